This is an optimization exercise on Yosys and OpenROAD, whose aim is small area, not a production implementation.
RTL that was checked went through simulation tests only; none was proved equivalent to the original.
Runs are listed by start time; runs that overlapped did not see each other's results, and the first one shown may already differ from the original design.
Some runs may be left out. An edit can pass the tests and still lose a function that they never use.
Function not checked in runs 4, 10, 16, 18 and 26: the RTL went through the layout flow alone.

==> design.v <==
`timescale 1ns/1ps
package mflow_pkg;
   typedef logic [31:0] word_t;
   typedef logic [31:0] addr_t;
   typedef logic [31:0] vid_t;
   typedef logic [31:0] ts_t;
   typedef logic [2:0]  ttype_t;
   typedef struct packed {
      logic [63:0] args;
      ttype_t      ttype;
      vid_t        object;
      ts_t         ts;
   } task_t;
   typedef struct packed {
      addr_t addr;
   } rd_req_t;
   typedef struct packed {
      word_t data;
      addr_t addr;
   } wr_req_t;
   typedef struct packed {
      word_t data;    
      addr_t addr;
   } undo_entry_t;
   localparam ttype_t DISCHARGE_TASK  = 3'd0;
   localparam ttype_t GET_HEIGHT_TASK = 3'd1;
   localparam ttype_t PUSH_TASK       = 3'd2;
   localparam ttype_t RECEIVE_TASK    = 3'd3;
   localparam int VID_EXCESS_OFFSET = 0;
   localparam int VID_HEIGHT_OFFSET = 8;
   localparam int FLOW_BASE_WORD = 4;
   localparam int VERTEX_SHIFT = 6;    
endpackage
`timescale 1ns/1ps
module header_loader #(
   parameter logic [31:0] HEADER_BASE = '0
) (
   input  logic    clk,
   input  logic    rstn,
   input  logic    start,
   output mflow_pkg::rd_req_t hdr_rd_req,
   output logic    hdr_rd_valid,
   input  logic    hdr_rd_ready,
   input  logic    hdr_resp_valid,
   input  mflow_pkg::word_t   rd_data,
   output logic    hdr_ready,
   output mflow_pkg::addr_t   base_vertex_data,
   output mflow_pkg::vid_t    source_node,
   output mflow_pkg::vid_t    sink_node
);
   logic [1:0] word_cnt;    
   logic       loading;
   logic       waiting;     
   assign hdr_rd_valid = loading && !waiting;
   assign hdr_rd_req.addr = HEADER_BASE + mflow_pkg::addr_t'({word_cnt, 2'b00});
   always_ff @(posedge clk) begin
      if (!rstn) begin
         word_cnt  <= '0;
         loading   <= 1'b0;
         waiting   <= 1'b0;
         hdr_ready <= 1'b0;
      end else begin
         if (start && !hdr_ready && !loading) begin
            loading <= 1'b1;    
         end
         if (hdr_rd_valid && hdr_rd_ready) begin
            waiting <= 1'b1;
         end
         if (hdr_resp_valid) begin
            waiting  <= 1'b0;
            word_cnt <= word_cnt + 2'd1;
            if (word_cnt == 2'd2) begin
               loading   <= 1'b0;
               hdr_ready <= 1'b1;    
            end
         end
      end
   end
   always_ff @(posedge clk) begin
      if (hdr_resp_valid) begin
         case (word_cnt)
            2'd0:    base_vertex_data <= rd_data;
            2'd1:    source_node      <= rd_data;
            default: sink_node        <= rd_data;
         endcase
      end
   end
endmodule
`timescale 1ns/1ps
module mem_read_arbiter (
   input  logic    clk,
   input  logic    rstn,
   input  mflow_pkg::rd_req_t hdr_rd_req,
   input  logic    hdr_rd_valid,
   output logic    hdr_rd_ready,
   output logic    hdr_resp_valid,
   input  mflow_pkg::rd_req_t fsm_rd_req,
   input  logic    fsm_rd_valid,
   output logic    fsm_rd_ready,
   output logic    fsm_resp_valid,
   output mflow_pkg::rd_req_t mem_rd_req,
   output logic    mem_rd_valid,
   input  logic    mem_rd_ready,
   input  logic    mem_rd_resp_valid
);
   logic pending;      
   logic owner_hdr;    
   logic grant_hdr;
   assign grant_hdr = hdr_rd_valid;    
   assign mem_rd_valid = !pending && (hdr_rd_valid || fsm_rd_valid);
   assign mem_rd_req   = grant_hdr ? hdr_rd_req : fsm_rd_req;
   assign hdr_rd_ready = !pending && mem_rd_ready;
   assign fsm_rd_ready = !pending && mem_rd_ready && !grant_hdr;
   always_ff @(posedge clk) begin
      if (!rstn) begin
         pending   <= 1'b0;
         owner_hdr <= 1'b0;
      end else if (mem_rd_valid && mem_rd_ready) begin
         pending   <= 1'b1;
         owner_hdr <= grant_hdr;
      end else if (mem_rd_resp_valid) begin
         pending   <= 1'b0;
      end
   end
   assign hdr_resp_valid = mem_rd_resp_valid && pending && owner_hdr;
   assign fsm_resp_valid = mem_rd_resp_valid && pending && !owner_hdr;
endmodule
`timescale 1ns/1ps
module task_fsm #(
   parameter int FLOW_IDX_W = 4
) (
   input  logic        clk,
   input  logic        rstn,
   input  logic        start,
   input  mflow_pkg::task_t       task_in,
   output logic        done,
   output logic        idle,
   input  logic        hdr_ready,
   input  mflow_pkg::addr_t       base_vertex_data,
   input  mflow_pkg::vid_t        source_node,
   input  mflow_pkg::vid_t        sink_node,
   output mflow_pkg::rd_req_t     fsm_rd_req,
   output logic        fsm_rd_valid,
   input  logic        fsm_rd_ready,
   input  logic        fsm_resp_valid,
   input  mflow_pkg::word_t       rd_data,
   output mflow_pkg::wr_req_t     mem_wr_req,
   output logic        mem_wr_valid,
   input  logic        mem_wr_ready,
   output mflow_pkg::undo_entry_t undo_entry,
   output logic        undo_valid,
   input  logic        undo_ready,
   output mflow_pkg::task_t       task_out,
   output logic        task_out_valid,
   input  logic        task_out_ready
);
   typedef enum logic [3:0] {
      IDLE,
      WAIT_HDR,
      GH_READ,
      GH_WAIT,
      GH_ENQ,
      RX_READ_EXCESS,
      RX_WAIT_EXCESS,
      RX_READ_FLOW,
      RX_WAIT_FLOW,
      RX_UNDO_FLOW,
      RX_WRITE_FLOW,
      RX_UNDO_EXCESS,
      RX_WRITE_EXCESS,
      RX_ENQ,
      FINISH
   } fsm_state_t;
   fsm_state_t state, state_next;
   mflow_pkg::task_t cur_task;
   mflow_pkg::word_t vid_excess;
   mflow_pkg::word_t vid_height;
   mflow_pkg::word_t edge_flow;
   mflow_pkg::word_t                 arg0;
   mflow_pkg::word_t                 arg1;    
   logic [FLOW_IDX_W-1:0] flow_idx;
   mflow_pkg::addr_t                 vertex_addr;
   mflow_pkg::addr_t                 excess_addr;
   mflow_pkg::addr_t                 height_addr;
   mflow_pkg::addr_t                 flow_addr;
   logic                  activates;
   assign arg0     = cur_task.args[31:0];
   assign arg1     = cur_task.args[63:32];
   assign flow_idx = arg0[FLOW_IDX_W-1:0];
   assign vertex_addr = base_vertex_data + (mflow_pkg::addr_t'(cur_task.object) << mflow_pkg::VERTEX_SHIFT);
   assign excess_addr = vertex_addr + mflow_pkg::addr_t'(mflow_pkg::VID_EXCESS_OFFSET);
   assign height_addr = vertex_addr + mflow_pkg::addr_t'(mflow_pkg::VID_HEIGHT_OFFSET);
   assign flow_addr   = vertex_addr + ((mflow_pkg::addr_t'(mflow_pkg::FLOW_BASE_WORD) + mflow_pkg::addr_t'(flow_idx)) << 2);
   assign activates = (vid_excess == '0) && (cur_task.object != source_node)
                      && (cur_task.object != sink_node);
   assign done = (state == FINISH);
   assign idle = (state == IDLE);
   always_ff @(posedge clk) begin
      if (!rstn) begin
         state <= IDLE;
      end else begin
         state <= state_next;
      end
   end
   always_ff @(posedge clk) begin
      if (state == IDLE && start) begin
         cur_task <= task_in;
      end
      if (fsm_resp_valid) begin
         case (state)
            GH_WAIT:        vid_height <= rd_data;
            RX_WAIT_EXCESS: vid_excess <= rd_data;
            RX_WAIT_FLOW:   edge_flow  <= rd_data;
            default: ;
         endcase
      end
   end
   always_comb begin
      state_next      = state;
      fsm_rd_valid    = 1'b0;
      fsm_rd_req.addr = '0;
      mem_wr_valid    = 1'b0;
      mem_wr_req      = '0;
      undo_valid      = 1'b0;
      undo_entry      = '0;
      task_out_valid  = 1'b0;
      task_out        = '0;
      case (state)
         IDLE: begin
            if (start) begin
               state_next = WAIT_HDR;
            end
         end
         WAIT_HDR: begin
            if (hdr_ready) begin
               case (cur_task.ttype)
                  mflow_pkg::GET_HEIGHT_TASK: state_next = GH_READ;
                  mflow_pkg::RECEIVE_TASK:    state_next = RX_READ_EXCESS;
                  default:         state_next = FINISH;    
               endcase
            end
         end
         GH_READ: begin
            fsm_rd_valid    = 1'b1;
            fsm_rd_req.addr = height_addr;
            if (fsm_rd_ready) begin
               state_next = GH_WAIT;
            end
         end
         GH_WAIT: begin
            if (fsm_resp_valid) begin
               state_next = GH_ENQ;
            end
         end
         GH_ENQ: begin
            task_out_valid  = 1'b1;
            task_out.ttype  = mflow_pkg::PUSH_TASK;
            task_out.object = arg0;
            task_out.args   = {arg1, vid_height};
            task_out.ts     = cur_task.ts;
            if (task_out_ready) begin
               state_next = FINISH;
            end
         end
         RX_READ_EXCESS: begin
            fsm_rd_valid    = 1'b1;
            fsm_rd_req.addr = excess_addr;
            if (fsm_rd_ready) begin
               state_next = RX_WAIT_EXCESS;
            end
         end
         RX_WAIT_EXCESS: begin
            if (fsm_resp_valid) begin
               state_next = RX_READ_FLOW;
            end
         end
         RX_READ_FLOW: begin
            fsm_rd_valid    = 1'b1;
            fsm_rd_req.addr = flow_addr;    
            if (fsm_rd_ready) begin
               state_next = RX_WAIT_FLOW;
            end
         end
         RX_WAIT_FLOW: begin
            if (fsm_resp_valid) begin
               state_next = RX_UNDO_FLOW;
            end
         end
         RX_UNDO_FLOW: begin
            undo_valid      = 1'b1;
            undo_entry.addr = flow_addr;
            undo_entry.data = edge_flow;
            if (undo_ready) begin
               state_next = RX_WRITE_FLOW;
            end
         end
         RX_WRITE_FLOW: begin
            mem_wr_valid    = 1'b1;
            mem_wr_req.addr = flow_addr;
            mem_wr_req.data = edge_flow - arg1;
            if (mem_wr_ready) begin
               state_next = RX_UNDO_EXCESS;
            end
         end
         RX_UNDO_EXCESS: begin
            undo_valid      = 1'b1;
            undo_entry.addr = excess_addr;
            undo_entry.data = vid_excess;
            if (undo_ready) begin
               state_next = RX_WRITE_EXCESS;
            end
         end
         RX_WRITE_EXCESS: begin
            mem_wr_valid    = 1'b1;
            mem_wr_req.addr = excess_addr;
            mem_wr_req.data = vid_excess + arg1;
            if (mem_wr_ready) begin
               state_next = activates ? RX_ENQ : FINISH;
            end
         end
         RX_ENQ: begin
            task_out_valid  = 1'b1;
            task_out.ttype  = mflow_pkg::DISCHARGE_TASK;
            task_out.object = cur_task.object;
            task_out.args   = {cur_task.ts, 32'd0};
            task_out.ts     = cur_task.ts;
            if (task_out_ready) begin
               state_next = FINISH;
            end
         end
         FINISH: begin
            state_next = IDLE;
         end
         default: begin
            state_next = IDLE;
         end
      endcase
   end
endmodule
`timescale 1ns/1ps
module mflow_task_unit #(
   parameter logic [31:0] HEADER_BASE = '0,
   parameter int    FLOW_IDX_W  = 4
) (
   input  logic        clk,
   input  logic        rstn,
   input  logic        start,
   input  mflow_pkg::task_t       task_in,
   output logic        done,
   output logic        idle,
   output mflow_pkg::task_t       task_out,
   output logic        task_out_valid,
   input  logic        task_out_ready,
   output mflow_pkg::rd_req_t     mem_rd_req,
   output logic        mem_rd_valid,
   input  logic        mem_rd_ready,
   input  mflow_pkg::word_t       mem_rd_data,
   input  logic        mem_rd_resp_valid,
   output mflow_pkg::wr_req_t     mem_wr_req,
   output logic        mem_wr_valid,
   input  logic        mem_wr_ready,
   output mflow_pkg::undo_entry_t undo_entry,
   output logic        undo_valid,
   input  logic        undo_ready
);
   mflow_pkg::rd_req_t hdr_rd_req;
   logic    hdr_rd_valid;
   logic    hdr_rd_ready;
   logic    hdr_resp_valid;
   mflow_pkg::rd_req_t fsm_rd_req;
   logic    fsm_rd_valid;
   logic    fsm_rd_ready;
   logic    fsm_resp_valid;
   logic    hdr_ready;
   mflow_pkg::addr_t   base_vertex_data;
   mflow_pkg::vid_t    source_node;
   mflow_pkg::vid_t    sink_node;
   header_loader #(
      .HEADER_BASE (HEADER_BASE)
   ) u_header_loader (
      .clk              (clk),
      .rstn             (rstn),
      .start            (start),
      .hdr_rd_req       (hdr_rd_req),
      .hdr_rd_valid     (hdr_rd_valid),
      .hdr_rd_ready     (hdr_rd_ready),
      .hdr_resp_valid   (hdr_resp_valid),
      .rd_data          (mem_rd_data),
      .hdr_ready        (hdr_ready),
      .base_vertex_data (base_vertex_data),
      .source_node      (source_node),
      .sink_node        (sink_node)
   );
   mem_read_arbiter u_mem_read_arbiter (
      .clk               (clk),
      .rstn              (rstn),
      .hdr_rd_req        (hdr_rd_req),
      .hdr_rd_valid      (hdr_rd_valid),
      .hdr_rd_ready      (hdr_rd_ready),
      .hdr_resp_valid    (hdr_resp_valid),
      .fsm_rd_req        (fsm_rd_req),
      .fsm_rd_valid      (fsm_rd_valid),
      .fsm_rd_ready      (fsm_rd_ready),
      .fsm_resp_valid    (fsm_resp_valid),
      .mem_rd_req        (mem_rd_req),
      .mem_rd_valid      (mem_rd_valid),
      .mem_rd_ready      (mem_rd_ready),
      .mem_rd_resp_valid (mem_rd_resp_valid)
   );
   task_fsm #(
      .FLOW_IDX_W (FLOW_IDX_W)
   ) u_task_fsm (
      .clk              (clk),
      .rstn             (rstn),
      .start            (start),
      .task_in          (task_in),
      .done             (done),
      .idle             (idle),
      .hdr_ready        (hdr_ready),
      .base_vertex_data (base_vertex_data),
      .source_node      (source_node),
      .sink_node        (sink_node),
      .fsm_rd_req       (fsm_rd_req),
      .fsm_rd_valid     (fsm_rd_valid),
      .fsm_rd_ready     (fsm_rd_ready),
      .fsm_resp_valid   (fsm_resp_valid),
      .rd_data          (mem_rd_data),
      .mem_wr_req       (mem_wr_req),
      .mem_wr_valid     (mem_wr_valid),
      .mem_wr_ready     (mem_wr_ready),
      .undo_entry       (undo_entry),
      .undo_valid       (undo_valid),
      .undo_ready       (undo_ready),
      .task_out         (task_out),
      .task_out_valid   (task_out_valid),
      .task_out_ready   (task_out_ready)
   );
endmodule
`timescale 1ns/1ps
module mflow_top (
   input  logic        clk,
   input  logic        rstn,
   input  logic        start,
   input  logic [31:0] task_in_ts,
   input  logic [31:0] task_in_object,
   input  logic [2:0]  task_in_ttype,
   input  logic [63:0] task_in_args,
   output logic        done,
   output logic        idle,
   output logic [31:0] task_out_ts,
   output logic [31:0] task_out_object,
   output logic [2:0]  task_out_ttype,
   output logic [63:0] task_out_args,
   output logic        task_out_valid,
   input  logic        task_out_ready,
   output logic [31:0] mem_rd_addr,
   output logic        mem_rd_valid,
   input  logic        mem_rd_ready,
   input  logic [31:0] mem_rd_data,
   input  logic        mem_rd_resp_valid,
   output logic [31:0] mem_wr_addr,
   output logic [31:0] mem_wr_data,
   output logic        mem_wr_valid,
   input  logic        mem_wr_ready,
   output logic [31:0] undo_addr,
   output logic [31:0] undo_data,
   output logic        undo_valid,
   input  logic        undo_ready
);
   mflow_pkg::task_t       task_in_s;
   mflow_pkg::task_t       task_out_s;
   mflow_pkg::rd_req_t     rd_req_s;
   mflow_pkg::wr_req_t     wr_req_s;
   mflow_pkg::undo_entry_t undo_s;
   assign task_in_s.ts     = task_in_ts;
   assign task_in_s.object = task_in_object;
   assign task_in_s.ttype  = task_in_ttype;
   assign task_in_s.args   = task_in_args;
   assign task_out_ts     = task_out_s.ts;
   assign task_out_object = task_out_s.object;
   assign task_out_ttype  = task_out_s.ttype;
   assign task_out_args   = task_out_s.args;
   assign mem_rd_addr = rd_req_s.addr;
   assign mem_wr_addr = wr_req_s.addr;
   assign mem_wr_data = wr_req_s.data;
   assign undo_addr   = undo_s.addr;
   assign undo_data   = undo_s.data;
   mflow_task_unit #(
      .HEADER_BASE (32'h0),
      .FLOW_IDX_W  (4)
   ) u_unit (
      .clk               (clk),
      .rstn              (rstn),
      .start             (start),
      .task_in           (task_in_s),
      .done              (done),
      .idle              (idle),
      .task_out          (task_out_s),
      .task_out_valid    (task_out_valid),
      .task_out_ready    (task_out_ready),
      .mem_rd_req        (rd_req_s),
      .mem_rd_valid      (mem_rd_valid),
      .mem_rd_ready      (mem_rd_ready),
      .mem_rd_data       (mem_rd_data),
      .mem_rd_resp_valid (mem_rd_resp_valid),
      .mem_wr_req        (wr_req_s),
      .mem_wr_valid      (mem_wr_valid),
      .mem_wr_ready      (mem_wr_ready),
      .undo_entry        (undo_s),
      .undo_valid        (undo_valid),
      .undo_ready        (undo_ready)
   );
endmodule
==> run.sh <==
#!/bin/bash
# synth_recipe.tcl (not shown) runs the flow's synth.tcl, then flattens the netlist and writes it again
# the make line also repeats each setting of config.mk as NAME=value (left out here)
make -C /OpenROAD-flow-scripts/flow DESIGN_CONFIG=/design/flow/config.mk WORK_HOME=/design/flow/orfs CLKGATE_MAP_FILE= SYNTH_SCRIPT=/design/flow/synth_recipe.tcl finish
==> config.mk <==
export PLATFORM = sky130hd
export DESIGN_NAME = mflow_top
export DESIGN_NICKNAME = mflow_top
export VERILOG_FILES = /design/flow/design.v
export SDC_FILE = /design/flow/constraint.sdc
export NUM_CORES = 4
export LEC_CHECK = 0
export CAP_MARGIN = 20
export CORE_MARGIN = 2
export CORE_UTILIZATION = 40
export SLEW_MARGIN = 20
==> constraint.sdc <==
create_clock -name core_clock -period 10.0 [get_ports {clk}]
set_input_delay 2.0000 -clock core_clock [delete_from_list [all_inputs] [get_ports {clk}]]
set_output_delay 2.0000 -clock core_clock [all_outputs]
set_load 0.01 [all_outputs]
==> run summary, run 1 <==
syn_area_per_cell 11.0 sq um; row count 81; Setup Total Neg Slack 0 ps; crit end category primary output; Post-Layout Cell Count approximately 2.9k; post-synthesis sequential area ratio 50.0%; data required time of the worst path 8000 ps; final setup fails 0; busiest grt layer met2; DR iter-0 viols 1608; H-tree levels 2; Port-buffer cells 465; Syn Std Cell Area approximately 0.020 sq mm; RSZ-0062 raised after global routing no; share of layout cells above drive strength 1 5.57%; Routed WL per cell 25.3 microns; vias per cell 5.83; post-route antenna net violation count 0; Final min period 7340 ps; CP Class register to primary output; GR Util met1 39.1%; Fill cells 4278; flops & latches, synth 334; area taken by multi-input logic gates approximately 0.0094 sq mm; Max Buffers Root-to-Sink 3; most frequent cells in the layout clkdlybuf4s50_1 (465), edfxtp_1 (323), xnor2_1 (118), a21oi_1 (106), a22o_1 (105); Final Hold Vio Count 0; DRT Pass-1 Iters 6; number of max-cap violations 0; initial core utilization about two fifths; antenna violations before repair 1; worst slew pin tran 1220 ps; CP Launch Type register; width of the die 227 microns; Slew headroom 18.1%; register area 0.00992 sq mm; placed insts 2870; clk latency of the worst-skew pair slightly below 600 ps; number of global-route vias before repair ~17k; EDFF count, synth around 320; CTS tree done; status finished clean; DRC Markers 0; HPWL Detailed 55400 microns; Worst Hold Class register to register; post-CTS setup buffers 0; Total GRT Usage between 20% and 30%; crit share post-route 73.4%; met2 usage ~45%; Critical Path Fanout Max 7; largest area contributor in the netlist edfxtp_1; Ports 468; most common cell after layout, fill and taps aside clkdlybuf4s50_1; GPL Wtd Cong approximately 0.94; ranking of synthesized cells by area edfxtp_1 (49%), ha_1 (6.1%), xnor2_1 (5.2%); post-synth top area share 48.9%; fin util 54.3%; Top FF cell, synth edfxtp_1; Chip Height ~230 microns; Post-Synthesis Cells between 1.5k and 2k; worst hold margin 499 ps; Async S/R FF share, synth 0%; Syn. warnings 3; final slew viol count 0; Worst Skew 30.7 ps; Crit path arrival time between 5000 and 6000 ps; maximum clock frequency 136 MHz; Yosys cell types 87; largest net degree at the start of global routing 67; Core Box Area roughly 0.049 sq mm; Area Growth Syn to Fin 33.9%; Vias between 15k and 20k; TritonCTS buffer count 40; Clock Tree Root clkbuf_16; Sinks on Clock Net 334; die area a little over 0.05 sq mm; Hold Buf Count CTS 0; Routed WL 74300 microns; cts repair resizes 0; clk slew on worst S/H paths about 60 ps; post-layout net count 2520; met3 GRT Util around 5.2%; first-pass GRT wire length between 100000 and 150000 microns; total gr overflow 0
[flip-flops by register name (all words and copies together), names as in the netlist, 4 cells and up]
signal / count
u_unit.u_task_fsm.edge_flow: 32
u_unit.u_header_loader.base_vertex_data: 32
u_unit.u_header_loader.source_node: 32
u_unit.u_task_fsm.vid_excess: 32
u_unit.u_task_fsm.cur_task: 131
u_unit.u_header_loader.sink_node: 32
u_unit.u_task_fsm.state: 4
u_unit.u_task_fsm.vid_height: 32
[layout make-up]
type                            instances  share of cell area [%]
Multi-Input combinational cell       1315                    35.3
Timing Repair Buffer                  489                    18.2
Antenna cell                            1                 0.00942
Clock buffer                           48                    3.92
Inverter                               68                   0.961
Tap cell                              664                    3.13
Clock inverter                         25                    1.18
Sequential cell                       334                    37.3
[per-layer routing]
metal | vias up | part of all wire, %
li1 | 7803 | -
met1 | 8425 | 43
met2 | 815 | 46
met3 | 120 | 8.1
met4 | 2 | 2.8
met5 | - | 0.011
[synthesized netlist by cell type (48+ instances only)]
| master | count |
|---|---|
| xnor2_1 | 118 |
| clkbuf_1 | 74 |
| a21oi_1 | 106 |
| o22ai_1 | 75 |
| nor2_1 | 102 |
| ha_1 | 97 |
| and3_1 | 48 |
| edfxtp_1 | 323 |
| inv_1 | 68 |
| o21ai_0 | 71 |
| xor2_1 | 52 |
| a22o_1 | 105 |
| nand2_1 | 84 |
[worst paths after layout]
kind              slack, ps  cells past startpoint                      startpoint                             end
setup / recovery       2660                     13  u_unit.u_task_fsm.cur_task[33]                 mem_rd_addr[29]
hold / removal          500                      2  u_unit.u_header_loader.waiting  u_unit.u_header_loader.waiting
hold reg to reg         500                      2  u_unit.u_header_loader.waiting  u_unit.u_header_loader.waiting
setup reg to reg       6620                      4      u_unit.u_task_fsm.state[0]   u_unit.u_task_fsm.cur_task[1]
[worst max-delay path: stages, from the launching register on]
cell             delay, ps
edfxtp_1               490
ha_1                   350
a211oi_1               430
o211ai_1               250
a21oi_1                230
o211ai_1               400
a31oi_4                360
nand4_2                180
nor4_1                 540
nand3_1                200
nor3_1                 230
xor2_1                 150
o32ai_1                350
clkdlybuf4s50_1        610
[through the flow]
| step | worst slack (ps) | cell area, sq um |
|---|---|---|
| 4_1_cts | 2750 | 26600 |
| 6_report | 2660 | 26600 |
| 3_5_place_dp | 3340 | 25200 |
| 3_3_place_gp | 3460 | 25200 |
| 2_1_floorplan | 4080 | 19900 |
| 5_1_grt | 2350 | 26600 |
[logic make-up (layout without fill, tap and decap cells)]
kind of cell             after synthesis  in the layout  share of synthesized area [%]
adder cells (fa/ha/maj)              101            101                           6.52
buffers and inverters                160            630                           3.16
XOR/XNOR                             170            170                           7.50
multiplexers                           6              6                          0.309
AND/OR/NAND/NOR                      498            498                           13.6
flip-flops                           334            334                           50.0
AO/OA/AOI/OAI                        538            538                           18.9
other                                  1              3                         0.0189
Power of run 1 is not shown: the default activity estimate is doubtful for this run.
==> run 2, diff against run 1 <==
==> design.v (replaced) <==
`timescale 1ns/1ps
package mflow_pkg;
   typedef logic [31:0] word_t;
   typedef logic [31:0] addr_t;
   typedef logic [31:0] vid_t;
   typedef logic [31:0] ts_t;
   typedef logic [2:0]  ttype_t;
   typedef struct packed {
      logic [63:0] args;
      ttype_t      ttype;
      vid_t        object;
      ts_t         ts;
   } task_t;
   typedef struct packed {
      addr_t addr;
   } rd_req_t;
   typedef struct packed {
      word_t data;
      addr_t addr;
   } wr_req_t;
   typedef struct packed {
      word_t data;    
      addr_t addr;
   } undo_entry_t;
   localparam ttype_t DISCHARGE_TASK  = 3'd0;
   localparam ttype_t GET_HEIGHT_TASK = 3'd1;
   localparam ttype_t PUSH_TASK       = 3'd2;
   localparam ttype_t RECEIVE_TASK    = 3'd3;
   localparam int VID_EXCESS_OFFSET = 0;
   localparam int VID_HEIGHT_OFFSET = 8;
   localparam int FLOW_BASE_WORD = 4;
   localparam int VERTEX_SHIFT = 6;    
endpackage
`timescale 1ns/1ps
module mflow_top (
   input  logic        clk,
   input  logic        rstn,
   input  logic        start,
   input  logic [31:0] task_in_ts,
   input  logic [31:0] task_in_object,
   input  logic [2:0]  task_in_ttype,
   input  logic [63:0] task_in_args,
   output logic        done,
   output logic        idle,
   output logic [31:0] task_out_ts,
   output logic [31:0] task_out_object,
   output logic [2:0]  task_out_ttype,
   output logic [63:0] task_out_args,
   output logic        task_out_valid,
   input  logic        task_out_ready,
   output logic [31:0] mem_rd_addr,
   output logic        mem_rd_valid,
   input  logic        mem_rd_ready,
   input  logic [31:0] mem_rd_data,
   input  logic        mem_rd_resp_valid,
   output logic [31:0] mem_wr_addr,
   output logic [31:0] mem_wr_data,
   output logic        mem_wr_valid,
   input  logic        mem_wr_ready,
   output logic [31:0] undo_addr,
   output logic [31:0] undo_data,
   output logic        undo_valid,
   input  logic        undo_ready
);
   localparam logic [3:0] S_H0   = 4'd0,    
                          S_H1   = 4'd1,    
                          S_H2   = 4'd2,    
                          S_IDLE = 4'd3,
                          S_GH   = 4'd4,    
                          S_RE   = 4'd5,    
                          S_RF   = 4'd6,    
                          S_UF   = 4'd7,    
                          S_WF   = 4'd8,    
                          S_UE   = 4'd9,    
                          S_WE   = 4'd10,   
                          S_CG   = 4'd11,   
                          S_CR   = 4'd12,   
                          S_FIN  = 4'd13;
   logic [3:0]  state;
   logic        wt;         
   logic [31:0] base, src, snk;
   logic [31:0] r_ts;       
   logic [31:0] r_ob;       
   logic [31:0] r_x;        
   logic [31:0] r_a0;       
   logic [31:0] r_d;        
   logic [3:0]  idx;
   wire rd_st  = (state == S_H0) || (state == S_H1) || (state == S_H2) ||
                 (state == S_GH) || (state == S_RE) || (state == S_RF);
   wire hdr_st = (state == S_H0) || (state == S_H1) || (state == S_H2);
   wire resp   = mem_rd_resp_valid && wt;
   wire rd_go  = mem_rd_valid && mem_rd_ready;
   wire acc    = start && idle;
   logic [6:0]  off;
   always_comb begin
      case (state)
         S_GH:               off = 7'd8;
         S_RF, S_UF, S_WF:   off = 7'd16 + {1'b0, idx, 2'b00};
         default:            off = 7'd0;
      endcase
   end
   wire [31:0] vsum = base + {r_ob[25:0], 6'b0} + {25'b0, off};
   wire [31:0] addr = hdr_st ? {28'b0, state[1:0], 2'b00} : vsum;
   wire        sub   = (state == S_UF);
   wire [31:0] arith = r_a0 + (r_x ^ {32{sub}}) + {31'b0, sub};
   wire act = (r_a0 == 32'd0) && (r_ob != src) && (r_ob != snk);
   assign idle           = (state == S_IDLE);
   assign done           = (state == S_FIN);
   assign mem_rd_valid   = rd_st && !wt;
   assign mem_rd_addr    = addr;
   assign undo_valid     = (state == S_UF) || (state == S_UE);
   assign undo_addr      = addr;
   assign undo_data      = r_a0;
   assign mem_wr_valid   = (state == S_WF) || (state == S_WE);
   assign mem_wr_addr    = addr;
   assign mem_wr_data    = r_d;
   assign task_out_valid = (state == S_CG) || (state == S_CR);
   assign task_out_ts     = r_ts;
   assign task_out_object = r_ob;
   assign task_out_ttype  = {1'b0, state == S_CG, 1'b0};
   assign task_out_args   = {r_x, r_a0};
   always_ff @(posedge clk) begin
      if (!rstn) begin
         state <= S_H0;
         wt    <= 1'b0;
      end else begin
         if (rd_go) wt <= 1'b1;
         if (resp)  wt <= 1'b0;
         case (state)
            S_H0, S_H1, S_H2: if (resp) state <= state + 4'd1;
            S_IDLE: if (start) begin
               case (task_in_ttype)
                  3'd1:    state <= S_GH;
                  3'd3:    state <= S_RE;
                  default: state <= S_FIN;
               endcase
            end
            S_GH: if (resp) state <= S_CG;
            S_RE: if (resp) state <= S_RF;
            S_RF: if (resp) state <= S_UF;
            S_UF: if (undo_ready) state <= S_WF;
            S_WF: if (mem_wr_ready) state <= S_UE;
            S_UE: if (undo_ready) state <= S_WE;
            S_WE: if (mem_wr_ready) state <= act ? S_CR : S_FIN;
            S_CG, S_CR: if (task_out_ready) state <= S_FIN;
            default: state <= S_IDLE;
         endcase
      end
   end
   always_ff @(posedge clk) begin
      if (resp) begin
         if (state == S_H0) base <= mem_rd_data;
         if (state == S_H1) src  <= mem_rd_data;
         if (state == S_H2) snk  <= mem_rd_data;
      end
      if (acc) begin
         r_ts <= task_in_ts;
         r_ob <= task_in_object;
         r_x  <= task_in_args[63:32];
         r_d  <= task_in_args[31:0];
         idx  <= task_in_args[3:0];
      end
      if (state == S_GH && rd_go) r_ob <= r_d;
      if (resp && (state == S_GH || state == S_RF)) r_a0 <= mem_rd_data;
      if (resp && state == S_RE) r_d <= mem_rd_data;
      if (state == S_UF && undo_ready) begin
         r_d  <= arith;
         r_a0 <= r_d;
      end
      if (state == S_UE && undo_ready) begin
         r_d <= arith;
         r_x <= r_ts;
      end
   end
endmodule
==> run 2 against run 1 <==
- setup slack worse by 350 ps
- global-route usage down 3.8 points
- clock skew shrank 12 ps
- fmax down 4.6%
- synthesized area is 21% lower
- non-clock buffer count decreased by 12
- register-to-register slack got worse by 1900 ps
- core utilization increased by 0.36 points
- cell area down 21%
- critical endpoint is now mem_wr_addr[30]
==> run summary, run 2 <==
WHS Path Cells 1 (was 2); Total GRT Usage 24.4% (was 28.1%); cell mode on critical path ha_1 (was o211ai_1); Async S/R FF share, synth 0% (unchanged); DR iter-0 viols 793 (was 1608); share of layout cells above drive strength 1 11.0% (was 5.57%); Critical Path Fanout Max 9 (was 7); Crit path arrival time 5700 ps (was 5340 ps); Routed WL per cell 23.2 microns (was 25.3 microns); Final min period 7700 ps (was 7340 ps); H-tree levels 1 (was 2); HPWL Detailed 40000 microns (was 55400 microns); width of the die 202 microns (was 227 microns); CP Class register to primary output (unchanged); Hold Path Origin state[1] (was u_unit.u_header_loader.waiting); count leader, synth edfxtp_1 (unchanged); post-synth top area share 50.0% (was 48.9%); Critical Path, Cell by Cell inv_1 -> ha_1 -> or2_2 -> a22o_1 -> nor2b_1 -> ha_1 -> ha_1 -> a21o_1 -> a21o_1 -> a2111oi_4 -> nor2_1 -> a211oi_2 -> o21ai_1 -> a221oi_2 -> mux2i_1 -> clkdlybuf4s50_1 (was ha_1 -> a211oi_1 -> o211ai_1 -> a21oi_1 -> o211ai_1 -> a31oi_4 -> nand4_2 -> nor4_1 -> nand3_1 -> nor3_1 -> xor2_1 -> o32ai_1 -> clkdlybuf4s50_1); EDFF count, synth 260 (was 323); crit share post-route 77.0% (was 73.4%); Routed WL 51100 microns (was 74300 microns); largest net degree at the start of global routing 38 (was 67); GPL Wtd Cong 0.916 (was 0.938); Worst Skew 18.7 ps (was 30.7 ps); final setup fails 0 (unchanged); Yosys cell types 71 (was 87); syn_area_per_cell 12.2 sq um (was 11.0 sq um); worst hold margin 579 ps (was 499 ps); post-route antenna net violation count 0 (unchanged); Setup Total Neg Slack 0 ps (unchanged); Post-synth top cells edfxtp_1 (260), mux2_2 (102), buf_4 (99) (was edfxtp_1 (323), xnor2_1 (118), a21oi_1 (106)); number of global-route vias before repair 11.6k (was 16.6k); total gr overflow 0 (unchanged); Slew headroom 32.8% (was 18.1%); R2R Path End r_d[28] (was u_unit.u_task_fsm.cur_task[1]); flops & latches, synth 265 (was 334); row count 72 (was 81); most frequent cells in the layout clkdlybuf4s50_1 (465), edfxtp_1 (260), mux2_2 (102), ha_1 (91), xor2_1 (90) (was clkdlybuf4s50_1 (465), edfxtp_1 (323), xnor2_1 (118), a21oi_1 (106), a22o_1 (105)); Port-buffer cells 465 (unchanged); Sinks on Clock Net 265 (was 334); Area Growth Syn to Fin 35.0% (was 33.9%); status finished clean (unchanged); critical path's largest stage delay 590 ps (was 610 ps); data required time of the worst path 8000 ps (about the same); worst path buffer plus inverter count 2 (was 1); clk slew on worst S/H paths 60 ps (about the same); initial core utilization 40.5% (was 40.6%); Post-Synthesis Cells 1283 (was 1808); Core Box Area 0.0386 sq mm (was 0.0490 sq mm); largest area contributor in the netlist edfxtp_1 (unchanged); first-pass GRT wire length 74200 microns (was 107000 microns); maximum clock frequency 130 MHz (was 136 MHz); clk latency of the worst-skew pair 560 ps (was 580 ps); ranking of synthesized cells by area edfxtp_1 (50%), mux2_2 (7.4%), ha_1 (7.3%) (was edfxtp_1 (49%), ha_1 (6.1%), xnor2_1 (5.2%)); post-CTS setup buffers 0 (unchanged); Chip Height 202 microns (was 227 microns); cts repair resizes 0 (unchanged); worst reg2reg setup slack 4750 ps (was 6620 ps); slowest CP cell clkdlybuf4s50_1 (unchanged); Hold Path End state[1] (was u_unit.u_header_loader.waiting); Fill cells 3405 (was 4278); number of max-cap violations 0 (unchanged); Syn Std Cell Area 0.0156 sq mm (was 0.0199 sq mm); Max Buffers Root-to-Sink 3 (unchanged); Ports 468 (unchanged); CTS tree done (unchanged); RSZ-0062 raised after global routing no (unchanged); TritonCTS buffer count 29 (was 40); Hold Buf Count CTS 0 (unchanged); post-layout net count 1918 (was 2520); die area 0.0406 sq mm (was 0.0514 sq mm); post-synthesis sequential area ratio 50.7% (was 50.0%); antenna violations before repair 14 (was 1); worst slew pin tran 1000 ps (was 1220 ps); Syn. warnings 1 (was 3); final slew viol count 0 (unchanged); Top FF cell, synth edfxtp_1 (unchanged); CP Launch Type register (unchanged); DRT Pass-1 Iters 5 (was 6); Crit path max-delay family compound AO/OA/AOI/OAI gates (unchanged); worst reg-to-reg path cell count 12 (was 4); crit end category primary output (unchanged); RR Startpoint state[2] (was u_unit.u_task_fsm.state[0]); Clock Tree Root clkbuf_16 (unchanged); DRC Markers 0 (unchanged); Final Hold Vio Count 0 (unchanged); vias per cell 5.27 (was 5.83); most common cell after layout, fill and taps aside clkdlybuf4s50_1 (unchanged); Vias 11.6k (was 17.2k); Worst Hold Class register to register (unchanged)
==> run 2: changes by cell type in the layout (fill, tap and decap cells not counted), moves of 22 or more <==
cell      previous run  this run
a21oi_1            106        66
a22o_1             105         3
and2_1              44         7
and3_1              47         5
edfxtp_1           323       260
inv_1               68        21
mux2_2               1       102
nor2_1              97        56
o21ai_0             71        49
o22ai_1             75         1
xnor2_1            118        53
xor2_1              52        90
==> run 2: layout make-up <==
class                      instances  area, sq um  share of cell area, %
tap                              518          648                   3.08
timing repair buffer             477         4740                   22.5
antenna                            9         22.5                  0.107
sequential                       265         7910                   37.5
clock buffer                      34          744                   3.53
inverter                          23         86.3                  0.410
multi-input combinational        857         6740                   32.0
clock inverter                    18          174                  0.825
==> run 2: layer usage <==
metal	share of wire (%)	routed length [microns]	track usage, %
met1	41	20900	31.2
met3	7.3	3730	4.91
met4	2.5	1250	8.27
met2	49	25100	41.2
met5	0.080	41	0
==> run 2: through the flow <==
step / util, % / instance area, sq um / cells / setup WS, ps
finish: 54.6 / 21100 / 2201 / 2300
global route: 54.6 / 21100 / 2201 / 2040
CTS: 54.6 / 21000 / 2192 / 2290
detailed placement: 52.2 / 20100 / 2140 / 2910
global placement: 52.2 / 20100 / 2140 / 3030
floorplan: - / 15600 / 1284 / 3900
==> run 2: cells by family (layout without fill, tap and decap cells) <==
group	Yosys count	in the layout	share of synthesized area, %
AO/OA/AOI/OAI	234	234	9.98
XOR/XNOR	143	143	8.03
adder cells (fa/ha/maj)	94	94	7.68
buffers and inverters	162	552	6.41
flip-flops	265	265	50.7
multiplexers	128	128	9.03
other	1	11	0.0240
AND/OR/NAND/NOR	256	256	8.18
==> run 2: how the worst max path moves through the flow <==
stage | cells past startpoint | slack, ps | from | endpoint
after floorplan | 16 | 3900 | state[0] | mem_wr_addr[30]
after global placement | 16 | 3030 | state[0] | mem_rd_addr[30]
after detailed placement | 16 | 2910 | state[0] | undo_addr[30]
after CTS | 16 | 2290 | state[0] | undo_addr[30]
after global routing | 15 | 2040 | state[2] | mem_wr_addr[29]
final | 16 | 2300 | state[0] | mem_wr_addr[30]
==> run 2: worst register-to-register path: stages (launching register included) <==
cell and delay (ps):
dfxtp_1 720, nor2b_1 470, nand2_2 660, xnor2_1 400, fa_1 500, a211oi_1 320, o31ai_1 190, a31oi_1 550
o21ai_0 270, a21o_2 290, a31oi_1 260, xor2_1 250, a21oi_1 100
Power of run 2 is not shown: the default activity estimate is doubtful for this run.
==> run 3, diff against run 2 <==
==> flow/run.sh (new file) <==
#!/bin/bash
set -euo pipefail
export BUFFER_PORTS_ARGS="-buffer_cell sky130_fd_sc_hd__buf_1"
bash standard.sh finish > standard_flow.log 2>&1
==> standard.sh (new file) <==
#!/bin/bash
# synth_recipe.tcl (not shown) runs the flow's synth.tcl, then flattens the netlist and writes it again
# the make line also repeats each setting of config.mk as NAME=value (left out here)
make -C /OpenROAD-flow-scripts/flow DESIGN_CONFIG=/design/flow/config.mk WORK_HOME=/design/flow/orfs CLKGATE_MAP_FILE= SYNTH_SCRIPT=/design/flow/synth_recipe.tcl "${@:-finish}"
--- a/config.mk
+++ b/config.mk
@@ -8,4 +8,5 @@
 export CAP_MARGIN = 20
 export CORE_MARGIN = 2
 export CORE_UTILIZATION = 40
+export CTS_BUF_LIST = sky130_fd_sc_hd__clkbuf_4
 export SLEW_MARGIN = 20
removed: run.sh
==> run 3 against run 2 <==
- synthesized area stayed put
- fmax is 4.7% higher
- hold slack better by 1.9 ps
- wire length is 2.9% lower
- synthesized cell count stayed put
- still clean on timing, DRC and antenna
- clock skew is 29 ps higher
- critical path type unchanged
- via count is 1.3% higher
- core utilization is 7.7 points lower
- highest routed layer unchanged
==> run summary, run 3 <==
most frequent cells in the layout buf_1 (465), edfxtp_1 (260), clkbuf_4 (106), mux2_2 (102), ha_1 (91) (was clkdlybuf4s50_1 (465), edfxtp_1 (260), mux2_2 (102), ha_1 (91), xor2_1 (90)); WHS Path Cells 1 (unchanged); Yosys cell types 71 (unchanged); simple-gate share of the synthesized area 8.18% (unchanged); first-pass GRT wire length 71000 microns (was 74200 microns); Hold Path End r_x[23] (was state[1]); most common cell after layout, fill and taps aside buf_1 (was clkdlybuf4s50_1); XOR/XNOR Fraction of Synth Area 8.03% (unchanged); Routed WL 49600 microns (was 51100 microns); Routed WL per cell 21.9 microns (was 23.2 microns); Top Metal Used met5 (unchanged); Compound-Gate Fraction of Synth Area 9.98% (unchanged); die area 0.0406 sq mm (unchanged); data required time of the worst path 8000 ps (about the same); pre-CTS WS 3330 ps (was 2910 ps); Sinks on Clock Net 265 (unchanged); met2 wire length 24300 microns (was 25100 microns); HPWL Detailed 38600 microns (was 40000 microns); DRC Markers 0 (unchanged); worst reg-to-reg path cell count 12 (unchanged); Core Box Area 0.0386 sq mm (unchanged); Syn. warnings 1 (unchanged); Top FF cell, synth edfxtp_1 (unchanged); Port-buffer cells 465 (unchanged); Slew headroom 31.8% (was 32.8%); crit end category primary output (unchanged); Final Hold Vio Count 0 (unchanged); post-CTS setup buffers 0 (unchanged); Critical Path Fanout Max 19 (was 9); vias per cell 5.19 (was 5.27); DR iter-0 viols 756 (was 793); largest net degree at the start of global routing 38 (unchanged); placed insts 2140 (unchanged); total gr overflow 0 (unchanged); GPL Wtd Cong 0.887 (was 0.916); portion of netlist area occupied by mux cells 9.03% (unchanged); post-route setup slack 2650 ps (was 2300 ps); Vias 11.8k (was 11.6k); H-tree levels 3 (was 1); Worst Skew 47.8 ps (was 18.7 ps); Async S/R FF share, synth 0% (unchanged); Area Growth Syn to Fin 16.1% (was 35.0%); R2R Path End r_d[28] (unchanged); Post-Synthesis Cells 1283 (unchanged); largest family of logic cells by synthesized area compound AO/OA/AOI/OAI gates (unchanged); worst reg2reg setup slack 4730 ps (was 4750 ps); post-synth top area share 50.0% (unchanged); final slew viol count 0 (unchanged); flops & latches, synth 265 (unchanged); CTS tree done (unchanged); critical path's largest stage delay 710 ps (was 590 ps); Setup Total Neg Slack 0 ps (unchanged); cts repair resizes 0 (unchanged); Clock Tree Root clkbuf_4 (was clkbuf_16); Chip Height 202 microns (unchanged); Crit path arrival time 5350 ps (was 5700 ps); worst hold margin 581 ps (was 579 ps); final setup fails 0 (unchanged); largest area contributor in the netlist edfxtp_1 (unchanged); number of max-cap violations 0 (unchanged); initial core utilization 40.5% (unchanged); M1 wire length 21000 microns (was 20900 microns); Critical Path, Cell by Cell nor2b_1 -> a22o_1 -> nor2b_1 -> ha_1 -> ha_1 -> a21o_1 -> a21o_1 -> a2111oi_4 -> nor2_1 -> a211oi_2 -> o21ai_1 -> a221oi_2 -> mux2i_1 -> buf_1 (was inv_1 -> ha_1 -> or2_2 -> a22o_1 -> nor2b_1 -> ha_1 -> ha_1 -> a21o_1 -> a21o_1 -> a2111oi_4 -> nor2_1 -> a211oi_2 -> o21ai_1 -> a221oi_2 -> mux2i_1 -> clkdlybuf4s50_1); routed length on met3 3040 microns (was 3730 microns); CP Launch Type register (unchanged); number of global-route vias before repair 11.5k (was 11.6k); EDFF count, synth 260 (unchanged); Worst Hold Class register to register (unchanged); synthesized-area fraction occupied by adder cells 7.68% (unchanged); share of layout cells above drive strength 1 14.7% (was 11.0%); antenna violations before repair 8 (was 14); Ports 468 (unchanged); row count 72 (unchanged); CP Class register to primary output (unchanged); Hold Path Origin r_ts[23] (was state[1]); Final min period 7350 ps (was 7700 ps); DRT Pass-1 Iters 5 (unchanged); worst slew pin tran 1020 ps (was 1000 ps); Syn Std Cell Area 0.0156 sq mm (unchanged); count leader, synth edfxtp_1 (unchanged); RSZ-0062 raised after global routing no (unchanged); clk slew on worst S/H paths 60 ps (about the same); slowest CP cell dfxtp_1 (was clkdlybuf4s50_1); RR Startpoint state[2] (unchanged); syn_area_per_cell 12.2 sq um (unchanged); post-route antenna net violation count 0 (unchanged); status finished clean (unchanged); Post-Layout Cell Count 2265 (was 2201); TritonCTS buffer count 70 (was 29); maximum clock frequency 136 MHz (was 130 MHz); Max Buffers Root-to-Sink 3 (unchanged); post-layout net count 1959 (was 1918); ranking of synthesized cells by area edfxtp_1 (50%), mux2_2 (7.4%), ha_1 (7.3%) (unchanged); crit share post-route 73.5% (was 77.0%); Hold Buf Count CTS 0 (unchanged); Total GRT Usage 23.6% (was 24.4%); post-synthesis sequential area ratio 50.7% (unchanged); width of the die 202 microns (unchanged); clk latency of the worst-skew pair 710 ps (was 560 ps); Post-synth top cells edfxtp_1 (260), mux2_2 (102), buf_4 (99) (unchanged)
run 3: cell counts after synthesis:
Identical to the previous run, type by type.
run 3: cells by family (layout without fill, tap and decap cells):
group / after synthesis / in the layout
muxes: 128 / 128
other: 1 / 8
AOI/OAI and AO/OA: 234 / 234
buffers and inverters: 162 / 619
adders and majority gates: 94 / 94
xor gates and xnor gates: 143 / 143
DFF: 265 / 265
and+or+nand+nor: 256 / 256
run 3: how the worst max path moves through the flow:
stage | slack [ps] | cells past startpoint | start | endpoint
after global routing | 2250 | 14 | state[2] | undo_addr[30]
after CTS | 2550 | 14 | state[2] | mem_rd_addr[30]
after detailed placement | 3330 | 14 | state[2] | mem_rd_addr[30]
after floorplan | 3900 | 16 | state[0] | mem_wr_addr[30]
after global placement | 3420 | 14 | state[2] | mem_rd_addr[30]
final | 2650 | 14 | state[2] | mem_rd_addr[30]
run 3: worst max-delay path, delay by kind of cell (launching register included):
kind	cells	cell delay, ps
simple gates	3	810
compound gates	7	2070
mux	1	330
flops	1	710
fa+ha+maj	2	550
buf+inv	1	190
run 3: area by class of cell:
cell class	instances	area, sq um
clock buffers	106	796
diodes	6	15.0
well taps	518	648
inverters	23	86.3
multi-input cells	857	6740
fillers	3726	20400
repair buffers	477	1840
flip-flops and latches	265	7910
clock inverters	13	85.1
run 3: routing by layer:
| layer | up-vias | GRT usage [%] |
|---|---|---|
| met1 | 5653 | 30.0 |
| met2 | 483 | 39.9 |
| met5 | - | 0 |
| met3 | 68 | 4.36 |
| li1 | 5549 | - |
| met4 | 2 | 9.38 |
run 3: stage by stage:
stage	util, %	cell area (sq um)
after floorplan	-	15600
after global placement	44.6	17200
after detailed placement	44.6	17200
after CTS	46.9	18100
after global routing	47.0	18100
final	47.0	18100
Power of run 3 is not shown: the default activity estimate is doubtful for this run.
==> run 4, diff against run 3 <==
==> design.v (replaced) <==
`timescale 1ns/1ps
package mflow_pkg;
   typedef logic [31:0] word_t;
   typedef logic [31:0] addr_t;
   typedef logic [31:0] vid_t;
   typedef logic [31:0] ts_t;
   typedef logic [2:0]  ttype_t;
   typedef struct packed {
      logic [63:0] args;
      ttype_t      ttype;
      vid_t        object;
      ts_t         ts;
   } task_t;
   typedef struct packed {
      addr_t addr;
   } rd_req_t;
   typedef struct packed {
      word_t data;
      addr_t addr;
   } wr_req_t;
   typedef struct packed {
      word_t data;    
      addr_t addr;
   } undo_entry_t;
   localparam ttype_t DISCHARGE_TASK  = 3'd0;
   localparam ttype_t GET_HEIGHT_TASK = 3'd1;
   localparam ttype_t PUSH_TASK       = 3'd2;
   localparam ttype_t RECEIVE_TASK    = 3'd3;
   localparam int VID_EXCESS_OFFSET = 0;
   localparam int VID_HEIGHT_OFFSET = 8;
   localparam int FLOW_BASE_WORD = 4;
   localparam int VERTEX_SHIFT = 6;    
endpackage
`timescale 1ns/1ps
module mflow_top (
   input  logic        clk,
   input  logic        rstn,
   input  logic        start,
   input  logic [31:0] task_in_ts,
   input  logic [31:0] task_in_object,
   input  logic [2:0]  task_in_ttype,
   input  logic [63:0] task_in_args,
   output logic        done,
   output logic        idle,
   output logic [31:0] task_out_ts,
   output logic [31:0] task_out_object,
   output logic [2:0]  task_out_ttype,
   output logic [63:0] task_out_args,
   output logic        task_out_valid,
   input  logic        task_out_ready,
   output logic [31:0] mem_rd_addr,
   output logic        mem_rd_valid,
   input  logic        mem_rd_ready,
   input  logic [31:0] mem_rd_data,
   input  logic        mem_rd_resp_valid,
   output logic [31:0] mem_wr_addr,
   output logic [31:0] mem_wr_data,
   output logic        mem_wr_valid,
   input  logic        mem_wr_ready,
   output logic [31:0] undo_addr,
   output logic [31:0] undo_data,
   output logic        undo_valid,
   input  logic        undo_ready
);
   localparam logic [3:0] S_H0   = 4'd0,    
                          S_H1   = 4'd1,    
                          S_H2   = 4'd2,    
                          S_IDLE = 4'd3,
                          S_GH   = 4'd4,    
                          S_RE   = 4'd5,    
                          S_RF   = 4'd6,    
                          S_UF   = 4'd7,    
                          S_SUB  = 4'd8,    
                          S_WF   = 4'd9,    
                          S_UE   = 4'd10,   
                          S_ADD  = 4'd11,   
                          S_WE   = 4'd12,   
                          S_CG   = 4'd13,   
                          S_CR   = 4'd14,   
                          S_FIN  = 4'd15;
   logic [3:0]  state, nstate;
   logic        wt;         
   logic [1:0]  sc;         
   logic [31:0] base, src, snk;
   logic [31:0] r_ts;       
   logic [31:0] r_ob;       
   logic [31:0] r_x;        
   logic [31:0] r_a0;       
   logic [31:0] r_d;        
   logic [3:0]  idx;
   wire hdr  = (state == S_H0) || (state == S_H1) || (state == S_H2);
   wire rdst = hdr || (state == S_GH) || (state == S_RE) || (state == S_RF);
   wire ok   = sc[1];
   wire resp = mem_rd_resp_valid && wt;
   wire acc  = start && idle;
   wire flst = (state == S_RF) || (state == S_UF) || (state == S_WF);
   logic [6:0] off;
   always_comb begin
      if (state == S_GH)  off = 7'd8;
      else if (flst)      off = 7'd16 + {1'b0, idx, 2'b00};
      else                off = 7'd0;
   end
   logic [26:0] ic;
   logic [25:0] vi;         
   assign ic[0] = off[6];
   genvar gi;
   generate
      for (gi = 0; gi < 26; gi++) begin : g_inc
         assign vi[gi]    = r_ob[gi] ^ ic[gi];
         assign ic[gi+1]  = r_ob[gi] & ic[gi];
      end
   endgenerate
   wire [31:0] aop = {vi, off[5:0]};
   logic [32:0] ac;         
   logic [31:0] acin;       
   logic [31:0] asum;
   logic        ac11, ac22;    
   generate
      for (gi = 0; gi < 32; gi++) begin : g_addr
         if (gi == 0)       assign acin[gi] = 1'b0;
         else if (gi == 11) assign acin[gi] = ac11;
         else if (gi == 22) assign acin[gi] = ac22;
         else               assign acin[gi] = ac[gi];
         assign asum[gi]  = base[gi] ^ aop[gi] ^ acin[gi];
         assign ac[gi+1]  = (base[gi] & aop[gi]) | (base[gi] & acin[gi]) | (aop[gi] & acin[gi]);
      end
   endgenerate
   assign ac[0] = 1'b0;
   wire [31:0] addr = hdr ? {28'b0, state[1:0], 2'b00} : asum;
   wire        sub = (state == S_SUB);
   wire [31:0] xop = r_x ^ {32{sub}};
   logic [32:0] dc;
   logic [31:0] dcin;
   logic [31:0] dsum;
   logic        dc16;
   generate
      for (gi = 0; gi < 32; gi++) begin : g_arith
         if (gi == 0)       assign dcin[gi] = sub;
         else if (gi == 16) assign dcin[gi] = dc16;
         else               assign dcin[gi] = dc[gi];
         assign dsum[gi]  = r_d[gi] ^ xop[gi] ^ dcin[gi];
         assign dc[gi+1]  = (r_d[gi] & xop[gi]) | (r_d[gi] & dcin[gi]) | (xop[gi] & dcin[gi]);
      end
   endgenerate
   assign dc[0] = 1'b0;
   wire act = (r_a0 == 32'd0) && (r_ob != src) && (r_ob != snk);
   assign idle           = (state == S_IDLE);
   assign done           = (state == S_FIN);
   assign mem_rd_valid   = rdst && !wt && ok;
   assign mem_rd_addr    = addr;
   assign undo_valid     = ((state == S_UF) || (state == S_UE)) && ok;
   assign undo_addr      = addr;
   assign undo_data      = r_d;
   assign mem_wr_valid   = ((state == S_WF) || (state == S_WE)) && ok;
   assign mem_wr_addr    = addr;
   assign mem_wr_data    = r_d;
   assign task_out_valid = (state == S_CG) || (state == S_CR);
   assign task_out_ts     = r_ts;
   assign task_out_object = r_ob;
   assign task_out_ttype  = {1'b0, state == S_CG, 1'b0};
   assign task_out_args   = {r_x, r_a0};
   wire rd_go = mem_rd_valid && mem_rd_ready;
   always_comb begin
      nstate = state;
      case (state)
         S_H0, S_H1, S_H2: if (resp) nstate = state + 4'd1;
         S_IDLE: if (start) begin
            case (task_in_ttype)
               3'd1:    nstate = S_GH;
               3'd3:    nstate = S_RE;
               default: nstate = S_FIN;
            endcase
         end
         S_GH:  if (resp) nstate = S_CG;
         S_RE:  if (resp) nstate = S_RF;
         S_RF:  if (resp) nstate = S_UF;
         S_UF:  if (undo_valid && undo_ready) nstate = S_SUB;
         S_SUB: if (wt) nstate = S_WF;
         S_WF:  if (mem_wr_valid && mem_wr_ready) nstate = S_UE;
         S_UE:  if (undo_valid && undo_ready) nstate = S_ADD;
         S_ADD: if (wt) nstate = S_WE;
         S_WE:  if (mem_wr_valid && mem_wr_ready) nstate = act ? S_CR : S_FIN;
         S_CG, S_CR: if (task_out_ready) nstate = S_FIN;
         default: nstate = S_IDLE;
      endcase
   end
   wire arith = (state == S_SUB) || (state == S_ADD);
   always_ff @(posedge clk) begin
      if (!rstn) begin
         state <= S_H0;
         wt    <= 1'b0;
         sc    <= 2'd0;
      end else begin
         state <= nstate;
         if (nstate != state) sc <= 2'd0;
         else if (!sc[1])     sc <= sc + 2'd1;
         if (rd_go) wt <= 1'b1;
         if (resp)  wt <= 1'b0;
         if (arith) wt <= !wt;
      end
   end
   always_ff @(posedge clk) begin
      ac11 <= ac[11];
      ac22 <= ac[22];
      if (resp) begin
         if (state == S_H0) base <= mem_rd_data;
         if (state == S_H1) src  <= mem_rd_data;
         if (state == S_H2) snk  <= mem_rd_data;
      end
      if (acc) begin
         r_ts <= task_in_ts;
         r_ob <= task_in_object;
         r_x  <= task_in_args[63:32];
         r_d  <= task_in_args[31:0];
         idx  <= task_in_args[3:0];
      end
      if (state == S_GH && rd_go) r_ob <= r_d;
      if (resp && (state == S_GH || state == S_RE)) r_a0 <= mem_rd_data;
      if (resp && state == S_RF) r_d <= mem_rd_data;
      if (arith && !wt) begin
         r_d[15:0] <= dsum[15:0];
         dc16      <= dc[16];
      end
      if (arith && wt) r_d[31:16] <= dsum[31:16];
      if (state == S_ADD && wt) r_x <= r_ts;
      if (state == S_WF && mem_wr_valid && mem_wr_ready) r_d <= r_a0;
   end
endmodule
==> run 4 against run 3 <==
- register-to-register slack worse by 3500 ps
- fmax shrank 26%
- sequential cell count increased by 5
- die area decreased by 8.2%
- critical path depth up 23
- via count down 13%
- synthesized area decreased by 8.4%
==> run summary, run 4 <==
status finished clean (unchanged); H-tree levels 3 (unchanged); slowest CP cell dfxtp_4 (was dfxtp_1); EDFF count, synth 261 (was 260); clk latency of the worst-skew pair 740 ps (was 710 ps); Final min period 9970 ps (was 7350 ps); XOR/XNOR Fraction of Synth Area 6.43% (was 8.03%); CTS tree done (unchanged); initial core utilization 40.4% (was 40.5%); DRT Pass-1 Iters 5 (unchanged); first-pass GRT wire length 66000 microns (was 71000 microns); Worst Skew 53.7 ps (was 47.8 ps); post-route antenna net violation count 0 (unchanged); Chip Height 193 microns (was 202 microns); Compound-Gate Fraction of Synth Area 5.21% (was 9.98%); post-synthesis sequential area ratio 56.1% (was 50.7%); Final Hold Vio Count 0 (unchanged); Top FF cell, synth edfxtp_1 (unchanged); largest family of logic cells by synthesized area adder cells (was compound AO/OA/AOI/OAI gates); CP Launch Type register (unchanged); final slew viol count 0 (unchanged); total gr overflow 0 (unchanged); post-synth top area share 54.8% (was 50.0%); Crit path arrival time 7970 ps (was 5350 ps); Sinks on Clock Net 270 (was 265); data required time of the worst path 8000 ps (about the same); Core Box Area 0.0354 sq mm (was 0.0386 sq mm); Area Growth Syn to Fin 21.2% (was 16.1%); TritonCTS buffer count 74 (was 70); CP Class register to primary output (unchanged); critical path's largest stage delay 380 ps (was 710 ps); HPWL Detailed 36300 microns (was 38600 microns); crit share post-route 99.7% (was 73.5%); worst slew pin tran 1020 ps (about the same); GPL Wtd Cong 0.888 (was 0.887); Port-buffer cells 465 (unchanged); portion of netlist area occupied by mux cells 5.47% (was 9.03%); antenna violations before repair 3 (was 8); vias per cell 4.96 (was 5.19); Vias 10.2k (was 11.8k); maximum clock frequency 100 MHz (was 136 MHz); number of global-route vias before repair 10.2k (was 11.5k); worst hold margin 536 ps (was 581 ps); Slew headroom 31.9% (was 31.8%); largest net degree at the start of global routing 67 (was 38); simple-gate share of the synthesized area 7.70% (was 8.18%); Setup Total Neg Slack 0 ps (unchanged); Async S/R FF share, synth 0% (unchanged); synthesized-area fraction occupied by adder cells 11.0% (was 7.68%); Max Buffers Root-to-Sink 3 (unchanged); row count 69 (was 72); crit end category primary output (unchanged); die area 0.0373 sq mm (was 0.0406 sq mm); Routed WL per cell 23.1 microns (was 21.9 microns); Total GRT Usage 25.1% (was 23.6%); number of max-cap violations 0 (unchanged); RSZ-0062 raised after global routing yes (was no); clk slew on worst S/H paths 60 ps (about the same); flops & latches, synth 270 (was 265); DR iter-0 viols 734 (was 756); post-layout net count 1795 (was 1959); largest area contributor in the netlist edfxtp_1 (unchanged); most common cell after layout, fill and taps aside buf_1 (unchanged); Worst Hold Class register to register (unchanged); DRC Markers 0 (unchanged); Syn Std Cell Area 0.0143 sq mm (was 0.0156 sq mm); Clock Tree Root clkbuf_4 (unchanged); Post-synth top cells edfxtp_1 (261), buf_4 (98), nand2_1 (97) (was edfxtp_1 (260), mux2_2 (102), buf_4 (99)); Ports 468 (unchanged); count leader, synth edfxtp_1 (unchanged); Yosys cell types 51 (was 71); ranking of synthesized cells by area edfxtp_1 (55%), fa_1 (8.1%), buf_4 (5.1%) (was edfxtp_1 (50%), mux2_2 (7.4%), ha_1 (7.3%)); final setup fails 0 (unchanged); Post-Synthesis Cells 1102 (was 1283); most frequent cells in the layout buf_1 (459), edfxtp_1 (261), clkbuf_4 (112), nand2_1 (94), o21ai_0 (82) (was buf_1 (465), edfxtp_1 (260), clkbuf_4 (106), mux2_2 (102), ha_1 (91)); cell mode on critical path ha_4; syn_area_per_cell 13.0 sq um (was 12.2 sq um); Critical Path Fanout Max 5 (was 19); width of the die 193 microns (was 202 microns); Routed WL 47500 microns (was 49600 microns); Syn. warnings 1 (unchanged); share of layout cells above drive strength 1 17.7% (was 14.7%)
run 4: cell count changes after synthesis, moves of 37 or more:
| cell | delta |
|---|---|
| ha_1 | -58 |
| a21oi_1 | -42 |
| inv_1 | +39 |
| mux2_2 | -37 |
| fa_1 | +55 |
run 4: cells by family (layout without fill, tap and decap cells):
group,after synthesis,in the layout
flops,270,270
simple gates,231,231
buf+inv,203,692
compound gates,131,131
xor+xnor,105,105
fa+ha+maj,91,91
mux,70,70
other cells,1,5
run 4: per-stage QoR:
step	utilization, %	cells	setup WS (ps)	area [sq um]
global placement	45.1	1913	-146	16000
CTS	48.9	2052	-20.6	17300
detailed placement	45.2	1914	-284	16000
floorplan	-	1103	37.7	14300
finish	49.0	2056	34.0	17300
global route	49.0	2055	-213	17300
run 4: critical path, delay by kind of cell (launching register included):
| family | cells | cell delay [ps] |
|---|---|---|
| buffers and inverters | 4 | 290 |
| and+or+nand+nor | 2 | 290 |
| DFF | 1 | 380 |
| xor gates and xnor gates | 2 | 280 |
| adders and majority gates | 27 | 5670 |
| AOI/OAI and AO/OA | 2 | 290 |
run 4: per-layer routing:
metal	up-vias	track usage, %	part of all wire, %
li1	4682	-	-
met1	4996	31.7	41
met2	458	42.9	50
met3	53	6.21	7.8
met4	0	6.96	1.5
met5	-	0	0
run 4: final cells by class:
class	count	area, sq um
Antenna cell	3	7.51
Tap cell	461	577
Inverter	61	231
Clock inverter	23	166
Sequential cell	270	8030
Timing Repair Buffer	496	2010
Multi-Input combinational cell	630	5480
Clock buffer	112	841
Fill cell	3328	18100
run 4: path summary, 6_finish.rpt:
kind	start	endpoint	slack, ps	depth (start not counted)
max reg2reg	state[1]	r_d[31]	1250	27
min reg2reg	sc[0]	sc[1]	540	2
max	state[0]	mem_rd_addr[31]	30	37
min	sc[0]	sc[1]	540	2
run 4: repair_timing:
| action | CTS | global route |
|---|---|---|
| gates resized for setup | 57 | 4 |
| endpoints found under the setup margin | 15 | 6 |
| hold endpoints to repair | 0 | 0 |
| setup buffers | 3 | 1 |
| hold buffers | 0 | 0 |
| pin swaps | 17 | 1 |
Power of run 4 is not shown: the default activity estimate is doubtful for this run.
==> run 5, diff against run 4 <==
--- a/design.v
+++ b/design.v
@@ -100,16 +100,22 @@
       else if (flst)      off = 7'd16 + {1'b0, idx, 2'b00};
       else                off = 7'd0;
    end
-   logic [26:0] ic;
+   logic [26:0] ic;         
+   logic [25:0] icin;       
    logic [25:0] vi;         
-   assign ic[0] = off[6];
+   logic        ic5, ic16;  
    genvar gi;
    generate
       for (gi = 0; gi < 26; gi++) begin : g_inc
-         assign vi[gi]    = r_ob[gi] ^ ic[gi];
-         assign ic[gi+1]  = r_ob[gi] & ic[gi];
+         if (gi == 0)       assign icin[gi] = off[6];
+         else if (gi == 5)  assign icin[gi] = ic5;
+         else if (gi == 16) assign icin[gi] = ic16;
+         else               assign icin[gi] = ic[gi];
+         assign vi[gi]    = r_ob[gi] ^ icin[gi];
+         assign ic[gi+1]  = r_ob[gi] & icin[gi];
       end
    endgenerate
+   assign ic[0] = 1'b0;
    wire [31:0] aop = {vi, off[5:0]};
    logic [32:0] ac;         
    logic [31:0] acin;       
@@ -201,6 +207,8 @@
    end
    always_ff @(posedge clk) begin
       ac11 <= ac[11];
+      ic5  <= ic[5];
+      ic16 <= ic[16];
       ac22 <= ac[22];
       if (resp) begin
          if (state == S_H0) base <= mem_rd_data;
--- a/config.mk
+++ b/config.mk
@@ -8,5 +8,7 @@
 export CAP_MARGIN = 20
 export CORE_MARGIN = 2
 export CORE_UTILIZATION = 40
-export CTS_BUF_LIST = sky130_fd_sc_hd__clkbuf_4
+export CTS_BUF_LIST = sky130_fd_sc_hd__clkbuf_16
+export CTS_CLUSTER_DIAMETER = 100
+export CTS_CLUSTER_SIZE = 28
 export SLEW_MARGIN = 20
==> run 5 against run 4 <==
- register-to-register slack got worse by 210 ps
- critical path depth fell by 12
- core utilization fell by 2.5 points
- clock skew fell by 22 ps
- wire length fell by 2.2%
- global-route usage fell by 0.93 points
- fmax rose by 11%
- via count fell by 3.3%
- sequential share of layout area rose by 2.5 points
- final cell count fell by 5.7%
- synthesized area rose by 0.81%
- critical path type is now register to register
- critical endpoint is now r_d[31]
- highest routed layer unchanged
==> run summary, run 5 <==
Post-Layout Cell Count 1939 (was 2056); Slew headroom 38.6% (was 31.9%); Crit path max-delay family adder cells (unchanged); antenna violations before repair 6 (was 3); crit share post-route 89.6% (was 99.7%); CP Launch Type register (unchanged); CP Class register to register (was register to primary output); crit end category register (was primary output); Final Hold Vio Count 0 (unchanged); largest area contributor in the netlist edfxtp_1 (unchanged); CTS tree done (unchanged); TritonCTS buffer count 16 (was 74); Worst Skew 32.0 ps (was 53.7 ps); Final min period 8960 ps (was 9970 ps); Hold Path End sc[1] (unchanged); Routed WL per cell 24.0 microns (was 23.1 microns); Routed WL 46500 microns (was 47500 microns); DRT Pass-1 Iters 5 (unchanged); Clock Tree Root clkbuf_16 (was clkbuf_4); GPL Wtd Cong 0.930 (was 0.888); post-route antenna net violation count 0 (unchanged); H-tree levels 1 (was 3); clk latency of the worst-skew pair 530 ps (was 740 ps); share of layout cells above drive strength 1 7.79% (was 17.7%); Worst Hold Class register to register (unchanged); final setup fails 0 (unchanged); number of global-route vias before repair 9760 (was 10.2k); EDFF count, synth 261 (unchanged); vias per cell 5.08 (was 4.96); Yosys cell types 62 (was 51); clk slew on worst S/H paths 100 ps (was 60 ps); Max Buffers Root-to-Sink 3 (unchanged); Post-synth top cells edfxtp_1 (261), buf_4 (100), nand2_1 (95) (was edfxtp_1 (261), buf_4 (98), nand2_1 (97)); Setup Total Neg Slack 0 ps (unchanged); most frequent cells in the layout buf_1 (465), edfxtp_1 (261), nand2_1 (93), o21ai_0 (84), xnor2_1 (74) (was buf_1 (459), edfxtp_1 (261), clkbuf_4 (112), nand2_1 (94), o21ai_0 (82)); cell mode on critical path fa_1 (was ha_4); most common cell after layout, fill and taps aside buf_1 (unchanged); RSZ-0062 raised after global routing no (was yes); number of max-cap violations 0 (unchanged); post-CTS setup buffers 0 (was 3); Core Box Area 0.0356 sq mm (was 0.0354 sq mm); Async S/R FF share, synth 0% (unchanged); width of the die 194 microns (was 193 microns); Ports 468 (unchanged); Hold Path Origin sc[0] (unchanged); placed insts 1912 (was 1914); Crit path arrival time 9200 ps (was 7970 ps); final slew viol count 0 (unchanged); Top FF cell, synth edfxtp_1 (unchanged); ranking of synthesized cells by area edfxtp_1 (54%), fa_1 (8.1%), buf_4 (5.2%) (was edfxtp_1 (55%), fa_1 (8.1%), buf_4 (5.1%)); total gr overflow 0 (unchanged); flops & latches, synth 272 (was 270); Hold Buf Count CTS 0 (unchanged); status finished clean (unchanged); Chip Height 194 microns (was 193 microns); initial core utilization 40.5% (was 40.4%); Post-Synthesis Cells 1110 (was 1102); Total GRT Usage 24.2% (was 25.1%); R2R Path End r_d[31] (unchanged); post-synth top area share 54.4% (was 54.8%); critical path's largest stage delay 600 ps (was 380 ps); Critical Path Fanout Max 15 (was 5); Syn. warnings 1 (unchanged); worst reg-to-reg path cell count 25 (was 27); Vias 9848 (was 10.2k); worst reg2reg setup slack 1040 ps (was 1250 ps); fin util 46.5% (was 49.0%); DRC Markers 0 (unchanged); post-synthesis sequential area ratio 55.9% (was 56.1%); RR Startpoint state[0] (was state[1]); worst path buffer plus inverter count 2 (was 4); first-pass GRT wire length 66200 microns (was 66000 microns); HPWL Detailed 36300 microns (about the same); maximum clock frequency 112 MHz (was 100 MHz); die area 0.0376 sq mm (was 0.0373 sq mm); cts repair resizes 0 (was 57); Area Growth Syn to Fin 14.7% (was 21.2%); Port-buffer cells 465 (unchanged); worst slew pin tran 921 ps (was 1020 ps); row count 69 (unchanged); Syn Std Cell Area 0.0144 sq mm (was 0.0143 sq mm); slowest CP cell ha_1 (was dfxtp_4); Sinks on Clock Net 272 (was 270); count leader, synth edfxtp_1 (unchanged); syn_area_per_cell 13.0 sq um (about the same); DR iter-0 viols 723 (was 734); data required time of the worst path 10240 ps (was 8000 ps); largest net degree at the start of global routing 67 (unchanged); WHS Path Cells 2 (unchanged); post-layout net count 1732 (was 1795)
[run 5: cell count changes after synthesis, moves of 3 or more]
| cell | previous run | this run |
|---|---|---|
| xor2_1 | 63 | 29 |
| nor2b_1 | 4 | 7 |
| mux2_1 | 0 | 6 |
| inv_1 | 61 | 57 |
| mux2_2 | 65 | 58 |
| clkbuf_1 | 31 | 25 |
| a221o_1 | 3 | 0 |
| nand4_1 | 12 | 18 |
| nor4_1 | 22 | 12 |
| nand3_1 | 5 | 15 |
| xnor2_1 | 42 | 74 |
| nand2b_1 | 2 | 6 |
[run 5: area by class of cell]
type                    instances  area (sq um)
clock buffers                  17           425
diodes                          1          2.50
well taps                     461           577
repair buffers                481          1880
inverters                      57           214
flip-flops and latches        272          8060
clock inverters                 8           114
multi-input cells             642          5260
fillers                      3350         19000
[run 5: cells by family after synthesis]
logic type	after synthesis	share of synthesized area (%)
simple gates	243	8.44
compound gates	136	5.37
mux	67	5.21
other cells	1	0.0260
flops	272	55.9
buf+inv	197	7.87
fa+ha+maj	91	10.9
xor+xnor	103	6.26
[run 5: layer usage]
layer	vias up	wire length (microns)	track usage [%]
met3	56	3520	4.38
met1	4827	19400	32.8
met5	-	0	0
met4	0	1240	6.23
li1	4512	-	-
met2	453	22300	40.2
[run 5: per-stage QoR]
step	setup slack [ps]	cell area, sq um	hold slack [ps]
floorplan	1500	14400	487
global placement	1210	16000	496
detailed placement	1080	16000	509
CTS	1060	16500	522
global route	550	16500	572
finish	1040	16500	525
[run 5: how the worst max path moves through the flow]
stage,depth (start not counted),from,slack (ps),to
final,25,state[0],1040,r_d[31]
after global routing,25,state[0],550,r_d[31]
after CTS,25,state[0],1060,r_d[31]
after detailed placement,25,state[0],1080,r_d[31]
after global placement,25,state[0],1210,r_d[31]
after floorplan,27,state[0],1500,r_d[31]
[run 5: worst reg2reg max path, cell delays in order (launching register included)]
cell and delay, ps:
dfxtp_1 420, inv_1 190, ha_1 600, nand2_2 430, xnor2_1 330, fa_1 240
fa_1 170, inv_1 50, fa_1 430, fa_1 430, fa_1 430, fa_1 440
fa_1 460, fa_1 430, fa_1 430, fa_1 420, fa_1 420, fa_1 420
fa_1 420, fa_1 420, fa_1 410, xor2_1 160, xnor2_1 150, xnor2_1 120
o21ai_0 140, o21ai_0 90
Power of run 5 is not shown: the default activity estimate is doubtful for this run.
==> run 6, diff against run 5 <==
--- a/config.mk
+++ b/config.mk
@@ -8,7 +8,7 @@
 export CAP_MARGIN = 20
 export CORE_MARGIN = 2
 export CORE_UTILIZATION = 40
-export CTS_BUF_LIST = sky130_fd_sc_hd__clkbuf_16
-export CTS_CLUSTER_DIAMETER = 100
-export CTS_CLUSTER_SIZE = 28
+export CTS_BUF_LIST = sky130_fd_sc_hd__clkbuf_4
+export CTS_CLUSTER_DIAMETER = 60
+export CTS_CLUSTER_SIZE = 10
 export SLEW_MARGIN = 20
==> run 6 against run 5 <==
- clock skew increased by 36 ps
- sequential share of layout area increased by 0.078 points
- setup slack improved by 64 ps
- final cell count increased by 1.9%
==> run summary, run 6 <==
final setup fails 0 (unchanged); Critical Path Fanout Max 15 (unchanged); WHS Path Cells 2 (unchanged); HPWL Detailed 36300 microns (unchanged); Core Box Area 0.0356 sq mm (unchanged); Max Buffers Root-to-Sink 3 (unchanged); post-layout net count 1753 (was 1732); EDFF count, synth 261 (unchanged); number of max-cap violations 0 (unchanged); post-synth top area share 54.4% (unchanged); number of global-route vias before repair 9908 (was 9760); final slew viol count 0 (unchanged); width of the die 194 microns (unchanged); Final Hold Vio Count 0 (unchanged); maximum clock frequency 112 MHz (about the same); die area 0.0376 sq mm (unchanged); crit share post-route 88.9% (was 89.6%); share of layout cells above drive strength 1 9.91% (was 7.79%); Slew headroom 39.2% (was 38.6%); Chip Height 194 microns (unchanged); Syn. warnings 1 (unchanged); total gr overflow 0 (unchanged); CP Launch Type register (unchanged); post-synthesis sequential area ratio 55.9% (unchanged); Worst Skew 68.1 ps (was 32.0 ps); cts repair resizes 0 (unchanged); RSZ-0062 raised after global routing no (unchanged); ranking of synthesized cells by area edfxtp_1 (54%), fa_1 (8.1%), buf_4 (5.2%) (unchanged); vias per cell 5.08 (about the same); met2 wire length 22300 microns (about the same); Total GRT Usage 24.5% (was 24.2%); post-CTS setup buffers 0 (unchanged); worst slew pin tran 913 ps (was 921 ps); count leader, synth edfxtp_1 (unchanged); Post-synth top cells edfxtp_1 (261), buf_4 (100), nand2_1 (95) (unchanged); antenna violations before repair 5 (was 6); GPL Wtd Cong 0.930 (unchanged); Syn Std Cell Area 0.0144 sq mm (unchanged); Top Metal Used met4 (unchanged); M1 wire length 19700 microns (was 19400 microns); initial core utilization 40.5% (unchanged); Routed WL per cell 23.7 microns (was 24.0 microns); Port-buffer cells 465 (unchanged); most frequent cells in the layout buf_1 (465), edfxtp_1 (261), nand2_1 (93), o21ai_0 (84), xnor2_1 (74) (unchanged); Setup Total Neg Slack 0 ps (unchanged); crit end category register (unchanged); H-tree levels 2 (was 1); Async S/R FF share, synth 0% (unchanged); data required time of the worst path 10440 ps (was 10240 ps); Ports 468 (unchanged); Clock Tree Root clkbuf_4 (was clkbuf_16); Crit path arrival time 9330 ps (was 9200 ps); routed length on met3 3670 microns (was 3520 microns); DRT Pass-1 Iters 5 (unchanged); clk slew on worst S/H paths 120 ps (was 100 ps); flops & latches, synth 272 (unchanged); syn_area_per_cell 13.0 sq um (unchanged); first-pass GRT wire length 67000 microns (was 66200 microns); Worst Hold Class register to register (unchanged); Yosys cell types 62 (unchanged); largest net degree at the start of global routing 67 (unchanged); most common cell after layout, fill and taps aside buf_1 (unchanged); post-route antenna net violation count 0 (unchanged); clk latency of the worst-skew pair 700 ps (was 530 ps); Final min period 8890 ps (was 8960 ps); status finished clean (unchanged); Area Growth Syn to Fin 14.5% (was 14.7%); Top FF cell, synth edfxtp_1 (unchanged); Sinks on Clock Net 272 (unchanged); worst reg2reg setup slack 1110 ps (was 1040 ps); DR iter-0 viols 663 (was 723); Vias 10.0k (was 9848); row count 69 (unchanged); CTS tree done (unchanged); Hold Buf Count CTS 0 (unchanged); TritonCTS buffer count 37 (was 16); DRC Markers 0 (unchanged); CP Class register to register (unchanged); largest area contributor in the netlist edfxtp_1 (unchanged); Post-Synthesis Cells 1110 (unchanged); worst reg-to-reg path cell count 25 (unchanged); Routed WL 46900 microns (was 46500 microns)
## run 6: cell type report
| type | instances | area [sq um] |
|---|---|---|
| inverters | 57 | 214 |
| well taps | 461 | 577 |
| flip-flops and latches | 272 | 8060 |
| clock buffers | 47 | 353 |
| repair buffers | 481 | 1880 |
| multi-input cells | 642 | 5260 |
| diodes | 2 | 5.00 |
| fillers | 3380 | 19100 |
| clock inverters | 14 | 158 |
## run 6: worst max-delay path, cell delays in order, from the launching register on
cell	delay [ps]
dfxtp_1	420
inv_1	200
ha_1	610
nand2_2	430
xnor2_1	340
fa_1	250
fa_1	170
inv_1	50
fa_1	430
fa_1	430
fa_1	430
fa_1	440
fa_1	460
fa_1	430
fa_1	430
fa_1	420
fa_1	420
fa_1	420
fa_1	420
fa_1	420
fa_1	410
xor2_1	160
xnor2_1	150
xnor2_1	120
o21ai_0	140
o21ai_0	90
## run 6: final timing paths
path,startpoint,to
setup reg to reg,state[0],r_d[31]
hold reg to reg,sc[0],sc[1]
setup / recovery,state[0],r_d[31]
hold / removal,sc[0],sc[1]
## run 6: kinds of logic after synthesis
kind of cell / after synthesis / share of synthesized area, %
flip-flops: 272 / 55.9
AND/OR/NAND/NOR: 243 / 8.44
buffers and inverters: 197 / 7.87
AO/OA/AOI/OAI: 136 / 5.37
XOR/XNOR: 103 / 6.26
adder cells (fa/ha/maj): 91 / 10.9
multiplexers: 67 / 5.21
other: 1 / 0.0260
## run 6: stage by stage
stage               setup slack, ps  util (%)  instances  hold slack [ps]  instance area [sq um]
finish                         1110      46.4       1976              519                  16500
global route                    641      46.4       1976              561                  16500
CTS                            1160      46.3       1973              512                  16500
detailed placement             1080      44.9       1912              509                  16000
global placement               1210      44.9       1912              496                  16000
floorplan                      1500         -       1111              487                  14400
## run 6: routing by layer
layer / global-route usage, % / vias to the layer above
met3: 5.37 / 67
met2: 40.3 / 505
met4: 6.99 / 0
met5: 0 / -
met1: 32.7 / 4882
li1: - / 4581
Power of run 6 is not shown: the default activity estimate is doubtful for this run.
==> run 7, diff against run 6 <==
--- a/config.mk
+++ b/config.mk
@@ -8,7 +8,7 @@
 export CAP_MARGIN = 20
 export CORE_MARGIN = 2
 export CORE_UTILIZATION = 40
-export CTS_BUF_LIST = sky130_fd_sc_hd__clkbuf_4
-export CTS_CLUSTER_DIAMETER = 60
-export CTS_CLUSTER_SIZE = 10
+export CTS_BUF_LIST = sky130_fd_sc_hd__clkbuf_8
+export CTS_CLUSTER_DIAMETER = 80
+export CTS_CLUSTER_SIZE = 20
 export SLEW_MARGIN = 20
==> run 7 against run 6 <==
- still clean on timing, DRC and antenna
- synthesized cell count is the same
- die area unchanged
- sequential cell count unchanged
- register-to-register slack got worse by 20 ps
- wire length decreased by 0.56%
==> run summary, run 7 <==
DRC Markers 0 (unchanged); Syn. warnings 1 (unchanged); die area 0.0376 sq mm (unchanged); Setup Total Neg Slack 0 ps (unchanged); Hold Buf Count CTS 0 (unchanged); CP Class register to register (unchanged); Port-buffer cells 465 (unchanged); largest area contributor in the netlist edfxtp_1 (unchanged); ranking of synthesized cells by area edfxtp_1 (54%), fa_1 (8.1%), buf_4 (5.2%) (unchanged); most frequent cells in the layout buf_1 (465), edfxtp_1 (261), nand2_1 (93), o21ai_0 (84), xnor2_1 (74) (unchanged); Hold Path End sc[1] (unchanged); DRT Pass-1 Iters 5 (unchanged); count leader, synth edfxtp_1 (unchanged); TritonCTS buffer count 21 (was 37); RSZ-0062 raised after global routing no (unchanged); Critical Path Fanout Max 15 (unchanged); clk slew on worst S/H paths 120 ps (about the same); Crit path arrival time 9230 ps (was 9330 ps); Post-Layout Cell Count 1949 (was 1976); syn_area_per_cell 13.0 sq um (unchanged); Core Box Area 0.0356 sq mm (unchanged); Hold Path Origin sc[0] (unchanged); cts repair resizes 0 (unchanged); share of layout cells above drive strength 1 8.27% (was 9.91%); clk latency of the worst-skew pair 580 ps (was 700 ps); number of max-cap violations 0 (unchanged); DR iter-0 viols 645 (was 663); Worst Hold Class register to register (unchanged); Routed WL per cell 23.9 microns (was 23.7 microns); row count 69 (unchanged); first-pass GRT wire length 66700 microns (was 67000 microns); Sinks on Clock Net 272 (unchanged); most common cell after layout, fill and taps aside buf_1 (unchanged); Final Hold Vio Count 0 (unchanged); CP Launch Type register (unchanged); antenna violations before repair 5 (unchanged); Post-synth top cells edfxtp_1 (261), buf_4 (100), nand2_1 (95) (unchanged); final slew viol count 0 (unchanged); crit end category register (unchanged); vias per cell 5.12 (was 5.08); Max Buffers Root-to-Sink 3 (unchanged); RR Startpoint state[0] (unchanged); Clock Tree Root clkbuf_8 (was clkbuf_4); GPL Wtd Cong 0.930 (unchanged); post-synthesis sequential area ratio 55.9% (unchanged); Worst Skew 26.6 ps (was 68.1 ps); final setup fails 0 (unchanged); Async S/R FF share, synth 0% (unchanged); CTS tree done (unchanged); post-CTS setup buffers 0 (unchanged); EDFF count, synth 261 (unchanged); maximum clock frequency 112 MHz (about the same); post-layout net count 1737 (was 1753); post-route antenna net violation count 0 (unchanged); Total GRT Usage 24.2% (was 24.5%); worst slew pin tran 989 ps (was 913 ps); WHS Path Cells 2 (unchanged); Yosys cell types 62 (unchanged); status finished clean (unchanged); width of the die 194 microns (unchanged); Slew headroom 34.1% (was 39.2%); post-synth top area share 54.4% (unchanged); Routed WL 46600 microns (was 46900 microns); data required time of the worst path 10310 ps (was 10440 ps); number of global-route vias before repair 9836 (was 9908); Post-Synthesis Cells 1110 (unchanged); Vias 9971 (was 10.0k); total gr overflow 0 (unchanged); R2R Path End r_d[31] (unchanged); Chip Height 194 microns (unchanged); worst reg2reg setup slack 1080 ps (was 1110 ps); Syn Std Cell Area 0.0144 sq mm (unchanged); Top FF cell, synth edfxtp_1 (unchanged); largest net degree at the start of global routing 67 (unchanged); placed insts 1912 (unchanged); Ports 468 (unchanged); Area Growth Syn to Fin 14.1% (was 14.5%); crit share post-route 89.2% (was 88.9%); Final min period 8920 ps (was 8890 ps); HPWL Detailed 36300 microns (unchanged); H-tree levels 1 (was 2); worst reg-to-reg path cell count 25 (unchanged); flops & latches, synth 272 (unchanged); initial core utilization 40.5% (unchanged)
==> run 7: cell types whose count changed in the layout (fill, tap and decap cells not counted), moves of 3 or more <==
cell        previous run  this run
clkbuf_4              47         0
clkbuf_8               0        21
clkinvlp_4             4         1
inv_6                  0         3
==> run 7: layout make-up <==
cell class              instances  area (sq um)
fillers                      3350         19100
flip-flops and latches        272          8060
multi-input cells             642          5260
repair buffers                481          1880
well taps                     461           577
clock buffers                  21           289
inverters                      57           214
clock inverters                14           171
diodes                          1          2.50
==> run 7: cell families after synthesis <==
logic type	synth area share, %
compound gates	5.37
xor+xnor	6.26
fa+ha+maj	10.9
buf+inv	7.87
flops	55.9
mux	5.21
other cells	0.0260
simple gates	8.44
==> run 7: through the flow <==
step | util (%) | area [sq um] | hold WS, ps | setup slack, ps
final | 46.2 | 16400 | 534 | 1080
after global routing | 46.2 | 16400 | 576 | 544
after CTS | 46.2 | 16400 | 527 | 1070
after detailed placement | 44.9 | 16000 | 509 | 1080
after global placement | 44.9 | 16000 | 496 | 1210
after floorplan | - | 14400 | 487 | 1500
==> run 7: worst max-delay path: stages (launching register included) <==
cell and delay, ps:
dfxtp_1 430, inv_1 200, ha_1 590, nand2_2 420, xnor2_1 330, fa_1 240, fa_1 170, inv_1 50
fa_1 430, fa_1 430, fa_1 430, fa_1 440, fa_1 460, fa_1 430, fa_1 430, fa_1 420
fa_1 420, fa_1 420, fa_1 420, fa_1 420, fa_1 410, xor2_1 160, xnor2_1 150, xnor2_1 120
o21ai_0 140, o21ai_0 90
==> run 7: metal layers <==
layer	up-vias	share of wire, %	wire, microns	track usage, %
li1	4521	-	-	-
met4	0	3.1	1440	6.79
met1	4874	42	19400	33.0
met2	505	48	22200	39.9
met3	71	7.7	3590	4.35
met5	-	0	0	0
==> run 7: worst max-delay path by stage <==
stage | depth (start not counted) | start | to | slack, ps
finish | 25 | state[0] | r_d[31] | 1080
global route | 25 | state[0] | r_d[31] | 540
CTS | 25 | state[0] | r_d[31] | 1070
detailed placement | 25 | state[0] | r_d[31] | 1080
global placement | 25 | state[0] | r_d[31] | 1210
floorplan | 27 | state[0] | r_d[31] | 1500
Power of run 7 is not shown: the default activity estimate is doubtful for this run.
==> run 8, diff against run 7 <==
--- a/config.mk
+++ b/config.mk
@@ -9,6 +9,6 @@
 export CORE_MARGIN = 2
 export CORE_UTILIZATION = 40
 export CTS_BUF_LIST = sky130_fd_sc_hd__clkbuf_8
-export CTS_CLUSTER_DIAMETER = 80
-export CTS_CLUSTER_SIZE = 20
+export CTS_CLUSTER_DIAMETER = 70
+export CTS_CLUSTER_SIZE = 14
 export SLEW_MARGIN = 20
==> run 8 against run 7 <==
- highest routed layer unchanged
- largest cell class unchanged
- setup slack got worse by 22 ps
- synthesized area is the same
- still clean
- clock-buffer cell count is 6 higher
- cell area is 0.39% higher
- wire length grew 0.34%
- via count is 0.75% lower
- critical path depth unchanged
- first-iteration DRC count decreased by 4.5%
- critical endpoint unchanged
- non-clock buffer count did not move
- sequential share of layout area down 0.19 points
- sequential cell count is the same
==> run summary, run 8 <==
worst setup path endpoint r_d[31] (unchanged); RSZ-0062 raised after global routing no (unchanged); Sinks on Clock Net 272 (unchanged); TritonCTS buffer count 27 (was 21); clk slew on worst S/H paths 90 ps (was 120 ps); Crit path arrival time 9260 ps (was 9230 ps); Clock Tree Root clkbuf_8 (unchanged); Compound-Gate Fraction of Synth Area 5.37% (unchanged); Setup Total Neg Slack 0 ps (unchanged); worst reg2reg setup slack 1060 ps (was 1080 ps); XOR/XNOR Fraction of Synth Area 6.26% (unchanged); total gr overflow 0 (unchanged); Max Buffers Root-to-Sink 3 (unchanged); row count 69 (unchanged); Hold Buf Count CTS 0 (unchanged); Async S/R FF share, synth 0% (unchanged); pre-CTS WS 1080 ps (unchanged); DR iter-0 viols 616 (was 645); cell mode on critical path fa_1 (unchanged); Port-buffer cells 465 (unchanged); CP Launch Type register (unchanged); Routed WL per cell 23.9 microns (about the same); post-route antenna net violation count 0 (unchanged); Slew headroom 35.1% (was 34.1%); Final Hold Vio Count 0 (unchanged); Syn Std Cell Area 0.0144 sq mm (unchanged); data required time of the worst path 10320 ps (was 10310 ps); crit share post-route 89.4% (was 89.2%); Ports 468 (unchanged); synthesized-area fraction occupied by adder cells 10.9% (unchanged); Top FF cell, synth edfxtp_1 (unchanged); post-CTS setup buffers 0 (unchanged); CTS tree done (unchanged); Worst Hold Class register to register (unchanged); crit end category register (unchanged); H-tree levels 1 (unchanged); final setup fails 0 (unchanged); most frequent cells in the layout buf_1 (465), edfxtp_1 (261), nand2_1 (93), o21ai_0 (84), xnor2_1 (74) (unchanged); post-synthesis sequential area ratio 55.9% (unchanged); Fill cells 3358 (was 3350); Vias 9896 (was 9971); number of global-route vias before repair 9890 (was 9836); slowest CP cell ha_1 (unchanged); syn_area_per_cell 13.0 sq um (unchanged); CP Class register to register (unchanged); post-layout net count 1743 (was 1737); area taken by multi-input logic gates 0.00526 sq mm (unchanged); DRC Markers 0 (unchanged); status finished clean (unchanged); antenna violations before repair 6 (was 5); Worst Skew 35.5 ps (was 26.6 ps); vias per cell 5.04 (was 5.12); RR Startpoint state[0] (unchanged); largest area contributor in the netlist edfxtp_1 (unchanged); largest net degree at the start of global routing 67 (unchanged); die area 0.0376 sq mm (unchanged); critical path's largest stage delay 610 ps (was 590 ps); Post-synth top cells edfxtp_1 (261), buf_4 (100), nand2_1 (95) (unchanged); HPWL Detailed 36300 microns (unchanged); final slew viol count 0 (unchanged); cts repair resizes 0 (unchanged); placed insts 1912 (unchanged); EDFF count, synth 261 (unchanged); number of max-cap violations 0 (unchanged); ranking of synthesized cells by area edfxtp_1 (54%), fa_1 (8.1%), buf_4 (5.2%) (unchanged); register area 0.00806 sq mm (unchanged); Final min period 8940 ps (was 8920 ps); Core Box Area 0.0356 sq mm (unchanged); maximum clock frequency 112 MHz (about the same); first-pass GRT wire length 66700 microns (about the same); DRT Pass-1 Iters 5 (unchanged); worst slew pin tran 974 ps (was 989 ps); Post-Synthesis Cells 1110 (unchanged); share of layout cells above drive strength 1 8.47% (was 8.27%); Routed WL 46800 microns (was 46600 microns); Syn. warnings 1 (unchanged); Post-Layout Cell Count 1962 (was 1949); initial core utilization 40.5% (unchanged); worst reg-to-reg path cell count 25 (unchanged); CP Launch Point state[0] (unchanged); flops & latches, synth 272 (unchanged); width of the die 194 microns (unchanged); Area Growth Syn to Fin 14.6% (was 14.1%); post-route setup slack 1060 ps (was 1080 ps); most common cell after layout, fill and taps aside buf_1 (unchanged); R2R Path End r_d[31] (unchanged); GPL Wtd Cong 0.930 (unchanged); largest family of logic cells by synthesized area adder cells (unchanged); count leader, synth edfxtp_1 (unchanged); portion of netlist area occupied by mux cells 5.21% (unchanged); Total GRT Usage 24.2% (about the same); clk latency of the worst-skew pair 600 ps (was 580 ps); Critical Path Fanout Max 15 (unchanged); Yosys cell types 62 (unchanged); simple-gate share of the synthesized area 8.44% (unchanged); post-synth top area share 54.4% (unchanged); Chip Height 194 microns (unchanged)
run 8: cell counts after synthesis:
Identical to the previous run, type by type.
run 8: stage by stage:
stage	instance area, sq um	hold slack [ps]	util [%]
floorplan	14400	487	-
global placement	16000	496	44.9
detailed placement	16000	509	44.9
CTS	16500	518	46.3
global route	16500	567	46.4
finish	16500	521	46.4
run 8: layer usage:
metal / wire, microns / vias up / share of wire [%] / global-route usage, %
met2: 22400 / 459 / 48 / 40.2
met5: 0 / - / 0 / 0
li1: - / 4540 / - / -
met1: 19700 / 4824 / 42 / 32.8
met4: 1350 / 0 / 2.9 / 6.68
met3: 3370 / 73 / 7.2 / 4.38
run 8: final cells by class:
| type | instances | share of cell area, % |
|---|---|---|
| antenna | 1 | 0.0152 |
| clock buffer | 27 | 2.25 |
| clock inverter | 21 | 0.925 |
| inverter | 57 | 1.30 |
| multi-input combinational | 642 | 31.8 |
| sequential | 272 | 48.8 |
| tap | 461 | 3.49 |
| timing repair buffer | 481 | 11.4 |
run 8: worst min-delay path by stage:
stage | endpoint | startpoint | slack [ps] | cells after the start
2_1_floorplan | sc[1] | sc[0] | 490 | 2
3_3_place_gp | sc[1] | sc[0] | 500 | 2
3_5_place_dp | sc[1] | sc[0] | 510 | 2
4_1_cts | sc[1] | sc[0] | 520 | 2
5_1_grt | sc[1] | sc[0] | 570 | 2
6_report | sc[1] | sc[0] | 520 | 2
run 8: kinds of logic (layout without fill, tap and decap cells):
logic type                 after synthesis  after routing
buffers and inverters                  197            586
adders and majority gates               91             91
and+or+nand+nor                        243            243
muxes                                   67             67
other                                    1              3
AOI/OAI and AO/OA                      136            136
DFF                                    272            272
xor gates and xnor gates               103            103
run 8: critical path, delay by kind of cell, from the launching register on:
kind	cells	cell delay, ps
buffers and inverters	2	250
adders and majority gates	16	6580
AOI/OAI and AO/OA	2	230
and+or+nand+nor	1	430
xor gates and xnor gates	4	760
DFF	1	420
Power of run 8 is not shown: the default activity estimate is doubtful for this run.
==> run 9, diff against run 8 <==
==> flow/run.sh (replaced) <==
#!/bin/bash
set -euo pipefail
export BUFFER_PORTS_ARGS="-buffer_cell sky130_fd_sc_hd__buf_1"
bash standard.sh synth > standard_synth.log 2>&1
openroad -no_init -exit flow/restructure.tcl > restructure.log 2>&1
bash standard.sh finish > standard_finish.log 2>&1
==> flow/restructure.tcl (new file) <==
# Remap the synthesized netlist's combinational logic for area.
set plat $::env(FLOW_HOME)/platforms/$::env(FLOW_PLATFORM)
set res orfs/results/$::env(FLOW_PLATFORM)/mflow_top/base
read_liberty $plat/lib/sky130_fd_sc_hd__tt_025C_1v80.lib
read_db $res/1_synth.odb
read_sdc $res/1_synth.sdc
set_dont_use [get_lib_cells {*/sky130_fd_sc_hd__probe_p_8 */sky130_fd_sc_hd__probec_p_8 */sky130_fd_sc_hd__lpflow_*}]
source $plat/setRC.tcl
report_design_area
file mkdir restructure_work
restructure -target area -liberty_file $plat/lib/sky130_fd_sc_hd__tt_025C_1v80.lib \
   -tielo_port sky130_fd_sc_hd__conb_1/LO -tiehi_port sky130_fd_sc_hd__conb_1/HI \
   -work_dir restructure_work
report_design_area
report_worst_slack
write_db $res/1_synth.odb
==> run 9 against run 8 <==
- still clean
- wire length is 5.8% higher
- clock-buffer cell count is 2 lower
- fmax is 15% higher
- critical endpoint is now mem_rd_addr[21]
==> run summary, run 9 <==
status finished clean (unchanged); Ports 468 (unchanged); worst slew pin tran 1040 ps (was 974 ps); die area 0.0355 sq mm (was 0.0376 sq mm); Crit path arrival time 5790 ps (was 9260 ps); CP Class register to primary output (was register to register); HPWL Detailed 38200 microns (was 36300 microns); H-tree levels 1 (unchanged); number of global-route vias before repair 11.0k (was 9890); data required time of the worst path 8000 ps (was 10320 ps); Fill cells 3232 (was 3358); syn_area_per_cell 10.7 sq um (was 13.0 sq um); post-route setup slack 2210 ps (was 1060 ps); DRT Pass-1 Iters 5 (unchanged); TritonCTS buffer count 25 (was 27); Area Growth Syn to Fin 19.5% (was 14.6%); largest net degree at the start of global routing 49 (was 67); row count 67 (was 69); Vias 12.0k (was 9896); clk slew on worst S/H paths 90 ps (about the same); Worst Skew 39.7 ps (was 35.5 ps); antenna violations before repair 5 (was 6); CP Launch Type register (unchanged); Setup Total Neg Slack 0 ps (unchanged); most frequent cells in the layout buf_1 (465), edfxtp_1 (261), nor2_1 (159), o21ai_0 (131), clkinv_1 (99) (was buf_1 (465), edfxtp_1 (261), nand2_1 (93), o21ai_0 (84), xnor2_1 (74)); most common cell after layout, fill and taps aside buf_1 (unchanged); total gr overflow 0 (unchanged); pre-CTS WS 2570 ps (was 1080 ps); DR iter-0 viols 1082 (was 616); width of the die 188 microns (was 194 microns); Total GRT Usage 26.8% (was 24.2%); Critical Path Fanout Max 6 (was 15); Final min period 7790 ps (was 8940 ps); CTS tree done (unchanged); GPL Wtd Cong 0.952 (was 0.930); post-route antenna net violation count 0 (unchanged); clk latency of the worst-skew pair 600 ps (about the same); DRC Markers 0 (unchanged); Routed WL 49500 microns (was 46800 microns); fin util 48.4% (was 46.4%); Hold Buf Count CTS 0 (unchanged); final slew viol count 0 (unchanged); crit end category primary output (was register); Post-Synthesis Cells 1268 (was 1110); Core Box Area 0.0335 sq mm (was 0.0356 sq mm); Syn. warnings 1 (unchanged); Max Buffers Root-to-Sink 3 (unchanged); RSZ-0062 raised after global routing no (unchanged); Chip Height 188 microns (was 194 microns); worst hold margin 511 ps (was 521 ps); post-CTS setup buffers 0 (unchanged); share of layout cells above drive strength 1 3.64% (was 8.47%); vias per cell 5.58 (was 5.04); first-pass GRT wire length 70800 microns (was 66700 microns); Sinks on Clock Net 272 (unchanged); Clock Tree Root clkbuf_8 (unchanged); Worst Hold Class register to register (unchanged); initial core utilization 40.5% (about the same); number of max-cap violations 0 (unchanged); Slew headroom 30.4% (was 35.1%); Syn Std Cell Area 0.0136 sq mm (was 0.0144 sq mm); maximum clock frequency 128 MHz (was 112 MHz); cts repair resizes 0 (unchanged); Port-buffer cells 465 (unchanged); Routed WL per cell 23.0 microns (was 23.9 microns); Final Hold Vio Count 0 (unchanged); final setup fails 0 (unchanged); post-layout net count 1855 (was 1743); crit share post-route 77.9% (was 89.4%)
run 9: area by class of cell:
| type | instances | area, sq um | area share, % |
|---|---|---|---|
| Inverter | 98 | 368 | 2.26 |
| Clock inverter | 20 | 149 | 0.917 |
| Antenna cell | 1 | 2.50 | 0.0154 |
| Sequential cell | 272 | 8060 | 49.6 |
| Timing Repair Buffer | 485 | 1910 | 11.7 |
| Tap cell | 448 | 561 | 3.45 |
| Multi-Input combinational cell | 802 | 4850 | 29.9 |
| Clock buffer | 25 | 344 | 2.12 |
run 9: worst paths after layout:
path / from / to / slack, ps / cells past startpoint
worst max-delay path: r_ob[5] / mem_rd_addr[21] / 2210 / 27
worst min-delay path: sc[0] / sc[1] / 510 / 2
worst max register to register: state[2] / r_d[15] / 2370 / 39
worst min register to register: sc[0] / sc[1] / 510 / 2
run 9: worst max-delay path, stage by stage (launching register included):
cell and delay, ps:
edfxtp_1 380, clkinv_1 200, nor2_1 210, a21oi_1 90
o21ai_0 270, nor2_1 100, o21ai_0 260, nor2_1 90
o21ai_0 300, nor2_1 90, o21ai_0 280, nor2_1 100
o21ai_0 280, nor2_1 90, o21ai_0 270, nor2_1 90
o21ai_0 260, nor2_1 90, o21ai_0 270, nor2_1 90
o21ai_0 290, nor2_1 90, o21ai_0 290, nor2_1 100
a21oi_1 160, o21ai_0 90, a21oi_1 220, buf_1 180
run 9: through the flow:
step                      cells  area (sq um)
after global routing       2151         16200
after floorplan            1268         13600
after global placement     2104         15700
after detailed placement   2104         15700
final                      2151         16200
after CTS                  2149         16200
run 9: layer usage:
metal | vias up | track usage [%] | routed length [microns]
li1 | 5634 | - | -
met1 | 5680 | 34.9 | 20300
met2 | 603 | 45.8 | 23800
met3 | 82 | 4.82 | 4000
met4 | 0 | 8.02 | 1450
met5 | - | 0 | 0
Power of run 9 is not shown: the default activity estimate is doubtful for this run.
==> run 10, diff against run 9 <==
--- a/design.v
+++ b/design.v
@@ -80,7 +80,7 @@
                           S_FIN  = 4'd15;
    logic [3:0]  state, nstate;
    logic        wt;         
-   logic [1:0]  sc;         
+   logic [4:0]  sc;         
    logic [31:0] base, src, snk;
    logic [31:0] r_ts;       
    logic [31:0] r_ob;       
@@ -90,7 +90,7 @@
    logic [3:0]  idx;
    wire hdr  = (state == S_H0) || (state == S_H1) || (state == S_H2);
    wire rdst = hdr || (state == S_GH) || (state == S_RE) || (state == S_RF);
-   wire ok   = sc[1];
+   wire ok   = |sc[4:1];
    wire resp = mem_rd_resp_valid && wt;
    wire acc  = start && idle;
    wire flst = (state == S_RF) || (state == S_UF) || (state == S_WF);
@@ -133,22 +133,12 @@
    endgenerate
    assign ac[0] = 1'b0;
    wire [31:0] addr = hdr ? {28'b0, state[1:0], 2'b00} : asum;
-   wire        sub = (state == S_SUB);
-   wire [31:0] xop = r_x ^ {32{sub}};
-   logic [32:0] dc;
-   logic [31:0] dcin;
-   logic [31:0] dsum;
-   logic        dc16;
-   generate
-      for (gi = 0; gi < 32; gi++) begin : g_arith
-         if (gi == 0)       assign dcin[gi] = sub;
-         else if (gi == 16) assign dcin[gi] = dc16;
-         else               assign dcin[gi] = dc[gi];
-         assign dsum[gi]  = r_d[gi] ^ xop[gi] ^ dcin[gi];
-         assign dc[gi+1]  = (r_d[gi] & xop[gi]) | (r_d[gi] & dcin[gi]) | (xop[gi] & dcin[gi]);
-      end
-   endgenerate
-   assign dc[0] = 1'b0;
+   logic       dcf;        
+   wire        sub  = (state == S_SUB);
+   wire        xb   = r_x[sc] ^ sub;
+   wire        dcin = (sc == 5'd0) ? sub : dcf;
+   wire        dsb  = r_d[0] ^ xb ^ dcin;
+   wire        dco  = (r_d[0] & xb) | (r_d[0] & dcin) | (xb & dcin);
    wire act = (r_a0 == 32'd0) && (r_ob != src) && (r_ob != snk);
    assign idle           = (state == S_IDLE);
    assign done           = (state == S_FIN);
@@ -181,10 +171,10 @@
          S_RE:  if (resp) nstate = S_RF;
          S_RF:  if (resp) nstate = S_UF;
          S_UF:  if (undo_valid && undo_ready) nstate = S_SUB;
-         S_SUB: if (wt) nstate = S_WF;
+         S_SUB: if (sc == 5'd31) nstate = S_WF;
          S_WF:  if (mem_wr_valid && mem_wr_ready) nstate = S_UE;
          S_UE:  if (undo_valid && undo_ready) nstate = S_ADD;
-         S_ADD: if (wt) nstate = S_WE;
+         S_ADD: if (sc == 5'd31) nstate = S_WE;
          S_WE:  if (mem_wr_valid && mem_wr_ready) nstate = act ? S_CR : S_FIN;
          S_CG, S_CR: if (task_out_ready) nstate = S_FIN;
          default: nstate = S_IDLE;
@@ -195,14 +185,13 @@
       if (!rstn) begin
          state <= S_H0;
          wt    <= 1'b0;
-         sc    <= 2'd0;
+         sc    <= 5'd0;
       end else begin
          state <= nstate;
-         if (nstate != state) sc <= 2'd0;
-         else if (!sc[1])     sc <= sc + 2'd1;
+         if (nstate != state) sc <= 5'd0;
+         else if (sc != 5'd31) sc <= sc + 5'd1;
          if (rd_go) wt <= 1'b1;
          if (resp)  wt <= 1'b0;
-         if (arith) wt <= !wt;
       end
    end
    always_ff @(posedge clk) begin
@@ -225,12 +214,11 @@
       if (state == S_GH && rd_go) r_ob <= r_d;
       if (resp && (state == S_GH || state == S_RE)) r_a0 <= mem_rd_data;
       if (resp && state == S_RF) r_d <= mem_rd_data;
-      if (arith && !wt) begin
-         r_d[15:0] <= dsum[15:0];
-         dc16      <= dc[16];
-      end
-      if (arith && wt) r_d[31:16] <= dsum[31:16];
-      if (state == S_ADD && wt) r_x <= r_ts;
+      if (arith) begin
+         r_d <= {dsb, r_d[31:1]};
+         dcf <= dco;
+      end
+      if (state == S_ADD && sc == 5'd31) r_x <= r_ts;
       if (state == S_WF && mem_wr_valid && mem_wr_ready) r_d <= r_a0;
    end
 endmodule
==> flow/run.sh (replaced) <==
#!/bin/bash
set -euo pipefail
export BUFFER_PORTS_ARGS="-buffer_cell sky130_fd_sc_hd__buf_1"
bash standard.sh finish > standard_flow.log 2>&1
removed: flow/restructure.tcl
==> run 10 against run 9 <==
- critical path depth down 10
- still clean
- sequential cell count up 3
- highest routed layer unchanged
- sequential share of layout area up 1.5 points
- die area rose by 2.0%
- non-clock buffer count fell by 6
- register-to-register slack improved by 2500 ps
- first-iteration DRC count is 54% lower
==> run summary, run 10 <==
status finished clean (unchanged); initial core utilization 40.4% (was 40.5%); clk slew on worst S/H paths 100 ps (was 90 ps); flops & latches, synth 275; RSZ-0062 raised after global routing no (unchanged); die area 0.0362 sq mm (was 0.0355 sq mm); Total GRT Usage 23.4% (was 26.8%); post-CTS setup buffers 0 (unchanged); antenna violations before repair 0 (was 5); post-synth top area share between 50% and 60%; maximum clock frequency 121 MHz (was 128 MHz); cts repair resizes 0 (unchanged); critical path's largest stage delay 480 ps (was 380 ps); EDFF count, synth 261; CTS tree done (unchanged); DR iter-0 viols 493 (was 1082); width of the die 190 microns (was 188 microns); Post-synth top cells edfxtp_1 (261), buf_4 (101), mux2_2 (65); Clock Tree Root clkbuf_8 (unchanged); final setup fails 0 (unchanged); Routed WL 43200 microns (was 49500 microns); share of layout cells above drive strength 1 9.91% (was 3.64%); DRT Pass-1 Iters 4 (was 5); Crit path arrival time 6240 ps (was 5790 ps); largest net degree at the start of global routing 66 (was 49); post-layout net count 1611 (was 1855); Final Hold Vio Count 0 (unchanged); Async S/R FF share, synth 0%; GPL Wtd Cong 0.884 (was 0.952); ranking of synthesized cells by area edfxtp_1 (57%), buf_4 (5.5%), mux2_2 (5.3%); Syn Std Cell Area 0.0139 sq mm (was 0.0136 sq mm); Fill cells 3229 (was 3232); Ports 468 (unchanged); post-route antenna net violation count 0 (unchanged); Crit path max-delay family adder cells (was compound AO/OA/AOI/OAI gates); register area 0.00812 sq mm (was 0.00806 sq mm); Critical Path Fanout Max 4 (was 6); Yosys cell types 58; crit share post-route 82.4% (was 77.9%); data required time of the worst path 8000 ps (about the same); count leader, synth edfxtp_1; post-synthesis sequential area ratio 58.5%; TritonCTS buffer count 25 (unchanged); worst path buffer plus inverter count 4 (was 2); DRC Markers 0 (unchanged); Slew headroom 34.2% (was 30.4%); HPWL Detailed 33000 microns (was 38200 microns); number of global-route vias before repair 9463 (was 11.0k); most common cell after layout, fill and taps aside buf_1 (unchanged); CP Class register to primary output (unchanged); number of max-cap violations 0 (unchanged); Worst Hold Class register to register (unchanged); Worst Skew 31.9 ps (was 39.7 ps); worst slew pin tran 985 ps (was 1040 ps); slowest CP cell edfxtp_1 (unchanged); Max Buffers Root-to-Sink 3 (unchanged); total gr overflow 0 (unchanged); n_diodes 0 (was 1); Vias 9418 (was 12.0k); final slew viol count 0 (unchanged); cell mode on critical path fa_1; Syn. warnings 1 (unchanged); syn_area_per_cell 13.8 sq um (was 10.7 sq um); Core Box Area 0.0344 sq mm (was 0.0335 sq mm); first-pass GRT wire length 61600 microns (was 70800 microns); Sinks on Clock Net 275 (was 272); Final min period 8240 ps (was 7790 ps); Critical Path, Cell by Cell ha_1 -> inv_1 -> fa_1 -> fa_1 -> inv_1 -> fa_1 -> fa_1 -> fa_1 -> fa_1 -> fa_1 -> fa_1 -> fa_1 -> fa_1 -> inv_1 -> fa_1 -> nor2_1 -> buf_1; clk latency of the worst-skew pair 580 ps (was 600 ps); Area Growth Syn to Fin 14.5% (was 19.5%); Port-buffer cells 465 (unchanged); Setup Total Neg Slack 0 ps (unchanged); vias per cell 5.10 (was 5.58); Hold Buf Count CTS 0 (unchanged); most frequent cells in the layout buf_1 (465), edfxtp_1 (261), mux2_2 (65), nor2_1 (53), nand2_1 (50) (was buf_1 (465), edfxtp_1 (261), nor2_1 (159), o21ai_0 (131), clkinv_1 (99)); crit end category primary output (unchanged); Routed WL per cell 23.4 microns (was 23.0 microns); largest area contributor in the netlist edfxtp_1; Top FF cell, synth edfxtp_1; Post-Synthesis Cells 1004 (was 1268); Chip Height 190 microns (was 188 microns); H-tree levels 1 (unchanged); CP Launch Type register (unchanged); area taken by multi-input logic gates 0.00477 sq mm (was 0.00485 sq mm); row count 68 (was 67)
==> run 10: cell count changes in the layout (fill, tap and decap cells not counted), moves of 29 or more <==
cell	previous run	this run
nor2_1	159	53
clkinv_1	99	1
o21ai_0	131	41
mux2_2	0	65
a22o_1	62	1
ha_1	0	36
mux2i_1	0	36
xnor2_1	4	40
inv_1	11	45
a211oi_1	32	1
fa_1	0	29
o2bb2ai_1	29	0
==> run 10: path summary, 6_finish.rpt <==
check / slack (ps) / endpoint / from / cells after the start
max reg2reg: 4830 / ac22 / r_ob[5] / 16
max: 1760 / mem_wr_addr[21] / r_ob[5] / 17
min reg2reg: 520 / wt / wt / 2
min: 520 / wt / wt / 2
==> run 10: metrics by stage <==
step | instance area, sq um | instances | hold slack, ps | utilization, % | setup WS, ps
5_1_grt | 15900 | 1848 | 552 | 46.2 | 1500
6_report | 15900 | 1848 | 518 | 46.2 | 1760
2_1_floorplan | 13900 | 1005 | 464 | - | 2550
3_5_place_dp | 15400 | 1803 | 498 | 44.9 | 2360
4_1_cts | 15900 | 1848 | 512 | 46.2 | 1680
3_3_place_gp | 15400 | 1803 | 489 | 44.9 | 2390
==> run 10: worst reg2reg max path, stage by stage, from the launching register on <==
cell	delay [ps]
edfxtp_1	480
ha_1	330
inv_1	70
fa_1	190
fa_1	180
inv_1	60
fa_1	420
fa_1	440
fa_1	430
fa_1	440
fa_1	430
fa_1	440
fa_1	450
fa_1	400
inv_1	90
fa_1	180
inv_1	40
==> run 10: cell families (layout without fill, tap and decap cells) <==
| family | after synthesis | after routing | synth area share (%) |
|---|---|---|---|
| DFF | 275 | 275 | 58.5 |
| xor gates and xnor gates | 75 | 75 | 4.74 |
| muxes | 111 | 111 | 9.50 |
| other | 1 | 2 | 0.0270 |
| and+or+nand+nor | 211 | 211 | 7.95 |
| AOI/OAI and AO/OA | 99 | 99 | 4.28 |
| adders and majority gates | 66 | 66 | 7.50 |
| buffers and inverters | 166 | 554 | 7.48 |
==> run 10: final cells by class <==
class	instances	area share (%)
clock inverters	20	0.772
well taps	455	3.58
inverters	30	0.709
flip-flops and latches	275	51.1
multi-input cells	564	30.0
repair buffers	479	11.6
clock buffers	25	2.17
==> run 10: routing by layer <==
metal / vias to the layer above / GRT usage [%] / part of all wire [%]
met5: - / 0 / 0
met2: 424 / 42.0 / 51
met1: 4664 / 29.6 / 41
met4: 0 / 5.01 / 2.0
met3: 49 / 3.97 / 6.3
li1: 4281 / - / -
Power of run 10 is not shown: the default activity estimate is doubtful for this run.
==> run 11, diff against run 10 <==
--- a/design.v
+++ b/design.v
@@ -62,38 +62,48 @@
    output logic        undo_valid,
    input  logic        undo_ready
 );
-   localparam logic [3:0] S_H0   = 4'd0,    
-                          S_H1   = 4'd1,    
-                          S_H2   = 4'd2,    
-                          S_IDLE = 4'd3,
-                          S_GH   = 4'd4,    
-                          S_RE   = 4'd5,    
-                          S_RF   = 4'd6,    
-                          S_UF   = 4'd7,    
-                          S_SUB  = 4'd8,    
-                          S_WF   = 4'd9,    
-                          S_UE   = 4'd10,   
-                          S_ADD  = 4'd11,   
-                          S_WE   = 4'd12,   
-                          S_CG   = 4'd13,   
-                          S_CR   = 4'd14,   
-                          S_FIN  = 4'd15;
-   logic [3:0]  state, nstate;
+   localparam logic [4:0] S_H0   = 5'd0,    
+                          S_H1   = 5'd1,    
+                          S_H2   = 5'd2,    
+                          S_LD   = 5'd3,    
+                          S_IDLE = 5'd4,
+                          S_GH   = 5'd5,    
+                          S_RE   = 5'd6,    
+                          S_SE   = 5'd7,    
+                          S_RF   = 5'd8,    
+                          S_UF   = 5'd9,    
+                          S_SUB  = 5'd10,   
+                          S_WF   = 5'd11,   
+                          S_MV   = 5'd12,   
+                          S_UE   = 5'd13,   
+                          S_ADD  = 5'd14,   
+                          S_WE   = 5'd15,   
+                          S_CH   = 5'd16,   
+                          S_FIN  = 5'd17;
+   logic [4:0]  state, nstate;
    logic        wt;         
-   logic [4:0]  sc;         
-   logic [31:0] base, src, snk;
+   logic [4:0]  ph;         
+   logic        q1, q2;     
+   logic        arm;        
+   logic [31:0] base;
+   logic [31:0] srg, krg;   
+   logic [31:0] erg;        
    logic [31:0] r_ts;       
    logic [31:0] r_ob;       
    logic [31:0] r_x;        
-   logic [31:0] r_a0;       
    logic [31:0] r_d;        
    logic [3:0]  idx;
+   logic        dcf;        
+   logic        nes, nek;   
+   logic        nz;         
    wire hdr  = (state == S_H0) || (state == S_H1) || (state == S_H2);
    wire rdst = hdr || (state == S_GH) || (state == S_RE) || (state == S_RF);
-   wire ok   = |sc[4:1];
-   wire resp = mem_rd_resp_valid && wt;
+   wire ok   = q2;
+   wire resp = mem_rd_resp_valid && wt && rdst;
    wire acc  = start && idle;
    wire flst = (state == S_RF) || (state == S_UF) || (state == S_WF);
+   wire win  = arm;                   
+   wire wend = arm && (ph == 5'd31);  
    logic [6:0] off;
    always_comb begin
       if (state == S_GH)  off = 7'd8;
@@ -133,13 +143,16 @@
    endgenerate
    assign ac[0] = 1'b0;
    wire [31:0] addr = hdr ? {28'b0, state[1:0], 2'b00} : asum;
-   logic       dcf;        
-   wire        sub  = (state == S_SUB);
-   wire        xb   = r_x[sc] ^ sub;
-   wire        dcin = (sc == 5'd0) ? sub : dcf;
-   wire        dsb  = r_d[0] ^ xb ^ dcin;
-   wire        dco  = (r_d[0] & xb) | (r_d[0] & dcin) | (xb & dcin);
-   wire act = (r_a0 == 32'd0) && (r_ob != src) && (r_ob != snk);
+   wire sub  = (state == S_SUB);
+   wire xb   = r_x[ph] ^ sub;
+   wire dcin = (ph == 5'd0) ? sub : dcf;
+   wire dsb  = r_d[0] ^ xb ^ dcin;
+   wire dco  = (r_d[0] & xb) | (r_d[0] & dcin) | (xb & dcin);
+   wire dtop = (state == S_MV) ? erg[0] : dsb;
+   wire vb   = r_ob[ph];
+   wire ds   = srg[0] ^ vb;
+   wire dk   = krg[0] ^ vb;
+   wire act = nz == 1'b0 && nes && nek;
    assign idle           = (state == S_IDLE);
    assign done           = (state == S_FIN);
    assign mem_rd_valid   = rdst && !wt && ok;
@@ -150,16 +163,18 @@
    assign mem_wr_valid   = ((state == S_WF) || (state == S_WE)) && ok;
    assign mem_wr_addr    = addr;
    assign mem_wr_data    = r_d;
-   assign task_out_valid = (state == S_CG) || (state == S_CR);
+   assign task_out_valid = (state == S_CH);
    assign task_out_ts     = r_ts;
    assign task_out_object = r_ob;
-   assign task_out_ttype  = {1'b0, state == S_CG, 1'b0};
-   assign task_out_args   = {r_x, r_a0};
+   assign task_out_ttype  = {1'b0, wt, 1'b0};
+   assign task_out_args   = {r_x, r_d};
    wire rd_go = mem_rd_valid && mem_rd_ready;
    always_comb begin
       nstate = state;
       case (state)
-         S_H0, S_H1, S_H2: if (resp) nstate = state + 4'd1;
+         S_H0:  if (resp) nstate = S_H1;
+         S_H1, S_H2: if (resp) nstate = S_LD;
+         S_LD:  if (wend) nstate = wt ? S_H2 : S_IDLE;
          S_IDLE: if (start) begin
             case (task_in_ttype)
                3'd1:    nstate = S_GH;
@@ -167,43 +182,55 @@
                default: nstate = S_FIN;
             endcase
          end
-         S_GH:  if (resp) nstate = S_CG;
-         S_RE:  if (resp) nstate = S_RF;
+         S_GH:  if (resp) nstate = S_CH;
+         S_RE:  if (resp) nstate = S_SE;
+         S_SE:  if (wend) nstate = S_RF;
          S_RF:  if (resp) nstate = S_UF;
          S_UF:  if (undo_valid && undo_ready) nstate = S_SUB;
-         S_SUB: if (sc == 5'd31) nstate = S_WF;
-         S_WF:  if (mem_wr_valid && mem_wr_ready) nstate = S_UE;
+         S_SUB: if (wend) nstate = S_WF;
+         S_WF:  if (mem_wr_valid && mem_wr_ready) nstate = S_MV;
+         S_MV:  if (wend) nstate = wt ? S_CH : S_UE;
          S_UE:  if (undo_valid && undo_ready) nstate = S_ADD;
-         S_ADD: if (sc == 5'd31) nstate = S_WE;
-         S_WE:  if (mem_wr_valid && mem_wr_ready) nstate = act ? S_CR : S_FIN;
-         S_CG, S_CR: if (task_out_ready) nstate = S_FIN;
+         S_ADD: if (wend) nstate = S_WE;
+         S_WE:  if (mem_wr_valid && mem_wr_ready) nstate = act ? S_MV : S_FIN;
+         S_CH:  if (task_out_ready) nstate = S_FIN;
          default: nstate = S_IDLE;
       endcase
    end
-   wire arith = (state == S_SUB) || (state == S_ADD);
+   wire chg   = (nstate != state);
+   wire shift = win && ((state == S_SUB) || (state == S_ADD) || (state == S_LD) ||
+                        (state == S_SE) || (state == S_MV));
    always_ff @(posedge clk) begin
       if (!rstn) begin
          state <= S_H0;
          wt    <= 1'b0;
-         sc    <= 5'd0;
+         q1    <= 1'b0;
+         q2    <= 1'b0;
+         arm   <= 1'b0;
+         ph    <= 5'd0;
       end else begin
+         ph    <= ph + 5'd1;
          state <= nstate;
-         if (nstate != state) sc <= 5'd0;
-         else if (sc != 5'd31) sc <= sc + 5'd1;
+         q1    <= !chg;
+         q2    <= q1 && !chg;
+         arm   <= !chg && (arm || (ph == 5'd31));
          if (rd_go) wt <= 1'b1;
-         if (resp)  wt <= 1'b0;
+         if (resp)  wt <= (state == S_H1) || (state == S_GH);
+         if (state == S_LD && wend) wt <= 1'b0;
+         if (state == S_WE && mem_wr_valid && mem_wr_ready) wt <= act;
+         if (state == S_MV && wend) wt <= 1'b0;
+         if (state == S_CH && task_out_ready) wt <= 1'b0;
       end
    end
    always_ff @(posedge clk) begin
       ac11 <= ac[11];
+      ac22 <= ac[22];
       ic5  <= ic[5];
       ic16 <= ic[16];
-      ac22 <= ac[22];
-      if (resp) begin
-         if (state == S_H0) base <= mem_rd_data;
-         if (state == S_H1) src  <= mem_rd_data;
-         if (state == S_H2) snk  <= mem_rd_data;
-      end
+      srg  <= {(state == S_LD && win && wt)  ? r_d[0] : srg[0], srg[31:1]};
+      krg  <= {(state == S_LD && win && !wt) ? r_d[0] : krg[0], krg[31:1]};
+      erg  <= {(state == S_SE && win)        ? r_d[0] : erg[0], erg[31:1]};
+      if (resp && state == S_H0) base <= mem_rd_data;
       if (acc) begin
          r_ts <= task_in_ts;
          r_ob <= task_in_object;
@@ -212,13 +239,16 @@
          idx  <= task_in_args[3:0];
       end
       if (state == S_GH && rd_go) r_ob <= r_d;
-      if (resp && (state == S_GH || state == S_RE)) r_a0 <= mem_rd_data;
-      if (resp && state == S_RF) r_d <= mem_rd_data;
-      if (arith) begin
-         r_d <= {dsb, r_d[31:1]};
+      if (resp && state != S_H0) r_d <= mem_rd_data;
+      if (shift) begin
+         r_d <= {dtop, r_d[31:1]};
          dcf <= dco;
       end
-      if (state == S_ADD && sc == 5'd31) r_x <= r_ts;
-      if (state == S_WF && mem_wr_valid && mem_wr_ready) r_d <= r_a0;
+      if (state == S_SE && win) begin
+         nes <= (ph == 5'd0) ? ds : (nes || ds);
+         nek <= (ph == 5'd0) ? dk : (nek || dk);
+         nz  <= (ph == 5'd0) ? r_d[0] : (nz || r_d[0]);
+      end
+      if (state == S_ADD && wend) r_x <= r_ts;
    end
 endmodule
==> run 11 against run 10 <==
- still clean on timing, DRC and antenna
- setup slack worse by 5.1 ps
- highest routed layer unchanged
- first-iteration DRC count is 22% higher
- synthesized cell count fell by 6.2%
- global-route usage shrank 1.8 points
- via count is 10% lower
- die area is 8.4% lower
- sequential share of layout area is 0.37 points lower
- hold slack got worse by 200 ps
- core utilization down 0.20 points
- non-clock buffer count shrank 3
==> run summary, run 11 <==
EDFF count, synth 168 (was 261); Final min period 8240 ps (about the same); Total GRT Usage 21.6% (was 23.4%); n_diodes 0 (unchanged); largest net degree at the start of global routing 67 (was 66); ranking of synthesized cells by area edfxtp_1 (40%), dfxtp_1 (18%), buf_4 (7.8%) (was edfxtp_1 (57%), buf_4 (5.5%), mux2_2 (5.3%)); CTS tree done (unchanged); Hold Path End krg[8] (was wt); Hold Path Origin krg[9] (was wt); Async S/R FF share, synth 0% (unchanged); Area Growth Syn to Fin 13.9% (was 14.5%); crit end category primary output (unchanged); clk latency of the worst-skew pair 590 ps (was 580 ps); status finished clean (unchanged); GPL Wtd Cong 0.873 (was 0.884); post-route antenna net violation count 0 (unchanged); worst reg-to-reg path cell count 16 (unchanged); number of max-cap violations 0 (unchanged); data required time of the worst path 8000 ps (about the same); Setup Total Neg Slack 0 ps (unchanged); Syn Std Cell Area 0.0127 sq mm (was 0.0139 sq mm); largest area contributor in the netlist edfxtp_1 (unchanged); most common cell after layout, fill and taps aside buf_1 (unchanged); CP Launch Type register (unchanged); TritonCTS buffer count 28 (was 25); Worst Hold Class register to register (unchanged); WHS Path Cells 0 (was 2); Ports 468 (unchanged); Crit path arrival time 6240 ps (about the same); Hold Buf Count CTS 0 (unchanged); total gr overflow 0 (unchanged); Routed WL 36700 microns (was 43200 microns); Top FF cell, synth edfxtp_1 (unchanged); final slew viol count 0 (unchanged); Clock Tree Root clkbuf_8 (unchanged); syn_area_per_cell 13.5 sq um (was 13.8 sq um); cts repair resizes 0 (unchanged); Post-synth top cells edfxtp_1 (168), buf_4 (131), dfxtp_1 (114) (was edfxtp_1 (261), buf_4 (101), mux2_2 (65)); post-synthesis sequential area ratio 57.8% (was 58.5%); Core Box Area 0.0314 sq mm (was 0.0344 sq mm); die area 0.0331 sq mm (was 0.0362 sq mm); Routed WL per cell 21.6 microns (was 23.4 microns); DRC Markers 0 (unchanged); Worst Skew 23.7 ps (was 31.9 ps); Post-Layout Cell Count 1700 (was 1848); post-synth top area share 39.8% (was 56.5%); count leader, synth edfxtp_1 (unchanged); worst reg2reg setup slack 5000 ps (was 4830 ps); vias per cell 4.97 (was 5.10); width of the die 182 microns (was 190 microns); DR iter-0 viols 600 (was 493); post-CTS setup buffers 0 (unchanged); most frequent cells in the layout buf_1 (465), edfxtp_1 (168), dfxtp_1 (113), mux2_2 (68), nand2_1 (53) (was buf_1 (465), edfxtp_1 (261), mux2_2 (65), nor2_1 (53), nand2_1 (50)); Syn. warnings 1 (unchanged); row count 65 (was 68); Final Hold Vio Count 0 (unchanged); Sinks on Clock Net 282 (was 275); Fill cells 3000 (was 3229); post-layout net count 1507 (was 1611); HPWL Detailed 27800 microns (was 33000 microns); R2R Path End ac22 (unchanged); crit share post-route 82.4% (about the same); antenna violations before repair 0 (unchanged); Vias 8452 (was 9418); Port-buffer cells 465 (unchanged); maximum clock frequency 121 MHz (about the same); RSZ-0062 raised after global routing no (unchanged); flops & latches, synth 282 (was 275); Yosys cell types 58 (unchanged); final setup fails 0 (unchanged); worst slew pin tran 1010 ps (was 985 ps); placed insts 1648 (was 1803); CP Class register to primary output (unchanged); DRT Pass-1 Iters 4 (unchanged); RR Startpoint r_ob[5] (unchanged); Slew headroom 32.4% (was 34.2%); H-tree levels 1 (unchanged); first-pass GRT wire length 53100 microns (was 61600 microns); clk slew on worst S/H paths 90 ps (was 100 ps); Max Buffers Root-to-Sink 3 (unchanged); Critical Path Fanout Max 3 (was 4); initial core utilization 40.4% (about the same); Chip Height 182 microns (was 190 microns); Post-Synthesis Cells 942 (was 1004); number of global-route vias before repair 8458 (was 9463); share of layout cells above drive strength 1 11.6% (was 9.91%)
[run 11: worst max-delay path by stage]
| stage | end | from | cells after the start | slack (ps) |
|---|---|---|---|---|
| finish | mem_rd_addr[21] | r_ob[5] | 17 | 1760 |
| CTS | mem_wr_addr[21] | r_ob[5] | 17 | 1670 |
| global route | mem_wr_addr[21] | r_ob[5] | 17 | 1460 |
| detailed placement | mem_wr_addr[21] | r_ob[5] | 17 | 2320 |
| global placement | mem_rd_addr[21] | r_ob[5] | 17 | 2420 |
| floorplan | mem_wr_addr[21] | r_ob[5] | 17 | 2600 |
[run 11: layer usage]
layer | global-route usage [%] | vias to the layer above | share of wire, %
li1 | - | 3889 | -
met1 | 28.6 | 4139 | 43
met2 | 36.6 | 384 | 49
met3 | 4.11 | 40 | 6.3
met4 | 5.48 | 0 | 2.1
met5 | 0 | - | 0
[run 11: final cells by class]
class                      instances  area, sq um  share of cell area [%]
multi-input combinational        458         4110                    28.4
clock buffer                      28          385                    2.67
timing repair buffer             476         1850                    12.8
sequential                       282         7330                    50.7
inverter                          31          116                   0.806
tap                              402          503                    3.48
clock inverter                    23          159                    1.10
[run 11: logic make-up after synthesis]
family / after synthesis / share of synthesized area [%]
other: 1 / 0.0296
AND/OR/NAND/NOR: 174 / 6.97
adder cells (fa/ha/maj): 59 / 7.54
multiplexers: 122 / 12.3
AO/OA/AOI/OAI: 92 / 4.58
XOR/XNOR: 9 / 0.622
flip-flops: 282 / 57.8
buffers and inverters: 203 / 10.2
[run 11: worst max-delay path: stages, from the launching register on]
cell	delay, ps
edfxtp_1	440
ha_1	330
inv_1	80
fa_1	190
fa_1	170
inv_1	50
fa_1	410
fa_1	420
fa_1	420
fa_1	420
fa_1	430
fa_1	430
fa_1	430
fa_1	400
inv_1	80
fa_1	410
nor2_1	350
buf_1	200
[run 11: metrics by stage]
step	cell area [sq um]	setup WS [ps]	utilization, %	hold slack, ps
after floorplan	12700	2600	-	310
after global placement	13900	2420	44.2	311
after detailed placement	13900	2320	44.2	312
after CTS	14400	1670	45.9	319
after global routing	14400	1460	46.0	333
final	14400	1760	46.0	320
Power of run 11 is not shown: the default activity estimate is doubtful for this run.
==> run 12, diff against run 11 <==
==> flow/run.sh (replaced) <==
#!/bin/bash
set -euo pipefail
export BUFFER_PORTS_ARGS="-buffer_cell sky130_fd_sc_hd__buf_1"
bash standard.sh synth > standard_synth.log 2>&1
awk -f flow/filter_lib.awk "$FLOW_HOME/platforms/$FLOW_PLATFORM/lib/sky130_fd_sc_hd__tt_025C_1v80.lib" > restructure.lib
openroad -no_init -exit flow/restructure.tcl > restructure.log 2>&1
bash standard.sh finish > standard_finish.log 2>&1
==> flow/filter_lib.awk (new file) <==
# Drop the cells the platform marks don't-use (lpflow and probe cells) from a liberty file.
/^[ \t]*cell[ \t]*\(/ {
   if ($0 ~ /sky130_fd_sc_hd__(lpflow_|probe)/) { skip = 1; depth = 0 }
}
{
   if (skip) {
      n = gsub(/\{/, "{"); m = gsub(/\}/, "}");
      depth += n - m;
      if (depth <= 0 && (n > 0 || m > 0)) { skip = 0 }
      next
   }
   print
}
==> flow/restructure.tcl (new file) <==
# Remap the synthesized netlist's combinational logic for area.
set plat $::env(FLOW_HOME)/platforms/$::env(FLOW_PLATFORM)
set res orfs/results/$::env(FLOW_PLATFORM)/mflow_top/base
read_liberty $plat/lib/sky130_fd_sc_hd__tt_025C_1v80.lib
read_db $res/1_synth.odb
read_sdc $res/1_synth.sdc
set_dont_use [get_lib_cells {*/sky130_fd_sc_hd__probe_p_8 */sky130_fd_sc_hd__probec_p_8 */sky130_fd_sc_hd__lpflow_*}]
source $plat/setRC.tcl
report_design_area
file mkdir restructure_work
restructure -target area -liberty_file restructure.lib \
   -tielo_port sky130_fd_sc_hd__conb_1/LO -tiehi_port sky130_fd_sc_hd__conb_1/HI \
   -work_dir restructure_work
report_design_area
report_worst_slack
write_db $res/1_synth.odb
==> run 12 against run 11 <==
- wire length rose by 9.9%
- critical endpoint is now mem_rd_addr[10]
- final cell count increased by 9.2%
- synthesized cell count increased by 15%
- setup slack gained 18 ps
- clock-buffer cell count shrank 2
- register-to-register slack got worse by 80 ps
- still clean on timing, DRC and antenna
==> run summary, run 12 <==
Routed WL 40300 microns (was 36700 microns); Max Buffers Root-to-Sink 3 (unchanged); DRC Markers 0 (unchanged); Final min period 8230 ps (was 8240 ps); critical path's largest stage delay 650 ps (was 440 ps); post-layout net count 1625 (was 1507); R2R Path End ac11 (was ac22); RR Startpoint state[1] (was r_ob[5]); status finished clean (unchanged); most common cell after layout, fill and taps aside buf_1 (unchanged); row count 62 (was 65); Syn Std Cell Area 0.0115 sq mm (was 0.0127 sq mm); vias per cell 5.32 (was 4.97); DRT Pass-1 Iters 5 (was 4); crit end category primary output (unchanged); worst reg2reg setup slack 4920 ps (was 5000 ps); share of layout cells above drive strength 1 3.60% (was 11.6%); antenna violations before repair 0 (unchanged); TritonCTS buffer count 25 (was 28); post-CTS setup buffers 0 (unchanged); CTS tree done (unchanged); n_diodes 0 (unchanged); total gr overflow 0 (unchanged); Slew headroom 32.4% (about the same); number of global-route vias before repair 9511 (was 8458); Vias 9873 (was 8452); GPL Wtd Cong 0.898 (was 0.873); post-route setup slack 1770 ps (was 1760 ps); width of the die 174 microns (was 182 microns); Setup Total Neg Slack 0 ps (unchanged); Final Cell Area 0.0139 sq mm (was 0.0144 sq mm); Fill cells 2755 (was 3000); CP Launch Type register (unchanged); CP Class register to primary output (unchanged); die area 0.0302 sq mm (was 0.0331 sq mm); Port-buffer cells 465 (unchanged); data required time of the worst path 8000 ps (about the same); first-pass GRT wire length 58100 microns (was 53100 microns); fin util 48.6% (was 46.0%); cts repair resizes 0 (unchanged); final slew viol count 0 (unchanged); crit share post-route 82.3% (was 82.4%); syn_area_per_cell 10.7 sq um (was 13.5 sq um); Crit path arrival time 6230 ps (was 6240 ps); Worst Hold Class register to register (unchanged); Final Hold Vio Count 0 (unchanged); DR iter-0 viols 748 (was 600); slowest CP cell dfxtp_1 (was edfxtp_1); Critical Path Fanout Max 15 (was 3); Critical Path, Cell by Cell clkinv_1 -> o211ai_1 -> clkinv_1 -> a22oi_1 -> nor2_1 -> o21ai_0 -> nor2_1 -> o21ai_0 -> nor2_1 -> o21ai_0 -> nand2_1 -> a21oi_1 -> nand2_1 -> a21oi_1 -> nand2_1 -> a21oi_1 -> clkinv_1 -> o21ai_0 -> o21ai_0 -> and2_0 -> nor2_1 -> nor2_1 -> a211oi_1 -> buf_1 (was ha_1 -> inv_1 -> fa_1 -> fa_1 -> inv_1 -> fa_1 -> fa_1 -> fa_1 -> fa_1 -> fa_1 -> fa_1 -> fa_1 -> fa_1 -> inv_1 -> fa_1 -> nor2_1 -> buf_1); Clock Tree Root clkbuf_8 (unchanged); Total GRT Usage 25.6% (was 21.6%); CP Launch Point state[1] (was r_ob[5]); worst setup path endpoint mem_rd_addr[10] (was mem_rd_addr[21]); Area Growth Syn to Fin 20.2% (was 13.9%); Core Box Area 0.0285 sq mm (was 0.0314 sq mm); final setup fails 0 (unchanged); worst slew pin tran 1010 ps (about the same); Area after DPL 0.0134 sq mm (was 0.0139 sq mm); pre-CTS WS 2430 ps (was 2320 ps); largest net degree at the start of global routing 65 (was 67); RSZ-0062 raised after global routing no (unchanged); Routed WL per cell 21.7 microns (was 21.6 microns); maximum clock frequency 122 MHz (was 121 MHz); most frequent cells in the layout buf_1 (465), edfxtp_1 (168), dfxtp_1 (113), o22ai_1 (111), nor2_1 (104) (was buf_1 (465), edfxtp_1 (168), dfxtp_1 (113), mux2_2 (68), nand2_1 (53)); clk latency of the worst-skew pair 580 ps (was 590 ps); H-tree levels 1 (unchanged); Chip Height 174 microns (was 182 microns); worst reg-to-reg path cell count 22 (was 16); Worst Skew 28.2 ps (was 23.7 ps); post-route antenna net violation count 0 (unchanged); clk slew on worst S/H paths 100 ps (was 90 ps); Post-Synthesis Cells 1079 (was 942); Syn. warnings 1 (unchanged); HPWL Detailed 29800 microns (was 27800 microns); Hold Buf Count CTS 0 (unchanged); Sinks on Clock Net 282 (unchanged); number of max-cap violations 0 (unchanged); Ports 468 (unchanged); initial core utilization 40.5% (was 40.4%)
-- run 12: metrics by stage --
stage,hold WS (ps),std cells
2_1_floorplan,310,1079
3_5_place_dp,312,1811
5_1_grt,326,1856
3_3_place_gp,312,1811
6_report,318,1856
4_1_cts,326,1856
-- run 12: worst min path at each step --
stage / start / to / slack [ps] / cells past startpoint
after floorplan: erg[1] / erg[0] / 310 / 0
after global placement: srg[21] / srg[20] / 310 / 0
after detailed placement: erg[1] / erg[0] / 310 / 0
after CTS: krg[6] / krg[5] / 330 / 0
after global routing: krg[30] / krg[29] / 330 / 0
final: krg[6] / krg[5] / 320 / 0
-- run 12: critical path: cells and delay by family, from the launching register on --
| kind | cells | cell delay (ps) |
|---|---|---|
| buffers and inverters | 4 | 1090 |
| AO/OA/AOI/OAI | 11 | 3050 |
| flip-flops | 1 | 650 |
| AND/OR/NAND/NOR | 9 | 890 |
-- run 12: layout make-up --
class                           instances  area, sq um  share of cell area [%]
Clock inverter                         19         93.8                   0.676
Timing Repair Buffer                  477         1840                    13.2
Multi-Input combinational cell        571         3420                    24.6
Inverter                               97          365                    2.63
Tap cell                              384          480                    3.46
Sequential cell                       282         7330                    52.8
Clock buffer                           26          358                    2.58
-- run 12: routing by layer --
metal | up-vias | global-route usage, % | routed length (microns)
li1 | 4690 | - | -
met1 | 4634 | 31.7 | 16200
met2 | 483 | 44.8 | 19900
met3 | 66 | 5.58 | 3120
met4 | 0 | 7.56 | 1120
met5 | - | 0 | 0
Power of run 12 is not shown: the default activity estimate is doubtful for this run.
==> run 13, diff against run 12 <==
==> config.mk (replaced) <==
export PLATFORM = sky130hd
export DESIGN_NAME = mflow_top
export DESIGN_NICKNAME = mflow_top
export VERILOG_FILES = /design/flow/design.v
export SDC_FILE = /design/flow/constraint.sdc
export NUM_CORES = 4
export LEC_CHECK = 0
export CAP_MARGIN = 0
export CORE_MARGIN = 2
export CORE_UTILIZATION = 65
export CTS_BUF_LIST = sky130_fd_sc_hd__clkbuf_8
export CTS_CLUSTER_DIAMETER = 70
export CTS_CLUSTER_SIZE = 14
export SLEW_MARGIN = 0
==> run 13 against run 12 <==
- clock-buffer cell count decreased by 2
- synthesized area unchanged
- sequential cell count is the same
- hold slack better by 3.5 ps
- first-iteration DRC count is 69% higher
- register-to-register slack worse by 40 ps
==> run summary, run 13 <==
first-pass GRT wire length 62300 microns (was 58100 microns); Crit path arrival time 6450 ps (was 6230 ps); fin util 78.6% (was 48.6%); number of global-route vias before repair 10.3k (was 9511); crit end category primary output (unchanged); Fill cells 1109 (was 2755); antenna violations before repair 0 (unchanged); vias per cell 6.46 (was 5.32); Slew headroom 19.9% (was 32.4%); final slew viol count 0 (unchanged); initial core utilization 66.5% (was 40.5%); Critical Path Fanout Max 15 (unchanged); TritonCTS buffer count 24 (was 25); GPL Wtd Cong 0.990 (was 0.898); Crit path max-delay family compound AO/OA/AOI/OAI gates (unchanged); most common cell after layout, fill and taps aside buf_1 (unchanged); Routed WL 44500 microns (was 40300 microns); Critical Path, Cell by Cell clkinv_1 -> o211ai_1 -> clkinv_1 -> a22oi_1 -> nor2_1 -> o21ai_0 -> nor2_1 -> o21ai_0 -> nor2_1 -> o21ai_0 -> nand2_1 -> a21oi_1 -> nand2_1 -> a21oi_1 -> nand2_1 -> a21oi_1 -> clkinv_1 -> o21ai_0 -> o21ai_0 -> and2_0 -> nor2_1 -> nor2_1 -> a211oi_1 -> buf_1 (unchanged); Max Buffers Root-to-Sink 3 (unchanged); worst path buffer plus inverter count 4 (unchanged); Ports 468 (unchanged); CP Class register to primary output (unchanged); final setup fails 0 (unchanged); Routed WL per cell 26.2 microns (was 21.7 microns); row count 48 (was 62); number of max-cap violations 0 (unchanged); cts repair resizes 0 (unchanged); data required time of the worst path 8000 ps (about the same); Hold Buf Count CTS 0 (unchanged); Area after DPL 0.0132 sq mm (was 0.0134 sq mm); status finished clean (unchanged); Total GRT Usage 46.2% (was 25.6%); Chip Height 137 microns (was 174 microns); Syn. warnings 1 (unchanged); most frequent cells in the layout buf_1 (465), edfxtp_1 (168), dfxtp_1 (114), o22ai_1 (111), nor2_1 (104) (was buf_1 (465), edfxtp_1 (168), dfxtp_1 (113), o22ai_1 (111), nor2_1 (104)); post-CTS setup buffers 0 (unchanged); CP Launch Type register (unchanged); width of the die 137 microns (was 174 microns); clk latency of the worst-skew pair 570 ps (was 580 ps); post-layout net count 1623 (was 1625); total gr overflow 0 (unchanged); share of layout cells above drive strength 1 3.20% (was 3.60%); Worst Skew 27.0 ps (was 28.2 ps); DR iter-0 viols 1263 (was 748); clk slew on worst S/H paths 100 ps (about the same); Vias 11.0k (was 9873); largest net degree at the start of global routing 65 (unchanged); HPWL Detailed 32300 microns (was 29800 microns); Setup Total Neg Slack 0 ps (unchanged); H-tree levels 1 (unchanged); Clock Tree Root clkbuf_8 (unchanged); Post-Synthesis Cells 1079 (unchanged); slowest CP cell dfxtp_1 (unchanged); syn_area_per_cell 10.7 sq um (unchanged); Worst Hold Class register to register (unchanged); Port-buffer cells 465 (unchanged); RSZ-0062 raised after global routing no (unchanged); maximum clock frequency 118 MHz (was 122 MHz); pre-CTS WS 2280 ps (was 2430 ps); crit share post-route 84.5% (was 82.3%); critical path's largest stage delay 670 ps (was 650 ps); Final min period 8450 ps (was 8230 ps); post-route setup slack 1550 ps (was 1770 ps); Final Cell Area 0.0136 sq mm (was 0.0139 sq mm); DRT Pass-1 Iters 6 (was 5); Final Hold Vio Count 0 (unchanged); CTS tree done (unchanged); Core Box Area 0.0174 sq mm (was 0.0285 sq mm); die area 0.0189 sq mm (was 0.0302 sq mm); n_diodes 0 (unchanged); post-route antenna net violation count 0 (unchanged); Area Growth Syn to Fin 18.1% (was 20.2%); Sinks on Clock Net 282 (unchanged); worst slew pin tran 1190 ps (was 1010 ps); Syn Std Cell Area 0.0115 sq mm (unchanged); DRC Markers 0 (unchanged)
[run 13: per-stage QoR]
step                std cells  hold slack, ps
floorplan                1079             310
global placement         1651             310
detailed placement       1651             312
CTS                      1695             327
global route             1695             327
finish                   1695             321
[run 13: path summary, 6_finish.rpt]
kind,startpoint,endpoint,slack (ps),cells after the start
min reg2reg,srg[18],srg[17],320,0
max,state[1],undo_addr[10],1550,24
max reg2reg,state[1],ac11,4880,22
min,srg[18],srg[17],320,0
[run 13: cell type report]
class	count	area, sq um	area share, %
clock inverter	20	87.6	0.642
clock buffer	24	330	2.42
timing repair buffer	476	1830	13.4
sequential	282	7330	53.7
inverter	97	364	2.67
multi-input combinational	571	3420	25.1
tap	225	282	2.06
[run 13: worst reg2reg max path, stage by stage (launching register included)]
cell and delay, ps:
dfxtp_1 670, clkinv_1 570, o211ai_1 480, clkinv_1 180
a22oi_1 280, nor2_1 90, o21ai_0 270, nor2_1 60
o21ai_0 290, nor2_1 90, o21ai_0 280, nand2_1 90
a21oi_1 250, nand2_1 100, a21oi_1 240, nand2_1 80
a21oi_1 240, clkinv_1 130, o21ai_0 140, o21ai_0 140
and2_0 220, nor2_1 90, nor2_1 50
[run 13: routing by layer]
metal / wire length, microns / track usage, % / vias up
met5: 63 / 3.61 / -
met4: 4690 / 36.8 / 2
met3: 5240 / 14.7 / 247
met2: 20600 / 73.6 / 997
met1: 13900 / 50.7 / 5038
li1: - / - / 4668
Power of run 13 is not shown: the default activity estimate is doubtful for this run.
==> run 14, diff against run 13 <==
==> config.mk (replaced) <==
export PLATFORM = sky130hd
export DESIGN_NAME = mflow_top
export DESIGN_NICKNAME = mflow_top
export VERILOG_FILES = /design/flow/design.v
export SDC_FILE = /design/flow/constraint.sdc
export NUM_CORES = 4
export LEC_CHECK = 0
export CAP_MARGIN = 20
export CORE_MARGIN = 2
export CORE_UTILIZATION = 40
export CTS_BUF_LIST = sky130_fd_sc_hd__clkbuf_8
export CTS_CLUSTER_DIAMETER = 70
export CTS_CLUSTER_SIZE = 16
export SLEW_MARGIN = 20
==> run 14 against run 13 <==
- first-iteration DRC count shrank 48%
- still clean
- fmax up 2.3%
- register-to-register slack about the same
- clock-buffer cell count shrank 1
- hold slack hardly changed
- critical path depth stayed put
- synthesized area is the same
==> run summary, run 14 <==
Slew headroom 31.9% (was 19.9%); Syn. warnings 1 (unchanged); clk slew on worst S/H paths 100 ps (about the same); antenna violations before repair 0 (unchanged); worst hold margin 321 ps (about the same); crit share post-route 82.6% (was 84.5%); cts repair resizes 0 (unchanged); CP Class register to primary output (unchanged); Crit path max-delay family compound AO/OA/AOI/OAI gates (unchanged); most common cell after layout, fill and taps aside buf_1 (unchanged); width of the die 174 microns (was 137 microns); worst slew pin tran 1020 ps (was 1190 ps); Area Growth Syn to Fin 20.1% (was 18.1%); share of layout cells above drive strength 1 3.61% (was 3.20%); total gr overflow 0 (unchanged); vias per cell 5.31 (was 6.46); area taken by multi-input logic gates 0.00342 sq mm (unchanged); Critical Path, Cell by Cell clkinv_1 -> o211ai_1 -> clkinv_1 -> a22oi_1 -> nor2_1 -> o21ai_0 -> nor2_1 -> o21ai_0 -> nor2_1 -> o21ai_0 -> nand2_1 -> a21oi_1 -> nand2_1 -> a21oi_1 -> nand2_1 -> a21oi_1 -> clkinv_1 -> o21ai_0 -> o21ai_0 -> and2_0 -> nor2_1 -> nor2_1 -> a211oi_1 -> buf_1 (unchanged); CTS tree done (unchanged); final slew viol count 0 (unchanged); post-CTS setup buffers 0 (unchanged); RR Startpoint state[1] (unchanged); Final min period 8260 ps (was 8450 ps); Hold Path Origin krg[6] (was srg[18]); data required time of the worst path 8000 ps (about the same); initial core utilization 40.5% (was 66.5%); most frequent cells in the layout buf_1 (465), edfxtp_1 (168), dfxtp_1 (113), o22ai_1 (111), nor2_1 (104) (was buf_1 (465), edfxtp_1 (168), dfxtp_1 (114), o22ai_1 (111), nor2_1 (104)); H-tree levels 1 (unchanged); Critical Path Fanout Max 15 (unchanged); DRC Markers 0 (unchanged); Routed WL per cell 21.7 microns (was 26.2 microns); Routed WL 40300 microns (was 44500 microns); Final Hold Vio Count 0 (unchanged); Port-buffer cells 465 (unchanged); Core Box Area 0.0285 sq mm (was 0.0174 sq mm); clk latency of the worst-skew pair 570 ps (about the same); Worst Hold Class register to register (unchanged); RSZ-0062 raised after global routing no (unchanged); Syn Std Cell Area 0.0115 sq mm (unchanged); crit end category primary output (unchanged); Max Buffers Root-to-Sink 3 (unchanged); Vias 9850 (was 11.0k); Hold Buf Count CTS 0 (unchanged); post-route antenna net violation count 0 (unchanged); syn_area_per_cell 10.7 sq um (unchanged); largest net degree at the start of global routing 65 (unchanged); row count 62 (was 48); Ports 468 (unchanged); status finished clean (unchanged); post-layout net count 1623 (unchanged); first-pass GRT wire length 58000 microns (was 62300 microns); worst path buffer plus inverter count 4 (unchanged); maximum clock frequency 121 MHz (was 118 MHz); slowest CP cell dfxtp_1 (unchanged); die area 0.0302 sq mm (was 0.0189 sq mm); number of global-route vias before repair 9486 (was 10.3k); final setup fails 0 (unchanged); CP Launch Point state[1] (unchanged); critical path's largest stage delay 660 ps (was 670 ps); GPL Wtd Cong 0.898 (was 0.990); Post-Synthesis Cells 1079 (unchanged); Worst Skew 19.2 ps (was 27.0 ps); DR iter-0 viols 651 (was 1263); Fill cells 2758 (was 1109); DRT Pass-1 Iters 5 (was 6); register area 0.00733 sq mm (about the same); CP Launch Type register (unchanged); number of max-cap violations 0 (unchanged); TritonCTS buffer count 23 (was 24); Clock Tree Root clkbuf_8 (unchanged); Chip Height 174 microns (was 137 microns); Setup Total Neg Slack 0 ps (unchanged); HPWL Detailed 29800 microns (was 32300 microns); Sinks on Clock Net 282 (unchanged); Total GRT Usage 25.5% (was 46.2%); Crit path arrival time 6260 ps (was 6450 ps)
==> run 14: final timing paths <==
check | endpoint | slack, ps | cells past startpoint
worst max-delay path | mem_rd_addr[10] | 1740 | 24
worst min-delay path | krg[5] | 320 | 0
worst max register to register | ac11 | 4870 | 22
worst min register to register | krg[5] | 320 | 0
==> run 14: final cells by class <==
class                      instances  share of cell area, %
inverter                          97                   2.63
multi-input combinational        571                   24.7
sequential                       282                   52.8
timing repair buffer             477                   13.2
antenna                            1                 0.0180
clock buffer                      23                   2.28
tap                              384                   3.46
clock inverter                    19                  0.893
==> run 14: per-layer routing <==
metal	track usage (%)	routed length, microns
met2	44.4	19700
met5	0	0
met4	7.98	1150
met3	5.07	3050
met1	32.0	16300
==> run 14: stage by stage <==
step	area (sq um)	util (%)	instances	setup WS [ps]
2_1_floorplan	11500	-	1079	3420
3_3_place_gp	13400	47.0	1811	2520
3_5_place_dp	13400	47.0	1811	2430
4_1_cts	13900	48.6	1853	1760
5_1_grt	13900	48.6	1853	1120
6_report	13900	48.6	1854	1740
Power of run 14 is not shown: the default activity estimate is doubtful for this run.
==> run 15, diff against run 14 <==
--- a/config.mk
+++ b/config.mk
@@ -8,7 +8,7 @@
 export CAP_MARGIN = 20
 export CORE_MARGIN = 2
 export CORE_UTILIZATION = 40
-export CTS_BUF_LIST = sky130_fd_sc_hd__clkbuf_8
-export CTS_CLUSTER_DIAMETER = 70
-export CTS_CLUSTER_SIZE = 16
+export CTS_BUF_LIST = sky130_fd_sc_hd__clkbuf_4 sky130_fd_sc_hd__clkbuf_8
+export CTS_CLUSTER_DIAMETER = 60
+export CTS_CLUSTER_SIZE = 12
 export SLEW_MARGIN = 20
==> run 15 against run 14 <==
- cell area is 1.7% higher
- non-clock buffer count stayed put
- hold slack better by 0.60 ps
- global-route usage is 0.29 points higher
- via count is 0.96% higher
- clock-buffer cell count is 23 higher
- die area stayed put
- final cell count is 0.81% higher
- critical path depth stayed put
- synthesized area stayed put
- critical endpoint unchanged
==> run summary, run 15 <==
DRC Markers 0 (unchanged); Critical Path, Cell by Cell clkinv_1 -> o211ai_1 -> clkinv_1 -> a22oi_1 -> nor2_1 -> o21ai_0 -> nor2_1 -> o21ai_0 -> nor2_1 -> o21ai_0 -> nand2_1 -> a21oi_1 -> nand2_1 -> a21oi_1 -> nand2_1 -> a21oi_1 -> clkinv_1 -> o21ai_0 -> o21ai_0 -> and2_0 -> nor2_1 -> nor2_1 -> a211oi_1 -> buf_1 (unchanged); cts repair resizes 0 (unchanged); Final Hold Vio Count 0 (unchanged); syn_area_per_cell 10.7 sq um (unchanged); clk slew on worst S/H paths 90 ps (was 100 ps); final setup fails 0 (unchanged); maximum clock frequency 122 MHz (was 121 MHz); initial core utilization 40.5% (unchanged); clk latency of the worst-skew pair 600 ps (was 570 ps); most frequent cells in the layout buf_1 (465), edfxtp_1 (168), dfxtp_1 (113), o22ai_1 (111), nor2_1 (104) (unchanged); area taken by multi-input logic gates 0.00342 sq mm (unchanged); width of the die 174 microns (unchanged); HPWL Detailed 29800 microns (unchanged); total gr overflow 0 (unchanged); Worst Skew 19.2 ps (about the same); register area 0.00733 sq mm (unchanged); Chip Height 174 microns (unchanged); Final min period 8230 ps (was 8260 ps); Crit path arrival time 6230 ps (was 6260 ps); n_diodes 0 (was 1); Clock Tree Root clkbuf_8 (unchanged); CTS tree done (unchanged); TritonCTS buffer count 31 (was 23); Slew headroom 31.9% (about the same); largest net degree at the start of global routing 65 (unchanged); H-tree levels 1 (unchanged); RSZ-0062 raised after global routing no (unchanged); most common cell after layout, fill and taps aside buf_1 (unchanged); number of global-route vias before repair 9624 (was 9486); slowest CP cell dfxtp_1 (unchanged); Max Buffers Root-to-Sink 3 (unchanged); row count 62 (unchanged); Post-Synthesis Cells 1079 (unchanged); first-pass GRT wire length 58500 microns (was 58000 microns); post-CTS setup buffers 0 (unchanged); Setup Total Neg Slack 0 ps (unchanged); Total GRT Usage 25.8% (was 25.5%); Hold Buf Count CTS 0 (unchanged); Worst Hold Class register to register (unchanged); worst hold margin 322 ps (was 321 ps); Ports 468 (unchanged); Routed WL 40600 microns (was 40300 microns); CP Launch Type register (unchanged); worst slew pin tran 1020 ps (about the same); Fill cells 2758 (unchanged); Core Box Area 0.0285 sq mm (unchanged); crit share post-route 82.3% (was 82.6%); post-layout net count 1631 (was 1623); data required time of the worst path 8000 ps (about the same); Critical Path Fanout Max 15 (unchanged); CP Class register to primary output (unchanged); share of layout cells above drive strength 1 5.39% (was 3.61%); Sinks on Clock Net 282 (unchanged); vias per cell 5.32 (was 5.31); Syn. warnings 1 (unchanged); Routed WL per cell 21.7 microns (about the same); GPL Wtd Cong 0.898 (unchanged); antenna violations before repair 0 (unchanged); die area 0.0302 sq mm (unchanged); final slew viol count 0 (unchanged); post-route antenna net violation count 0 (unchanged); DR iter-0 viols 583 (was 651); number of max-cap violations 0 (unchanged); crit end category primary output (unchanged); status finished clean (unchanged); Area Growth Syn to Fin 22.1% (was 20.1%); Port-buffer cells 465 (unchanged); DRT Pass-1 Iters 5 (unchanged); critical path's largest stage delay 640 ps (was 660 ps); Vias 9945 (was 9850); Syn Std Cell Area 0.0115 sq mm (unchanged)
[run 15: layer usage]
layer	GRT usage [%]	part of all wire, %
met1	31.9	40
met2	44.8	49
met3	5.66	8.1
met4	8.75	3.1
met5	0	0
[run 15: critical path: cells and delay by family (launching register included)]
family | cells | cell delay [ps]
AOI/OAI and AO/OA | 11 | 3010
buffers and inverters | 4 | 1080
and+or+nand+nor | 9 | 880
DFF | 1 | 640
[run 15: area by class of cell]
cell class	instances	share of cell area, %
tap	384	3.41
clock buffer	46	3.87
inverter	97	2.59
sequential	282	51.9
clock inverter	12	0.922
multi-input combinational	571	24.3
timing repair buffer	477	13.0
[run 15: worst paths after layout]
kind | slack (ps) | endpoint | cells past startpoint | start
worst max-delay path | 1770 | mem_rd_addr[10] | 24 | state[1]
worst min-delay path | 320 | srg[10] | 0 | srg[11]
worst max register to register | 4930 | ac11 | 22 | state[1]
worst min register to register | 320 | srg[10] | 0 | srg[11]
[run 15: through the flow]
stage | cell area, sq um | util (%) | worst slack [ps] | instances
after floorplan | 11500 | - | 3420 | 1079
after global placement | 13400 | 47.0 | 2520 | 1811
after detailed placement | 13400 | 47.0 | 2430 | 1811
after CTS | 14100 | 49.4 | 1760 | 1869
after global routing | 14100 | 49.4 | 1120 | 1869
final | 14100 | 49.4 | 1770 | 1869
Power of run 15 is not shown: the default activity estimate is doubtful for this run.
==> run 16, diff against run 15 <==
--- a/design.v
+++ b/design.v
@@ -104,29 +104,14 @@
    wire flst = (state == S_RF) || (state == S_UF) || (state == S_WF);
    wire win  = arm;                   
    wire wend = arm && (ph == 5'd31);  
-   logic [6:0] off;
+   logic [5:0] off;
    always_comb begin
-      if (state == S_GH)  off = 7'd8;
-      else if (flst)      off = 7'd16 + {1'b0, idx, 2'b00};
-      else                off = 7'd0;
-   end
-   logic [26:0] ic;         
-   logic [25:0] icin;       
-   logic [25:0] vi;         
-   logic        ic5, ic16;  
+      if (state == S_GH)  off = 6'd8;
+      else if (flst)      off = {idx + 4'd4, 2'b00};
+      else                off = 6'd0;
+   end
    genvar gi;
-   generate
-      for (gi = 0; gi < 26; gi++) begin : g_inc
-         if (gi == 0)       assign icin[gi] = off[6];
-         else if (gi == 5)  assign icin[gi] = ic5;
-         else if (gi == 16) assign icin[gi] = ic16;
-         else               assign icin[gi] = ic[gi];
-         assign vi[gi]    = r_ob[gi] ^ icin[gi];
-         assign ic[gi+1]  = r_ob[gi] & icin[gi];
-      end
-   endgenerate
-   assign ic[0] = 1'b0;
-   wire [31:0] aop = {vi, off[5:0]};
+   wire [31:0] aop = {r_ob[25:0], off[5:0]};
    logic [32:0] ac;         
    logic [31:0] acin;       
    logic [31:0] asum;
@@ -144,12 +129,17 @@
    assign ac[0] = 1'b0;
    wire [31:0] addr = hdr ? {28'b0, state[1:0], 2'b00} : asum;
    wire sub  = (state == S_SUB);
-   wire xb   = r_x[ph] ^ sub;
+   wire xb   = r_x[0] ^ sub;
    wire dcin = (ph == 5'd0) ? sub : dcf;
    wire dsb  = r_d[0] ^ xb ^ dcin;
    wire dco  = (r_d[0] & xb) | (r_d[0] & dcin) | (xb & dcin);
    wire dtop = (state == S_MV) ? erg[0] : dsb;
-   wire vb   = r_ob[ph];
+   wire vb   = r_ob[0];
+   wire inc  = idx[3] && idx[2] && !wt;
+   wire dec  = (state == S_MV);
+   wire ocin = (ph == 5'd0) ? inc : dcf;
+   wire obit = r_ob[0] ^ ocin;
+   wire oco  = (r_ob[0] ^ dec) & ocin;
    wire ds   = srg[0] ^ vb;
    wire dk   = krg[0] ^ vb;
    wire act = nz == 1'b0 && nes && nek;
@@ -225,8 +215,6 @@
    always_ff @(posedge clk) begin
       ac11 <= ac[11];
       ac22 <= ac[22];
-      ic5  <= ic[5];
-      ic16 <= ic[16];
       srg  <= {(state == S_LD && win && wt)  ? r_d[0] : srg[0], srg[31:1]};
       krg  <= {(state == S_LD && win && !wt) ? r_d[0] : krg[0], krg[31:1]};
       erg  <= {(state == S_SE && win)        ? r_d[0] : erg[0], erg[31:1]};
@@ -242,13 +230,15 @@
       if (resp && state != S_H0) r_d <= mem_rd_data;
       if (shift) begin
          r_d <= {dtop, r_d[31:1]};
-         dcf <= dco;
-      end
+         dcf <= ((state == S_SE) || (state == S_MV)) ? oco : dco;
+      end
+      if (win && ((state == S_SE) || (state == S_MV))) r_ob <= {obit, r_ob[31:1]};
       if (state == S_SE && win) begin
          nes <= (ph == 5'd0) ? ds : (nes || ds);
          nek <= (ph == 5'd0) ? dk : (nek || dk);
          nz  <= (ph == 5'd0) ? r_d[0] : (nz || r_d[0]);
       end
+      if (win && ((state == S_SUB) || (state == S_ADD))) r_x <= {r_x[0], r_x[31:1]};
       if (state == S_ADD && wend) r_x <= r_ts;
    end
 endmodule
--- a/config.mk
+++ b/config.mk
@@ -8,7 +8,7 @@
 export CAP_MARGIN = 20
 export CORE_MARGIN = 2
 export CORE_UTILIZATION = 40
-export CTS_BUF_LIST = sky130_fd_sc_hd__clkbuf_4 sky130_fd_sc_hd__clkbuf_8
-export CTS_CLUSTER_DIAMETER = 60
-export CTS_CLUSTER_SIZE = 12
+export CTS_BUF_LIST = sky130_fd_sc_hd__clkbuf_8
+export CTS_CLUSTER_DIAMETER = 70
+export CTS_CLUSTER_SIZE = 14
 export SLEW_MARGIN = 20
==> run 16 against run 15 <==
- synthesized cell count fell by 3.8%
- register-to-register slack better by 500 ps
- final cell count shrank 3.5%
- first-iteration DRC count grew 46%
- sequential share of layout area increased by 1.6 points
- clock skew is 13 ps higher
- clock-buffer cell count fell by 21
- critical endpoint unchanged
- hold slack got worse by 6.0 ps
- wire length down 1.4%
- non-clock buffer count decreased by 1
==> run summary, run 16 <==
status finished clean (unchanged); antenna violations before repair 0 (unchanged); total gr overflow 0 (unchanged); Post-Synthesis Cells 1038 (was 1079); Final Hold Vio Count 0 (unchanged); most common cell after layout, fill and taps aside buf_1 (unchanged); die area 0.0296 sq mm (was 0.0302 sq mm); syn_area_per_cell 10.9 sq um (was 10.7 sq um); cts repair resizes 0 (unchanged); Clock Tree Root clkbuf_8 (unchanged); number of max-cap violations 0 (unchanged); DR iter-0 viols 849 (was 583); M1 wire length 16900 microns (was 16200 microns); post-CTS setup buffers 0 (unchanged); post-layout net count 1581 (was 1631); Area Growth Syn to Fin 20.6% (was 22.1%); CP Launch Type register (unchanged); Core Box Area 0.0278 sq mm (was 0.0285 sq mm); share of layout cells above drive strength 1 3.44% (was 5.39%); Chip Height 172 microns (was 174 microns); Syn Std Cell Area 0.0113 sq mm (was 0.0115 sq mm); Port-buffer cells 465 (unchanged); Crit path arrival time 5890 ps (was 6230 ps); row count 61 (was 62); Max Buffers Root-to-Sink 3 (unchanged); width of the die 172 microns (was 174 microns); DRT Pass-1 Iters 5 (unchanged); Top Metal Used met4 (unchanged); Vias 9760 (was 9945); worst slew pin tran 1070 ps (was 1020 ps); initial core utilization 40.6% (was 40.5%); number of global-route vias before repair 8607 (was 9624); Final min period 7890 ps (was 8230 ps); crit end category primary output (unchanged); final setup fails 0 (unchanged); GPL Wtd Cong 0.920 (was 0.898); met2 wire length 18000 microns (was 19900 microns); Total GRT Usage 25.5% (was 25.8%); post-route antenna net violation count 0 (unchanged); Worst Hold Class register to register (unchanged); Routed WL per cell 22.2 microns (was 21.7 microns); vias per cell 5.41 (was 5.32); n_diodes 0 (unchanged); CTS tree done (unchanged); data required time of the worst path 8000 ps (about the same); Hold Buf Count CTS 0 (unchanged); clk latency of the worst-skew pair 580 ps (was 600 ps); RSZ-0062 raised after global routing no (unchanged); Routed WL 40100 microns (was 40600 microns); largest net degree at the start of global routing 65 (unchanged); Worst Skew 31.9 ps (was 19.2 ps); clk slew on worst S/H paths 100 ps (was 90 ps); routed length on met3 4670 microns (was 3270 microns); Ports 468 (unchanged); maximum clock frequency 127 MHz (was 122 MHz); crit share post-route 78.9% (was 82.3%); HPWL Detailed 29200 microns (was 29800 microns); Setup Total Neg Slack 0 ps (unchanged); most frequent cells in the layout buf_1 (465), edfxtp_1 (168), o22ai_1 (116), dfxtp_1 (112), nor2_1 (90) (was buf_1 (465), edfxtp_1 (168), dfxtp_1 (113), o22ai_1 (111), nor2_1 (104)); DRC Markers 0 (unchanged); H-tree levels 1 (unchanged); Fill cells 2703 (was 2758); Slew headroom 28.8% (was 31.9%); Critical Path Fanout Max 13 (was 15); TritonCTS buffer count 24 (was 31); Sinks on Clock Net 280 (was 282); Syn. warnings 1 (unchanged); CP Class register to primary output (unchanged); first-pass GRT wire length 55600 microns (was 58500 microns); final slew viol count 0 (unchanged)
run 16: worst paths after layout:
| path | startpoint | end | slack, ps | depth (start not counted) |
|---|---|---|---|---|
| setup / recovery | state[2] | mem_rd_addr[10] | 2110 | 22 |
| hold / removal | krg[26] | krg[25] | 320 | 0 |
| setup reg to reg | state[2] | ac11 | 5430 | 20 |
| hold reg to reg | krg[26] | krg[25] | 320 | 0 |
run 16: per-stage QoR:
stage                     cells  hold slack (ps)  utilization [%]  area (sq um)  setup WS, ps
after detailed placement   1761              312             47.4         13200          2770
after CTS                  1803              316             48.9         13600          2150
final                      1804              316             49.0         13600          2110
after global routing       1804              322             49.0         13600          1600
after global placement     1761              311             47.4         13200          2930
after floorplan            1038              310                -         11300          2640
run 16: area by class of cell:
type	count	area (sq um)	share of cell area, %
repair buffers	476	1840	13.5
well taps	378	473	3.47
inverters	71	268	1.97
clock inverters	17	71.3	0.524
multi-input cells	557	3330	24.4
flip-flops and latches	280	7290	53.5
clock buffers	25	344	2.53
run 16: layer usage:
metal | GRT usage (%) | vias to the layer above
li1 | - | 4532
met5 | 0 | -
met4 | 4.35 | 0
met1 | 35.9 | 4706
met3 | 8.74 | 41
met2 | 38.8 | 481
run 16: critical path, cell delays in order (launching register included):
cell,delay (ps)
dfxtp_1,530
clkinv_1,440
o211ai_1,290
clkinv_1,140
a21boi_0,330
nor2_1,110
o21ai_0,270
nor2_1,70
o21ai_0,250
nor2_1,80
o21ai_0,260
nor2_1,70
o21ai_0,260
nor2_1,60
o21ai_0,260
nor2_1,60
o21ai_0,300
nor2_1,70
o21ai_0,270
nor2b_1,230
nor2_1,80
a211oi_1,660
buf_1,220
Power of run 16 is not shown: the default activity estimate is doubtful for this run.
==> run 17, diff against run 16 <==
==> design.v (replaced) <==
`timescale 1ns/1ps
package mflow_pkg;
   typedef logic [31:0] word_t;
   typedef logic [31:0] addr_t;
   typedef logic [31:0] vid_t;
   typedef logic [31:0] ts_t;
   typedef logic [2:0]  ttype_t;
   typedef struct packed {
      logic [63:0] args;
      ttype_t      ttype;
      vid_t        object;
      ts_t         ts;
   } task_t;
   typedef struct packed {
      addr_t addr;
   } rd_req_t;
   typedef struct packed {
      word_t data;
      addr_t addr;
   } wr_req_t;
   typedef struct packed {
      word_t data;    
      addr_t addr;
   } undo_entry_t;
   localparam ttype_t DISCHARGE_TASK  = 3'd0;
   localparam ttype_t GET_HEIGHT_TASK = 3'd1;
   localparam ttype_t PUSH_TASK       = 3'd2;
   localparam ttype_t RECEIVE_TASK    = 3'd3;
   localparam int VID_EXCESS_OFFSET = 0;
   localparam int VID_HEIGHT_OFFSET = 8;
   localparam int FLOW_BASE_WORD = 4;
   localparam int VERTEX_SHIFT = 6;    
endpackage
`timescale 1ns/1ps
module mflow_top (
   input  logic        clk,
   input  logic        rstn,
   input  logic        start,
   input  logic [31:0] task_in_ts,
   input  logic [31:0] task_in_object,
   input  logic [2:0]  task_in_ttype,
   input  logic [63:0] task_in_args,
   output logic        done,
   output logic        idle,
   output logic [31:0] task_out_ts,
   output logic [31:0] task_out_object,
   output logic [2:0]  task_out_ttype,
   output logic [63:0] task_out_args,
   output logic        task_out_valid,
   input  logic        task_out_ready,
   output logic [31:0] mem_rd_addr,
   output logic        mem_rd_valid,
   input  logic        mem_rd_ready,
   input  logic [31:0] mem_rd_data,
   input  logic        mem_rd_resp_valid,
   output logic [31:0] mem_wr_addr,
   output logic [31:0] mem_wr_data,
   output logic        mem_wr_valid,
   input  logic        mem_wr_ready,
   output logic [31:0] undo_addr,
   output logic [31:0] undo_data,
   output logic        undo_valid,
   input  logic        undo_ready
);
   localparam logic [4:0] S_HW0  = 5'd0,    
                          S_HW1  = 5'd1,    
                          S_HW2  = 5'd2,    
                          S_HW3  = 5'd3,    
                          S_H0   = 5'd4,    
                          S_H1   = 5'd5,    
                          S_H2   = 5'd6,    
                          S_IDLE = 5'd7,
                          S_WA   = 5'd8,    
                          S_GW   = 5'd9,    
                          S_GH   = 5'd10,   
                          S_RE   = 5'd11,   
                          S_SE   = 5'd12,   
                          S_RF   = 5'd13,   
                          S_UF   = 5'd14,   
                          S_SUB  = 5'd15,   
                          S_WF   = 5'd16,   
                          S_MV   = 5'd17,   
                          S_UE   = 5'd18,   
                          S_ADD  = 5'd19,   
                          S_WE   = 5'd20,   
                          S_D1   = 5'd21,   
                          S_D2   = 5'd22,   
                          S_CH   = 5'd23,   
                          S_FIN  = 5'd24;
   logic [4:0]  state, nstate;
   logic        wt;         
   logic [4:0]  ph;         
   logic        arm;        
   logic [31:0] brg, srg, krg, erg;   
   logic [31:0] r_ts;       
   logic [31:0] r_ob;       
   logic [31:0] r_x;        
   logic [31:0] r_d;        
   logic [3:0]  idx;
   logic [5:0]  dl;         
   logic        dcf;        
   logic        nes, nek;   
   logic        nz;         
   wire rdst = (state == S_H0) || (state == S_H1) || (state == S_H2) ||
               (state == S_GH) || (state == S_RE) || (state == S_RF);
   wire resp = mem_rd_resp_valid && wt && rdst;
   wire acc  = start && idle;
   wire win  = arm;                   
   wire wend = arm && (ph == 5'd31);  
   wire hw   = (state[4:2] == 3'b000);
   wire sub  = (state == S_SUB);
   wire xb   = r_x[0] ^ sub;
   wire dcin = (ph == 5'd0) ? sub : dcf;
   wire dsb  = r_d[0] ^ xb ^ dcin;
   wire dco  = (r_d[0] & xb) | (r_d[0] & dcin) | (xb & dcin);
   wire etop = (state == S_MV) || (state == S_D1);
   wire dtop = etop ? erg[0] : dsb;
   wire [4:0] fo = {1'b0, idx} + 5'd4;        
   logic fbit;                                
   always_comb begin
      case (ph)
         5'd2:    fbit = fo[0];
         5'd3:    fbit = fo[1];
         5'd4:    fbit = fo[2];
         5'd5:    fbit = fo[3];
         5'd6:    fbit = fo[4];
         default: fbit = 1'b0;
      endcase
   end
   logic ox, oy, oc0;
   always_comb begin
      ox  = r_ob[0];
      oy  = 1'b0;
      oc0 = 1'b0;
      case (state)
         S_WA:  begin ox = (ph >= 5'd6) && dl[0]; oy = brg[0]; end
         S_GW:  oy = (ph == 5'd3);
         S_SE:  oy = fbit;
         S_MV:  begin oy = !fbit;   oc0 = 1'b1; end
         S_D1:  begin oy = !brg[0]; oc0 = 1'b1; end
         default: ;
      endcase
   end
   wire ocin = (ph == 5'd0) ? oc0 : dcf;
   wire osb  = ox ^ oy ^ ocin;
   wire oco  = (ox & oy) | (ox & ocin) | (oy & ocin);
   wire hbit = ((ph == 5'd2) && state[0]) || ((ph == 5'd3) && state[1]);
   wire otop = hw ? hbit : ((state == S_D2) ? dl[0] : osb);
   wire oshift = win && (hw || (state == S_WA) || (state == S_GW) || (state == S_SE) ||
                         (state == S_MV) || (state == S_D1) ||
                         ((state == S_D2) && (ph < 5'd6)));
   wire vb   = r_ob[0];
   wire ds   = srg[0] ^ vb;
   wire dk   = krg[0] ^ vb;
   wire act = !nz && nes && nek;
   assign idle           = (state == S_IDLE);
   assign done           = (state == S_FIN);
   assign mem_rd_valid   = rdst && !wt;
   assign mem_rd_addr    = r_ob;
   assign undo_valid     = (state == S_UF) || (state == S_UE);
   assign undo_addr      = r_ob;
   assign undo_data      = r_d;
   assign mem_wr_valid   = (state == S_WF) || (state == S_WE);
   assign mem_wr_addr    = r_ob;
   assign mem_wr_data    = r_d;
   assign task_out_valid = (state == S_CH);
   assign task_out_ts     = r_ts;
   assign task_out_object = r_ob;
   assign task_out_ttype  = {1'b0, wt, 1'b0};
   assign task_out_args   = {r_x, r_d};
   wire rd_go = mem_rd_valid && mem_rd_ready;
   always_comb begin
      nstate = state;
      case (state)
         S_HW0: if (wend) nstate = S_H0;
         S_HW1: if (wend) nstate = S_H1;
         S_HW2: if (wend) nstate = S_H2;
         S_HW3: if (wend) nstate = S_IDLE;
         S_H0:  if (resp) nstate = S_HW1;
         S_H1:  if (resp) nstate = S_HW2;
         S_H2:  if (resp) nstate = S_HW3;
         S_IDLE: if (start) begin
            case (task_in_ttype)
               3'd1, 3'd3: nstate = S_WA;
               default:    nstate = S_FIN;
            endcase
         end
         S_WA:  if (wend) nstate = wt ? S_GW : S_RE;
         S_GW:  if (wend) nstate = S_GH;
         S_GH:  if (resp) nstate = S_CH;
         S_RE:  if (resp) nstate = S_SE;
         S_SE:  if (wend) nstate = S_RF;
         S_RF:  if (resp) nstate = S_UF;
         S_UF:  if (undo_ready) nstate = S_SUB;
         S_SUB: if (wend) nstate = S_WF;
         S_WF:  if (mem_wr_ready) nstate = S_MV;
         S_MV:  if (wend) nstate = S_UE;
         S_UE:  if (undo_ready) nstate = S_ADD;
         S_ADD: if (wend) nstate = S_WE;
         S_WE:  if (mem_wr_ready) nstate = act ? S_D1 : S_FIN;
         S_D1:  if (wend) nstate = S_D2;
         S_D2:  if (wend) nstate = S_CH;
         S_CH:  if (task_out_ready) nstate = S_FIN;
         default: nstate = S_IDLE;
      endcase
   end
   wire chg    = (nstate != state);
   wire dshift = win && ((state == S_HW1) || (state == S_HW2) || (state == S_HW3) ||
                         (state == S_SE) || (state == S_SUB) || (state == S_MV) ||
                         (state == S_ADD) || (state == S_D1));
   always_ff @(posedge clk) begin
      if (!rstn) begin
         state <= S_HW0;
         wt    <= 1'b0;
         arm   <= 1'b0;
         ph    <= 5'd0;
      end else begin
         state <= nstate;
         ph    <= ph + 5'd1;
         arm   <= !chg && (arm || (ph == 5'd31));
         if (acc)   wt <= (task_in_ttype == 3'd1);
         if (state == S_WA && wend) wt <= 1'b0;
         if (rd_go) wt <= 1'b1;
         if (resp)  wt <= (state == S_GH);
         if (state == S_CH && task_out_ready) wt <= 1'b0;
      end
   end
   always_ff @(posedge clk) begin
      brg  <= {(state == S_HW1 && win) ? r_d[0] : brg[0], brg[31:1]};
      srg  <= {(state == S_HW2 && win) ? r_d[0] : srg[0], srg[31:1]};
      krg  <= {(state == S_HW3 && win) ? r_d[0] : krg[0], krg[31:1]};
      erg  <= {(state == S_SE && win)  ? r_d[0] : erg[0], erg[31:1]};
      if (acc) begin
         r_ts <= task_in_ts;
         r_ob <= task_in_object;
         r_x  <= task_in_args[63:32];
         r_d  <= task_in_args[31:0];
         idx  <= task_in_args[3:0];
      end
      if (state == S_GH && rd_go) r_ob <= r_d;
      if (resp) r_d <= mem_rd_data;
      if (dshift) r_d <= {dtop, r_d[31:1]};
      if (oshift) r_ob <= {otop, r_ob[31:1]};
      if (win && ((state == S_SUB) || (state == S_ADD))) begin
         r_x <= {r_x[0], r_x[31:1]};
         dcf <= dco;
      end
      if (win && ((state == S_WA) || (state == S_GW) || (state == S_SE) ||
                  (state == S_MV) || (state == S_D1))) dcf <= oco;
      if (win && ((state == S_WA) || ((state == S_D2) && (ph < 5'd6))))
         dl <= {r_ob[0], dl[5:1]};
      if (state == S_WA && win) begin
         nes <= (ph == 5'd0) ? ds : (nes || ds);
         nek <= (ph == 5'd0) ? dk : (nek || dk);
      end
      if (state == S_SE && win) nz <= (ph == 5'd0) ? r_d[0] : (nz || r_d[0]);
      if (state == S_ADD && wend) r_x <= r_ts;
   end
endmodule
==> run 17 against run 16 <==
- hold slack got worse by 0.94 ps
- synthesized area decreased by 8.3%
- die area decreased by 8.1%
- still clean on timing, DRC and antenna
==> run summary, run 17 <==
Routed WL 32000 microns (was 40100 microns); Crit path arrival time 3050 ps (was 5890 ps); DRT Pass-1 Iters 7 (was 5); Fill cells 2389 (was 2703); worst slew pin tran 1050 ps (was 1070 ps); Critical Path Fanout Max 15 (was 13); register area 0.00707 sq mm (was 0.00729 sq mm); TritonCTS buffer count 25 (was 24); clk slew on worst S/H paths 100 ps (about the same); fin util 49.3% (was 49.0%); final setup fails 0 (unchanged); data required time of the worst path 8000 ps (about the same); Syn Std Cell Area 0.0104 sq mm (was 0.0113 sq mm); row count 58 (was 61); Max Buffers Root-to-Sink 3 (unchanged); worst hold margin 315 ps (was 316 ps); crit end category primary output (unchanged); CP Class register to primary output (unchanged); Area Growth Syn to Fin 20.7% (was 20.6%); Clock Tree Root clkbuf_8 (unchanged); largest net degree at the start of global routing 65 (unchanged); Slew headroom 30.0% (was 28.8%); pre-CTS WS 5420 ps (was 2770 ps); Setup Total Neg Slack 0 ps (unchanged); Crit path max-delay family buffers and inverters (was compound AO/OA/AOI/OAI gates); post-layout net count 1413 (was 1581); Final Hold Vio Count 0 (unchanged); maximum clock frequency 198 MHz (was 127 MHz); RSZ-0062 raised after global routing no (unchanged); Routed WL per cell 20.1 microns (was 22.2 microns); HPWL Detailed 23200 microns (was 29200 microns); most common cell after layout, fill and taps aside buf_1 (unchanged); Worst Hold Class register to register (unchanged); post-route antenna net violation count 0 (unchanged); share of layout cells above drive strength 1 3.81% (was 3.44%); most frequent cells in the layout buf_1 (465), edfxtp_1 (142), dfxtp_1 (140), o22ai_1 (106), o2bb2ai_1 (64) (was buf_1 (465), edfxtp_1 (168), o22ai_1 (116), dfxtp_1 (112), nor2_1 (90)); Sinks on Clock Net 282 (was 280); Total GRT Usage 22.1% (was 25.5%); cell mode on critical path clkinv_1 (was nor2_1); critical path's largest stage delay 620 ps (was 660 ps); total gr overflow 0 (unchanged); Worst Skew 22.7 ps (was 31.9 ps); Hold Buf Count CTS 0 (unchanged); DR iter-0 viols 655 (was 849); worst path buffer plus inverter count 3 (unchanged); Critical Path, Cell by Cell clkinv_1 -> nor2_1 -> clkinv_1 -> nor3_1 -> buf_1 (was clkinv_1 -> o211ai_1 -> clkinv_1 -> a21boi_0 -> nor2_1 -> o21ai_0 -> nor2_1 -> o21ai_0 -> nor2_1 -> o21ai_0 -> nor2_1 -> o21ai_0 -> nor2_1 -> o21ai_0 -> nor2_1 -> o21ai_0 -> nor2_1 -> o21ai_0 -> nor2b_1 -> nor2_1 -> a211oi_1 -> buf_1); clk latency of the worst-skew pair 560 ps (was 580 ps); CP Launch Type register (unchanged); Final min period 5050 ps (was 7890 ps); area taken by multi-input logic gates 0.00254 sq mm (was 0.00333 sq mm); CTS tree done (unchanged); final slew viol count 0 (unchanged); Chip Height 165 microns (was 172 microns); GPL Wtd Cong 0.889 (was 0.920); H-tree levels 1 (unchanged); Ports 468 (unchanged); Syn. warnings 1 (unchanged); DRC Markers 0 (unchanged); antenna violations before repair 3 (was 0); Post-Synthesis Cells 902 (was 1038); cts repair resizes 0 (unchanged); number of max-cap violations 0 (unchanged); slowest CP cell dfxtp_1 (was a211oi_1); initial core utilization 40.9% (was 40.6%); crit share post-route 50.5% (was 78.9%); vias per cell 5.24 (was 5.41); die area 0.0272 sq mm (was 0.0296 sq mm); post-CTS setup buffers 0 (unchanged); post-route setup slack 4950 ps (was 2110 ps); status finished clean (unchanged); Vias 8336 (was 9760); syn_area_per_cell 11.5 sq um (was 10.9 sq um); first-pass GRT wire length 44900 microns (was 55600 microns); Core Box Area 0.0253 sq mm (was 0.0278 sq mm); width of the die 165 microns (was 172 microns); Port-buffer cells 465 (unchanged); number of global-route vias before repair 7481 (was 8607)
==> run 17: worst register-to-register path, cell delays in order (launching register included) <==
cell and delay [ps]:
dfxtp_1 620, clkinv_1 560, nor2_1 340, clkinv_1 270, nor3_1 380, clkinv_1 160
nor2_1 160, nor2_1 90, o21ai_4 140, buf_4 510, clkinv_1 230, nand3_2 680
==> run 17: final timing paths <==
kind	startpoint	to	slack, ps	cells after the start
min reg2reg	srg[20]	srg[19]	310	0
min	srg[20]	srg[19]	310	0
max reg2reg	state[4]	r_ob[9]	5470	11
max	state[4]	task_out_valid	4950	5
==> run 17: layout make-up <==
class,instances,share of cell area (%)
inverters,49,1.47
diodes,2,0.0401
multi-input cells,409,20.3
clock inverters,20,0.811
flip-flops and latches,282,56.6
clock buffers,25,2.75
well taps,330,3.30
repair buffers,475,14.7
==> run 17: layer usage <==
metal	vias up	GRT usage, %	routed length [microns]
met2	413	37.2	15500
met1	3939	29.2	13300
met5	-	0	13
met3	52	4.37	2450
met4	2	6.01	752
li1	3930	-	-
==> run 17: metrics by stage <==
| step | instance area [sq um] | cells |
|---|---|---|
| 3_3_place_gp | 12000 | 1544 |
| 6_report | 12500 | 1592 |
| 2_1_floorplan | 10400 | 902 |
| 5_1_grt | 12500 | 1591 |
| 4_1_cts | 12500 | 1589 |
| 3_5_place_dp | 12000 | 1544 |
Power of run 17 is not shown: the default activity estimate is doubtful for this run.
==> run 18, diff against run 17 <==
--- a/design.v
+++ b/design.v
@@ -86,7 +86,8 @@
                           S_D1   = 5'd21,   
                           S_D2   = 5'd22,   
                           S_CH   = 5'd23,   
-                          S_FIN  = 5'd24;
+                          S_FIN  = 5'd24,
+                          S_GE   = 5'd25;   
    logic [4:0]  state, nstate;
    logic        wt;         
    logic [4:0]  ph;         
@@ -145,9 +146,9 @@
    wire osb  = ox ^ oy ^ ocin;
    wire oco  = (ox & oy) | (ox & ocin) | (oy & ocin);
    wire hbit = ((ph == 5'd2) && state[0]) || ((ph == 5'd3) && state[1]);
-   wire otop = hw ? hbit : ((state == S_D2) ? dl[0] : osb);
+   wire otop = hw ? hbit : ((state == S_D2) ? dl[0] : ((state == S_GE) ? erg[0] : osb));
    wire oshift = win && (hw || (state == S_WA) || (state == S_GW) || (state == S_SE) ||
-                         (state == S_MV) || (state == S_D1) ||
+                         (state == S_MV) || (state == S_D1) || (state == S_GE) ||
                          ((state == S_D2) && (ph < 5'd6)));
    wire vb   = r_ob[0];
    wire ds   = srg[0] ^ vb;
@@ -187,7 +188,8 @@
          end
          S_WA:  if (wend) nstate = wt ? S_GW : S_RE;
          S_GW:  if (wend) nstate = S_GH;
-         S_GH:  if (resp) nstate = S_CH;
+         S_GH:  if (resp) nstate = S_GE;
+         S_GE:  if (wend) nstate = S_CH;
          S_RE:  if (resp) nstate = S_SE;
          S_SE:  if (wend) nstate = S_RF;
          S_RF:  if (resp) nstate = S_UF;
@@ -205,7 +207,7 @@
       endcase
    end
    wire chg    = (nstate != state);
-   wire dshift = win && ((state == S_HW1) || (state == S_HW2) || (state == S_HW3) ||
+   wire dshift = win && ((state == S_HW1) || (state == S_HW2) || (state == S_HW3) || (state == S_WA) ||
                          (state == S_SE) || (state == S_SUB) || (state == S_MV) ||
                          (state == S_ADD) || (state == S_D1));
    always_ff @(posedge clk) begin
@@ -229,7 +231,7 @@
       brg  <= {(state == S_HW1 && win) ? r_d[0] : brg[0], brg[31:1]};
       srg  <= {(state == S_HW2 && win) ? r_d[0] : srg[0], srg[31:1]};
       krg  <= {(state == S_HW3 && win) ? r_d[0] : krg[0], krg[31:1]};
-      erg  <= {(state == S_SE && win)  ? r_d[0] : erg[0], erg[31:1]};
+      erg  <= {((state == S_SE || state == S_WA) && win) ? r_d[0] : erg[0], erg[31:1]};
       if (acc) begin
          r_ts <= task_in_ts;
          r_ob <= task_in_object;
@@ -237,7 +239,6 @@
          r_d  <= task_in_args[31:0];
          idx  <= task_in_args[3:0];
       end
-      if (state == S_GH && rd_go) r_ob <= r_d;
       if (resp) r_d <= mem_rd_data;
       if (dshift) r_d <= {dtop, r_d[31:1]};
       if (oshift) r_ob <= {otop, r_ob[31:1]};
==> run 18 against run 17 <==
- still clean on timing, DRC and antenna
- clock-buffer cell count is 1 higher
- fmax is 11% lower
- cell area is 0.11% higher
- via count is 2.4% lower
- sequential cell count stayed put
- core utilization is 0.054 points higher
- register-to-register slack worse by 280 ps
- first-iteration DRC count is 14% higher
- clock skew is 9.7 ps higher
- wire length is 2.1% lower
==> run summary, run 18 <==
clk latency of the worst-skew pair 570 ps (was 560 ps); RR Startpoint state[4] (unchanged); critical path's largest stage delay 680 ps (was 620 ps); post-CTS setup buffers 0 (unchanged); worst reg-to-reg path cell count 10 (was 11); first-pass GRT wire length 44400 microns (was 44900 microns); M1 wire length 13100 microns (was 13300 microns); H-tree levels 1 (unchanged); DRT Pass-1 Iters 5 (was 7); final setup fails 0 (unchanged); fin util 49.4% (was 49.3%); Total GRT Usage 21.4% (was 22.1%); row count 58 (unchanged); R2R Path End r_ob[31] (was r_ob[9]); Hold Path Origin krg[9] (was srg[20]); Routed WL per cell 20.5 microns (was 20.1 microns); worst hold margin 317 ps (was 315 ps); slowest CP cell dfxtp_1 (unchanged); share of layout cells above drive strength 1 3.84% (was 3.81%); Final Hold Vio Count 0 (unchanged); worst slew pin tran 1030 ps (was 1050 ps); Syn. warnings 1 (unchanged); CP Launch Type register (unchanged); Fill cells 2364 (was 2389); width of the die 165 microns (about the same); Max Buffers Root-to-Sink 3 (unchanged); met2 wire length 15400 microns (was 15500 microns); crit share post-route 56.6% (was 50.5%); total gr overflow 0 (unchanged); Sinks on Clock Net 282 (unchanged); post-route antenna net violation count 0 (unchanged); routed length on met3 2400 microns (was 2450 microns); most frequent cells in the layout buf_1 (465), edfxtp_1 (142), dfxtp_1 (140), o22a_1 (96), a22o_1 (63) (was buf_1 (465), edfxtp_1 (142), dfxtp_1 (140), o22ai_1 (106), o2bb2ai_1 (64)); Clock Tree Root clkbuf_8 (unchanged); number of max-cap violations 0 (unchanged); Core Box Area 0.0253 sq mm (unchanged); final slew viol count 0 (unchanged); WHS Path Cells 0 (unchanged); Post-Synthesis Cells 841 (was 902); antenna violations before repair 1 (was 3); CP Class register to primary output (unchanged); Slew headroom 31.2% (was 30.0%); Vias 8140 (was 8336); Chip Height 165 microns (about the same); largest net degree at the start of global routing 36 (was 65); Final min period 5660 ps (was 5050 ps); clk slew on worst S/H paths 100 ps (about the same); die area 0.0272 sq mm (about the same); CTS tree done (unchanged); Critical Path, Cell by Cell clkinv_1 -> nor2_1 -> clkinv_1 -> nor2_1 -> clkinv_1 -> nor3_1 -> buf_1 (was clkinv_1 -> nor2_1 -> clkinv_1 -> nor3_1 -> buf_1); Routed WL 31300 microns (was 32000 microns); DR iter-0 viols 746 (was 655); Hold Buf Count CTS 0 (unchanged); worst reg2reg setup slack 5190 ps (was 5470 ps); initial core utilization 40.9% (about the same); worst path buffer plus inverter count 4 (was 3); crit end category primary output (unchanged); Port-buffer cells 465 (unchanged); DRC Markers 0 (unchanged); TritonCTS buffer count 25 (unchanged); HPWL Detailed 22100 microns (was 23200 microns); number of global-route vias before repair 7339 (was 7481); syn_area_per_cell 12.3 sq um (was 11.5 sq um); Area Growth Syn to Fin 20.7% (about the same); cell mode on critical path clkinv_1 (unchanged); Critical Path Fanout Max 20 (was 15); Worst Hold Class register to register (unchanged); Crit path max-delay family buffers and inverters (unchanged); most common cell after layout, fill and taps aside buf_1 (unchanged); status finished clean (unchanged); RSZ-0062 raised after global routing no (unchanged); Crit path arrival time 3660 ps (was 3050 ps); post-layout net count 1352 (was 1413); Worst Skew 32.4 ps (was 22.7 ps); vias per cell 5.32 (was 5.24); Hold Path End krg[8] (was srg[19]); Setup Total Neg Slack 0 ps (unchanged); Top Metal Used met4 (was met5); Ports 468 (unchanged); GPL Wtd Cong 0.883 (was 0.889); maximum clock frequency 177 MHz (was 198 MHz); Syn Std Cell Area 0.0104 sq mm (about the same); cts repair resizes 0 (unchanged); data required time of the worst path 8000 ps (about the same)
## run 18: cell types whose count changed in the layout (fill, tap and decap cells not counted), sizes merged, moves of 24 or more
cell and change:
nand2 -34, a22o +63, o21ai -24, o22ai -96
o2bb2ai -59, o22a +95
## run 18: how the worst max path moves through the flow
stage / from / end / slack [ps] / depth (start not counted)
after floorplan: mem_rd_resp_valid / r_d[0] / 3180 / 4
after global placement: mem_rd_resp_valid / r_d[15] / 4420 / 7
after detailed placement: mem_rd_resp_valid / r_d[15] / 4300 / 7
after CTS: state[2] / idle / 4430 / 7
after global routing: state[2] / idle / 4090 / 7
final: state[2] / idle / 4340 / 7
## run 18: per-stage QoR
stage                     std cells  setup slack (ps)  cell area [sq um]
final                          1529              4340              12500
after global placement         1483              4420              12000
after global routing           1529              4090              12500
after floorplan                 841              3180              10400
after CTS                      1527              4430              12500
after detailed placement       1483              4300              12000
## run 18: per-layer routing
layer / global-route usage [%] / vias up
met5: 0 / -
met4: 5.49 / 0
met3: 4.14 / 37
met2: 35.4 / 414
met1: 29.1 / 3960
li1: - / 3729
## run 18: layout make-up
class	instances	area [sq um]	area share, %
Timing Repair Buffer	475	1840	14.7
Inverter	45	169	1.35
Clock buffer	26	358	2.86
Clock inverter	18	118	0.940
Sequential cell	282	7070	56.5
Antenna cell	1	2.50	0.0200
Multi-Input combinational cell	352	2540	20.3
Tap cell	330	413	3.30
Power of run 18 is not shown: the default activity estimate is doubtful for this run.
==> run 19, diff against run 18 <==
==> design.v: back to that of run 17 <==
--- a/config.mk
+++ b/config.mk
@@ -9,6 +9,6 @@
 export CORE_MARGIN = 2
 export CORE_UTILIZATION = 40
 export CTS_BUF_LIST = sky130_fd_sc_hd__clkbuf_8
-export CTS_CLUSTER_DIAMETER = 70
-export CTS_CLUSTER_SIZE = 14
+export CTS_CLUSTER_DIAMETER = 60
+export CTS_CLUSTER_SIZE = 18
 export SLEW_MARGIN = 20
==> run 19 against run 18 <==
- cell area decreased by 0.16%
- final cell count increased by 3.8%
- fmax increased by 12%
- largest cell class unchanged
- non-clock buffer count unchanged
- die area about the same
- synthesized cell count increased by 7.3%
- still clean on timing, DRC and antenna
- clock-buffer cell count decreased by 3
- critical path depth decreased by 2
- highest routed layer is now met5
==> run summary, run 19 <==
status finished clean (unchanged); syn_area_per_cell 11.5 sq um (was 12.3 sq um); Crit path arrival time 3050 ps (was 3660 ps); H-tree levels 1 (unchanged); vias per cell 5.20 (was 5.32); Sinks on Clock Net 282 (unchanged); GPL Wtd Cong 0.889 (was 0.883); CP Launch Point state[4] (was state[2]); HPWL Detailed 23200 microns (was 22100 microns); worst reg2reg setup slack 5510 ps (was 5190 ps); Worst Hold Class register to register (unchanged); die area 0.0272 sq mm (about the same); Final Cell Area 0.0125 sq mm (about the same); clk slew on worst S/H paths 100 ps (about the same); Area Growth Syn to Fin 20.6% (was 20.7%); Syn. warnings 1 (unchanged); critical path's largest stage delay 620 ps (was 680 ps); Ports 468 (unchanged); share of layout cells above drive strength 1 4.06% (was 3.84%); Final min period 5050 ps (was 5660 ps); first-pass GRT wire length 44900 microns (was 44400 microns); crit end category primary output (unchanged); Worst Skew 38.0 ps (was 32.4 ps); Vias 8250 (was 8140); row count 58 (unchanged); data required time of the worst path 8000 ps (about the same); Hold Buf Count CTS 0 (unchanged); CP Launch Type register (unchanged); post-route antenna net violation count 0 (unchanged); clk latency of the worst-skew pair 560 ps (was 570 ps); RR Startpoint state[4] (unchanged); Post-Synthesis Cells 902 (was 841); register area 0.00707 sq mm (unchanged); area taken by multi-input logic gates 0.00254 sq mm (about the same); cts repair resizes 0 (unchanged); RSZ-0062 raised after global routing no (unchanged); Syn Std Cell Area 0.0104 sq mm (about the same); Final Hold Vio Count 0 (unchanged); Critical Path, Cell by Cell clkinv_1 -> nor2_1 -> clkinv_1 -> nor3_1 -> buf_1 (was clkinv_1 -> nor2_1 -> clkinv_1 -> nor2_1 -> clkinv_1 -> nor3_1 -> buf_1); post-CTS setup buffers 0 (unchanged); DRT Pass-1 Iters 5 (unchanged); initial core utilization 40.9% (about the same); antenna violations before repair 3 (was 1); Slew headroom 30.5% (was 31.2%); crit share post-route 50.5% (was 56.6%); Routed WL 31900 microns (was 31300 microns); DR iter-0 viols 613 (was 746); DRC Markers 0 (unchanged); most frequent cells in the layout buf_1 (465), edfxtp_1 (142), dfxtp_1 (140), o22ai_1 (106), o2bb2ai_1 (64) (was buf_1 (465), edfxtp_1 (142), dfxtp_1 (140), o22a_1 (96), a22o_1 (63)); Total GRT Usage 22.1% (was 21.4%); R2R Path End r_ob[26] (was r_ob[31]); final setup fails 0 (unchanged); number of global-route vias before repair 7475 (was 7339); final slew viol count 0 (unchanged); most common cell after layout, fill and taps aside buf_1 (unchanged); TritonCTS buffer count 23 (was 25); Fill cells 2389 (was 2364); number of max-cap violations 0 (unchanged); Core Box Area 0.0253 sq mm (unchanged); CTS tree done (unchanged); maximum clock frequency 198 MHz (was 177 MHz); worst reg-to-reg path cell count 11 (was 10); Chip Height 165 microns (about the same); Max Buffers Root-to-Sink 3 (unchanged); largest net degree at the start of global routing 65 (was 36); slowest CP cell dfxtp_1 (unchanged); Port-buffer cells 465 (unchanged); CP Class register to primary output (unchanged); Routed WL per cell 20.1 microns (was 20.5 microns); width of the die 165 microns (about the same); Setup Total Neg Slack 0 ps (unchanged); Critical Path Fanout Max 15 (was 20); total gr overflow 0 (unchanged); post-layout net count 1411 (was 1352); Clock Tree Root clkbuf_8 (unchanged); Area after DPL 0.0120 sq mm (about the same); cell mode on critical path clkinv_1 (unchanged); worst setup path endpoint task_out_valid (was idle); worst slew pin tran 1040 ps (was 1030 ps)
## run 19: cell type report
cell class	count	area share [%]
multi-input combinational	409	20.3
tap	330	3.31
inverter	49	1.47
clock inverter	17	0.982
sequential	282	56.6
antenna	2	0.0401
clock buffer	23	2.54
timing repair buffer	475	14.7
## run 19: routing by layer
metal	up-vias	routed length [microns]	track usage, %
li1	3922	-	-
met1	3879	13200	29.0
met2	391	15500	37.5
met3	56	2300	3.99
met4	2	806	6.09
met5	-	13	0
## run 19: worst min path at each step
| stage | startpoint | to | slack [ps] | depth (start not counted) |
|---|---|---|---|---|
| finish | erg[22] | erg[21] | 320 | 0 |
| CTS | erg[22] | erg[21] | 320 | 0 |
| global placement | erg[25] | erg[24] | 310 | 0 |
| floorplan | brg[1] | brg[0] | 310 | 0 |
| global route | erg[22] | erg[21] | 320 | 0 |
| detailed placement | erg[29] | erg[28] | 310 | 0 |
## run 19: worst max-delay path: cells and delay by family (launching register included)
| family | cells | cell delay, ps |
|---|---|---|
| and+or+nand+nor | 2 | 850 |
| buffers and inverters | 3 | 1020 |
| DFF | 1 | 620 |
## run 19: per-stage QoR
stage	setup slack [ps]	hold slack, ps	instances	util, %
6_report	4950	319	1587	49.3
3_5_place_dp	5420	312	1544	47.4
4_1_cts	5010	321	1584	49.2
3_3_place_gp	5510	312	1544	47.4
5_1_grt	4680	316	1586	49.3
2_1_floorplan	3320	310	902	-
Power of run 19 is not shown: the default activity estimate is doubtful for this run.
==> run 20, diff against run 19 <==
--- a/config.mk
+++ b/config.mk
@@ -8,7 +8,7 @@
 export CAP_MARGIN = 20
 export CORE_MARGIN = 2
 export CORE_UTILIZATION = 40
-export CTS_BUF_LIST = sky130_fd_sc_hd__clkbuf_8
-export CTS_CLUSTER_DIAMETER = 60
-export CTS_CLUSTER_SIZE = 18
+export CTS_BUF_LIST = sky130_fd_sc_hd__clkbuf_16
+export CTS_CLUSTER_DIAMETER = 80
+export CTS_CLUSTER_SIZE = 30
 export SLEW_MARGIN = 20
==> run 20 against run 19 <==
- clock skew down 16 ps
- global-route usage fell by 0.27 points
- core utilization is 0.31 points higher
- wire length down 0.69%
- fmax increased by 1.5%
- hold slack better by 5.9 ps
- die area is the same
- still clean on timing, DRC and antenna
- setup slack gained 74 ps
- critical endpoint unchanged
- register-to-register slack got worse by 40 ps
- synthesized cell count is the same
- final cell count fell by 0.95%
==> run summary, run 20 <==
Core Box Area 0.0253 sq mm (unchanged); post-CTS setup buffers 0 (unchanged); Syn Std Cell Area 0.0104 sq mm (unchanged); DRT Pass-1 Iters 5 (unchanged); status finished clean (unchanged); maximum clock frequency 201 MHz (was 198 MHz); Ports 468 (unchanged); fin util 49.6% (was 49.3%); Worst Skew 22.1 ps (was 38.0 ps); Chip Height 165 microns (unchanged); number of max-cap violations 0 (unchanged); Port-buffer cells 465 (unchanged); total gr overflow 0 (unchanged); RSZ-0062 raised after global routing no (unchanged); crit share post-route 49.8% (was 50.5%); first-pass GRT wire length 44300 microns (was 44900 microns); CTS tree done (unchanged); Total GRT Usage 21.8% (was 22.1%); antenna violations before repair 3 (unchanged); number of global-route vias before repair 7380 (was 7475); Setup Total Neg Slack 0 ps (unchanged); TritonCTS buffer count 15 (was 23); row count 58 (unchanged); initial core utilization 40.9% (unchanged); Post-Synthesis Cells 902 (unchanged); CP Launch Type register (unchanged); final slew viol count 0 (unchanged); CP Launch Point state[4] (unchanged); Vias 8227 (was 8250); post-route setup slack 5020 ps (was 4950 ps); Routed WL 31700 microns (was 31900 microns); Worst Hold Class register to register (unchanged); pre-CTS WS 5420 ps (unchanged); worst reg-to-reg path cell count 11 (unchanged); RR Startpoint state[4] (unchanged); HPWL Detailed 23200 microns (unchanged); largest net degree at the start of global routing 65 (unchanged); cts repair resizes 0 (unchanged); R2R Path End r_ob[7] (was r_ob[26]); clk slew on worst S/H paths 100 ps (about the same); syn_area_per_cell 11.5 sq um (unchanged); post-route antenna net violation count 0 (unchanged); worst reg2reg setup slack 5470 ps (was 5510 ps); worst slew pin tran 1040 ps (about the same); H-tree levels 1 (unchanged); data required time of the worst path 8000 ps (about the same); final setup fails 0 (unchanged); DR iter-0 viols 657 (was 613); Syn. warnings 1 (unchanged); Hold Buf Count CTS 0 (unchanged); Clock Tree Root clkbuf_16 (was clkbuf_8); most frequent cells in the layout buf_1 (465), edfxtp_1 (142), dfxtp_1 (140), o22ai_1 (106), o2bb2ai_1 (64) (unchanged); vias per cell 5.23 (was 5.20); most common cell after layout, fill and taps aside buf_1 (unchanged); GPL Wtd Cong 0.889 (unchanged); CP Class register to primary output (unchanged); die area 0.0272 sq mm (unchanged); DRC Markers 0 (unchanged); Final Hold Vio Count 0 (unchanged); Routed WL per cell 20.2 microns (was 20.1 microns); Critical Path Fanout Max 15 (unchanged); Sinks on Clock Net 282 (unchanged); width of the die 165 microns (unchanged); worst setup path endpoint task_out_valid (unchanged); clk latency of the worst-skew pair 490 ps (was 560 ps); crit end category primary output (unchanged); Slew headroom 30.7% (was 30.5%); Area Growth Syn to Fin 21.4% (was 20.6%); share of layout cells above drive strength 1 3.31% (was 4.06%); post-layout net count 1403 (was 1411); Crit path arrival time 2980 ps (was 3050 ps); Final min period 4980 ps (was 5050 ps); Max Buffers Root-to-Sink 3 (unchanged)
-- run 20: worst min-delay path by stage --
stage                  from  slack, ps  cells past startpoint  endpoint
floorplan            brg[1]        310                      0    brg[0]
global placement    erg[25]        310                      0   erg[24]
detailed placement  erg[29]        310                      0   erg[28]
CTS                 brg[22]        330                      0   brg[21]
global route        brg[22]        320                      0   brg[21]
finish              brg[22]        330                      0   brg[21]
-- run 20: through the flow --
| step | hold WS [ps] | std cells | instance area, sq um |
|---|---|---|---|
| after floorplan | 310 | 902 | 10400 |
| after global placement | 312 | 1544 | 12000 |
| after detailed placement | 312 | 1544 | 12000 |
| after CTS | 328 | 1569 | 12500 |
| after global routing | 325 | 1571 | 12600 |
| final | 325 | 1572 | 12600 |
-- run 20: layout make-up --
cell class,instances,area [sq um]
repair buffers,475,1840
clock inverters,10,141
fillers,2372,12800
multi-input cells,409,2540
flip-flops and latches,282,7070
diodes,2,5.00
inverters,49,184
clock buffers,15,375
well taps,330,413
-- run 20: metal layers --
layer	routed length (microns)	GRT usage [%]
met1	13000	28.6
met2	15500	37.4
met3	2490	3.92
met4	714	5.49
met5	13	0
-- run 20: worst max-delay path: stages, from the launching register on --
cell      delay, ps
dfxtp_1         620
clkinv_1        550
nor2_1          340
clkinv_1        270
nor3_1          500
buf_1           200
Power of run 20 is not shown: the default activity estimate is doubtful for this run.
==> run 21, diff against run 20 <==
==> config.mk (replaced) <==
export PLATFORM = sky130hd
export DESIGN_NAME = mflow_top
export DESIGN_NICKNAME = mflow_top
export VERILOG_FILES = /design/flow/design.v
export SDC_FILE = /design/flow/constraint.sdc
export NUM_CORES = 4
export LEC_CHECK = 0
export CAP_MARGIN = 0
export CORE_MARGIN = 2
export CORE_UTILIZATION = 40
export CTS_BUF_LIST = sky130_fd_sc_hd__clkbuf_8
export CTS_CLUSTER_DIAMETER = 70
export CTS_CLUSTER_SIZE = 14
export GPL_TIMING_DRIVEN = 0
export SLEW_MARGIN = 0
==> run 21 against run 20 <==
- non-clock buffer count is 160 higher
- critical endpoint is now mem_wr_valid
- register-to-register slack worse by 530 ps
- die area stayed put
- synthesized area did not move
- cell area rose by 4.5%
- global-route usage rose by 0.55 points
- first-iteration DRC count is 6.7% higher
- final cell count rose by 11%
- largest cell class unchanged
- clock-buffer cell count increased by 10
- core utilization increased by 2.2 points
- still clean on timing, DRC and antenna
- wire length grew 3.5%
- critical path type unchanged
==> run summary, run 21 <==
width of the die 165 microns (unchanged); GPL Wtd Cong 0.907 (was 0.889); met2 wire length 15900 microns (was 15500 microns); H-tree levels 1 (unchanged); cts repair resizes 0 (unchanged); most common cell after layout, fill and taps aside buf_1 (unchanged); M1 wire length 13200 microns (was 13000 microns); Syn. warnings 1 (unchanged); clk slew on worst S/H paths 100 ps (about the same); DR iter-0 viols 701 (was 657); Clock Tree Root clkbuf_8 (was clkbuf_16); routed length on met3 2960 microns (was 2490 microns); post-route antenna net violation count 0 (unchanged); Final min period 5160 ps (was 4980 ps); Post-Layout Cell Count 1750 (was 1572); Top Metal Used met5 (unchanged); RR Startpoint state[0] (was state[4]); Ports 468 (unchanged); vias per cell 5.11 (was 5.23); Worst Skew 49.8 ps (was 22.1 ps); Vias 8935 (was 8227); largest net degree at the start of global routing 65 (unchanged); Fill cells 2357 (was 2372); Final Hold Vio Count 0 (unchanged); worst slew pin tran 1140 ps (was 1040 ps); Total GRT Usage 22.4% (was 21.8%); syn_area_per_cell 11.5 sq um (unchanged); row count 58 (unchanged); Routed WL per cell 18.7 microns (was 20.2 microns); most frequent cells in the layout buf_1 (627), edfxtp_1 (142), dfxtp_1 (140), o22ai_1 (106), o2bb2ai_1 (64) (was buf_1 (465), edfxtp_1 (142), dfxtp_1 (140), o22ai_1 (106), o2bb2ai_1 (64)); Critical Path Fanout Max 15 (unchanged); share of layout cells above drive strength 1 3.10% (was 3.31%); Post-Synthesis Cells 902 (unchanged); CP Class register to primary output (unchanged); clk latency of the worst-skew pair 570 ps (was 490 ps); Hold Path Origin krg[3] (was brg[22]); DRC Markers 0 (unchanged); post-CTS setup buffers 0 (unchanged); final setup fails 0 (unchanged); Slew headroom 23.7% (was 30.7%); Crit path arrival time 3160 ps (was 2980 ps); Chip Height 165 microns (unchanged); register area 0.00707 sq mm (unchanged); final slew viol count 0 (unchanged); post-layout net count 1572 (was 1403); crit share post-route 51.6% (was 49.8%); RSZ-0062 raised after global routing no (unchanged); HPWL Detailed 23900 microns (was 23200 microns); Max Buffers Root-to-Sink 3 (unchanged); CTS tree done (unchanged); CP Launch Type register (unchanged); antenna violations before repair 3 (unchanged); placed insts 1705 (was 1544); Routed WL 32800 microns (was 31700 microns); Syn Std Cell Area 0.0104 sq mm (unchanged); CP Launch Point state[4] (unchanged); first-pass GRT wire length 46000 microns (was 44300 microns); maximum clock frequency 194 MHz (was 201 MHz); Hold Buf Count CTS 0 (unchanged); area taken by multi-input logic gates 0.00254 sq mm (about the same); die area 0.0272 sq mm (unchanged); worst reg2reg setup slack 4940 ps (was 5470 ps); Sinks on Clock Net 282 (unchanged); Area Growth Syn to Fin 26.8% (was 21.4%); Setup Total Neg Slack 0 ps (unchanged); Core Box Area 0.0253 sq mm (unchanged); DRT Pass-1 Iters 6 (was 5); Port-buffer cells 465 (unchanged); number of max-cap violations 0 (unchanged); total gr overflow 0 (unchanged); data required time of the worst path 8000 ps (about the same); TritonCTS buffer count 24 (was 15); Worst Hold Class register to register (unchanged); initial core utilization 40.9% (unchanged); number of global-route vias before repair 7843 (was 7380); status finished clean (unchanged); crit end category primary output (unchanged)
run 21: cell type report:
class | instances | share of cell area [%]
clock inverters | 19 | 0.639
plain buffers | 162 | 4.63
flip-flops and latches | 282 | 53.8
inverters | 49 | 1.42
clock buffers | 25 | 2.62
multi-input cells | 409 | 19.4
well taps | 330 | 3.15
repair buffers | 473 | 14.3
diodes | 1 | 0.0191
run 21: critical path: stages (launching register included):
cell	delay, ps
dfxtp_1	620
clkinv_1	570
nor2_1	380
clkinv_1	300
nor3_1	500
buf_1	220
run 21: stage by stage:
| step | util, % | setup slack, ps | hold WS, ps | area [sq um] |
|---|---|---|---|---|
| after detailed placement | 50.1 | 4510 | 312 | 12700 |
| after global routing | 51.8 | 4630 | 324 | 13100 |
| final | 51.8 | 4840 | 304 | 13100 |
| after floorplan | - | 3320 | 310 | 10400 |
| after global placement | 49.4 | 85.8 | 311 | 12500 |
| after CTS | 51.8 | 4880 | 318 | 13100 |
run 21: final timing paths:
path              cells past startpoint      endpoint
hold reg to reg                       0        krg[2]
hold / removal                        0        krg[2]
setup reg to reg                      8       r_d[12]
setup / recovery                      5  mem_wr_valid
run 21: routing by layer:
layer  vias to the layer above  track usage [%]
li1                       4244                -
met1                      4163             28.5
met2                       459             38.3
met3                        65             5.27
met4                         4             5.85
met5                         -                0
Power of run 21 is not shown: the default activity estimate is doubtful for this run.
==> run 22, diff against run 21 <==
--- a/config.mk
+++ b/config.mk
@@ -7,9 +7,8 @@
 export LEC_CHECK = 0
 export CAP_MARGIN = 0
 export CORE_MARGIN = 2
-export CORE_UTILIZATION = 40
+export CORE_UTILIZATION = 60
 export CTS_BUF_LIST = sky130_fd_sc_hd__clkbuf_8
 export CTS_CLUSTER_DIAMETER = 70
 export CTS_CLUSTER_SIZE = 14
-export GPL_TIMING_DRIVEN = 0
 export SLEW_MARGIN = 0
==> run 22 against run 21 <==
- global-route usage is 14 points higher
- via count is 1.4% lower
- final cell count is 15% lower
- still clean on timing, DRC and antenna
- wire length is 6.3% higher
- clock-buffer cell count is 1 lower
- critical path depth stayed put
- clock skew is 22 ps lower
- fmax is 4.8% higher
==> run summary, run 22 <==
status finished clean (unchanged); Sinks on Clock Net 282 (unchanged); largest net degree at the start of global routing 65 (unchanged); Port-buffer cells 465 (unchanged); Worst Skew 27.6 ps (was 49.8 ps); Syn Std Cell Area 0.0104 sq mm (unchanged); Chip Height 135 microns (was 165 microns); Routed WL 34900 microns (was 32800 microns); final slew viol count 0 (unchanged); initial core utilization 60.7% (was 40.9%); clk latency of the worst-skew pair 550 ps (was 570 ps); total gr overflow 0 (unchanged); CP Launch Point state[1] (was state[4]); H-tree levels 1 (unchanged); worst slew pin tran 1070 ps (was 1140 ps); first-pass GRT wire length 48400 microns (was 46000 microns); Clock Tree Root clkbuf_8 (unchanged); most frequent cells in the layout buf_1 (465), edfxtp_1 (142), dfxtp_1 (140), o22ai_1 (106), o2bb2ai_1 (64) (was buf_1 (627), edfxtp_1 (142), dfxtp_1 (140), o22ai_1 (106), o2bb2ai_1 (64)); syn_area_per_cell 11.5 sq um (unchanged); GPL Wtd Cong 0.985 (was 0.907); Fill cells 1243 (was 2357); Final Cell Area 0.0123 sq mm (was 0.0131 sq mm); Hold Path Origin krg[2] (was krg[3]); Area after DPL 0.0119 sq mm (was 0.0127 sq mm); final setup fails 0 (unchanged); CP Class register to primary output (unchanged); HPWL Detailed 26000 microns (was 23900 microns); Total GRT Usage 36.2% (was 22.4%); Critical Path Fanout Max 13 (was 15); CP Launch Type register (unchanged); Setup Total Neg Slack 0 ps (unchanged); DR iter-0 viols 780 (was 701); vias per cell 5.95 (was 5.11); maximum clock frequency 203 MHz (was 194 MHz); TritonCTS buffer count 24 (unchanged); post-route antenna net violation count 0 (unchanged); post-CTS setup buffers 0 (unchanged); Max Buffers Root-to-Sink 3 (unchanged); clk slew on worst S/H paths 110 ps (was 100 ps); CTS tree done (unchanged); antenna violations before repair 2 (was 3); number of global-route vias before repair 7692 (was 7843); number of max-cap violations 0 (unchanged); Ports 468 (unchanged); DRC Markers 0 (unchanged); DRT Pass-1 Iters 6 (unchanged); Syn. warnings 1 (unchanged); Post-Synthesis Cells 902 (unchanged); Routed WL per cell 23.5 microns (was 18.7 microns); Area Growth Syn to Fin 18.7% (was 26.8%); crit end category primary output (unchanged); post-layout net count 1409 (was 1572); share of layout cells above drive strength 1 3.35% (was 3.10%); crit share post-route 49.3% (was 51.6%); die area 0.0183 sq mm (was 0.0272 sq mm); width of the die 135 microns (was 165 microns); RR Startpoint state[0] (unchanged); data required time of the worst path 8000 ps (about the same); Final Hold Vio Count 0 (unchanged); Vias 8812 (was 8935); Final min period 4930 ps (was 5160 ps); row count 48 (was 58); RSZ-0062 raised after global routing no (unchanged); Crit path arrival time 2930 ps (was 3160 ps); cts repair resizes 0 (unchanged); most common cell after layout, fill and taps aside buf_1 (unchanged); Core Box Area 0.0171 sq mm (was 0.0253 sq mm); Hold Buf Count CTS 0 (unchanged); Slew headroom 28.8% (was 23.7%); Worst Hold Class register to register (unchanged)
==> run 22: cell types whose count changed in the layout (fill, tap and decap cells not counted), moves of 3 or more <==
cell,before,now
buf_12,3,0
inv_1,18,15
buf_6,4,0
buf_1,627,465
buf_4,0,7
==> run 22: per-layer routing <==
layer,vias up,part of all wire [%],track usage (%)
met5,-,0.043,0
met4,2,4.8,15.9
met3,84,11,8.23
met2,627,47,57.7
met1,4164,38,47.9
li1,3935,-,-
==> run 22: critical path: stages (launching register included) <==
cell and delay, ps:
dfxtp_1 670, clkinv_1 520, nor2_1 380, clkinv_1 190, nor3_1 400, buf_1 200
==> run 22: path summary, 6_finish.rpt <==
check	endpoint	slack, ps	depth (start not counted)
worst min register to register	krg[1]	320	0
worst min-delay path	krg[1]	320	0
worst max-delay path	task_out_valid	5070	5
worst max register to register	r_ob[19]	5420	7
==> run 22: final cells by class <==
cell class / count / area [sq um] / share of cell area [%]
timing repair buffer: 472 / 1800 / 14.6
antenna: 2 / 5.00 / 0.0407
inverter: 49 / 184 / 1.50
clock inverter: 18 / 81.3 / 0.662
multi-input combinational: 409 / 2540 / 20.7
sequential: 282 / 7070 / 57.5
tap: 225 / 282 / 2.29
clock buffer: 24 / 330 / 2.69
==> run 22: through the flow <==
step	setup slack (ps)	cells	hold WS (ps)	util [%]
finish	5070	1481	322	72.0
global route	4940	1479	332	72.0
CTS	5150	1479	323	72.0
detailed placement	5210	1437	312	69.6
global placement	5320	1437	310	69.6
floorplan	3320	902	310	-
Power of run 22 is not shown: the default activity estimate is doubtful for this run.
==> run 23, diff against run 22 <==
--- a/config.mk
+++ b/config.mk
@@ -5,10 +5,10 @@
 export SDC_FILE = /design/flow/constraint.sdc
 export NUM_CORES = 4
 export LEC_CHECK = 0
-export CAP_MARGIN = 0
+export CAP_MARGIN = 20
 export CORE_MARGIN = 2
 export CORE_UTILIZATION = 60
 export CTS_BUF_LIST = sky130_fd_sc_hd__clkbuf_8
 export CTS_CLUSTER_DIAMETER = 70
 export CTS_CLUSTER_SIZE = 14
-export SLEW_MARGIN = 0
+export SLEW_MARGIN = 20
==> run 23 against run 22 <==
- setup slack lost 34 ps
- sequential share of layout area shrank 0.12 points
- clock skew up 0.53 ps
- sequential cell count stayed put
- final cell count stayed put
- via count about the same
- critical endpoint unchanged
- largest cell class unchanged
- highest routed layer unchanged
==> run summary, run 23 <==
status finished clean (unchanged); Hold Path End krg[1] (unchanged); die area 0.0183 sq mm (unchanged); Routed WL per cell 23.7 microns (was 23.5 microns); DRC Markers 0 (unchanged); slowest CP cell dfxtp_1 (unchanged); post-route antenna net violation count 0 (unchanged); Fill cells 1241 (was 1243); Chip Height 135 microns (unchanged); worst path buffer plus inverter count 3 (unchanged); register area 0.00707 sq mm (unchanged); final slew viol count 0 (unchanged); crit share post-route 49.6% (was 49.3%); Hold Buf Count CTS 0 (unchanged); R2R Path End r_ob[23] (was r_ob[19]); Crit path max-delay family buffers and inverters (unchanged); Worst Hold Class register to register (unchanged); total gr overflow 0 (unchanged); Area after DPL 0.0119 sq mm (unchanged); most frequent cells in the layout buf_1 (465), edfxtp_1 (142), dfxtp_1 (140), o22ai_1 (106), o2bb2ai_1 (64) (unchanged); Setup Total Neg Slack 0 ps (unchanged); Routed WL 35000 microns (was 34900 microns); vias per cell 5.95 (about the same); GPL Wtd Cong 0.985 (unchanged); Final Hold Vio Count 0 (unchanged); clk latency of the worst-skew pair 560 ps (was 550 ps); RR Startpoint state[4] (was state[0]); post-CTS setup buffers 0 (unchanged); Final Cell Area 0.0123 sq mm (about the same); Slew headroom 28.7% (was 28.8%); DR iter-0 viols 820 (was 780); Area Growth Syn to Fin 18.9% (was 18.7%); row count 48 (unchanged); Final min period 4960 ps (was 4930 ps); Max Buffers Root-to-Sink 3 (unchanged); worst reg-to-reg path cell count 11 (was 7); RSZ-0062 raised after global routing no (unchanged); Worst Skew 28.1 ps (was 27.6 ps); CTS tree done (unchanged); data required time of the worst path 8000 ps (about the same); CP Class register to primary output (unchanged); WHS Path Cells 0 (unchanged); Ports 468 (unchanged); initial core utilization 60.7% (unchanged); Hold Path Origin krg[2] (unchanged); post-layout net count 1410 (was 1409); crit end category primary output (unchanged); largest net degree at the start of global routing 65 (unchanged); HPWL Detailed 26000 microns (unchanged); Crit path arrival time 2960 ps (was 2930 ps); width of the die 135 microns (unchanged); Clock Tree Root clkbuf_8 (unchanged); Post-Synthesis Cells 902 (unchanged); TritonCTS buffer count 24 (unchanged); Port-buffer cells 465 (unchanged); H-tree levels 1 (unchanged); placed insts 1437 (unchanged); Crit path depth 5 (unchanged); CP Launch Type register (unchanged); Syn. warnings 1 (unchanged); fin util 72.2% (was 72.0%); cts repair resizes 0 (unchanged); worst slew pin tran 1070 ps (about the same); Total GRT Usage 36.2% (unchanged); Core Box Area 0.0171 sq mm (unchanged); most common cell after layout, fill and taps aside buf_1 (unchanged); cell mode on critical path clkinv_1 (unchanged); share of layout cells above drive strength 1 3.43% (was 3.35%); syn_area_per_cell 11.5 sq um (unchanged); clk slew on worst S/H paths 90 ps (was 110 ps); Sinks on Clock Net 282 (unchanged); Post-Layout Cell Count 1481 (unchanged); number of max-cap violations 0 (unchanged); DRT Pass-1 Iters 7 (was 6); worst reg2reg setup slack 5370 ps (was 5420 ps); area taken by multi-input logic gates 0.00254 sq mm (unchanged); Syn Std Cell Area 0.0104 sq mm (unchanged); critical path's largest stage delay 620 ps (was 670 ps); first-pass GRT wire length 48400 microns (unchanged); antenna violations before repair 2 (unchanged); maximum clock frequency 202 MHz (was 203 MHz); Critical Path Fanout Max 15 (was 13); Critical Path, Cell by Cell clkinv_1 -> nor2_1 -> clkinv_1 -> nor3_1 -> buf_1 (unchanged); number of global-route vias before repair 7692 (unchanged); final setup fails 0 (unchanged); Vias 8811 (was 8812)
==> run 23: worst reg2reg max path, stage by stage (launching register included) <==
cell	delay [ps]
dfxtp_1	620
clkinv_1	550
nor2_1	350
clkinv_1	260
nor3_1	480
clkinv_1	190
nor2_1	160
nor2_1	90
o21ai_4	140
buf_4	500
clkinv_1	240
nand3_2	670
==> run 23: area by class of cell <==
| cell class | instances | share of cell area [%] |
|---|---|---|
| multi-input cells | 409 | 20.6 |
| well taps | 225 | 2.29 |
| diodes | 1 | 0.0203 |
| flip-flops and latches | 282 | 57.4 |
| clock buffers | 24 | 2.68 |
| repair buffers | 473 | 14.8 |
| inverters | 49 | 1.49 |
| clock inverters | 18 | 0.661 |
==> run 23: stage by stage <==
stage	hold WS [ps]	worst slack, ps
final	318	5040
after global routing	332	4940
after CTS	323	5150
after detailed placement	312	5210
after global placement	310	5320
after floorplan	310	3320
==> run 23: worst max path at each step <==
stage	startpoint	slack [ps]	to
2_1_floorplan	mem_rd_resp_valid	3320	r_d[0]
3_3_place_gp	mem_rd_ready	5320	r_ob[5]
3_5_place_dp	mem_rd_ready	5210	r_ob[19]
4_1_cts	state[4]	5150	task_out_valid
5_1_grt	state[4]	4940	task_out_valid
6_report	state[4]	5040	task_out_valid
==> run 23: per-layer routing <==
layer	part of all wire (%)	vias up	global-route usage [%]
met1	37	4177	47.9
met4	5.1	2	15.9
met5	0.031	-	0
met3	11	101	8.23
li1	-	3934	-
met2	47	597	57.7
Power of run 23 is not shown: the default activity estimate is doubtful for this run.
==> run 24, diff against run 23 <==
--- a/design.v
+++ b/design.v
@@ -63,12 +63,12 @@
    input  logic        undo_ready
 );
    localparam logic [4:0] S_HW0  = 5'd0,    
-                          S_HW1  = 5'd1,    
-                          S_HW2  = 5'd2,    
-                          S_HW3  = 5'd3,    
-                          S_H0   = 5'd4,    
-                          S_H1   = 5'd5,    
-                          S_H2   = 5'd6,    
+                          S_H0   = 5'd1,    
+                          S_HW1  = 5'd2,    
+                          S_H1   = 5'd3,    
+                          S_HW2  = 5'd4,    
+                          S_H2   = 5'd5,    
+                          S_HW3  = 5'd6,    
                           S_IDLE = 5'd7,
                           S_WA   = 5'd8,    
                           S_GW   = 5'd9,    
@@ -107,7 +107,7 @@
    wire acc  = start && idle;
    wire win  = arm;                   
    wire wend = arm && (ph == 5'd31);  
-   wire hw   = (state[4:2] == 3'b000);
+   wire hw   = (state[4:3] == 2'b00) && !state[0] && (state != S_HW3);
    wire sub  = (state == S_SUB);
    wire xb   = r_x[0] ^ sub;
    wire dcin = (ph == 5'd0) ? sub : dcf;
@@ -144,7 +144,7 @@
    wire ocin = (ph == 5'd0) ? oc0 : dcf;
    wire osb  = ox ^ oy ^ ocin;
    wire oco  = (ox & oy) | (ox & ocin) | (oy & ocin);
-   wire hbit = ((ph == 5'd2) && state[0]) || ((ph == 5'd3) && state[1]);
+   wire hbit = ((ph == 5'd2) && state[1]) || ((ph == 5'd3) && state[2]);
    wire otop = hw ? hbit : ((state == S_D2) ? dl[0] : osb);
    wire oshift = win && (hw || (state == S_WA) || (state == S_GW) || (state == S_SE) ||
                          (state == S_MV) || (state == S_D1) ||
@@ -169,42 +169,29 @@
    assign task_out_ttype  = {1'b0, wt, 1'b0};
    assign task_out_args   = {r_x, r_d};
    wire rd_go = mem_rd_valid && mem_rd_ready;
+   wire isw = (state == S_HW0) || (state == S_HW1) || (state == S_HW2) || (state == S_HW3) ||
+              (state == S_WA) || (state == S_GW) || (state == S_SE) || (state == S_SUB) ||
+              (state == S_MV) || (state == S_ADD) || (state == S_D1) || (state == S_D2);
+   wire adv = (isw && wend) || resp || (undo_valid && undo_ready) ||
+              (mem_wr_valid && mem_wr_ready) || (task_out_valid && task_out_ready) ||
+              (idle && start);
    always_comb begin
-      nstate = state;
-      case (state)
-         S_HW0: if (wend) nstate = S_H0;
-         S_HW1: if (wend) nstate = S_H1;
-         S_HW2: if (wend) nstate = S_H2;
-         S_HW3: if (wend) nstate = S_IDLE;
-         S_H0:  if (resp) nstate = S_HW1;
-         S_H1:  if (resp) nstate = S_HW2;
-         S_H2:  if (resp) nstate = S_HW3;
-         S_IDLE: if (start) begin
-            case (task_in_ttype)
-               3'd1, 3'd3: nstate = S_WA;
-               default:    nstate = S_FIN;
-            endcase
-         end
-         S_WA:  if (wend) nstate = wt ? S_GW : S_RE;
-         S_GW:  if (wend) nstate = S_GH;
-         S_GH:  if (resp) nstate = S_CH;
-         S_RE:  if (resp) nstate = S_SE;
-         S_SE:  if (wend) nstate = S_RF;
-         S_RF:  if (resp) nstate = S_UF;
-         S_UF:  if (undo_ready) nstate = S_SUB;
-         S_SUB: if (wend) nstate = S_WF;
-         S_WF:  if (mem_wr_ready) nstate = S_MV;
-         S_MV:  if (wend) nstate = S_UE;
-         S_UE:  if (undo_ready) nstate = S_ADD;
-         S_ADD: if (wend) nstate = S_WE;
-         S_WE:  if (mem_wr_ready) nstate = act ? S_D1 : S_FIN;
-         S_D1:  if (wend) nstate = S_D2;
-         S_D2:  if (wend) nstate = S_CH;
-         S_CH:  if (task_out_ready) nstate = S_FIN;
-         default: nstate = S_IDLE;
-      endcase
-   end
-   wire chg    = (nstate != state);
+      if (state == S_FIN)
+         nstate = S_IDLE;
+      else if (idle && start && task_in_ttype != 3'd1 && task_in_ttype != 3'd3)
+         nstate = S_FIN;
+      else if (state == S_WA && wend && !wt)
+         nstate = S_RE;
+      else if (state == S_GH && resp)
+         nstate = S_CH;
+      else if (state == S_WE && mem_wr_ready && !act)
+         nstate = S_FIN;
+      else if (adv)
+         nstate = state + 5'd1;
+      else
+         nstate = state;
+   end
+   wire chg    = adv || (state == S_FIN);
    wire dshift = win && ((state == S_HW1) || (state == S_HW2) || (state == S_HW3) ||
                          (state == S_SE) || (state == S_SUB) || (state == S_MV) ||
                          (state == S_ADD) || (state == S_D1));
--- a/config.mk
+++ b/config.mk
@@ -7,7 +7,7 @@
 export LEC_CHECK = 0
 export CAP_MARGIN = 20
 export CORE_MARGIN = 2
-export CORE_UTILIZATION = 60
+export CORE_UTILIZATION = 40
 export CTS_BUF_LIST = sky130_fd_sc_hd__clkbuf_8
 export CTS_CLUSTER_DIAMETER = 70
 export CTS_CLUSTER_SIZE = 14
==> run 24 against run 23 <==
- still clean
- register-to-register slack better by 500 ps
- global-route usage is 11 points lower
- critical endpoint is now idle
- fmax rose by 8.0%
==> run summary, run 24 <==
status finished clean (unchanged); Core Box Area 0.0251 sq mm (was 0.0171 sq mm); Critical Path Fanout Max 6 (was 15); post-route antenna net violation count 0 (unchanged); CP Class register to primary output (unchanged); worst reg2reg setup slack 5870 ps (was 5370 ps); Total GRT Usage 25.1% (was 36.2%); Final Hold Vio Count 0 (unchanged); Max Buffers Root-to-Sink 3 (unchanged); Vias 8198 (was 8811); share of layout cells above drive strength 1 3.86% (was 3.43%); worst setup path endpoint idle (was task_out_valid); Routed WL per cell 22.9 microns (was 23.7 microns); maximum clock frequency 218 MHz (was 202 MHz); RSZ-0062 raised after global routing no (unchanged); crit end category primary output (unchanged); most common cell after layout, fill and taps aside buf_1 (unchanged); row count 58 (was 48); antenna violations before repair 4 (was 2); DRT Pass-1 Iters 5 (was 7); worst slew pin tran 988 ps (was 1070 ps); fin util 49.3% (was 72.2%); Crit path arrival time 2600 ps (was 2960 ps); Syn. warnings 1 (unchanged); CTS tree done (unchanged); Final Cell Area 0.0124 sq mm (was 0.0123 sq mm); Worst Skew 26.5 ps (was 28.1 ps); initial core utilization 40.6% (was 60.7%); H-tree levels 1 (unchanged); DRC Markers 0 (unchanged); GPL Wtd Cong 0.938 (was 0.985); Syn Std Cell Area 0.0102 sq mm (was 0.0104 sq mm); data required time of the worst path 8000 ps (about the same); clk latency of the worst-skew pair 560 ps (about the same); largest net degree at the start of global routing 65 (unchanged); Worst Hold Class register to register (unchanged); post-CTS setup buffers 0 (unchanged); R2R Path End r_ob[15] (was r_ob[23]); CP Launch Type register (unchanged); DR iter-0 viols 736 (was 820); number of max-cap violations 0 (unchanged); total gr overflow 0 (unchanged); Chip Height 164 microns (was 135 microns); number of global-route vias before repair 7266 (was 7692); syn_area_per_cell 11.8 sq um (was 11.5 sq um); Sinks on Clock Net 282 (unchanged); final setup fails 0 (unchanged); Post-Synthesis Cells 862 (was 902); Port-buffer cells 465 (unchanged); clk slew on worst S/H paths 100 ps (was 90 ps); Slew headroom 34.2% (was 28.7%); cts repair resizes 0 (unchanged); Ports 468 (unchanged); post-layout net count 1372 (was 1410); vias per cell 5.30 (was 5.95); Final min period 4600 ps (was 4960 ps); first-pass GRT wire length 48700 microns (was 48400 microns); RR Startpoint state[2] (was state[4]); TritonCTS buffer count 24 (unchanged); Setup Total Neg Slack 0 ps (unchanged); die area 0.0268 sq mm (was 0.0183 sq mm); Area Growth Syn to Fin 21.4% (was 18.9%); Clock Tree Root clkbuf_8 (unchanged); most frequent cells in the layout buf_1 (465), edfxtp_1 (142), dfxtp_1 (140), o22ai_1 (70), nor2_1 (62) (was buf_1 (465), edfxtp_1 (142), dfxtp_1 (140), o22ai_1 (106), o2bb2ai_1 (64)); width of the die 164 microns (was 135 microns); Area after DPL 0.0119 sq mm (about the same); Routed WL 35500 microns (was 35000 microns); HPWL Detailed 26600 microns (was 26000 microns); crit share post-route 46.0% (was 49.6%); final slew viol count 0 (unchanged); CP Launch Point state[1] (was state[4]); worst reg-to-reg path cell count 8 (was 11); Hold Buf Count CTS 0 (unchanged)
[run 24: worst max-delay path, stage by stage (launching register included)]
cell      delay [ps]
dfxtp_1          460
clkinv_1         190
nor2_1           310
clkinv_1         200
nor2_1           280
clkinv_1         190
nor3_1           220
buf_1            180
[run 24: layout make-up]
| cell class | count | area, sq um |
|---|---|---|
| inverter | 44 | 165 |
| tap | 330 | 413 |
| clock buffer | 25 | 344 |
| fill | 2307 | 12700 |
| sequential | 282 | 7070 |
| clock inverter | 17 | 100 |
| timing repair buffer | 475 | 1880 |
| antenna | 1 | 2.50 |
| multi-input combinational | 374 | 2410 |
[run 24: layer usage]
metal | wire length (microns) | GRT usage, %
met5 | 29 | 0
met4 | 904 | 7.10
met3 | 4350 | 7.65
met2 | 15700 | 38.7
met1 | 14500 | 34.4
[run 24: worst min path at each step]
stage | depth (start not counted) | to | slack (ps) | startpoint
2_1_floorplan | 0 | brg[0] | 310 | brg[1]
3_3_place_gp | 0 | brg[16] | 310 | brg[17]
3_5_place_dp | 0 | srg[20] | 310 | srg[21]
4_1_cts | 0 | srg[18] | 320 | srg[19]
5_1_grt | 0 | erg[26] | 320 | erg[27]
6_report | 0 | brg[9] | 310 | brg[10]
[run 24: metrics by stage]
step	hold WS (ps)	instances	setup slack, ps
4_1_cts	324	1546	4910
3_3_place_gp	311	1502	4500
2_1_floorplan	310	862	2110
6_report	309	1548	5400
5_1_grt	322	1548	5240
3_5_place_dp	312	1504	4320
Power of run 24 is not shown: the default activity estimate is doubtful for this run.
==> run 25, diff against run 24 <==
==> config.mk (replaced) <==
export PLATFORM = sky130hd
export DESIGN_NAME = mflow_top
export DESIGN_NICKNAME = mflow_top
export VERILOG_FILES = /design/flow/design.v
export SDC_FILE = /design/flow/constraint.sdc
export NUM_CORES = 4
export LEC_CHECK = 0
export CAP_MARGIN = 0
export CORE_MARGIN = 2
export CORE_UTILIZATION = 60
export CTS_BUF_LIST = sky130_fd_sc_hd__clkbuf_8
export CTS_CLUSTER_DIAMETER = 70
export CTS_CLUSTER_SIZE = 14
export SLEW_MARGIN = 0
==> run 25 against run 24 <==
- still clean on timing, DRC and antenna
- synthesized cell count did not move
- final cell count is 7.2% lower
- setup slack lost 170 ps
==> run summary, run 25 <==
number of max-cap violations 0 (unchanged); most common cell after layout, fill and taps aside buf_1 (unchanged); DR iter-0 viols 786 (was 736); syn_area_per_cell 11.8 sq um (unchanged); crit end category register (was primary output); total gr overflow 0 (unchanged); width of the die 134 microns (was 164 microns); initial core utilization 61.5% (was 40.6%); Routed WL 37000 microns (was 35500 microns); Final Hold Vio Count 0 (unchanged); post-CTS setup buffers 0 (unchanged); Syn Std Cell Area 0.0102 sq mm (unchanged); share of layout cells above drive strength 1 3.53% (was 3.86%); HPWL Detailed 28200 microns (was 26600 microns); DRT Pass-1 Iters 5 (unchanged); Critical Path Fanout Max 33 (was 6); slowest CP cell clkinv_1 (was dfxtp_1); Ports 468 (unchanged); Setup Total Neg Slack 0 ps (unchanged); antenna violations before repair 0 (was 4); Fill cells 1233 (was 2307); number of global-route vias before repair 7829 (was 7266); CP Launch Type register (unchanged); Routed WL per cell 25.8 microns (was 22.9 microns); Worst Hold Class register to register (unchanged); Hold Buf Count CTS 0 (unchanged); n_diodes 0 (was 1); Post-Synthesis Cells 862 (unchanged); Worst Skew 36.1 ps (was 26.5 ps); CP Class register to register (was register to primary output); Clock Tree Root clkbuf_8 (unchanged); data required time of the worst path 10160 ps (was 8000 ps); WHS Path Cells 0 (unchanged); Port-buffer cells 465 (unchanged); clk slew on worst S/H paths 100 ps (about the same); clk latency of the worst-skew pair 560 ps (about the same); H-tree levels 1 (unchanged); Total GRT Usage 39.4% (was 25.1%); status finished clean (unchanged); cts repair resizes 0 (unchanged); worst reg-to-reg path cell count 9 (was 8); met3 GRT Util 6.50% (was 7.65%); CTS tree done (unchanged); Final min period 4760 ps (was 4600 ps); final slew viol count 0 (unchanged); GPL Wtd Cong 0.971 (was 0.938); post-route antenna net violation count 0 (unchanged); met2 usage 64.5% (was 38.7%); Chip Height 134 microns (was 164 microns); die area 0.0181 sq mm (was 0.0268 sq mm); critical path's largest stage delay 740 ps (was 460 ps); GR Util met1 46.9% (was 34.4%); final setup fails 0 (unchanged); Vias 8520 (was 8198); Syn. warnings 1 (unchanged); row count 47 (was 58); Area Growth Syn to Fin 19.2% (was 21.4%); Slew headroom 27.9% (was 34.2%); Crit path arrival time 4920 ps (was 2600 ps); worst slew pin tran 1070 ps (was 988 ps); post-layout net count 1371 (was 1372); DRC Markers 0 (unchanged); vias per cell 5.93 (was 5.30); most frequent cells in the layout buf_1 (465), edfxtp_1 (142), dfxtp_1 (140), o22ai_1 (70), nor2_1 (62) (unchanged); first-pass GRT wire length 50600 microns (was 48700 microns); Critical Path, Cell by Cell clkinv_1 -> nand2_1 -> nor2_1 -> nor3_1 -> nand2_1 -> nor2_4 -> clkinv_1 -> buf_4 -> nand3_2 (was clkinv_1 -> nor2_1 -> clkinv_1 -> nor2_1 -> clkinv_1 -> nor3_1 -> buf_1); maximum clock frequency 210 MHz (was 218 MHz); Sinks on Clock Net 282 (unchanged); crit share post-route 47.6% (was 46.0%); RSZ-0062 raised after global routing no (unchanged); busiest grt layer met2 (unchanged); Max Buffers Root-to-Sink 3 (unchanged); largest net degree at the start of global routing 65 (unchanged); TritonCTS buffer count 24 (unchanged); Core Box Area 0.0166 sq mm (was 0.0251 sq mm)
## run 25: final cells by class
| cell class | count | area [sq um] | share of cell area (%) |
|---|---|---|---|
| clock inverter | 18 | 80.1 | 0.659 |
| clock buffer | 25 | 344 | 2.83 |
| sequential | 282 | 7070 | 58.1 |
| timing repair buffer | 474 | 1810 | 14.9 |
| inverter | 44 | 165 | 1.36 |
| tap | 220 | 275 | 2.26 |
| multi-input combinational | 374 | 2410 | 19.9 |
## run 25: through the flow
stage	utilization, %	setup WS (ps)	instance area [sq um]	hold slack, ps	std cells
6_report	73.3	5240	12200	319	1437
4_1_cts	73.3	5420	12200	320	1437
3_5_place_dp	70.8	4980	11700	312	1394
5_1_grt	73.3	4970	12200	333	1437
2_1_floorplan	-	2110	10200	310	862
3_3_place_gp	70.8	5020	11700	310	1394
## run 25: routing by layer
layer | part of all wire [%] | wire length (microns)
met5 | 0 | 0
met3 | 9.3 | 3430
met2 | 47 | 17500
met4 | 9.0 | 3340
met1 | 34 | 12700
## run 25: path summary, 6_finish.rpt
path	start	slack, ps	to
max	state[2]	5240	r_ob[14]
min	erg[5]	320	erg[4]
max reg2reg	state[2]	5240	r_ob[14]
min reg2reg	erg[5]	320	erg[4]
## run 25: critical path, delay by kind of cell (launching register included)
family,cells,cell delay (ps)
buffers and inverters,3,1530
DFF,1,640
and+or+nand+nor,6,2130
Power of run 25 is not shown: the default activity estimate is doubtful for this run.
==> run 26, diff against run 25 <==
--- a/design.v
+++ b/design.v
@@ -71,22 +71,21 @@
                           S_HW3  = 5'd6,    
                           S_IDLE = 5'd7,
                           S_WA   = 5'd8,    
-                          S_GW   = 5'd9,    
-                          S_GH   = 5'd10,   
-                          S_RE   = 5'd11,   
-                          S_SE   = 5'd12,   
-                          S_RF   = 5'd13,   
-                          S_UF   = 5'd14,   
-                          S_SUB  = 5'd15,   
-                          S_WF   = 5'd16,   
-                          S_MV   = 5'd17,   
-                          S_UE   = 5'd18,   
-                          S_ADD  = 5'd19,   
-                          S_WE   = 5'd20,   
-                          S_D1   = 5'd21,   
-                          S_D2   = 5'd22,   
-                          S_CH   = 5'd23,   
-                          S_FIN  = 5'd24;
+                          S_GH   = 5'd9,    
+                          S_RE   = 5'd10,   
+                          S_SE   = 5'd11,   
+                          S_RF   = 5'd12,   
+                          S_UF   = 5'd13,   
+                          S_SUB  = 5'd14,   
+                          S_WF   = 5'd15,   
+                          S_MV   = 5'd16,   
+                          S_UE   = 5'd17,   
+                          S_ADD  = 5'd18,   
+                          S_WE   = 5'd19,   
+                          S_D1   = 5'd20,   
+                          S_D2   = 5'd21,   
+                          S_CH   = 5'd22,   
+                          S_FIN  = 5'd23;
    logic [4:0]  state, nstate;
    logic        wt;         
    logic [4:0]  ph;         
@@ -133,8 +132,7 @@
       oy  = 1'b0;
       oc0 = 1'b0;
       case (state)
-         S_WA:  begin ox = (ph >= 5'd6) && dl[0]; oy = brg[0]; end
-         S_GW:  oy = (ph == 5'd3);
+         S_WA:  begin ox = (ph >= 5'd6) ? dl[0] : (wt && ph == 5'd3); oy = brg[0]; end
          S_SE:  oy = fbit;
          S_MV:  begin oy = !fbit;   oc0 = 1'b1; end
          S_D1:  begin oy = !brg[0]; oc0 = 1'b1; end
@@ -146,7 +144,7 @@
    wire oco  = (ox & oy) | (ox & ocin) | (oy & ocin);
    wire hbit = ((ph == 5'd2) && state[1]) || ((ph == 5'd3) && state[2]);
    wire otop = hw ? hbit : ((state == S_D2) ? dl[0] : osb);
-   wire oshift = win && (hw || (state == S_WA) || (state == S_GW) || (state == S_SE) ||
+   wire oshift = win && (hw || (state == S_WA) || (state == S_SE) ||
                          (state == S_MV) || (state == S_D1) ||
                          ((state == S_D2) && (ph < 5'd6)));
    wire vb   = r_ob[0];
@@ -170,7 +168,7 @@
    assign task_out_args   = {r_x, r_d};
    wire rd_go = mem_rd_valid && mem_rd_ready;
    wire isw = (state == S_HW0) || (state == S_HW1) || (state == S_HW2) || (state == S_HW3) ||
-              (state == S_WA) || (state == S_GW) || (state == S_SE) || (state == S_SUB) ||
+              (state == S_WA) || (state == S_SE) || (state == S_SUB) ||
               (state == S_MV) || (state == S_ADD) || (state == S_D1) || (state == S_D2);
    wire adv = (isw && wend) || resp || (undo_valid && undo_ready) ||
               (mem_wr_valid && mem_wr_ready) || (task_out_valid && task_out_ready) ||
@@ -232,7 +230,7 @@
          r_x <= {r_x[0], r_x[31:1]};
          dcf <= dco;
       end
-      if (win && ((state == S_WA) || (state == S_GW) || (state == S_SE) ||
+      if (win && ((state == S_WA) || (state == S_SE) ||
                   (state == S_MV) || (state == S_D1))) dcf <= oco;
       if (win && ((state == S_WA) || ((state == S_D2) && (ph < 5'd6))))
          dl <= {r_ob[0], dl[5:1]};
--- a/config.mk
+++ b/config.mk
@@ -5,10 +5,10 @@
 export SDC_FILE = /design/flow/constraint.sdc
 export NUM_CORES = 4
 export LEC_CHECK = 0
-export CAP_MARGIN = 0
+export CAP_MARGIN = 20
 export CORE_MARGIN = 2
-export CORE_UTILIZATION = 60
+export CORE_UTILIZATION = 40
 export CTS_BUF_LIST = sky130_fd_sc_hd__clkbuf_8
 export CTS_CLUSTER_DIAMETER = 70
 export CTS_CLUSTER_SIZE = 14
-export SLEW_MARGIN = 0
+export SLEW_MARGIN = 20
==> run 26 against run 25 <==
- final cell count grew 7.4%
- clock skew down 9.9 ps
- core utilization down 24 points
- wire length is 4.3% lower
- sequential share of layout area down 0.74 points
- fmax is 1.3% higher
- via count fell by 4.9%
- synthesized area down 0.23%
- synthesized cell count shrank 0.70%
- first-iteration DRC count decreased by 26%
- critical path type is now register to primary output
==> run summary, run 26 <==
initial core utilization 40.5% (was 61.5%); Vias 8102 (was 8520); Max Buffers Root-to-Sink 3 (unchanged); CP Launch Type register (unchanged); most frequent cells in the layout buf_1 (465), edfxtp_1 (142), dfxtp_1 (140), o22ai_1 (70), o22a_1 (64) (was buf_1 (465), edfxtp_1 (142), dfxtp_1 (140), o22ai_1 (70), nor2_1 (62)); Clock Tree Root clkbuf_8 (unchanged); total gr overflow 0 (unchanged); Port-buffer cells 465 (unchanged); slowest CP cell o311ai_0 (was clkinv_1); DR iter-0 viols 580 (was 786); largest net degree at the start of global routing 65 (unchanged); share of layout cells above drive strength 1 3.87% (was 3.53%); RSZ-0062 raised after global routing no (unchanged); CTS tree done (unchanged); Sinks on Clock Net 282 (unchanged); RR Startpoint state[0] (was state[2]); final slew viol count 0 (unchanged); Crit path depth 6 (was 9); Worst Hold Class register to register (unchanged); worst reg-to-reg path cell count 8 (was 9); final setup fails 0 (unchanged); Hold Path End krg[0] (was erg[4]); critical path's largest stage delay 670 ps (was 740 ps); GPL Wtd Cong 0.965 (was 0.971); Slew headroom 37.9% (was 27.9%); Final Hold Vio Count 0 (unchanged); Critical Path, Cell by Cell clkinv_1 -> nor2_1 -> nor2_1 -> o311ai_0 -> nor2_1 -> buf_1 (was clkinv_1 -> nand2_1 -> nor2_1 -> nor3_1 -> nand2_1 -> nor2_4 -> clkinv_1 -> buf_4 -> nand3_2); Post-Synthesis Cells 856 (was 862); first-pass GRT wire length 48700 microns (was 50600 microns); cell mode on critical path nor2_1; Final min period 4700 ps (was 4760 ps); Ports 468 (unchanged); worst reg2reg setup slack 5780 ps (was 5240 ps); maximum clock frequency 213 MHz (was 210 MHz); Syn. warnings 1 (unchanged); WHS Path Cells 0 (unchanged); Total GRT Usage 25.3% (was 39.4%); die area 0.0267 sq mm (was 0.0181 sq mm); width of the die 164 microns (was 134 microns); clk latency of the worst-skew pair 550 ps (was 560 ps); worst slew pin tran 931 ps (was 1070 ps); Hold Path Origin krg[1] (was erg[5]); cts repair resizes 0 (unchanged); most common cell after layout, fill and taps aside buf_1 (unchanged); Area Growth Syn to Fin 21.0% (was 19.2%); Setup Total Neg Slack 0 ps (unchanged); Fill cells 2411 (was 1233); DRT Pass-1 Iters 4 (was 5); antenna violations before repair 0 (unchanged); post-route antenna net violation count 0 (unchanged); vias per cell 5.25 (was 5.93); status finished clean (unchanged); DRC Markers 0 (unchanged); n_diodes 0 (unchanged); post-layout net count 1367 (was 1371); number of global-route vias before repair 7474 (was 7829); register area 0.00707 sq mm (unchanged); row count 58 (was 47); Syn Std Cell Area 0.0102 sq mm (about the same); area taken by multi-input logic gates 0.00239 sq mm (was 0.00241 sq mm); clk slew on worst S/H paths 100 ps (about the same); Routed WL per cell 22.9 microns (was 25.8 microns); Hold Buf Count CTS 0 (unchanged); data required time of the worst path 8000 ps (was 10160 ps); Chip Height 164 microns (was 134 microns); Critical Path Fanout Max 7 (was 33); HPWL Detailed 26700 microns (was 28200 microns); crit share post-route 47.0% (was 47.6%); H-tree levels 1 (unchanged); crit end category primary output (was register); syn_area_per_cell 11.9 sq um (was 11.8 sq um); Routed WL 35400 microns (was 37000 microns); CP Class register to primary output (was register to register); Worst Skew 26.2 ps (was 36.1 ps); TritonCTS buffer count 24 (unchanged); Crit path max-delay family compound AO/OA/AOI/OAI gates (was simple AND/OR/NAND/NOR gates); Core Box Area 0.0251 sq mm (was 0.0166 sq mm); post-CTS setup buffers 0 (unchanged); worst path buffer plus inverter count 2 (was 3); Crit path arrival time 2700 ps (was 4920 ps); R2R Path End r_d[13] (was r_ob[14]); number of max-cap violations 0 (unchanged)
-- run 26: how the worst max path moves through the flow --
stage                      start           end
2_1_floorplan       mem_rd_ready       r_ob[0]
3_3_place_gp   mem_rd_resp_valid        r_d[2]
3_5_place_dp   mem_rd_resp_valid        r_d[9]
4_1_cts                 state[0]  mem_rd_valid
5_1_grt                 state[0]  mem_rd_valid
6_report                state[0]  mem_rd_valid
-- run 26: stage by stage --
stage / cell area, sq um / std cells / utilization, % / hold slack [ps] / setup slack [ps]
2_1_floorplan: 10200 / 856 / - / 310 / 2200
6_report: 12300 / 1543 / 49.0 / 312 / 5300
5_1_grt: 12300 / 1543 / 49.0 / 323 / 5050
4_1_cts: 12300 / 1542 / 48.9 / 314 / 5310
3_3_place_gp: 11800 / 1498 / 47.1 / 311 / 4850
3_5_place_dp: 11900 / 1499 / 47.2 / 312 / 4800
-- run 26: final cells by class --
cell class,count,area share (%)
sequential,282,57.4
clock inverter,17,0.579
tap,330,3.35
inverter,40,1.22
clock buffer,26,2.91
timing repair buffer,476,15.1
multi-input combinational,372,19.4
-- run 26: per-layer routing --
metal	share of wire [%]	global-route usage, %
met5	0	0
met4	3.8	9.53
met3	9.6	7.14
met2	46	40.3
met1	41	32.9
Power of run 26 is not shown: the default activity estimate is doubtful for this run.
==> run 27, diff against run 26 <==
--- a/design.v
+++ b/design.v
@@ -211,6 +211,7 @@
       end
    end
    always_ff @(posedge clk) begin
+      dcf  <= ((state == S_SUB) || (state == S_ADD)) ? dco : oco;
       brg  <= {(state == S_HW1 && win) ? r_d[0] : brg[0], brg[31:1]};
       srg  <= {(state == S_HW2 && win) ? r_d[0] : srg[0], srg[31:1]};
       krg  <= {(state == S_HW3 && win) ? r_d[0] : krg[0], krg[31:1]};
@@ -226,12 +227,7 @@
       if (resp) r_d <= mem_rd_data;
       if (dshift) r_d <= {dtop, r_d[31:1]};
       if (oshift) r_ob <= {otop, r_ob[31:1]};
-      if (win && ((state == S_SUB) || (state == S_ADD))) begin
-         r_x <= {r_x[0], r_x[31:1]};
-         dcf <= dco;
-      end
-      if (win && ((state == S_WA) || (state == S_SE) ||
-                  (state == S_MV) || (state == S_D1))) dcf <= oco;
+      if (win && ((state == S_SUB) || (state == S_ADD))) r_x <= {r_x[0], r_x[31:1]};
       if (win && ((state == S_WA) || ((state == S_D2) && (ph < 5'd6))))
          dl <= {r_ob[0], dl[5:1]};
       if (state == S_WA && win) begin
==> run 27 against run 26 <==
- setup slack lost 45 ps
- still clean
- register-to-register slack gained 20 ps
- fmax shrank 0.95%
- die area shrank 0.83%
- first-iteration DRC count grew 54%
==> run summary, run 27 <==
Crit path arrival time 5180 ps (was 2700 ps); Final min period 4750 ps (was 4700 ps); CP Launch Point mem_rd_resp_valid (was state[0]); critical path's largest stage delay 720 ps (was 670 ps); Area Growth Syn to Fin 20.9% (was 21.0%); share of layout cells above drive strength 1 3.78% (was 3.87%); Slew headroom 38.0% (was 37.9%); largest net degree at the start of global routing 66 (was 65); CP Launch Type input port (was register); vias per cell 5.25 (about the same); antenna violations before repair 2 (was 0); crit end category register (was primary output); worst path buffer plus inverter count 6 (was 2); Routed WL per cell 22.5 microns (was 22.9 microns); Worst Hold Class register to register (unchanged); Max Buffers Root-to-Sink 3 (unchanged); row count 58 (unchanged); Total GRT Usage 24.9% (was 25.3%); RSZ-0062 raised after global routing no (unchanged); RR Startpoint state[1] (was state[0]); Ports 468 (unchanged); Core Box Area 0.0250 sq mm (was 0.0251 sq mm); die area 0.0265 sq mm (was 0.0267 sq mm); Clock Tree Root clkbuf_8 (unchanged); DR iter-0 viols 892 (was 580); cts repair resizes 0 (unchanged); slowest CP cell nor4_4 (was o311ai_0); final setup fails 0 (unchanged); most common cell after layout, fill and taps aside buf_1 (unchanged); first-pass GRT wire length 48200 microns (was 48700 microns); syn_area_per_cell 11.4 sq um (was 11.9 sq um); TritonCTS buffer count 24 (unchanged); Syn. warnings 1 (unchanged); post-route antenna net violation count 0 (unchanged); number of max-cap violations 0 (unchanged); Sinks on Clock Net 282 (unchanged); Setup Total Neg Slack 0 ps (unchanged); CP Class input port to register (was register to primary output); Worst Skew 35.6 ps (was 26.2 ps); data required time of the worst path 10430 ps (was 8000 ps); post-layout net count 1398 (was 1367); Critical Path Fanout Max 23 (was 7); Critical Path, Cell by Cell buf_1 -> clkinv_1 -> nor4_4 -> buf_4 -> clkinv_1 -> buf_4 -> o2111ai_1 -> clkinv_1 -> nor2_1 -> o22ai_1 -> nor2_1 -> nor4_1 (was clkinv_1 -> nor2_1 -> nor2_1 -> o311ai_0 -> nor2_1 -> buf_1); total gr overflow 0 (unchanged); Routed WL 35500 microns (was 35400 microns); most frequent cells in the layout buf_1 (465), dfxtp_1 (141), edfxtp_1 (141), o22ai_1 (103), nor2_1 (101) (was buf_1 (465), edfxtp_1 (142), dfxtp_1 (140), o22ai_1 (70), o22a_1 (64)); Chip Height 163 microns (was 164 microns); Hold Buf Count CTS 0 (unchanged); crit share post-route 47.5% (was 47.0%); Post-Synthesis Cells 887 (was 856); Syn Std Cell Area 0.0101 sq mm (was 0.0102 sq mm); number of global-route vias before repair 7297 (was 7474); GPL Wtd Cong 0.934 (was 0.965); clk latency of the worst-skew pair 570 ps (was 550 ps); H-tree levels 1 (unchanged); Final Hold Vio Count 0 (unchanged); worst slew pin tran 930 ps (was 931 ps); Hold Path Origin erg[27] (was krg[1]); DRC Markers 0 (unchanged); maximum clock frequency 211 MHz (was 213 MHz); CTS tree done (unchanged); width of the die 163 microns (was 164 microns); HPWL Detailed 26700 microns (about the same); DRT Pass-1 Iters 5 (was 4); post-CTS setup buffers 0 (unchanged); Port-buffer cells 465 (unchanged); final slew viol count 0 (unchanged); Vias 8265 (was 8102); clk slew on worst S/H paths 100 ps (about the same); cell mode on critical path clkinv_1 (was nor2_1); Crit path max-delay family buffers and inverters (was compound AO/OA/AOI/OAI gates); initial core utilization 40.4% (was 40.5%); status finished clean (unchanged)
## run 27: cell count changes in the layout (fill, tap and decap cells not counted), moves of 30 or more
cell     before  now
nor2_1       37  101
o21ai_0      46    9
nand2_1      43   13
o22ai_1      70  103
o22a_1       64    3
a21oi_1       4   67
## run 27: layer usage
layer  GRT usage, %  share of wire [%]  wire [microns]
met1           34.0                 41           14400
met2           33.9                 41           14700
met3           14.8                 16            5640
met4           5.19                2.1             729
met5              0                  0               0
## run 27: area by class of cell
cell class                      instances  area [sq um]
Inverter                               41           154
Clock inverter                         16          71.3
Clock buffer                           25           344
Tap cell                              330           413
Antenna cell                            1          2.50
Sequential cell                       282          7060
Timing Repair Buffer                  476          1830
Fill cell                            2372         12800
Multi-Input combinational cell        402          2330
## run 27: metrics by stage
stage / cells / hold WS, ps / utilization, % / setup WS (ps) / area (sq um)
floorplan: 887 / 310 / - / 2210 / 10100
global placement: 1531 / 311 / 47.2 / 4580 / 11800
detailed placement: 1531 / 312 / 47.2 / 4470 / 11800
CTS: 1572 / 315 / 48.8 / 5060 / 12200
global route: 1573 / 333 / 48.9 / 5080 / 12200
finish: 1573 / 309 / 48.9 / 5250 / 12200
## run 27: final timing paths
| kind | cells after the start | slack [ps] | to |
|---|---|---|---|
| setup / recovery | 12 | 5250 | state[0] |
| hold / removal | 0 | 310 | erg[26] |
| setup reg to reg | 9 | 5800 | r_d[1] |
| hold reg to reg | 0 | 310 | erg[26] |
Power of run 27 is not shown: the default activity estimate is doubtful for this run.
==> run 28, diff against run 27 <==
==> config.mk (replaced) <==
export PLATFORM = sky130hd
export DESIGN_NAME = mflow_top
export DESIGN_NICKNAME = mflow_top
export VERILOG_FILES = /design/flow/design.v
export SDC_FILE = /design/flow/constraint.sdc
export NUM_CORES = 4
export LEC_CHECK = 0
export CAP_MARGIN = 0
export CORE_MARGIN = 2
export CORE_UTILIZATION = 60
export CTS_BUF_LIST = sky130_fd_sc_hd__clkbuf_8
export CTS_CLUSTER_DIAMETER = 70
export CTS_CLUSTER_SIZE = 14
export SLEW_MARGIN = 0
==> run 28 against run 27 <==
- clock skew decreased by 17 ps
- critical path depth decreased by 6
- non-clock buffer count decreased by 3
- global-route usage increased by 16 points
- sequential share of layout area increased by 0.65 points
- critical endpoint is now r_d[4]
- largest cell class unchanged
- highest routed layer is now met5
==> run summary, run 28 <==
status finished clean (unchanged); HPWL Detailed 29000 microns (was 26700 microns); clk latency of the worst-skew pair 550 ps (was 570 ps); largest net degree at the start of global routing 66 (unchanged); number of global-route vias before repair 7874 (was 7297); syn_area_per_cell 11.4 sq um (unchanged); CP Class input port to register (unchanged); post-CTS setup buffers 0 (unchanged); Vias 8901 (was 8265); post-layout net count 1395 (was 1398); cts repair resizes 0 (unchanged); vias per cell 6.08 (was 5.25); post-route antenna net violation count 0 (unchanged); crit share post-route 49.0% (was 47.5%); die area 0.0179 sq mm (was 0.0265 sq mm); data required time of the worst path 10170 ps (was 10430 ps); Max Buffers Root-to-Sink 3 (unchanged); Post-Layout Cell Count 1464 (was 1573); final slew viol count 0 (unchanged); RSZ-0062 raised after global routing no (unchanged); width of the die 134 microns (was 163 microns); Core Box Area 0.0165 sq mm (was 0.0250 sq mm); most frequent cells in the layout buf_1 (465), dfxtp_1 (141), edfxtp_1 (141), o22ai_1 (103), nor2_1 (101) (unchanged); Routed WL per cell 26.1 microns (was 22.5 microns); H-tree levels 1 (unchanged); Routed WL 38200 microns (was 35500 microns); Syn Std Cell Area 0.0101 sq mm (unchanged); total gr overflow 0 (unchanged); Hold Path Origin erg[8] (was erg[27]); Worst Hold Class register to register (unchanged); initial core utilization 61.1% (was 40.4%); RR Startpoint state[1] (unchanged); Worst Skew 19.0 ps (was 35.6 ps); row count 47 (was 58); Final Hold Vio Count 0 (unchanged); share of layout cells above drive strength 1 3.46% (was 3.78%); Setup Total Neg Slack 0 ps (unchanged); antenna violations before repair 2 (unchanged); Chip Height 134 microns (was 163 microns); Syn. warnings 1 (unchanged); TritonCTS buffer count 24 (unchanged); worst hold margin 315 ps (was 309 ps); Critical Path Fanout Max 35 (was 23); worst reg2reg setup slack 5350 ps (was 5800 ps); CP Launch Type input port (unchanged); maximum clock frequency 204 MHz (was 211 MHz); Slew headroom 20.6% (was 38.0%); Ports 468 (unchanged); WHS Path Cells 0 (unchanged); Area Growth Syn to Fin 19.6% (was 20.9%); Hold Path End erg[7] (was erg[26]); clk slew on worst S/H paths 100 ps (about the same); Final min period 4900 ps (was 4750 ps); Port-buffer cells 465 (unchanged); worst reg-to-reg path cell count 10 (was 9); post-route setup slack 5100 ps (was 5250 ps); Hold Buf Count CTS 0 (unchanged); Total GRT Usage 41.1% (was 24.9%); DR iter-0 viols 995 (was 892); GPL Wtd Cong 1.04 (was 0.934); Clock Tree Root clkbuf_8 (unchanged); Post-Synthesis Cells 887 (unchanged); number of max-cap violations 0 (unchanged); worst slew pin tran 1180 ps (was 930 ps); CP Launch Point mem_rd_resp_valid (unchanged); first-pass GRT wire length 52100 microns (was 48200 microns); R2R Path End r_ob[28] (was r_d[1]); DRC Markers 0 (unchanged); placed insts 1418 (was 1531); pre-CTS WS 4490 ps (was 4470 ps); most common cell after layout, fill and taps aside buf_1 (unchanged); Sinks on Clock Net 282 (unchanged); DRT Pass-1 Iters 6 (was 5); Crit path arrival time 5080 ps (was 5180 ps); final setup fails 0 (unchanged); CTS tree done (unchanged); crit end category register (unchanged)
## run 28: cell count changes in the layout (fill, tap and decap cells not counted), sizes merged
cell,before,now
buf,476,473
inv,14,17
clkinv,43,41
diode,1,3
bufinv,0,1
## run 28: layout make-up
class	instances	area (sq um)
Timing Repair Buffer	473	1810
Inverter	41	154
Sequential cell	282	7060
Tap cell	220	275
Multi-Input combinational cell	402	2320
Clock buffer	25	344
Antenna cell	3	7.51
Fill cell	1208	4460
Clock inverter	18	98.8
## run 28: how the worst max path moves through the flow
stage	end	slack [ps]	cells past startpoint
floorplan	r_d[0]	2210	4
global placement	r_d[22]	4590	6
detailed placement	r_d[6]	4490	6
CTS	r_d[25]	5070	6
global route	state[0]	4950	11
finish	r_d[4]	5100	6
## run 28: stage by stage
| step | util [%] | instance area [sq um] |
|---|---|---|
| 2_1_floorplan | - | 10100 |
| 3_3_place_gp | 70.3 | 11600 |
| 3_5_place_dp | 70.3 | 11600 |
| 4_1_cts | 73.0 | 12100 |
| 5_1_grt | 73.0 | 12100 |
| 6_report | 73.0 | 12100 |
## run 28: routing by layer
layer | GRT usage, % | wire length, microns | share of wire, %
met3 | 13.2 | 5170 | 14
met1 | 55.4 | 13800 | 36
met4 | 19.1 | 1930 | 5.0
met2 | 61.0 | 17300 | 45
met5 | 0 | 13 | 0.034
## run 28: critical path, cell delays in order
cell	delay, ps
buf_1	70
clkinv_1	120
nor4_2	300
buf_4	400
clkinv_1	1020
nand3_2	1120
Power of run 28 is not shown: the default activity estimate is doubtful for this run.
==> run 29, diff against run 28 <==
==> config.mk (replaced) <==
export PLATFORM = sky130hd
export DESIGN_NAME = mflow_top
export DESIGN_NICKNAME = mflow_top
export VERILOG_FILES = /design/flow/design.v
export SDC_FILE = /design/flow/constraint.sdc
export NUM_CORES = 4
export LEC_CHECK = 0
export ABC_AREA = 1
export CAP_MARGIN = 20
export CORE_MARGIN = 2
export CORE_UTILIZATION = 40
export CTS_BUF_LIST = sky130_fd_sc_hd__clkbuf_8
export CTS_CLUSTER_DIAMETER = 70
export CTS_CLUSTER_SIZE = 14
export SLEW_MARGIN = 20
==> run 29 against run 28 <==
- hold slack lost 1.2 ps
- cell area grew 1.0%
- final cell count grew 5.2%
- fmax grew 15%
- sequential cell count is the same
- wire length shrank 13%
- register-to-register slack gained 890 ps
- highest routed layer unchanged
==> run summary, run 29 <==
TritonCTS buffer count 24 (unchanged); placed insts 1497 (was 1418); width of the die 163 microns (was 134 microns); Hold Buf Count CTS 0 (unchanged); antenna violations before repair 1 (was 2); total gr overflow 0 (unchanged); Total GRT Usage 23.6% (was 41.1%); number of max-cap violations 0 (unchanged); DR iter-0 viols 700 (was 995); worst setup path endpoint done (was r_d[4]); Final Hold Vio Count 0 (unchanged); Critical Path Fanout Max 6 (was 35); clk slew on worst S/H paths 100 ps (about the same); Sinks on Clock Net 282 (unchanged); post-layout net count 1365 (was 1395); DRC Markers 0 (unchanged); status finished clean (unchanged); final setup fails 0 (unchanged); Worst Skew 31.1 ps (was 19.0 ps); Port-buffer cells 465 (unchanged); CP Launch Type register (was input port); GPL Wtd Cong 0.931 (was 1.04); die area 0.0265 sq mm (was 0.0179 sq mm); CTS tree done (unchanged); number of global-route vias before repair 7179 (was 7874); data required time of the worst path 8000 ps (was 10170 ps); most frequent cells in the layout buf_1 (465), dfxtp_1 (141), edfxtp_1 (141), o22ai_1 (98), o2bb2ai_1 (66) (was buf_1 (465), dfxtp_1 (141), edfxtp_1 (141), o22ai_1 (103), nor2_1 (101)); Crit path arrival time 2250 ps (was 5080 ps); Post-Layout Cell Count 1540 (was 1464); share of layout cells above drive strength 1 3.88% (was 3.46%); HPWL Detailed 24800 microns (was 29000 microns); RSZ-0062 raised after global routing no (unchanged); Final min period 4250 ps (was 4900 ps); Ports 468 (unchanged); crit end category primary output (was register); CP Launch Point state[1] (was mem_rd_resp_valid); worst reg2reg setup slack 6240 ps (was 5350 ps); CP Class register to primary output (was input port to register); final slew viol count 0 (unchanged); initial core utilization 40.4% (was 61.1%); Core Box Area 0.0250 sq mm (was 0.0165 sq mm); Max Buffers Root-to-Sink 3 (unchanged); Clock Tree Root clkbuf_8 (unchanged); Worst Hold Class register to register (unchanged); Vias 8018 (was 8901); Routed WL per cell 21.5 microns (was 26.1 microns); Syn. warnings 1 (unchanged); vias per cell 5.21 (was 6.08); maximum clock frequency 236 MHz (was 204 MHz); Syn Std Cell Area 0.0101 sq mm (about the same); DRT Pass-1 Iters 5 (was 6); crit share post-route 42.5% (was 49.0%); Slew headroom 41.6% (was 20.6%); clk latency of the worst-skew pair 560 ps (was 550 ps); largest net degree at the start of global routing 66 (unchanged); row count 58 (was 47); post-CTS setup buffers 0 (unchanged); Routed WL 33100 microns (was 38200 microns); syn_area_per_cell 11.8 sq um (was 11.4 sq um); Area Growth Syn to Fin 21.0% (was 19.6%); R2R Path End r_d[4] (was r_ob[28]); cts repair resizes 0 (unchanged); n_diodes 0 (was 3); worst slew pin tran 873 ps (was 1180 ps); Setup Total Neg Slack 0 ps (unchanged); most common cell after layout, fill and taps aside buf_1 (unchanged); RR Startpoint state[0] (was state[1]); worst reg-to-reg path cell count 10 (unchanged); fin util 48.8% (was 73.0%); Chip Height 163 microns (was 134 microns); H-tree levels 1 (unchanged); first-pass GRT wire length 46000 microns (was 52100 microns); Post-Synthesis Cells 854 (was 887); post-route antenna net violation count 0 (unchanged)
-- run 29: area by class of cell --
type / count / area (sq um)
repair buffers: 476 / 1850
clock buffers: 25 / 344
inverters: 37 / 139
multi-input cells: 373 / 2320
well taps: 330 / 413
flip-flops and latches: 282 / 7060
fillers: 2352 / 12800
clock inverters: 17 / 71.3
-- run 29: worst min path at each step --
stage,startpoint,endpoint,cells past startpoint
after global routing,srg[10],srg[9],0
after global placement,erg[3],erg[2],0
after CTS,srg[10],srg[9],0
final,srg[10],srg[9],0
after floorplan,brg[1],brg[0],0
after detailed placement,erg[28],erg[27],0
-- run 29: critical path, stage by stage (launching register included) --
cell and delay (ps):
dfxtp_1 410, clkinv_1 220, nor2_1 300, clkinv_1 250, nor2_1 280, buf_1 270
-- run 29: per-layer routing --
metal / track usage, % / wire length [microns] / vias to the layer above
met5: 0 / 12 / -
met4: 4.75 / 569 / 2
met3: 5.12 / 2780 / 32
met2: 38.2 / 15100 / 410
met1: 32.8 / 14600 / 3840
li1: - / - / 3734
-- run 29: through the flow --
| stage | hold WS, ps | cell area [sq um] | setup slack [ps] |
|---|---|---|---|
| 5_1_grt | 315 | 12200 | 5480 |
| 3_5_place_dp | 312 | 11700 | 5420 |
| 2_1_floorplan | 310 | 10100 | 3940 |
| 4_1_cts | 314 | 12200 | 5690 |
| 6_report | 314 | 12200 | 5750 |
| 3_3_place_gp | 311 | 11700 | 5460 |
Power of run 29 is not shown: the default activity estimate is doubtful for this run.
==> run 30, diff against run 29 <==
--- a/design.v
+++ b/design.v
@@ -72,20 +72,21 @@
                           S_IDLE = 5'd7,
                           S_WA   = 5'd8,    
                           S_GH   = 5'd9,    
-                          S_RE   = 5'd10,   
-                          S_SE   = 5'd11,   
-                          S_RF   = 5'd12,   
-                          S_UF   = 5'd13,   
-                          S_SUB  = 5'd14,   
-                          S_WF   = 5'd15,   
-                          S_MV   = 5'd16,   
-                          S_UE   = 5'd17,   
-                          S_ADD  = 5'd18,   
-                          S_WE   = 5'd19,   
-                          S_D1   = 5'd20,   
-                          S_D2   = 5'd21,   
-                          S_CH   = 5'd22,   
-                          S_FIN  = 5'd23;
+                          S_GE   = 5'd10,   
+                          S_RE   = 5'd11,   
+                          S_SE   = 5'd12,   
+                          S_RF   = 5'd13,   
+                          S_UF   = 5'd14,   
+                          S_SUB  = 5'd15,   
+                          S_WF   = 5'd16,   
+                          S_MV   = 5'd17,   
+                          S_UE   = 5'd18,   
+                          S_ADD  = 5'd19,   
+                          S_WE   = 5'd20,   
+                          S_D1   = 5'd21,   
+                          S_D2   = 5'd22,   
+                          S_CH   = 5'd23,   
+                          S_FIN  = 5'd24;
    logic [4:0]  state, nstate;
    logic        wt;         
    logic [4:0]  ph;         
@@ -143,8 +144,8 @@
    wire osb  = ox ^ oy ^ ocin;
    wire oco  = (ox & oy) | (ox & ocin) | (oy & ocin);
    wire hbit = ((ph == 5'd2) && state[1]) || ((ph == 5'd3) && state[2]);
-   wire otop = hw ? hbit : ((state == S_D2) ? dl[0] : osb);
-   wire oshift = win && (hw || (state == S_WA) || (state == S_SE) ||
+   wire otop = hw ? hbit : ((state == S_D2) ? dl[0] : ((state == S_GE) ? erg[0] : osb));
+   wire oshift = win && (hw || (state == S_WA) || (state == S_SE) || (state == S_GE) ||
                          (state == S_MV) || (state == S_D1) ||
                          ((state == S_D2) && (ph < 5'd6)));
    wire vb   = r_ob[0];
@@ -168,7 +169,7 @@
    assign task_out_args   = {r_x, r_d};
    wire rd_go = mem_rd_valid && mem_rd_ready;
    wire isw = (state == S_HW0) || (state == S_HW1) || (state == S_HW2) || (state == S_HW3) ||
-              (state == S_WA) || (state == S_SE) || (state == S_SUB) ||
+              (state == S_WA) || (state == S_GE) || (state == S_SE) || (state == S_SUB) ||
               (state == S_MV) || (state == S_ADD) || (state == S_D1) || (state == S_D2);
    wire adv = (isw && wend) || resp || (undo_valid && undo_ready) ||
               (mem_wr_valid && mem_wr_ready) || (task_out_valid && task_out_ready) ||
@@ -180,7 +181,7 @@
          nstate = S_FIN;
       else if (state == S_WA && wend && !wt)
          nstate = S_RE;
-      else if (state == S_GH && resp)
+      else if (state == S_GE && wend)
          nstate = S_CH;
       else if (state == S_WE && mem_wr_ready && !act)
          nstate = S_FIN;
@@ -190,7 +191,7 @@
          nstate = state;
    end
    wire chg    = adv || (state == S_FIN);
-   wire dshift = win && ((state == S_HW1) || (state == S_HW2) || (state == S_HW3) ||
+   wire dshift = win && ((state == S_HW1) || (state == S_HW2) || (state == S_HW3) || (state == S_WA) ||
                          (state == S_SE) || (state == S_SUB) || (state == S_MV) ||
                          (state == S_ADD) || (state == S_D1));
    always_ff @(posedge clk) begin
@@ -215,7 +216,7 @@
       brg  <= {(state == S_HW1 && win) ? r_d[0] : brg[0], brg[31:1]};
       srg  <= {(state == S_HW2 && win) ? r_d[0] : srg[0], srg[31:1]};
       krg  <= {(state == S_HW3 && win) ? r_d[0] : krg[0], krg[31:1]};
-      erg  <= {(state == S_SE && win)  ? r_d[0] : erg[0], erg[31:1]};
+      erg  <= {((state == S_SE || state == S_WA) && win) ? r_d[0] : erg[0], erg[31:1]};
       if (acc) begin
          r_ts <= task_in_ts;
          r_ob <= task_in_object;
@@ -223,7 +224,6 @@
          r_d  <= task_in_args[31:0];
          idx  <= task_in_args[3:0];
       end
-      if (state == S_GH && rd_go) r_ob <= r_d;
       if (resp) r_d <= mem_rd_data;
       if (dshift) r_d <= {dtop, r_d[31:1]};
       if (oshift) r_ob <= {otop, r_ob[31:1]};
==> config.mk (replaced) <==
export PLATFORM = sky130hd
export DESIGN_NAME = mflow_top
export DESIGN_NICKNAME = mflow_top
export VERILOG_FILES = /design/flow/design.v
export SDC_FILE = /design/flow/constraint.sdc
export NUM_CORES = 4
export LEC_CHECK = 0
export CAP_MARGIN = 0
export CORE_MARGIN = 2
export CORE_UTILIZATION = 60
export CTS_BUF_LIST = sky130_fd_sc_hd__clkbuf_8
export CTS_CLUSTER_DIAMETER = 70
export CTS_CLUSTER_SIZE = 14
export SLEW_MARGIN = 0
==> run 30 against run 29 <==
- still clean
- sequential cell count stayed put
- register-to-register slack worse by 820 ps
- via count is 3.6% lower
- clock skew is 6.8 ps higher
- final cell count is 10% lower
==> run summary, run 30 <==
pre-CTS WS 5200 ps (was 5420 ps); Port-buffer cells 465 (unchanged); Setup Total Neg Slack 0 ps (unchanged); row count 47 (was 58); RSZ-0062 raised after global routing no (unchanged); final setup fails 0 (unchanged); die area 0.0177 sq mm (was 0.0265 sq mm); Fill cells 1239 (was 2352); cell mode on critical path clkinv_1; DR iter-0 viols 663 (was 700); data required time of the worst path 8000 ps (about the same); most common cell after layout, fill and taps aside buf_1 (unchanged); largest net degree at the start of global routing 65 (was 66); Critical Path, Cell by Cell clkinv_1 -> nor2_1 -> clkinv_1 -> nor2_1 -> clkinv_1 -> nor3_1 -> buf_1 (was clkinv_1 -> nor2_1 -> clkinv_1 -> nor2_1 -> buf_1); DRT Pass-1 Iters 7 (was 5); TritonCTS buffer count 24 (unchanged); DRC Markers 0 (unchanged); CP Launch Type register (unchanged); Syn Std Cell Area 0.00998 sq mm (was 0.0101 sq mm); post-route antenna net violation count 0 (unchanged); CP Class register to primary output (unchanged); Chip Height 133 microns (was 163 microns); crit share post-route 48.4% (was 42.5%); crit end category primary output (unchanged); status finished clean (unchanged); Crit path max-delay family simple AND/OR/NAND/NOR gates (was buffers and inverters); worst slew pin tran 1060 ps (was 873 ps); slowest CP cell dfxtp_1 (unchanged); Ports 468 (unchanged); clk slew on worst S/H paths 100 ps (about the same); GPL Wtd Cong 0.979 (was 0.931); worst path buffer plus inverter count 4 (was 3); met3 GRT Util 7.28% (was 5.12%); post-layout net count 1309 (was 1365); Sinks on Clock Net 282 (unchanged); Slew headroom 29.2% (was 41.6%); Max Buffers Root-to-Sink 3 (unchanged); worst hold margin 303 ps (was 314 ps); met2 usage 49.3% (was 38.2%); final slew viol count 0 (unchanged); post-CTS setup buffers 0 (unchanged); Core Box Area 0.0164 sq mm (was 0.0250 sq mm); CTS tree done (unchanged); H-tree levels 1 (unchanged); Worst Hold Class register to register (unchanged); Post-Synthesis Cells 800 (was 854); most frequent cells in the layout buf_1 (465), dfxtp_1 (141), edfxtp_1 (141), o22a_1 (67), clkinv_1 (42) (was buf_1 (465), dfxtp_1 (141), edfxtp_1 (141), o22ai_1 (98), o2bb2ai_1 (66)); Hold Buf Count CTS 0 (unchanged); Vias 7727 (was 8018); post-route setup slack 5160 ps (was 5750 ps); worst reg2reg setup slack 5420 ps (was 6240 ps); cts repair resizes 0 (unchanged); width of the die 133 microns (was 163 microns); busiest grt layer met2 (unchanged); Area Growth Syn to Fin 19.4% (was 21.0%); Crit path arrival time 2840 ps (was 2250 ps); GR Util met1 44.0% (was 32.8%); clk latency of the worst-skew pair 550 ps (was 560 ps); critical path's largest stage delay 510 ps (was 410 ps); Total GRT Usage 32.3% (was 23.6%); Routed WL per cell 21.5 microns (about the same); Critical Path Fanout Max 7 (was 6); number of max-cap violations 0 (unchanged); Final Hold Vio Count 0 (unchanged); share of layout cells above drive strength 1 3.55% (was 3.88%); Syn. warnings 1 (unchanged); number of global-route vias before repair 7108 (was 7179); Worst Skew 37.9 ps (was 31.1 ps); total gr overflow 0 (unchanged); HPWL Detailed 22300 microns (was 24800 microns); first-pass GRT wire length 42900 microns (was 46000 microns); Clock Tree Root clkbuf_8 (unchanged); initial core utilization 60.8% (was 40.4%); Final min period 4840 ps (was 4250 ps); maximum clock frequency 207 MHz (was 236 MHz); Routed WL 29700 microns (was 33100 microns); antenna violations before repair 5 (was 1); syn_area_per_cell 12.5 sq um (was 11.8 sq um); vias per cell 5.60 (was 5.21)
[run 30: cell types whose count changed in the layout (fill, tap and decap cells not counted), moves of 4 or more]
cell	before	now
a22o_1	3	31
nor3_1	9	15
diode_2	0	4
o21ai_0	46	16
o22ai_1	98	41
nand2_1	46	14
clkinv_1	37	42
o2bb2ai_1	66	36
o22a_1	2	67
[run 30: per-layer routing]
metal  wire length, microns  vias to the layer above  part of all wire [%]
met1                  11600                     3689                    39
li1                       -                     3536                     -
met3                   2670                       75                   9.0
met2                  14000                      425                    47
met4                   1380                        2                   4.6
met5                     12                        -                 0.040
[run 30: worst register-to-register path, stage by stage, from the launching register on]
cell	delay [ps]
dfxtp_1	620
clkinv_1	420
nor3_1	400
nor2_1	140
nor3_2	120
buf_4	370
clkinv_1	890
nand2_1	880
buf_4	390
[run 30: cell type report]
type / instances / area (sq um) / share of cell area (%)
Sequential cell: 282 / 7060 / 59.2
Inverter: 42 / 158 / 1.32
Clock inverter: 18 / 77.6 / 0.651
Multi-Input combinational cell: 314 / 2180 / 18.3
Timing Repair Buffer: 474 / 1810 / 15.2
Antenna cell: 4 / 10.0 / 0.0840
Tap cell: 220 / 275 / 2.31
Clock buffer: 25 / 344 / 2.89
[run 30: path summary, 6_finish.rpt]
path	from	to	depth (start not counted)
worst min-delay path	brg[29]	brg[28]	0
worst max-delay path	state[0]	idle	7
worst max register to register	state[2]	r_x[19]	8
worst min register to register	brg[29]	brg[28]	0
[run 30: per-stage QoR]
step | std cells | area (sq um) | utilization (%)
final | 1379 | 11900 | 72.6
after CTS | 1375 | 11900 | 72.6
after detailed placement | 1332 | 11500 | 70.0
after floorplan | 800 | 9980 | -
after global placement | 1332 | 11500 | 70.0
after global routing | 1377 | 11900 | 72.6
Power of run 30 is not shown: the default activity estimate is doubtful for this run.
==> run 31, diff against run 30 <==
--- a/config.mk
+++ b/config.mk
@@ -5,10 +5,10 @@
 export SDC_FILE = /design/flow/constraint.sdc
 export NUM_CORES = 4
 export LEC_CHECK = 0
-export CAP_MARGIN = 0
+export CAP_MARGIN = 20
 export CORE_MARGIN = 2
-export CORE_UTILIZATION = 60
+export CORE_UTILIZATION = 40
 export CTS_BUF_LIST = sky130_fd_sc_hd__clkbuf_8
 export CTS_CLUSTER_DIAMETER = 70
 export CTS_CLUSTER_SIZE = 14
-export SLEW_MARGIN = 0
+export SLEW_MARGIN = 20
==> run 31 against run 30 <==
- still clean on timing, DRC and antenna
- via count decreased by 1.4%
- die area increased by 48%
- wire length is 3.2% lower
- critical path depth unchanged
- synthesized area is the same
- first-iteration DRC count down 9.8%
- final cell count rose by 7.3%
- sequential cell count did not move
- highest routed layer is now met4
==> run summary, run 31 <==
CP Launch Type register (unchanged); Vias 7622 (was 7727); pre-CTS WS 5420 ps (was 5200 ps); CTS tree done (unchanged); initial core utilization 40.9% (was 60.8%); n_diodes 0 (was 4); cts repair resizes 0 (unchanged); Post-Synthesis Cells 800 (unchanged); data required time of the worst path 8000 ps (about the same); Ports 468 (unchanged); worst reg2reg setup slack 5800 ps (was 5420 ps); Syn Std Cell Area 0.00998 sq mm (unchanged); clk latency of the worst-skew pair 550 ps (about the same); number of max-cap violations 0 (unchanged); clk slew on worst S/H paths 100 ps (about the same); Final Hold Vio Count 0 (unchanged); post-layout net count 1310 (was 1309); post-CTS setup buffers 0 (unchanged); Core Box Area 0.0244 sq mm (was 0.0164 sq mm); Setup Total Neg Slack 0 ps (unchanged); maximum clock frequency 210 MHz (was 207 MHz); Post-Layout Cell Count 1480 (was 1379); cell mode on critical path clkinv_1 (unchanged); placed insts 1436 (was 1332); worst slew pin tran 1020 ps (was 1060 ps); TritonCTS buffer count 24 (unchanged); Routed WL 28700 microns (was 29700 microns); worst reg-to-reg path cell count 8 (unchanged); HPWL Detailed 20900 microns (was 22300 microns); Routed WL per cell 19.4 microns (was 21.5 microns); width of the die 162 microns (was 133 microns); crit end category primary output (unchanged); Syn. warnings 1 (unchanged); number of global-route vias before repair 6873 (was 7108); syn_area_per_cell 12.5 sq um (unchanged); final setup fails 0 (unchanged); DR iter-0 viols 598 (was 663); Hold Buf Count CTS 0 (unchanged); RSZ-0062 raised after global routing no (unchanged); status finished clean (unchanged); GPL Wtd Cong 0.927 (was 0.979); worst hold margin 314 ps (was 303 ps); post-route antenna net violation count 0 (unchanged); DRT Pass-1 Iters 6 (was 7); slowest CP cell dfxtp_1 (unchanged); Worst Hold Class register to register (unchanged); final slew viol count 0 (unchanged); most frequent cells in the layout buf_1 (465), dfxtp_1 (141), edfxtp_1 (141), o22a_1 (67), clkinv_1 (42) (unchanged); Total GRT Usage 20.4% (was 32.3%); Final min period 4770 ps (was 4840 ps); Sinks on Clock Net 282 (unchanged); CP Class register to primary output (unchanged); Crit path arrival time 2770 ps (was 2840 ps); row count 57 (was 47); Hold Path End brg[12] (was brg[28]); most common cell after layout, fill and taps aside buf_1 (unchanged); crit share post-route 47.7% (was 48.4%); WHS Path Cells 0 (unchanged); first-pass GRT wire length 41000 microns (was 42900 microns); Area Growth Syn to Fin 21.0% (was 19.4%); Fill cells 2258 (was 1239); Chip Height 162 microns (was 133 microns); RR Startpoint state[2] (unchanged); post-route setup slack 5230 ps (was 5160 ps); Clock Tree Root clkbuf_8 (unchanged); Critical Path Fanout Max 7 (unchanged); Critical Path, Cell by Cell clkinv_1 -> nor2_1 -> clkinv_1 -> nor2_1 -> clkinv_1 -> nor3_1 -> buf_1 (unchanged); largest net degree at the start of global routing 65 (unchanged); Max Buffers Root-to-Sink 3 (unchanged); critical path's largest stage delay 450 ps (was 510 ps); share of layout cells above drive strength 1 3.81% (was 3.55%); H-tree levels 1 (unchanged); Port-buffer cells 465 (unchanged); antenna violations before repair 0 (was 5); Hold Path Origin brg[13] (was brg[29]); DRC Markers 0 (unchanged); Slew headroom 31.9% (was 29.2%); vias per cell 5.15 (was 5.60); die area 0.0262 sq mm (was 0.0177 sq mm); Worst Skew 16.8 ps (was 37.9 ps); R2R Path End r_x[20] (was r_x[19]); total gr overflow 0 (unchanged)
run 31: routing by layer:
metal | global-route usage, % | part of all wire, % | vias up
met5 | 0 | 0 | -
met4 | 7.04 | 3.0 | 0
met3 | 3.75 | 7.2 | 56
met2 | 34.9 | 49 | 377
met1 | 26.2 | 40 | 3656
li1 | - | - | 3533
run 31: stage by stage:
stage / instance area, sq um / util [%]
after floorplan: 9980 / -
after global placement: 11600 / 47.6
after detailed placement: 11600 / 47.6
after CTS: 12000 / 49.4
after global routing: 12100 / 49.5
final: 12100 / 49.5
run 31: final cells by class:
| type | instances | area [sq um] | share of cell area, % |
|---|---|---|---|
| clock buffer | 26 | 358 | 2.96 |
| clock inverter | 17 | 70.1 | 0.580 |
| inverter | 42 | 158 | 1.31 |
| multi-input combinational | 314 | 2190 | 18.1 |
| sequential | 282 | 7060 | 58.4 |
| tap | 324 | 405 | 3.36 |
| timing repair buffer | 475 | 1840 | 15.2 |
run 31: worst max-delay path, delay by kind of cell (launching register included):
family                 cells  cell delay (ps)
and+or+nand+nor            3              930
DFF                        1              450
buffers and inverters      4              840
run 31: how the worst max path moves through the flow:
stage                            startpoint  endpoint  depth (start not counted)  slack (ps)
after floorplan           mem_rd_resp_valid    r_d[0]                          4        3360
after global placement             state[2]    r_d[2]                          9        5500
after detailed placement           state[2]    r_d[5]                          9        5420
after CTS                          state[0]      idle                          7        5270
after global routing               state[0]      idle                          7        5020
final                              state[0]      idle                          7        5230
Power of run 31 is not shown: the default activity estimate is doubtful for this run.
==> run 32, diff against run 31 <==
--- a/design.v
+++ b/design.v
@@ -83,10 +83,9 @@
                           S_UE   = 5'd18,   
                           S_ADD  = 5'd19,   
                           S_WE   = 5'd20,   
-                          S_D1   = 5'd21,   
-                          S_D2   = 5'd22,   
-                          S_CH   = 5'd23,   
-                          S_FIN  = 5'd24;
+                          S_DV   = 5'd21,   
+                          S_CH   = 5'd22,   
+                          S_FIN  = 5'd23;
    logic [4:0]  state, nstate;
    logic        wt;         
    logic [4:0]  ph;         
@@ -113,7 +112,7 @@
    wire dcin = (ph == 5'd0) ? sub : dcf;
    wire dsb  = r_d[0] ^ xb ^ dcin;
    wire dco  = (r_d[0] & xb) | (r_d[0] & dcin) | (xb & dcin);
-   wire etop = (state == S_MV) || (state == S_D1);
+   wire etop = (state == S_MV) || (state == S_DV);
    wire dtop = etop ? erg[0] : dsb;
    wire [4:0] fo = {1'b0, idx} + 5'd4;        
    logic fbit;                                
@@ -136,7 +135,7 @@
          S_WA:  begin ox = (ph >= 5'd6) ? dl[0] : (wt && ph == 5'd3); oy = brg[0]; end
          S_SE:  oy = fbit;
          S_MV:  begin oy = !fbit;   oc0 = 1'b1; end
-         S_D1:  begin oy = !brg[0]; oc0 = 1'b1; end
+         S_DV:  begin ox = r_ob[6]; oy = !brg[6]; oc0 = 1'b1; end
          default: ;
       endcase
    end
@@ -144,10 +143,10 @@
    wire osb  = ox ^ oy ^ ocin;
    wire oco  = (ox & oy) | (ox & ocin) | (oy & ocin);
    wire hbit = ((ph == 5'd2) && state[1]) || ((ph == 5'd3) && state[2]);
-   wire otop = hw ? hbit : ((state == S_D2) ? dl[0] : ((state == S_GE) ? erg[0] : osb));
+   wire vtop = (state == S_DV) && (ph >= 5'd26);
+   wire otop = hw ? hbit : (vtop ? dl[0] : ((state == S_GE) ? erg[0] : osb));
    wire oshift = win && (hw || (state == S_WA) || (state == S_SE) || (state == S_GE) ||
-                         (state == S_MV) || (state == S_D1) ||
-                         ((state == S_D2) && (ph < 5'd6)));
+                         (state == S_MV) || (state == S_DV));
    wire vb   = r_ob[0];
    wire ds   = srg[0] ^ vb;
    wire dk   = krg[0] ^ vb;
@@ -170,7 +169,7 @@
    wire rd_go = mem_rd_valid && mem_rd_ready;
    wire isw = (state == S_HW0) || (state == S_HW1) || (state == S_HW2) || (state == S_HW3) ||
               (state == S_WA) || (state == S_GE) || (state == S_SE) || (state == S_SUB) ||
-              (state == S_MV) || (state == S_ADD) || (state == S_D1) || (state == S_D2);
+              (state == S_MV) || (state == S_ADD) || (state == S_DV);
    wire adv = (isw && wend) || resp || (undo_valid && undo_ready) ||
               (mem_wr_valid && mem_wr_ready) || (task_out_valid && task_out_ready) ||
               (idle && start);
@@ -193,7 +192,7 @@
    wire chg    = adv || (state == S_FIN);
    wire dshift = win && ((state == S_HW1) || (state == S_HW2) || (state == S_HW3) || (state == S_WA) ||
                          (state == S_SE) || (state == S_SUB) || (state == S_MV) ||
-                         (state == S_ADD) || (state == S_D1));
+                         (state == S_ADD) || (state == S_DV));
    always_ff @(posedge clk) begin
       if (!rstn) begin
          state <= S_HW0;
@@ -228,7 +227,7 @@
       if (dshift) r_d <= {dtop, r_d[31:1]};
       if (oshift) r_ob <= {otop, r_ob[31:1]};
       if (win && ((state == S_SUB) || (state == S_ADD))) r_x <= {r_x[0], r_x[31:1]};
-      if (win && ((state == S_WA) || ((state == S_D2) && (ph < 5'd6))))
+      if (win && ((state == S_WA) || vtop))
          dl <= {r_ob[0], dl[5:1]};
       if (state == S_WA && win) begin
          nes <= (ph == 5'd0) ? ds : (nes || ds);
==> run 32 against run 31 <==
- still clean on timing, DRC and antenna
- die area shrank 0.20%
- final cell count fell by 0.14%
- sequential cell count unchanged
- first-iteration DRC count shrank 8.7%
- fmax up 3.1%
- setup slack improved by 140 ps
- register-to-register slack improved by 550 ps
- core utilization is 0.082 points higher
- critical endpoint unchanged
==> run summary, run 32 <==
status finished clean (unchanged); share of layout cells above drive strength 1 3.65% (was 3.81%); Routed WL 30300 microns (was 28700 microns); Final Hold Vio Count 0 (unchanged); HPWL Detailed 22300 microns (was 20900 microns); fin util 49.6% (was 49.5%); cts repair resizes 0 (unchanged); CP Launch Point state[0] (unchanged); post-route setup slack 5370 ps (was 5230 ps); vias per cell 5.18 (was 5.15); Final min period 4630 ps (was 4770 ps); width of the die 162 microns (about the same); GPL Wtd Cong 0.843 (was 0.927); most frequent cells in the layout buf_1 (465), dfxtp_1 (141), edfxtp_1 (141), o22a_1 (64), clkinv_1 (44) (was buf_1 (465), dfxtp_1 (141), edfxtp_1 (141), o22a_1 (67), clkinv_1 (42)); Setup Total Neg Slack 0 ps (unchanged); Vias 7653 (was 7622); Clock Tree Root clkbuf_8 (unchanged); crit end category primary output (unchanged); clk slew on worst S/H paths 90 ps (was 100 ps); data required time of the worst path 8000 ps (about the same); Post-Layout Cell Count 1478 (was 1480); final setup fails 0 (unchanged); die area 0.0262 sq mm (about the same); Hold Path Origin erg[13] (was brg[13]); pre-CTS WS 5890 ps (was 5420 ps); Max Buffers Root-to-Sink 3 (unchanged); maximum clock frequency 216 MHz (was 210 MHz); Routed WL per cell 20.5 microns (was 19.4 microns); H-tree levels 1 (unchanged); clk latency of the worst-skew pair 570 ps (was 550 ps); DRC Markers 0 (unchanged); final slew viol count 0 (unchanged); total gr overflow 0 (unchanged); Crit path arrival time 2630 ps (was 2770 ps); Area Growth Syn to Fin 21.4% (was 21.0%); row count 57 (unchanged); most common cell after layout, fill and taps aside buf_1 (unchanged); placed insts 1430 (was 1436); Syn. warnings 1 (unchanged); number of max-cap violations 0 (unchanged); Sinks on Clock Net 282 (unchanged); Total GRT Usage 21.9% (was 20.4%); post-layout net count 1305 (was 1310); RR Startpoint state[2] (unchanged); first-pass GRT wire length 43300 microns (was 41000 microns); CP Launch Type register (unchanged); Chip Height 162 microns (about the same); Port-buffer cells 465 (unchanged); DR iter-0 viols 546 (was 598); TritonCTS buffer count 24 (unchanged); Slew headroom 30.6% (was 31.9%); worst slew pin tran 1040 ps (was 1020 ps); number of global-route vias before repair 7121 (was 6873); CTS tree done (unchanged); Syn Std Cell Area 0.00996 sq mm (was 0.00998 sq mm); largest net degree at the start of global routing 65 (unchanged); syn_area_per_cell 12.5 sq um (about the same); post-CTS setup buffers 0 (unchanged); Critical Path Fanout Max 8 (was 7); initial core utilization 40.8% (was 40.9%); Ports 468 (unchanged); crit share post-route 46.3% (was 47.7%); Worst Hold Class register to register (unchanged); Post-Synthesis Cells 794 (was 800); Core Box Area 0.0244 sq mm (unchanged); RSZ-0062 raised after global routing no (unchanged); antenna violations before repair 2 (was 0); post-route antenna net violation count 0 (unchanged); DRT Pass-1 Iters 5 (was 6); Worst Skew 50.0 ps (was 16.8 ps); Hold Buf Count CTS 0 (unchanged); CP Class register to primary output (unchanged)
## run 32: cell count changes in the layout (fill, tap and decap cells not counted), sizes merged, moves of 3 or more
cell and change:
nand2 +3, nor3 -6, nor2b +3, nor2 -3
inv +3, o22a -3, o21a -3, a311oi +3
o21ai -3, a22oi +3
## run 32: path summary, 6_finish.rpt
path | endpoint | slack (ps) | cells past startpoint
min reg2reg | erg[12] | 310 | 0
max | idle | 5370 | 7
max reg2reg | r_d[9] | 6350 | 10
min | erg[12] | 310 | 0
## run 32: critical path: stages (launching register included)
cell	delay, ps
dfxtp_1	490
clkinv_1	220
nor2_1	260
clkinv_1	190
nor2_1	200
clkinv_1	170
nor3_1	360
buf_1	200
## run 32: through the flow
step                      hold WS [ps]  area (sq um)
after floorplan                    310          9960
after CTS                          293         12000
after detailed placement           312         11600
after global placement             312         11600
final                              309         12100
after global routing               314         12100
## run 32: layout make-up
type | instances | area [sq um]
well taps | 324 | 405
fillers | 2312 | 12300
multi-input cells | 306 | 2170
flip-flops and latches | 282 | 7060
repair buffers | 476 | 1870
inverters | 44 | 165
clock buffers | 24 | 330
diodes | 2 | 5.00
clock inverters | 20 | 92.6
## run 32: routing by layer
| layer | up-vias | share of wire [%] | GRT usage (%) |
|---|---|---|---|
| li1 | 3525 | - | - |
| met1 | 3668 | 38 | 26.7 |
| met2 | 403 | 51 | 38.8 |
| met3 | 57 | 7.8 | 4.57 |
| met4 | 0 | 2.8 | 6.76 |
| met5 | - | 0 | 0 |
Power of run 32 is not shown: the default activity estimate is doubtful for this run.
==> run 33, diff against run 32 <==
==> design.v: back to that of run 30 <==
==> config.mk (replaced) <==
export PLATFORM = sky130hd
export DESIGN_NAME = mflow_top
export DESIGN_NICKNAME = mflow_top
export VERILOG_FILES = /design/flow/design.v
export SDC_FILE = /design/flow/constraint.sdc
export NUM_CORES = 4
export LEC_CHECK = 0
export CAP_MARGIN = 0
export CORE_MARGIN = 2
export CORE_UTILIZATION = 70
export CTS_BUF_LIST = sky130_fd_sc_hd__clkbuf_8
export CTS_CLUSTER_DIAMETER = 70
export CTS_CLUSTER_SIZE = 14
export SLEW_MARGIN = 0
==> run 33 against run 32 <==
- the flow now stops in I/O pin placement (3_2_place_iop)
- synthesized cell count is 0.76% higher
- synthesized area is 0.21% higher
==> run summary, run 33 <==
Chip Height 123 microns (was 162 microns); Syn. warnings 1 (unchanged); error msg [ERROR PPL-0024] Number of IO pins (468) exceeds maximum number of available positions (438). Increase the die perimeter from 493.70um to 636.48um.; Post-Synthesis Cells 800 (was 794); row count 43 (was 57); status aborted with a tool error (was finished clean); initial core utilization 71.9% (was 40.8%); width of the die 123 microns (was 162 microns); Syn Std Cell Area 0.00998 sq mm (was 0.00996 sq mm); stopping stage I/O pin placement (3_2_place_iop); syn_area_per_cell 12.5 sq um (about the same)
==> run 34, diff against run 33 <==
==> design.v: back to that of run 32 <==
--- a/config.mk
+++ b/config.mk
@@ -7,7 +7,7 @@
 export LEC_CHECK = 0
 export CAP_MARGIN = 0
 export CORE_MARGIN = 2
-export CORE_UTILIZATION = 70
+export CORE_UTILIZATION = 60
 export CTS_BUF_LIST = sky130_fd_sc_hd__clkbuf_8
 export CTS_CLUSTER_DIAMETER = 70
 export CTS_CLUSTER_SIZE = 14
==> run 34 against run 33 <==
- now clean on timing, DRC and antenna
- synthesized area is 0.21% lower
- synthesized cell count is 0.75% lower
==> run summary, run 34 <==
vias per cell 5.56; Area after DPL 0.0115 sq mm; Clock Tree Root clkbuf_8; GPL Wtd Cong about 0.96; most common cell after layout, fill and taps aside buf_1; Setup Total Neg Slack 0 ps; die area 0.0177 sq mm; maximum clock frequency 220 MHz; Max Buffers Root-to-Sink 3; Ports 468; first-pass GRT wire length 43100 microns; Critical Path Fanout Max 8; total gr overflow 0; Area Growth Syn to Fin 19.3%; Syn Std Cell Area 0.00996 sq mm (was 0.00998 sq mm); Core Box Area 0.0164 sq mm; Chip Height 133 microns (was 123 microns); n_diodes 0; cell mode on critical path clkinv_1; Final Hold Vio Count 0; crit share post-route roughly 45%; syn_area_per_cell 12.5 sq um (about the same); WHS Path Cells 0; most frequent cells in the layout buf_1 (465), dfxtp_1 (141), edfxtp_1 (141), o22a_1 (64), clkinv_1 (44); H-tree levels 1; Hold Buf Count CTS 0; status finished clean (was aborted with a tool error); clk latency of the worst-skew pair 560 ps; Crit path depth 7; Sinks on Clock Net 282; register area between 0.007 and 0.008 sq mm; Worst Skew 31.3 ps; DR iter-0 viols ~440; Port-buffer cells 465; worst path buffer plus inverter count 4; Slew headroom roughly 33%; largest net degree at the start of global routing 65; TritonCTS buffer count 24; worst slew pin tran about 1000 ps; Post-Synthesis Cells 794 (was 800); row count 47 (was 43); Syn. warnings 1 (unchanged); Worst Hold Class register to register; area taken by multi-input logic gates 0.00216 sq mm; critical path's largest stage delay about 490 ps; final slew viol count 0; final setup fails 0; clk slew on worst S/H paths 100 ps; HPWL Detailed 22500 microns; Routed WL a little over 30000 microns; post-CTS setup buffers 0; Crit path arrival time 2540 ps; Total GRT Usage 32.8%; Crit path max-delay family buffers and inverters; share of layout cells above drive strength 1 3.48%; Final min period 4540 ps; number of max-cap violations 0; post-layout net count 1303; slowest CP cell dfxtp_1; DRT Pass-1 Iters 5; RSZ-0062 raised after global routing no; CTS tree done; Final Cell Area 0.0119 sq mm; Fill cells 1224; width of the die 133 microns (was 123 microns); post-route antenna net violation count 0; CP Launch Type register; Vias 7606; number of global-route vias before repair 7127; Routed WL per cell 22.2 microns; Critical Path, Cell by Cell clkinv_1 -> nor2_1 -> clkinv_1 -> nor2_1 -> clkinv_1 -> nor3_1 -> buf_1; data required time of the worst path 8000 ps; crit end category primary output; initial core utilization 60.7% (was 71.9%); cts repair resizes 0; CP Class register to primary output; fin util just over 70%; worst reg-to-reg path cell count 9; antenna violations before repair 0; DRC Markers 0
-- run 34: routing by layer --
metal  global-route usage [%]  wire [microns]
met5                        0               0
met4                     22.7            2350
met3                     4.52            2110
met2                     55.3           14900
met1                     39.1           11000
-- run 34: worst reg2reg max path: cells and delay by family (launching register included) --
kind                   cells  cell delay, ps
AOI/OAI and AO/OA          2             640
buffers and inverters      5            2250
and+or+nand+nor            2             440
DFF                        1             570
-- run 34: path summary, 6_finish.rpt --
kind / start / end / slack [ps]
hold reg to reg: erg[29] / erg[28] / 320
hold / removal: erg[29] / erg[28] / 320
setup reg to reg: state[2] / r_d[17] / 5720
setup / recovery: state[0] / idle / 5460
-- run 34: layout make-up --
cell class / count / area share (%)
clock buffers: 24 / 2.78
clock inverters: 18 / 0.716
inverters: 44 / 1.39
multi-input cells: 306 / 18.1
flip-flops and latches: 282 / 59.4
well taps: 220 / 2.32
repair buffers: 474 / 15.3
-- run 34: through the flow --
step / cells / hold WS, ps / worst slack, ps
after detailed placement: 1326 / 312 / 5460
after floorplan: 794 / 310 / 3480
after CTS: 1368 / 309 / 5480
final: 1368 / 321 / 5460
after global routing: 1368 / 321 / 5260
after global placement: 1326 / 310 / 5500
Power of run 34 is not shown: the default activity estimate is doubtful for this run.

## re-timing with driven ports
Ports are ideal in the flow. The routed layouts listed here were re-timed in OpenROAD. Step 1 assumes that a clkbuf_16 drives the clock port and a buf_2 every other input. Step 2 also shifts input and output timing later by t, the mid clock arrival at the registers, as if the neighbouring blocks saw the same clock. a / b / c = no drivers / after step 1 / after step 2; a / b = the first two.
| run | t, ns | slack for setup (ns) | clock arrival spread, ns | worst register clock-pin slew, ns |
|---|---|---|---|---|
| run 1 | 0.625 | 2.657 / 2.598 / 3.222 | 0.031 / 0.031 | 0.07 / 0.07 |
| run 2 | 0.606 | 2.303 / 2.250 / 2.856 | 0.019 / 0.018 | 0.07 / 0.07 |
| run 3 | 0.732 | 2.647 / 2.599 / 3.331 | 0.050 / 0.050 | 0.08 / 0.08 |
| run 4 | 0.764 | 0.034 / -0.014 / 0.750 | 0.059 / 0.058 | 0.07 / 0.07 |
| run 5 | 0.565 | 1.042 / 1.042 / 1.042 | 0.033 / 0.033 | 0.11 / 0.11 |
| run 6 | 0.709 | 1.106 / 1.106 / 1.106 | 0.070 / 0.070 | 0.12 / 0.12 |
| run 7 | 0.611 | 1.081 / 1.081 / 1.081 | 0.032 / 0.032 | 0.12 / 0.12 |
| run 8 | 0.625 | 1.059 / 1.059 / 1.059 | 0.036 / 0.037 | 0.10 / 0.10 |
| run 9 | 0.631 | 2.209 / 2.158 / 2.372 | 0.042 / 0.041 | 0.11 / 0.11 |
| run 10 | 0.618 | 1.761 / 1.711 / 2.329 | 0.032 / 0.032 | 0.11 / 0.11 |
| run 11 | 0.621 | 1.756 / 1.712 / 2.333 | 0.024 / 0.024 | 0.10 / 0.10 |
| run 12 | 0.613 | 1.774 / 1.726 / 2.339 | 0.032 / 0.033 | 0.10 / 0.10 |
| run 13 | 0.604 | 1.547 / 1.502 / 2.106 | 0.032 / 0.032 | 0.10 / 0.10 |
| run 14 | 0.617 | 1.741 / 1.686 / 2.304 | 0.021 / 0.021 | 0.11 / 0.11 |
| run 15 | 0.642 | 1.772 / 1.723 / 2.365 | 0.019 / 0.020 | 0.09 / 0.09 |
| run 16 | 0.606 | 2.109 / 2.064 / 2.670 | 0.032 / 0.032 | 0.10 / 0.10 |
| run 17 | 0.594 | 4.954 / 4.908 / 5.467 | 0.024 / 0.024 | 0.10 / 0.10 |
| run 18 | 0.593 | 4.341 / 4.301 / 4.894 | 0.033 / 0.033 | 0.10 / 0.10 |
| run 19 | 0.590 | 4.950 / 4.905 / 5.495 | 0.042 / 0.042 | 0.12 / 0.12 |
| run 20 | 0.530 | 5.024 / 4.977 / 5.466 | 0.022 / 0.022 | 0.11 / 0.11 |
| run 21 | 0.589 | 4.837 / 4.793 / 4.482 | 0.051 / 0.051 | 0.10 / 0.10 |
| run 22 | 0.582 | 5.072 / 5.030 / 5.063 | 0.027 / 0.028 | 0.11 / 0.11 |
| run 23 | 0.584 | 5.037 / 4.996 / 5.374 | 0.028 / 0.028 | 0.11 / 0.11 |
| run 24 | 0.599 | 5.404 / 5.357 / 5.253 | 0.029 / 0.030 | 0.10 / 0.10 |
| run 25 | 0.589 | 5.237 / 5.237 / 4.843 | 0.037 / 0.037 | 0.10 / 0.10 |
| run 26 | 0.584 | 5.295 / 5.251 / 5.533 | 0.027 / 0.026 | 0.10 / 0.10 |
| run 27 | 0.582 | 5.250 / 5.254 / 4.672 | 0.042 / 0.042 | 0.10 / 0.10 |
| run 28 | 0.580 | 5.099 / 5.112 / 4.532 | 0.024 / 0.024 | 0.10 / 0.10 |
| run 29 | 0.580 | 5.754 / 5.712 / 5.971 | 0.035 / 0.035 | 0.10 / 0.10 |
| run 30 | 0.573 | 5.163 / 5.120 / 5.107 | 0.039 / 0.039 | 0.10 / 0.10 |
| run 31 | 0.585 | 5.232 / 5.188 / 5.773 | 0.017 / 0.017 | 0.10 / 0.10 |
| run 32 | 0.591 | 5.375 / 5.334 / 5.925 | 0.050 / 0.050 | 0.10 / 0.10 |
| run 34 | 0.592 | 5.459 / 5.414 / 5.397 | 0.032 / 0.032 | 0.10 / 0.10 |
After both steps every run listed still meets setup and hold. The setup slack of run 27, which loses most, moves by +0.004 ns with the drivers and by -0.578 ns with both steps.
